Source: an optimization exercise on an open RTL-to-GDS flow (aim: small area and a short achievable clock period). Production flows keep margins and buffers that such runs may drop.
At most, simulation tests tie the RTL to the original design; equivalence was not proved.
Runs are listed by start time; runs that overlapped did not see each other's results, and the first one shown may already differ from the original design.
Some runs may be left out. An edit can pass the tests and still lose a function that they never use.
The RTL of runs 20 and 25 was laid out without a check of its function.
In runs 14 to 21 and 23 to 26 the design's own scripts or RTL, not TritonCTS, make the clock network.
No driver is modelled on the clock port, so clock power and skew are understated where the tree is cut down; a real chip needs a root buffer or a tree.
No activity file was given, so power comes from the tool's default toggle rates.

==> flow/design.v <==
    localparam int bf16_man_w = 7;        
    localparam int bf16_bias  = 127;
    localparam logic [7:0] exp_tiny = 8'd118;    
    localparam logic [7:0] exp_huge = 8'd134;    
    localparam logic [15:0] bf16_one  = 16'h3f80;
    localparam logic [15:0] bf16_pinf = 16'h7f80;
    localparam logic [15:0] bf16_qnan = 16'h7fc0;
    localparam logic [15:0] bf16_zero = 16'h0000;
    localparam int frac_w  = 16;
    localparam int fix_w   = 8 + frac_w;      
    localparam int unit_w  = frac_w + 1;      
    localparam int shift_w = 10;              
    localparam logic [unit_w-1:0] log2e_fix = 17'h17154;     
    localparam logic [unit_w-1:0] ln2_fix   = 17'h0b172;     
    localparam logic [unit_w-1:0] one_fix   = 17'h10000;
`default_nettype none
module exp_range_reduce
(
    input  logic       clk,
    input  logic       rst,
    input  logic       valid_i,
    input  logic [15:0]      data_i,
    output logic       out_valid,
    output logic       out_bypass,
    output logic [15:0]      out_bypass_val,
    output logic signed [9:0]     out_shift,
    output logic [16:0]      out_r,
    output logic [16:0]      out_acc
);
    localparam int bf16_man_w = 7;        
    localparam int bf16_bias  = 127;
    localparam logic [7:0] exp_tiny = 8'd118;    
    localparam logic [7:0] exp_huge = 8'd134;    
    localparam logic [15:0] bf16_one  = 16'h3f80;
    localparam logic [15:0] bf16_pinf = 16'h7f80;
    localparam logic [15:0] bf16_qnan = 16'h7fc0;
    localparam logic [15:0] bf16_zero = 16'h0000;
    localparam int frac_w  = 16;
    localparam int fix_w   = 8 + frac_w;      
    localparam int unit_w  = frac_w + 1;      
    localparam int shift_w = 10;              
    localparam logic [unit_w-1:0] log2e_fix = 17'h17154;     
    localparam logic [unit_w-1:0] ln2_fix   = 17'h0b172;     
    localparam logic [unit_w-1:0] one_fix   = 17'h10000;
    localparam int t_w = fix_w + 1;
    logic                          sgn;
    logic [7:0]                    exp_b;
    logic [bf16_man_w-1:0]         man;
    logic [7:0]                    sh;
    logic [fix_w-2:0]       x_mag;
    logic signed [fix_w-1:0]                          x_fix;
    logic signed [fix_w+17:0] prod;
    logic signed [t_w-1:0]         t_c;
    logic                          byp_c;
    logic [15:0]                         bval_c;
    logic                          v1;
    logic                          byp1;
    logic [15:0]                         bval1;
    logic signed [t_w-1:0]         t1;
    logic signed [shift_w-1:0]                        n_c;
    logic [frac_w-1:0]             f_c;
    logic [frac_w+unit_w-1:0] r_prod;
    assign sgn   = data_i[15];
    assign exp_b = data_i[14:bf16_man_w];
    assign man   = data_i[bf16_man_w-1:0];
    always_comb
    begin
        byp_c  = 1'b1;
        bval_c = bf16_one;
        if (exp_b == 8'hff)
        begin
            if (man != '0)
                bval_c = bf16_qnan;      
            else
                bval_c = sgn ? bf16_zero : bf16_pinf;
        end
        else if (exp_b < exp_tiny)
            bval_c = bf16_one;           
        else if (exp_b >= exp_huge)
            bval_c = sgn ? bf16_zero : bf16_pinf;
        else
            byp_c = 1'b0;
    end
    assign sh    = exp_b - exp_tiny;
    assign x_mag = {15'b0, 1'b1, man} << sh[3:0];
    assign x_fix = sgn ? -{1'b0, x_mag} : {1'b0, x_mag};
    assign prod = x_fix * $signed({1'b0, log2e_fix});
    assign t_c  = prod[frac_w +: t_w];           
    always_ff @(posedge clk)
    begin
        if (rst)
            v1 <= 1'b0;
        else
            v1 <= valid_i;
    end
    always_ff @(posedge clk)
    begin
        byp1  <= byp_c;
        bval1 <= bval_c;
        t1    <= t_c;
    end
    assign n_c    = {t1[t_w-1], t1[t_w-1:frac_w]};     
    assign f_c    = t1[frac_w-1:0];
    assign r_prod = f_c * ln2_fix;
    always_ff @(posedge clk)
    begin
        if (rst)
            out_valid <= 1'b0;
        else
            out_valid <= v1;
    end
    always_ff @(posedge clk)
    begin
        out_bypass     <= byp1;
        out_bypass_val <= bval1;
        out_shift      <= n_c;
        out_r          <= r_prod[frac_w +: unit_w];
        out_acc        <= one_fix;       
    end
endmodule
`default_nettype wire
`default_nettype none
module exp_horner_stage
#(
    parameter int k = 1
)
(
    input  logic      clk,
    input  logic      rst,
    input  logic      up_valid,
    input  logic      up_bypass,
    input  logic [15:0]     up_bypass_val,
    input  logic signed [9:0]    up_shift,
    input  logic [16:0]     up_r,
    input  logic [16:0]     up_acc,
    output logic      dn_valid,
    output logic      dn_bypass,
    output logic [15:0]     dn_bypass_val,
    output logic signed [9:0]    dn_shift,
    output logic [16:0]     dn_r,
    output logic [16:0]     dn_acc
);
    localparam int bf16_man_w = 7;        
    localparam int bf16_bias  = 127;
    localparam logic [7:0] exp_tiny = 8'd118;    
    localparam logic [7:0] exp_huge = 8'd134;    
    localparam logic [15:0] bf16_one  = 16'h3f80;
    localparam logic [15:0] bf16_pinf = 16'h7f80;
    localparam logic [15:0] bf16_qnan = 16'h7fc0;
    localparam logic [15:0] bf16_zero = 16'h0000;
    localparam int frac_w  = 16;
    localparam int fix_w   = 8 + frac_w;      
    localparam int unit_w  = frac_w + 1;      
    localparam int shift_w = 10;              
    localparam logic [unit_w-1:0] log2e_fix = 17'h17154;     
    localparam logic [unit_w-1:0] ln2_fix   = 17'h0b172;     
    localparam logic [unit_w-1:0] one_fix   = 17'h10000;
    localparam logic [31:0] inv_q = (32'd1 << frac_w) / k;
    localparam logic [unit_w-1:0]       inv_c = inv_q[unit_w-1:0];
    logic [2*unit_w-1:0] prod_ar;
    logic [unit_w-1:0]                      term_ar;
    logic [2*unit_w-1:0] prod_k;
    logic [unit_w-1:0]                      term;
    logic [unit_w:0]     acc_sum;     
    assign prod_ar = up_acc * up_r;
    assign term_ar = prod_ar[frac_w +: unit_w];
    assign prod_k  = term_ar * inv_c;
    assign term    = prod_k[frac_w +: unit_w];
    assign acc_sum = one_fix + term;
    always_ff @(posedge clk)
    begin
        if (rst)
            dn_valid <= 1'b0;
        else
            dn_valid <= up_valid;
    end
    always_ff @(posedge clk)
    begin
        dn_bypass     <= up_bypass;
        dn_bypass_val <= up_bypass_val;
        dn_shift      <= up_shift;
        dn_r          <= up_r;
        dn_acc        <= acc_sum[unit_w-1:0];
    end
endmodule
`default_nettype wire
`default_nettype none
module exp_result_pack
(
    input  logic       clk,
    input  logic       rst,
    input  logic       in_valid,
    input  logic       in_bypass,
    input  logic [15:0]      in_bypass_val,
    input  logic signed [9:0]     in_shift,
    input  logic [16:0]      in_acc,
    output logic       valid_o,
    output logic [15:0]      data_o
);
    localparam int bf16_man_w = 7;        
    localparam int bf16_bias  = 127;
    localparam logic [7:0] exp_tiny = 8'd118;    
    localparam logic [7:0] exp_huge = 8'd134;    
    localparam logic [15:0] bf16_one  = 16'h3f80;
    localparam logic [15:0] bf16_pinf = 16'h7f80;
    localparam logic [15:0] bf16_qnan = 16'h7fc0;
    localparam logic [15:0] bf16_zero = 16'h0000;
    localparam int frac_w  = 16;
    localparam int fix_w   = 8 + frac_w;      
    localparam int unit_w  = frac_w + 1;      
    localparam int shift_w = 10;              
    localparam logic [unit_w-1:0] log2e_fix = 17'h17154;     
    localparam logic [unit_w-1:0] ln2_fix   = 17'h0b172;     
    localparam logic [unit_w-1:0] one_fix   = 17'h10000;
    localparam int drop_w = frac_w - bf16_man_w;     
    logic [bf16_man_w-1:0]   keep;
    logic                    lsb;
    logic                    guard;
    logic                    sticky;
    logic                    rnd_up;
    logic [bf16_man_w:0]     frac_rnd;
    logic                    carry;
    logic signed [10:0]      shift_ext;
    logic signed [10:0]      exp_sum;
    logic [15:0]                   res_c;
    assign keep   = in_acc[frac_w-1:drop_w];
    assign lsb    = in_acc[drop_w];
    assign guard  = in_acc[drop_w-1];
    assign sticky = |in_acc[drop_w-2:0];
    assign rnd_up = guard & (sticky | lsb);
    assign frac_rnd = {1'b0, keep} + {{bf16_man_w{1'b0}}, rnd_up};
    assign carry    = frac_rnd[bf16_man_w];      
    assign shift_ext = in_shift;
    assign exp_sum   = shift_ext + 11'(bf16_bias) + $signed({10'b0, carry});
    always_comb
    begin
        if (in_bypass)
            res_c = in_bypass_val;
        else if (exp_sum >= 255)
            res_c = bf16_pinf;
        else if (exp_sum <= 0)
            res_c = bf16_zero;       
        else
            res_c = {1'b0, exp_sum[7:0], frac_rnd[bf16_man_w-1:0]};
    end
    always_ff @(posedge clk)
    begin
        if (rst)
            valid_o <= 1'b0;
        else
            valid_o <= in_valid;
    end
    always_ff @(posedge clk)
    begin
        data_o <= res_c;
    end
endmodule
`default_nettype wire
`default_nettype none
module exp_bf16_top
#(
    parameter int n_terms = 6
)
(
    input  logic  clk,
    input  logic  rst,
    input  logic  valid_i,
    input  logic [15:0] data_i,
    output logic  valid_o,
    output logic [15:0] data_o
);
    localparam int bf16_man_w = 7;        
    localparam int bf16_bias  = 127;
    localparam logic [7:0] exp_tiny = 8'd118;    
    localparam logic [7:0] exp_huge = 8'd134;    
    localparam logic [15:0] bf16_one  = 16'h3f80;
    localparam logic [15:0] bf16_pinf = 16'h7f80;
    localparam logic [15:0] bf16_qnan = 16'h7fc0;
    localparam logic [15:0] bf16_zero = 16'h0000;
    localparam int frac_w  = 16;
    localparam int fix_w   = 8 + frac_w;      
    localparam int unit_w  = frac_w + 1;      
    localparam int shift_w = 10;              
    localparam logic [unit_w-1:0] log2e_fix = 17'h17154;     
    localparam logic [unit_w-1:0] ln2_fix   = 17'h0b172;     
    localparam logic [unit_w-1:0] one_fix   = 17'h10000;
    logic  [n_terms:0]                   l_valid;
    logic  [n_terms:0]                   l_bypass;
    logic  [n_terms:0][15:0]             l_bypass_val;
    logic  [n_terms:0][shift_w-1:0] l_shift;
    logic  [n_terms:0][unit_w-1:0]  l_r;
    logic  [n_terms:0][unit_w-1:0]  l_acc;
    exp_range_reduce i_reduce
    (
        .clk            (clk),
        .rst            (rst),
        .valid_i        (valid_i),
        .data_i         (data_i),
        .out_valid      (l_valid[0]),
        .out_bypass     (l_bypass[0]),
        .out_bypass_val (l_bypass_val[0]),
        .out_shift      (l_shift[0]),
        .out_r          (l_r[0]),
        .out_acc        (l_acc[0])
    );
    for (genvar i = 0; i < n_terms; i++)
    begin : g_stage
        exp_horner_stage #(
            .k (n_terms - i)
        ) i_stage
        (
            .clk           (clk),
            .rst           (rst),
            .up_valid      (l_valid[i]),
            .up_bypass     (l_bypass[i]),
            .up_bypass_val (l_bypass_val[i]),
            .up_shift      (l_shift[i]),
            .up_r          (l_r[i]),
            .up_acc        (l_acc[i]),
            .dn_valid      (l_valid[i+1]),
            .dn_bypass     (l_bypass[i+1]),
            .dn_bypass_val (l_bypass_val[i+1]),
            .dn_shift      (l_shift[i+1]),
            .dn_r          (l_r[i+1]),
            .dn_acc        (l_acc[i+1])
        );
    end
    exp_result_pack i_pack
    (
        .clk           (clk),
        .rst           (rst),
        .in_valid      (l_valid[n_terms]),
        .in_bypass     (l_bypass[n_terms]),
        .in_bypass_val (l_bypass_val[n_terms]),
        .in_shift      (l_shift[n_terms]),
        .in_acc        (l_acc[n_terms]),
        .valid_o       (valid_o),
        .data_o        (data_o)
    );
endmodule
`default_nettype wire
==> flow/run.sh <==
#!/bin/bash
# synth_recipe.tcl (not shown) runs the flow's synth.tcl, then flattens the netlist and writes it again
# the make line also repeats each setting of config.mk as NAME=value (left out here)
make -C /OpenROAD-flow-scripts/flow DESIGN_CONFIG=/design/flow/config.mk WORK_HOME=/design/flow/orfs CLKGATE_MAP_FILE= SYNTH_SCRIPT=/design/flow/synth_recipe.tcl finish
==> flow/config.mk <==
export PLATFORM = sky130hd
export DESIGN_NAME = exp_bf16_top
export DESIGN_NICKNAME = exp_bf16_top
export VERILOG_FILES = /design/flow/design.v
export SDC_FILE = /design/flow/constraint.sdc
export NUM_CORES = 4
export LEC_CHECK = 0
export CAP_MARGIN = 20
export CORE_MARGIN = 2
export CORE_UTILIZATION = 40
export SLEW_MARGIN = 20
==> flow/constraint.sdc <==
create_clock -name core_clock -period 11.5 [get_ports {clk}]
set_input_delay 2.3000 -clock core_clock [delete_from_list [all_inputs] [get_ports {clk}]]
set_output_delay 2.3000 -clock core_clock [all_outputs]
set_load 0.01 [all_outputs]
==> results.cfg, run 1 <==
[grt]
grt_max_degree = 50
antenna_found_initial = 5
busiest_layer = met2
use_met2_pct = 30.5
use_met3_pct = 1.94
grt-ovfl-total = 0
use_met1_pct = 23.6
groute.usage.overall_pct = 17.5
grt_pass1_vias = 52800
grt_pass1_wl_um = 262000

[synthesis]
yosysTopAreaCell = fa_1
synth_warnings = 8
synthCells = 7521
synth_top_area_share_pct = 39.1
ys.flop_type = dfxtp_1
syn-num-nets = 10100
ys_types = 74
yosys-top-cells-area = fa_1 39%, ha_1 21%, inv_1 11%, dfxtp_1 9.3%, and2_1 5.2%
ys_ff_latch = 333
syn_area_um2 = 71300
synth_edf_count = 0
seq_area_frac_synth_pct = 9.35
async_flop_share_pct = 0
avgSynthCellArea_um2 = 9.48

[drt]
wire_per_inst_um = 15.1
routed_wirelength_um = 150000
dr.pass1.iters = 5
drtAntennaViolNets = 0
drt_iter0_drc = 1800
vias_per_cell = 4.77
route.detailed.drc = 0
routed-via-count = 47500

[die]
start_util_pct = 40.4
die_w_um = 426
dieHeight_um = 426
core_region_area_um2 = 177000
io_pins = 36
rows = 154
die_area_um2 = 182000

[sta]
skew_ps = 33.6
clock.fmax_mhz = 91.1
final.min_clock_period_ps = 10970
hold_violations = 0
maxSlewHeadroom_pct = 31.1
tightest_slew_ps = 1030
finalCritPeriodShare_pct = 95.4
rsz0062_at_grt = no
slew_violations = 0
setup_violations = 0
layout_setup_ws_ps = 526

[final_layout]
nets = 10200
nFillCells = 17000
drive_gt1_share_pct = 3.97
layout_common_cells = 2027 x inv_1, 1392 x fa_1, 1172 x ha_1, 736 x nand2_1, 591 x and2_1
final_common_cell = inv_1
area_delta_synth_final_pct = 7.58
regArea_um2 = 6700
postLayoutCellArea_um2 = 76700
multiInputGateArea_um2 = 56400

[clock_network]
path_clk_slew_ps = 60
root_buffer = clkbuf_16
post_cts_buffers = 0
clock_latency_ps = 630
clock_path_buffers = 3
h-tree-depth = 2
numCtsBuffers = 42
cts_tree = built
cts_sinks = 333

[setup_path]
cp-start-kind = flip-flop
worstSetupPathType = flip-flop to flip-flop
arrival_ps = 11530
crit_required_ps = 12060
max_stage_delay_ps = 570
cp_max_fo = 10
crit_slowest_cell = fa_1
crit_top_cell = fa_1
crit_path_end_kind = flip-flop

[place]
numPortBuffers = 34
place_hpwl_um = 127000
placed_area_um2 = 75100
preCtsSetupSlack_ps = -63.3
place.gp.congestion = 0.864

[run]
cap_violations = 0

[hold_path]
hp-class = flip-flop to flip-flop

[outcome]
status = finished clean
[path summary, 6_finish.rpt]
| path | start | endpoint | slack (ps) | depth (start not counted) |
|---|---|---|---|---|
| worst min-delay path | g_stage[1].i_stage.dn_shift[3]$_DFF_P_ | g_stage[2].i_stage.dn_shift[3]$_DFF_P_ | 300 | 0 |
| worst max-delay path | g_stage[2].i_stage.dn_acc[7]$_DFF_P_ | g_stage[3].i_stage.dn_acc[14]$_DFF_P_ | 530 | 40 |
| worst max register to register | g_stage[2].i_stage.dn_acc[7]$_DFF_P_ | g_stage[3].i_stage.dn_acc[14]$_DFF_P_ | 530 | 40 |
| worst min register to register | g_stage[1].i_stage.dn_shift[3]$_DFF_P_ | g_stage[2].i_stage.dn_shift[3]$_DFF_P_ | 300 | 0 |
[kinds of logic after synthesis]
logic type / count (synthesis) / synth area share (%)
adder cells (fa/ha/maj): 2565 / 59.7
buffers and inverters: 2212 / 11.7
AND/OR/NAND/NOR: 1668 / 11.5
AO/OA/AOI/OAI: 474 / 4.38
flip-flops: 333 / 9.35
XOR/XNOR: 250 / 3.11
multiplexers: 18 / 0.270
other: 1 / 0.00526
[cell type report]
class,instances,area share [%]
inverters,2028,9.92
flip-flops and latches,333,8.73
clock buffers,47,1.42
well taps,2340,3.82
diodes,1,0.00326
repair buffers,192,2.00
multi-input cells,4976,73.5
clock inverters,31,0.555
[critical path, delay by kind of cell (launching register included)]
kind	cells	cell delay, ps
flip-flops	1	520
adder cells (fa/ha/maj)	14	6200
buffers and inverters	8	610
AO/OA/AOI/OAI	12	2690
XOR/XNOR	2	330
AND/OR/NAND/NOR	4	540
[sequential cells by signal, summed over array words and instances, names as in the netlist, 3 cells and up]
signal                         cells
g_stage.i_stage.dn_bypass_val     18
i_reduce.out_bypass_val            3
i_reduce.bval1                     3
i_reduce.out_r                    16
g_stage.i_stage.dn_acc            93
i_pack.data_o                     15
i_reduce.t1                       25
i_reduce.out_shift                 9
g_stage.i_stage.dn_valid           6
g_stage.i_stage.dn_bypass          6
g_stage.i_stage.dn_shift          54
g_stage.i_stage.dn_r              80
[repair_timing]
item                       CTS  global route
resized for setup            2            50
pin swaps                    0             5
gates cloned                 0             0
hold endpoints to repair     0             0
hold buffers                 0             0
setup endpoints to repair    4            22
[metrics by stage]
stage / hold slack [ps] / instances / util (%) / TNS (ps)
final: 296 / 9948 / 43.4 / 0
after global routing: 296 / 9947 / 43.4 / 0
after CTS: 296 / 9947 / 43.3 / 0
after detailed placement: 312 / 9869 / 42.5 / -123
after global placement: 310 / 9869 / 42.5 / 0
after floorplan: 310 / 7521 / - / 0
[cell usage after synthesis (all sizes together), types with 30 or more instances]
cell type and n:
a21oi 132, o21ai 84, nand2 736, ha 1172, fa 1392, a21o 67, dfxtp 333, nor2b 30
nor3 34, nand2b 33, inv 2027, clkbuf 169, o21a 36, xor2 89, nor2 128, xnor2 160
nand3 35, and2 591
[metal layers]
metal / vias to the layer above / share of wire (%)
met5: - / 0.016
met4: 4 / 1.9
met3: 161 / 3.6
met2: 712 / 49
met1: 24000 / 46
li1: 22600 / -
Power of run 1 is not shown: default switching activity piles up to over one toggle a cycle in this logic, so the estimate is an artifact.
==> run 2, diff against run 1 <==
==> flow/design.v (replaced) <==
    localparam int bf16_man_w = 7;        
    localparam int bf16_bias  = 127;
    localparam logic [7:0] exp_tiny = 8'd118;    
    localparam logic [7:0] exp_huge = 8'd134;    
    localparam logic [15:0] bf16_one  = 16'h3f80;
    localparam logic [15:0] bf16_pinf = 16'h7f80;
    localparam logic [15:0] bf16_qnan = 16'h7fc0;
    localparam logic [15:0] bf16_zero = 16'h0000;
    localparam int frac_w  = 16;
    localparam int fix_w   = 8 + frac_w;      
    localparam int unit_w  = frac_w + 1;      
    localparam int shift_w = 10;              
    localparam logic [unit_w-1:0] log2e_fix = 17'h17154;     
    localparam logic [unit_w-1:0] ln2_fix   = 17'h0b172;     
    localparam logic [unit_w-1:0] one_fix   = 17'h10000;
`default_nettype none
module exp_range_reduce
(
    input  logic        sgn,
    input  logic [6:0]  man,
    output logic [22:0] pp
);
    localparam int bf16_man_w = 7;        
    localparam int bf16_bias  = 127;
    localparam logic [7:0] exp_tiny = 8'd118;    
    localparam logic [7:0] exp_huge = 8'd134;    
    localparam logic [15:0] bf16_one  = 16'h3f80;
    localparam logic [15:0] bf16_pinf = 16'h7f80;
    localparam logic [15:0] bf16_qnan = 16'h7fc0;
    localparam logic [15:0] bf16_zero = 16'h0000;
    localparam int frac_w  = 16;
    localparam int fix_w   = 8 + frac_w;      
    localparam int unit_w  = frac_w + 1;      
    localparam int shift_w = 10;              
    localparam logic [unit_w-1:0] log2e_fix = 17'h17154;     
    localparam logic [unit_w-1:0] ln2_fix   = 17'h0b172;     
    localparam logic [unit_w-1:0] one_fix   = 17'h10000;
    localparam logic [14:0] k_odd = log2e_fix[16:2];
    assign pp = {1'b1, man} * k_odd - {22'b0, sgn};
endmodule
`default_nettype wire
`default_nettype none
module exp_horner_stage
(
    input  logic [13:0] f,        
    output logic [7:0]  g
);
    logic [7:0] base;
    logic [5:0] thr;
    always_comb
    begin
        case (f[13:6])
        8'd0: begin base = 8'd255; thr = 6'd0; end
        8'd1: begin base = 8'd0; thr = 6'd29; end
        8'd2: begin base = 8'd0; thr = 6'd0; end
        8'd3: begin base = 8'd0; thr = 6'd0; end
        8'd4: begin base = 8'd1; thr = 6'd20; end
        8'd5: begin base = 8'd1; thr = 6'd0; end
        8'd6: begin base = 8'd1; thr = 6'd0; end
        8'd7: begin base = 8'd2; thr = 6'd8; end
        8'd8: begin base = 8'd2; thr = 6'd0; end
        8'd9: begin base = 8'd2; thr = 6'd0; end
        8'd10: begin base = 8'd3; thr = 6'd0; end
        8'd11: begin base = 8'd3; thr = 6'd0; end
        8'd12: begin base = 8'd4; thr = 6'd48; end
        8'd13: begin base = 8'd4; thr = 6'd0; end
        8'd14: begin base = 8'd4; thr = 6'd0; end
        8'd15: begin base = 8'd5; thr = 6'd36; end
        8'd16: begin base = 8'd5; thr = 6'd0; end
        8'd17: begin base = 8'd5; thr = 6'd0; end
        8'd18: begin base = 8'd6; thr = 6'd24; end
        8'd19: begin base = 8'd6; thr = 6'd0; end
        8'd20: begin base = 8'd6; thr = 6'd0; end
        8'd21: begin base = 8'd7; thr = 6'd4; end
        8'd22: begin base = 8'd7; thr = 6'd0; end
        8'd23: begin base = 8'd8; thr = 6'd48; end
        8'd24: begin base = 8'd8; thr = 6'd0; end
        8'd25: begin base = 8'd8; thr = 6'd0; end
        8'd26: begin base = 8'd9; thr = 6'd32; end
        8'd27: begin base = 8'd9; thr = 6'd0; end
        8'd28: begin base = 8'd9; thr = 6'd0; end
        8'd29: begin base = 8'd10; thr = 6'd8; end
        8'd30: begin base = 8'd10; thr = 6'd0; end
        8'd31: begin base = 8'd11; thr = 6'd48; end
        8'd32: begin base = 8'd11; thr = 6'd0; end
        8'd33: begin base = 8'd11; thr = 6'd0; end
        8'd34: begin base = 8'd12; thr = 6'd28; end
        8'd35: begin base = 8'd12; thr = 6'd0; end
        8'd36: begin base = 8'd12; thr = 6'd0; end
        8'd37: begin base = 8'd13; thr = 6'd0; end
        8'd38: begin base = 8'd13; thr = 6'd0; end
        8'd39: begin base = 8'd14; thr = 6'd40; end
        8'd40: begin base = 8'd14; thr = 6'd0; end
        8'd41: begin base = 8'd14; thr = 6'd0; end
        8'd42: begin base = 8'd15; thr = 6'd14; end
        8'd43: begin base = 8'd15; thr = 6'd0; end
        8'd44: begin base = 8'd16; thr = 6'd48; end
        8'd45: begin base = 8'd16; thr = 6'd0; end
        8'd46: begin base = 8'd16; thr = 6'd0; end
        8'd47: begin base = 8'd17; thr = 6'd24; end
        8'd48: begin base = 8'd17; thr = 6'd0; end
        8'd49: begin base = 8'd18; thr = 6'd56; end
        8'd50: begin base = 8'd18; thr = 6'd0; end
        8'd51: begin base = 8'd18; thr = 6'd0; end
        8'd52: begin base = 8'd19; thr = 6'd24; end
        8'd53: begin base = 8'd19; thr = 6'd0; end
        8'd54: begin base = 8'd20; thr = 6'd56; end
        8'd55: begin base = 8'd20; thr = 6'd0; end
        8'd56: begin base = 8'd20; thr = 6'd0; end
        8'd57: begin base = 8'd21; thr = 6'd32; end
        8'd58: begin base = 8'd21; thr = 6'd0; end
        8'd59: begin base = 8'd22; thr = 6'd52; end
        8'd60: begin base = 8'd22; thr = 6'd0; end
        8'd61: begin base = 8'd22; thr = 6'd0; end
        8'd62: begin base = 8'd23; thr = 6'd16; end
        8'd63: begin base = 8'd23; thr = 6'd0; end
        8'd64: begin base = 8'd24; thr = 6'd48; end
        8'd65: begin base = 8'd24; thr = 6'd0; end
        8'd66: begin base = 8'd24; thr = 6'd0; end
        8'd67: begin base = 8'd25; thr = 6'd8; end
        8'd68: begin base = 8'd25; thr = 6'd0; end
        8'd69: begin base = 8'd26; thr = 6'd36; end
        8'd70: begin base = 8'd26; thr = 6'd0; end
        8'd71: begin base = 8'd26; thr = 6'd0; end
        8'd72: begin base = 8'd27; thr = 6'd0; end
        8'd73: begin base = 8'd27; thr = 6'd0; end
        8'd74: begin base = 8'd28; thr = 6'd16; end
        8'd75: begin base = 8'd28; thr = 6'd0; end
        8'd76: begin base = 8'd29; thr = 6'd32; end
        8'd77: begin base = 8'd29; thr = 6'd0; end
        8'd78: begin base = 8'd30; thr = 6'd60; end
        8'd79: begin base = 8'd30; thr = 6'd0; end
        8'd80: begin base = 8'd30; thr = 6'd0; end
        8'd81: begin base = 8'd31; thr = 6'd16; end
        8'd82: begin base = 8'd31; thr = 6'd0; end
        8'd83: begin base = 8'd32; thr = 6'd32; end
        8'd84: begin base = 8'd32; thr = 6'd0; end
        8'd85: begin base = 8'd33; thr = 6'd56; end
        8'd86: begin base = 8'd33; thr = 6'd0; end
        8'd87: begin base = 8'd33; thr = 6'd0; end
        8'd88: begin base = 8'd34; thr = 6'd8; end
        8'd89: begin base = 8'd34; thr = 6'd0; end
        8'd90: begin base = 8'd35; thr = 6'd32; end
        8'd91: begin base = 8'd35; thr = 6'd0; end
        8'd92: begin base = 8'd36; thr = 6'd40; end
        8'd93: begin base = 8'd36; thr = 6'd0; end
        8'd94: begin base = 8'd37; thr = 6'd48; end
        8'd95: begin base = 8'd37; thr = 6'd0; end
        8'd96: begin base = 8'd37; thr = 6'd0; end
        8'd97: begin base = 8'd38; thr = 6'd8; end
        8'd98: begin base = 8'd38; thr = 6'd0; end
        8'd99: begin base = 8'd39; thr = 6'd16; end
        8'd100: begin base = 8'd39; thr = 6'd0; end
        8'd101: begin base = 8'd40; thr = 6'd32; end
        8'd102: begin base = 8'd40; thr = 6'd0; end
        8'd103: begin base = 8'd41; thr = 6'd46; end
        8'd104: begin base = 8'd41; thr = 6'd0; end
        8'd105: begin base = 8'd42; thr = 6'd48; end
        8'd106: begin base = 8'd42; thr = 6'd0; end
        8'd107: begin base = 8'd42; thr = 6'd0; end
        8'd108: begin base = 8'd43; thr = 6'd4; end
        8'd109: begin base = 8'd43; thr = 6'd0; end
        8'd110: begin base = 8'd44; thr = 6'd16; end
        8'd111: begin base = 8'd44; thr = 6'd0; end
        8'd112: begin base = 8'd45; thr = 6'd22; end
        8'd113: begin base = 8'd45; thr = 6'd0; end
        8'd114: begin base = 8'd46; thr = 6'd32; end
        8'd115: begin base = 8'd46; thr = 6'd0; end
        8'd116: begin base = 8'd47; thr = 6'd36; end
        8'd117: begin base = 8'd47; thr = 6'd0; end
        8'd118: begin base = 8'd48; thr = 6'd48; end
        8'd119: begin base = 8'd48; thr = 6'd0; end
        8'd120: begin base = 8'd49; thr = 6'd48; end
        8'd121: begin base = 8'd49; thr = 6'd0; end
        8'd122: begin base = 8'd50; thr = 6'd56; end
        8'd123: begin base = 8'd50; thr = 6'd0; end
        8'd124: begin base = 8'd51; thr = 6'd56; end
        8'd125: begin base = 8'd51; thr = 6'd0; end
        8'd126: begin base = 8'd52; thr = 6'd60; end
        8'd127: begin base = 8'd52; thr = 6'd0; end
        8'd128: begin base = 8'd52; thr = 6'd0; end
        8'd129: begin base = 8'd53; thr = 6'd0; end
        8'd130: begin base = 8'd53; thr = 6'd0; end
        8'd131: begin base = 8'd54; thr = 6'd0; end
        8'd132: begin base = 8'd54; thr = 6'd0; end
        8'd133: begin base = 8'd55; thr = 6'd0; end
        8'd134: begin base = 8'd55; thr = 6'd0; end
        8'd135: begin base = 8'd56; thr = 6'd0; end
        8'd136: begin base = 8'd56; thr = 6'd0; end
        8'd137: begin base = 8'd57; thr = 6'd0; end
        8'd138: begin base = 8'd57; thr = 6'd0; end
        8'd139: begin base = 8'd58; thr = 6'd8; end
        8'd140: begin base = 8'd58; thr = 6'd0; end
        8'd141: begin base = 8'd59; thr = 6'd0; end
        8'd142: begin base = 8'd60; thr = 6'd60; end
        8'd143: begin base = 8'd60; thr = 6'd0; end
        8'd144: begin base = 8'd61; thr = 6'd60; end
        8'd145: begin base = 8'd61; thr = 6'd0; end
        8'd146: begin base = 8'd62; thr = 6'd56; end
        8'd147: begin base = 8'd62; thr = 6'd0; end
        8'd148: begin base = 8'd63; thr = 6'd50; end
        8'd149: begin base = 8'd63; thr = 6'd0; end
        8'd150: begin base = 8'd64; thr = 6'd48; end
        8'd151: begin base = 8'd64; thr = 6'd0; end
        8'd152: begin base = 8'd65; thr = 6'd48; end
        8'd153: begin base = 8'd65; thr = 6'd0; end
        8'd154: begin base = 8'd66; thr = 6'd34; end
        8'd155: begin base = 8'd66; thr = 6'd0; end
        8'd156: begin base = 8'd67; thr = 6'd24; end
        8'd157: begin base = 8'd67; thr = 6'd0; end
        8'd158: begin base = 8'd68; thr = 6'd0; end
        8'd159: begin base = 8'd68; thr = 6'd0; end
        8'd160: begin base = 8'd69; thr = 6'd16; end
        8'd161: begin base = 8'd69; thr = 6'd0; end
        8'd162: begin base = 8'd70; thr = 6'd0; end
        8'd163: begin base = 8'd71; thr = 6'd56; end
        8'd164: begin base = 8'd71; thr = 6'd0; end
        8'd165: begin base = 8'd72; thr = 6'd52; end
        8'd166: begin base = 8'd72; thr = 6'd0; end
        8'd167: begin base = 8'd73; thr = 6'd40; end
        8'd168: begin base = 8'd73; thr = 6'd0; end
        8'd169: begin base = 8'd74; thr = 6'd16; end
        8'd170: begin base = 8'd74; thr = 6'd0; end
        8'd171: begin base = 8'd75; thr = 6'd16; end
        8'd172: begin base = 8'd75; thr = 6'd0; end
        8'd173: begin base = 8'd76; thr = 6'd4; end
        8'd174: begin base = 8'd76; thr = 6'd0; end
        8'd175: begin base = 8'd77; thr = 6'd0; end
        8'd176: begin base = 8'd78; thr = 6'd40; end
        8'd177: begin base = 8'd78; thr = 6'd0; end
        8'd178: begin base = 8'd79; thr = 6'd28; end
        8'd179: begin base = 8'd79; thr = 6'd0; end
        8'd180: begin base = 8'd80; thr = 6'd12; end
        8'd181: begin base = 8'd80; thr = 6'd0; end
        8'd182: begin base = 8'd81; thr = 6'd0; end
        8'd183: begin base = 8'd82; thr = 6'd48; end
        8'd184: begin base = 8'd82; thr = 6'd0; end
        8'd185: begin base = 8'd83; thr = 6'd32; end
        8'd186: begin base = 8'd83; thr = 6'd0; end
        8'd187: begin base = 8'd84; thr = 6'd14; end
        8'd188: begin base = 8'd85; thr = 6'd60; end
        8'd189: begin base = 8'd85; thr = 6'd0; end
        8'd190: begin base = 8'd86; thr = 6'd32; end
        8'd191: begin base = 8'd86; thr = 6'd0; end
        8'd192: begin base = 8'd87; thr = 6'd32; end
        8'd193: begin base = 8'd87; thr = 6'd0; end
        8'd194: begin base = 8'd88; thr = 6'd4; end
        8'd195: begin base = 8'd88; thr = 6'd0; end
        8'd196: begin base = 8'd89; thr = 6'd0; end
        8'd197: begin base = 8'd90; thr = 6'd32; end
        8'd198: begin base = 8'd90; thr = 6'd0; end
        8'd199: begin base = 8'd91; thr = 6'd16; end
        8'd200: begin base = 8'd92; thr = 6'd56; end
        8'd201: begin base = 8'd92; thr = 6'd0; end
        8'd202: begin base = 8'd93; thr = 6'd32; end
        8'd203: begin base = 8'd93; thr = 6'd0; end
        8'd204: begin base = 8'd94; thr = 6'd16; end
        8'd205: begin base = 8'd95; thr = 6'd52; end
        8'd206: begin base = 8'd95; thr = 6'd0; end
        8'd207: begin base = 8'd96; thr = 6'd32; end
        8'd208: begin base = 8'd96; thr = 6'd0; end
        8'd209: begin base = 8'd97; thr = 6'd8; end
        8'd210: begin base = 8'd98; thr = 6'd48; end
        8'd211: begin base = 8'd98; thr = 6'd0; end
        8'd212: begin base = 8'd99; thr = 6'd28; end
        8'd213: begin base = 8'd99; thr = 6'd0; end
        8'd214: begin base = 8'd100; thr = 6'd8; end
        8'd215: begin base = 8'd101; thr = 6'd48; end
        8'd216: begin base = 8'd101; thr = 6'd0; end
        8'd217: begin base = 8'd102; thr = 6'd16; end
        8'd218: begin base = 8'd102; thr = 6'd0; end
        8'd219: begin base = 8'd103; thr = 6'd0; end
        8'd220: begin base = 8'd104; thr = 6'd28; end
        8'd221: begin base = 8'd104; thr = 6'd0; end
        8'd222: begin base = 8'd105; thr = 6'd4; end
        8'd223: begin base = 8'd106; thr = 6'd38; end
        8'd224: begin base = 8'd106; thr = 6'd0; end
        8'd225: begin base = 8'd107; thr = 6'd16; end
        8'd226: begin base = 8'd108; thr = 6'd48; end
        8'd227: begin base = 8'd108; thr = 6'd0; end
        8'd228: begin base = 8'd109; thr = 6'd24; end
        8'd229: begin base = 8'd110; thr = 6'd56; end
        8'd230: begin base = 8'd110; thr = 6'd0; end
        8'd231: begin base = 8'd111; thr = 6'd24; end
        8'd232: begin base = 8'd111; thr = 6'd0; end
        8'd233: begin base = 8'd112; thr = 6'd0; end
        8'd234: begin base = 8'd113; thr = 6'd30; end
        8'd235: begin base = 8'd113; thr = 6'd0; end
        8'd236: begin base = 8'd114; thr = 6'd0; end
        8'd237: begin base = 8'd115; thr = 6'd36; end
        8'd238: begin base = 8'd115; thr = 6'd0; end
        8'd239: begin base = 8'd116; thr = 6'd0; end
        8'd240: begin base = 8'd117; thr = 6'd32; end
        8'd241: begin base = 8'd117; thr = 6'd0; end
        8'd242: begin base = 8'd118; thr = 6'd4; end
        8'd243: begin base = 8'd119; thr = 6'd32; end
        8'd244: begin base = 8'd119; thr = 6'd0; end
        8'd245: begin base = 8'd120; thr = 6'd0; end
        8'd246: begin base = 8'd121; thr = 6'd32; end
        8'd247: begin base = 8'd121; thr = 6'd0; end
        8'd248: begin base = 8'd122; thr = 6'd0; end
        8'd249: begin base = 8'd123; thr = 6'd28; end
        8'd250: begin base = 8'd124; thr = 6'd60; end
        8'd251: begin base = 8'd124; thr = 6'd0; end
        8'd252: begin base = 8'd125; thr = 6'd24; end
        8'd253: begin base = 8'd126; thr = 6'd54; end
        8'd254: begin base = 8'd126; thr = 6'd0; end
        8'd255: begin base = 8'd127; thr = 6'd20; end
        default: begin base = f[13:6]; thr = f[5:0]; end
        endcase
    end
    assign g = base + {7'b0, f[5:0] >= thr};
endmodule
`default_nettype wire
`default_nettype none
module exp_result_pack
(
    input  logic [9:0]  e_pre,       
    input  logic [7:0]  g,           
    input  logic        sgn,
    input  logic        f_nan,       
    input  logic        f_sat,       
    input  logic        f_one,       
    output logic [15:0] res
);
    localparam int bf16_man_w = 7;        
    localparam int bf16_bias  = 127;
    localparam logic [7:0] exp_tiny = 8'd118;    
    localparam logic [7:0] exp_huge = 8'd134;    
    localparam logic [15:0] bf16_one  = 16'h3f80;
    localparam logic [15:0] bf16_pinf = 16'h7f80;
    localparam logic [15:0] bf16_qnan = 16'h7fc0;
    localparam logic [15:0] bf16_zero = 16'h0000;
    localparam int frac_w  = 16;
    localparam int fix_w   = 8 + frac_w;      
    localparam int unit_w  = frac_w + 1;      
    localparam int shift_w = 10;              
    localparam logic [unit_w-1:0] log2e_fix = 17'h17154;     
    localparam logic [unit_w-1:0] ln2_fix   = 17'h0b172;     
    localparam logic [unit_w-1:0] one_fix   = 17'h10000;
    logic [9:0]  e_fin;
    logic        ovf;
    logic        unf;
    assign e_fin = e_pre + {9'b0, g[7]};
    assign ovf   = !sgn && (f_sat || $signed(e_fin) >= 10'sd255);
    assign unf   = sgn && (f_sat || $signed(e_fin) <= 10'sd0);
    always_comb
    begin
        if (f_nan)
            res = bf16_qnan;
        else if (f_one)
            res = bf16_one;
        else if (ovf)
            res = bf16_pinf;
        else if (unf)
            res = bf16_zero;
        else
            res = {1'b0, e_fin[7:0], g[6:0]};
    end
endmodule
`default_nettype wire
`default_nettype none
module exp_bf16_top
(
    input  logic        clk,
    input  logic        rst,
    input  logic        valid_i,
    input  logic [15:0] data_i,
    output logic        valid_o,
    output logic [15:0] data_o
);
    localparam int bf16_man_w = 7;        
    localparam int bf16_bias  = 127;
    localparam logic [7:0] exp_tiny = 8'd118;    
    localparam logic [7:0] exp_huge = 8'd134;    
    localparam logic [15:0] bf16_one  = 16'h3f80;
    localparam logic [15:0] bf16_pinf = 16'h7f80;
    localparam logic [15:0] bf16_qnan = 16'h7fc0;
    localparam logic [15:0] bf16_zero = 16'h0000;
    localparam int frac_w  = 16;
    localparam int fix_w   = 8 + frac_w;      
    localparam int unit_w  = frac_w + 1;      
    localparam int shift_w = 10;              
    localparam logic [unit_w-1:0] log2e_fix = 17'h17154;     
    localparam logic [unit_w-1:0] ln2_fix   = 17'h0b172;     
    localparam logic [unit_w-1:0] one_fix   = 17'h10000;
    logic [4:0] v;       
    always_ff @(posedge clk)
    begin
        if (rst)
            v <= '0;
        else
            v <= {v[3:0], valid_i};
    end
    assign valid_o = v[4];
    logic [15:0] d1;
    always_ff @(posedge clk)
        d1 <= data_i;
    logic        sgn;
    logic [7:0]  exp_b;
    logic [6:0]  man;
    logic [22:0] pp_c;
    assign sgn   = d1[15];
    assign exp_b = d1[14:7];
    assign man   = d1[6:0];
    exp_range_reduce i_reduce
    (
        .sgn (sgn),
        .man (man),
        .pp  (pp_c)
    );
    logic        s2;
    logic        nan2;
    logic        sat2;
    logic        one2;
    logic [3:0]  sh2;
    logic [22:0] pp2;
    always_ff @(posedge clk)
    begin
        s2   <= sgn;
        nan2 <= exp_b == 8'hff && man != '0;
        sat2 <= exp_b >= exp_huge;
        one2 <= exp_b < exp_tiny;
        sh2  <= exp_b[3:0] - 4'd6;       
        pp2  <= pp_c;
    end
    logic [37:0] q_c;
    assign q_c = {15'b0, pp2} << sh2;
    logic        s3;
    logic        nan3;
    logic        sat3;
    logic        one3;
    logic [21:0] u3;
    always_ff @(posedge clk)
    begin
        s3   <= s2;
        nan3 <= nan2;
        sat3 <= sat2;
        one3 <= one2;
        u3   <= q_c[37:16];
    end
    logic [21:0] t3;         
    logic [7:0]  g_c;
    assign t3 = u3 ^ {22{s3}};
    exp_horner_stage i_tab
    (
        .f (t3[13:0]),
        .g (g_c)
    );
    logic        s4;
    logic        nan4;
    logic        sat4;
    logic        one4;
    logic [7:0]  g4;
    logic [9:0]  e4;
    always_ff @(posedge clk)
    begin
        s4   <= s3;
        nan4 <= nan3;
        sat4 <= sat3;
        one4 <= one3;
        g4   <= g_c;
        e4   <= {{2{s3}}, t3[21:14]} + 10'(bf16_bias);
    end
    logic [15:0] res_c;
    exp_result_pack i_pack
    (
        .e_pre (e4),
        .g     (g4),
        .sgn   (s4),
        .f_nan (nan4),
        .f_sat (sat4),
        .f_one (one4),
        .res   (res_c)
    );
    always_ff @(posedge clk)
        data_o <= res_c;
endmodule
`default_nettype wire
==> run 2 against run 1 <==
Against the previous run: sequential share of layout area increased by 11 points; highest routed layer is now met4; routed wire length decreased by 79%; non-clock buffer count decreased by 138; design area decreased by 85%; utilization increased by 1.7 points; area after synthesis decreased by 85%; setup slack improved by 5800 ps; synthesized cell count decreased by 83%; register-to-register slack improved by 5800 ps; fmax increased by 110%; clock skew decreased by 21 ps; global-route usage increased by 5.8 points; still clean.
==> results.cfg, run 2 <==
[synthesis]
ys_ff_latch = 114
seq_area_frac_synth_pct = 22.0
yosysTopAreaCell = dfxtp_1
avgSynthCellArea_um2 = 7.98
synth_edf_count = 0
ys_types = 89
synthCells = 1297
ys.flop_type = dfxtp_1
synth_warnings = 3
syn-num-nets = 1429
yosys-top-cells-area = dfxtp_1 22%, ha_1 11%, a21oi_1 4.9%, fa_1 4.8%, o21ai_0 3.9%
yosysMostFrequentCell = dfxtp_1
synth.top_cells.by_count = 114 x dfxtp_1, 101 x a21oi_1, 93 x inv_1
synth_top_area_share_pct = 22.0
syn_area_um2 = 10400
async_flop_share_pct = 0

[clock_network]
cts_hold_buf = 0
cts_sinks = 114
clock_latency_ps = 410
cts_resized = 0
post_cts_buffers = 0
path_clk_slew_ps = 60
clock_path_buffers = 2
numCtsBuffers = 17
h-tree-depth = 4
cts_tree = built
root_buffer = clkbuf_16

[setup_path]
reg2reg_depth = 19
worstSetupPathType = flip-flop to flip-flop
cp-endpoint = g4[6]$_DFF_P_
cp_cell_sequence = xor2_1, ha_1, nand2_1, nor2_1, a221oi_1, a2111oi_0, o21ai_0, ha_1, a21o_1, a21o_1, a21oi_1, nor2b_1, o21ai_0, nand2b_1, ha_1, ha_1, nand2_1, nor2_1, xor2_1
worstReg2RegEnd = g4[6]$_DFF_P_
timing.rr.start = s3$_DFF_P_
crit_required_ps = 11790
crit_slowest_cell = ha_1
critPathLaunch = s3$_DFF_P_
max_stage_delay_ps = 690
arrival_ps = 5490
crit_top_cell = ha_1
crit_path_end_kind = flip-flop
cp_max_fo = 34
cp-start-kind = flip-flop
ff2ff_setup_slack_ps = 6300

[sta]
fin_tns_setup_ps = 0
setup_violations = 0
hold_ws_ps = 324
tightest_slew_ps = 1060
maxSlewHeadroom_pct = 29.4
layout_setup_ws_ps = 6300
clock.fmax_mhz = 192
hold_violations = 0
final.min_clock_period_ps = 5200
finalCritPeriodShare_pct = 45.2
rsz0062_at_grt = no
skew_ps = 12.5
slew_violations = 0

[place]
numPortBuffers = 34
dp_cells = 1590
place_hpwl_um = 22500
place.gp.congestion = 0.995
preCtsSetupSlack_ps = 6460

[die]
start_util_pct = 40.9
die_area_um2 = 27200
die_w_um = 165
rows = 58
io_pins = 36
dieHeight_um = 165
core_region_area_um2 = 25300

[grt]
grt_max_degree = 75
grt_pass1_vias = 9234
grt_pass1_wl_um = 49700
grt-ovfl-total = 0
antenna_found_initial = 0
groute.usage.overall_pct = 23.4

[final_layout]
nFillCells = 2498
antenna_cells = 0
reg_top3 = pp2 (22), u3 (22), d1 (16)
drive_gt1_share_pct = 7.12
nets = 1411
area_delta_synth_final_pct = 10.4
stdcell_count = 1622
layout_common_cells = 111 x dfxtp_1, 101 x a21oi_1, 93 x inv_1, 88 x ha_1, 87 x nand2_1
final_common_cell = dfxtp_1

[power_and_ir_drop]
leakagePower_nw = 4.75
power_density_nw_per_um2 = 275
max-vdd-ir-drop_v = 0.000137

[run]
cap_violations = 0

[drt]
vias_per_cell = 6.02
routed-via-count = 9764
wire_per_inst_um = 19.2
dr.pass1.iters = 6
drt_iter0_drc = 1266
route.detailed.drc = 0
drtAntennaViolNets = 0
routed_wirelength_um = 31200

[hold_path]
hp-class = flip-flop to flip-flop

[outcome]
status = finished clean
-- run 2: cell count changes in the layout (fill, tap and decap cells not counted), sizes merged, moves of 28 or more --
cell / delta
nand2: -649
nor2: -48
ha: -1084
xnor2: -120
inv: -1938
dfxtp: -219
clkbuf: -28
buf: -139
o21a: -31
a21oi: -31
xor2: -59
and2: -577
fa: -1367
a21o: -48
-- run 2: area by class of cell --
type	count	area (µm²)	area share, %
tap	330	413	3.61
clock inverter	13	124	1.08
clock buffer	19	443	3.88
timing repair buffer	54	490	4.29
inverter	95	357	3.12
sequential	114	2290	20.0
multi-input combinational	997	7310	64.0
-- run 2: power breakdown --
group / internal (mW) / switching (mW) / total [mW]
Clock: 0.306 / 0.200 / 0.506
Sequential: 0.510 / 0.0870 / 0.597
Combinational: 0.732 / 1.30 / 2.04
Total: 1.55 / 1.59 / 3.14
-- run 2: critical path: cells and delay by family (launching register included) --
kind | cells | cell delay, ps
xor gates and xnor gates | 2 | 810
AOI/OAI and AO/OA | 7 | 1330
DFF | 1 | 680
adders and majority gates | 4 | 1450
and+or+nand+nor | 6 | 800
-- run 2: cells by family (layout without fill, tap and decap cells) --
group | Yosys count | in the layout | share of synthesized area [%]
DFF | 114 | 114 | 22.0
and+or+nand+nor | 363 | 363 | 17.7
xor gates and xnor gates | 70 | 70 | 6.14
other | 1 | 1 | 0.0362
AOI/OAI and AO/OA | 393 | 393 | 24.9
adders and majority gates | 113 | 113 | 15.5
buffers and inverters | 186 | 181 | 7.41
muxes | 57 | 57 | 6.31
-- run 2: metrics by stage --
stage	power, mW	cell area (µm²)	util, %
6_report	3.14	11400	45.1
5_1_grt	3.34	11400	45.1
4_1_cts	3.08	11400	45.1
3_5_place_dp	2.56	10900	42.9
3_3_place_gp	2.59	10900	42.9
2_1_floorplan	2.03	10400	-
-- run 2: how the worst min path moves through the flow --
stage                            start      endpoint  cells after the start
after floorplan           nan2$_DFF_P_  nan3$_DFF_P_                      0
after global placement    nan2$_DFF_P_  nan3$_DFF_P_                      0
after detailed placement  sat3$_DFF_P_  sat4$_DFF_P_                      0
after CTS                 sat3$_DFF_P_  sat4$_DFF_P_                      0
after global routing      sat3$_DFF_P_  sat4$_DFF_P_                      0
final                     one3$_DFF_P_  one4$_DFF_P_                      0
-- run 2: routing by layer --
layer	routed length [µm]	vias up	GRT usage [%]	share of wire, %
met3	2710	105	5.15	8.7
met4	1230	0	10.2	3.9
met5	0	-	0.379	0
met2	13500	526	35.6	43
met1	13700	4473	31.6	44
li1	-	4660	-	-
==> run 3, diff against run 2 <==
--- a/flow/design.v
+++ b/flow/design.v
@@ -22,19 +22,41 @@
 );
-    localparam int bf16_man_w = 7;        
-    localparam int bf16_bias  = 127;
-    localparam logic [7:0] exp_tiny = 8'd118;    
-    localparam logic [7:0] exp_huge = 8'd134;    
-    localparam logic [15:0] bf16_one  = 16'h3f80;
-    localparam logic [15:0] bf16_pinf = 16'h7f80;
-    localparam logic [15:0] bf16_qnan = 16'h7fc0;
-    localparam logic [15:0] bf16_zero = 16'h0000;
-    localparam int frac_w  = 16;
-    localparam int fix_w   = 8 + frac_w;      
-    localparam int unit_w  = frac_w + 1;      
-    localparam int shift_w = 10;              
-    localparam logic [unit_w-1:0] log2e_fix = 17'h17154;     
-    localparam logic [unit_w-1:0] ln2_fix   = 17'h0b172;     
-    localparam logic [unit_w-1:0] one_fix   = 17'h10000;
-    localparam logic [14:0] k_odd = log2e_fix[16:2];
-    assign pp = {1'b1, man} * k_odd - {22'b0, sgn};
+    logic [3:0]  sel_hi;
+    logic [22:0] p_hi;
+    logic [18:0] p_lo;
+    assign sel_hi = {sgn, man[6:4]};
+    assign p_hi =
+        ({23{sel_hi == 4'd0}} & 23'h2e2a80) |
+        ({23{sel_hi == 4'd1}} & 23'h33efd0) |
+        ({23{sel_hi == 4'd2}} & 23'h39b520) |
+        ({23{sel_hi == 4'd3}} & 23'h3f7a70) |
+        ({23{sel_hi == 4'd4}} & 23'h453fc0) |
+        ({23{sel_hi == 4'd5}} & 23'h4b0510) |
+        ({23{sel_hi == 4'd6}} & 23'h50ca60) |
+        ({23{sel_hi == 4'd7}} & 23'h568fb0) |
+        ({23{sel_hi == 4'd8}} & 23'h2e2a7f) |
+        ({23{sel_hi == 4'd9}} & 23'h33efcf) |
+        ({23{sel_hi == 4'd10}} & 23'h39b51f) |
+        ({23{sel_hi == 4'd11}} & 23'h3f7a6f) |
+        ({23{sel_hi == 4'd12}} & 23'h453fbf) |
+        ({23{sel_hi == 4'd13}} & 23'h4b050f) |
+        ({23{sel_hi == 4'd14}} & 23'h50ca5f) |
+        ({23{sel_hi == 4'd15}} & 23'h568faf);
+    assign p_lo =
+        ({19{man[3:0] == 4'd0}} & 19'h00000) |
+        ({19{man[3:0] == 4'd1}} & 19'h05c55) |
+        ({19{man[3:0] == 4'd2}} & 19'h0b8aa) |
+        ({19{man[3:0] == 4'd3}} & 19'h114ff) |
+        ({19{man[3:0] == 4'd4}} & 19'h17154) |
+        ({19{man[3:0] == 4'd5}} & 19'h1cda9) |
+        ({19{man[3:0] == 4'd6}} & 19'h229fe) |
+        ({19{man[3:0] == 4'd7}} & 19'h28653) |
+        ({19{man[3:0] == 4'd8}} & 19'h2e2a8) |
+        ({19{man[3:0] == 4'd9}} & 19'h33efd) |
+        ({19{man[3:0] == 4'd10}} & 19'h39b52) |
+        ({19{man[3:0] == 4'd11}} & 19'h3f7a7) |
+        ({19{man[3:0] == 4'd12}} & 19'h453fc) |
+        ({19{man[3:0] == 4'd13}} & 19'h4b051) |
+        ({19{man[3:0] == 4'd14}} & 19'h50ca6) |
+        ({19{man[3:0] == 4'd15}} & 19'h568fb);
+    assign pp = p_hi + {4'b0, p_lo};
 endmodule
@@ -44,10 +66,9 @@
 (
-    input  logic [13:0] f,        
-    output logic [7:0]  g
+    input  logic [7:0] f_hi,     
+    output logic [7:0] base,
+    output logic [5:0] thr       
 );
-    logic [7:0] base;
-    logic [5:0] thr;
     always_comb
     begin
-        case (f[13:6])
+        case (f_hi)
         8'd0: begin base = 8'd255; thr = 6'd0; end
@@ -308,6 +329,5 @@
         8'd255: begin base = 8'd127; thr = 6'd20; end
-        default: begin base = f[13:6]; thr = f[5:0]; end
+        default: begin base = 8'd0; thr = 6'd0; end
         endcase
     end
-    assign g = base + {7'b0, f[5:0] >= thr};
 endmodule
@@ -318,3 +338,4 @@
     input  logic [9:0]  e_pre,       
-    input  logic [7:0]  g,           
+    input  logic [7:0]  base,        
+    input  logic        inc,         
     input  logic        sgn,
@@ -322,3 +343,2 @@
     input  logic        f_sat,       
-    input  logic        f_one,       
     output logic [15:0] res
@@ -340,2 +360,3 @@
     localparam logic [unit_w-1:0] one_fix   = 17'h10000;
+    logic [7:0]  g;          
     logic [9:0]  e_fin;
@@ -343,2 +364,3 @@
     logic        unf;
+    assign g     = base + {7'b0, inc};
     assign e_fin = e_pre + {9'b0, g[7]};
@@ -350,4 +372,2 @@
             res = bf16_qnan;
-        else if (f_one)
-            res = bf16_one;
         else if (ovf)
@@ -426,4 +446,8 @@
     end
+    logic [22:0] px_c;       
     logic [37:0] q_c;
-    assign q_c = {15'b0, pp2} << sh2;
+    logic [21:0] t_c;        
+    assign px_c = pp2 ^ {23{s2}};
+    assign q_c  = {{15{s2}}, px_c} << sh2;
+    assign t_c  = q_c[37:16];
     logic        s3;
@@ -432,18 +456,22 @@
     logic        one3;
-    logic [21:0] u3;
+    logic [7:0]  f3_hi;      
+    logic [5:0]  f3_lo;      
+    logic [9:0]  e3;         
     always_ff @(posedge clk)
     begin
-        s3   <= s2;
-        nan3 <= nan2;
-        sat3 <= sat2;
-        one3 <= one2;
-        u3   <= q_c[37:16];
+        s3    <= s2;
+        nan3  <= nan2;
+        sat3  <= sat2;
+        one3  <= one2;
+        f3_hi <= t_c[13:6];
+        f3_lo <= t_c[5:0];
+        e3    <= one2 ? 10'(bf16_bias) : {{2{s2}}, t_c[21:14]} + 10'(bf16_bias);
     end
-    logic [21:0] t3;         
-    logic [7:0]  g_c;
-    assign t3 = u3 ^ {22{s3}};
+    logic [7:0]  base_c;
+    logic [5:0]  thr_c;
     exp_horner_stage i_tab
     (
-        .f (t3[13:0]),
-        .g (g_c)
+        .f_hi (f3_hi & ~{8{one3}}),
+        .base (base_c),
+        .thr  (thr_c)
     );
@@ -452,4 +480,4 @@
     logic        sat4;
-    logic        one4;
-    logic [7:0]  g4;
+    logic [7:0]  base4;
+    logic        inc4;
     logic [9:0]  e4;
@@ -457,8 +485,8 @@
     begin
-        s4   <= s3;
-        nan4 <= nan3;
-        sat4 <= sat3;
-        one4 <= one3;
-        g4   <= g_c;
-        e4   <= {{2{s3}}, t3[21:14]} + 10'(bf16_bias);
+        s4    <= s3;
+        nan4  <= nan3;
+        sat4  <= sat3;
+        base4 <= base_c;
+        inc4  <= f3_lo >= thr_c;
+        e4    <= e3;
     end
@@ -468,3 +496,4 @@
         .e_pre (e4),
-        .g     (g4),
+        .base  (base4),
+        .inc   (inc4),
         .sgn   (s4),
@@ -472,3 +501,2 @@
         .f_sat (sat4),
-        .f_one (one4),
         .res   (res_c)
==> run 3 against run 2 <==
Against the previous run: flip-flop and latch count up 2; sequential power down 2%; register-to-register slack better by 770 ps; via count down 12%; area after synthesis down 13%; power down 30%; cell count down 13%; design area down 13%.
==> results.cfg, run 3 <==
[sta]
hold_violations = 0
slew_violations = 0
final.min_clock_period_ps = 4430
clock.fmax_mhz = 226
finalCritPeriodShare_pct = 38.5
tightest_slew_ps = 1040
skew_ps = 11.8
fin_tns_setup_ps = 0
setup_violations = 0
rsz0062_at_grt = no
maxSlewHeadroom_pct = 30.7

[synthesis]
syn_area_um2 = 9020
ys.flop_type = dfxtp_1
syn-num-nets = 1203
yosys-top-cells-area = dfxtp_1 26%, ha_1 6.2%, xnor2_1 5.2%, nand2_1 4.8%, o21ai_0 4.7%
synth_warnings = 3
synth.top_cells.by_count = 116 x dfxtp_1, 116 x nand2_1, 91 x nor2_1
ys_types = 84
avgSynthCellArea_um2 = 7.92
synthCells = 1138
yosysTopAreaCell = dfxtp_1
async_flop_share_pct = 0
ys_ff_latch = 116
synth_top_area_share_pct = 25.8
synth_edf_count = 0
seq_area_frac_synth_pct = 25.8

[final_layout]
final_common_cell = nand2_1
layout_common_cells = 116 x nand2_1, 115 x dfxtp_1, 91 x nor2_1, 82 x o21ai_0, 77 x a21oi_1
antenna_cells = 0
regMostFlops = pp2
drive_gt1_share_pct = 8.70
largest_register_ffs = 22
area_delta_synth_final_pct = 10.6
nets = 1178
reg_top3 = pp2 (22), d1 (16), data_o (15)
postLayoutCellArea_um2 = 9970
postLayoutCoreUtil_pct = 45.4

[die]
dieHeight_um = 154
die_w_um = 154
core_region_area_um2 = 22000
io_pins = 36
rows = 54
start_util_pct = 41.1
die_area_um2 = 23800

[grt]
grt_pass1_vias = 8097
antenna_found_initial = 0
grt-ovfl-total = 0
groute.usage.overall_pct = 22.5
grt_pass1_wl_um = 43000
grt_max_degree = 56

[drt]
route.detailed.drc = 0
drtAntennaViolNets = 0
dr.pass1.iters = 8
wire_per_inst_um = 18.7
routed-via-count = 8580
routed_wirelength_um = 26300
drt_iter0_drc = 943
vias_per_cell = 6.10

[run]
cap_violations = 0

[power_and_ir_drop]
fin_total_pwr_mw = 2.20
leakagePower_nw = 3.92
power_density_nw_per_um2 = 221
swShare_pct = 42.5
power_frac_comb_pct = 48.7
max-vdd-ir-drop_v = 0.000118
p_clk_share_pct = 24.7
seq_power_share_pct = 26.6
p_int_mw = 1.26
switchingPower_mw = 0.936

[hold_path]
hp-class = flip-flop to flip-flop
holdPathStages = 0

[setup_path]
arrival_ps = 4730
cp_max_fo = 36
crit_required_ps = 11810
worstSetupPathType = flip-flop to flip-flop
cp-start-kind = flip-flop
crit_path_end_kind = flip-flop
reg2reg_depth = 17

[clock_network]
h-tree-depth = 4
clock_latency_ps = 420
clock_path_buffers = 2
root_buffer = clkbuf_16
cts_resized = 0
cts_sinks = 116
path_clk_slew_ps = 60
cts_hold_buf = 0
numCtsBuffers = 17
post_cts_buffers = 0
cts_tree = built

[place]
place_hpwl_um = 18200
placed_area_um2 = 9360
place.gp.congestion = 1.02
numPortBuffers = 34

[outcome]
status = finished clean
==> run 3: worst max-delay path: stages (launching register included) <==
cell and delay, ps:
dfxtp_1 300, buf_4 240, inv_1 400, nand2_1 320
inv_1 240, ha_1 790, nand2_1 320, o21ai_0 250
a32oi_1 120, o31ai_1 220, nand2_1 80, ha_1 290
a21o_1 150, a21o_1 160, a21oi_1 140, nor2b_1 50
o21ai_0 140, nand2b_1 70
==> run 3: cells by family after synthesis <==
group | count (synthesis) | synth area share (%)
AOI/OAI and AO/OA | 369 | 27.5
xor gates and xnor gates | 72 | 6.99
adders and majority gates | 46 | 6.47
buffers and inverters | 133 | 6.88
DFF | 116 | 25.8
muxes | 62 | 8.78
other | 1 | 0.0416
and+or+nand+nor | 339 | 17.5
==> run 3: final timing paths <==
| check | startpoint | endpoint | slack (ps) |
|---|---|---|---|
| hold / removal | e3[3]$_SDFF_PP1_ | e4[3]$_DFF_P_ | 320 |
| hold reg to reg | e3[3]$_SDFF_PP1_ | e4[3]$_DFF_P_ | 320 |
| setup reg to reg | one3$_DFF_P_ | inc4$_DFF_P_ | 7070 |
| setup / recovery | one3$_DFF_P_ | inc4$_DFF_P_ | 7070 |
==> run 3: metal layers <==
layer,vias up,part of all wire [%],global-route usage (%)
met5,-,0,0
met4,0,4.6,11.8
met3,125,10,5.89
met2,493,43,33.1
met1,3879,43,30.0
li1,4083,-,-
==> run 3: area by class of cell <==
class | count | area [µm²]
Fill cell | 2163 | 12000
Multi-Input combinational cell | 889 | 6070
Sequential cell | 116 | 2320
Timing Repair Buffer | 50 | 460
Clock buffer | 18 | 439
Tap cell | 280 | 350
Clock inverter | 14 | 175
Inverter | 39 | 146
==> run 3: power groups by stage <==
stage	Clock, mW	Sequential (mW)	Combinational [mW]
4_1_cts	0.558	0.586	1.04
5_1_grt	0.576	0.600	1.16
3_3_place_gp	0	0.593	1.05
6_report	0.544	0.586	1.07
3_5_place_dp	0	0.594	1.03
2_1_floorplan	0	0.556	0.779
==> run 3: metrics by stage <==
stage | cells | setup WS (ps) | hold slack [ps]
after CTS | 1406 | 7220 | 322
after floorplan | 1138 | 7990 | 310
final | 1406 | 7070 | 319
after global routing | 1406 | 6720 | 323
after global placement | 1374 | 7290 | 311
after detailed placement | 1374 | 7190 | 312
==> run 4, diff against run 3 <==
--- a/flow/config.mk
+++ b/flow/config.mk
@@ -7,5 +7,6 @@
 export LEC_CHECK = 0
+export ABC_AREA = 1
 export CAP_MARGIN = 20
 export CORE_MARGIN = 2
-export CORE_UTILIZATION = 40
+export CORE_UTILIZATION = 60
 export SLEW_MARGIN = 20
==> run 4 against run 3 <==
Against the previous run: critical endpoint unchanged; non-clock buffer count decreased by 11; sequential power is 7.5% lower; clock skew fell by 2.0 ps; via count is 0.79% higher; count of clock-buffer cells in the layout fell by 1; register-to-register slack improved by 640 ps; design area is 8.1% lower; largest power group unchanged; critical path depth up 2; first-iteration DRC count is 12% higher; still clean on timing, DRC and antenna; highest routed layer unchanged.
==> results.cfg, run 4 <==
[outcome]
status = finished clean

[grt]
groute.usage.overall_pct = 32.8
grt_pass1_vias = 8009
grt-ovfl-total = 0
antenna_found_initial = 0
grt_max_degree = 49
grt_pass1_wl_um = 38600

[synthesis]
syn-num-nets = 1339
async_flop_share_pct = 0
yosysTopAreaCell = dfxtp_1
yosysMostFrequentCell = nand2_1
ys_types = 46
seq_area_frac_synth_pct = 28.4
yosys-top-cells-area = dfxtp_1 28%, nand2_1 15%, o21ai_0 7.3%, ha_1 6.9%, nand3_1 6.8%
synth_edf_count = 0
ys_ff_latch = 116
avgSynthCellArea_um2 = 6.43
ys.flop_type = dfxtp_1
synth.top_cells.by_count = 317 x nand2_1, 126 x inv_1, 120 x o21ai_0
synthCells = 1274
synth_top_area_share_pct = 28.4
syn_area_um2 = 8190
synth_warnings = 3

[die]
io_pins = 36
rows = 42
start_util_pct = 61.6
die_w_um = 121
dieHeight_um = 121
die_area_um2 = 14600
core_region_area_um2 = 13300

[sta]
slew_violations = 0
rsz0062_at_grt = no
fin_tns_setup_ps = 0
maxSlewHeadroom_pct = 47.4
tightest_slew_ps = 788
layout_setup_ws_ps = 7710
skew_ps = 9.77
final.min_clock_period_ps = 3790
setup_violations = 0
clock.fmax_mhz = 264
finalCritPeriodShare_pct = 33.0
hold_violations = 0

[power_and_ir_drop]
power_density_nw_per_um2 = 197
switchingPower_mw = 0.717
fin_total_pwr_mw = 1.81
power_frac_comb_pct = 39.7
p_int_mw = 1.09
swShare_pct = 39.7
p_clk_share_pct = 30.4
max-vdd-ir-drop_v = 0.000124
leakagePower_nw = 4.37
seq_power_share_pct = 30.0

[final_layout]
antenna_cells = 0
nets = 1345
postLayoutCellArea_um2 = 9160
area_delta_synth_final_pct = 11.8
final_common_cell = nand2_1
drive_gt1_share_pct = 4.41
regMostFlops = pp2
reg_top3 = pp2 (22), d1 (16), data_o (15)
nFillCells = 1176
layout_common_cells = 317 x nand2_1, 126 x inv_1, 120 x o21ai_0, 116 x dfxtp_1, 112 x nand3_1
largest_register_ffs = 22

[clock_network]
cts_tree = built
cts_resized = 0
cts_hold_buf = 0
numCtsBuffers = 17
root_buffer = clkbuf_16
clock_latency_ps = 420
cts_sinks = 116
post_cts_buffers = 0
h-tree-depth = 4
clock_path_buffers = 2
path_clk_slew_ps = 60

[place]
place_hpwl_um = 16600
place.gp.congestion = 1.08
placed_area_um2 = 8540
preCtsSetupSlack_ps = 7850
numPortBuffers = 34

[drt]
routed-via-count = 8648
vias_per_cell = 5.89
dr.pass1.iters = 6
route.detailed.drc = 0
wire_per_inst_um = 15.5
drt_iter0_drc = 1058
routed_wirelength_um = 22800
drtAntennaViolNets = 0

[run]
cap_violations = 0

[hold_path]
whs_endpoint = sat3$_DFF_P_
hp-class = flip-flop to flip-flop
worstHoldStart = sat2$_DFF_P_
holdPathStages = 0

[setup_path]
ff2ff_setup_slack_ps = 7710
worstReg2RegEnd = inc4$_DFF_P_
crit_path_end_kind = flip-flop
crit_required_ps = 11800
crit_top_cell = nand2_1
crit_slowest_cell = nor2_1
arrival_ps = 4090
timing.rr.start = one3$_DFF_P_
cp_max_fo = 9
max_stage_delay_ps = 580
reg2reg_depth = 19
cp-start-kind = flip-flop
worstSetupPathType = flip-flop to flip-flop
cp_cell_sequence = nor2_1, inv_1, ha_1, nand2_1, inv_1, nand2_1, o21ai_0, nand2_1, o21ai_0, nand2_1, a21oi_1, nor2_1, ha_1, a21boi_0, o21a_1, o21a_1, o21a_1, o21ai_0, nand2_1
-- run 4: cell count changes in the layout (fill, tap and decap cells not counted), sizes merged, moves of 21 or more --
cell    change
nand2b     -24
o21ai      +43
mux2i      -34
xnor2      -40
nor2b      -21
inv        +97
nand2     +206
nand3      +85
-- run 4: area by class of cell --
cell class	instances	area (µm²)	share of cell area (%)
Multi-Input combinational cell	970	5110	55.8
Tap cell	176	220	2.40
Clock inverter	15	193	2.10
Sequential cell	116	2320	25.4
Timing Repair Buffer	39	378	4.13
Inverter	136	510	5.57
Clock buffer	17	425	4.64
-- run 4: through the flow --
| step | hold slack, ps | instances | utilization (%) |
|---|---|---|---|
| after global placement | 310 | 1437 | 64.2 |
| final | 320 | 1469 | 68.9 |
| after detailed placement | 312 | 1437 | 64.2 |
| after global routing | 328 | 1469 | 68.9 |
| after CTS | 319 | 1469 | 68.9 |
| after floorplan | 310 | 1274 | - |
-- run 4: worst max path at each step --
stage                               to  slack [ps]         start
final                     inc4$_DFF_P_        7710  one3$_DFF_P_
after global routing      inc4$_DFF_P_        7430  one3$_DFF_P_
after CTS                 inc4$_DFF_P_        7830  one3$_DFF_P_
after detailed placement  inc4$_DFF_P_        7850  one3$_DFF_P_
after global placement    inc4$_DFF_P_        7970  one3$_DFF_P_
after floorplan           inc4$_DFF_P_        8510  one3$_DFF_P_
-- run 4: worst max-delay path: cells and delay by family (launching register included) --
kind	cells	cell delay, ps
fa+ha+maj	2	520
buf+inv	2	410
simple gates	7	1380
flops	1	380
compound gates	8	980
-- run 4: routing by layer --
metal	part of all wire (%)	wire (µm)	GRT usage (%)
met2	47	10600	54.1
met5	0	0	0
met1	41	9390	40.7
met4	4.5	1030	17.4
met3	7.8	1790	6.04
-- run 4: cell families (layout without fill, tap and decap cells) --
kind of cell / count (synthesis) / after routing / synth area share (%)
adders and majority gates: 46 / 46 / 7.12
AOI/OAI and AO/OA: 295 / 295 / 20.3
xor gates and xnor gates: 52 / 52 / 5.56
DFF: 116 / 116 / 28.4
and+or+nand+nor: 574 / 574 / 29.1
other: 1 / 1 / 0.0458
muxes: 2 / 2 / 0.244
buffers and inverters: 188 / 207 / 9.24
-- run 4: power by group through the flow --
stage / sequential, mW / clock [mW] / combinational, mW
5_1_grt: 0.552 / 0.575 / 0.806
3_3_place_gp: 0.547 / 0 / 0.694
4_1_cts: 0.542 / 0.555 / 0.700
3_5_place_dp: 0.549 / 0 / 0.693
2_1_floorplan: 0.536 / 0 / 0.518
6_report: 0.542 / 0.549 / 0.717
==> run 5, diff against run 4 <==
==> flow/flow/run.sh (new file) <==
#!/bin/bash
# The standard layout, with repair_timing aiming for more setup slack than
# the design's period leaves, so that the achieved period gets shorter. The
# clock period and every constraint stay the design's.
set -euo pipefail
bash standard.sh SETUP_SLACK_MARGIN=8 finish > standard_flow.log 2>&1
==> flow/standard.sh (new file) <==
#!/bin/bash
# synth_recipe.tcl (not shown) runs the flow's synth.tcl, then flattens the netlist and writes it again
# the make line also repeats each setting of config.mk as NAME=value (left out here)
make -C /OpenROAD-flow-scripts/flow DESIGN_CONFIG=/design/flow/config.mk WORK_HOME=/design/flow/orfs CLKGATE_MAP_FILE= SYNTH_SCRIPT=/design/flow/synth_recipe.tcl "${@:-finish}"
removed: flow/run.sh
==> run 5 against run 4 <==
Against the previous run: sequential power hardly changed; largest cell class unchanged; non-clock buffer count is 6 higher; hold slack hardly changed; clock power hardly changed; register-to-register slack better by 450 ps; count of clock-buffer cells in the layout stayed put; flip-flop and latch count stayed put.
==> results.cfg, run 5 <==
[synthesis]
seq_area_frac_synth_pct = 28.4
yosysMostFrequentCell = nand2_1
synth_edf_count = 0
syn-num-nets = 1339
ys_ff_latch = 116
yosys-top-cells-area = dfxtp_1 28%, nand2_1 15%, o21ai_0 7.3%, ha_1 6.9%, nand3_1 6.8%
synth.top_cells.by_count = 317 x nand2_1, 126 x inv_1, 120 x o21ai_0
syn_area_um2 = 8190
ys_types = 46
async_flop_share_pct = 0
synth_top_area_share_pct = 28.4
synth_warnings = 3
avgSynthCellArea_um2 = 6.43
yosysTopAreaCell = dfxtp_1
ys.flop_type = dfxtp_1
synthCells = 1274

[drt]
route.detailed.drc = 0
dr.pass1.iters = 7
drt_iter0_drc = 962
vias_per_cell = 5.87
routed_wirelength_um = 23000
drtAntennaViolNets = 0
routed-via-count = 8667
wire_per_inst_um = 15.6

[sta]
tightest_slew_ps = 784
layout_setup_ws_ps = 8160
fin_tns_setup_ps = 0
final.min_clock_period_ps = 3340
maxSlewHeadroom_pct = 47.7
rsz0062_at_grt = yes
setup_violations = 0
skew_ps = 9.18
clock.fmax_mhz = 300
hold_violations = 0
slew_violations = 0
finalCritPeriodShare_pct = 29.0

[setup_path]
cp_max_fo = 44
worstSetupPathType = flip-flop to flip-flop
arrival_ps = 3640
cp-start-kind = flip-flop
crit_required_ps = 11800
crit_path_end_kind = flip-flop

[power_and_ir_drop]
leakagePower_nw = 4.44
max-vdd-ir-drop_v = 0.000124
power_density_nw_per_um2 = 196

[die]
start_util_pct = 61.6
die_w_um = 121
dieHeight_um = 121
io_pins = 36
rows = 42
die_area_um2 = 14600
core_region_area_um2 = 13300

[clock_network]
cts_sinks = 116
root_buffer = clkbuf_16
h-tree-depth = 4
clock_latency_ps = 420
numCtsBuffers = 17
path_clk_slew_ps = 60
cts_tree = built
cts_hold_buf = 0
clock_path_buffers = 2

[place]
numPortBuffers = 34
place.gp.congestion = 1.08
place_hpwl_um = 16600
preCtsSetupSlack_ps = 7850
placed_area_um2 = 8540

[final_layout]
nFillCells = 1176
regMostFlops = pp2
layout_common_cells = 317 x nand2_1, 124 x inv_1, 120 x o21ai_0, 114 x dfxtp_1, 112 x nand3_1
reg_top3 = pp2 (22), d1 (16), data_o (15)
area_delta_synth_final_pct = 12.8
final_common_cell = nand2_1
drive_gt1_share_pct = 5.54
antenna_cells = 0
postLayoutCellArea_um2 = 9240
nets = 1352
largest_register_ffs = 22

[grt]
grt-ovfl-total = 0
antenna_found_initial = 0
grt_pass1_wl_um = 38700
grt_pass1_vias = 8020
groute.usage.overall_pct = 32.9
grt_max_degree = 49

[hold_path]
hp-class = flip-flop to flip-flop

[run]
cap_violations = 0

[outcome]
status = finished clean
run 5: final timing paths:
path,from,end,slack (ps),cells past startpoint
max reg2reg,f3_hi[4]$_DFF_P_,inc4$_DFF_P_,8160,15
max,f3_hi[4]$_DFF_P_,inc4$_DFF_P_,8160,15
min reg2reg,sat2$_DFF_P_,sat3$_DFF_P_,320,0
min,sat2$_DFF_P_,sat3$_DFF_P_,320,0
run 5: area by class of cell:
cell class | instances | area (µm²) | area share, %
Timing Repair Buffer | 45 | 407 | 4.40
Clock buffer | 17 | 425 | 4.60
Multi-Input combinational cell | 970 | 5140 | 55.7
Sequential cell | 116 | 2320 | 25.2
Tap cell | 176 | 220 | 2.38
Timing Repair inverter | 1 | 5.00 | 0.0542
Inverter | 136 | 519 | 5.62
Clock inverter | 15 | 193 | 2.09
run 5: kinds of logic (layout without fill, tap and decap cells):
| kind of cell | Yosys count | in the layout | synth area share [%] |
|---|---|---|---|
| and+or+nand+nor | 574 | 574 | 29.1 |
| AOI/OAI and AO/OA | 295 | 295 | 20.3 |
| buffers and inverters | 188 | 214 | 9.24 |
| DFF | 116 | 116 | 28.4 |
| xor gates and xnor gates | 52 | 52 | 5.56 |
| adders and majority gates | 46 | 46 | 7.12 |
| muxes | 2 | 2 | 0.244 |
| other | 1 | 1 | 0.0458 |
run 5: what timing repair did:
item                                    CTS  global route
pin swaps                                 0             1
gates cloned                              0             1
resized for setup                        19            15
setup buffers                             0             6
endpoints found under the setup margin   17             7
run 5: where the power goes:
part | total [mW] | internal (mW) | switching (mW)
clock network | 0.549 | 0.347 | 0.202
registers | 0.542 | 0.490 | 0.0523
logic | 0.719 | 0.250 | 0.468
run 5: stage by stage:
stage               hold WS (ps)  total power [mW]  utilization, %  std cells
floorplan                    310              1.05               -       1274
global placement             310              1.24            64.2       1437
detailed placement           312              1.24            64.2       1437
CTS                          319              1.79            68.8       1469
global route                 328              1.94            69.5       1476
finish                       320              1.81            69.5       1476
run 5: per-layer routing:
layer | part of all wire (%) | global-route usage, % | vias up | routed length, µm
li1 | - | - | 4276 | -
met1 | 41 | 40.6 | 3817 | 9350
met2 | 47 | 54.1 | 474 | 10700
met3 | 8.1 | 6.13 | 100 | 1870
met4 | 4.7 | 17.3 | 0 | 1080
met5 | 0 | 0 | - | 0
run 5: critical path, cell delays in order, from the launching register on:
cell and delay, ps:
dfxtp_1 390, inv_1 140, nor2_2 100, buf_4 350, inv_4 270, nor3_1 440, o221ai_1 160, a21oi_1 160
nor2_1 80, ha_1 270, a21boi_0 120, o21a_1 160, o21a_1 160, o21a_1 150, o21ai_0 140, nand2_1 70
==> run 6, diff against run 5 <==
==> flow/design.v (replaced) <==
    localparam int bf16_man_w = 7;        
    localparam int bf16_bias  = 127;
    localparam logic [7:0] exp_tiny = 8'd118;    
    localparam logic [7:0] exp_huge = 8'd134;    
    localparam logic [15:0] bf16_one  = 16'h3f80;
    localparam logic [15:0] bf16_pinf = 16'h7f80;
    localparam logic [15:0] bf16_qnan = 16'h7fc0;
    localparam logic [15:0] bf16_zero = 16'h0000;
    localparam int frac_w  = 16;
    localparam int fix_w   = 8 + frac_w;      
    localparam int unit_w  = frac_w + 1;      
    localparam int shift_w = 10;              
    localparam logic [unit_w-1:0] log2e_fix = 17'h17154;     
    localparam logic [unit_w-1:0] ln2_fix   = 17'h0b172;     
    localparam logic [unit_w-1:0] one_fix   = 17'h10000;
`default_nettype none
module exp_range_reduce
(
    input  logic        sgn,
    input  logic [6:0]  man,
    output logic [22:0] pp
);
    logic [3:0]  sel_hi;
    logic [22:0] p_hi;
    logic [18:0] p_lo;
    assign sel_hi = {sgn, man[6:4]};
    assign p_hi =
        ({23{sel_hi == 4'd0}} & 23'h2e2a80) |
        ({23{sel_hi == 4'd1}} & 23'h33efd0) |
        ({23{sel_hi == 4'd2}} & 23'h39b520) |
        ({23{sel_hi == 4'd3}} & 23'h3f7a70) |
        ({23{sel_hi == 4'd4}} & 23'h453fc0) |
        ({23{sel_hi == 4'd5}} & 23'h4b0510) |
        ({23{sel_hi == 4'd6}} & 23'h50ca60) |
        ({23{sel_hi == 4'd7}} & 23'h568fb0) |
        ({23{sel_hi == 4'd8}} & 23'h2e2a7f) |
        ({23{sel_hi == 4'd9}} & 23'h33efcf) |
        ({23{sel_hi == 4'd10}} & 23'h39b51f) |
        ({23{sel_hi == 4'd11}} & 23'h3f7a6f) |
        ({23{sel_hi == 4'd12}} & 23'h453fbf) |
        ({23{sel_hi == 4'd13}} & 23'h4b050f) |
        ({23{sel_hi == 4'd14}} & 23'h50ca5f) |
        ({23{sel_hi == 4'd15}} & 23'h568faf);
    assign p_lo =
        ({19{man[3:0] == 4'd0}} & 19'h00000) |
        ({19{man[3:0] == 4'd1}} & 19'h05c55) |
        ({19{man[3:0] == 4'd2}} & 19'h0b8aa) |
        ({19{man[3:0] == 4'd3}} & 19'h114ff) |
        ({19{man[3:0] == 4'd4}} & 19'h17154) |
        ({19{man[3:0] == 4'd5}} & 19'h1cda9) |
        ({19{man[3:0] == 4'd6}} & 19'h229fe) |
        ({19{man[3:0] == 4'd7}} & 19'h28653) |
        ({19{man[3:0] == 4'd8}} & 19'h2e2a8) |
        ({19{man[3:0] == 4'd9}} & 19'h33efd) |
        ({19{man[3:0] == 4'd10}} & 19'h39b52) |
        ({19{man[3:0] == 4'd11}} & 19'h3f7a7) |
        ({19{man[3:0] == 4'd12}} & 19'h453fc) |
        ({19{man[3:0] == 4'd13}} & 19'h4b051) |
        ({19{man[3:0] == 4'd14}} & 19'h50ca6) |
        ({19{man[3:0] == 4'd15}} & 19'h568fb);
    assign pp = p_hi + {4'b0, p_lo};
endmodule
`default_nettype wire
`default_nettype none
module exp_horner_stage
(
    input  logic [7:0] f_hi,     
    output logic [6:0] base,
    output logic [5:0] thr       
);
    always_comb
    begin
        case (f_hi)
        8'd0: begin base = 7'd0; thr = 6'd63; end
        8'd1: begin base = 7'd0; thr = 6'd28; end
        8'd2: begin base = 7'd1; thr = 6'd63; end
        8'd3: begin base = 7'd1; thr = 6'd63; end
        8'd4: begin base = 7'd1; thr = 6'd19; end
        8'd5: begin base = 7'd2; thr = 6'd63; end
        8'd6: begin base = 7'd2; thr = 6'd63; end
        8'd7: begin base = 7'd2; thr = 6'd7; end
        8'd8: begin base = 7'd3; thr = 6'd63; end
        8'd9: begin base = 7'd3; thr = 6'd63; end
        8'd10: begin base = 7'd4; thr = 6'd63; end
        8'd11: begin base = 7'd4; thr = 6'd63; end
        8'd12: begin base = 7'd4; thr = 6'd47; end
        8'd13: begin base = 7'd5; thr = 6'd63; end
        8'd14: begin base = 7'd5; thr = 6'd63; end
        8'd15: begin base = 7'd5; thr = 6'd35; end
        8'd16: begin base = 7'd6; thr = 6'd63; end
        8'd17: begin base = 7'd6; thr = 6'd63; end
        8'd18: begin base = 7'd6; thr = 6'd23; end
        8'd19: begin base = 7'd7; thr = 6'd63; end
        8'd20: begin base = 7'd7; thr = 6'd63; end
        8'd21: begin base = 7'd7; thr = 6'd3; end
        8'd22: begin base = 7'd8; thr = 6'd63; end
        8'd23: begin base = 7'd8; thr = 6'd47; end
        8'd24: begin base = 7'd9; thr = 6'd63; end
        8'd25: begin base = 7'd9; thr = 6'd63; end
        8'd26: begin base = 7'd9; thr = 6'd31; end
        8'd27: begin base = 7'd10; thr = 6'd63; end
        8'd28: begin base = 7'd10; thr = 6'd63; end
        8'd29: begin base = 7'd10; thr = 6'd7; end
        8'd30: begin base = 7'd11; thr = 6'd63; end
        8'd31: begin base = 7'd11; thr = 6'd47; end
        8'd32: begin base = 7'd12; thr = 6'd63; end
        8'd33: begin base = 7'd12; thr = 6'd63; end
        8'd34: begin base = 7'd12; thr = 6'd27; end
        8'd35: begin base = 7'd13; thr = 6'd63; end
        8'd36: begin base = 7'd13; thr = 6'd63; end
        8'd37: begin base = 7'd14; thr = 6'd63; end
        8'd38: begin base = 7'd14; thr = 6'd63; end
        8'd39: begin base = 7'd14; thr = 6'd39; end
        8'd40: begin base = 7'd15; thr = 6'd63; end
        8'd41: begin base = 7'd15; thr = 6'd63; end
        8'd42: begin base = 7'd15; thr = 6'd13; end
        8'd43: begin base = 7'd16; thr = 6'd63; end
        8'd44: begin base = 7'd16; thr = 6'd47; end
        8'd45: begin base = 7'd17; thr = 6'd63; end
        8'd46: begin base = 7'd17; thr = 6'd63; end
        8'd47: begin base = 7'd17; thr = 6'd23; end
        8'd48: begin base = 7'd18; thr = 6'd63; end
        8'd49: begin base = 7'd18; thr = 6'd55; end
        8'd50: begin base = 7'd19; thr = 6'd63; end
        8'd51: begin base = 7'd19; thr = 6'd63; end
        8'd52: begin base = 7'd19; thr = 6'd23; end
        8'd53: begin base = 7'd20; thr = 6'd63; end
        8'd54: begin base = 7'd20; thr = 6'd55; end
        8'd55: begin base = 7'd21; thr = 6'd63; end
        8'd56: begin base = 7'd21; thr = 6'd63; end
        8'd57: begin base = 7'd21; thr = 6'd31; end
        8'd58: begin base = 7'd22; thr = 6'd63; end
        8'd59: begin base = 7'd22; thr = 6'd51; end
        8'd60: begin base = 7'd23; thr = 6'd63; end
        8'd61: begin base = 7'd23; thr = 6'd63; end
        8'd62: begin base = 7'd23; thr = 6'd15; end
        8'd63: begin base = 7'd24; thr = 6'd63; end
        8'd64: begin base = 7'd24; thr = 6'd47; end
        8'd65: begin base = 7'd25; thr = 6'd63; end
        8'd66: begin base = 7'd25; thr = 6'd63; end
        8'd67: begin base = 7'd25; thr = 6'd7; end
        8'd68: begin base = 7'd26; thr = 6'd63; end
        8'd69: begin base = 7'd26; thr = 6'd35; end
        8'd70: begin base = 7'd27; thr = 6'd63; end
        8'd71: begin base = 7'd27; thr = 6'd63; end
        8'd72: begin base = 7'd28; thr = 6'd63; end
        8'd73: begin base = 7'd28; thr = 6'd63; end
        8'd74: begin base = 7'd28; thr = 6'd15; end
        8'd75: begin base = 7'd29; thr = 6'd63; end
        8'd76: begin base = 7'd29; thr = 6'd31; end
        8'd77: begin base = 7'd30; thr = 6'd63; end
        8'd78: begin base = 7'd30; thr = 6'd59; end
        8'd79: begin base = 7'd31; thr = 6'd63; end
        8'd80: begin base = 7'd31; thr = 6'd63; end
        8'd81: begin base = 7'd31; thr = 6'd15; end
        8'd82: begin base = 7'd32; thr = 6'd63; end
        8'd83: begin base = 7'd32; thr = 6'd31; end
        8'd84: begin base = 7'd33; thr = 6'd63; end
        8'd85: begin base = 7'd33; thr = 6'd55; end
        8'd86: begin base = 7'd34; thr = 6'd63; end
        8'd87: begin base = 7'd34; thr = 6'd63; end
        8'd88: begin base = 7'd34; thr = 6'd7; end
        8'd89: begin base = 7'd35; thr = 6'd63; end
        8'd90: begin base = 7'd35; thr = 6'd31; end
        8'd91: begin base = 7'd36; thr = 6'd63; end
        8'd92: begin base = 7'd36; thr = 6'd39; end
        8'd93: begin base = 7'd37; thr = 6'd63; end
        8'd94: begin base = 7'd37; thr = 6'd47; end
        8'd95: begin base = 7'd38; thr = 6'd63; end
        8'd96: begin base = 7'd38; thr = 6'd63; end
        8'd97: begin base = 7'd38; thr = 6'd7; end
        8'd98: begin base = 7'd39; thr = 6'd63; end
        8'd99: begin base = 7'd39; thr = 6'd15; end
        8'd100: begin base = 7'd40; thr = 6'd63; end
        8'd101: begin base = 7'd40; thr = 6'd31; end
        8'd102: begin base = 7'd41; thr = 6'd63; end
        8'd103: begin base = 7'd41; thr = 6'd45; end
        8'd104: begin base = 7'd42; thr = 6'd63; end
        8'd105: begin base = 7'd42; thr = 6'd47; end
        8'd106: begin base = 7'd43; thr = 6'd63; end
        8'd107: begin base = 7'd43; thr = 6'd63; end
        8'd108: begin base = 7'd43; thr = 6'd3; end
        8'd109: begin base = 7'd44; thr = 6'd63; end
        8'd110: begin base = 7'd44; thr = 6'd15; end
        8'd111: begin base = 7'd45; thr = 6'd63; end
        8'd112: begin base = 7'd45; thr = 6'd21; end
        8'd113: begin base = 7'd46; thr = 6'd63; end
        8'd114: begin base = 7'd46; thr = 6'd31; end
        8'd115: begin base = 7'd47; thr = 6'd63; end
        8'd116: begin base = 7'd47; thr = 6'd35; end
        8'd117: begin base = 7'd48; thr = 6'd63; end
        8'd118: begin base = 7'd48; thr = 6'd47; end
        8'd119: begin base = 7'd49; thr = 6'd63; end
        8'd120: begin base = 7'd49; thr = 6'd47; end
        8'd121: begin base = 7'd50; thr = 6'd63; end
        8'd122: begin base = 7'd50; thr = 6'd55; end
        8'd123: begin base = 7'd51; thr = 6'd63; end
        8'd124: begin base = 7'd51; thr = 6'd55; end
        8'd125: begin base = 7'd52; thr = 6'd63; end
        8'd126: begin base = 7'd52; thr = 6'd59; end
        8'd127: begin base = 7'd53; thr = 6'd63; end
        8'd128: begin base = 7'd53; thr = 6'd63; end
        8'd129: begin base = 7'd54; thr = 6'd63; end
        8'd130: begin base = 7'd54; thr = 6'd63; end
        8'd131: begin base = 7'd55; thr = 6'd63; end
        8'd132: begin base = 7'd55; thr = 6'd63; end
        8'd133: begin base = 7'd56; thr = 6'd63; end
        8'd134: begin base = 7'd56; thr = 6'd63; end
        8'd135: begin base = 7'd57; thr = 6'd63; end
        8'd136: begin base = 7'd57; thr = 6'd63; end
        8'd137: begin base = 7'd58; thr = 6'd63; end
        8'd138: begin base = 7'd58; thr = 6'd63; end
        8'd139: begin base = 7'd58; thr = 6'd7; end
        8'd140: begin base = 7'd59; thr = 6'd63; end
        8'd141: begin base = 7'd60; thr = 6'd63; end
        8'd142: begin base = 7'd60; thr = 6'd59; end
        8'd143: begin base = 7'd61; thr = 6'd63; end
        8'd144: begin base = 7'd61; thr = 6'd59; end
        8'd145: begin base = 7'd62; thr = 6'd63; end
        8'd146: begin base = 7'd62; thr = 6'd55; end
        8'd147: begin base = 7'd63; thr = 6'd63; end
        8'd148: begin base = 7'd63; thr = 6'd49; end
        8'd149: begin base = 7'd64; thr = 6'd63; end
        8'd150: begin base = 7'd64; thr = 6'd47; end
        8'd151: begin base = 7'd65; thr = 6'd63; end
        8'd152: begin base = 7'd65; thr = 6'd47; end
        8'd153: begin base = 7'd66; thr = 6'd63; end
        8'd154: begin base = 7'd66; thr = 6'd33; end
        8'd155: begin base = 7'd67; thr = 6'd63; end
        8'd156: begin base = 7'd67; thr = 6'd23; end
        8'd157: begin base = 7'd68; thr = 6'd63; end
        8'd158: begin base = 7'd69; thr = 6'd63; end
        8'd159: begin base = 7'd69; thr = 6'd63; end
        8'd160: begin base = 7'd69; thr = 6'd15; end
        8'd161: begin base = 7'd70; thr = 6'd63; end
        8'd162: begin base = 7'd71; thr = 6'd63; end
        8'd163: begin base = 7'd71; thr = 6'd55; end
        8'd164: begin base = 7'd72; thr = 6'd63; end
        8'd165: begin base = 7'd72; thr = 6'd51; end
        8'd166: begin base = 7'd73; thr = 6'd63; end
        8'd167: begin base = 7'd73; thr = 6'd39; end
        8'd168: begin base = 7'd74; thr = 6'd63; end
        8'd169: begin base = 7'd74; thr = 6'd15; end
        8'd170: begin base = 7'd75; thr = 6'd63; end
        8'd171: begin base = 7'd75; thr = 6'd15; end
        8'd172: begin base = 7'd76; thr = 6'd63; end
        8'd173: begin base = 7'd76; thr = 6'd3; end
        8'd174: begin base = 7'd77; thr = 6'd63; end
        8'd175: begin base = 7'd78; thr = 6'd63; end
        8'd176: begin base = 7'd78; thr = 6'd39; end
        8'd177: begin base = 7'd79; thr = 6'd63; end
        8'd178: begin base = 7'd79; thr = 6'd27; end
        8'd179: begin base = 7'd80; thr = 6'd63; end
        8'd180: begin base = 7'd80; thr = 6'd11; end
        8'd181: begin base = 7'd81; thr = 6'd63; end
        8'd182: begin base = 7'd82; thr = 6'd63; end
        8'd183: begin base = 7'd82; thr = 6'd47; end
        8'd184: begin base = 7'd83; thr = 6'd63; end
        8'd185: begin base = 7'd83; thr = 6'd31; end
        8'd186: begin base = 7'd84; thr = 6'd63; end
        8'd187: begin base = 7'd84; thr = 6'd13; end
        8'd188: begin base = 7'd85; thr = 6'd59; end
        8'd189: begin base = 7'd86; thr = 6'd63; end
        8'd190: begin base = 7'd86; thr = 6'd31; end
        8'd191: begin base = 7'd87; thr = 6'd63; end
        8'd192: begin base = 7'd87; thr = 6'd31; end
        8'd193: begin base = 7'd88; thr = 6'd63; end
        8'd194: begin base = 7'd88; thr = 6'd3; end
        8'd195: begin base = 7'd89; thr = 6'd63; end
        8'd196: begin base = 7'd90; thr = 6'd63; end
        8'd197: begin base = 7'd90; thr = 6'd31; end
        8'd198: begin base = 7'd91; thr = 6'd63; end
        8'd199: begin base = 7'd91; thr = 6'd15; end
        8'd200: begin base = 7'd92; thr = 6'd55; end
        8'd201: begin base = 7'd93; thr = 6'd63; end
        8'd202: begin base = 7'd93; thr = 6'd31; end
        8'd203: begin base = 7'd94; thr = 6'd63; end
        8'd204: begin base = 7'd94; thr = 6'd15; end
        8'd205: begin base = 7'd95; thr = 6'd51; end
        8'd206: begin base = 7'd96; thr = 6'd63; end
        8'd207: begin base = 7'd96; thr = 6'd31; end
        8'd208: begin base = 7'd97; thr = 6'd63; end
        8'd209: begin base = 7'd97; thr = 6'd7; end
        8'd210: begin base = 7'd98; thr = 6'd47; end
        8'd211: begin base = 7'd99; thr = 6'd63; end
        8'd212: begin base = 7'd99; thr = 6'd27; end
        8'd213: begin base = 7'd100; thr = 6'd63; end
        8'd214: begin base = 7'd100; thr = 6'd7; end
        8'd215: begin base = 7'd101; thr = 6'd47; end
        8'd216: begin base = 7'd102; thr = 6'd63; end
        8'd217: begin base = 7'd102; thr = 6'd15; end
        8'd218: begin base = 7'd103; thr = 6'd63; end
        8'd219: begin base = 7'd104; thr = 6'd63; end
        8'd220: begin base = 7'd104; thr = 6'd27; end
        8'd221: begin base = 7'd105; thr = 6'd63; end
        8'd222: begin base = 7'd105; thr = 6'd3; end
        8'd223: begin base = 7'd106; thr = 6'd37; end
        8'd224: begin base = 7'd107; thr = 6'd63; end
        8'd225: begin base = 7'd107; thr = 6'd15; end
        8'd226: begin base = 7'd108; thr = 6'd47; end
        8'd227: begin base = 7'd109; thr = 6'd63; end
        8'd228: begin base = 7'd109; thr = 6'd23; end
        8'd229: begin base = 7'd110; thr = 6'd55; end
        8'd230: begin base = 7'd111; thr = 6'd63; end
        8'd231: begin base = 7'd111; thr = 6'd23; end
        8'd232: begin base = 7'd112; thr = 6'd63; end
        8'd233: begin base = 7'd113; thr = 6'd63; end
        8'd234: begin base = 7'd113; thr = 6'd29; end
        8'd235: begin base = 7'd114; thr = 6'd63; end
        8'd236: begin base = 7'd115; thr = 6'd63; end
        8'd237: begin base = 7'd115; thr = 6'd35; end
        8'd238: begin base = 7'd116; thr = 6'd63; end
        8'd239: begin base = 7'd117; thr = 6'd63; end
        8'd240: begin base = 7'd117; thr = 6'd31; end
        8'd241: begin base = 7'd118; thr = 6'd63; end
        8'd242: begin base = 7'd118; thr = 6'd3; end
        8'd243: begin base = 7'd119; thr = 6'd31; end
        8'd244: begin base = 7'd120; thr = 6'd63; end
        8'd245: begin base = 7'd121; thr = 6'd63; end
        8'd246: begin base = 7'd121; thr = 6'd31; end
        8'd247: begin base = 7'd122; thr = 6'd63; end
        8'd248: begin base = 7'd123; thr = 6'd63; end
        8'd249: begin base = 7'd123; thr = 6'd27; end
        8'd250: begin base = 7'd124; thr = 6'd59; end
        8'd251: begin base = 7'd125; thr = 6'd63; end
        8'd252: begin base = 7'd125; thr = 6'd23; end
        8'd253: begin base = 7'd126; thr = 6'd53; end
        8'd254: begin base = 7'd127; thr = 6'd63; end
        8'd255: begin base = 7'd127; thr = 6'd19; end
        default: begin base = 7'd0; thr = 6'd0; end
        endcase
    end
endmodule
`default_nettype wire
`default_nettype none
module exp_result_pack
(
    input  logic [7:0]  e_pre,       
    input  logic [6:0]  base,        
    input  logic        inc,         
    input  logic        sgn,
    input  logic        f_nan,       
    input  logic        sat_def,     
    input  logic        sat_edge,    
    output logic [15:0] res
);
    localparam int bf16_man_w = 7;        
    localparam int bf16_bias  = 127;
    localparam logic [7:0] exp_tiny = 8'd118;    
    localparam logic [7:0] exp_huge = 8'd134;    
    localparam logic [15:0] bf16_one  = 16'h3f80;
    localparam logic [15:0] bf16_pinf = 16'h7f80;
    localparam logic [15:0] bf16_qnan = 16'h7fc0;
    localparam logic [15:0] bf16_zero = 16'h0000;
    localparam int frac_w  = 16;
    localparam int fix_w   = 8 + frac_w;      
    localparam int unit_w  = frac_w + 1;      
    localparam int shift_w = 10;              
    localparam logic [unit_w-1:0] log2e_fix = 17'h17154;     
    localparam logic [unit_w-1:0] ln2_fix   = 17'h0b172;     
    localparam logic [unit_w-1:0] one_fix   = 17'h10000;
    logic [14:0] sum;
    logic        carry;
    logic        sat;
    assign sum   = {e_pre, base} + {14'b0, inc};
    assign carry = &base & inc;
    assign sat   = sat_def || (sat_edge && (carry ^ sgn));
    always_comb
    begin
        if (f_nan)
            res = bf16_qnan;
        else if (sat)
            res = sgn ? bf16_zero : bf16_pinf;
        else
            res = {1'b0, sum};
    end
endmodule
`default_nettype wire
`default_nettype none
module exp_bf16_top
(
    input  logic        clk,
    input  logic        rst,
    input  logic        valid_i,
    input  logic [15:0] data_i,
    output logic        valid_o,
    output logic [15:0] data_o
);
    localparam int bf16_man_w = 7;        
    localparam int bf16_bias  = 127;
    localparam logic [7:0] exp_tiny = 8'd118;    
    localparam logic [7:0] exp_huge = 8'd134;    
    localparam logic [15:0] bf16_one  = 16'h3f80;
    localparam logic [15:0] bf16_pinf = 16'h7f80;
    localparam logic [15:0] bf16_qnan = 16'h7fc0;
    localparam logic [15:0] bf16_zero = 16'h0000;
    localparam int frac_w  = 16;
    localparam int fix_w   = 8 + frac_w;      
    localparam int unit_w  = frac_w + 1;      
    localparam int shift_w = 10;              
    localparam logic [unit_w-1:0] log2e_fix = 17'h17154;     
    localparam logic [unit_w-1:0] ln2_fix   = 17'h0b172;     
    localparam logic [unit_w-1:0] one_fix   = 17'h10000;
    logic [4:0] v;       
    always_ff @(posedge clk)
    begin
        if (rst)
            v <= '0;
        else
            v <= {v[3:0], valid_i};
    end
    assign valid_o = v[4];
    logic [15:0] d1;
    always_ff @(posedge clk)
        d1 <= data_i;
    logic        sgn;
    logic [7:0]  exp_b;
    logic [6:0]  man;
    logic [22:0] pp_c;
    assign sgn   = d1[15];
    assign exp_b = d1[14:7];
    assign man   = d1[6:0];
    exp_range_reduce i_reduce
    (
        .sgn (sgn),
        .man (man),
        .pp  (pp_c)
    );
    logic        s2;
    logic        nan2;
    logic        sat2;
    logic        one2;
    logic [3:0]  sh2;
    logic [22:0] pp2;
    always_ff @(posedge clk)
    begin
        s2   <= sgn;
        nan2 <= exp_b == 8'hff && man != '0;
        sat2 <= exp_b >= exp_huge;
        one2 <= exp_b < exp_tiny;
        sh2  <= exp_b[3:0] - 4'd6;       
        pp2  <= pp_c;
    end
    logic [22:0] px_c;       
    logic [37:0] q_c;
    logic [21:0] t_c;        
    assign px_c = pp2 ^ {23{s2}};
    assign q_c  = {{15{s2}}, px_c} << sh2;
    assign t_c  = q_c[37:16];
    logic        s3;
    logic        nan3;
    logic        one3;
    logic [7:0]  f3_hi;      
    logic [5:0]  f3_lo;      
    logic [7:0]  n3;         
    always_ff @(posedge clk)
    begin
        s3    <= s2 && !one2;
        nan3  <= nan2;
        one3  <= one2;
        f3_hi <= t_c[13:6];
        f3_lo <= one2 ? 6'd0 : t_c[5:0];
        n3    <= one2 ? 8'd0 : sat2 ? {8{!s2}} : t_c[21:14];
    end
    logic [6:0]  base_c;
    logic [5:0]  thr_c;
    exp_horner_stage i_tab
    (
        .f_hi (f3_hi & ~{8{one3}}),
        .base (base_c),
        .thr  (thr_c)
    );
    logic        s4;
    logic        nan4;
    logic [6:0]  base4;
    logic        inc4;
    logic [7:0]  e4;
    logic        sat_def4;
    logic        sat_edge4;
    always_ff @(posedge clk)
    begin
        s4        <= s3;
        nan4      <= nan3;
        base4     <= base_c;
        inc4      <= f3_lo > thr_c;
        e4        <= n3 + 8'(bf16_bias);
        sat_def4  <= s3 ? n3 <= 8'd128 : n3 >= 8'd128;
        sat_edge4 <= s3 ? n3 == 8'd129 : n3 == 8'd127;
    end
    logic [15:0] res_c;
    exp_result_pack i_pack
    (
        .e_pre    (e4),
        .base     (base4),
        .inc      (inc4),
        .sgn      (s4),
        .f_nan    (nan4),
        .sat_def  (sat_def4),
        .sat_edge (sat_edge4),
        .res      (res_c)
    );
    always_ff @(posedge clk)
        data_o <= res_c;
endmodule
`default_nettype wire
--- a/flow/flow/run.sh
+++ b/flow/flow/run.sh
@@ -5,2 +5,2 @@
 set -euo pipefail
-bash standard.sh SETUP_SLACK_MARGIN=8 finish > standard_flow.log 2>&1
+bash standard.sh SETUP_SLACK_MARGIN=8.2 finish > standard_flow.log 2>&1
==> run 6 against run 5 <==
Against the previous run: still clean on timing, DRC and antenna; critical path depth shrank 14; non-clock buffer count is 5 lower; global-route usage up 0.30 points; flip-flop and latch count is 5 lower; die area grew 1.8%; clock skew shrank 1.1 ps; via count increased by 0.13%; utilization fell by 3.4 points; count of clock-buffer cells in the layout down 7; cell count is 1.0% lower; clock power is 41% lower; sequential share of layout area fell by 0.61 points; highest routed layer unchanged.
==> results.cfg, run 6 <==
[drt]
drt_iter0_drc = 1001
routed_wirelength_um = 24200
vias_per_cell = 5.94
route.detailed.drc = 0
wire_per_inst_um = 16.6
dr.pass1.iters = 6
routed-via-count = 8678
drtAntennaViolNets = 0

[power_and_ir_drop]
p_int_mw = 0.876
power_frac_comb_pct = 45.5
swShare_pct = 43.6
leakagePower_nw = 4.29
max-vdd-ir-drop_v = 0.000127
p_clk_share_pct = 20.9
switchingPower_mw = 0.678
seq_power_share_pct = 33.7
power_density_nw_per_um2 = 171

[synthesis]
yosysTopAreaCell = dfxtp_1
seq_area_frac_synth_pct = 26.6
muxShareOfSynthArea_pct = 0.840
ys_types = 64
yosys.area_share.simple_pct = 27.7
synth_edf_count = 0
synth_compound_area_share_pct = 23.0
synth_comb_area_leader = simple AND/OR/NAND/NOR gates
syn_area_um2 = 8340
yosysMostFrequentCell = nand2_1
yosys-top-cells-area = dfxtp_1 27%, nand2_1 13%, o21ai_0 8.3%, ha_1 6.9%, inv_1 6.1%
synthCells = 1270
synth.top_cells.by_count = 287 x nand2_1, 139 x o21ai_0, 135 x inv_1
synth_fa_ha_area_share_pct = 7.14
synth_warnings = 3
async_flop_share_pct = 0
syn-num-nets = 1336
avgSynthCellArea_um2 = 6.57
ys_ff_latch = 111
ys.flop_type = dfxtp_1
synth_top_area_share_pct = 26.6
synth_xor_area_share_pct = 4.73

[setup_path]
reg2reg_depth = 12
cp_cell_sequence = dlygate4sd2_1
crit_slowest_cell = dfxtp_1
arrival_ps = 930
cp-start-kind = flip-flop
worstSetupPathType = flip-flop to output pin
cp_max_fo = 1
path_buf_inv = 1
crit_path_end_kind = output pin
critPathTopFamily = flip-flops
max_stage_delay_ps = 300
crit_required_ps = 9200
ff2ff_setup_slack_ps = 8400
worst-path-stages = 1

[final_layout]
reg_top3 = pp2 (22), d1 (16), data_o (15)
nets = 1342
postLayoutCoreUtil_pct = 66.1
regMostFlops = pp2
drive_gt1_share_pct = 7.26
layout_common_cells = 285 x nand2_1, 139 x o21ai_0, 132 x inv_1, 109 x dfxtp_1, 108 x nor2_1
largest_register_ffs = 22
antenna_cells = 0
stdcell_count = 1461
final_common_cell = nand2_1
area_delta_synth_final_pct = 8.79

[sta]
hold_violations = 0
rsz0062_at_grt = no
clock.fmax_mhz = 309
tightest_slew_ps = 724
setup_violations = 0
skew_ps = 8.07
maxSlewHeadroom_pct = 51.3
slew_violations = 0
finalCritPeriodShare_pct = 28.1
fin_tns_setup_ps = 0
final.min_clock_period_ps = 3230

[die]
start_util_pct = 60.8
dieHeight_um = 122
die_w_um = 122
die_area_um2 = 14900
io_pins = 36
rows = 43
core_region_area_um2 = 13700

[clock_network]
cts_hold_buf = 0
clock_latency_ps = 360
path_clk_slew_ps = 80
cts_tree = built
clock_path_buffers = 2
numCtsBuffers = 9
h-tree-depth = 3
cts_sinks = 111
root_buffer = clkbuf_16

[run]
cap_violations = 0

[grt]
use_met3_pct = 6.09
grt_pass1_vias = 7850
use_met2_pct = 53.2
busiest_layer = met2
use_met1_pct = 40.5
grt_max_degree = 38
groute.usage.overall_pct = 33.2
antenna_found_initial = 0
grt-ovfl-total = 0
grt_pass1_wl_um = 38800

[place]
place_hpwl_um = 18300
dp_cells = 1441
numPortBuffers = 34
place.gp.congestion = 1.07

[hold_path]
hp-class = flip-flop to flip-flop
holdPathStages = 0

[outcome]
status = finished clean
[run 6: cells by family after synthesis]
logic type / Yosys count
muxes: 7
adders and majority gates: 47
and+or+nand+nor: 525
buffers and inverters: 201
AOI/OAI and AO/OA: 333
DFF: 111
xor gates and xnor gates: 45
other: 1
[run 6: cell type report]
class	count	area, µm²
multi-input cells	960	5360
repair buffers	40	365
fillers	1261	4650
well taps	180	225
clock inverters	6	72.6
flip-flops and latches	111	2230
inverters	154	583
clock buffers	10	239
[run 6: worst paths after layout]
kind	start	to
setup / recovery	v[4]$_SDFF_PP0_	valid_o
hold / removal	nan2$_DFF_P_	nan3$_DFF_P_
setup reg to reg	f3_hi[4]$_DFF_P_	inc4$_DFF_P_
hold reg to reg	nan2$_DFF_P_	nan3$_DFF_P_
[run 6: layer usage]
layer  routed length, µm  share of wire, %
met5                   0                 0
met4                1570               6.5
met3                2060               8.5
met2               11100                46
met1                9530                39
[run 6: repair_timing]
item | in CTS | in global routing
cloned | 0 | 2
gates resized for setup | 17 | 18
pin swaps | 0 | 3
setup buffers | 0 | 2
endpoints found under the setup margin | 17 | 1
[run 6: stage by stage]
step                setup WS, ps  hold WS [ps]  power [mW]  cell area, µm²
floorplan                   8510           310        1.02            8340
global placement            8020           312        1.21            8690
detailed placement          7910           322        1.21            8690
CTS                         8050           339        1.53            8980
global route                8220           352        1.66            9070
finish                      8270           334        1.55            9070
[run 6: power by group through the flow]
stage	Sequential [mW]	Clock [mW]	Combinational, mW
floorplan	0.513	0	0.503
global placement	0.528	0	0.684
detailed placement	0.530	0	0.679
CTS	0.521	0.331	0.674
global route	0.531	0.345	0.785
finish	0.523	0.325	0.707
==> run 7, diff against run 6 <==
==> flow/design.v (replaced) <==
    localparam int bf16_man_w = 7;        
    localparam int bf16_bias  = 127;
    localparam logic [7:0] exp_tiny = 8'd118;    
    localparam logic [7:0] exp_huge = 8'd134;    
    localparam logic [15:0] bf16_one  = 16'h3f80;
    localparam logic [15:0] bf16_pinf = 16'h7f80;
    localparam logic [15:0] bf16_qnan = 16'h7fc0;
    localparam logic [15:0] bf16_zero = 16'h0000;
    localparam int frac_w  = 16;
    localparam int fix_w   = 8 + frac_w;      
    localparam int unit_w  = frac_w + 1;      
    localparam int shift_w = 10;              
    localparam logic [unit_w-1:0] log2e_fix = 17'h17154;     
    localparam logic [unit_w-1:0] ln2_fix   = 17'h0b172;     
    localparam logic [unit_w-1:0] one_fix   = 17'h10000;
`default_nettype none
module exp_range_reduce
(
    input  logic        sgn,
    input  logic [6:0]  man,
    output logic [22:0] pp
);
    logic [3:0]  sel_hi;
    logic [22:0] p_hi;
    logic [18:0] p_lo;
    assign sel_hi = {sgn, man[6:4]};
    assign p_hi =
        ({23{sel_hi == 4'd0}} & 23'h2e2a80) |
        ({23{sel_hi == 4'd1}} & 23'h33efd0) |
        ({23{sel_hi == 4'd2}} & 23'h39b520) |
        ({23{sel_hi == 4'd3}} & 23'h3f7a70) |
        ({23{sel_hi == 4'd4}} & 23'h453fc0) |
        ({23{sel_hi == 4'd5}} & 23'h4b0510) |
        ({23{sel_hi == 4'd6}} & 23'h50ca60) |
        ({23{sel_hi == 4'd7}} & 23'h568fb0) |
        ({23{sel_hi == 4'd8}} & 23'h2e2a7f) |
        ({23{sel_hi == 4'd9}} & 23'h33efcf) |
        ({23{sel_hi == 4'd10}} & 23'h39b51f) |
        ({23{sel_hi == 4'd11}} & 23'h3f7a6f) |
        ({23{sel_hi == 4'd12}} & 23'h453fbf) |
        ({23{sel_hi == 4'd13}} & 23'h4b050f) |
        ({23{sel_hi == 4'd14}} & 23'h50ca5f) |
        ({23{sel_hi == 4'd15}} & 23'h568faf);
    assign p_lo =
        ({19{man[3:0] == 4'd0}} & 19'h00000) |
        ({19{man[3:0] == 4'd1}} & 19'h05c55) |
        ({19{man[3:0] == 4'd2}} & 19'h0b8aa) |
        ({19{man[3:0] == 4'd3}} & 19'h114ff) |
        ({19{man[3:0] == 4'd4}} & 19'h17154) |
        ({19{man[3:0] == 4'd5}} & 19'h1cda9) |
        ({19{man[3:0] == 4'd6}} & 19'h229fe) |
        ({19{man[3:0] == 4'd7}} & 19'h28653) |
        ({19{man[3:0] == 4'd8}} & 19'h2e2a8) |
        ({19{man[3:0] == 4'd9}} & 19'h33efd) |
        ({19{man[3:0] == 4'd10}} & 19'h39b52) |
        ({19{man[3:0] == 4'd11}} & 19'h3f7a7) |
        ({19{man[3:0] == 4'd12}} & 19'h453fc) |
        ({19{man[3:0] == 4'd13}} & 19'h4b051) |
        ({19{man[3:0] == 4'd14}} & 19'h50ca6) |
        ({19{man[3:0] == 4'd15}} & 19'h568fb);
    assign pp = p_hi + {4'b0, p_lo};
endmodule
`default_nettype wire
`default_nettype none
module exp_horner_stage
(
    input  logic [7:0] f_hi,     
    output logic [3:0] dip,      
    output logic [5:0] thr       
);
    always_comb
    begin
        case (f_hi)
        8'd0: begin dip = 4'd0; thr = 6'd63; end
        8'd1: begin dip = 4'd0; thr = 6'd28; end
        8'd2: begin dip = 4'd0; thr = 6'd63; end
        8'd3: begin dip = 4'd0; thr = 6'd63; end
        8'd4: begin dip = 4'd1; thr = 6'd19; end
        8'd5: begin dip = 4'd0; thr = 6'd63; end
        8'd6: begin dip = 4'd1; thr = 6'd63; end
        8'd7: begin dip = 4'd1; thr = 6'd7; end
        8'd8: begin dip = 4'd1; thr = 6'd63; end
        8'd9: begin dip = 4'd1; thr = 6'd63; end
        8'd10: begin dip = 4'd1; thr = 6'd63; end
        8'd11: begin dip = 4'd1; thr = 6'd63; end
        8'd12: begin dip = 4'd2; thr = 6'd47; end
        8'd13: begin dip = 4'd1; thr = 6'd63; end
        8'd14: begin dip = 4'd2; thr = 6'd63; end
        8'd15: begin dip = 4'd2; thr = 6'd35; end
        8'd16: begin dip = 4'd2; thr = 6'd63; end
        8'd17: begin dip = 4'd2; thr = 6'd63; end
        8'd18: begin dip = 4'd3; thr = 6'd23; end
        8'd19: begin dip = 4'd2; thr = 6'd63; end
        8'd20: begin dip = 4'd3; thr = 6'd63; end
        8'd21: begin dip = 4'd3; thr = 6'd3; end
        8'd22: begin dip = 4'd3; thr = 6'd63; end
        8'd23: begin dip = 4'd3; thr = 6'd47; end
        8'd24: begin dip = 4'd3; thr = 6'd63; end
        8'd25: begin dip = 4'd3; thr = 6'd63; end
        8'd26: begin dip = 4'd4; thr = 6'd31; end
        8'd27: begin dip = 4'd3; thr = 6'd63; end
        8'd28: begin dip = 4'd4; thr = 6'd63; end
        8'd29: begin dip = 4'd4; thr = 6'd7; end
        8'd30: begin dip = 4'd4; thr = 6'd63; end
        8'd31: begin dip = 4'd4; thr = 6'd47; end
        8'd32: begin dip = 4'd4; thr = 6'd63; end
        8'd33: begin dip = 4'd4; thr = 6'd63; end
        8'd34: begin dip = 4'd5; thr = 6'd27; end
        8'd35: begin dip = 4'd4; thr = 6'd63; end
        8'd36: begin dip = 4'd5; thr = 6'd63; end
        8'd37: begin dip = 4'd4; thr = 6'd63; end
        8'd38: begin dip = 4'd5; thr = 6'd63; end
        8'd39: begin dip = 4'd5; thr = 6'd39; end
        8'd40: begin dip = 4'd5; thr = 6'd63; end
        8'd41: begin dip = 4'd5; thr = 6'd63; end
        8'd42: begin dip = 4'd6; thr = 6'd13; end
        8'd43: begin dip = 4'd5; thr = 6'd63; end
        8'd44: begin dip = 4'd6; thr = 6'd47; end
        8'd45: begin dip = 4'd5; thr = 6'd63; end
        8'd46: begin dip = 4'd6; thr = 6'd63; end
        8'd47: begin dip = 4'd6; thr = 6'd23; end
        8'd48: begin dip = 4'd6; thr = 6'd63; end
        8'd49: begin dip = 4'd6; thr = 6'd55; end
        8'd50: begin dip = 4'd6; thr = 6'd63; end
        8'd51: begin dip = 4'd6; thr = 6'd63; end
        8'd52: begin dip = 4'd7; thr = 6'd23; end
        8'd53: begin dip = 4'd6; thr = 6'd63; end
        8'd54: begin dip = 4'd7; thr = 6'd55; end
        8'd55: begin dip = 4'd6; thr = 6'd63; end
        8'd56: begin dip = 4'd7; thr = 6'd63; end
        8'd57: begin dip = 4'd7; thr = 6'd31; end
        8'd58: begin dip = 4'd7; thr = 6'd63; end
        8'd59: begin dip = 4'd7; thr = 6'd51; end
        8'd60: begin dip = 4'd7; thr = 6'd63; end
        8'd61: begin dip = 4'd7; thr = 6'd63; end
        8'd62: begin dip = 4'd8; thr = 6'd15; end
        8'd63: begin dip = 4'd7; thr = 6'd63; end
        8'd64: begin dip = 4'd8; thr = 6'd47; end
        8'd65: begin dip = 4'd7; thr = 6'd63; end
        8'd66: begin dip = 4'd8; thr = 6'd63; end
        8'd67: begin dip = 4'd8; thr = 6'd7; end
        8'd68: begin dip = 4'd8; thr = 6'd63; end
        8'd69: begin dip = 4'd8; thr = 6'd35; end
        8'd70: begin dip = 4'd8; thr = 6'd63; end
        8'd71: begin dip = 4'd8; thr = 6'd63; end
        8'd72: begin dip = 4'd8; thr = 6'd63; end
        8'd73: begin dip = 4'd8; thr = 6'd63; end
        8'd74: begin dip = 4'd9; thr = 6'd15; end
        8'd75: begin dip = 4'd8; thr = 6'd63; end
        8'd76: begin dip = 4'd9; thr = 6'd31; end
        8'd77: begin dip = 4'd8; thr = 6'd63; end
        8'd78: begin dip = 4'd9; thr = 6'd59; end
        8'd79: begin dip = 4'd8; thr = 6'd63; end
        8'd80: begin dip = 4'd9; thr = 6'd63; end
        8'd81: begin dip = 4'd9; thr = 6'd15; end
        8'd82: begin dip = 4'd9; thr = 6'd63; end
        8'd83: begin dip = 4'd9; thr = 6'd31; end
        8'd84: begin dip = 4'd9; thr = 6'd63; end
        8'd85: begin dip = 4'd9; thr = 6'd55; end
        8'd86: begin dip = 4'd9; thr = 6'd63; end
        8'd87: begin dip = 4'd9; thr = 6'd63; end
        8'd88: begin dip = 4'd10; thr = 6'd7; end
        8'd89: begin dip = 4'd9; thr = 6'd63; end
        8'd90: begin dip = 4'd10; thr = 6'd31; end
        8'd91: begin dip = 4'd9; thr = 6'd63; end
        8'd92: begin dip = 4'd10; thr = 6'd39; end
        8'd93: begin dip = 4'd9; thr = 6'd63; end
        8'd94: begin dip = 4'd10; thr = 6'd47; end
        8'd95: begin dip = 4'd9; thr = 6'd63; end
        8'd96: begin dip = 4'd10; thr = 6'd63; end
        8'd97: begin dip = 4'd10; thr = 6'd7; end
        8'd98: begin dip = 4'd10; thr = 6'd63; end
        8'd99: begin dip = 4'd10; thr = 6'd15; end
        8'd100: begin dip = 4'd10; thr = 6'd63; end
        8'd101: begin dip = 4'd10; thr = 6'd31; end
        8'd102: begin dip = 4'd10; thr = 6'd63; end
        8'd103: begin dip = 4'd10; thr = 6'd45; end
        8'd104: begin dip = 4'd10; thr = 6'd63; end
        8'd105: begin dip = 4'd10; thr = 6'd47; end
        8'd106: begin dip = 4'd10; thr = 6'd63; end
        8'd107: begin dip = 4'd10; thr = 6'd63; end
        8'd108: begin dip = 4'd11; thr = 6'd3; end
        8'd109: begin dip = 4'd10; thr = 6'd63; end
        8'd110: begin dip = 4'd11; thr = 6'd15; end
        8'd111: begin dip = 4'd10; thr = 6'd63; end
        8'd112: begin dip = 4'd11; thr = 6'd21; end
        8'd113: begin dip = 4'd10; thr = 6'd63; end
        8'd114: begin dip = 4'd11; thr = 6'd31; end
        8'd115: begin dip = 4'd10; thr = 6'd63; end
        8'd116: begin dip = 4'd11; thr = 6'd35; end
        8'd117: begin dip = 4'd10; thr = 6'd63; end
        8'd118: begin dip = 4'd11; thr = 6'd47; end
        8'd119: begin dip = 4'd10; thr = 6'd63; end
        8'd120: begin dip = 4'd11; thr = 6'd47; end
        8'd121: begin dip = 4'd10; thr = 6'd63; end
        8'd122: begin dip = 4'd11; thr = 6'd55; end
        8'd123: begin dip = 4'd10; thr = 6'd63; end
        8'd124: begin dip = 4'd11; thr = 6'd55; end
        8'd125: begin dip = 4'd10; thr = 6'd63; end
        8'd126: begin dip = 4'd11; thr = 6'd59; end
        8'd127: begin dip = 4'd10; thr = 6'd63; end
        8'd128: begin dip = 4'd11; thr = 6'd63; end
        8'd129: begin dip = 4'd10; thr = 6'd63; end
        8'd130: begin dip = 4'd11; thr = 6'd63; end
        8'd131: begin dip = 4'd10; thr = 6'd63; end
        8'd132: begin dip = 4'd11; thr = 6'd63; end
        8'd133: begin dip = 4'd10; thr = 6'd63; end
        8'd134: begin dip = 4'd11; thr = 6'd63; end
        8'd135: begin dip = 4'd10; thr = 6'd63; end
        8'd136: begin dip = 4'd11; thr = 6'd63; end
        8'd137: begin dip = 4'd10; thr = 6'd63; end
        8'd138: begin dip = 4'd11; thr = 6'd63; end
        8'd139: begin dip = 4'd11; thr = 6'd7; end
        8'd140: begin dip = 4'd11; thr = 6'd63; end
        8'd141: begin dip = 4'd10; thr = 6'd63; end
        8'd142: begin dip = 4'd11; thr = 6'd59; end
        8'd143: begin dip = 4'd10; thr = 6'd63; end
        8'd144: begin dip = 4'd11; thr = 6'd59; end
        8'd145: begin dip = 4'd10; thr = 6'd63; end
        8'd146: begin dip = 4'd11; thr = 6'd55; end
        8'd147: begin dip = 4'd10; thr = 6'd63; end
        8'd148: begin dip = 4'd11; thr = 6'd49; end
        8'd149: begin dip = 4'd10; thr = 6'd63; end
        8'd150: begin dip = 4'd11; thr = 6'd47; end
        8'd151: begin dip = 4'd10; thr = 6'd63; end
        8'd152: begin dip = 4'd11; thr = 6'd47; end
        8'd153: begin dip = 4'd10; thr = 6'd63; end
        8'd154: begin dip = 4'd11; thr = 6'd33; end
        8'd155: begin dip = 4'd10; thr = 6'd63; end
        8'd156: begin dip = 4'd11; thr = 6'd23; end
        8'd157: begin dip = 4'd10; thr = 6'd63; end
        8'd158: begin dip = 4'd10; thr = 6'd63; end
        8'd159: begin dip = 4'd10; thr = 6'd63; end
        8'd160: begin dip = 4'd11; thr = 6'd15; end
        8'd161: begin dip = 4'd10; thr = 6'd63; end
        8'd162: begin dip = 4'd10; thr = 6'd63; end
        8'd163: begin dip = 4'd10; thr = 6'd55; end
        8'd164: begin dip = 4'd10; thr = 6'd63; end
        8'd165: begin dip = 4'd10; thr = 6'd51; end
        8'd166: begin dip = 4'd10; thr = 6'd63; end
        8'd167: begin dip = 4'd10; thr = 6'd39; end
        8'd168: begin dip = 4'd10; thr = 6'd63; end
        8'd169: begin dip = 4'd10; thr = 6'd15; end
        8'd170: begin dip = 4'd10; thr = 6'd63; end
        8'd171: begin dip = 4'd10; thr = 6'd15; end
        8'd172: begin dip = 4'd10; thr = 6'd63; end
        8'd173: begin dip = 4'd10; thr = 6'd3; end
        8'd174: begin dip = 4'd10; thr = 6'd63; end
        8'd175: begin dip = 4'd9; thr = 6'd63; end
        8'd176: begin dip = 4'd10; thr = 6'd39; end
        8'd177: begin dip = 4'd9; thr = 6'd63; end
        8'd178: begin dip = 4'd10; thr = 6'd27; end
        8'd179: begin dip = 4'd9; thr = 6'd63; end
        8'd180: begin dip = 4'd10; thr = 6'd11; end
        8'd181: begin dip = 4'd9; thr = 6'd63; end
        8'd182: begin dip = 4'd9; thr = 6'd63; end
        8'd183: begin dip = 4'd9; thr = 6'd47; end
        8'd184: begin dip = 4'd9; thr = 6'd63; end
        8'd185: begin dip = 4'd9; thr = 6'd31; end
        8'd186: begin dip = 4'd9; thr = 6'd63; end
        8'd187: begin dip = 4'd9; thr = 6'd13; end
        8'd188: begin dip = 4'd9; thr = 6'd59; end
        8'd189: begin dip = 4'd8; thr = 6'd63; end
        8'd190: begin dip = 4'd9; thr = 6'd31; end
        8'd191: begin dip = 4'd8; thr = 6'd63; end
        8'd192: begin dip = 4'd9; thr = 6'd31; end
        8'd193: begin dip = 4'd8; thr = 6'd63; end
        8'd194: begin dip = 4'd9; thr = 6'd3; end
        8'd195: begin dip = 4'd8; thr = 6'd63; end
        8'd196: begin dip = 4'd8; thr = 6'd63; end
        8'd197: begin dip = 4'd8; thr = 6'd31; end
        8'd198: begin dip = 4'd8; thr = 6'd63; end
        8'd199: begin dip = 4'd8; thr = 6'd15; end
        8'd200: begin dip = 4'd8; thr = 6'd55; end
        8'd201: begin dip = 4'd7; thr = 6'd63; end
        8'd202: begin dip = 4'd8; thr = 6'd31; end
        8'd203: begin dip = 4'd7; thr = 6'd63; end
        8'd204: begin dip = 4'd8; thr = 6'd15; end
        8'd205: begin dip = 4'd7; thr = 6'd51; end
        8'd206: begin dip = 4'd7; thr = 6'd63; end
        8'd207: begin dip = 4'd7; thr = 6'd31; end
        8'd208: begin dip = 4'd7; thr = 6'd63; end
        8'd209: begin dip = 4'd7; thr = 6'd7; end
        8'd210: begin dip = 4'd7; thr = 6'd47; end
        8'd211: begin dip = 4'd6; thr = 6'd63; end
        8'd212: begin dip = 4'd7; thr = 6'd27; end
        8'd213: begin dip = 4'd6; thr = 6'd63; end
        8'd214: begin dip = 4'd7; thr = 6'd7; end
        8'd215: begin dip = 4'd6; thr = 6'd47; end
        8'd216: begin dip = 4'd6; thr = 6'd63; end
        8'd217: begin dip = 4'd6; thr = 6'd15; end
        8'd218: begin dip = 4'd6; thr = 6'd63; end
        8'd219: begin dip = 4'd5; thr = 6'd63; end
        8'd220: begin dip = 4'd6; thr = 6'd27; end
        8'd221: begin dip = 4'd5; thr = 6'd63; end
        8'd222: begin dip = 4'd6; thr = 6'd3; end
        8'd223: begin dip = 4'd5; thr = 6'd37; end
        8'd224: begin dip = 4'd5; thr = 6'd63; end
        8'd225: begin dip = 4'd5; thr = 6'd15; end
        8'd226: begin dip = 4'd5; thr = 6'd47; end
        8'd227: begin dip = 4'd4; thr = 6'd63; end
        8'd228: begin dip = 4'd5; thr = 6'd23; end
        8'd229: begin dip = 4'd4; thr = 6'd55; end
        8'd230: begin dip = 4'd4; thr = 6'd63; end
        8'd231: begin dip = 4'd4; thr = 6'd23; end
        8'd232: begin dip = 4'd4; thr = 6'd63; end
        8'd233: begin dip = 4'd3; thr = 6'd63; end
        8'd234: begin dip = 4'd4; thr = 6'd29; end
        8'd235: begin dip = 4'd3; thr = 6'd63; end
        8'd236: begin dip = 4'd3; thr = 6'd63; end
        8'd237: begin dip = 4'd3; thr = 6'd35; end
        8'd238: begin dip = 4'd3; thr = 6'd63; end
        8'd239: begin dip = 4'd2; thr = 6'd63; end
        8'd240: begin dip = 4'd3; thr = 6'd31; end
        8'd241: begin dip = 4'd2; thr = 6'd63; end
        8'd242: begin dip = 4'd3; thr = 6'd3; end
        8'd243: begin dip = 4'd2; thr = 6'd31; end
        8'd244: begin dip = 4'd2; thr = 6'd63; end
        8'd245: begin dip = 4'd1; thr = 6'd63; end
        8'd246: begin dip = 4'd2; thr = 6'd31; end
        8'd247: begin dip = 4'd1; thr = 6'd63; end
        8'd248: begin dip = 4'd1; thr = 6'd63; end
        8'd249: begin dip = 4'd1; thr = 6'd27; end
        8'd250: begin dip = 4'd1; thr = 6'd59; end
        8'd251: begin dip = 4'd0; thr = 6'd63; end
        8'd252: begin dip = 4'd1; thr = 6'd23; end
        8'd253: begin dip = 4'd0; thr = 6'd53; end
        8'd254: begin dip = 4'd0; thr = 6'd63; end
        8'd255: begin dip = 4'd0; thr = 6'd19; end
        default: begin dip = 4'd0; thr = 6'd0; end
        endcase
    end
endmodule
`default_nettype wire
`default_nettype none
module exp_result_pack
(
    input  logic [7:0]  e_pre,       
    input  logic [6:0]  bh,          
    input  logic [3:0]  dip,         
    input  logic        inc,         
    input  logic        sgn,
    input  logic        f_nan,       
    input  logic        sat_def,     
    input  logic        sat_edge,    
    output logic [15:0] res
);
    localparam int bf16_man_w = 7;        
    localparam int bf16_bias  = 127;
    localparam logic [7:0] exp_tiny = 8'd118;    
    localparam logic [7:0] exp_huge = 8'd134;    
    localparam logic [15:0] bf16_one  = 16'h3f80;
    localparam logic [15:0] bf16_pinf = 16'h7f80;
    localparam logic [15:0] bf16_qnan = 16'h7fc0;
    localparam logic [15:0] bf16_zero = 16'h0000;
    localparam int frac_w  = 16;
    localparam int fix_w   = 8 + frac_w;      
    localparam int unit_w  = frac_w + 1;      
    localparam int shift_w = 10;              
    localparam logic [unit_w-1:0] log2e_fix = 17'h17154;     
    localparam logic [unit_w-1:0] ln2_fix   = 17'h0b172;     
    localparam logic [unit_w-1:0] one_fix   = 17'h10000;
    logic [7:0]  g;          
    logic [14:0] sum;
    logic        carry;
    logic        sat;
    assign g     = {1'b0, bh} - {4'b0, dip} + {7'b0, inc};
    assign carry = g[7];
    assign sum   = {e_pre + {7'b0, carry}, g[6:0]};
    assign sat   = sat_def || (sat_edge && (carry ^ sgn));
    always_comb
    begin
        if (f_nan)
            res = bf16_qnan;
        else if (sat)
            res = sgn ? bf16_zero : bf16_pinf;
        else
            res = {1'b0, sum};
    end
endmodule
`default_nettype wire
`default_nettype none
module exp_bf16_top
(
    input  logic        clk,
    input  logic        rst,
    input  logic        valid_i,
    input  logic [15:0] data_i,
    output logic        valid_o,
    output logic [15:0] data_o
);
    localparam int bf16_man_w = 7;        
    localparam int bf16_bias  = 127;
    localparam logic [7:0] exp_tiny = 8'd118;    
    localparam logic [7:0] exp_huge = 8'd134;    
    localparam logic [15:0] bf16_one  = 16'h3f80;
    localparam logic [15:0] bf16_pinf = 16'h7f80;
    localparam logic [15:0] bf16_qnan = 16'h7fc0;
    localparam logic [15:0] bf16_zero = 16'h0000;
    localparam int frac_w  = 16;
    localparam int fix_w   = 8 + frac_w;      
    localparam int unit_w  = frac_w + 1;      
    localparam int shift_w = 10;              
    localparam logic [unit_w-1:0] log2e_fix = 17'h17154;     
    localparam logic [unit_w-1:0] ln2_fix   = 17'h0b172;     
    localparam logic [unit_w-1:0] one_fix   = 17'h10000;
    logic [4:0] v;       
    always_ff @(posedge clk)
    begin
        if (rst)
            v <= '0;
        else
            v <= {v[3:0], valid_i};
    end
    assign valid_o = v[4];
    logic [15:0] d1;
    always_ff @(posedge clk)
        d1 <= data_i;
    logic        sgn;
    logic [7:0]  exp_b;
    logic [6:0]  man;
    logic [22:0] pp_c;
    assign sgn   = d1[15];
    assign exp_b = d1[14:7];
    assign man   = d1[6:0];
    exp_range_reduce i_reduce
    (
        .sgn (sgn),
        .man (man),
        .pp  (pp_c)
    );
    logic        s2;
    logic        nan2;
    logic        sat2;
    logic        one2;
    logic [3:0]  sh2;
    logic [22:0] pp2;
    always_ff @(posedge clk)
    begin
        s2   <= sgn;
        nan2 <= exp_b == 8'hff && man != '0;
        sat2 <= exp_b >= exp_huge;
        one2 <= exp_b < exp_tiny;
        sh2  <= exp_b[3:0] - 4'd6;       
        pp2  <= pp_c;
    end
    logic [22:0] px_c;       
    logic [37:0] q_c;
    logic [21:0] t_c;        
    assign px_c = pp2 ^ {23{s2}};
    assign q_c  = {{15{s2}}, px_c} << sh2;
    assign t_c  = q_c[37:16];
    logic        s3;
    logic        nan3;
    logic        one3;
    logic [7:0]  f3_hi;      
    logic [5:0]  f3_lo;      
    logic [7:0]  n3;         
    always_ff @(posedge clk)
    begin
        s3    <= s2 && !one2;
        nan3  <= nan2;
        one3  <= one2;
        f3_hi <= t_c[13:6];
        f3_lo <= one2 ? 6'd0 : t_c[5:0];
        n3    <= one2 ? 8'd0 : sat2 ? {8{!s2}} : t_c[21:14];
    end
    logic [7:0]  fh_c;
    logic [3:0]  dip_c;
    logic [5:0]  thr_c;
    assign fh_c = f3_hi & ~{8{one3}};
    exp_horner_stage i_tab
    (
        .f_hi (fh_c),
        .dip  (dip_c),
        .thr  (thr_c)
    );
    logic        s4;
    logic        nan4;
    logic [6:0]  bh4;
    logic [3:0]  dip4;
    logic        inc4;
    logic [7:0]  e4;
    logic        sat_def4;
    logic        sat_edge4;
    always_ff @(posedge clk)
    begin
        s4        <= s3;
        nan4      <= nan3;
        bh4       <= fh_c[7:1];
        dip4      <= dip_c;
        inc4      <= f3_lo > thr_c;
        e4        <= n3 + 8'(bf16_bias);
        sat_def4  <= s3 ? n3 <= 8'd128 : n3 >= 8'd128;
        sat_edge4 <= s3 ? n3 == 8'd129 : n3 == 8'd127;
    end
    logic [15:0] res_c;
    exp_result_pack i_pack
    (
        .e_pre    (e4),
        .bh       (bh4),
        .dip      (dip4),
        .inc      (inc4),
        .sgn      (s4),
        .f_nan    (nan4),
        .sat_def  (sat_def4),
        .sat_edge (sat_edge4),
        .res      (res_c)
    );
    always_ff @(posedge clk)
        data_o <= res_c;
endmodule
`default_nettype wire
--- a/flow/config.mk
+++ b/flow/config.mk
@@ -11,2 +11,4 @@
 export CORE_UTILIZATION = 60
+export CTS_BUF_LIST = sky130_fd_sc_hd__clkbuf_8
+export CTS_CLUSTER_SIZE = 30
 export SLEW_MARGIN = 20
==> run 7 against run 6 <==
Against the previous run: still clean on timing, DRC and antenna; synthesized cell count down 4.4%; sequential power up 3%; global-route usage down 2.5 points; non-clock buffer count up 1; setup slack worse by 32 ps; largest power group unchanged; highest routed layer unchanged.
==> results.cfg, run 7 <==
[setup_path]
crit_slowest_cell = dfxtp_1
cp-start-kind = flip-flop
worstSetupPathType = flip-flop to output pin
worst-path-stages = 1
crit_path_end_kind = output pin
reg2reg_depth = 15
cp_max_fo = 1
critPathTopFamily = flip-flops
path_buf_inv = 1
arrival_ps = 970
crit_required_ps = 9200
max_stage_delay_ps = 310
cp_cell_sequence = clkdlybuf4s15_2

[power_and_ir_drop]
max-vdd-ir-drop_v = 0.000117
power_density_nw_per_um2 = 181
leakagePower_nw = 4.16

[clock_network]
h-tree-depth = 4
path_clk_slew_ps = 70
clock_path_buffers = 2
clock_latency_ps = 450
root_buffer = clkbuf_8
cts_tree = built
numCtsBuffers = 17
cts_sinks = 115
cts_hold_buf = 0

[synthesis]
seq_area_frac_synth_pct = 29.0
ys_ff_latch = 115
syn-num-nets = 1281
synthCells = 1214
synth_xor_area_share_pct = 5.19
synth.top_cells.by_count = 294 x nand2_1, 157 x inv_1, 115 x dfxtp_1
synth_top_area_share_pct = 29.0
synth_warnings = 3
muxShareOfSynthArea_pct = 0.758
synth_fa_ha_area_share_pct = 7.77
ys_types = 52
yosys-top-cells-area = dfxtp_1 29%, nand2_1 14%, inv_1 7.4%, ha_1 7.3%, o21ai_0 7.2%
ys.flop_type = dfxtp_1
yosysMostFrequentCell = nand2_1
avgSynthCellArea_um2 = 6.53
syn_area_um2 = 7930
yosysTopAreaCell = dfxtp_1
async_flop_share_pct = 0
synth_edf_count = 0
synth_compound_area_share_pct = 18.6
synth_comb_area_leader = simple AND/OR/NAND/NOR gates
yosys.area_share.simple_pct = 28.4

[final_layout]
nets = 1299
layout_common_cells = 293 x nand2_1, 156 x inv_1, 114 x o21ai_0, 111 x dfxtp_1, 97 x nor2_1
regMostFlops = pp2
reg_top3 = pp2 (22), d1 (16), data_o (15)
nFillCells = 1099
largest_register_ffs = 22
final_common_cell = nand2_1
multiInputGateArea_um2 = 4840
regArea_um2 = 2310
area_delta_synth_final_pct = 10.0
antenna_cells = 0
drive_gt1_share_pct = 8.11

[sta]
rsz0062_at_grt = yes
final.min_clock_period_ps = 3270
tightest_slew_ps = 795
hold_violations = 0
clock.fmax_mhz = 306
hold_ws_ps = 332
fin_tns_setup_ps = 0
skew_ps = 15.0
slew_violations = 0
maxSlewHeadroom_pct = 47.0
finalCritPeriodShare_pct = 28.4
setup_violations = 0

[die]
die_w_um = 119
io_pins = 36
rows = 41
start_util_pct = 62.1
dieHeight_um = 119
core_region_area_um2 = 12800
die_area_um2 = 14100

[grt]
grt_pass1_vias = 7494
grt-ovfl-total = 0
grt_pass1_wl_um = 34900
grt_max_degree = 29
groute.usage.overall_pct = 30.6
antenna_found_initial = 0

[place]
place.gp.congestion = 0.964
place_hpwl_um = 15800
numPortBuffers = 34

[hold_path]
holdPathStages = 0
hp-class = flip-flop to flip-flop

[drt]
drt_iter0_drc = 985
wire_per_inst_um = 15.1
dr.pass1.iters = 7
route.detailed.drc = 0
drtAntennaViolNets = 0
vias_per_cell = 5.68
routed-via-count = 8043
routed_wirelength_um = 21400

[outcome]
status = finished clean

[run]
cap_violations = 0
-- run 7: area by class of cell --
class | instances | area share, %
clock inverters | 13 | 1.54
repair inverters | 1 | 0.0861
repair buffers | 41 | 3.77
clock buffers | 19 | 3.00
well taps | 172 | 2.47
multi-input cells | 892 | 55.6
flip-flops and latches | 115 | 26.5
inverters | 164 | 7.13
-- run 7: worst paths after layout --
path	to	slack [ps]	from
min reg2reg	nan3$_DFF_P_	330	nan2$_DFF_P_
max	data_o[5]	8230	data_o[5]$_SDFF_PP0_
min	nan3$_DFF_P_	330	nan2$_DFF_P_
max reg2reg	inc4$_DFF_P_	8390	one3$_DFF_P_
-- run 7: logic make-up after synthesis --
group	Yosys count
fa+ha+maj	48
simple gates	531
compound gates	259
other cells	1
buf+inv	207
flops	115
mux	6
xor+xnor	47
-- run 7: timing repair --
| item | 4_1_cts | 5_1_grt |
|---|---|---|
| pin swaps | 0 | 0 |
| endpoints found under the setup margin | 17 | 14 |
| resized for setup | 49 | 25 |
| setup buffers | 0 | 3 |
| gates cloned | 1 | 0 |
-- run 7: power by group --
part           internal [mW]  switching [mW]
clock                  0.202           0.168
combinational          0.242           0.430
sequential             0.486          0.0535
total                  0.929           0.652
-- run 7: worst register-to-register path: cells and delay by family (launching register included) --
family / cells / cell delay (ps)
simple gates: 4 / 620
compound gates: 7 / 1140
flops: 1 / 480
fa+ha+maj: 2 / 540
buf+inv: 2 / 240
-- run 7: metrics by stage --
step                total power, mW  util, %  cell area (µm²)  worst slack [ps]  cells
floorplan                      1.02        -             7930              8750   1214
global placement               1.20     65.1             8320              7800   1381
detailed placement             1.20     65.1             8320              7820   1381
CTS                            1.57     68.2             8710              8200   1414
global route                   1.70     68.3             8720              8170   1417
finish                         1.58     68.3             8720              8230   1417
-- run 7: layer usage --
layer  share of wire [%]  global-route usage (%)  vias to the layer above
met4                 5.3                    17.5                        0
li1                    -                       -                     4020
met1                  40                    35.8                     3527
met5                   0                       0                        -
met2                  47                    52.1                      404
met3                 7.4                    6.27                       92
==> run 8, diff against run 7 <==
--- a/flow/config.mk
+++ b/flow/config.mk
@@ -11,4 +11,2 @@
 export CORE_UTILIZATION = 60
-export CTS_BUF_LIST = sky130_fd_sc_hd__clkbuf_8
-export CTS_CLUSTER_SIZE = 30
 export SLEW_MARGIN = 20
==> run 8 against run 7 <==
Against the previous run: power up 9.8%; sequential share of layout area is 0.71 points lower; hold slack worse by 3.4 ps; flip-flop and latch count unchanged; design area increased by 2.7%; die area unchanged; non-clock buffer count unchanged; critical path type unchanged; largest cell class unchanged.
==> results.cfg, run 8 <==
[drt]
routed-via-count = 8090
wire_per_inst_um = 15.2
dr.pass1.iters = 6
drt_iter0_drc = 955
drtAntennaViolNets = 0
vias_per_cell = 5.71
route.detailed.drc = 0
routed_wirelength_um = 21600

[final_layout]
regMostFlops = pp2
reg_top3 = pp2 (22), d1 (16), data_o (15)
largest_register_ffs = 22
nets = 1299
drive_gt1_share_pct = 6.99
antenna_cells = 0
postLayoutCellArea_um2 = 8960
area_delta_synth_final_pct = 13.0
layout_common_cells = 293 x nand2_1, 156 x inv_1, 114 x o21ai_0, 111 x dfxtp_1, 97 x nor2_1
postLayoutCoreUtil_pct = 70.1
final_common_cell = nand2_1
stdcell_count = 1417

[grt]
grt_pass1_wl_um = 35000
busiest_layer = met2
grt_max_degree = 31
grt_pass1_vias = 7478
use_met1_pct = 36.1
use_met3_pct = 4.98
use_met2_pct = 52.3
antenna_found_initial = 0
grt-ovfl-total = 0
groute.usage.overall_pct = 30.8

[sta]
maxSlewHeadroom_pct = 47.0
rsz0062_at_grt = yes
hold_violations = 0
slew_violations = 0
setup_violations = 0
clock.fmax_mhz = 305
final.min_clock_period_ps = 3280
finalCritPeriodShare_pct = 28.5
tightest_slew_ps = 794
fin_tns_setup_ps = 0
skew_ps = 10.8

[clock_network]
root_buffer = clkbuf_16
path_clk_slew_ps = 60
clock_latency_ps = 420
cts_hold_buf = 0
cts_tree = built
clock_path_buffers = 2
h-tree-depth = 4
cts_sinks = 115
numCtsBuffers = 17

[synthesis]
async_flop_share_pct = 0
ys.flop_type = dfxtp_1
ys_ff_latch = 115
synthCells = 1214
yosysMostFrequentCell = nand2_1
syn_area_um2 = 7930
syn-num-nets = 1281
synth_edf_count = 0
yosysTopAreaCell = dfxtp_1
synth_warnings = 3
yosys-top-cells-area = dfxtp_1 29%, nand2_1 14%, inv_1 7.4%, ha_1 7.3%, o21ai_0 7.2%
avgSynthCellArea_um2 = 6.53
ys_types = 52
synth_top_area_share_pct = 29.0
synth.top_cells.by_count = 294 x nand2_1, 157 x inv_1, 115 x dfxtp_1
seq_area_frac_synth_pct = 29.0

[outcome]
status = finished clean

[place]
place_hpwl_um = 15800
placed_area_um2 = 8320
dp_cells = 1381
numPortBuffers = 34
place.gp.congestion = 0.964

[run]
cap_violations = 0

[die]
io_pins = 36
dieHeight_um = 119
die_area_um2 = 14100
rows = 41
die_w_um = 119
core_region_area_um2 = 12800
start_util_pct = 62.1

[power_and_ir_drop]
power_density_nw_per_um2 = 194
leakagePower_nw = 4.26
max-vdd-ir-drop_v = 0.000159

[setup_path]
cp_max_fo = 1
cp-start-kind = flip-flop
cp_cell_sequence = dlygate4sd2_1
crit_path_end_kind = output pin
crit_required_ps = 9200
critPathTopFamily = flip-flops
worstSetupPathType = flip-flop to output pin
arrival_ps = 980
crit_slowest_cell = dfxtp_1
max_stage_delay_ps = 290
path_buf_inv = 1

[hold_path]
hp-class = flip-flop to flip-flop
==> run 8: cell types whose count changed in the layout (fill, tap and decap cells not counted), sizes merged <==
| cell | change |
|---|---|
| dlygate4sd2 | +7 |
| buf | -7 |
| clkbuf | -6 |
| clkdlybuf4s15 | +6 |
==> run 8: worst paths after layout <==
kind,start,endpoint,slack [ps],cells past startpoint
max,data_o[2]$_SDFF_PP0_,data_o[2],8220,1
min,nan3$_DFF_P_,nan4$_DFF_P_,330,0
max reg2reg,f3_hi[4]$_DFF_P_,inc4$_DFF_P_,8270,13
min reg2reg,nan3$_DFF_P_,nan4$_DFF_P_,330,0
==> run 8: final cells by class <==
type,count,area (µm²)
Tap cell,172,215
Fill cell,1052,3810
Timing Repair inverter,1,5.00
Sequential cell,115,2310
Timing Repair Buffer,41,384
Multi-Input combinational cell,892,4840
Inverter,164,622
Clock buffer,19,453
Clock inverter,13,134
==> run 8: timing repair <==
item / 4_1_cts / 5_1_grt
resized for setup: 21 / 23
cloned: 0 / 1
setup endpoints to repair: 17 / 11
hold endpoints to repair: 0 / 0
setup buffers: 0 / 3
==> run 8: cell families after synthesis <==
family	share of synthesized area [%]
XOR/XNOR	5.19
AND/OR/NAND/NOR	28.4
AO/OA/AOI/OAI	18.6
flip-flops	29.0
multiplexers	0.758
adder cells (fa/ha/maj)	7.77
buffers and inverters	10.2
other	0.0473
==> run 8: power by group <==
| group | switching, mW | internal (mW) | total, mW |
|---|---|---|---|
| registers | 0.0535 | 0.486 | 0.540 |
| clock network | 0.189 | 0.328 | 0.517 |
| logic | 0.431 | 0.247 | 0.679 |
==> run 8: per-stage QoR <==
stage | setup WS, ps | hold slack, ps | power, mW
after floorplan | 8750 | 310 | 1.02
after global placement | 7800 | 310 | 1.20
after detailed placement | 7820 | 318 | 1.20
after CTS | 8140 | 330 | 1.71
after global routing | 8160 | 333 | 1.85
final | 8220 | 329 | 1.74
==> run 8: layer usage <==
layer	part of all wire, %	wire length [µm]
met1	40	8680
met2	48	10300
met3	6.8	1460
met4	5.3	1150
met5	0	0
==> run 9, diff against run 8 <==
==> flow/flow/run.sh (replaced) <==
#!/bin/bash
# The standard layout, with repair_timing aiming for more setup slack than
# the design's period leaves, so that the achieved period gets shorter, and
# plain buffers (not delay cells) on the ports. The clock period and every
# constraint stay the design's.
set -euo pipefail
bash standard.sh SETUP_SLACK_MARGIN=8.2 "BUFFER_PORTS_ARGS=-buffer_cell sky130_fd_sc_hd__buf_1" finish > standard_flow.log 2>&1
--- a/flow/config.mk
+++ b/flow/config.mk
@@ -11,2 +11,4 @@
 export CORE_UTILIZATION = 60
+export CTS_BUF_LIST = sky130_fd_sc_hd__clkbuf_8
+export CTS_CLUSTER_SIZE = 30
 export SLEW_MARGIN = 20
==> run 9 against run 8 <==
Against the previous run: critical path type unchanged; setup slack improved by 89 ps; die area unchanged; first-iteration DRC count is 18% lower; hold slack gained 1.5 ps; utilization shrank 2.5 points; synthesized cell count did not move; highest routed layer unchanged; register-to-register slack gained 90 ps; via count shrank 0.30%; power shrank 5.8%; count of clock-buffer cells in the layout decreased by 2; non-clock buffer count fell by 1.
==> results.cfg, run 9 <==
[outcome]
status = finished clean

[sta]
maxSlewHeadroom_pct = 53.7
tightest_slew_ps = 688
hold_ws_ps = 330
finalCritPeriodShare_pct = 27.7
fin_tns_setup_ps = 0
slew_violations = 0
clock.fmax_mhz = 314
final.min_clock_period_ps = 3190
setup_violations = 0
hold_violations = 0
rsz0062_at_grt = yes
skew_ps = 16.9

[power_and_ir_drop]
leakagePower_nw = 4.10
max-vdd-ir-drop_v = 0.000171
power_density_nw_per_um2 = 189

[final_layout]
final_common_cell = nand2_1
regMostFlops = pp2
antenna_cells = 0
regArea_um2 = 2310
multiInputGateArea_um2 = 4850
stdcell_count = 1417
largest_register_ffs = 22
drive_gt1_share_pct = 6.83
nets = 1299
layout_common_cells = 293 x nand2_1, 156 x inv_1, 114 x o21ai_0, 112 x dfxtp_1, 96 x nor2_1
reg_top3 = pp2 (22), d1 (16), data_o (15)
area_delta_synth_final_pct = 9.01
nFillCells = 1127

[hold_path]
whs_endpoint = nan3$_DFF_P_
holdPathStages = 0
hp-class = flip-flop to flip-flop
worstHoldStart = nan2$_DFF_P_

[drt]
dr.pass1.iters = 6
routed-via-count = 8066
wire_per_inst_um = 15.1
route.detailed.drc = 0
drt_iter0_drc = 786
routed_wirelength_um = 21400
drtAntennaViolNets = 0
vias_per_cell = 5.69

[die]
rows = 41
die_w_um = 119
io_pins = 36
core_region_area_um2 = 12800
start_util_pct = 62.1
dieHeight_um = 119
die_area_um2 = 14100

[place]
dp_cells = 1380
place_hpwl_um = 16100
place.gp.congestion = 1.01
numPortBuffers = 34

[setup_path]
critPathTopFamily = flip-flops
path_buf_inv = 1
max_stage_delay_ps = 310
cp_cell_sequence = buf_1
worstReg2RegEnd = inc4$_DFF_P_
ff2ff_setup_slack_ps = 8360
crit_slowest_cell = dfxtp_1
timing.rr.start = one3$_DFF_P_
cp_max_fo = 1
arrival_ps = 890
worstSetupPathType = flip-flop to output pin
reg2reg_depth = 17
crit_required_ps = 9200
crit_path_end_kind = output pin
cp-start-kind = flip-flop

[synthesis]
yosys.area_share.simple_pct = 28.4
synthCells = 1214
synth_comb_area_leader = simple AND/OR/NAND/NOR gates
yosysMostFrequentCell = nand2_1
syn_area_um2 = 7930
async_flop_share_pct = 0
synth_edf_count = 0
synth_top_area_share_pct = 29.0
synth_compound_area_share_pct = 18.6
synth_fa_ha_area_share_pct = 7.77
ys_ff_latch = 115
synth.top_cells.by_count = 294 x nand2_1, 157 x inv_1, 115 x dfxtp_1
syn-num-nets = 1281
ys_types = 52
ys.flop_type = dfxtp_1
yosysTopAreaCell = dfxtp_1
synth_warnings = 3
avgSynthCellArea_um2 = 6.53
yosys-top-cells-area = dfxtp_1 29%, nand2_1 14%, inv_1 7.4%, ha_1 7.3%, o21ai_0 7.2%
synth_xor_area_share_pct = 5.19
seq_area_frac_synth_pct = 29.0
muxShareOfSynthArea_pct = 0.758

[grt]
antenna_found_initial = 0
groute.usage.overall_pct = 30.9
grt-ovfl-total = 0
grt_pass1_wl_um = 35300
grt_pass1_vias = 7761
grt_max_degree = 31

[clock_network]
clock_path_buffers = 2
cts_tree = built
numCtsBuffers = 17
cts_sinks = 115
cts_hold_buf = 0
root_buffer = clkbuf_8
path_clk_slew_ps = 80
clock_latency_ps = 440
h-tree-depth = 4

[run]
cap_violations = 0
==> run 9: changes by cell type in the layout (fill, tap and decap cells not counted), sizes merged <==
cell,delta
clkdlybuf4s15,-8
inv,+3
clkinvlp,-2
clkdlybuf4s50,-18
buf,+33
dlygate4sd2,-7
bufinv,+3
clkinv,-1
clkbuf,-3
==> run 9: area by class of cell <==
| cell class | instances | area share, % |
|---|---|---|
| multi-input combinational | 892 | 56.1 |
| clock inverter | 15 | 2.66 |
| clock buffer | 17 | 2.71 |
| timing repair inverter | 2 | 0.116 |
| inverter | 164 | 7.24 |
| timing repair buffer | 40 | 2.00 |
| tap | 172 | 2.49 |
| sequential | 115 | 26.7 |
==> run 9: timing repair <==
item	in CTS	in global routing
setup buffers	0	3
gates resized for setup	6	12
cloned	1	1
endpoints found under the setup margin	1	4
==> run 9: metrics by stage <==
step | util (%) | setup WS [ps] | instance area, µm² | power [mW]
finish | 67.6 | 8310 | 8640 | 1.63
global route | 67.6 | 8160 | 8640 | 1.75
CTS | 67.2 | 8230 | 8580 | 1.62
detailed placement | 63.4 | 7840 | 8100 | 1.18
global placement | 63.4 | 7860 | 8100 | 1.17
floorplan | - | 8750 | 7930 | 1.02
==> run 9: logic make-up (layout without fill, tap and decap cells) <==
kind of cell	after synthesis	in the layout
multiplexers	6	6
XOR/XNOR	47	47
other	1	1
adder cells (fa/ha/maj)	48	48
flip-flops	115	115
buffers and inverters	207	238
AO/OA/AOI/OAI	259	259
AND/OR/NAND/NOR	531	531
==> run 9: how the worst max path moves through the flow <==
stage / from / to / slack [ps] / cells past startpoint
2_1_floorplan: one3$_DFF_P_ / inc4$_DFF_P_ / 8750 / 18
3_3_place_gp: one3$_DFF_P_ / inc4$_DFF_P_ / 7860 / 12
3_5_place_dp: one3$_DFF_P_ / inc4$_DFF_P_ / 7840 / 12
4_1_cts: one3$_DFF_P_ / inc4$_DFF_P_ / 8230 / 17
5_1_grt: one3$_DFF_P_ / inc4$_DFF_P_ / 8160 / 17
6_report: data_o[11]$_SDFF_PP1_ / data_o[11] / 8310 / 1
==> run 9: routing by layer <==
layer	global-route usage [%]	part of all wire (%)	vias to the layer above
li1	-	-	4020
met1	35.2	40	3577
met2	52.8	47	349
met3	6.51	6.8	120
met4	19.2	6.3	0
met5	0	0	-
==> run 9: power by group <==
part           internal (mW)  switching (mW)
Sequential             0.485          0.0515
Combinational          0.230           0.433
Clock                  0.261           0.175
Total                  0.975           0.660
==> run 10, diff against run 9 <==
--- a/flow/config.mk
+++ b/flow/config.mk
@@ -11,4 +11,5 @@
 export CORE_UTILIZATION = 60
-export CTS_BUF_LIST = sky130_fd_sc_hd__clkbuf_8
-export CTS_CLUSTER_SIZE = 30
+export CTS_BUF_LIST = sky130_fd_sc_hd__clkbuf_16
+export CTS_CLUSTER_DIAMETER = 200
+export CTS_CLUSTER_SIZE = 40
 export SLEW_MARGIN = 20
==> run 10 against run 9 <==
Against the previous run: combinational power is 1% higher; utilization is 1.5 points higher; routed wire length is 2.1% higher; fmax is 0.60% higher; clock power is 33% higher; sequential power hardly changed; global-route usage is 0.49 points higher; hold slack worse by 4.6 ps; first-iteration DRC count is 10% lower; critical path type unchanged; highest routed layer unchanged; area after synthesis stayed put; cell count stayed put.
==> results.cfg, run 10 <==
[final_layout]
regMostFlops = pp2
regArea_um2 = 2310
antenna_cells = 0
drive_gt1_share_pct = 6.83
multiInputGateArea_um2 = 4850
area_delta_synth_final_pct = 11.4
nets = 1299
nFillCells = 1106
final_common_cell = nand2_1
layout_common_cells = 293 x nand2_1, 156 x inv_1, 114 x o21ai_0, 112 x dfxtp_1, 96 x nor2_1
largest_register_ffs = 22
reg_top3 = pp2 (22), d1 (16), data_o (15)

[power_and_ir_drop]
max-vdd-ir-drop_v = 0.000157
leakagePower_nw = 4.18
power_density_nw_per_um2 = 203

[hold_path]
worstHoldStart = nan2$_DFF_P_
hp-class = flip-flop to flip-flop

[synthesis]
synth_edf_count = 0
async_flop_share_pct = 0
avgSynthCellArea_um2 = 6.53
yosysTopAreaCell = dfxtp_1
ys.flop_type = dfxtp_1
yosys-top-cells-area = dfxtp_1 29%, nand2_1 14%, inv_1 7.4%, ha_1 7.3%, o21ai_0 7.2%
seq_area_frac_synth_pct = 29.0
synth_warnings = 3
ys_types = 52
yosysMostFrequentCell = nand2_1
synth.top_cells.by_count = 294 x nand2_1, 157 x inv_1, 115 x dfxtp_1
synth_top_area_share_pct = 29.0
syn-num-nets = 1281
syn_area_um2 = 7930
synthCells = 1214
ys_ff_latch = 115

[clock_network]
root_buffer = clkbuf_16
numCtsBuffers = 17
clock_path_buffers = 2
clock_latency_ps = 420
cts_tree = built
cts_sinks = 115
h-tree-depth = 4
path_clk_slew_ps = 60

[sta]
final.min_clock_period_ps = 3170
skew_ps = 19.2
layout_setup_ws_ps = 8330
finalCritPeriodShare_pct = 27.5
rsz0062_at_grt = yes
slew_violations = 0
tightest_slew_ps = 726
clock.fmax_mhz = 316
setup_violations = 0
fin_tns_setup_ps = 0
hold_violations = 0
maxSlewHeadroom_pct = 51.1

[place]
place_hpwl_um = 16100
numPortBuffers = 34
place.gp.congestion = 1.01
preCtsSetupSlack_ps = 7840

[drt]
drtAntennaViolNets = 0
dr.pass1.iters = 6
routed_wirelength_um = 21900
routed-via-count = 8099
drt_iter0_drc = 705
wire_per_inst_um = 15.4
route.detailed.drc = 0
vias_per_cell = 5.72

[grt]
groute.usage.overall_pct = 31.4
grt_pass1_wl_um = 35800
grt_pass1_vias = 7798
antenna_found_initial = 0
grt_max_degree = 31
grt-ovfl-total = 0

[outcome]
status = finished clean

[die]
io_pins = 36
core_region_area_um2 = 12800
rows = 41
die_w_um = 119
die_area_um2 = 14100
dieHeight_um = 119
start_util_pct = 62.1

[setup_path]
crit_path_end_kind = output pin
cp_cell_sequence = buf_1
crit_slowest_cell = dfxtp_1
cp-start-kind = flip-flop
cp_max_fo = 1
crit_required_ps = 9200
critPathTopFamily = flip-flops
critPathLaunch = data_o[0]$_SDFF_PP0_
worstSetupPathType = flip-flop to output pin
arrival_ps = 870
path_buf_inv = 1
max_stage_delay_ps = 310
timing.rr.start = f3_hi[4]$_DFF_P_

[run]
cap_violations = 0
-- run 10: logic make-up after synthesis --
family,after synthesis,share of synthesized area [%]
simple gates,531,28.4
flops,115,29.0
compound gates,259,18.6
xor+xnor,47,5.19
buf+inv,207,10.2
mux,6,0.758
other cells,1,0.0473
fa+ha+maj,48,7.77
-- run 10: path summary, 6_finish.rpt --
kind	endpoint	slack, ps	depth (start not counted)
min reg2reg	nan3$_DFF_P_	330	0
max reg2reg	inc4$_DFF_P_	8350	11
max	data_o[0]	8330	1
min	nan3$_DFF_P_	330	0
-- run 10: where the power goes --
group          switching [mW]  internal (mW)
combinational           0.440          0.230
clock                   0.196          0.387
sequential             0.0518          0.486
total                   0.687           1.10
-- run 10: metal layers --
metal  vias up  GRT usage, %  part of all wire, %
met4         0          20.2                  5.8
met1      3579          36.0                   40
met5         -             0                    0
li1       4014             -                    -
met3       106          5.08                  7.0
met2       400          54.1                   47
-- run 10: timing repair --
action | CTS | global route
pin swaps | 0 | 0
cloned | 1 | 1
hold buffers | 0 | 0
setup endpoints to repair | 1 | 4
setup buffers | 0 | 3
resized for setup | 6 | 12
-- run 10: area by class of cell --
class	count	area share (%)
Multi-Input combinational cell	892	54.9
Inverter	164	7.08
Tap cell	172	2.44
Timing Repair inverter	2	0.113
Timing Repair Buffer	40	1.95
Clock inverter	15	2.61
Clock buffer	17	4.82
Sequential cell	115	26.1
-- run 10: metrics by stage --
step | instance area [µm²] | total power, mW | instances | hold WS, ps | utilization [%]
2_1_floorplan | 7930 | 1.02 | 1214 | 310 | -
3_3_place_gp | 8100 | 1.17 | 1380 | 314 | 63.4
3_5_place_dp | 8100 | 1.18 | 1380 | 312 | 63.4
4_1_cts | 8770 | 1.77 | 1413 | 325 | 68.7
5_1_grt | 8830 | 1.90 | 1417 | 347 | 69.1
6_report | 8830 | 1.79 | 1417 | 325 | 69.1
==> run 11, diff against run 10 <==
==> flow/flow/run.sh (replaced) <==
#!/bin/bash
set -euo pipefail
bash standard.sh SETUP_SLACK_MARGIN=8.2 "BUFFER_PORTS_ARGS=-buffer_cell sky130_fd_sc_hd__buf_1" "CTS_ARGS=-sink_clustering_enable -repair_clock_nets -sink_clustering_size 40 -sink_clustering_max_diameter 300 -sink_clustering_levels 1 -buf_list sky130_fd_sc_hd__clkbuf_8" finish > standard_flow.log 2>&1
--- a/flow/config.mk
+++ b/flow/config.mk
@@ -11,5 +11,4 @@
 export CORE_UTILIZATION = 60
-export CTS_BUF_LIST = sky130_fd_sc_hd__clkbuf_16
-export CTS_CLUSTER_DIAMETER = 200
-export CTS_CLUSTER_SIZE = 40
+export CTS_BUF_LIST = sky130_fd_sc_hd__clkbuf_8
+export CTS_CLUSTER_SIZE = 30
 export SLEW_MARGIN = 20
==> run 11 against run 10 <==
Against the previous run: synthesized cell count stayed put; power fell by 8.7%; critical path depth stayed put; first-iteration DRC count up 11%; fmax decreased by 0.60%; setup slack worse by 19 ps; largest power group unchanged; clock skew fell by 2.3 ps; via count down 0.41%; highest routed layer unchanged; count of clock-buffer cells in the layout stayed put; cell count is the same; register-to-register slack hardly changed; non-clock buffer count did not move.
==> results.cfg, run 11 <==
[outcome]
status = finished clean

[die]
rows = 41
die_area_um2 = 14100
die_w_um = 119
core_region_area_um2 = 12800
io_pins = 36
dieHeight_um = 119
start_util_pct = 62.1

[clock_network]
cts_tree = built
root_buffer = clkbuf_8
cts_sinks = 115
cts_hold_buf = 0
clock_latency_ps = 440
numCtsBuffers = 17
clock_path_buffers = 2
path_clk_slew_ps = 80
h-tree-depth = 4

[final_layout]
antenna_cells = 0
regMostFlops = pp2
nets = 1299
reg_top3 = pp2 (22), d1 (16), data_o (15)
layout_common_cells = 293 x nand2_1, 156 x inv_1, 114 x o21ai_0, 112 x dfxtp_1, 96 x nor2_1
final_common_cell = nand2_1
postLayoutCellArea_um2 = 8640
postLayoutCoreUtil_pct = 67.6
nFillCells = 1127
area_delta_synth_final_pct = 9.01
largest_register_ffs = 22
drive_gt1_share_pct = 6.83

[setup_path]
cp_max_fo = 1
cp-start-kind = flip-flop
worstSetupPathType = flip-flop to output pin
max_stage_delay_ps = 310
critPathTopFamily = flip-flops
worstReg2RegEnd = inc4$_DFF_P_
crit_required_ps = 9200
ff2ff_setup_slack_ps = 8360
timing.rr.start = one3$_DFF_P_
reg2reg_depth = 17
arrival_ps = 890
path_buf_inv = 1
cp_cell_sequence = buf_1
crit_slowest_cell = dfxtp_1
crit_path_end_kind = output pin

[drt]
routed-via-count = 8066
dr.pass1.iters = 6
route.detailed.drc = 0
drt_iter0_drc = 786
routed_wirelength_um = 21400
drtAntennaViolNets = 0
vias_per_cell = 5.69
wire_per_inst_um = 15.1

[grt]
antenna_found_initial = 0
grt_pass1_wl_um = 35300
grt-ovfl-total = 0
grt_max_degree = 31
groute.usage.overall_pct = 30.9
grt_pass1_vias = 7761

[sta]
maxSlewHeadroom_pct = 53.7
layout_setup_ws_ps = 8310
rsz0062_at_grt = yes
final.min_clock_period_ps = 3190
skew_ps = 16.9
clock.fmax_mhz = 314
hold_violations = 0
finalCritPeriodShare_pct = 27.7
tightest_slew_ps = 688
slew_violations = 0
setup_violations = 0
fin_tns_setup_ps = 0
hold_ws_ps = 330

[synthesis]
ys_ff_latch = 115
syn-num-nets = 1281
syn_area_um2 = 7930
async_flop_share_pct = 0
seq_area_frac_synth_pct = 29.0
synth_edf_count = 0
synth_warnings = 3
synth.top_cells.by_count = 294 x nand2_1, 157 x inv_1, 115 x dfxtp_1
ys.flop_type = dfxtp_1
yosys-top-cells-area = dfxtp_1 29%, nand2_1 14%, inv_1 7.4%, ha_1 7.3%, o21ai_0 7.2%
synthCells = 1214
avgSynthCellArea_um2 = 6.53
yosysMostFrequentCell = nand2_1
synth_top_area_share_pct = 29.0
ys_types = 52
yosysTopAreaCell = dfxtp_1

[place]
place_hpwl_um = 16100
placed_area_um2 = 8100
place.gp.congestion = 1.01
preCtsSetupSlack_ps = 7840
numPortBuffers = 34

[hold_path]
holdPathStages = 0
worstHoldStart = nan2$_DFF_P_
whs_endpoint = nan3$_DFF_P_
hp-class = flip-flop to flip-flop

[power_and_ir_drop]
power_density_nw_per_um2 = 189
leakagePower_nw = 4.10
max-vdd-ir-drop_v = 0.000171

[run]
cap_violations = 0
==> run 11: worst max-delay path by stage <==
stage	startpoint	end	cells after the start	slack, ps
2_1_floorplan	one3$_DFF_P_	inc4$_DFF_P_	18	8750
3_3_place_gp	one3$_DFF_P_	inc4$_DFF_P_	12	7860
3_5_place_dp	one3$_DFF_P_	inc4$_DFF_P_	12	7840
4_1_cts	one3$_DFF_P_	inc4$_DFF_P_	17	8230
5_1_grt	one3$_DFF_P_	inc4$_DFF_P_	17	8160
6_report	data_o[11]$_SDFF_PP1_	data_o[11]	1	8310
==> run 11: cell type report <==
cell class,instances,area [µm²],area share [%]
multi-input combinational,892,4850,56.1
sequential,115,2310,26.7
inverter,164,626,7.24
clock buffer,17,234,2.71
clock inverter,15,230,2.66
tap,172,215,2.49
timing repair buffer,40,173,2.00
timing repair inverter,2,10.0,0.116
==> run 11: power breakdown <==
| part | internal, mW | total (mW) | switching, mW | leakage, nW |
|---|---|---|---|---|
| Sequential | 0.485 | 0.536 | 0.0515 | 0.964 |
| Combinational | 0.230 | 0.663 | 0.433 | 2.90 |
| Clock | 0.261 | 0.436 | 0.175 | 0.229 |
| Total | 0.975 | 1.63 | 0.660 | 4.10 |
==> run 11: stage by stage <==
step | cells | power, mW
after detailed placement | 1380 | 1.18
final | 1417 | 1.63
after global placement | 1380 | 1.17
after global routing | 1417 | 1.75
after floorplan | 1214 | 1.02
after CTS | 1413 | 1.62
==> run 11: timing repair <==
item	in CTS	in global routing
resized for setup	6	12
cloned	1	1
setup endpoints to repair	1	4
setup buffers	0	3
pin swaps	0	0
==> run 11: kinds of logic (layout without fill, tap and decap cells) <==
family | Yosys count | count (layout) | share of synthesized area, %
flip-flops | 115 | 115 | 29.0
AO/OA/AOI/OAI | 259 | 259 | 18.6
other | 1 | 1 | 0.0473
XOR/XNOR | 47 | 47 | 5.19
adder cells (fa/ha/maj) | 48 | 48 | 7.77
multiplexers | 6 | 6 | 0.758
AND/OR/NAND/NOR | 531 | 531 | 28.4
buffers and inverters | 207 | 238 | 10.2
==> run 11: routing by layer <==
metal  global-route usage, %  vias up  wire length, µm
li1                        -     4020                -
met4                    19.2        0             1350
met1                    35.2     3577             8610
met5                       0        -                0
met3                    6.51      120             1460
met2                    52.8      349            10000
==> run 12, diff against run 11 <==
==> flow/design.v (replaced) <==
    localparam int bf16_man_w = 7;        
    localparam int bf16_bias  = 127;
    localparam logic [7:0] exp_tiny = 8'd118;    
    localparam logic [7:0] exp_huge = 8'd134;    
    localparam logic [15:0] bf16_one  = 16'h3f80;
    localparam logic [15:0] bf16_pinf = 16'h7f80;
    localparam logic [15:0] bf16_qnan = 16'h7fc0;
    localparam logic [15:0] bf16_zero = 16'h0000;
    localparam int frac_w  = 16;
    localparam int fix_w   = 8 + frac_w;      
    localparam int unit_w  = frac_w + 1;      
    localparam int shift_w = 10;              
    localparam logic [unit_w-1:0] log2e_fix = 17'h17154;     
    localparam logic [unit_w-1:0] ln2_fix   = 17'h0b172;     
    localparam logic [unit_w-1:0] one_fix   = 17'h10000;
`default_nettype none
module exp_range_reduce
(
    input  logic        sgn,
    input  logic [6:0]  man,
    output logic [22:0] pp
);
    logic [3:0]  sel_hi;
    logic [22:0] p_hi;
    logic [18:0] p_lo;
    assign sel_hi = {sgn, man[6:4]};
    assign p_hi =
        ({23{sel_hi == 4'd0}} & 23'h2e2a80) |
        ({23{sel_hi == 4'd1}} & 23'h33efd0) |
        ({23{sel_hi == 4'd2}} & 23'h39b520) |
        ({23{sel_hi == 4'd3}} & 23'h3f7a70) |
        ({23{sel_hi == 4'd4}} & 23'h453fc0) |
        ({23{sel_hi == 4'd5}} & 23'h4b0510) |
        ({23{sel_hi == 4'd6}} & 23'h50ca60) |
        ({23{sel_hi == 4'd7}} & 23'h568fb0) |
        ({23{sel_hi == 4'd8}} & 23'h2e2a7f) |
        ({23{sel_hi == 4'd9}} & 23'h33efcf) |
        ({23{sel_hi == 4'd10}} & 23'h39b51f) |
        ({23{sel_hi == 4'd11}} & 23'h3f7a6f) |
        ({23{sel_hi == 4'd12}} & 23'h453fbf) |
        ({23{sel_hi == 4'd13}} & 23'h4b050f) |
        ({23{sel_hi == 4'd14}} & 23'h50ca5f) |
        ({23{sel_hi == 4'd15}} & 23'h568faf);
    assign p_lo =
        ({19{man[3:0] == 4'd0}} & 19'h00000) |
        ({19{man[3:0] == 4'd1}} & 19'h05c55) |
        ({19{man[3:0] == 4'd2}} & 19'h0b8aa) |
        ({19{man[3:0] == 4'd3}} & 19'h114ff) |
        ({19{man[3:0] == 4'd4}} & 19'h17154) |
        ({19{man[3:0] == 4'd5}} & 19'h1cda9) |
        ({19{man[3:0] == 4'd6}} & 19'h229fe) |
        ({19{man[3:0] == 4'd7}} & 19'h28653) |
        ({19{man[3:0] == 4'd8}} & 19'h2e2a8) |
        ({19{man[3:0] == 4'd9}} & 19'h33efd) |
        ({19{man[3:0] == 4'd10}} & 19'h39b52) |
        ({19{man[3:0] == 4'd11}} & 19'h3f7a7) |
        ({19{man[3:0] == 4'd12}} & 19'h453fc) |
        ({19{man[3:0] == 4'd13}} & 19'h4b051) |
        ({19{man[3:0] == 4'd14}} & 19'h50ca6) |
        ({19{man[3:0] == 4'd15}} & 19'h568fb);
    assign pp = p_hi + {4'b0, p_lo};
endmodule
`default_nettype wire
`default_nettype none
module exp_horner_stage
(
    input  logic [6:0] f_hi,     
    output logic [3:0] dip,      
    output logic [6:0] thr1,     
    output logic [6:0] thr2
);
    always_comb
    begin
        case (f_hi)
        7'd0: begin dip = 4'd0; thr1 = 7'd92; thr2 = 7'd127; end
        7'd1: begin dip = 4'd0; thr1 = 7'd127; thr2 = 7'd127; end
        7'd2: begin dip = 4'd1; thr1 = 7'd19; thr2 = 7'd127; end
        7'd3: begin dip = 4'd1; thr1 = 7'd71; thr2 = 7'd127; end
        7'd4: begin dip = 4'd1; thr1 = 7'd127; thr2 = 7'd127; end
        7'd5: begin dip = 4'd1; thr1 = 7'd127; thr2 = 7'd127; end
        7'd6: begin dip = 4'd2; thr1 = 7'd47; thr2 = 7'd127; end
        7'd7: begin dip = 4'd2; thr1 = 7'd99; thr2 = 7'd127; end
        7'd8: begin dip = 4'd2; thr1 = 7'd127; thr2 = 7'd127; end
        7'd9: begin dip = 4'd3; thr1 = 7'd23; thr2 = 7'd127; end
        7'd10: begin dip = 4'd3; thr1 = 7'd67; thr2 = 7'd127; end
        7'd11: begin dip = 4'd3; thr1 = 7'd111; thr2 = 7'd127; end
        7'd12: begin dip = 4'd3; thr1 = 7'd127; thr2 = 7'd127; end
        7'd13: begin dip = 4'd4; thr1 = 7'd31; thr2 = 7'd127; end
        7'd14: begin dip = 4'd4; thr1 = 7'd71; thr2 = 7'd127; end
        7'd15: begin dip = 4'd4; thr1 = 7'd111; thr2 = 7'd127; end
        7'd16: begin dip = 4'd4; thr1 = 7'd127; thr2 = 7'd127; end
        7'd17: begin dip = 4'd5; thr1 = 7'd27; thr2 = 7'd127; end
        7'd18: begin dip = 4'd5; thr1 = 7'd63; thr2 = 7'd127; end
        7'd19: begin dip = 4'd5; thr1 = 7'd103; thr2 = 7'd127; end
        7'd20: begin dip = 4'd5; thr1 = 7'd127; thr2 = 7'd127; end
        7'd21: begin dip = 4'd6; thr1 = 7'd13; thr2 = 7'd127; end
        7'd22: begin dip = 4'd6; thr1 = 7'd47; thr2 = 7'd127; end
        7'd23: begin dip = 4'd6; thr1 = 7'd87; thr2 = 7'd127; end
        7'd24: begin dip = 4'd6; thr1 = 7'd119; thr2 = 7'd127; end
        7'd25: begin dip = 4'd6; thr1 = 7'd127; thr2 = 7'd127; end
        7'd26: begin dip = 4'd7; thr1 = 7'd23; thr2 = 7'd127; end
        7'd27: begin dip = 4'd7; thr1 = 7'd55; thr2 = 7'd127; end
        7'd28: begin dip = 4'd7; thr1 = 7'd95; thr2 = 7'd127; end
        7'd29: begin dip = 4'd7; thr1 = 7'd115; thr2 = 7'd127; end
        7'd30: begin dip = 4'd7; thr1 = 7'd127; thr2 = 7'd127; end
        7'd31: begin dip = 4'd8; thr1 = 7'd15; thr2 = 7'd127; end
        7'd32: begin dip = 4'd8; thr1 = 7'd47; thr2 = 7'd127; end
        7'd33: begin dip = 4'd8; thr1 = 7'd71; thr2 = 7'd127; end
        7'd34: begin dip = 4'd8; thr1 = 7'd99; thr2 = 7'd127; end
        7'd35: begin dip = 4'd8; thr1 = 7'd127; thr2 = 7'd127; end
        7'd36: begin dip = 4'd8; thr1 = 7'd127; thr2 = 7'd127; end
        7'd37: begin dip = 4'd9; thr1 = 7'd15; thr2 = 7'd127; end
        7'd38: begin dip = 4'd9; thr1 = 7'd31; thr2 = 7'd127; end
        7'd39: begin dip = 4'd9; thr1 = 7'd59; thr2 = 7'd127; end
        7'd40: begin dip = 4'd9; thr1 = 7'd79; thr2 = 7'd127; end
        7'd41: begin dip = 4'd9; thr1 = 7'd95; thr2 = 7'd127; end
        7'd42: begin dip = 4'd9; thr1 = 7'd119; thr2 = 7'd127; end
        7'd43: begin dip = 4'd9; thr1 = 7'd127; thr2 = 7'd127; end
        7'd44: begin dip = 4'd10; thr1 = 7'd7; thr2 = 7'd127; end
        7'd45: begin dip = 4'd10; thr1 = 7'd31; thr2 = 7'd127; end
        7'd46: begin dip = 4'd10; thr1 = 7'd39; thr2 = 7'd127; end
        7'd47: begin dip = 4'd10; thr1 = 7'd47; thr2 = 7'd127; end
        7'd48: begin dip = 4'd10; thr1 = 7'd71; thr2 = 7'd127; end
        7'd49: begin dip = 4'd10; thr1 = 7'd79; thr2 = 7'd127; end
        7'd50: begin dip = 4'd10; thr1 = 7'd95; thr2 = 7'd127; end
        7'd51: begin dip = 4'd10; thr1 = 7'd109; thr2 = 7'd127; end
        7'd52: begin dip = 4'd10; thr1 = 7'd111; thr2 = 7'd127; end
        7'd53: begin dip = 4'd10; thr1 = 7'd127; thr2 = 7'd127; end
        7'd54: begin dip = 4'd11; thr1 = 7'd3; thr2 = 7'd127; end
        7'd55: begin dip = 4'd11; thr1 = 7'd15; thr2 = 7'd127; end
        7'd56: begin dip = 4'd11; thr1 = 7'd21; thr2 = 7'd127; end
        7'd57: begin dip = 4'd11; thr1 = 7'd31; thr2 = 7'd127; end
        7'd58: begin dip = 4'd11; thr1 = 7'd35; thr2 = 7'd127; end
        7'd59: begin dip = 4'd11; thr1 = 7'd47; thr2 = 7'd127; end
        7'd60: begin dip = 4'd11; thr1 = 7'd47; thr2 = 7'd127; end
        7'd61: begin dip = 4'd11; thr1 = 7'd55; thr2 = 7'd127; end
        7'd62: begin dip = 4'd11; thr1 = 7'd55; thr2 = 7'd127; end
        7'd63: begin dip = 4'd11; thr1 = 7'd59; thr2 = 7'd127; end
        7'd64: begin dip = 4'd11; thr1 = 7'd63; thr2 = 7'd127; end
        7'd65: begin dip = 4'd11; thr1 = 7'd63; thr2 = 7'd127; end
        7'd66: begin dip = 4'd11; thr1 = 7'd63; thr2 = 7'd127; end
        7'd67: begin dip = 4'd11; thr1 = 7'd63; thr2 = 7'd127; end
        7'd68: begin dip = 4'd11; thr1 = 7'd63; thr2 = 7'd127; end
        7'd69: begin dip = 4'd11; thr1 = 7'd71; thr2 = 7'd127; end
        7'd70: begin dip = 4'd11; thr1 = 7'd63; thr2 = 7'd127; end
        7'd71: begin dip = 4'd11; thr1 = 7'd59; thr2 = 7'd127; end
        7'd72: begin dip = 4'd11; thr1 = 7'd59; thr2 = 7'd127; end
        7'd73: begin dip = 4'd11; thr1 = 7'd55; thr2 = 7'd127; end
        7'd74: begin dip = 4'd11; thr1 = 7'd49; thr2 = 7'd127; end
        7'd75: begin dip = 4'd11; thr1 = 7'd47; thr2 = 7'd127; end
        7'd76: begin dip = 4'd11; thr1 = 7'd47; thr2 = 7'd127; end
        7'd77: begin dip = 4'd11; thr1 = 7'd33; thr2 = 7'd127; end
        7'd78: begin dip = 4'd11; thr1 = 7'd23; thr2 = 7'd127; end
        7'd79: begin dip = 4'd10; thr1 = 7'd127; thr2 = 7'd127; end
        7'd80: begin dip = 4'd11; thr1 = 7'd15; thr2 = 7'd127; end
        7'd81: begin dip = 4'd10; thr1 = 7'd119; thr2 = 7'd127; end
        7'd82: begin dip = 4'd10; thr1 = 7'd115; thr2 = 7'd127; end
        7'd83: begin dip = 4'd10; thr1 = 7'd103; thr2 = 7'd127; end
        7'd84: begin dip = 4'd10; thr1 = 7'd79; thr2 = 7'd127; end
        7'd85: begin dip = 4'd10; thr1 = 7'd79; thr2 = 7'd127; end
        7'd86: begin dip = 4'd10; thr1 = 7'd67; thr2 = 7'd127; end
        7'd87: begin dip = 4'd10; thr1 = 7'd63; thr2 = 7'd127; end
        7'd88: begin dip = 4'd10; thr1 = 7'd39; thr2 = 7'd127; end
        7'd89: begin dip = 4'd10; thr1 = 7'd27; thr2 = 7'd127; end
        7'd90: begin dip = 4'd10; thr1 = 7'd11; thr2 = 7'd127; end
        7'd91: begin dip = 4'd9; thr1 = 7'd111; thr2 = 7'd127; end
        7'd92: begin dip = 4'd9; thr1 = 7'd95; thr2 = 7'd127; end
        7'd93: begin dip = 4'd9; thr1 = 7'd77; thr2 = 7'd127; end
        7'd94: begin dip = 4'd9; thr1 = 7'd59; thr2 = 7'd127; end
        7'd95: begin dip = 4'd9; thr1 = 7'd31; thr2 = 7'd127; end
        7'd96: begin dip = 4'd9; thr1 = 7'd31; thr2 = 7'd127; end
        7'd97: begin dip = 4'd9; thr1 = 7'd3; thr2 = 7'd127; end
        7'd98: begin dip = 4'd8; thr1 = 7'd95; thr2 = 7'd127; end
        7'd99: begin dip = 4'd8; thr1 = 7'd79; thr2 = 7'd127; end
        7'd100: begin dip = 4'd8; thr1 = 7'd55; thr2 = 7'd127; end
        7'd101: begin dip = 4'd8; thr1 = 7'd31; thr2 = 7'd127; end
        7'd102: begin dip = 4'd8; thr1 = 7'd15; thr2 = 7'd115; end
        7'd103: begin dip = 4'd7; thr1 = 7'd95; thr2 = 7'd127; end
        7'd104: begin dip = 4'd7; thr1 = 7'd71; thr2 = 7'd127; end
        7'd105: begin dip = 4'd7; thr1 = 7'd47; thr2 = 7'd127; end
        7'd106: begin dip = 4'd7; thr1 = 7'd27; thr2 = 7'd127; end
        7'd107: begin dip = 4'd7; thr1 = 7'd7; thr2 = 7'd111; end
        7'd108: begin dip = 4'd6; thr1 = 7'd79; thr2 = 7'd127; end
        7'd109: begin dip = 4'd6; thr1 = 7'd63; thr2 = 7'd127; end
        7'd110: begin dip = 4'd6; thr1 = 7'd27; thr2 = 7'd127; end
        7'd111: begin dip = 4'd6; thr1 = 7'd3; thr2 = 7'd101; end
        7'd112: begin dip = 4'd5; thr1 = 7'd79; thr2 = 7'd127; end
        7'd113: begin dip = 4'd5; thr1 = 7'd47; thr2 = 7'd127; end
        7'd114: begin dip = 4'd5; thr1 = 7'd23; thr2 = 7'd119; end
        7'd115: begin dip = 4'd4; thr1 = 7'd87; thr2 = 7'd127; end
        7'd116: begin dip = 4'd4; thr1 = 7'd63; thr2 = 7'd127; end
        7'd117: begin dip = 4'd4; thr1 = 7'd29; thr2 = 7'd127; end
        7'd118: begin dip = 4'd3; thr1 = 7'd99; thr2 = 7'd127; end
        7'd119: begin dip = 4'd3; thr1 = 7'd63; thr2 = 7'd127; end
        7'd120: begin dip = 4'd3; thr1 = 7'd31; thr2 = 7'd127; end
        7'd121: begin dip = 4'd3; thr1 = 7'd3; thr2 = 7'd95; end
        7'd122: begin dip = 4'd2; thr1 = 7'd63; thr2 = 7'd127; end
        7'd123: begin dip = 4'd2; thr1 = 7'd31; thr2 = 7'd127; end
        7'd124: begin dip = 4'd1; thr1 = 7'd91; thr2 = 7'd127; end
        7'd125: begin dip = 4'd1; thr1 = 7'd59; thr2 = 7'd127; end
        7'd126: begin dip = 4'd1; thr1 = 7'd23; thr2 = 7'd117; end
        7'd127: begin dip = 4'd0; thr1 = 7'd83; thr2 = 7'd127; end
        default: begin dip = 4'd0; thr1 = 7'd0; thr2 = 7'd0; end
        endcase
    end
endmodule
`default_nettype wire
`default_nettype none
module exp_result_pack
(
    input  logic [7:0]  e_pre,       
    input  logic [6:0]  bh,          
    input  logic [3:0]  dip,         
    input  logic [1:0]  inc,         
    input  logic        sgn,
    input  logic        f_nan,       
    input  logic        sat_def,     
    input  logic        sat_edge,    
    output logic [15:0] res
);
    localparam int bf16_man_w = 7;        
    localparam int bf16_bias  = 127;
    localparam logic [7:0] exp_tiny = 8'd118;    
    localparam logic [7:0] exp_huge = 8'd134;    
    localparam logic [15:0] bf16_one  = 16'h3f80;
    localparam logic [15:0] bf16_pinf = 16'h7f80;
    localparam logic [15:0] bf16_qnan = 16'h7fc0;
    localparam logic [15:0] bf16_zero = 16'h0000;
    localparam int frac_w  = 16;
    localparam int fix_w   = 8 + frac_w;      
    localparam int unit_w  = frac_w + 1;      
    localparam int shift_w = 10;              
    localparam logic [unit_w-1:0] log2e_fix = 17'h17154;     
    localparam logic [unit_w-1:0] ln2_fix   = 17'h0b172;     
    localparam logic [unit_w-1:0] one_fix   = 17'h10000;
    logic [7:0]  g;          
    logic [14:0] sum;
    logic        carry;
    logic        sat;
    assign g     = {1'b0, bh} - {4'b0, dip} + {7'b0, inc[1]} + {7'b0, inc[0]};
    assign carry = g[7];
    assign sum   = {e_pre + {7'b0, carry}, g[6:0]};
    assign sat   = sat_def || (sat_edge && (carry ^ sgn));
    always_comb
    begin
        if (f_nan)
            res = bf16_qnan;
        else if (sat)
            res = sgn ? bf16_zero : bf16_pinf;
        else
            res = {1'b0, sum};
    end
endmodule
`default_nettype wire
`default_nettype none
module exp_bf16_top
(
    input  logic        clk,
    input  logic        rst,
    input  logic        valid_i,
    input  logic [15:0] data_i,
    output logic        valid_o,
    output logic [15:0] data_o
);
    localparam int bf16_man_w = 7;        
    localparam int bf16_bias  = 127;
    localparam logic [7:0] exp_tiny = 8'd118;    
    localparam logic [7:0] exp_huge = 8'd134;    
    localparam logic [15:0] bf16_one  = 16'h3f80;
    localparam logic [15:0] bf16_pinf = 16'h7f80;
    localparam logic [15:0] bf16_qnan = 16'h7fc0;
    localparam logic [15:0] bf16_zero = 16'h0000;
    localparam int frac_w  = 16;
    localparam int fix_w   = 8 + frac_w;      
    localparam int unit_w  = frac_w + 1;      
    localparam int shift_w = 10;              
    localparam logic [unit_w-1:0] log2e_fix = 17'h17154;     
    localparam logic [unit_w-1:0] ln2_fix   = 17'h0b172;     
    localparam logic [unit_w-1:0] one_fix   = 17'h10000;
    logic [4:0] v;       
    always_ff @(posedge clk)
    begin
        if (rst)
            v <= '0;
        else
            v <= {v[3:0], valid_i};
    end
    assign valid_o = v[4];
    logic [15:0] d1;
    always_ff @(posedge clk)
        d1 <= data_i;
    logic        sgn;
    logic [7:0]  exp_b;
    logic [6:0]  man;
    logic [22:0] pp_c;
    assign sgn   = d1[15];
    assign exp_b = d1[14:7];
    assign man   = d1[6:0];
    exp_range_reduce i_reduce
    (
        .sgn (sgn),
        .man (man),
        .pp  (pp_c)
    );
    logic        s2;
    logic        nan2;
    logic        sat2;
    logic        one2;
    logic [3:0]  sh2;
    logic [22:0] pp2;
    always_ff @(posedge clk)
    begin
        s2   <= sgn;
        nan2 <= exp_b == 8'hff && man != '0;
        sat2 <= exp_b >= exp_huge;
        one2 <= exp_b < exp_tiny;
        sh2  <= exp_b[3:0] - 4'd6;       
        pp2  <= pp_c;
    end
    logic [22:0] px_c;       
    logic [37:0] q_c;
    logic [21:0] t_c;        
    assign px_c = pp2 ^ {23{s2}};
    assign q_c  = {{15{s2}}, px_c} << sh2;
    assign t_c  = q_c[37:16];
    logic        s3;
    logic        nan3;
    logic        one3;
    logic [6:0]  f3_hi;      
    logic [6:0]  f3_lo;      
    logic [7:0]  n3;         
    always_ff @(posedge clk)
    begin
        s3    <= s2 && !one2;
        nan3  <= nan2;
        one3  <= one2;
        f3_hi <= t_c[13:7];
        f3_lo <= one2 ? 7'd0 : t_c[6:0];
        n3    <= one2 ? 8'd0 : sat2 ? {8{!s2}} : t_c[21:14];
    end
    logic [6:0]  fh_c;
    logic [3:0]  dip_c;
    logic [6:0]  thr1_c;
    logic [6:0]  thr2_c;
    assign fh_c = f3_hi & ~{7{one3}};
    exp_horner_stage i_tab
    (
        .f_hi (fh_c),
        .dip  (dip_c),
        .thr1 (thr1_c),
        .thr2 (thr2_c)
    );
    logic        s4;
    logic        nan4;
    logic [6:0]  bh4;
    logic [3:0]  dip4;
    logic [1:0]  inc4;
    logic [7:0]  e4;
    logic        sat_def4;
    logic        sat_edge4;
    always_ff @(posedge clk)
    begin
        s4        <= s3;
        nan4      <= nan3;
        bh4       <= fh_c;
        dip4      <= dip_c;
        inc4      <= {f3_lo > thr2_c, f3_lo > thr1_c};
        e4        <= n3 + 8'(bf16_bias);
        sat_def4  <= s3 ? n3 <= 8'd128 : n3 >= 8'd128;
        sat_edge4 <= s3 ? n3 == 8'd129 : n3 == 8'd127;
    end
    logic [15:0] res_c;
    exp_result_pack i_pack
    (
        .e_pre    (e4),
        .bh       (bh4),
        .dip      (dip4),
        .inc      (inc4),
        .sgn      (s4),
        .f_nan    (nan4),
        .sat_def  (sat_def4),
        .sat_edge (sat_edge4),
        .res      (res_c)
    );
    always_ff @(posedge clk)
        data_o <= res_c;
endmodule
`default_nettype wire
==> flow/flow/run.sh (replaced) <==
#!/bin/bash
# The standard layout, with repair_timing aiming for more setup slack than
# the design's period leaves, so that the achieved period gets shorter, and
# plain buffers (not delay cells) on the ports. The clock period and every
# constraint stay the design's.
set -euo pipefail
bash standard.sh SETUP_SLACK_MARGIN=8.2 "BUFFER_PORTS_ARGS=-buffer_cell sky130_fd_sc_hd__buf_1" finish > standard_flow.log 2>&1
==> run 12 against run 11 <==
Against the previous run: count of clock-buffer cells in the layout did not move; via count fell by 3.8%; flip-flop and latch count increased by 1; non-clock buffer count decreased by 5; utilization shrank 2.3 points; first-iteration DRC count up 16%; area after synthesis grew 0.52%; clock skew fell by 8.3 ps; design area is 1.0% lower; highest routed layer unchanged; hold slack better by 8.0 ps; sequential power grew 1%; power increased by 1.2%.
==> results.cfg, run 12 <==
[outcome]
status = finished clean

[sta]
final.min_clock_period_ps = 3200
slew_violations = 0
setup_violations = 0
tightest_slew_ps = 828
finalCritPeriodShare_pct = 27.8
fin_tns_setup_ps = 0
clock.fmax_mhz = 312
maxSlewHeadroom_pct = 44.7
hold_violations = 0
skew_ps = 8.66
rsz0062_at_grt = no

[drt]
routed-via-count = 7756
routed_wirelength_um = 20200
drtAntennaViolNets = 0
route.detailed.drc = 0
wire_per_inst_um = 14.6
dr.pass1.iters = 5
drt_iter0_drc = 915
vias_per_cell = 5.63

[final_layout]
nFillCells = 1217
largest_register_ffs = 22
layout_common_cells = 291 x nand2_1, 131 x nand3_1, 118 x inv_1, 116 x dfxtp_1, 84 x nor2_1
antenna_cells = 0
drive_gt1_share_pct = 6.24
stdcell_count = 1378
nets = 1267
area_delta_synth_final_pct = 7.32
regMostFlops = pp2
postLayoutCellArea_um2 = 8550
final_common_cell = nand2_1
reg_top3 = pp2 (22), d1 (16), data_o (15)

[clock_network]
post_cts_buffers = 0
clock_latency_ps = 440
root_buffer = clkbuf_8
h-tree-depth = 4
clock_path_buffers = 2
numCtsBuffers = 17
cts_sinks = 116
cts_hold_buf = 0
cts_resized = 0
cts_tree = built
path_clk_slew_ps = 80

[synthesis]
synth_edf_count = 0
ys.flop_type = dfxtp_1
syn_area_um2 = 7970
seq_area_frac_synth_pct = 29.1
synth_top_area_share_pct = 29.1
synth.top_cells.by_count = 291 x nand2_1, 131 x nand3_1, 118 x inv_1
synth_warnings = 3
yosys-top-cells-area = dfxtp_1 29%, nand2_1 14%, ha_1 8.8%, nand3_1 8.2%, inv_1 5.6%
ys_types = 53
yosysMostFrequentCell = nand2_1
yosysTopAreaCell = dfxtp_1
async_flop_share_pct = 0
synthCells = 1177
avgSynthCellArea_um2 = 6.77
syn-num-nets = 1255
ys_ff_latch = 116

[die]
die_w_um = 119
core_region_area_um2 = 13100
start_util_pct = 60.9
io_pins = 36
dieHeight_um = 119
die_area_um2 = 14200
rows = 42

[place]
place.gp.congestion = 0.992
numPortBuffers = 34
dp_cells = 1346
place_hpwl_um = 15100
placed_area_um2 = 8070

[setup_path]
crit_path_end_kind = output pin
cp_cell_sequence = buf_1
cp_max_fo = 1
crit_required_ps = 9200
arrival_ps = 900
worstSetupPathType = flip-flop to output pin
crit_slowest_cell = dfxtp_1
cp-start-kind = flip-flop
critPathTopFamily = flip-flops
max_stage_delay_ps = 320
path_buf_inv = 1

[power_and_ir_drop]
fin_total_pwr_mw = 1.65
leakagePower_nw = 4.10
power_density_nw_per_um2 = 193
max-vdd-ir-drop_v = 0.0000880

[grt]
grt_max_degree = 37
grt_pass1_wl_um = 34000
grt-ovfl-total = 0
groute.usage.overall_pct = 29.5
grt_pass1_vias = 7219
antenna_found_initial = 0

[hold_path]
hp-class = flip-flop to flip-flop

[run]
cap_violations = 0
-- run 12: cell types whose count changed in the layout (fill, tap and decap cells not counted), moves of 5 or more --
cell      previous run  this run
nor2_1              96        84
a31oi_1              4        11
o21a_1               8         3
nand3_1             66       131
buf_4                6         1
xnor2_1              9        20
inv_1              156       118
xor2_1              38        28
o21ai_0            114        70
ha_1                46        55
o21ai_1              2        15
a211oi_1             6         1
a21oi_1             81        68
o221ai_1             7         0
-- run 12: path summary, 6_finish.rpt --
check,startpoint,to,slack (ps),depth (start not counted)
max reg2reg,one3$_DFF_P_,inc4[0]$_DFF_P_,8470,17
min reg2reg,nan2$_DFF_P_,nan3$_DFF_P_,340,0
max,data_o[9]$_SDFF_PP1_,data_o[9],8300,1
min,nan2$_DFF_P_,nan3$_DFF_P_,340,0
-- run 12: metal layers --
layer	GRT usage (%)	part of all wire, %	vias to the layer above
met5	0	0	-
met2	49.5	47	311
met3	6.13	6.6	57
met4	13.1	3.4	0
li1	-	-	3926
met1	36.6	43	3462
-- run 12: logic make-up after synthesis --
logic type	synth area share [%]
and+or+nand+nor	31.5
AOI/OAI and AO/OA	15.0
buffers and inverters	9.28
DFF	29.1
adders and majority gates	9.55
xor gates and xnor gates	5.28
muxes	0.251
other	0.0471
-- run 12: area by class of cell --
class	instances	area, µm²	area share, %
Multi-Input combinational cell	890	4910	57.4
Tap cell	176	220	2.58
Timing Repair Buffer	35	135	1.58
Clock inverter	15	241	2.82
Inverter	129	487	5.69
Sequential cell	116	2320	27.2
Clock buffer	17	234	2.74
-- run 12: power breakdown --
group,switching [mW],total [mW],internal (mW)
sequential,0.0544,0.544,0.490
combinational,0.420,0.658,0.238
clock,0.188,0.452,0.264
total,0.662,1.65,0.992
-- run 12: worst reg2reg max path, stage by stage, from the launching register on --
cell and delay (ps):
dfxtp_1 530, inv_4 120, nand2_2 180, ha_1 290
inv_1 140, ha_1 290, inv_1 70, nand2_1 80
nand2_1 100, nand3b_1 80, a21oi_1 170, o21ai_1 80
nand3_1 160, ha_1 260, nand2_1 60, inv_1 30
o21ai_0 140, a32oi_1 110
-- run 12: through the flow --
| step | setup WS (ps) | hold WS (ps) | util (%) |
|---|---|---|---|
| after floorplan | 8870 | 310 | - |
| after global placement | 8500 | 312 | 61.7 |
| after detailed placement | 8480 | 328 | 61.7 |
| after CTS | 8260 | 346 | 65.3 |
| after global routing | 8210 | 348 | 65.3 |
| final | 8300 | 338 | 65.3 |
==> run 13, diff against run 12 <==
==> flow/design.v (replaced) <==
    localparam int bf16_man_w = 7;        
    localparam int bf16_bias  = 127;
    localparam logic [7:0] exp_tiny = 8'd118;    
    localparam logic [7:0] exp_huge = 8'd134;    
    localparam logic [15:0] bf16_one  = 16'h3f80;
    localparam logic [15:0] bf16_pinf = 16'h7f80;
    localparam logic [15:0] bf16_qnan = 16'h7fc0;
    localparam logic [15:0] bf16_zero = 16'h0000;
    localparam int frac_w  = 16;
    localparam int fix_w   = 8 + frac_w;      
    localparam int unit_w  = frac_w + 1;      
    localparam int shift_w = 10;              
    localparam logic [unit_w-1:0] log2e_fix = 17'h17154;     
    localparam logic [unit_w-1:0] ln2_fix   = 17'h0b172;     
    localparam logic [unit_w-1:0] one_fix   = 17'h10000;
`default_nettype none
module exp_range_reduce
(
    input  logic        sgn,
    input  logic [6:0]  man,
    output logic [22:0] pp
);
    logic [3:0]  sel_hi;
    logic [22:0] p_hi;
    logic [18:0] p_lo;
    assign sel_hi = {sgn, man[6:4]};
    assign p_hi =
        ({23{sel_hi == 4'd0}} & 23'h2e2a80) |
        ({23{sel_hi == 4'd1}} & 23'h33efd0) |
        ({23{sel_hi == 4'd2}} & 23'h39b520) |
        ({23{sel_hi == 4'd3}} & 23'h3f7a70) |
        ({23{sel_hi == 4'd4}} & 23'h453fc0) |
        ({23{sel_hi == 4'd5}} & 23'h4b0510) |
        ({23{sel_hi == 4'd6}} & 23'h50ca60) |
        ({23{sel_hi == 4'd7}} & 23'h568fb0) |
        ({23{sel_hi == 4'd8}} & 23'h2e2a7f) |
        ({23{sel_hi == 4'd9}} & 23'h33efcf) |
        ({23{sel_hi == 4'd10}} & 23'h39b51f) |
        ({23{sel_hi == 4'd11}} & 23'h3f7a6f) |
        ({23{sel_hi == 4'd12}} & 23'h453fbf) |
        ({23{sel_hi == 4'd13}} & 23'h4b050f) |
        ({23{sel_hi == 4'd14}} & 23'h50ca5f) |
        ({23{sel_hi == 4'd15}} & 23'h568faf);
    assign p_lo =
        ({19{man[3:0] == 4'd0}} & 19'h00000) |
        ({19{man[3:0] == 4'd1}} & 19'h05c55) |
        ({19{man[3:0] == 4'd2}} & 19'h0b8aa) |
        ({19{man[3:0] == 4'd3}} & 19'h114ff) |
        ({19{man[3:0] == 4'd4}} & 19'h17154) |
        ({19{man[3:0] == 4'd5}} & 19'h1cda9) |
        ({19{man[3:0] == 4'd6}} & 19'h229fe) |
        ({19{man[3:0] == 4'd7}} & 19'h28653) |
        ({19{man[3:0] == 4'd8}} & 19'h2e2a8) |
        ({19{man[3:0] == 4'd9}} & 19'h33efd) |
        ({19{man[3:0] == 4'd10}} & 19'h39b52) |
        ({19{man[3:0] == 4'd11}} & 19'h3f7a7) |
        ({19{man[3:0] == 4'd12}} & 19'h453fc) |
        ({19{man[3:0] == 4'd13}} & 19'h4b051) |
        ({19{man[3:0] == 4'd14}} & 19'h50ca6) |
        ({19{man[3:0] == 4'd15}} & 19'h568fb);
    assign pp = p_hi + {4'b0, p_lo};
endmodule
`default_nettype wire
`default_nettype none
module exp_horner_stage
(
    input  logic [5:0] f_hi,     
    output logic [3:0] dip,      
    output logic [7:0] thr1,
    output logic [7:0] thr2,
    output logic [7:0] thr3
);
    always_comb
    begin
        case (f_hi)
        6'd0: begin dip = 4'd0; thr1 = 8'd92; thr2 = 8'd255; thr3 = 8'd255; end
        6'd1: begin dip = 4'd1; thr1 = 8'd19; thr2 = 8'd199; thr3 = 8'd255; end
        6'd2: begin dip = 4'd1; thr1 = 8'd127; thr2 = 8'd255; thr3 = 8'd255; end
        6'd3: begin dip = 4'd2; thr1 = 8'd47; thr2 = 8'd227; thr3 = 8'd255; end
        6'd4: begin dip = 4'd2; thr1 = 8'd151; thr2 = 8'd255; thr3 = 8'd255; end
        6'd5: begin dip = 4'd3; thr1 = 8'd67; thr2 = 8'd239; thr3 = 8'd255; end
        6'd6: begin dip = 4'd3; thr1 = 8'd159; thr2 = 8'd255; thr3 = 8'd255; end
        6'd7: begin dip = 4'd4; thr1 = 8'd71; thr2 = 8'd239; thr3 = 8'd255; end
        6'd8: begin dip = 4'd4; thr1 = 8'd155; thr2 = 8'd255; thr3 = 8'd255; end
        6'd9: begin dip = 4'd5; thr1 = 8'd63; thr2 = 8'd231; thr3 = 8'd255; end
        6'd10: begin dip = 4'd5; thr1 = 8'd141; thr2 = 8'd255; thr3 = 8'd255; end
        6'd11: begin dip = 4'd6; thr1 = 8'd47; thr2 = 8'd215; thr3 = 8'd255; end
        6'd12: begin dip = 4'd6; thr1 = 8'd119; thr2 = 8'd255; thr3 = 8'd255; end
        6'd13: begin dip = 4'd7; thr1 = 8'd23; thr2 = 8'd183; thr3 = 8'd255; end
        6'd14: begin dip = 4'd7; thr1 = 8'd95; thr2 = 8'd243; thr3 = 8'd255; end
        6'd15: begin dip = 4'd7; thr1 = 8'd143; thr2 = 8'd255; thr3 = 8'd255; end
        6'd16: begin dip = 4'd8; thr1 = 8'd47; thr2 = 8'd199; thr3 = 8'd255; end
        6'd17: begin dip = 4'd8; thr1 = 8'd99; thr2 = 8'd255; thr3 = 8'd255; end
        6'd18: begin dip = 4'd8; thr1 = 8'd143; thr2 = 8'd255; thr3 = 8'd255; end
        6'd19: begin dip = 4'd9; thr1 = 8'd31; thr2 = 8'd187; thr3 = 8'd255; end
        6'd20: begin dip = 4'd9; thr1 = 8'd79; thr2 = 8'd223; thr3 = 8'd255; end
        6'd21: begin dip = 4'd9; thr1 = 8'd119; thr2 = 8'd255; thr3 = 8'd255; end
        6'd22: begin dip = 4'd10; thr1 = 8'd7; thr2 = 8'd159; thr3 = 8'd255; end
        6'd23: begin dip = 4'd10; thr1 = 8'd39; thr2 = 8'd175; thr3 = 8'd255; end
        6'd24: begin dip = 4'd10; thr1 = 8'd71; thr2 = 8'd207; thr3 = 8'd255; end
        6'd25: begin dip = 4'd10; thr1 = 8'd95; thr2 = 8'd237; thr3 = 8'd255; end
        6'd26: begin dip = 4'd10; thr1 = 8'd111; thr2 = 8'd255; thr3 = 8'd255; end
        6'd27: begin dip = 4'd11; thr1 = 8'd3; thr2 = 8'd143; thr3 = 8'd255; end
        6'd28: begin dip = 4'd11; thr1 = 8'd21; thr2 = 8'd159; thr3 = 8'd255; end
        6'd29: begin dip = 4'd11; thr1 = 8'd35; thr2 = 8'd175; thr3 = 8'd255; end
        6'd30: begin dip = 4'd11; thr1 = 8'd47; thr2 = 8'd183; thr3 = 8'd255; end
        6'd31: begin dip = 4'd11; thr1 = 8'd55; thr2 = 8'd187; thr3 = 8'd255; end
        6'd32: begin dip = 4'd11; thr1 = 8'd63; thr2 = 8'd191; thr3 = 8'd255; end
        6'd33: begin dip = 4'd11; thr1 = 8'd63; thr2 = 8'd191; thr3 = 8'd255; end
        6'd34: begin dip = 4'd11; thr1 = 8'd63; thr2 = 8'd199; thr3 = 8'd255; end
        6'd35: begin dip = 4'd11; thr1 = 8'd63; thr2 = 8'd187; thr3 = 8'd255; end
        6'd36: begin dip = 4'd11; thr1 = 8'd59; thr2 = 8'd183; thr3 = 8'd255; end
        6'd37: begin dip = 4'd11; thr1 = 8'd49; thr2 = 8'd175; thr3 = 8'd255; end
        6'd38: begin dip = 4'd11; thr1 = 8'd47; thr2 = 8'd161; thr3 = 8'd255; end
        6'd39: begin dip = 4'd11; thr1 = 8'd23; thr2 = 8'd127; thr3 = 8'd255; end
        6'd40: begin dip = 4'd11; thr1 = 8'd15; thr2 = 8'd127; thr3 = 8'd247; end
        6'd41: begin dip = 4'd10; thr1 = 8'd115; thr2 = 8'd231; thr3 = 8'd255; end
        6'd42: begin dip = 4'd10; thr1 = 8'd79; thr2 = 8'd207; thr3 = 8'd255; end
        6'd43: begin dip = 4'd10; thr1 = 8'd67; thr2 = 8'd191; thr3 = 8'd255; end
        6'd44: begin dip = 4'd10; thr1 = 8'd39; thr2 = 8'd155; thr3 = 8'd255; end
        6'd45: begin dip = 4'd10; thr1 = 8'd11; thr2 = 8'd127; thr3 = 8'd239; end
        6'd46: begin dip = 4'd9; thr1 = 8'd95; thr2 = 8'd205; thr3 = 8'd255; end
        6'd47: begin dip = 4'd9; thr1 = 8'd59; thr2 = 8'd159; thr3 = 8'd255; end
        6'd48: begin dip = 4'd9; thr1 = 8'd31; thr2 = 8'd131; thr3 = 8'd255; end
        6'd49: begin dip = 4'd8; thr1 = 8'd95; thr2 = 8'd207; thr3 = 8'd255; end
        6'd50: begin dip = 4'd8; thr1 = 8'd55; thr2 = 8'd159; thr3 = 8'd255; end
        6'd51: begin dip = 4'd8; thr1 = 8'd15; thr2 = 8'd115; thr3 = 8'd223; end
        6'd52: begin dip = 4'd7; thr1 = 8'd71; thr2 = 8'd175; thr3 = 8'd255; end
        6'd53: begin dip = 4'd7; thr1 = 8'd27; thr2 = 8'd135; thr3 = 8'd239; end
        6'd54: begin dip = 4'd6; thr1 = 8'd79; thr2 = 8'd191; thr3 = 8'd255; end
        6'd55: begin dip = 4'd6; thr1 = 8'd27; thr2 = 8'd131; thr3 = 8'd229; end
        6'd56: begin dip = 4'd5; thr1 = 8'd79; thr2 = 8'd175; thr3 = 8'd255; end
        6'd57: begin dip = 4'd5; thr1 = 8'd23; thr2 = 8'd119; thr3 = 8'd215; end
        6'd58: begin dip = 4'd4; thr1 = 8'd63; thr2 = 8'd157; thr3 = 8'd255; end
        6'd59: begin dip = 4'd3; thr1 = 8'd99; thr2 = 8'd191; thr3 = 8'd255; end
        6'd60: begin dip = 4'd3; thr1 = 8'd31; thr2 = 8'd131; thr3 = 8'd223; end
        6'd61: begin dip = 4'd2; thr1 = 8'd63; thr2 = 8'd159; thr3 = 8'd255; end
        6'd62: begin dip = 4'd1; thr1 = 8'd91; thr2 = 8'd187; thr3 = 8'd255; end
        6'd63: begin dip = 4'd1; thr1 = 8'd23; thr2 = 8'd117; thr3 = 8'd211; end
        default: begin dip = 4'd0; thr1 = 8'd0; thr2 = 8'd0; thr3 = 8'd0; end
        endcase
    end
endmodule
`default_nettype wire
`default_nettype none
module exp_result_pack
(
    input  logic [7:0]  e_pre,       
    input  logic [5:0]  bh,          
    input  logic [3:0]  dip,         
    input  logic [2:0]  inc,         
    input  logic        sgn,
    input  logic        f_nan,       
    input  logic        sat_def,     
    input  logic        sat_edge,    
    output logic [15:0] res
);
    localparam int bf16_man_w = 7;        
    localparam int bf16_bias  = 127;
    localparam logic [7:0] exp_tiny = 8'd118;    
    localparam logic [7:0] exp_huge = 8'd134;    
    localparam logic [15:0] bf16_one  = 16'h3f80;
    localparam logic [15:0] bf16_pinf = 16'h7f80;
    localparam logic [15:0] bf16_qnan = 16'h7fc0;
    localparam logic [15:0] bf16_zero = 16'h0000;
    localparam int frac_w  = 16;
    localparam int fix_w   = 8 + frac_w;      
    localparam int unit_w  = frac_w + 1;      
    localparam int shift_w = 10;              
    localparam logic [unit_w-1:0] log2e_fix = 17'h17154;     
    localparam logic [unit_w-1:0] ln2_fix   = 17'h0b172;     
    localparam logic [unit_w-1:0] one_fix   = 17'h10000;
    logic [7:0]  g;          
    logic [14:0] sum;
    logic        carry;
    logic        sat;
    assign g     = {1'b0, bh, 1'b0} - {4'b0, dip} + {7'b0, inc[2]} + {7'b0, inc[1]} + {7'b0, inc[0]};
    assign carry = g[7];
    assign sum   = {e_pre + {7'b0, carry}, g[6:0]};
    assign sat   = sat_def || (sat_edge && (carry ^ sgn));
    always_comb
    begin
        if (f_nan)
            res = bf16_qnan;
        else if (sat)
            res = sgn ? bf16_zero : bf16_pinf;
        else
            res = {1'b0, sum};
    end
endmodule
`default_nettype wire
`default_nettype none
module exp_bf16_top
(
    input  logic        clk,
    input  logic        rst,
    input  logic        valid_i,
    input  logic [15:0] data_i,
    output logic        valid_o,
    output logic [15:0] data_o
);
    localparam int bf16_man_w = 7;        
    localparam int bf16_bias  = 127;
    localparam logic [7:0] exp_tiny = 8'd118;    
    localparam logic [7:0] exp_huge = 8'd134;    
    localparam logic [15:0] bf16_one  = 16'h3f80;
    localparam logic [15:0] bf16_pinf = 16'h7f80;
    localparam logic [15:0] bf16_qnan = 16'h7fc0;
    localparam logic [15:0] bf16_zero = 16'h0000;
    localparam int frac_w  = 16;
    localparam int fix_w   = 8 + frac_w;      
    localparam int unit_w  = frac_w + 1;      
    localparam int shift_w = 10;              
    localparam logic [unit_w-1:0] log2e_fix = 17'h17154;     
    localparam logic [unit_w-1:0] ln2_fix   = 17'h0b172;     
    localparam logic [unit_w-1:0] one_fix   = 17'h10000;
    logic [4:0] v;       
    always_ff @(posedge clk)
    begin
        if (rst)
            v <= '0;
        else
            v <= {v[3:0], valid_i};
    end
    assign valid_o = v[4];
    logic [15:0] d1;
    always_ff @(posedge clk)
        d1 <= data_i;
    logic        sgn;
    logic [7:0]  exp_b;
    logic [6:0]  man;
    logic [22:0] pp_c;
    assign sgn   = d1[15];
    assign exp_b = d1[14:7];
    assign man   = d1[6:0];
    exp_range_reduce i_reduce
    (
        .sgn (sgn),
        .man (man),
        .pp  (pp_c)
    );
    logic        s2;
    logic        nan2;
    logic        sat2;
    logic        one2;
    logic [3:0]  sh2;
    logic [22:0] pp2;
    always_ff @(posedge clk)
    begin
        s2   <= sgn;
        nan2 <= exp_b == 8'hff && man != '0;
        sat2 <= exp_b >= exp_huge;
        one2 <= exp_b < exp_tiny;
        sh2  <= exp_b[3:0] - 4'd6;       
        pp2  <= pp_c;
    end
    logic [22:0] px_c;       
    logic [37:0] q_c;
    logic [21:0] t_c;        
    assign px_c = pp2 ^ {23{s2}};
    assign q_c  = {{15{s2}}, px_c} << sh2;
    assign t_c  = q_c[37:16];
    logic        s3;
    logic        nan3;
    logic        one3;
    logic [5:0]  f3_hi;      
    logic [7:0]  f3_lo;      
    logic [7:0]  n3;         
    always_ff @(posedge clk)
    begin
        s3    <= s2 && !one2;
        nan3  <= nan2;
        one3  <= one2;
        f3_hi <= t_c[13:8];
        f3_lo <= one2 ? 8'd0 : t_c[7:0];
        n3    <= one2 ? 8'd0 : sat2 ? {8{!s2}} : t_c[21:14];
    end
    logic [5:0]  fh_c;
    logic [3:0]  dip_c;
    logic [7:0]  thr1_c;
    logic [7:0]  thr2_c;
    logic [7:0]  thr3_c;
    assign fh_c = f3_hi & ~{6{one3}};
    exp_horner_stage i_tab
    (
        .f_hi (fh_c),
        .dip  (dip_c),
        .thr1 (thr1_c),
        .thr2 (thr2_c),
        .thr3 (thr3_c)
    );
    logic        s4;
    logic        nan4;
    logic [5:0]  bh4;
    logic [3:0]  dip4;
    logic [2:0]  inc4;
    logic [7:0]  e4;
    logic        sat_def4;
    logic        sat_edge4;
    always_ff @(posedge clk)
    begin
        s4        <= s3;
        nan4      <= nan3;
        bh4       <= fh_c;
        dip4      <= dip_c;
        inc4      <= {f3_lo > thr3_c, f3_lo > thr2_c, f3_lo > thr1_c};
        e4        <= n3 + 8'(bf16_bias);
        sat_def4  <= s3 ? n3 <= 8'd128 : n3 >= 8'd128;
        sat_edge4 <= s3 ? n3 == 8'd129 : n3 == 8'd127;
    end
    logic [15:0] res_c;
    exp_result_pack i_pack
    (
        .e_pre    (e4),
        .bh       (bh4),
        .dip      (dip4),
        .inc      (inc4),
        .sgn      (s4),
        .f_nan    (nan4),
        .sat_def  (sat_def4),
        .sat_edge (sat_edge4),
        .res      (res_c)
    );
    always_ff @(posedge clk)
        data_o <= res_c;
endmodule
`default_nettype wire
==> run 13 against run 12 <==
Against the previous run: via count fell by 0.18%; largest cell class unchanged; critical path type unchanged; sequential share of layout area up 0.28 points; flip-flop and latch count unchanged; non-clock buffer count stayed put.
==> results.cfg, run 13 <==
[sta]
clock.fmax_mhz = 312
slew_violations = 0
tightest_slew_ps = 799
setup_violations = 0
rsz0062_at_grt = no
finalCritPeriodShare_pct = 27.9
skew_ps = 21.7
final.min_clock_period_ps = 3210
fin_tns_setup_ps = 0
layout_setup_ws_ps = 8290
hold_violations = 0
maxSlewHeadroom_pct = 46.7
hold_ws_ps = 351

[drt]
drtAntennaViolNets = 0
dr.pass1.iters = 6
wire_per_inst_um = 15.2
routed-via-count = 7742
routed_wirelength_um = 20600
vias_per_cell = 5.72
route.detailed.drc = 0
drt_iter0_drc = 748

[grt]
grt_pass1_vias = 7071
grt-ovfl-total = 0
use_met2_pct = 50.4
antenna_found_initial = 0
grt_max_degree = 32
use_met3_pct = 5.89
use_met1_pct = 35.2
busiest_layer = met2
grt_pass1_wl_um = 33600
groute.usage.overall_pct = 29.5

[die]
rows = 41
io_pins = 36
dieHeight_um = 119
die_w_um = 119
start_util_pct = 62.1
die_area_um2 = 14100
core_region_area_um2 = 12700

[place]
place.gp.congestion = 1.02
preCtsSetupSlack_ps = 8350
placed_area_um2 = 8020
place_hpwl_um = 15500
dp_cells = 1320
numPortBuffers = 34

[setup_path]
crit_path_end_kind = output pin
crit_slowest_cell = dfxtp_1
critPathTopFamily = flip-flops
max_stage_delay_ps = 310
arrival_ps = 910
path_buf_inv = 1
cp_max_fo = 1
cp_cell_sequence = buf_1
crit_required_ps = 9200
worstSetupPathType = flip-flop to output pin
cp-start-kind = flip-flop

[final_layout]
final_common_cell = nand2_1
area_delta_synth_final_pct = 7.22
postLayoutCellArea_um2 = 8470
stdcell_count = 1354
reg_top3 = pp2 (22), d1 (16), data_o (15)
nets = 1249
drive_gt1_share_pct = 6.68
largest_register_ffs = 22
postLayoutCoreUtil_pct = 66.6
layout_common_cells = 290 x nand2_1, 126 x nand3_1, 115 x dfxtp_1, 103 x inv_1, 101 x nor2_1
antenna_cells = 0
regMostFlops = pp2

[synthesis]
synth.top_cells.by_count = 291 x nand2_1, 126 x nand3_1, 116 x dfxtp_1
syn-num-nets = 1233
ys_types = 57
async_flop_share_pct = 0
ys.flop_type = dfxtp_1
yosysTopAreaCell = dfxtp_1
avgSynthCellArea_um2 = 6.85
ys_ff_latch = 116
syn_area_um2 = 7900
synthCells = 1153
yosysMostFrequentCell = nand2_1
synth_warnings = 3
synth_top_area_share_pct = 29.4
yosys-top-cells-area = dfxtp_1 29%, nand2_1 14%, ha_1 9.2%, nand3_1 8.0%, inv_1 5.0%
synth_edf_count = 0
seq_area_frac_synth_pct = 29.4

[clock_network]
cts_hold_buf = 0
cts_resized = 0
cts_tree = built
h-tree-depth = 4
path_clk_slew_ps = 90
root_buffer = clkbuf_8
numCtsBuffers = 17
cts_sinks = 116
post_cts_buffers = 0
clock_latency_ps = 440
clock_path_buffers = 2

[hold_path]
hp-class = flip-flop to flip-flop

[run]
cap_violations = 0

[power_and_ir_drop]
power_density_nw_per_um2 = 188
leakagePower_nw = 3.97
max-vdd-ir-drop_v = 0.000103
fin_total_pwr_mw = 1.59

[outcome]
status = finished clean
[run 13: per-layer routing]
layer	up-vias	routed length [µm]
li1	3868	-
met1	3424	8530
met2	354	9740
met3	96	1410
met4	0	877
met5	-	0
[run 13: worst paths after layout]
kind | start | end | slack, ps | cells past startpoint
worst max register to register | f3_hi[5]$_DFF_P_ | inc4[1]$_DFF_P_ | 8440 | 13
worst min register to register | nan2$_DFF_P_ | nan3$_DFF_P_ | 350 | 0
worst max-delay path | v[4]$_SDFF_PP0_ | valid_o | 8290 | 1
worst min-delay path | nan2$_DFF_P_ | nan3$_DFF_P_ | 350 | 0
[run 13: kinds of logic after synthesis]
| logic type | count (synthesis) | share of synthesized area [%] |
|---|---|---|
| compound gates | 192 | 14.6 |
| xor+xnor | 50 | 5.54 |
| fa+ha+maj | 61 | 9.95 |
| buf+inv | 153 | 8.30 |
| flops | 116 | 29.4 |
| mux | 1 | 0.127 |
| other cells | 1 | 0.0475 |
| simple gates | 579 | 32.1 |
[run 13: power by group]
part	internal [mW]	total (mW)	switching (mW)
Combinational	0.236	0.645	0.409
Clock	0.204	0.403	0.199
Sequential	0.487	0.547	0.0601
Total	0.927	1.59	0.668
[run 13: cell type report]
class	count	area, µm²
Multi-Input combinational cell	885	4930
Sequential cell	116	2320
Clock inverter	15	191
Clock buffer	17	234
Inverter	113	430
Fill cell	1157	4250
Timing Repair inverter	1	5.00
Timing Repair Buffer	35	135
Tap cell	172	215
==> run 14, diff against run 13 <==
==> flow/flow/run.sh (replaced) <==
#!/bin/bash
# The standard layout, with three changes to how it is made (the clock
# period and every constraint stay the design's):
# - repair_timing aims for more setup slack than the design's period leaves;
# - the ports get plain buffers instead of delay cells;
# - the clock network is four clock buffers fed by the clock port, one per
#   quarter of the registers, instead of TritonCTS's two-level H-tree
#   (flow/clock_pre_cts.tcl).
set -euo pipefail
here=$(pwd)
bash standard.sh SETUP_SLACK_MARGIN=8.4 \
  "BUFFER_PORTS_ARGS=-buffer_cell sky130_fd_sc_hd__buf_1" \
  "PRE_CTS_TCL=$here/flow/clock_pre_cts.tcl" \
  finish > standard_flow.log 2>&1
==> flow/flow/clock_pre_cts.tcl (new file) <==
# Clock network in place of TritonCTS: the clock port drives four
# clkbuf_16, one per quarter of the registers (split at the median x, then
# at the median y of each half), each placed at the centre of its
# registers. Every register is one buffer away from the port, so the
# clock arrives at them all alike. Sourced by ORFS's cts.tcl as
# PRE_CTS_TCL; clock_tree_synthesis is then skipped, and the rest of
# cts.tcl (legalisation, repair_timing) runs as usual.
set block [ord::get_db_block]
set db [ord::get_db]
set clknet [$block findNet clk]
set master [$db findMaster sky130_fd_sc_hd__clkbuf_16]
set sinks {}
foreach it [$clknet getITerms] {
  set b [[$it getInst] getBBox]
  lappend sinks [list $it [expr {([$b xMin] + [$b xMax]) / 2}] [expr {([$b yMin] + [$b yMax]) / 2}]]
}
proc halves {items idx} {
  set s [lsort -integer -index $idx $items]
  set h [expr {[llength $s] / 2}]
  return [list [lrange $s 0 [expr {$h - 1}]] [lrange $s $h end]]
}
set groups {}
foreach half [halves $sinks 1] {
  foreach q [halves $half 2] { lappend groups $q }
}
set k 0
foreach g $groups {
  set sx 0; set sy 0
  foreach s $g { set sx [expr {$sx + [lindex $s 1]}]; set sy [expr {$sy + [lindex $s 2]}] }
  set n [llength $g]
  set inst [odb::dbInst_create $block $master clkbuf_q$k]
  $inst setLocation [expr {$sx / $n}] [expr {$sy / $n}]
  $inst setPlacementStatus PLACED
  set net [odb::dbNet_create $block clknet_q$k]
  $net setSigType CLOCK
  [$inst findITerm A] connect $clknet
  [$inst findITerm X] connect $net
  foreach s $g { set it [lindex $s 0]; $it disconnect; $it connect $net }
  puts "clock buffer clkbuf_q$k: $n registers"
  incr k
}
proc clock_tree_synthesis {args} {
  puts "clock_tree_synthesis skipped: the clock network was built by clock_pre_cts.tcl"
}
==> run 14 against run 13 <==
Against the previous run: sequential share of layout area rose by 1.0 points; setup slack better by 210 ps; register-to-register slack better by 60 ps; global-route usage fell by 1.9 points; fmax grew 7.0%; clock power is about 60% lower; hold slack got worse by 4.8 ps; via count is 2.5% lower; design area is 3.6% lower; flip-flop and latch count unchanged; critical endpoint is now inc4[1]$_DFF_P_.
==> results.cfg, run 14 <==
[drt]
drt_iter0_drc = 872
routed-via-count = 7548
route.detailed.drc = 0
drtAntennaViolNets = 0
wire_per_inst_um = 15.0
routed_wirelength_um = 19900
dr.pass1.iters = 6
vias_per_cell = 5.68

[synthesis]
synth_top_area_share_pct = 29.4
synth_compound_area_share_pct = 14.6
synth_comb_area_leader = simple AND/OR/NAND/NOR gates
yosysMostFrequentCell = nand2_1
yosys-top-cells-area = dfxtp_1 29%, nand2_1 14%, ha_1 9.2%, nand3_1 8.0%, inv_1 5.0%
seq_area_frac_synth_pct = 29.4
yosys.area_share.simple_pct = 32.1
synth_warnings = 3
synth_edf_count = 0
synth_xor_area_share_pct = 5.54
async_flop_share_pct = 0
syn_area_um2 = 7900
synth_fa_ha_area_share_pct = 9.95
muxShareOfSynthArea_pct = 0.127
synth.top_cells.by_count = 291 x nand2_1, 126 x nand3_1, 116 x dfxtp_1
syn-num-nets = 1233
synthCells = 1153
ys_ff_latch = 116
ys_types = 57
ys.flop_type = dfxtp_1
avgSynthCellArea_um2 = 6.85
yosysTopAreaCell = dfxtp_1

[place]
place_hpwl_um = 15500
place.gp.congestion = 1.02
numPortBuffers = 34

[sta]
rsz0062_at_grt = yes
finalCritPeriodShare_pct = 26.1
setup_violations = 0
hold_violations = 0
tightest_slew_ps = 817
maxSlewHeadroom_pct = 45.5
clock.fmax_mhz = 333
fin_tns_setup_ps = 0
final.min_clock_period_ps = 3000
skew_ps = 12.1
slew_violations = 0

[setup_path]
path_buf_inv = 2
critPathTopFamily = simple AND/OR/NAND/NOR gates
arrival_ps = 3100
crit_top_cell = nand2_1
cp-start-kind = flip-flop
max_stage_delay_ps = 580
cp_cell_sequence = inv_2, nor2_4, inv_2, nand2_1, nand2_1, a211oi_1, nor3_2, ha_1, nand3_1, nand2_1, a31oi_1, or2_2, a21oi_1
crit_slowest_cell = dfxtp_1
crit_required_ps = 11600
cp_max_fo = 19
crit_path_end_kind = flip-flop
worstSetupPathType = flip-flop to flip-flop

[final_layout]
nets = 1238
final_common_cell = nand2_1
regMostFlops = pp2
area_delta_synth_final_pct = 3.41
nFillCells = 1205
reg_top3 = pp2 (22), d1 (16), data_o (15)
largest_register_ffs = 22
drive_gt1_share_pct = 4.84
antenna_cells = 0
layout_common_cells = 289 x nand2_1, 126 x nand3_1, 114 x dfxtp_1, 103 x inv_1, 101 x nor2_1

[die]
core_region_area_um2 = 12700
die_area_um2 = 14100
rows = 41
dieHeight_um = 119
die_w_um = 119
start_util_pct = 62.1
io_pins = 36

[grt]
antenna_found_initial = 0
grt_max_degree = 30
grt-ovfl-total = 0
grt_pass1_vias = 6880
grt_pass1_wl_um = 32800
groute.usage.overall_pct = 27.6

[power_and_ir_drop]
max-vdd-ir-drop_v = 0.0000987
fin_total_pwr_mw = 1.35
power_density_nw_per_um2 = 166
leakagePower_nw = 3.82

[outcome]
status = finished clean

[clock_network]
clock_latency_ps = 170
path_clk_slew_ps = 100
cts_hold_buf = 0

[hold_path]
hp-class = flip-flop to flip-flop

[run]
cap_violations = 0
## run 14: cell counts after synthesis
No cell type changed its count.
## run 14: cells by family after synthesis
family                   count (synthesis)
AND/OR/NAND/NOR                        579
other                                    1
multiplexers                             1
buffers and inverters                  153
XOR/XNOR                                50
flip-flops                             116
adder cells (fa/ha/maj)                 61
AO/OA/AOI/OAI                          192
## run 14: metrics by stage
stage                     utilization (%)  setup WS (ps)  hold slack (ps)  std cells  cell area, µm²
after global routing                 64.2           8300              363       1328            8170
final                                64.2           8500              346       1328            8170
after detailed placement             63.0           8350              327       1320            8020
after global placement               63.0           8350              312       1320            8020
after floorplan                         -           8870              310       1153            7900
after CTS                            63.9           8480              327       1325            8130
## run 14: repair_timing
| item | CTS | global route |
|---|---|---|
| pin swaps | 1 | 2 |
| setup buffers | 0 | 2 |
| cloned | 1 | 1 |
| endpoints found under the hold margin | 0 | 0 |
| endpoints found under the setup margin | 1 | 5 |
| gates resized for setup | 1 | 8 |
## run 14: worst paths after layout
path	startpoint	endpoint	slack, ps	cells after the start
min	nan2$_DFF_P_	nan3$_DFF_P_	350	0
max reg2reg	f3_hi[3]$_DFF_P_	inc4[1]$_DFF_P_	8500	13
min reg2reg	nan2$_DFF_P_	nan3$_DFF_P_	350	0
max	f3_hi[3]$_DFF_P_	inc4[1]$_DFF_P_	8500	13
## run 14: per-layer routing
layer	share of wire (%)	GRT usage, %	wire, µm	vias to the layer above
li1	-	-	-	3826
met1	42	34.8	8420	3351
met2	48	49.1	9570	305
met3	6.4	2.56	1260	66
met4	3.2	9.30	628	0
met5	0	0	0	-
## run 14: layout make-up
| class | instances | area (µm²) | area share, % |
|---|---|---|---|
| buffer | 4 | 100 | 1.23 |
| sequential | 116 | 2320 | 28.5 |
| tap | 172 | 215 | 2.63 |
| inverter | 113 | 430 | 5.27 |
| timing repair inverter | 1 | 5.00 | 0.0613 |
| timing repair buffer | 37 | 150 | 1.84 |
| multi-input combinational | 885 | 4940 | 60.5 |
## run 14: power by group
group          total (mW)  internal, mW  leakage [nW]  switching, mW
Combinational       0.646         0.238          2.80          0.408
Clock               0.161        0.0644        0.0493         0.0965
Sequential          0.546         0.487         0.972         0.0595
Total                1.35         0.789          3.82          0.564
==> run 15, diff against run 14 <==
--- a/flow/flow/run.sh
+++ b/flow/flow/run.sh
@@ -10,3 +10,3 @@
 here=$(pwd)
-bash standard.sh SETUP_SLACK_MARGIN=8.4 \
+bash standard.sh SETUP_SLACK_MARGIN=8.6 \
   "BUFFER_PORTS_ARGS=-buffer_cell sky130_fd_sc_hd__buf_1" \
==> run 15 against run 14 <==
Against the previous run: clock skew fell by 1.6 ps; critical endpoint is now data_o[3]; die area did not move; via count rose by 1.4%; setup slack improved by 88 ps; clock power barely moved; design area rose by 2.6%; global-route usage rose by 0.23 points; power rose by 2.5%; highest routed layer unchanged; area after synthesis did not move; combinational power rose by 4.8%; still clean.
==> results.cfg, run 15 <==
[die]
io_pins = 36
die_area_um2 = 14100
dieHeight_um = 119
rows = 41
core_region_area_um2 = 12700
die_w_um = 119
start_util_pct = 62.1

[synthesis]
ys_types = 57
synth_xor_area_share_pct = 5.54
synth_top_area_share_pct = 29.4
yosysMostFrequentCell = nand2_1
synthCells = 1153
yosys-top-cells-area = dfxtp_1 29%, nand2_1 14%, ha_1 9.2%, nand3_1 8.0%, inv_1 5.0%
syn-num-nets = 1233
synth_fa_ha_area_share_pct = 9.95
ys_ff_latch = 116
ys.flop_type = dfxtp_1
synth_compound_area_share_pct = 14.6
synth.top_cells.by_count = 291 x nand2_1, 126 x nand3_1, 116 x dfxtp_1
seq_area_frac_synth_pct = 29.4
async_flop_share_pct = 0
synth_warnings = 3
synth_comb_area_leader = simple AND/OR/NAND/NOR gates
syn_area_um2 = 7900
avgSynthCellArea_um2 = 6.85
yosys.area_share.simple_pct = 32.1
yosysTopAreaCell = dfxtp_1
muxShareOfSynthArea_pct = 0.127
synth_edf_count = 0

[drt]
dr_wl_met2_um = 9650
routed-via-count = 7652
drt_iter0_drc = 865
wl_met3_um = 1530
drtAntennaViolNets = 0
wire_per_inst_um = 15.1
wl_met1_um = 8320
route.detailed.drc = 0
dr.pass1.iters = 8
top_layer = met4
routed_wirelength_um = 20200
vias_per_cell = 5.70

[final_layout]
area_delta_synth_final_pct = 6.08
drive_gt1_share_pct = 8.97
multiInputGateArea_um2 = 5000
layout_common_cells = 288 x nand2_1, 126 x nand3_1, 109 x dfxtp_1, 98 x nor2_1, 98 x inv_1
nets = 1252
stdcell_count = 1342
nFillCells = 1191
largest_register_ffs = 22
reg_top3 = pp2 (22), d1 (16), data_o (15)
antenna_cells = 0
postLayoutCoreUtil_pct = 65.9
regArea_um2 = 2330
final_common_cell = nand2_1
regMostFlops = pp2

[power_and_ir_drop]
power_frac_comb_pct = 48.8
leakagePower_nw = 3.95
switchingPower_mw = 0.575
seq_power_share_pct = 39.6
p_int_mw = 0.811
p_clk_share_pct = 11.6
max-vdd-ir-drop_v = 0.000105
fin_total_pwr_mw = 1.39
swShare_pct = 41.5
power_density_nw_per_um2 = 165

[grt]
antenna_found_initial = 0
groute.usage.overall_pct = 27.8
grt_max_degree = 30
grt_pass1_wl_um = 32900
grt_pass1_vias = 6937
grt-ovfl-total = 0

[setup_path]
cp-start-kind = flip-flop
crit_path_end_kind = output pin
cp_max_fo = 1
worstSetupPathType = flip-flop to output pin
crit_required_ps = 9200
crit_slowest_cell = dfxtp_2
max_stage_delay_ps = 330
path_buf_inv = 1
arrival_ps = 610
critPathTopFamily = flip-flops
cp_cell_sequence = buf_6

[clock_network]
clock_latency_ps = 170
path_clk_slew_ps = 110

[run]
cap_violations = 0

[sta]
rsz0062_at_grt = yes
clock.fmax_mhz = 344
final.min_clock_period_ps = 2910
slew_violations = 0
finalCritPeriodShare_pct = 25.3
hold_violations = 0
fin_tns_setup_ps = 0
tightest_slew_ps = 809
maxSlewHeadroom_pct = 46.0
skew_ps = 10.5
setup_violations = 0

[place]
place_hpwl_um = 15500
place.gp.congestion = 1.02
numPortBuffers = 34
dp_cells = 1320

[outcome]
status = finished clean

[hold_path]
hp-class = flip-flop to flip-flop
==> run 15: cell counts after synthesis <==
Identical to the previous run, type by type.
==> run 15: layout make-up <==
type                            count  share of cell area, %
Multi-Input combinational cell    885                   59.7
Timing Repair Buffer               51                   3.43
Buffer                              4                   1.19
Inverter                          113                   5.24
Sequential cell                   116                   27.8
Timing Repair inverter              1                 0.0597
Tap cell                          172                   2.57
==> run 15: what timing repair did <==
action | CTS | global route
resized for setup | 6 | 67
cloned | 2 | 0
setup buffers | 6 | 10
hold buffers | 0 | 0
endpoints found under the setup margin | 3 | 29
endpoints found under the hold margin | 0 | 0
pin swaps | 1 | 8
==> run 15: worst paths after layout <==
kind              slack (ps)  depth (start not counted)              end            startpoint
hold reg to reg          350                          0     nan3$_DFF_P_          nan2$_DFF_P_
setup reg to reg        8740                         15  inc4[1]$_DFF_P_          one3$_DFF_P_
setup / recovery        8590                          1        data_o[3]  data_o[3]$_SDFF_PP0_
hold / removal           350                          0     nan3$_DFF_P_          nan2$_DFF_P_
==> run 15: power groups by stage <==
stage / Sequential (mW) / Combinational, mW / Clock (mW)
6_report: 0.549 / 0.677 / 0.161
3_3_place_gp: 0.554 / 0.627 / 0
3_5_place_dp: 0.555 / 0.626 / 0
5_1_grt: 0.558 / 0.763 / 0.177
2_1_floorplan: 0.542 / 0.495 / 0
4_1_cts: 0.556 / 0.640 / 0.124
==> run 15: cells by family after synthesis <==
| family | Yosys count |
|---|---|
| flops | 116 |
| buf+inv | 153 |
| compound gates | 192 |
| other cells | 1 |
| xor+xnor | 50 |
| simple gates | 579 |
| fa+ha+maj | 61 |
| mux | 1 |
==> run 15: per-layer routing <==
layer,vias up,GRT usage [%]
met1,3355,34.9
met4,0,10.0
li1,3859,-
met5,-,0
met2,362,49.2
met3,76,2.94
==> run 15: metrics by stage <==
stage / cell area, µm² / setup slack, ps / hold slack [ps]
2_1_floorplan: 7900 / 8870 / 310
3_3_place_gp: 8020 / 8350 / 312
3_5_place_dp: 8020 / 8350 / 327
4_1_cts: 8190 / 8630 / 327
5_1_grt: 8380 / 8540 / 363
6_report: 8380 / 8590 / 346
==> run 16, diff against run 15 <==
==> flow/design.v: back to that of run 7 <==
==> run 16 against run 15 <==
Against the previous run: critical path type unchanged; critical path depth did not move; fmax rose by 0.13%; clock power barely moved; via count rose by 5.2%; area after synthesis rose by 0.35%; power rose by 1.9%; global-route usage rose by 0.99 points; still clean; design area rose by 3.2%; register-to-register slack got worse by 90 ps; highest routed layer unchanged; largest power group unchanged.
==> results.cfg, run 16 <==
[drt]
routed_wirelength_um = 21100
drt_iter0_drc = 677
dr.pass1.iters = 5
route.detailed.drc = 0
routed-via-count = 8049
drtAntennaViolNets = 0
wire_per_inst_um = 15.0
vias_per_cell = 5.73

[setup_path]
crit_required_ps = 9200
cp_cell_sequence = buf_6
critPathLaunch = data_o[1]$_SDFF_PP0_
crit_path_end_kind = output pin
cp_max_fo = 1
max_stage_delay_ps = 330
arrival_ps = 610
timing.rr.start = f3_hi[1]$_DFF_P_
critPathTopFamily = flip-flops
worstSetupPathType = flip-flop to output pin
cp-start-kind = flip-flop
path_buf_inv = 1
crit_slowest_cell = dfxtp_2

[synthesis]
synth.top_cells.by_count = 294 x nand2_1, 157 x inv_1, 115 x dfxtp_1
yosys-top-cells-area = dfxtp_1 29%, nand2_1 14%, inv_1 7.4%, ha_1 7.3%, o21ai_0 7.2%
ys.flop_type = dfxtp_1
ys_types = 52
synthCells = 1214
seq_area_frac_synth_pct = 29.0
synth_top_area_share_pct = 29.0
syn-num-nets = 1281
synth_edf_count = 0
ys_ff_latch = 115
synth_warnings = 3
avgSynthCellArea_um2 = 6.53
syn_area_um2 = 7930
async_flop_share_pct = 0
yosysTopAreaCell = dfxtp_1
yosysMostFrequentCell = nand2_1

[place]
placed_area_um2 = 8100
dp_cells = 1380
preCtsSetupSlack_ps = 7840
numPortBuffers = 34
place_hpwl_um = 16100
place.gp.congestion = 1.01

[power_and_ir_drop]
max-vdd-ir-drop_v = 0.000102
seq_power_share_pct = 38.1
p_int_mw = 0.813
power_density_nw_per_um2 = 163
switchingPower_mw = 0.599
swShare_pct = 42.4
leakagePower_nw = 4.09
p_clk_share_pct = 11.3
power_frac_comb_pct = 50.6

[final_layout]
reg_top3 = pp2 (22), d1 (16), data_o (15)
nFillCells = 1132
nets = 1301
area_delta_synth_final_pct = 9.14
antenna_cells = 0
drive_gt1_share_pct = 10.5
postLayoutCellArea_um2 = 8650
final_common_cell = nand2_1
largest_register_ffs = 22
regMostFlops = pp2
layout_common_cells = 285 x nand2_1, 149 x inv_1, 113 x o21ai_0, 104 x dfxtp_1, 90 x nor2_1
stdcell_count = 1404

[die]
rows = 41
dieHeight_um = 119
start_util_pct = 62.1
core_region_area_um2 = 12800
die_area_um2 = 14100
die_w_um = 119
io_pins = 36

[sta]
skew_ps = 12.3
layout_setup_ws_ps = 8590
rsz0062_at_grt = yes
slew_violations = 0
clock.fmax_mhz = 344
finalCritPeriodShare_pct = 25.3
maxSlewHeadroom_pct = 45.9
tightest_slew_ps = 804
fin_tns_setup_ps = 0
final.min_clock_period_ps = 2910
setup_violations = 0
hold_violations = 0

[grt]
grt_pass1_wl_um = 34300
grt_pass1_vias = 7548
grt_max_degree = 30
grt-ovfl-total = 0
groute.usage.overall_pct = 28.8
antenna_found_initial = 0

[run]
cap_violations = 0

[clock_network]
cts_hold_buf = 0
path_clk_slew_ps = 110
clock_latency_ps = 170

[outcome]
status = finished clean

[hold_path]
worstHoldStart = nan2$_DFF_P_
hp-class = flip-flop to flip-flop
==> run 16: layout make-up <==
type | instances | area (µm²) | share of cell area, %
Inverter | 164 | 636 | 7.35
Timing Repair Buffer | 54 | 333 | 3.85
Sequential cell | 115 | 2330 | 26.9
Timing Repair inverter | 2 | 12.5 | 0.145
Tap cell | 172 | 215 | 2.49
Multi-Input combinational cell | 893 | 5030 | 58.1
Buffer | 4 | 100 | 1.16
==> run 16: power by group through the flow <==
stage	clock [mW]	sequential (mW)	combinational, mW
2_1_floorplan	0	0.534	0.483
5_1_grt	0.176	0.547	0.800
4_1_cts	0.124	0.545	0.651
6_report	0.160	0.538	0.714
3_3_place_gp	0	0.542	0.630
3_5_place_dp	0	0.544	0.633
==> run 16: cell families after synthesis <==
family,Yosys count,synth area share [%]
DFF,115,29.0
and+or+nand+nor,531,28.4
AOI/OAI and AO/OA,259,18.6
adders and majority gates,48,7.77
other,1,0.0473
buffers and inverters,207,10.2
xor gates and xnor gates,47,5.19
muxes,6,0.758
==> run 16: final timing paths <==
check / end / slack, ps / depth (start not counted)
max reg2reg: inc4$_DFF_P_ / 8650 / 17
max: data_o[1] / 8590 / 1
min reg2reg: nan3$_DFF_P_ / 340 / 0
min: nan3$_DFF_P_ / 340 / 0
==> run 16: through the flow <==
stage                     hold WS [ps]  power (mW)  utilization [%]
after floorplan                    310        1.02                -
after global placement             314        1.17             63.4
after detailed placement           312        1.18             63.4
after CTS                          312        1.32             65.0
after global routing               356        1.52             67.7
final                              335        1.41             67.7
==> run 16: routing by layer <==
layer  up-vias  global-route usage (%)  part of all wire [%]
met5         -                       0                     0
met4         0                    15.3                   5.9
met3       113                    2.06                   7.3
met2       411                    50.8                    46
met1      3522                    35.0                    40
li1       4003                       -                     -
==> run 16: what timing repair did <==
| action | 4_1_cts | 5_1_grt |
|---|---|---|
| gates resized for setup | 24 | 94 |
| pin swaps | 0 | 13 |
| cloned | 2 | 1 |
| setup endpoints to repair | 4 | 38 |
| setup buffers | 2 | 15 |
==> run 17, diff against run 16 <==
==> flow/design.v: back to that of run 12 <==
--- a/flow/flow/run.sh
+++ b/flow/flow/run.sh
@@ -10,3 +10,3 @@
 here=$(pwd)
-bash standard.sh SETUP_SLACK_MARGIN=8.6 \
+bash standard.sh SETUP_SLACK_MARGIN=8.75 \
   "BUFFER_PORTS_ARGS=-buffer_cell sky130_fd_sc_hd__buf_1" \
==> run 17 against run 16 <==
Against the previous run: clock power is 3% lower; critical path depth stayed put; critical path type unchanged; die area is 0.51% higher; critical endpoint is now data_o[4].
==> results.cfg, run 17 <==
[sta]
maxSlewHeadroom_pct = 40.6
final.min_clock_period_ps = 2910
clock.fmax_mhz = 344
tightest_slew_ps = 890
slew_violations = 0
rsz0062_at_grt = yes
hold_violations = 0
fin_tns_setup_ps = 0
finalCritPeriodShare_pct = 25.3
setup_violations = 0
skew_ps = 12.0

[setup_path]
crit_required_ps = 9200
worstSetupPathType = flip-flop to output pin
reg2reg_depth = 16
cp_cell_sequence = buf_6
max_stage_delay_ps = 330
arrival_ps = 610
worst-path-stages = 1
cp_max_fo = 1
worstReg2RegEnd = inc4[0]$_DFF_P_
path_buf_inv = 1
critPathTopFamily = flip-flops
timing.rr.start = f3_hi[0]$_DFF_P_
crit_path_end_kind = output pin
cp-start-kind = flip-flop
crit_slowest_cell = dfxtp_2
ff2ff_setup_slack_ps = 8730

[synthesis]
async_flop_share_pct = 0
ys.flop_type = dfxtp_1
syn_area_um2 = 7970
yosys-top-cells-area = dfxtp_1 29%, nand2_1 14%, ha_1 8.8%, nand3_1 8.2%, inv_1 5.6%
synth_top_area_share_pct = 29.1
syn-num-nets = 1255
avgSynthCellArea_um2 = 6.77
synth_edf_count = 0
synthCells = 1177
ys_ff_latch = 116
yosysTopAreaCell = dfxtp_1
yosysMostFrequentCell = nand2_1
synth.top_cells.by_count = 291 x nand2_1, 131 x nand3_1, 118 x inv_1
seq_area_frac_synth_pct = 29.1
synth_warnings = 3
ys_types = 53

[die]
start_util_pct = 60.9
die_area_um2 = 14200
core_region_area_um2 = 13100
die_w_um = 119
dieHeight_um = 119
rows = 42
io_pins = 36

[place]
place.gp.congestion = 0.992
numPortBuffers = 34
place_hpwl_um = 15100

[drt]
wire_per_inst_um = 14.5
route.detailed.drc = 0
drt_iter0_drc = 889
drtAntennaViolNets = 0
routed_wirelength_um = 19700
dr.pass1.iters = 5
vias_per_cell = 5.64
routed-via-count = 7668

[final_layout]
final_common_cell = nand2_1
reg_top3 = pp2 (22), d1 (16), data_o (15)
drive_gt1_share_pct = 8.87
nFillCells = 1213
multiInputGateArea_um2 = 5060
regArea_um2 = 2330
postLayoutCoreUtil_pct = 64.6
antenna_cells = 0
regMostFlops = pp2
nets = 1264
area_delta_synth_final_pct = 6.06
largest_register_ffs = 22
layout_common_cells = 289 x nand2_1, 130 x nand3_1, 116 x inv_1, 110 x dfxtp_1, 80 x nor2_1

[clock_network]
cts_hold_buf = 0
path_clk_slew_ps = 100
clock_latency_ps = 170

[grt]
groute.usage.overall_pct = 27.2
grt-ovfl-total = 0
grt_pass1_vias = 6942
antenna_found_initial = 0
grt_pass1_wl_um = 32600
grt_max_degree = 37

[power_and_ir_drop]
max-vdd-ir-drop_v = 0.0000920
leakagePower_nw = 4.02
power_density_nw_per_um2 = 167

[hold_path]
holdPathStages = 0
hp-class = flip-flop to flip-flop
worstHoldStart = nan2$_DFF_P_
whs_endpoint = nan3$_DFF_P_

[outcome]
status = finished clean

[run]
cap_violations = 0
run 17: cell count changes after synthesis, moves of 15 or more:
cell and delta:
inv_1 -39, nand3_1 +65, clkbuf_1 -15, o21ai_0 -44, nor2_1 -18
run 17: how the worst max path moves through the flow:
stage                    startpoint  slack [ps]              end
6_report       data_o[4]$_SDFF_PP0_        8590        data_o[4]
5_1_grt        data_o[3]$_SDFF_PP0_        8560        data_o[3]
4_1_cts                one3$_DFF_P_        8730  inc4[0]$_DFF_P_
3_5_place_dp           one3$_DFF_P_        8480  inc4[0]$_DFF_P_
3_3_place_gp           one3$_DFF_P_        8500  inc4[0]$_DFF_P_
2_1_floorplan  data_o[0]$_SDFF_PP0_        8870        data_o[0]
run 17: repair_timing:
item / CTS / global route
setup buffers: 1 / 9
pin swaps: 1 / 6
endpoints found under the hold margin: 0 / 0
setup endpoints to repair: 4 / 39
gates resized for setup: 13 / 69
run 17: cell type report:
class                   instances  area share, %
repair buffers                 45           2.80
well taps                     176           2.61
plain buffers                   4           1.18
flip-flops and latches        116           27.6
inverters                     129           5.86
multi-input cells             890           59.9
run 17: logic make-up after synthesis:
group                    Yosys count  synth area share (%)
AO/OA/AOI/OAI                    210                  15.0
XOR/XNOR                          48                  5.28
adder cells (fa/ha/maj)           59                  9.55
buffers and inverters            171                  9.28
flip-flops                       116                  29.1
multiplexers                       2                 0.251
other                              1                0.0471
AND/OR/NAND/NOR                  570                  31.5
run 17: per-layer routing:
layer	GRT usage, %	vias up	routed length (µm)
li1	-	3906	-
met1	35.7	3394	8420
met2	47.4	304	9210
met3	2.54	64	1270
met4	8.04	0	779
met5	0	-	0
run 17: through the flow:
stage	setup WS (ps)	cells	power [mW]	hold slack (ps)	area, µm²
after floorplan	8870	1177	1.05	310	7970
after global placement	8500	1346	1.19	312	8070
after detailed placement	8480	1346	1.19	328	8070
after CTS	8730	1351	1.33	328	8220
after global routing	8560	1360	1.53	353	8450
final	8590	1360	1.41	344	8450
run 17: power breakdown:
| part | switching [mW] | internal (mW) | total, mW |
|---|---|---|---|
| registers | 0.0546 | 0.490 | 0.544 |
| clock network | 0.0917 | 0.0642 | 0.156 |
| logic | 0.437 | 0.274 | 0.710 |
==> run 18, diff against run 17 <==
--- a/flow/flow/run.sh
+++ b/flow/flow/run.sh
@@ -10,3 +10,3 @@
 here=$(pwd)
-bash standard.sh SETUP_SLACK_MARGIN=8.75 \
+bash standard.sh SETUP_SLACK_MARGIN=8.6 \
   "BUFFER_PORTS_ARGS=-buffer_cell sky130_fd_sc_hd__buf_1" \
==> run 18 against run 17 <==
Against the previous run: setup slack got worse by 2.9 ps; combinational power decreased by 3.9%; first-iteration DRC count increased by 1.3%; highest routed layer unchanged; via count decreased by 0.51%; cell count decreased by 0.44%; routed wire length decreased by 0.90%; largest power group unchanged; still clean on timing, DRC and antenna; die area unchanged.
==> results.cfg, run 18 <==
[drt]
wire_per_inst_um = 14.4
routed_wirelength_um = 19500
drtAntennaViolNets = 0
routed-via-count = 7629
drt_iter0_drc = 901
dr.pass1.iters = 6
vias_per_cell = 5.63
route.detailed.drc = 0

[grt]
groute.usage.overall_pct = 27.0
grt_pass1_wl_um = 32400
grt_pass1_vias = 6918
grt-ovfl-total = 0
antenna_found_initial = 0
grt_max_degree = 37

[clock_network]
clock_latency_ps = 170
cts_hold_buf = 0
path_clk_slew_ps = 100

[final_layout]
reg_top3 = pp2 (22), d1 (16), data_o (15)
area_delta_synth_final_pct = 4.43
regArea_um2 = 2330
nFillCells = 1242
multiInputGateArea_um2 = 4990
antenna_cells = 0
regMostFlops = pp2
largest_register_ffs = 22
nets = 1258
postLayoutCellArea_um2 = 8320
postLayoutCoreUtil_pct = 63.6
stdcell_count = 1354
final_common_cell = nand2_1
layout_common_cells = 289 x nand2_1, 131 x nand3_1, 117 x inv_1, 110 x dfxtp_1, 82 x nor2_1
drive_gt1_share_pct = 7.39

[power_and_ir_drop]
leakagePower_nw = 3.98
max-vdd-ir-drop_v = 0.0000926
fin_total_pwr_mw = 1.38
power_density_nw_per_um2 = 166

[place]
dp_cells = 1346
numPortBuffers = 34
place.gp.congestion = 0.992
preCtsSetupSlack_ps = 8480
place_hpwl_um = 15100
placed_area_um2 = 8070

[sta]
tightest_slew_ps = 821
hold_ws_ps = 344
finalCritPeriodShare_pct = 25.3
hold_violations = 0
layout_setup_ws_ps = 8590
skew_ps = 13.3
setup_violations = 0
rsz0062_at_grt = yes
fin_tns_setup_ps = 0
clock.fmax_mhz = 344
slew_violations = 0
final.min_clock_period_ps = 2910
maxSlewHeadroom_pct = 45.2

[synthesis]
seq_area_frac_synth_pct = 29.1
yosysTopAreaCell = dfxtp_1
synth_warnings = 3
avgSynthCellArea_um2 = 6.77
ys.flop_type = dfxtp_1
yosysMostFrequentCell = nand2_1
async_flop_share_pct = 0
yosys-top-cells-area = dfxtp_1 29%, nand2_1 14%, ha_1 8.8%, nand3_1 8.2%, inv_1 5.6%
synth_top_area_share_pct = 29.1
ys_ff_latch = 116
ys_types = 53
syn-num-nets = 1255
syn_area_um2 = 7970
synth.top_cells.by_count = 291 x nand2_1, 131 x nand3_1, 118 x inv_1
synthCells = 1177
synth_edf_count = 0

[hold_path]
hp-class = flip-flop to flip-flop
whs_endpoint = nan3$_DFF_P_
worstHoldStart = nan2$_DFF_P_
holdPathStages = 0

[die]
io_pins = 36
core_region_area_um2 = 13100
dieHeight_um = 119
die_w_um = 119
die_area_um2 = 14200
start_util_pct = 60.9
rows = 42

[setup_path]
path_buf_inv = 1
crit_required_ps = 9200
max_stage_delay_ps = 340
cp_max_fo = 1
timing.rr.start = f3_hi[0]$_DFF_P_
crit_slowest_cell = dfxtp_2
cp-start-kind = flip-flop
crit_path_end_kind = output pin
worstSetupPathType = flip-flop to output pin
cp_cell_sequence = buf_6
critPathTopFamily = flip-flops
worstReg2RegEnd = inc4[0]$_DFF_P_
reg2reg_depth = 16
ff2ff_setup_slack_ps = 8720
arrival_ps = 610

[run]
cap_violations = 0

[outcome]
status = finished clean
[run 18: cell counts after synthesis]
No cell type changed its count.
[run 18: power breakdown]
part,internal [mW],switching (mW),total (mW),leakage (nW)
clock network,0.0642,0.0921,0.156,0.0493
registers,0.490,0.0544,0.544,0.973
logic,0.256,0.426,0.682,2.96
[run 18: routing by layer]
layer / global-route usage [%] / share of wire (%) / vias up
met3: 2.20 / 7.0 / 56
met1: 35.9 / 43 / 3350
met5: 0 / 0 / -
met2: 47.0 / 46 / 331
li1: - / - / 3892
met4: 7.74 / 3.5 / 0
[run 18: cells by family after synthesis]
group,after synthesis,synth area share (%)
AND/OR/NAND/NOR,570,31.5
AO/OA/AOI/OAI,210,15.0
buffers and inverters,171,9.28
flip-flops,116,29.1
adder cells (fa/ha/maj),59,9.55
XOR/XNOR,48,5.28
multiplexers,2,0.251
other,1,0.0471
[run 18: area by class of cell]
cell class                 count  share of cell area, %
tap                          176                   2.65
sequential                   116                   28.0
timing repair buffer          39                   2.30
buffer                         4                   1.20
inverter                     129                   5.89
multi-input combinational    890                   59.9
[run 18: worst max-delay path by stage]
stage,from,end,slack [ps],cells after the start
floorplan,data_o[0]$_SDFF_PP0_,data_o[0],8870,0
global placement,one3$_DFF_P_,inc4[0]$_DFF_P_,8500,17
detailed placement,one3$_DFF_P_,inc4[0]$_DFF_P_,8480,17
CTS,one3$_DFF_P_,inc4[0]$_DFF_P_,8620,17
global route,f3_hi[0]$_DFF_P_,inc4[0]$_DFF_P_,8470,17
finish,data_o[4]$_SDFF_PP0_,data_o[4],8590,1
[run 18: what timing repair did]
| action | CTS | global route |
|---|---|---|
| pin swaps | 0 | 1 |
| setup endpoints to repair | 1 | 30 |
| gates resized for setup | 3 | 57 |
| setup buffers | 0 | 4 |
==> run 19, diff against run 18 <==
--- a/flow/flow/run.sh
+++ b/flow/flow/run.sh
@@ -11,3 +11,3 @@
 bash standard.sh SETUP_SLACK_MARGIN=8.6 \
-  "BUFFER_PORTS_ARGS=-buffer_cell sky130_fd_sc_hd__buf_1" \
+  "BUFFER_PORTS_ARGS=-buffer_cell sky130_fd_sc_hd__buf_2" \
   "PRE_CTS_TCL=$here/flow/clock_pre_cts.tcl" \
==> run 19 against run 18 <==
Against the previous run: still clean; flip-flop and latch count unchanged; via count up 0.90%; combinational power up 2%; die area unchanged; clock power about the same; routed wire length down 0.97%; critical path type unchanged; largest cell class unchanged.
==> results.cfg, run 19 <==
[drt]
dr_wl_met2_um = 8850
drt_iter0_drc = 867
routed-via-count = 7698
routed_wirelength_um = 19300
route.detailed.drc = 0
dr.pass1.iters = 6
top_layer = met4
wl_met1_um = 8250
drtAntennaViolNets = 0
wire_per_inst_um = 14.2
vias_per_cell = 5.68
wl_met3_um = 1390

[synthesis]
ys.flop_type = dfxtp_1
yosys-top-cells-area = dfxtp_1 29%, nand2_1 14%, ha_1 8.8%, nand3_1 8.2%, inv_1 5.6%
async_flop_share_pct = 0
yosysMostFrequentCell = nand2_1
synthCells = 1177
synth_edf_count = 0
ys_ff_latch = 116
ys_types = 53
avgSynthCellArea_um2 = 6.77
synth_top_area_share_pct = 29.1
yosysTopAreaCell = dfxtp_1
synth.top_cells.by_count = 291 x nand2_1, 131 x nand3_1, 118 x inv_1
synth_warnings = 3
syn-num-nets = 1255
syn_area_um2 = 7970
seq_area_frac_synth_pct = 29.1

[die]
io_pins = 36
start_util_pct = 60.9
die_area_um2 = 14200
rows = 42
dieHeight_um = 119
die_w_um = 119
core_region_area_um2 = 13100

[sta]
skew_ps = 19.7
slew_violations = 0
rsz0062_at_grt = yes
tightest_slew_ps = 823
finalCritPeriodShare_pct = 25.3
fin_tns_setup_ps = 0
final.min_clock_period_ps = 2900
setup_violations = 0
clock.fmax_mhz = 344
hold_violations = 0
maxSlewHeadroom_pct = 45.1

[grt]
grt-ovfl-total = 0
grt_max_degree = 37
antenna_found_initial = 0
groute.usage.overall_pct = 26.7
grt_pass1_wl_um = 32000
grt_pass1_vias = 6941

[power_and_ir_drop]
leakagePower_nw = 4.04
fin_total_pwr_mw = 1.39
max-vdd-ir-drop_v = 0.000102
power_density_nw_per_um2 = 166

[place]
dp_cells = 1346
place_hpwl_um = 15000
numPortBuffers = 34
place.gp.congestion = 1.00

[final_layout]
nFillCells = 1236
regArea_um2 = 2330
layout_common_cells = 288 x nand2_1, 130 x nand3_1, 117 x inv_1, 110 x dfxtp_1, 84 x nor2_1
final_common_cell = nand2_1
area_delta_synth_final_pct = 5.26
drive_gt1_share_pct = 9.25
largest_register_ffs = 22
nets = 1259
reg_top3 = pp2 (22), d1 (16), data_o (15)
antenna_cells = 0
stdcell_count = 1355
multiInputGateArea_um2 = 5020
regMostFlops = pp2

[setup_path]
crit_required_ps = 9200
path_buf_inv = 1
max_stage_delay_ps = 310
worstSetupPathType = flip-flop to output pin
arrival_ps = 600
cp_max_fo = 1
reg2reg_depth = 13
crit_slowest_cell = dfxtp_1
cp_cell_sequence = buf_2
worst-path-stages = 1
crit_path_end_kind = output pin
cp-start-kind = flip-flop
critPathTopFamily = flip-flops

[clock_network]
cts_hold_buf = 0
clock_latency_ps = 170
path_clk_slew_ps = 110

[outcome]
status = finished clean

[hold_path]
holdPathStages = 0
hp-class = flip-flop to flip-flop

[run]
cap_violations = 0
[run 19: changes by cell type in the layout (fill, tap and decap cells not counted), sizes merged]
| cell | before | now |
|---|---|---|
| buf | 38 | 40 |
| clkbuf | 5 | 4 |
[run 19: what timing repair did]
| action | in CTS | in global routing |
|---|---|---|
| resized for setup | 5 | 33 |
| setup buffers | 0 | 5 |
| pin swaps | 0 | 3 |
| endpoints found under the setup margin | 1 | 32 |
| cloned | 0 | 0 |
[run 19: through the flow]
| step | hold slack [ps] | instance area [µm²] | worst slack [ps] | util [%] |
|---|---|---|---|---|
| global route | 358 | 8390 | 8560 | 64.1 |
| CTS | 329 | 8230 | 8610 | 62.9 |
| global placement | 313 | 8110 | 8360 | 62.0 |
| floorplan | 310 | 7970 | 8870 | - |
| finish | 347 | 8390 | 8600 | 64.1 |
| detailed placement | 329 | 8110 | 8370 | 62.0 |
[run 19: cell families (layout without fill, tap and decap cells)]
| group | after synthesis | in the layout | synth area share, % |
|---|---|---|---|
| mux | 2 | 2 | 0.251 |
| fa+ha+maj | 59 | 59 | 9.55 |
| other cells | 1 | 1 | 0.0471 |
| buf+inv | 171 | 173 | 9.28 |
| simple gates | 570 | 570 | 31.5 |
| xor+xnor | 48 | 48 | 5.28 |
| flops | 116 | 116 | 29.1 |
| compound gates | 210 | 210 | 15.0 |
[run 19: worst reg2reg max path: stages (launching register included)]
cell and delay, ps:
dfxtp_1 580, nand2_8 230, nor2_2 380, nand2_1 230, nand2_1 110, a21boi_1 60
a32oi_1 190, nand3_1 110, ha_1 310, nand2_1 50, inv_1 60, nand3_1 80
o21bai_1 160, a32oi_1 150
[run 19: cell type report]
type | instances | area share, %
plain buffers | 4 | 1.19
flip-flops and latches | 116 | 27.8
inverters | 129 | 5.85
repair buffers | 40 | 2.64
multi-input cells | 890 | 59.9
well taps | 176 | 2.63
[run 19: worst paths after layout]
| kind | start | to | slack [ps] |
|---|---|---|---|
| max | data_o[1]$_SDFF_PP0_ | data_o[1] | 8600 |
| min | nan2$_DFF_P_ | nan3$_DFF_P_ | 350 |
| max reg2reg | f3_hi[3]$_DFF_P_ | inc4[0]$_DFF_P_ | 8730 |
| min reg2reg | nan2$_DFF_P_ | nan3$_DFF_P_ | 350 |
[run 19: layer usage]
metal	track usage, %	vias up
met3	2.63	63
met4	10.1	0
met2	46.2	347
met5	0	-
met1	34.4	3400
li1	-	3888
[run 19: power by group]
part           total, mW  switching [mW]  internal [mW]
Combinational      0.694           0.432          0.262
Clock              0.158          0.0932         0.0643
Sequential         0.543          0.0535          0.489
Total               1.39           0.579          0.816
==> run 20, diff against run 19 <==
--- a/flow/design.v
+++ b/flow/design.v
@@ -20,8 +20,10 @@
     input  logic [6:0]  man,
-    output logic [22:0] pp
+    output logic [22:0] px           
 );
     logic [3:0]  sel_hi;
+    logic [4:0]  sel_lo;
     logic [22:0] p_hi;
-    logic [18:0] p_lo;
+    logic [22:0] p_lo;
     assign sel_hi = {sgn, man[6:4]};
+    assign sel_lo = {sgn, man[3:0]};
     assign p_hi =
@@ -35,28 +37,44 @@
         ({23{sel_hi == 4'd7}} & 23'h568fb0) |
-        ({23{sel_hi == 4'd8}} & 23'h2e2a7f) |
-        ({23{sel_hi == 4'd9}} & 23'h33efcf) |
-        ({23{sel_hi == 4'd10}} & 23'h39b51f) |
-        ({23{sel_hi == 4'd11}} & 23'h3f7a6f) |
-        ({23{sel_hi == 4'd12}} & 23'h453fbf) |
-        ({23{sel_hi == 4'd13}} & 23'h4b050f) |
-        ({23{sel_hi == 4'd14}} & 23'h50ca5f) |
-        ({23{sel_hi == 4'd15}} & 23'h568faf);
+        ({23{sel_hi == 4'd8}} & 23'h51d580) |
+        ({23{sel_hi == 4'd9}} & 23'h4c1030) |
+        ({23{sel_hi == 4'd10}} & 23'h464ae0) |
+        ({23{sel_hi == 4'd11}} & 23'h408590) |
+        ({23{sel_hi == 4'd12}} & 23'h3ac040) |
+        ({23{sel_hi == 4'd13}} & 23'h34faf0) |
+        ({23{sel_hi == 4'd14}} & 23'h2f35a0) |
+        ({23{sel_hi == 4'd15}} & 23'h297050);
     assign p_lo =
-        ({19{man[3:0] == 4'd0}} & 19'h00000) |
-        ({19{man[3:0] == 4'd1}} & 19'h05c55) |
-        ({19{man[3:0] == 4'd2}} & 19'h0b8aa) |
-        ({19{man[3:0] == 4'd3}} & 19'h114ff) |
-        ({19{man[3:0] == 4'd4}} & 19'h17154) |
-        ({19{man[3:0] == 4'd5}} & 19'h1cda9) |
-        ({19{man[3:0] == 4'd6}} & 19'h229fe) |
-        ({19{man[3:0] == 4'd7}} & 19'h28653) |
-        ({19{man[3:0] == 4'd8}} & 19'h2e2a8) |
-        ({19{man[3:0] == 4'd9}} & 19'h33efd) |
-        ({19{man[3:0] == 4'd10}} & 19'h39b52) |
-        ({19{man[3:0] == 4'd11}} & 19'h3f7a7) |
-        ({19{man[3:0] == 4'd12}} & 19'h453fc) |
-        ({19{man[3:0] == 4'd13}} & 19'h4b051) |
-        ({19{man[3:0] == 4'd14}} & 19'h50ca6) |
-        ({19{man[3:0] == 4'd15}} & 19'h568fb);
-    assign pp = p_hi + {4'b0, p_lo};
+        ({23{sel_lo == 5'd0}} & 23'h000000) |
+        ({23{sel_lo == 5'd1}} & 23'h005c55) |
+        ({23{sel_lo == 5'd2}} & 23'h00b8aa) |
+        ({23{sel_lo == 5'd3}} & 23'h0114ff) |
+        ({23{sel_lo == 5'd4}} & 23'h017154) |
+        ({23{sel_lo == 5'd5}} & 23'h01cda9) |
+        ({23{sel_lo == 5'd6}} & 23'h0229fe) |
+        ({23{sel_lo == 5'd7}} & 23'h028653) |
+        ({23{sel_lo == 5'd8}} & 23'h02e2a8) |
+        ({23{sel_lo == 5'd9}} & 23'h033efd) |
+        ({23{sel_lo == 5'd10}} & 23'h039b52) |
+        ({23{sel_lo == 5'd11}} & 23'h03f7a7) |
+        ({23{sel_lo == 5'd12}} & 23'h0453fc) |
+        ({23{sel_lo == 5'd13}} & 23'h04b051) |
+        ({23{sel_lo == 5'd14}} & 23'h050ca6) |
+        ({23{sel_lo == 5'd15}} & 23'h0568fb) |
+        ({23{sel_lo == 5'd16}} & 23'h000000) |
+        ({23{sel_lo == 5'd17}} & 23'h7fa3ab) |
+        ({23{sel_lo == 5'd18}} & 23'h7f4756) |
+        ({23{sel_lo == 5'd19}} & 23'h7eeb01) |
+        ({23{sel_lo == 5'd20}} & 23'h7e8eac) |
+        ({23{sel_lo == 5'd21}} & 23'h7e3257) |
+        ({23{sel_lo == 5'd22}} & 23'h7dd602) |
+        ({23{sel_lo == 5'd23}} & 23'h7d79ad) |
+        ({23{sel_lo == 5'd24}} & 23'h7d1d58) |
+        ({23{sel_lo == 5'd25}} & 23'h7cc103) |
+        ({23{sel_lo == 5'd26}} & 23'h7c64ae) |
+        ({23{sel_lo == 5'd27}} & 23'h7c0859) |
+        ({23{sel_lo == 5'd28}} & 23'h7bac04) |
+        ({23{sel_lo == 5'd29}} & 23'h7b4faf) |
+        ({23{sel_lo == 5'd30}} & 23'h7af35a) |
+        ({23{sel_lo == 5'd31}} & 23'h7a9705);
+    assign px = p_hi + p_lo;
 endmodule
@@ -294,3 +312,3 @@
     logic [6:0]  man;
-    logic [22:0] pp_c;
+    logic [22:0] px_c;
     assign sgn   = d1[15];
@@ -302,3 +320,3 @@
         .man (man),
-        .pp  (pp_c)
+        .px  (px_c)
     );
@@ -309,3 +327,3 @@
     logic [3:0]  sh2;
-    logic [22:0] pp2;
+    logic [22:0] px2;
     always_ff @(posedge clk)
@@ -317,9 +335,7 @@
         sh2  <= exp_b[3:0] - 4'd6;       
-        pp2  <= pp_c;
+        px2  <= px_c;
     end
-    logic [22:0] px_c;       
     logic [37:0] q_c;
     logic [21:0] t_c;        
-    assign px_c = pp2 ^ {23{s2}};
-    assign q_c  = {{15{s2}}, px_c} << sh2;
+    assign q_c  = {{15{s2}}, px2} << sh2;
     assign t_c  = q_c[37:16];
--- a/flow/flow/run.sh
+++ b/flow/flow/run.sh
@@ -11,3 +11,3 @@
 bash standard.sh SETUP_SLACK_MARGIN=8.6 \
-  "BUFFER_PORTS_ARGS=-buffer_cell sky130_fd_sc_hd__buf_2" \
+  "BUFFER_PORTS_ARGS=-buffer_cell sky130_fd_sc_hd__buf_1" \
   "PRE_CTS_TCL=$here/flow/clock_pre_cts.tcl" \
==> run 20 against run 19 <==
Against the previous run: register-to-register slack lost 230 ps; hold slack lost 7.1 ps; area after synthesis shrank 0.44%; combinational power grew 11%; design area grew 11%; via count grew 11%; setup slack lost 100 ps; critical path type is now flip-flop to flip-flop; critical endpoint is now px2[20]$_DFF_P_; largest cell class unchanged; highest routed layer unchanged.
==> results.cfg, run 20 <==
[place]
place_hpwl_um = 16100
numPortBuffers = 34
place.gp.congestion = 1.06

[setup_path]
cp_cell_sequence = nor2_4, inv_1, nor2_2, inv_1, nor2_4, nor3_2, nand4_1, ha_2, inv_2, fa_2, o21ai_1, nand2_1, nand2_2, nand2_2, nand2_2, nand2_1, nand2_2, nand2_2, nand3_1, nand2_1
crit_path_end_kind = flip-flop
crit_top_cell = nand2_2
cp-start-kind = flip-flop
timing.rr.start = d1[3]$_DFF_P_
max_stage_delay_ps = 410
cp_max_fo = 6
worstSetupPathType = flip-flop to flip-flop
arrival_ps = 3070
crit_slowest_cell = dfxtp_4
crit_required_ps = 11570
critPathLaunch = d1[3]$_DFF_P_

[sta]
setup_violations = 0
finalCritPeriodShare_pct = 26.1
hold_violations = 0
maxSlewHeadroom_pct = 46.8
skew_ps = 11.4
fin_tns_setup_ps = 0
tightest_slew_ps = 791
clock.fmax_mhz = 333
slew_violations = 0
final.min_clock_period_ps = 3000
hold_ws_ps = 340
rsz0062_at_grt = yes

[hold_path]
hp-class = flip-flop to flip-flop
worstHoldStart = nan2$_DFF_P_

[die]
die_w_um = 119
die_area_um2 = 14200
start_util_pct = 60.6
io_pins = 36
core_region_area_um2 = 13100
dieHeight_um = 119
rows = 42

[grt]
grt_pass1_vias = 7755
antenna_found_initial = 0
groute.usage.overall_pct = 29.5
grt_pass1_wl_um = 35300
grt_max_degree = 30
grt-ovfl-total = 0

[synthesis]
synth.top_cells.by_count = 262 x nand2_1, 155 x inv_1, 127 x nor2_1
syn-num-nets = 1284
synth_edf_count = 0
synth_top_area_share_pct = 29.3
synth_warnings = 3
ys_types = 51
synthCells = 1207
syn_area_um2 = 7930
yosys-top-cells-area = dfxtp_1 29%, nand2_1 12%, ha_1 8.7%, inv_1 7.3%, o21ai_0 7.0%
ys_ff_latch = 116
ys.flop_type = dfxtp_1
yosysTopAreaCell = dfxtp_1
async_flop_share_pct = 0
yosysMostFrequentCell = nand2_1
seq_area_frac_synth_pct = 29.3
avgSynthCellArea_um2 = 6.57

[power_and_ir_drop]
max-vdd-ir-drop_v = 0.0000976
leakagePower_nw = 4.41
power_density_nw_per_um2 = 160

[final_layout]
final_common_cell = nand2_1
nFillCells = 1002
drive_gt1_share_pct = 17.7
layout_common_cells = 248 x nand2_1, 143 x inv_1, 110 x nor2_1, 105 x o21ai_0, 101 x dfxtp_1
area_delta_synth_final_pct = 17.5
reg_top3 = px2 (22), d1 (16), data_o (15)
regMostFlops = px2
nets = 1339
largest_register_ffs = 22
antenna_cells = 0

[clock_network]
cts_hold_buf = 0
path_clk_slew_ps = 110
clock_latency_ps = 170

[drt]
route.detailed.drc = 0
routed-via-count = 8559
routed_wirelength_um = 23300
drt_iter0_drc = 843
drtAntennaViolNets = 0
wire_per_inst_um = 16.2
vias_per_cell = 5.96
dr.pass1.iters = 7

[run]
cap_violations = 0

[outcome]
status = finished clean
[run 20: changes by cell type in the layout (fill, tap and decap cells not counted), sizes merged, moves of 7 or more]
| cell | change |
|---|---|
| nand3 | -59 |
| nor2 | +41 |
| clkinvlp | +8 |
| nand2 | -24 |
| nor3 | +11 |
| buf | +43 |
| a21oi | +9 |
| xnor2 | -11 |
| o21ai | +27 |
| xor2 | -9 |
| inv | +36 |
| a31oi | -7 |
[run 20: timing repair]
item / CTS / global route
pin swaps: 3 / 27
setup endpoints to repair: 19 / 42
resized for setup: 41 / 163
setup buffers: 12 / 33
cloned: 2 / 1
[run 20: logic make-up (layout without fill, tap and decap cells)]
logic type / after synthesis / count (layout) / share of synthesized area, %
buf+inv: 204 / 257 / 9.86
flops: 116 / 116 / 29.3
other cells: 1 / 1 / 0.0473
compound gates: 247 / 247 / 17.7
xor+xnor: 28 / 28 / 3.09
mux: 3 / 3 / 0.379
fa+ha+maj: 58 / 58 / 9.43
simple gates: 550 / 550 / 30.3
[run 20: per-stage QoR]
| stage | cell area [µm²] | worst slack (ps) | instances | utilization (%) | total power, mW |
|---|---|---|---|---|---|
| CTS | 8490 | 8560 | 1402 | 64.9 | 1.35 |
| floorplan | 7930 | 8810 | 1207 | - | 1.04 |
| detailed placement | 8160 | 7940 | 1384 | 62.3 | 1.20 |
| global route | 9320 | 8350 | 1436 | 71.2 | 1.60 |
| finish | 9320 | 8500 | 1436 | 71.2 | 1.49 |
| global placement | 8160 | 8060 | 1384 | 62.3 | 1.20 |
[run 20: layout make-up]
cell class	count	area, µm²	area share, %
Multi-Input combinational cell	887	5350	57.5
Sequential cell	116	2360	25.3
Inverter	167	662	7.10
Timing Repair Buffer	83	606	6.50
Tap cell	176	220	2.36
Buffer	4	100	1.07
Timing Repair inverter	3	20.0	0.215
[run 20: routing by layer]
layer | vias to the layer above | GRT usage, % | part of all wire [%]
met5 | - | 0 | 0
met4 | 0 | 13.2 | 6.6
met3 | 152 | 3.64 | 9.0
met2 | 539 | 52.0 | 47
met1 | 3762 | 35.8 | 37
li1 | 4106 | - | -
[run 20: final timing paths]
path / endpoint / slack [ps] / depth (start not counted)
setup / recovery: px2[20]$_DFF_P_ / 8500 / 20
hold / removal: nan3$_DFF_P_ / 340 / 0
setup reg to reg: px2[20]$_DFF_P_ / 8500 / 20
hold reg to reg: nan3$_DFF_P_ / 340 / 0
[run 20: worst max-delay path: cells and delay by family (launching register included)]
family	cells	cell delay [ps]
AO/OA/AOI/OAI	1	150
buffers and inverters	3	270
adder cells (fa/ha/maj)	2	620
AND/OR/NAND/NOR	14	1440
flip-flops	1	410
[run 20: power by group]
group	switching, mW	total [mW]	leakage [nW]	internal [mW]
combinational	0.476	0.772	3.39	0.296
sequential	0.0611	0.558	0.974	0.497
clock	0.0954	0.160	0.0493	0.0644
==> run 21, diff against run 20 <==
==> flow/design.v: back to that of run 12 <==
--- a/flow/config.mk
+++ b/flow/config.mk
@@ -10,5 +10,3 @@
 export CORE_MARGIN = 2
-export CORE_UTILIZATION = 60
-export CTS_BUF_LIST = sky130_fd_sc_hd__clkbuf_8
-export CTS_CLUSTER_SIZE = 30
+export CORE_UTILIZATION = 65
 export SLEW_MARGIN = 20
==> run 21 against run 20 <==
Against the previous run: sequential power decreased by 2%; critical path type is now flip-flop to output pin; die area decreased by 7.0%; global-route usage about the same; power decreased by 5.7%; area after synthesis increased by 0.44%; critical endpoint is now data_o[4]; critical path depth decreased by 19; setup slack improved by 94 ps; flip-flop and latch count unchanged; design area decreased by 11%; clock power about the same; combinational power decreased by 9.5%; routed wire length decreased by 16%.
==> results.cfg, run 21 <==
[die]
io_pins = 36
rows = 40
die_area_um2 = 13200
core_region_area_um2 = 12000
start_util_pct = 66.3
die_w_um = 115
dieHeight_um = 115

[clock_network]
cts_hold_buf = 0
path_clk_slew_ps = 110
clock_latency_ps = 170

[sta]
maxSlewHeadroom_pct = 42.7
fin_tns_setup_ps = 0
final.min_clock_period_ps = 2910
finalCritPeriodShare_pct = 25.3
skew_ps = 11.7
hold_ws_ps = 342
slew_violations = 0
clock.fmax_mhz = 344
hold_violations = 0
setup_violations = 0
tightest_slew_ps = 858
rsz0062_at_grt = yes

[synthesis]
synth_warnings = 3
async_flop_share_pct = 0
yosysMostFrequentCell = nand2_1
yosys-top-cells-area = dfxtp_1 29%, nand2_1 14%, ha_1 8.8%, nand3_1 8.2%, inv_1 5.6%
yosysTopAreaCell = dfxtp_1
ys_ff_latch = 116
synth_edf_count = 0
synth.top_cells.by_count = 291 x nand2_1, 131 x nand3_1, 118 x inv_1
synthCells = 1177
seq_area_frac_synth_pct = 29.1
syn-num-nets = 1255
syn_area_um2 = 7970
ys_types = 53
avgSynthCellArea_um2 = 6.77
synth_top_area_share_pct = 29.1
ys.flop_type = dfxtp_1

[setup_path]
critPathTopFamily = flip-flops
crit_slowest_cell = dfxtp_1
crit_required_ps = 9200
cp-start-kind = flip-flop
arrival_ps = 610
cp_cell_sequence = clkbuf_2
max_stage_delay_ps = 320
cp_max_fo = 1
worstSetupPathType = flip-flop to output pin
path_buf_inv = 1
crit_path_end_kind = output pin

[power_and_ir_drop]
leakagePower_nw = 4.00
max-vdd-ir-drop_v = 0.000105
power_density_nw_per_um2 = 169

[final_layout]
area_delta_synth_final_pct = 4.33
final_common_cell = nand2_1
reg_top3 = pp2 (22), d1 (16), data_o (15)
antenna_cells = 0
drive_gt1_share_pct = 7.54
layout_common_cells = 290 x nand2_1, 131 x nand3_1, 117 x inv_1, 106 x dfxtp_1, 84 x nor2_1
regMostFlops = pp2
nets = 1260
largest_register_ffs = 22

[drt]
route.detailed.drc = 0
wire_per_inst_um = 14.8
dr.pass1.iters = 6
routed-via-count = 7730
routed_wirelength_um = 19600
vias_per_cell = 5.83
drt_iter0_drc = 793
drtAntennaViolNets = 0

[run]
cap_violations = 0

[grt]
antenna_found_initial = 0
grt_max_degree = 37
grt-ovfl-total = 0
groute.usage.overall_pct = 29.4
grt_pass1_vias = 7026
grt_pass1_wl_um = 32300

[outcome]
status = finished clean

[place]
place.gp.congestion = 1.02
numPortBuffers = 34
place_hpwl_um = 15100

[hold_path]
hp-class = flip-flop to flip-flop
[run 21: logic make-up (layout without fill, tap and decap cells)]
kind of cell	Yosys count	after routing	synth area share, %
simple gates	570	570	31.5
compound gates	210	210	15.0
buf+inv	171	174	9.28
flops	116	116	29.1
fa+ha+maj	59	59	9.55
xor+xnor	48	48	5.28
mux	2	2	0.251
other cells	1	1	0.0471
[run 21: layout make-up]
| class | instances | area (µm²) |
|---|---|---|
| Inverter | 129 | 490 |
| Sequential cell | 116 | 2340 |
| Fill cell | 1088 | 3700 |
| Timing Repair Buffer | 41 | 238 |
| Multi-Input combinational cell | 890 | 4960 |
| Buffer | 4 | 100 |
| Tap cell | 147 | 184 |
[run 21: power breakdown]
part           switching [mW]  total (mW)  internal [mW]
Clock                  0.0942       0.159         0.0643
Sequential             0.0556       0.547          0.492
Combinational           0.432       0.699          0.267
Total                   0.581        1.40          0.823
[run 21: path summary, 6_finish.rpt]
path	from	to	slack [ps]	depth (start not counted)
max	data_o[4]$_SDFF_PP0_	data_o[4]	8590	1
max reg2reg	one3$_DFF_P_	inc4[0]$_DFF_P_	8690	17
min	nan2$_DFF_P_	nan3$_DFF_P_	340	0
min reg2reg	nan2$_DFF_P_	nan3$_DFF_P_	340	0
[run 21: routing by layer]
metal  global-route usage, %  share of wire, %
met3                    3.12               6.4
met5                       0                 0
met2                    51.1                47
met1                    38.5                43
met4                    9.56               3.9
[run 21: metrics by stage]
step	cell area [µm²]	setup WS, ps	instances	util, %	total power, mW
5_1_grt	8310	8500	1327	69.2	1.52
4_1_cts	8150	8670	1321	67.9	1.33
3_5_place_dp	8030	8470	1317	66.9	1.19
3_3_place_gp	8030	8440	1317	66.9	1.19
2_1_floorplan	7970	8870	1177	-	1.05
6_report	8310	8590	1327	69.2	1.40
[run 21: timing repair]
item,CTS,global route
setup endpoints to repair,1,31
pin swaps,0,4
setup buffers,0,6
resized for setup,5,62
==> run 22, diff against run 21 <==
--- a/flow/design.v
+++ b/flow/design.v
@@ -279,3 +279,3 @@
     localparam logic [unit_w-1:0] one_fix   = 17'h10000;
-    logic [4:0] v;       
+    logic [7:0] v;       
     always_ff @(posedge clk)
@@ -285,5 +285,5 @@
         else
-            v <= {v[3:0], valid_i};
+            v <= {v[6:0], valid_i};
     end
-    assign valid_o = v[4];
+    assign valid_o = v[7];
     logic [15:0] d1;
@@ -384,4 +384,8 @@
     );
+    logic [2:0][15:0] res_q;
     always_ff @(posedge clk)
-        data_o <= res_c;
+    begin
+        res_q  <= {res_q[1:0], res_c};
+        data_o <= res_q[2];
+    end
 endmodule
==> flow/flow/run.sh (replaced) <==
#!/bin/bash
# The standard layout, with two changes to how it is made (the clock period
# and every constraint stay the design's):
# - repair_timing aims for more setup slack than the design's period leaves;
# - the ports get plain buffers instead of delay cells.
set -euo pipefail
bash standard.sh SETUP_SLACK_MARGIN=8.3 \
  "BUFFER_PORTS_ARGS=-buffer_cell sky130_fd_sc_hd__buf_1" \
  finish > standard_flow.log 2>&1
--- a/flow/config.mk
+++ b/flow/config.mk
@@ -10,3 +10,5 @@
 export CORE_MARGIN = 2
-export CORE_UTILIZATION = 65
+export CORE_UTILIZATION = 60
+export CTS_BUF_LIST = sky130_fd_sc_hd__clkbuf_8
+export CTS_CLUSTER_SIZE = 30
 export SLEW_MARGIN = 20
removed: flow/flow/clock_pre_cts.tcl
==> run 22 against run 21 <==
Against the previous run: via count up 6.7%; synthesized cell count rose by 7.1%; utilization fell by 3.0 points; area after synthesis is 13% higher; die area is 22% higher; hold slack worse by 19 ps; fmax down 9.8%; still clean on timing, DRC and antenna; clock skew up 4.0 ps; routed wire length grew 12%; setup slack lost 320 ps; first-iteration DRC count decreased by 5.2%; register-to-register slack got worse by 150 ps.
==> results.cfg, run 22 <==
[outcome]
status = finished clean

[clock_network]
cts_tree = built
clock_latency_ps = 470
post_cts_buffers = 0
numCtsBuffers = 17
clock_path_buffers = 2
root_buffer = clkbuf_8
cts_sinks = 164
cts_hold_buf = 0
h-tree-depth = 4
path_clk_slew_ps = 100

[synthesis]
ys_ff_latch = 164
yosysTopAreaCell = dfxtp_1
synth_edf_count = 0
synth_warnings = 3
syn-num-nets = 1338
synth_top_area_share_pct = 36.4
yosys-top-cells-area = dfxtp_1 36%, nand2_1 13%, ha_1 7.8%, nand3_1 7.6%, inv_1 5.1%
avgSynthCellArea_um2 = 7.15
synth.top_cells.by_count = 310 x nand2_1, 164 x dfxtp_1, 137 x nand3_1
ys_types = 54
seq_area_frac_synth_pct = 36.4
synthCells = 1260
ys.flop_type = dfxtp_1
syn_area_um2 = 9010
async_flop_share_pct = 0
yosysMostFrequentCell = nand2_1

[hold_path]
hp-class = flip-flop to flip-flop
whs_endpoint = data_o[9]$_DFF_P_
worstHoldStart = res_q[41]$_DFF_P_
holdPathStages = 0

[setup_path]
crit_slowest_cell = dfxtp_1
worstReg2RegEnd = inc4[0]$_DFF_P_
worstSetupPathType = flip-flop to output pin
crit_path_end_kind = output pin
reg2reg_depth = 17
arrival_ps = 930
critPathTopFamily = flip-flops
cp-start-kind = flip-flop
crit_required_ps = 9200
timing.rr.start = f3_hi[1]$_DFF_P_
max_stage_delay_ps = 330
cp_max_fo = 1
cp_cell_sequence = buf_2
path_buf_inv = 1
ff2ff_setup_slack_ps = 8540

[place]
numPortBuffers = 34
preCtsSetupSlack_ps = 8260
place_hpwl_um = 16500
placed_area_um2 = 9160
place.gp.congestion = 1.01

[grt]
grt_pass1_wl_um = 36400
antenna_found_initial = 0
grt_pass1_vias = 7792
grt_max_degree = 36
grt-ovfl-total = 0
groute.usage.overall_pct = 28.0

[sta]
hold_violations = 0
tightest_slew_ps = 863
clock.fmax_mhz = 310
slew_violations = 0
final.min_clock_period_ps = 3230
maxSlewHeadroom_pct = 42.4
finalCritPeriodShare_pct = 28.1
setup_violations = 0
layout_setup_ws_ps = 8270
fin_tns_setup_ps = 0
skew_ps = 15.8
rsz0062_at_grt = yes

[power_and_ir_drop]
max-vdd-ir-drop_v = 0.000110
power_density_nw_per_um2 = 195
fin_total_pwr_mw = 1.89
leakagePower_nw = 4.63

[drt]
routed_wirelength_um = 21900
wire_per_inst_um = 14.8
vias_per_cell = 5.60
drtAntennaViolNets = 0
drt_iter0_drc = 752
routed-via-count = 8250
dr.pass1.iters = 5
route.detailed.drc = 0

[final_layout]
final_common_cell = nand2_1
largest_register_ffs = 45
postLayoutCoreUtil_pct = 66.2
antenna_cells = 0
layout_common_cells = 309 x nand2_1, 158 x dfxtp_1, 137 x nand3_1, 123 x inv_1, 115 x nor2_1
regMostFlops = res_q
area_delta_synth_final_pct = 7.21
nets = 1355
postLayoutCellArea_um2 = 9660
reg_top3 = res_q (45), pp2 (22), d1 (16)
drive_gt1_share_pct = 7.29

[die]
core_region_area_um2 = 14600
dieHeight_um = 127
die_area_um2 = 16000
io_pins = 36
die_w_um = 127
start_util_pct = 61.8
rows = 44

[run]
cap_violations = 0
==> run 22: cell types whose count changed in the layout (fill, tap and decap cells not counted), sizes merged, moves of 7 or more <==
cell | previous run | this run
clkbuf | 6 | 17
inv | 125 | 139
nor2 | 96 | 120
clkinv | 3 | 11
a21oi | 68 | 60
o21ai | 89 | 82
dfxtp | 116 | 164
nand2 | 300 | 319
==> run 22: logic make-up after synthesis <==
group                      count (synthesis)  synth area share (%)
other                                      1                0.0416
buffers and inverters                    174                  8.07
and+or+nand+nor                          615                  29.4
AOI/OAI and AO/OA                        196                  12.6
muxes                                      2                 0.222
DFF                                      164                  36.4
adders and majority gates                 59                  8.44
xor gates and xnor gates                  49                  4.76
==> run 22: worst max path at each step <==
stage                                  start               to  slack, ps  depth (start not counted)
after global placement      f3_hi[1]$_DFF_P_  inc4[0]$_DFF_P_       8280                         17
after global routing      data_o[14]$_DFF_P_       data_o[14]       8240                          1
after floorplan                          rst  v[0]$_SDFF_PP0_       8810                          2
after detailed placement    f3_hi[1]$_DFF_P_  inc4[0]$_DFF_P_       8260                         16
final                     data_o[10]$_DFF_P_       data_o[10]       8270                          1
after CTS                 data_o[13]$_DFF_P_       data_o[13]       8260                          1
==> run 22: through the flow <==
step,cells,hold slack (ps)
2_1_floorplan,1260,310
3_3_place_gp,1441,310
3_5_place_dp,1441,312
4_1_cts,1473,328
5_1_grt,1474,337
6_report,1474,323
==> run 22: cell type report <==
class                   count  area [µm²]
inverters                 136         515
clock inverters            15         183
multi-input cells         923        5020
well taps                 184         230
repair buffers             35         180
fillers                  1332        4930
flip-flops and latches    164        3290
clock buffers              17         234
==> run 22: metal layers <==
layer  wire length [µm]  share of wire [%]  global-route usage, %
met3               1560                7.1                   5.27
met5                  0                  0                      0
met4                831                3.8                   12.2
met1               9090                 42                   33.9
met2              10400                 47                   48.7
==> run 22: power by group <==
group	total (mW)	internal (mW)	leakage [nW]	switching, mW
Clock	0.414	0.166	0.204	0.248
Combinational	0.684	0.254	3.06	0.431
Sequential	0.789	0.718	1.38	0.0715
Total	1.89	1.14	4.63	0.750
==> run 22: repair_timing <==
action / 4_1_cts / 5_1_grt
pin swaps: 0 / 1
hold endpoints to repair: 0 / 0
gates resized for setup: 21 / 10
cloned: 0 / 1
endpoints found under the setup margin: 17 / 24
==> run 23, diff against run 22 <==
--- a/flow/design.v
+++ b/flow/design.v
@@ -279,3 +279,3 @@
     localparam logic [unit_w-1:0] one_fix   = 17'h10000;
-    logic [7:0] v;       
+    logic [4:0] v;       
     always_ff @(posedge clk)
@@ -285,5 +285,5 @@
         else
-            v <= {v[6:0], valid_i};
+            v <= {v[3:0], valid_i};
     end
-    assign valid_o = v[7];
+    assign valid_o = v[4];
     logic [15:0] d1;
@@ -384,8 +384,4 @@
     );
-    logic [2:0][15:0] res_q;
     always_ff @(posedge clk)
-    begin
-        res_q  <= {res_q[1:0], res_c};
-        data_o <= res_q[2];
-    end
+        data_o <= res_c;
 endmodule
==> flow/flow/run.sh (replaced) <==
#!/bin/bash
# The standard layout, with three changes to how it is made (the clock
# period and every constraint stay the design's):
# - repair_timing aims for more setup slack than the design's period leaves;
# - the ports get plain buffers instead of delay cells;
# - the clock network is four clock buffers fed by the clock port, one per
#   quarter of the registers, instead of TritonCTS's two-level H-tree
#   (flow/clock_pre_cts.tcl).
set -euo pipefail
here=$(pwd)
bash standard.sh SETUP_SLACK_MARGIN=8.57 \
  "BUFFER_PORTS_ARGS=-buffer_cell sky130_fd_sc_hd__buf_1" \
  "PRE_CTS_TCL=$here/flow/clock_pre_cts.tcl" \
  finish > standard_flow.log 2>&1
==> flow/flow/clock_pre_cts.tcl (new file) <==
# Clock network in place of TritonCTS: the clock port drives four
# clkbuf_16, one per quarter of the registers (split at the median x, then
# at the median y of each half), each placed at the centre of its
# registers. Every register is one buffer away from the port, so the
# clock arrives at them all alike. Sourced by ORFS's cts.tcl as
# PRE_CTS_TCL; clock_tree_synthesis is then skipped, and the rest of
# cts.tcl (legalisation, repair_timing) runs as usual.
set block [ord::get_db_block]
set db [ord::get_db]
set clknet [$block findNet clk]
set master [$db findMaster sky130_fd_sc_hd__clkbuf_16]
set sinks {}
foreach it [$clknet getITerms] {
  set b [[$it getInst] getBBox]
  lappend sinks [list $it [expr {([$b xMin] + [$b xMax]) / 2}] [expr {([$b yMin] + [$b yMax]) / 2}]]
}
proc halves {items idx} {
  set s [lsort -integer -index $idx $items]
  set h [expr {[llength $s] / 2}]
  return [list [lrange $s 0 [expr {$h - 1}]] [lrange $s $h end]]
}
set groups {}
foreach half [halves $sinks 1] {
  foreach q [halves $half 2] { lappend groups $q }
}
set k 0
foreach g $groups {
  set sx 0; set sy 0
  foreach s $g { set sx [expr {$sx + [lindex $s 1]}]; set sy [expr {$sy + [lindex $s 2]}] }
  set n [llength $g]
  set inst [odb::dbInst_create $block $master clkbuf_q$k]
  $inst setLocation [expr {$sx / $n}] [expr {$sy / $n}]
  $inst setPlacementStatus PLACED
  set net [odb::dbNet_create $block clknet_q$k]
  $net setSigType CLOCK
  [$inst findITerm A] connect $clknet
  [$inst findITerm X] connect $net
  foreach s $g { set it [lindex $s 0]; $it disconnect; $it connect $net }
  puts "clock buffer clkbuf_q$k: $n registers"
  incr k
}
proc clock_tree_synthesis {args} {
  puts "clock_tree_synthesis skipped: the clock network was built by clock_pre_cts.tcl"
}
==> run 23 against run 22 <==
Against the previous run: clock power fell by 62%; sequential share of layout area fell by 6.1 points; first-iteration DRC count rose by 15%; design area fell by 14%.
==> results.cfg, run 23 <==
[outcome]
status = finished clean

[place]
place.gp.congestion = 0.992
place_hpwl_um = 15100
placed_area_um2 = 8070
preCtsSetupSlack_ps = 8480
numPortBuffers = 34

[grt]
antenna_found_initial = 0
groute.usage.overall_pct = 27.0
grt-ovfl-total = 0
grt_max_degree = 37
grt_pass1_vias = 6918
grt_pass1_wl_um = 32400

[final_layout]
final_common_cell = nand2_1
regMostFlops = pp2
area_delta_synth_final_pct = 4.38
nets = 1258
reg_top3 = pp2 (22), d1 (16), data_o (15)
postLayoutCoreUtil_pct = 63.6
regArea_um2 = 2330
nFillCells = 1240
drive_gt1_share_pct = 7.22
antenna_cells = 0
largest_register_ffs = 22
multiInputGateArea_um2 = 4980
postLayoutCellArea_um2 = 8320
layout_common_cells = 290 x nand2_1, 131 x nand3_1, 117 x inv_1, 110 x dfxtp_1, 82 x nor2_1

[die]
core_region_area_um2 = 13100
die_w_um = 119
rows = 42
io_pins = 36
die_area_um2 = 14200
start_util_pct = 60.9
dieHeight_um = 119

[synthesis]
yosysMostFrequentCell = nand2_1
ys_types = 53
syn_area_um2 = 7970
ys.flop_type = dfxtp_1
async_flop_share_pct = 0
synthCells = 1177
avgSynthCellArea_um2 = 6.77
seq_area_frac_synth_pct = 29.1
yosysTopAreaCell = dfxtp_1
synth_warnings = 3
synth.top_cells.by_count = 291 x nand2_1, 131 x nand3_1, 118 x inv_1
synth_edf_count = 0
yosys-top-cells-area = dfxtp_1 29%, nand2_1 14%, ha_1 8.8%, nand3_1 8.2%, inv_1 5.6%
syn-num-nets = 1255
synth_top_area_share_pct = 29.1
ys_ff_latch = 116

[setup_path]
arrival_ps = 610
cp_max_fo = 1
crit_path_end_kind = output pin
worstSetupPathType = flip-flop to output pin
cp_cell_sequence = buf_6
critPathTopFamily = flip-flops
path_buf_inv = 1
crit_required_ps = 9200
crit_slowest_cell = dfxtp_2
max_stage_delay_ps = 330
cp-start-kind = flip-flop

[sta]
skew_ps = 12.2
fin_tns_setup_ps = 0
maxSlewHeadroom_pct = 44.6
rsz0062_at_grt = yes
slew_violations = 0
layout_setup_ws_ps = 8590
finalCritPeriodShare_pct = 25.3
hold_violations = 0
tightest_slew_ps = 830
final.min_clock_period_ps = 2910
setup_violations = 0
clock.fmax_mhz = 344

[drt]
route.detailed.drc = 0
routed-via-count = 7591
wire_per_inst_um = 14.4
drtAntennaViolNets = 0
drt_iter0_drc = 867
routed_wirelength_um = 19400
vias_per_cell = 5.61
dr.pass1.iters = 6

[clock_network]
cts_hold_buf = 0
clock_latency_ps = 160
path_clk_slew_ps = 100

[hold_path]
hp-class = flip-flop to flip-flop

[power_and_ir_drop]
max-vdd-ir-drop_v = 0.0000926
fin_total_pwr_mw = 1.38
power_density_nw_per_um2 = 166
leakagePower_nw = 3.98

[run]
cap_violations = 0
run 23: metrics by stage:
| stage | hold slack, ps | cells |
|---|---|---|
| floorplan | 310 | 1177 |
| finish | 343 | 1354 |
| global route | 353 | 1354 |
| global placement | 312 | 1346 |
| CTS | 328 | 1350 |
| detailed placement | 328 | 1346 |
run 23: path summary, 6_finish.rpt:
kind | from | end | slack [ps] | cells past startpoint
worst max-delay path | data_o[4]$_SDFF_PP0_ | data_o[4] | 8590 | 1
worst min-delay path | nan2$_DFF_P_ | nan3$_DFF_P_ | 340 | 0
worst max register to register | f3_hi[0]$_DFF_P_ | inc4[0]$_DFF_P_ | 8660 | 16
worst min register to register | nan2$_DFF_P_ | nan3$_DFF_P_ | 340 | 0
run 23: layout make-up:
| class | instances | share of cell area [%] |
|---|---|---|
| inverter | 129 | 5.90 |
| timing repair buffer | 39 | 2.29 |
| buffer | 4 | 1.20 |
| tap | 176 | 2.65 |
| sequential | 116 | 28.0 |
| multi-input combinational | 890 | 59.9 |
run 23: layer usage:
layer	vias up	GRT usage, %	wire [µm]
met5	-	0	0
met2	316	47.0	9080
met1	3331	35.9	8420
met4	0	7.74	675
li1	3894	-	-
met3	50	2.20	1250
run 23: cell families after synthesis:
| kind of cell | synth area share [%] |
|---|---|
| and+or+nand+nor | 31.5 |
| buffers and inverters | 9.28 |
| other | 0.0471 |
| xor gates and xnor gates | 5.28 |
| AOI/OAI and AO/OA | 15.0 |
| muxes | 0.251 |
| DFF | 29.1 |
| adders and majority gates | 9.55 |
run 23: where the power goes:
part	leakage, nW	switching [mW]	internal (mW)
Combinational	2.96	0.425	0.255
Sequential	0.973	0.0550	0.490
Clock	0.0493	0.0914	0.0642
run 23: repair_timing:
| item | CTS | global route |
|---|---|---|
| setup buffers | 0 | 4 |
| setup endpoints to repair | 1 | 27 |
| endpoints found under the hold margin | 0 | 0 |
| gates resized for setup | 2 | 46 |
| pin swaps | 0 | 1 |
==> run 24, diff against run 23 <==
--- a/flow/flow/run.sh
+++ b/flow/flow/run.sh
@@ -10,3 +10,3 @@
 here=$(pwd)
-bash standard.sh SETUP_SLACK_MARGIN=8.57 \
+bash standard.sh SETUP_SLACK_MARGIN=8.5 \
   "BUFFER_PORTS_ARGS=-buffer_cell sky130_fd_sc_hd__buf_1" \
==> run 24 against run 23 <==
Against the previous run: cell count down 0.15%; area after synthesis stayed put; hold slack improved by 1.1 ps; combinational power is 3% lower; critical endpoint is now data_o[0]; still clean; routed wire length decreased by 0.73%; sequential share of layout area is 0.22 points higher; utilization fell by 0.59 points; first-iteration DRC count decreased by 1.7%; clock power about the same; via count down 0.13%; highest routed layer unchanged; synthesized cell count unchanged.
==> results.cfg, run 24 <==
[final_layout]
area_delta_synth_final_pct = 3.41
final_common_cell = nand2_1
reg_top3 = pp2 (22), d1 (16), data_o (15)
antenna_cells = 0
largest_register_ffs = 22
nFillCells = 1258
postLayoutCoreUtil_pct = 63.0
nets = 1256
drive_gt1_share_pct = 5.02
regMostFlops = pp2
postLayoutCellArea_um2 = 8240
stdcell_count = 1352
layout_common_cells = 291 x nand2_1, 131 x nand3_1, 118 x inv_1, 113 x dfxtp_1, 83 x nor2_1

[synthesis]
ys_ff_latch = 116
synth_compound_area_share_pct = 15.0
synth.top_cells.by_count = 291 x nand2_1, 131 x nand3_1, 118 x inv_1
ys_types = 53
synthCells = 1177
synth_comb_area_leader = simple AND/OR/NAND/NOR gates
synth_top_area_share_pct = 29.1
muxShareOfSynthArea_pct = 0.251
synth_edf_count = 0
yosys.area_share.simple_pct = 31.5
seq_area_frac_synth_pct = 29.1
yosys-top-cells-area = dfxtp_1 29%, nand2_1 14%, ha_1 8.8%, nand3_1 8.2%, inv_1 5.6%
yosysMostFrequentCell = nand2_1
avgSynthCellArea_um2 = 6.77
async_flop_share_pct = 0
syn_area_um2 = 7970
synth_xor_area_share_pct = 5.28
syn-num-nets = 1255
synth_fa_ha_area_share_pct = 9.55
synth_warnings = 3
ys.flop_type = dfxtp_1
yosysTopAreaCell = dfxtp_1

[drt]
route.detailed.drc = 0
wire_per_inst_um = 14.3
routed_wirelength_um = 19300
routed-via-count = 7581
drtAntennaViolNets = 0
dr.pass1.iters = 6
drt_iter0_drc = 852
vias_per_cell = 5.61

[die]
io_pins = 36
start_util_pct = 60.9
dieHeight_um = 119
die_w_um = 119
rows = 42
core_region_area_um2 = 13100
die_area_um2 = 14200

[grt]
grt_max_degree = 37
use_met3_pct = 2.20
busiest_layer = met2
groute.usage.overall_pct = 27.0
grt_pass1_vias = 6918
antenna_found_initial = 0
grt_pass1_wl_um = 32400
use_met1_pct = 35.9
grt-ovfl-total = 0
use_met2_pct = 47.0

[sta]
skew_ps = 15.0
slew_violations = 0
clock.fmax_mhz = 341
final.min_clock_period_ps = 2930
tightest_slew_ps = 822
fin_tns_setup_ps = 0
hold_ws_ps = 344
layout_setup_ws_ps = 8570
maxSlewHeadroom_pct = 45.1
hold_violations = 0
setup_violations = 0
rsz0062_at_grt = yes
finalCritPeriodShare_pct = 25.5

[setup_path]
cp-start-kind = flip-flop
cp_max_fo = 1
worstSetupPathType = flip-flop to output pin
cp_cell_sequence = buf_1
timing.rr.start = one3$_DFF_P_
arrival_ps = 630
crit_path_end_kind = output pin
critPathTopFamily = flip-flops
worstReg2RegEnd = inc4[0]$_DFF_P_
crit_slowest_cell = dfxtp_1
reg2reg_depth = 17
path_buf_inv = 1
max_stage_delay_ps = 320
ff2ff_setup_slack_ps = 8650
crit_required_ps = 9200

[place]
place_hpwl_um = 15100
placed_area_um2 = 8070
numPortBuffers = 34
place.gp.congestion = 0.992
preCtsSetupSlack_ps = 8480
dp_cells = 1346

[hold_path]
whs_endpoint = nan3$_DFF_P_
hp-class = flip-flop to flip-flop
worstHoldStart = nan2$_DFF_P_
holdPathStages = 0

[clock_network]
clock_latency_ps = 170
path_clk_slew_ps = 110
cts_hold_buf = 0

[outcome]
status = finished clean

[power_and_ir_drop]
power_density_nw_per_um2 = 165
leakagePower_nw = 3.92
fin_total_pwr_mw = 1.36
max-vdd-ir-drop_v = 0.0000926

[run]
cap_violations = 0
run 24: layer usage:
| metal | wire (µm) | part of all wire (%) |
|---|---|---|
| met1 | 8380 | 43 |
| met2 | 8980 | 47 |
| met3 | 1290 | 6.7 |
| met4 | 648 | 3.4 |
| met5 | 0 | 0 |
run 24: area by class of cell:
type	instances	area, µm²	area share (%)
sequential	116	2330	28.3
multi-input combinational	890	4950	60.1
inverter	129	487	5.91
timing repair buffer	37	150	1.82
tap	176	220	2.67
buffer	4	100	1.21
run 24: cell families (layout without fill, tap and decap cells):
group,Yosys count,count (layout)
multiplexers,2,2
other,1,1
AND/OR/NAND/NOR,570,570
buffers and inverters,171,170
adder cells (fa/ha/maj),59,59
flip-flops,116,116
AO/OA/AOI/OAI,210,210
XOR/XNOR,48,48
run 24: power by group:
part	switching [mW]	internal (mW)	total [mW]
clock network	0.0930	0.0643	0.157
logic	0.419	0.242	0.661
registers	0.0538	0.489	0.543
total	0.566	0.795	1.36
run 24: worst max-delay path by stage:
stage,from,end,slack (ps),cells after the start
after floorplan,data_o[0]$_SDFF_PP0_,data_o[0],8870,0
after global placement,one3$_DFF_P_,inc4[0]$_DFF_P_,8500,17
after detailed placement,one3$_DFF_P_,inc4[0]$_DFF_P_,8480,17
after CTS,one3$_DFF_P_,inc4[0]$_DFF_P_,8530,17
after global routing,one3$_DFF_P_,inc4[0]$_DFF_P_,8450,17
final,data_o[0]$_SDFF_PP0_,data_o[0],8570,1
run 24: what timing repair did:
item                                    in CTS  in global routing
endpoints found under the setup margin       1                  8
gates resized for setup                      1                 16
setup buffers                                0                  2
pin swaps                                    0                  1
==> run 25, diff against run 24 <==
--- a/flow/design.v
+++ b/flow/design.v
@@ -210,3 +210,3 @@
 (
-    input  logic [7:0]  e_pre,       
+    input  logic [7:0]  n,           
     input  logic [6:0]  bh,          
@@ -236,2 +236,3 @@
     logic [7:0]  g;          
+    logic [8:0]  e_sum;
     logic [14:0] sum;
@@ -241,3 +242,4 @@
     assign carry = g[7];
-    assign sum   = {e_pre + {7'b0, carry}, g[6:0]};
+    assign e_sum = {n, 1'b1} + {8'(bf16_bias), carry};
+    assign sum   = {e_sum[8:1], g[6:0]};
     assign sat   = sat_def || (sat_edge && (carry ^ sgn));
@@ -357,3 +359,3 @@
     logic [1:0]  inc4;
-    logic [7:0]  e4;
+    logic [7:0]  e4;         
     logic        sat_def4;
@@ -367,3 +369,3 @@
         inc4      <= {f3_lo > thr2_c, f3_lo > thr1_c};
-        e4        <= n3 + 8'(bf16_bias);
+        e4        <= n3;
         sat_def4  <= s3 ? n3 <= 8'd128 : n3 >= 8'd128;
@@ -374,3 +376,3 @@
     (
-        .e_pre    (e4),
+        .n        (e4),
         .bh       (bh4),
--- a/flow/flow/run.sh
+++ b/flow/flow/run.sh
@@ -10,3 +10,3 @@
 here=$(pwd)
-bash standard.sh SETUP_SLACK_MARGIN=8.5 \
+bash standard.sh SETUP_SLACK_MARGIN=8.6 \
   "BUFFER_PORTS_ARGS=-buffer_cell sky130_fd_sc_hd__buf_1" \
==> run 25 against run 24 <==
Against the previous run: still clean; sequential share of layout area decreased by 0.12 points; power increased by 0.49%; hold slack got worse by 7.0 ps; first-iteration DRC count increased by 11%; combinational power increased by 1%; synthesized cell count decreased by 0.51%; fmax increased by 0.65%; design area increased by 0.49%; die area decreased by 1.7%; area after synthesis decreased by 1.7%; via count increased by 2.0%; critical path type unchanged.
==> results.cfg, run 25 <==
[outcome]
status = finished clean

[drt]
vias_per_cell = 5.73
drt_iter0_drc = 947
routed_wirelength_um = 19700
drtAntennaViolNets = 0
wire_per_inst_um = 14.6
routed-via-count = 7731
dr.pass1.iters = 8
route.detailed.drc = 0

[place]
preCtsSetupSlack_ps = 8260
numPortBuffers = 34
placed_area_um2 = 7940
place.gp.congestion = 1.13
dp_cells = 1334
place_hpwl_um = 15000

[final_layout]
postLayoutCoreUtil_pct = 65.3
nets = 1255
drive_gt1_share_pct = 7.39
reg_top3 = pp2 (22), d1 (16), data_o (15)
largest_register_ffs = 22
antenna_cells = 0
layout_common_cells = 309 x nand2_1, 130 x nand3_1, 116 x inv_1, 110 x dfxtp_1, 85 x nor2_1
final_common_cell = nand2_1
stdcell_count = 1350
area_delta_synth_final_pct = 5.74
postLayoutCellArea_um2 = 8280
regMostFlops = pp2

[synthesis]
yosys-top-cells-area = dfxtp_1 30%, nand2_1 15%, ha_1 8.5%, nand3_1 8.3%, inv_1 5.9%
synth_edf_count = 0
synth.top_cells.by_count = 312 x nand2_1, 130 x nand3_1, 123 x inv_1
avgSynthCellArea_um2 = 6.69
seq_area_frac_synth_pct = 29.7
syn-num-nets = 1246
synthCells = 1171
async_flop_share_pct = 0
yosysTopAreaCell = dfxtp_1
synth_warnings = 3
yosysMostFrequentCell = nand2_1
ys.flop_type = dfxtp_1
ys_ff_latch = 116
syn_area_um2 = 7830
ys_types = 52
synth_top_area_share_pct = 29.7

[run]
cap_violations = 0

[hold_path]
whs_endpoint = nan4$_DFF_P_
worstHoldStart = nan3$_DFF_P_
hp-class = flip-flop to flip-flop
holdPathStages = 0

[die]
io_pins = 36
die_area_um2 = 14000
dieHeight_um = 118
rows = 41
die_w_um = 118
start_util_pct = 61.8
core_region_area_um2 = 12700

[setup_path]
crit_required_ps = 9200
cp_cell_sequence = buf_6
cp-start-kind = flip-flop
critPathTopFamily = flip-flops
path_buf_inv = 1
crit_slowest_cell = dfxtp_2
critPathLaunch = data_o[3]$_SDFF_PP0_
arrival_ps = 610
timing.rr.start = f3_hi[1]$_DFF_P_
crit_path_end_kind = output pin
reg2reg_depth = 17
ff2ff_setup_slack_ps = 8650
worstReg2RegEnd = inc4[0]$_DFF_P_
max_stage_delay_ps = 330
worstSetupPathType = flip-flop to output pin
cp_max_fo = 1

[grt]
grt-ovfl-total = 0
antenna_found_initial = 0
groute.usage.overall_pct = 27.5
grt_max_degree = 37
grt_pass1_wl_um = 32800
grt_pass1_vias = 7026

[sta]
skew_ps = 15.7
layout_setup_ws_ps = 8590
tightest_slew_ps = 804
clock.fmax_mhz = 343
hold_violations = 0
slew_violations = 0
hold_ws_ps = 337
finalCritPeriodShare_pct = 25.3
rsz0062_at_grt = yes
setup_violations = 0
maxSlewHeadroom_pct = 46.3
final.min_clock_period_ps = 2910
fin_tns_setup_ps = 0

[power_and_ir_drop]
max-vdd-ir-drop_v = 0.0000936
leakagePower_nw = 4.04
fin_total_pwr_mw = 1.37
power_density_nw_per_um2 = 165

[clock_network]
clock_latency_ps = 170
path_clk_slew_ps = 110
run 25: changes by cell type after synthesis, sizes merged, moves of 5 or more:
cell | previous run | this run
nand2 | 300 | 319
a21oi | 68 | 59
nor3 | 18 | 11
inv | 126 | 131
nand4 | 13 | 8
run 25: worst max path at each step:
stage                     depth (start not counted)         endpoint
after floorplan                                   0        data_o[0]
after global placement                           18  inc4[0]$_DFF_P_
after detailed placement                         18  inc4[0]$_DFF_P_
after CTS                                        17  inc4[0]$_DFF_P_
after global routing                              1        data_o[7]
final                                             1        data_o[3]
run 25: routing by layer:
layer	vias to the layer above	track usage [%]	wire length (µm)
met3	97	3.14	1490
met4	0	10.2	975
met1	3397	35.6	8240
li1	3874	-	-
met2	363	47.0	8980
met5	-	0	0
run 25: cell families after synthesis:
kind of cell             Yosys count  share of synthesized area (%)
other                              1                         0.0479
flip-flops                       116                           29.7
AND/OR/NAND/NOR                  570                           31.0
buffers and inverters            175                           9.41
XOR/XNOR                          45                           5.13
adder cells (fa/ha/maj)           56                           9.24
AO/OA/AOI/OAI                    208                           15.6
run 25: layout make-up:
| type | count | area, µm² |
|---|---|---|
| timing repair buffer | 47 | 258 |
| multi-input combinational | 880 | 4860 |
| fill | 1190 | 4390 |
| tap | 172 | 215 |
| inverter | 131 | 514 |
| sequential | 116 | 2330 |
| buffer | 4 | 100 |
run 25: timing repair:
item                                    CTS  global route
gates resized for setup                   7            70
endpoints found under the setup margin    1            23
pin swaps                                 0             4
hold buffers                              0             0
endpoints found under the hold margin     0             0
setup buffers                             0            12
run 25: power breakdown:
part           switching [mW]  internal (mW)  total [mW]
sequential             0.0549          0.484       0.539
clock                  0.0966         0.0644       0.161
combinational           0.418          0.250       0.668
total                   0.570          0.798        1.37
==> run 26, diff against run 25 <==
--- a/flow/design.v
+++ b/flow/design.v
@@ -210,3 +210,3 @@
 (
-    input  logic [7:0]  n,           
+    input  logic [7:0]  e_pre,       
     input  logic [6:0]  bh,          
@@ -236,3 +236,2 @@
     logic [7:0]  g;          
-    logic [8:0]  e_sum;
     logic [14:0] sum;
@@ -242,4 +241,3 @@
     assign carry = g[7];
-    assign e_sum = {n, 1'b1} + {8'(bf16_bias), carry};
-    assign sum   = {e_sum[8:1], g[6:0]};
+    assign sum   = {e_pre + {7'b0, carry}, g[6:0]};
     assign sat   = sat_def || (sat_edge && (carry ^ sgn));
@@ -281,3 +279,3 @@
     localparam logic [unit_w-1:0] one_fix   = 17'h10000;
-    logic [4:0] v;       
+    logic [5:0] v;       
     always_ff @(posedge clk)
@@ -287,5 +285,5 @@
         else
-            v <= {v[3:0], valid_i};
+            v <= {v[4:0], valid_i};
     end
-    assign valid_o = v[4];
+    assign valid_o = v[5];
     logic [15:0] d1;
@@ -359,3 +357,3 @@
     logic [1:0]  inc4;
-    logic [7:0]  e4;         
+    logic [7:0]  e4;
     logic        sat_def4;
@@ -369,3 +367,3 @@
         inc4      <= {f3_lo > thr2_c, f3_lo > thr1_c};
-        e4        <= n3;
+        e4        <= n3 + 8'(bf16_bias);
         sat_def4  <= s3 ? n3 <= 8'd128 : n3 >= 8'd128;
@@ -376,3 +374,3 @@
     (
-        .n        (e4),
+        .e_pre    (e4),
         .bh       (bh4),
@@ -386,4 +384,8 @@
     );
+    logic [15:0] res5;
     always_ff @(posedge clk)
-        data_o <= res_c;
+    begin
+        res5   <= res_c;
+        data_o <= res5;
+    end
 endmodule
==> run 26 against run 25 <==
Against the previous run: synthesized cell count increased by 1.0%; critical path depth unchanged; highest routed layer unchanged; hold slack got worse by 11 ps; combinational power increased by 4.2%; flip-flop and latch count increased by 16; critical endpoint is now data_o[11]; critical path type unchanged; clock power increased by 11%; power increased by 10%; first-iteration DRC count increased by 0.11%; design area increased by 4.8%; sequential share of layout area increased by 2.6 points; register-to-register slack improved by 50 ps; global-route usage increased by 0.30 points.
==> results.cfg, run 26 <==
[outcome]
status = finished clean

[setup_path]
max_stage_delay_ps = 340
path_buf_inv = 1
worstSetupPathType = flip-flop to output pin
cp-start-kind = flip-flop
crit_required_ps = 9200
crit_path_end_kind = output pin
critPathTopFamily = flip-flops
cp_max_fo = 1
cp_cell_sequence = buf_2
arrival_ps = 640
crit_slowest_cell = dfxtp_1

[synthesis]
ys.flop_type = dfxtp_1
synth_edf_count = 0
seq_area_frac_synth_pct = 32.1
async_flop_share_pct = 0
synth_top_area_share_pct = 32.1
yosysTopAreaCell = dfxtp_1
avgSynthCellArea_um2 = 6.96
yosys-top-cells-area = dfxtp_1 32%, nand2_1 13%, ha_1 8.5%, nand3_1 7.7%, inv_1 5.5%
synth_warnings = 3
ys_types = 51
syn_area_um2 = 8230
ys_ff_latch = 132
synth.top_cells.by_count = 291 x nand2_1, 132 x dfxtp_1, 126 x nand3_1
synthCells = 1183
yosysMostFrequentCell = nand2_1
syn-num-nets = 1261

[clock_network]
cts_hold_buf = 0
clock_latency_ps = 180
path_clk_slew_ps = 120

[power_and_ir_drop]
leakagePower_nw = 4.15
swShare_pct = 40.6
power_density_nw_per_um2 = 174
max-vdd-ir-drop_v = 0.0000890
seq_power_share_pct = 42.2
power_frac_comb_pct = 46.1
p_int_mw = 0.898
p_clk_share_pct = 11.8
switchingPower_mw = 0.612

[grt]
groute.usage.overall_pct = 27.8
grt-ovfl-total = 0
grt_pass1_vias = 6980
grt_pass1_wl_um = 33500
grt_max_degree = 37
antenna_found_initial = 0

[hold_path]
hp-class = flip-flop to flip-flop

[final_layout]
drive_gt1_share_pct = 6.81
nFillCells = 1192
reg_top3 = pp2 (22), d1 (16)
nets = 1269
layout_common_cells = 289 x nand2_1, 126 x nand3_1, 118 x dfxtp_1, 116 x inv_1, 83 x nor2_1
multiInputGateArea_um2 = 4950
area_delta_synth_final_pct = 5.41
regArea_um2 = 2660
regMostFlops = pp2
final_common_cell = nand2_1
antenna_cells = 0
largest_register_ffs = 22

[sta]
clock.fmax_mhz = 341
hold_ws_ps = 327
final.min_clock_period_ps = 2940
maxSlewHeadroom_pct = 45.4
slew_violations = 0
rsz0062_at_grt = yes
fin_tns_setup_ps = 0
finalCritPeriodShare_pct = 25.5
skew_ps = 17.1
hold_violations = 0
setup_violations = 0
tightest_slew_ps = 818

[die]
rows = 42
io_pins = 36
start_util_pct = 61.9
die_w_um = 121
dieHeight_um = 121
die_area_um2 = 14700
core_region_area_um2 = 13300

[drt]
vias_per_cell = 5.73
routed_wirelength_um = 20900
drt_iter0_drc = 948
route.detailed.drc = 0
dr.pass1.iters = 6
routed-via-count = 7820
drtAntennaViolNets = 0
wire_per_inst_um = 15.3

[place]
numPortBuffers = 34
place.gp.congestion = 1.05
place_hpwl_um = 15700

[run]
cap_violations = 0
[run 26: path summary, 6_finish.rpt]
kind                                    startpoint                 to  slack, ps  depth (start not counted)
worst max-delay path            data_o[11]$_DFF_P_         data_o[11]       8560                          1
worst min-delay path            res5[3]$_SDFF_PP0_  data_o[3]$_DFF_P_        330                          0
worst max register to register        one3$_DFF_P_    inc4[0]$_DFF_P_       8700                         14
worst min register to register  res5[3]$_SDFF_PP0_  data_o[3]$_DFF_P_        330                          0
[run 26: through the flow]
step           std cells  utilization, %  area (µm²)  setup slack [ps]  power, mW
2_1_floorplan       1183               -        8230              8870       1.13
4_1_cts             1360            63.9        8490              8630       1.43
3_5_place_dp        1353            62.8        8350              8290       1.28
5_1_grt             1365            65.2        8670              8540       1.63
6_report            1365            65.2        8670              8560       1.51
3_3_place_gp        1353            62.8        8350              8200       1.28
[run 26: cell type report]
type	instances	share of cell area, %
inverter	127	5.65
sequential	132	30.7
tap	176	2.54
multi-input combinational	884	57.1
buffer	4	1.15
timing repair buffer	42	2.90
[run 26: power by group through the flow]
stage / sequential [mW] / combinational (mW) / clock, mW
floorplan: 0.627 / 0.500 / 0
global placement: 0.635 / 0.644 / 0
CTS: 0.640 / 0.655 / 0.133
detailed placement: 0.638 / 0.645 / 0
global route: 0.648 / 0.783 / 0.195
finish: 0.637 / 0.696 / 0.178
[run 26: logic make-up (layout without fill, tap and decap cells)]
family	count (synthesis)	after routing	share of synthesized area, %
AO/OA/AOI/OAI	217	217	15.2
XOR/XNOR	52	52	5.54
adder cells (fa/ha/maj)	59	59	9.25
buffers and inverters	169	173	8.73
flip-flops	132	132	32.1
multiplexers	2	2	0.243
other	1	1	0.0456
AND/OR/NAND/NOR	551	553	28.9
[run 26: metal layers]
| metal | part of all wire (%) | GRT usage, % | vias to the layer above |
|---|---|---|---|
| met5 | 0 | 0 | - |
| met4 | 4.1 | 10.1 | 0 |
| met3 | 7.1 | 2.44 | 78 |
| met2 | 46 | 47.8 | 341 |
| met1 | 42 | 36.4 | 3470 |
| li1 | - | - | 3931 |
[run 26: what timing repair did]
| action | 4_1_cts | 5_1_grt |
|---|---|---|
| gates resized for setup | 9 | 68 |
| endpoints found under the setup margin | 3 | 25 |
| setup buffers | 3 | 3 |
| cloned | 0 | 2 |
| pin swaps | 0 | 2 |

-- static timing again, ports no longer ideal --
In the flow no input, the clock included, has a driving cell. The finished layouts below were timed again as built, in two steps. Step 1 (the two cells are an assumption about what drives the block):
set clk [get_ports {clk}]
set_driving_cell -lib_cell sky130_fd_sc_hd__clkbuf_16 $clk
set_driving_cell -lib_cell sky130_fd_sc_hd__buf_2 [delete_from_list [all_inputs] $clk]
Step 2 times the ports against the registers' clock, not the clock port: input delays grow and output delays shrink by t, the midpoint of the rising clock arrivals with the driver on. a / b / c = no drivers / after step 1 / after step 2; a / b = the first two.
run	shift t [ns]	slack for setup (ns)	hold slack, ns	worst data-port slew with drivers (ns)
run 1	0.688	0.526 / 0.526 / 0.255	0.296 / 0.296 / 0.296	0.04
run 2	0.449	6.298 / 6.298 / 6.298	0.324 / 0.324 / 0.324	0.03
run 3	0.459	7.073 / 7.073 / 7.073	0.319 / 0.319 / 0.319	0.03
run 4	0.456	7.710 / 7.710 / 7.710	0.320 / 0.320 / 0.320	0.03
run 5	0.457	8.162 / 8.162 / 8.162	0.320 / 0.320 / 0.320	0.03
run 6	0.395	8.267 / 8.226 / 8.399	0.334 / 0.334 / 0.334	0.04
run 7	0.479	8.235 / 8.194 / 8.388	0.332 / 0.332 / 0.332	0.04
run 8	0.458	8.224 / 8.178 / 8.271	0.329 / 0.329 / 0.329	0.04
run 9	0.471	8.313 / 8.272 / 8.363	0.330 / 0.330 / 0.330	0.04
run 10	0.457	8.332 / 8.289 / 8.345	0.325 / 0.325 / 0.325	0.03
run 11	0.471	8.313 / 8.272 / 8.363	0.330 / 0.330 / 0.330	0.04
run 12	0.477	8.298 / 8.262 / 8.475	0.338 / 0.338 / 0.338	0.03
run 13	0.472	8.291 / 8.251 / 8.438	0.351 / 0.351 / 0.351	0.03
run 14	0.242	8.501 / 8.482 / 8.501	0.346 / 0.346 / 0.346	0.03
run 15	0.243	8.589 / 8.508 / 8.742	0.346 / 0.346 / 0.346	0.03
run 16	0.247	8.593 / 8.508 / 8.649	0.335 / 0.335 / 0.335	0.03
run 17	0.246	8.594 / 8.508 / 8.731	0.344 / 0.344 / 0.344	0.03
run 18	0.244	8.592 / 8.507 / 8.716	0.344 / 0.344 / 0.344	0.03
run 19	0.244	8.596 / 8.513 / 8.731	0.347 / 0.347 / 0.347	0.03
run 20	0.246	8.496 / 8.496 / 8.496	0.340 / 0.340 / 0.340	0.03
run 21	0.244	8.590 / 8.508 / 8.695	0.342 / 0.342 / 0.342	0.03
run 22	0.504	8.273 / 8.234 / 8.541	0.323 / 0.323 / 0.323	0.03
run 23	0.243	8.593 / 8.508 / 8.664	0.343 / 0.343 / 0.343	0.03
run 24	0.245	8.569 / 8.484 / 8.646	0.344 / 0.344 / 0.344	0.03
run 25	0.245	8.588 / 8.506 / 8.648	0.337 / 0.337 / 0.337	0.03
run 26	0.262	8.565 / 8.478 / 8.696	0.327 / 0.327 / 0.327	0.04
After both steps every run listed still meets setup and hold. For run 1, which loses most, drivers alone change the setup slack by 0.000 ns; drivers and shift together by -0.271 ns.
